This is an optimization exercise on Yosys and OpenROAD, whose aim is small area, a short achievable clock period and few clock cycles per item, not a production implementation.
RTL that was checked went through simulation tests only; none was proved equivalent to the original.
Order is by start time. A run may have started before the one above it ended, and the first run may already hold edits.
Some runs may be left out. An edit can pass the tests and still lose a function that they never use.
Function not checked in runs 1 to 3, 5 to 7, 10 to 12, 15 and 22: the RTL went through the layout flow alone.
Power figures rest on the tool's default switching activity, not on a simulated workload.

`design/flow/config.mk`:
```
export PLATFORM = sky130hd
export DESIGN_NAME = range_gen_2d
export DESIGN_NICKNAME = range_gen_2d
export VERILOG_FILES = /design/flow/design.v
export SDC_FILE = /design/flow/constraint.sdc
export NUM_CORES = 4
export LEC_CHECK = 0
export CAP_MARGIN = 20
export CORE_MARGIN = 2
export CORE_UTILIZATION = 40
export SLEW_MARGIN = 20
```
`design/flow/constraint.sdc`:
```
create_clock -name core_clock -period 13.0 [get_ports {clk}]
set_input_delay 2.6000 -clock core_clock [delete_from_list [all_inputs] [get_ports {clk}]]
set_output_delay 2.6000 -clock core_clock [all_outputs]
set_load 0.01 [all_outputs]
```
`design/flow/design.v`:
```
package range_gen_pkg;
  localparam int W      = 16;         
  localparam int SQ_W   = 2 * W + 1;  
  localparam int ROOT_W = W + 1;      
  localparam int REM_W  = ROOT_W + 1; 
  localparam logic [W-1:0] SAT_MAX = '1;
endpackage
import range_gen_pkg::*;
module isqrt_seq (
  input  logic [REM_W-1:0]  rem,
  input  logic [ROOT_W-1:0] root,
  input  logic [1:0]        pair,
  output logic [REM_W-1:0]  rem_n,
  output logic [ROOT_W-1:0] root_n
);
  logic [REM_W+1:0] rem_sh;   
  logic [REM_W+1:0] trial;    
  logic [REM_W+2:0] diff;     
  always_comb begin
    rem_sh = {rem, pair};
    trial  = {1'b0, root, 2'b01};
    diff   = {1'b0, rem_sh} - {1'b0, trial};
    if (!diff[REM_W+2]) begin
      rem_n  = diff[REM_W-1:0];
      root_n = {root[ROOT_W-2:0], 1'b1};
    end else begin
      rem_n  = rem_sh[REM_W-1:0];
      root_n = {root[ROOT_W-2:0], 1'b0};
    end
  end
endmodule
import range_gen_pkg::*;
module range_gen_2d (
  input  logic         clk,
  input  logic         reset,
  input  logic         start,
  input  logic [W-1:0] x_tag,
  input  logic [W-1:0] y_tag,
  input  logic [W-1:0] x0,
  input  logic [W-1:0] x1,
  input  logic [W-1:0] x2,
  input  logic [W-1:0] x3,
  input  logic [W-1:0] y0,
  input  logic [W-1:0] y1,
  input  logic [W-1:0] y2,
  input  logic [W-1:0] y3,
  output logic         busy,
  output logic         done,
  output logic [W-1:0] r0,
  output logic [W-1:0] r1,
  output logic [W-1:0] r2,
  output logic [W-1:0] r3,
  output logic [3:0]   ovf
);
  localparam logic [4:0] LAST = 5'd20;
  logic         busy_q, done_q;
  logic [4:0]   c_q;
  logic [W-1:0] tx_q, ty_q;
  logic [3:0][2*W-1:0] a_q;       
  logic [W-1:0] dx_q, dy_q;
  logic [3:0][REM_W-1:0]  rem_q;
  logic [3:0][ROOT_W-1:0] root_q;
  logic [3:0][W-1:0] r_q;
  logic [3:0]   ovf_q;
  logic         accept;
  logic [3:0][2*W-1:0] a_in;
  logic [2*W-1:0] a_sel;
  logic [W:0]   ddx, ddy;
  logic [W-1:0] dx, dy;
  logic [2*W-1:0] sqx, sqy;
  logic [SQ_W-1:0] sq;
  logic [3:0]   ld, act;
  logic [3:0][REM_W-1:0]  rem_n;
  logic [3:0][ROOT_W-1:0] root_n;
  assign accept = start && !busy_q;
  assign a_in[0] = {x0, y0};
  assign a_in[1] = {x1, y1};
  assign a_in[2] = {x2, y2};
  assign a_in[3] = {x3, y3};
  always_comb begin
    a_sel = a_q[c_q[1:0]];
    ddx = {1'b0, tx_q} - {1'b0, a_sel[2*W-1:W]};
    ddy = {1'b0, ty_q} - {1'b0, a_sel[W-1:0]};
    dx  = ddx[W] ? -ddx[W-1:0] : ddx[W-1:0];
    dy  = ddy[W] ? -ddy[W-1:0] : ddy[W-1:0];
  end
  always_comb begin
    sq = '0;
    for (int i = 0; i < W; i++) begin
      sq = sq + ({{(SQ_W-1){1'b0}}, dx_q[i]} << (2*i))
              + ({{(SQ_W-1){1'b0}}, dy_q[i]} << (2*i));
      for (int j = i + 1; j < W; j++) begin
        sq = sq + ({{(SQ_W-1){1'b0}}, dx_q[i] & dx_q[j]} << (i+j+1))
                + ({{(SQ_W-1){1'b0}}, dy_q[i] & dy_q[j]} << (i+j+1));
      end
    end
  end
  genvar k;
  generate
    for (k = 0; k < 4; k++) begin : g_eng
      assign ld[k]  = busy_q && (c_q == 5'(k + 1));
      assign act[k] = busy_q && (c_q >= 5'(k + 2)) && (c_q <= 5'(k + 17));
      isqrt_seq u_step (
        .rem    (rem_q[k]),
        .root   (root_q[k]),
        .pair   (a_q[k][2*W-1 -: 2]),
        .rem_n  (rem_n[k]),
        .root_n (root_n[k])
      );
    end
  endgenerate
  always_ff @(posedge clk) begin
    if (accept) begin
      tx_q <= x_tag;
      ty_q <= y_tag;
    end
    dx_q <= dx;
    dy_q <= dy;
    for (int i = 0; i < 4; i++) begin
      if (accept) begin
        a_q[i] <= a_in[i];
      end else if (ld[i]) begin
        a_q[i] <= sq[2*W-1:0];
      end else if (act[i]) begin
        a_q[i] <= {a_q[i][2*W-3:0], 2'b00};
      end
      if (ld[i]) begin
        rem_q[i]  <= '0;
        root_q[i] <= {{(ROOT_W-1){1'b0}}, sq[SQ_W-1]};
      end else if (act[i]) begin
        rem_q[i]  <= rem_n[i];
        root_q[i] <= root_n[i];
      end
    end
  end
  always_ff @(posedge clk or negedge reset) begin
    if (!reset) begin
      busy_q <= 1'b0;
      done_q <= 1'b0;
      c_q    <= '0;
      r_q    <= '0;
      ovf_q  <= '0;
    end else begin
      done_q <= 1'b0;
      if (accept) begin
        busy_q <= 1'b1;
        c_q    <= '0;
      end else if (busy_q) begin
        c_q <= c_q + 5'd1;
        if (c_q == LAST) begin
          busy_q <= 1'b0;
          done_q <= 1'b1;
          for (int i = 0; i < 3; i++) begin
            r_q[i]   <= root_q[i][ROOT_W-1] ? SAT_MAX : root_q[i][W-1:0];
            ovf_q[i] <= root_q[i][ROOT_W-1];
          end
          r_q[3]   <= root_n[3][ROOT_W-1] ? SAT_MAX : root_n[3][W-1:0];
          ovf_q[3] <= root_n[3][ROOT_W-1];
        end
      end
    end
  end
  assign busy = busy_q;
  assign done = done_q;
  assign r0   = r_q[0];
  assign r1   = r_q[1];
  assign r2   = r_q[2];
  assign r3   = r_q[3];
  assign ovf  = ovf_q;
endmodule
```
`design/flow/run.sh`:
```
#!/bin/bash
# synth_recipe.tcl (not shown) runs the flow's synth.tcl, then flattens the netlist and writes it again
# the make line also repeats each setting of config.mk as NAME=value (left out here)
make -C /OpenROAD-flow-scripts/flow DESIGN_CONFIG=/design/flow/config.mk WORK_HOME=/design/flow/orfs CLKGATE_MAP_FILE= SYNTH_SCRIPT=/design/flow/synth_recipe.tcl finish
```
==> results of run 1 <==
## layer usage
layer / wire length (µm) / share of wire [%] / up-vias
met5: 40 / 0.043 / -
met3: 8700 / 9.3 / 149
met4: 2730 / 2.9 / 6
met1: 41400 / 44 / 12200
li1: - / - / 11900
met2: 40700 / 43 / 861
## cell families (layout without fill, tap and decap cells)
group,after synthesis,count (layout),synth area share (%)
compound gates,790,790,15.9
xor+xnor,129,129,3.66
fa+ha+maj,425,425,22.5
buf+inv,561,735,6.84
flops,407,407,32.9
mux,60,60,3.27
other cells,0,5,0
simple gates,1044,1044,14.9
## cells in the final DEF (no fill, tap or decap), types with 12 or more instances in the layout
cell             synthesis  final
clkdlybuf4s50_1          0    231
a21o_1                  40     40
xnor2_1                 86     86
a22o_1                  12     12
ha_1                   210    210
o211ai_1                17     17
buf_4                    0     26
and2_1                  86     86
or3_1                   12     12
nand2_1                468    464
xor2_1                  43     43
dfrtp_1                 75     73
edfxtp_1               164    164
nor2_1                 276    273
a21oi_1                243    243
dfxtp_1                168    168
o21ai_0                165    164
nor2b_1                 16     16
nand3_1                 63     60
fa_1                   215    215
inv_1                  381    381
and3_1                  28     27
a31oi_1                117    117
clkbuf_16                0     51
o21a_1                  34     34
o22ai_1                 18     18
mux4_2                  32     32
o21bai_1                21     20
a211oi_1                29     29
nor3_1                  39     39
mux2i_1                 22     22
## how the worst max path moves through the flow
stage                      endpoint  depth (start not counted)
6_report        root_q[0]$_DFFE_PP_                         20
5_1_grt         root_q[0]$_DFFE_PP_                         22
4_1_cts         root_q[0]$_DFFE_PP_                         20
3_5_place_dp    root_q[0]$_DFFE_PP_                         20
3_3_place_gp   root_q[51]$_DFFE_PP_                         20
2_1_floorplan     a_q[94]$_DFFE_PP_                         21
## area by class of cell
cell class | instances | area (µm²) | share of cell area, %
Antenna cell | 5 | 12.5 | 0.0349
Clock buffer | 67 | 1430 | 3.98
Clock inverter | 23 | 310 | 0.866
Inverter | 387 | 1460 | 4.06
Multi-Input combinational cell | 2448 | 18700 | 52.1
Sequential cell | 407 | 10200 | 28.4
Tap cell | 1030 | 1290 | 3.60
Timing Repair Buffer | 258 | 2520 | 7.03
## worst reg2reg max path, cell delays in order (launching register included)
cell	delay, ns
dfxtp_1	0.79
inv_1	0.26
fa_1	0.56
inv_1	0.05
fa_1	0.52
fa_1	0.46
fa_1	0.50
fa_1	0.58
inv_1	0.07
fa_1	0.54
inv_1	0.05
ha_1	0.36
a21o_1	0.20
a21oi_1	0.13
o21bai_1	0.09
a22oi_1	0.29
a31oi_1	0.30
a311oi_1	0.34
o21bai_1	0.12
xnor2_1	0.58
a21oi_1	0.17
## registers in the layout, summed over array words and instances (netlist names)
name	flops
tx_q	16
ovf_q	4
done_q	1
dy_q	16
rem_q	72
busy_q	1
c_q	5
root_q	68
dx_q	16
r_q	64
a_q	128
ty_q	16
## stage by stage
stage	hold slack (ns)	instance area (µm²)	setup WS (ns)
2_1_floorplan	0.429	30900	6.86
3_3_place_gp	0.445	34100	5.90
3_5_place_dp	0.449	34100	5.84
4_1_cts	0.456	35800	5.78
5_1_grt	0.480	35800	5.30
6_report	0.453	35800	5.76
==> impl_metrics.ini, run 1 <==
[outcome]
status = timing/DRC/antenna clean

[cts]
cts_tree = built
clkLatencyLatePin_ns = 0.61
cts.htree.levels = 2
cts.sinks = 407
numCtsBuffers = 48
ctsHoldBuffers = 0
clockBufferDepth = 3
ctsResizeCount = 0
path_clk_slew_ns = 0.06
ctsRootBufferMaster = clkbuf_16
cts_setup_buffers = 0

[synthesis]
syn_area_mm2 = 0.0309
yosysSeqAreaShare_pct = 32.9
syn_nets = 4004
synth_cell_types = 82
avgSynthCellArea_um2 = 9.03
synth_top_area_share_pct = 16.0
synthArstFlopShare_pct = 18.4
synth_warnings = 2
synth-main-ff-cell = dfxtp_1
synth_common_cells = nand2_1 (468), inv_1 (381), nor2_1 (276), a21oi_1 (243), fa_1 (215)
ys_seq_elements = 407
yosys.cell_count.top_type = nand2_1
synth_area_leaders = edfxtp_1 (16%), fa_1 (14%), dfxtp_1 (11%), ha_1 (8.5%), dfrtp_1 (6.1%)
netlist_instances = 3416
synth-edff-count = 164
synth_area_leader_cell = edfxtp_1

[global_routing]
grt_use_met3_pct = 6.70
use_met2_pct = 35.5
grt_first_pass_wirelength_mm = 144
grt_pass1_vias = 24700
grt_antenna_before_repair = 7
globalRouteOverflowTotal = 0
grt.total_usage_pct = 23.7
grt_max_degree = 93
grt_util_met1_pct = 33.1
busiest_layer = met2

[setup_path]
crit_path_top_delay_cell = dfxtp_1
cp.required_ns = 13.31
cp-end-kind = flop
rr_startpoint = dy_q[7]$_DFF_P_
cp_top_family = adder cells
crit_start = dy_q[7]$_DFF_P_
path_buf_inv = 4
cp_common_cell = fa_1
r2r_slack_ns = 5.76
critPathMaxStageDelay_ns = 0.79
start_kind = flop
crit_type = reg2reg
cp_cell_sequence = inv_1, fa_1, inv_1, fa_1, fa_1, fa_1, fa_1, inv_1, fa_1, inv_1, ha_1, a21o_1, a21oi_1, o21bai_1, a22oi_1, a31oi_1, a311oi_1, o21bai_1, xnor2_1, a21oi_1
r2r_end = root_q[0]$_DFFE_PP_
cp_max_fo = 14
cp.arrival_ns = 7.55
ff2ff_path_depth = 20

[die]
start_util_pct = 40.5
io-pin-count = 233
die_width_um = 282
core_mm2 = 0.0762
row_count = 101
die_h_um = 282
die_area_mm2 = 0.0794

[worst_hold_path]
holdCritStartpoint = root_q[67]$_SDFFE_PP0P_
min_to = root_q[67]$_SDFFE_PP0P_
hp-class = reg2reg
hold_path_depth = 2

[final_layout]
area_growth_pct = 16.2
nFillCells = 7285
final_net_count = 4138
final_cells = 4625
drive_gt1_share_pct = 5.24
final_core_util_pct = 47.0

[sta]
min_period_ns = 7.24
rsz0062_at_grt = false
skew_ns = 0.0267
relSlewSlack_pct = 27.3
finalCritPeriodShare_pct = 55.7
setup_viol = 0
max_freq_ghz = 0.138
final_max_slew_viol_count = 0
tns_ns = 0
worst_pin_slew_ns = 1.09
hold_viol = 0

[drt]
routed_wl_mm = 93.5
wire_per_inst_um = 20.2
drc = 0
vias = 25200
ant_nets = 0
drt-pass1-iter-count = 5
drt_iter0_markers = 1860
routed_via_density = 5.44

[placed_design]
dp_hpwl_mm = 69.0
gp_congestion = 0.895
placed_cells = 4530
port_buffers = 232

[run]
cap_violations = 0
Power of run 1 is left out: the tool's default activity adds up to more than one toggle a clock period on the data nets, which glitch-free logic cannot reach.
==> run 2: changes to the inputs <==
==> design/flow/design.v (replaced) <==
package range_gen_pkg;
  localparam int W      = 16;         
  localparam int SQ_W   = 2 * W + 1;  
  localparam int ROOT_W = W + 1;      
  localparam int REM_W  = ROOT_W + 1; 
  localparam logic [W-1:0] SAT_MAX = '1;
endpackage
import range_gen_pkg::*;
module isqrt_seq (
  input  logic [REM_W-1:0]  rem,
  input  logic [ROOT_W-1:0] root,
  input  logic [1:0]        pair,
  output logic [REM_W-1:0]  rem_n,
  output logic [ROOT_W-1:0] root_n
);
  logic [REM_W+1:0] rem_sh;   
  logic [REM_W+1:0] trial;    
  logic [REM_W+2:0] diff;     
  always_comb begin
    rem_sh = {rem, pair};
    trial  = {1'b0, root, 2'b01};
    diff   = {1'b0, rem_sh} - {1'b0, trial};
    if (!diff[REM_W+2]) begin
      rem_n  = diff[REM_W-1:0];
      root_n = {root[ROOT_W-2:0], 1'b1};
    end else begin
      rem_n  = rem_sh[REM_W-1:0];
      root_n = {root[ROOT_W-2:0], 1'b0};
    end
  end
endmodule
module sq_tree (
  input  logic [15:0] x,
  input  logic [15:0] y,
  output logic [32:0] ra,
  output logic [32:0] rb
);
  logic px_0_1;
  logic px_0_2;
  logic px_0_3;
  logic px_0_4;
  logic px_0_5;
  logic px_0_6;
  logic px_0_7;
  logic px_0_8;
  logic px_0_9;
  logic px_0_10;
  logic px_0_11;
  logic px_0_12;
  logic px_0_13;
  logic px_0_14;
  logic px_0_15;
  logic px_1_2;
  logic px_1_3;
  logic px_1_4;
  logic px_1_5;
  logic px_1_6;
  logic px_1_7;
  logic px_1_8;
  logic px_1_9;
  logic px_1_10;
  logic px_1_11;
  logic px_1_12;
  logic px_1_13;
  logic px_1_14;
  logic px_1_15;
  logic px_2_3;
  logic px_2_4;
  logic px_2_5;
  logic px_2_6;
  logic px_2_7;
  logic px_2_8;
  logic px_2_9;
  logic px_2_10;
  logic px_2_11;
  logic px_2_12;
  logic px_2_13;
  logic px_2_14;
  logic px_2_15;
  logic px_3_4;
  logic px_3_5;
  logic px_3_6;
  logic px_3_7;
  logic px_3_8;
  logic px_3_9;
  logic px_3_10;
  logic px_3_11;
  logic px_3_12;
  logic px_3_13;
  logic px_3_14;
  logic px_3_15;
  logic px_4_5;
  logic px_4_6;
  logic px_4_7;
  logic px_4_8;
  logic px_4_9;
  logic px_4_10;
  logic px_4_11;
  logic px_4_12;
  logic px_4_13;
  logic px_4_14;
  logic px_4_15;
  logic px_5_6;
  logic px_5_7;
  logic px_5_8;
  logic px_5_9;
  logic px_5_10;
  logic px_5_11;
  logic px_5_12;
  logic px_5_13;
  logic px_5_14;
  logic px_5_15;
  logic px_6_7;
  logic px_6_8;
  logic px_6_9;
  logic px_6_10;
  logic px_6_11;
  logic px_6_12;
  logic px_6_13;
  logic px_6_14;
  logic px_6_15;
  logic px_7_8;
  logic px_7_9;
  logic px_7_10;
  logic px_7_11;
  logic px_7_12;
  logic px_7_13;
  logic px_7_14;
  logic px_7_15;
  logic px_8_9;
  logic px_8_10;
  logic px_8_11;
  logic px_8_12;
  logic px_8_13;
  logic px_8_14;
  logic px_8_15;
  logic px_9_10;
  logic px_9_11;
  logic px_9_12;
  logic px_9_13;
  logic px_9_14;
  logic px_9_15;
  logic px_10_11;
  logic px_10_12;
  logic px_10_13;
  logic px_10_14;
  logic px_10_15;
  logic px_11_12;
  logic px_11_13;
  logic px_11_14;
  logic px_11_15;
  logic px_12_13;
  logic px_12_14;
  logic px_12_15;
  logic px_13_14;
  logic px_13_15;
  logic px_14_15;
  logic py_0_1;
  logic py_0_2;
  logic py_0_3;
  logic py_0_4;
  logic py_0_5;
  logic py_0_6;
  logic py_0_7;
  logic py_0_8;
  logic py_0_9;
  logic py_0_10;
  logic py_0_11;
  logic py_0_12;
  logic py_0_13;
  logic py_0_14;
  logic py_0_15;
  logic py_1_2;
  logic py_1_3;
  logic py_1_4;
  logic py_1_5;
  logic py_1_6;
  logic py_1_7;
  logic py_1_8;
  logic py_1_9;
  logic py_1_10;
  logic py_1_11;
  logic py_1_12;
  logic py_1_13;
  logic py_1_14;
  logic py_1_15;
  logic py_2_3;
  logic py_2_4;
  logic py_2_5;
  logic py_2_6;
  logic py_2_7;
  logic py_2_8;
  logic py_2_9;
  logic py_2_10;
  logic py_2_11;
  logic py_2_12;
  logic py_2_13;
  logic py_2_14;
  logic py_2_15;
  logic py_3_4;
  logic py_3_5;
  logic py_3_6;
  logic py_3_7;
  logic py_3_8;
  logic py_3_9;
  logic py_3_10;
  logic py_3_11;
  logic py_3_12;
  logic py_3_13;
  logic py_3_14;
  logic py_3_15;
  logic py_4_5;
  logic py_4_6;
  logic py_4_7;
  logic py_4_8;
  logic py_4_9;
  logic py_4_10;
  logic py_4_11;
  logic py_4_12;
  logic py_4_13;
  logic py_4_14;
  logic py_4_15;
  logic py_5_6;
  logic py_5_7;
  logic py_5_8;
  logic py_5_9;
  logic py_5_10;
  logic py_5_11;
  logic py_5_12;
  logic py_5_13;
  logic py_5_14;
  logic py_5_15;
  logic py_6_7;
  logic py_6_8;
  logic py_6_9;
  logic py_6_10;
  logic py_6_11;
  logic py_6_12;
  logic py_6_13;
  logic py_6_14;
  logic py_6_15;
  logic py_7_8;
  logic py_7_9;
  logic py_7_10;
  logic py_7_11;
  logic py_7_12;
  logic py_7_13;
  logic py_7_14;
  logic py_7_15;
  logic py_8_9;
  logic py_8_10;
  logic py_8_11;
  logic py_8_12;
  logic py_8_13;
  logic py_8_14;
  logic py_8_15;
  logic py_9_10;
  logic py_9_11;
  logic py_9_12;
  logic py_9_13;
  logic py_9_14;
  logic py_9_15;
  logic py_10_11;
  logic py_10_12;
  logic py_10_13;
  logic py_10_14;
  logic py_10_15;
  logic py_11_12;
  logic py_11_13;
  logic py_11_14;
  logic py_11_15;
  logic py_12_13;
  logic py_12_14;
  logic py_12_15;
  logic py_13_14;
  logic py_13_15;
  logic py_14_15;
  logic s1;
  logic c2;
  logic s3;
  logic c4;
  logic s5;
  logic c6;
  logic s7;
  logic c8;
  logic s9;
  logic c10;
  logic s11;
  logic c12;
  logic s13;
  logic c14;
  logic s15;
  logic c16;
  logic s17;
  logic c18;
  logic s19;
  logic c20;
  logic s21;
  logic c22;
  logic s23;
  logic c24;
  logic s25;
  logic c26;
  logic s27;
  logic c28;
  logic s29;
  logic c30;
  logic s31;
  logic c32;
  logic s33;
  logic c34;
  logic s35;
  logic c36;
  logic s37;
  logic c38;
  logic s39;
  logic c40;
  logic s41;
  logic c42;
  logic s43;
  logic c44;
  logic s45;
  logic c46;
  logic s47;
  logic c48;
  logic s49;
  logic c50;
  logic s51;
  logic c52;
  logic s53;
  logic c54;
  logic s55;
  logic c56;
  logic s57;
  logic c58;
  logic s59;
  logic c60;
  logic s61;
  logic c62;
  logic s63;
  logic c64;
  logic s65;
  logic c66;
  logic s67;
  logic c68;
  logic s69;
  logic c70;
  logic s71;
  logic c72;
  logic s73;
  logic c74;
  logic s75;
  logic c76;
  logic s77;
  logic c78;
  logic s79;
  logic c80;
  logic s81;
  logic c82;
  logic s83;
  logic c84;
  logic s85;
  logic c86;
  logic s87;
  logic c88;
  logic s89;
  logic c90;
  logic s91;
  logic c92;
  logic s93;
  logic c94;
  logic s95;
  logic c96;
  logic s97;
  logic c98;
  logic s99;
  logic c100;
  logic s101;
  logic c102;
  logic s103;
  logic c104;
  logic s105;
  logic c106;
  logic s107;
  logic c108;
  logic s109;
  logic c110;
  logic s111;
  logic c112;
  logic s113;
  logic c114;
  logic s115;
  logic c116;
  logic s117;
  logic c118;
  logic s119;
  logic c120;
  logic s121;
  logic c122;
  logic s123;
  logic c124;
  logic s125;
  logic c126;
  logic s127;
  logic c128;
  logic s129;
  logic c130;
  logic s131;
  logic c132;
  logic s133;
  logic c134;
  logic s135;
  logic c136;
  logic s137;
  logic c138;
  logic s139;
  logic c140;
  logic s141;
  logic c142;
  logic s143;
  logic c144;
  logic s145;
  logic c146;
  logic s147;
  logic c148;
  logic s149;
  logic c150;
  logic s151;
  logic c152;
  logic s153;
  logic c154;
  logic s155;
  logic c156;
  logic s157;
  logic c158;
  logic s159;
  logic c160;
  logic s161;
  logic c162;
  logic s163;
  logic c164;
  logic s165;
  logic c166;
  logic s167;
  logic c168;
  logic s169;
  logic c170;
  logic s171;
  logic c172;
  logic s173;
  logic c174;
  logic s175;
  logic c176;
  logic s177;
  logic c178;
  logic s179;
  logic c180;
  logic s181;
  logic c182;
  logic s183;
  logic c184;
  logic s185;
  logic c186;
  logic s187;
  logic c188;
  logic s189;
  logic c190;
  logic s191;
  logic c192;
  logic s193;
  logic c194;
  logic s195;
  logic c196;
  logic s197;
  logic c198;
  logic s199;
  logic c200;
  logic s201;
  logic c202;
  logic s203;
  logic c204;
  logic s205;
  logic c206;
  logic s207;
  logic c208;
  logic s209;
  logic c210;
  logic s211;
  logic c212;
  logic s213;
  logic c214;
  logic s215;
  logic c216;
  logic s217;
  logic c218;
  logic s219;
  logic c220;
  logic s221;
  logic c222;
  logic s223;
  logic c224;
  logic s225;
  logic c226;
  logic s227;
  logic c228;
  logic s229;
  logic c230;
  logic s231;
  logic c232;
  logic s233;
  logic c234;
  logic s235;
  logic c236;
  logic s237;
  logic c238;
  logic s239;
  logic c240;
  logic s241;
  logic c242;
  logic s243;
  logic c244;
  logic s245;
  logic c246;
  logic s247;
  logic c248;
  logic s249;
  logic c250;
  logic s251;
  logic c252;
  logic s253;
  logic c254;
  logic s255;
  logic c256;
  logic s257;
  logic c258;
  logic s259;
  logic c260;
  logic s261;
  logic c262;
  logic s263;
  logic c264;
  logic s265;
  logic c266;
  logic s267;
  logic c268;
  logic s269;
  logic c270;
  logic s271;
  logic c272;
  logic s273;
  logic c274;
  logic s275;
  logic c276;
  logic s277;
  logic c278;
  logic s279;
  logic c280;
  logic s281;
  logic c282;
  logic s283;
  logic c284;
  logic s285;
  logic c286;
  logic s287;
  logic c288;
  logic s289;
  logic c290;
  logic s291;
  logic c292;
  logic s293;
  logic c294;
  logic s295;
  logic c296;
  logic s297;
  logic c298;
  logic s299;
  logic c300;
  logic s301;
  logic c302;
  logic s303;
  logic c304;
  logic s305;
  logic c306;
  logic s307;
  logic c308;
  logic s309;
  logic c310;
  logic s311;
  logic c312;
  logic s313;
  logic c314;
  logic s315;
  logic c316;
  logic s317;
  logic c318;
  logic s319;
  logic c320;
  logic s321;
  logic c322;
  logic s323;
  logic c324;
  logic s325;
  logic c326;
  logic s327;
  logic c328;
  logic s329;
  logic c330;
  logic s331;
  logic c332;
  logic s333;
  logic c334;
  logic s335;
  logic c336;
  logic s337;
  logic c338;
  logic s339;
  logic c340;
  logic s341;
  logic c342;
  logic s343;
  logic c344;
  logic s345;
  logic c346;
  logic s347;
  logic c348;
  logic s349;
  logic c350;
  logic s351;
  logic c352;
  logic s353;
  logic c354;
  logic s355;
  logic c356;
  logic s357;
  logic c358;
  logic s359;
  logic c360;
  logic s361;
  logic c362;
  logic s363;
  logic c364;
  logic s365;
  logic c366;
  logic s367;
  logic c368;
  logic s369;
  logic c370;
  logic s371;
  logic c372;
  logic s373;
  logic c374;
  logic s375;
  logic c376;
  logic s377;
  logic c378;
  logic s379;
  logic c380;
  logic s381;
  logic c382;
  logic s383;
  logic c384;
  logic s385;
  logic c386;
  logic s387;
  logic c388;
  logic s389;
  logic c390;
  logic s391;
  logic c392;
  logic s393;
  logic c394;
  logic s395;
  logic c396;
  logic s397;
  logic c398;
  logic s399;
  logic c400;
  logic s401;
  logic c402;
  logic s403;
  logic c404;
  logic s405;
  logic c406;
  logic s407;
  logic c408;
  logic s409;
  logic c410;
  logic s411;
  logic c412;
  logic s413;
  logic c414;
  logic s415;
  logic c416;
  logic s417;
  logic c418;
  logic s419;
  logic c420;
  logic s421;
  logic c422;
  logic s423;
  logic c424;
  logic s425;
  logic c426;
  logic s427;
  logic c428;
  logic s429;
  logic c430;
  logic s431;
  logic c432;
  logic s433;
  logic c434;
  logic s435;
  logic c436;
  logic s437;
  logic c438;
  logic s439;
  logic c440;
  logic s441;
  logic c442;
  logic s443;
  logic c444;
  logic s445;
  logic c446;
  logic s447;
  logic c448;
  logic s449;
  logic c450;
  logic s451;
  logic c452;
  assign px_0_1 = x[0] & x[1];
  assign px_0_2 = x[0] & x[2];
  assign px_0_3 = x[0] & x[3];
  assign px_0_4 = x[0] & x[4];
  assign px_0_5 = x[0] & x[5];
  assign px_0_6 = x[0] & x[6];
  assign px_0_7 = x[0] & x[7];
  assign px_0_8 = x[0] & x[8];
  assign px_0_9 = x[0] & x[9];
  assign px_0_10 = x[0] & x[10];
  assign px_0_11 = x[0] & x[11];
  assign px_0_12 = x[0] & x[12];
  assign px_0_13 = x[0] & x[13];
  assign px_0_14 = x[0] & x[14];
  assign px_0_15 = x[0] & x[15];
  assign px_1_2 = x[1] & x[2];
  assign px_1_3 = x[1] & x[3];
  assign px_1_4 = x[1] & x[4];
  assign px_1_5 = x[1] & x[5];
  assign px_1_6 = x[1] & x[6];
  assign px_1_7 = x[1] & x[7];
  assign px_1_8 = x[1] & x[8];
  assign px_1_9 = x[1] & x[9];
  assign px_1_10 = x[1] & x[10];
  assign px_1_11 = x[1] & x[11];
  assign px_1_12 = x[1] & x[12];
  assign px_1_13 = x[1] & x[13];
  assign px_1_14 = x[1] & x[14];
  assign px_1_15 = x[1] & x[15];
  assign px_2_3 = x[2] & x[3];
  assign px_2_4 = x[2] & x[4];
  assign px_2_5 = x[2] & x[5];
  assign px_2_6 = x[2] & x[6];
  assign px_2_7 = x[2] & x[7];
  assign px_2_8 = x[2] & x[8];
  assign px_2_9 = x[2] & x[9];
  assign px_2_10 = x[2] & x[10];
  assign px_2_11 = x[2] & x[11];
  assign px_2_12 = x[2] & x[12];
  assign px_2_13 = x[2] & x[13];
  assign px_2_14 = x[2] & x[14];
  assign px_2_15 = x[2] & x[15];
  assign px_3_4 = x[3] & x[4];
  assign px_3_5 = x[3] & x[5];
  assign px_3_6 = x[3] & x[6];
  assign px_3_7 = x[3] & x[7];
  assign px_3_8 = x[3] & x[8];
  assign px_3_9 = x[3] & x[9];
  assign px_3_10 = x[3] & x[10];
  assign px_3_11 = x[3] & x[11];
  assign px_3_12 = x[3] & x[12];
  assign px_3_13 = x[3] & x[13];
  assign px_3_14 = x[3] & x[14];
  assign px_3_15 = x[3] & x[15];
  assign px_4_5 = x[4] & x[5];
  assign px_4_6 = x[4] & x[6];
  assign px_4_7 = x[4] & x[7];
  assign px_4_8 = x[4] & x[8];
  assign px_4_9 = x[4] & x[9];
  assign px_4_10 = x[4] & x[10];
  assign px_4_11 = x[4] & x[11];
  assign px_4_12 = x[4] & x[12];
  assign px_4_13 = x[4] & x[13];
  assign px_4_14 = x[4] & x[14];
  assign px_4_15 = x[4] & x[15];
  assign px_5_6 = x[5] & x[6];
  assign px_5_7 = x[5] & x[7];
  assign px_5_8 = x[5] & x[8];
  assign px_5_9 = x[5] & x[9];
  assign px_5_10 = x[5] & x[10];
  assign px_5_11 = x[5] & x[11];
  assign px_5_12 = x[5] & x[12];
  assign px_5_13 = x[5] & x[13];
  assign px_5_14 = x[5] & x[14];
  assign px_5_15 = x[5] & x[15];
  assign px_6_7 = x[6] & x[7];
  assign px_6_8 = x[6] & x[8];
  assign px_6_9 = x[6] & x[9];
  assign px_6_10 = x[6] & x[10];
  assign px_6_11 = x[6] & x[11];
  assign px_6_12 = x[6] & x[12];
  assign px_6_13 = x[6] & x[13];
  assign px_6_14 = x[6] & x[14];
  assign px_6_15 = x[6] & x[15];
  assign px_7_8 = x[7] & x[8];
  assign px_7_9 = x[7] & x[9];
  assign px_7_10 = x[7] & x[10];
  assign px_7_11 = x[7] & x[11];
  assign px_7_12 = x[7] & x[12];
  assign px_7_13 = x[7] & x[13];
  assign px_7_14 = x[7] & x[14];
  assign px_7_15 = x[7] & x[15];
  assign px_8_9 = x[8] & x[9];
  assign px_8_10 = x[8] & x[10];
  assign px_8_11 = x[8] & x[11];
  assign px_8_12 = x[8] & x[12];
  assign px_8_13 = x[8] & x[13];
  assign px_8_14 = x[8] & x[14];
  assign px_8_15 = x[8] & x[15];
  assign px_9_10 = x[9] & x[10];
  assign px_9_11 = x[9] & x[11];
  assign px_9_12 = x[9] & x[12];
  assign px_9_13 = x[9] & x[13];
  assign px_9_14 = x[9] & x[14];
  assign px_9_15 = x[9] & x[15];
  assign px_10_11 = x[10] & x[11];
  assign px_10_12 = x[10] & x[12];
  assign px_10_13 = x[10] & x[13];
  assign px_10_14 = x[10] & x[14];
  assign px_10_15 = x[10] & x[15];
  assign px_11_12 = x[11] & x[12];
  assign px_11_13 = x[11] & x[13];
  assign px_11_14 = x[11] & x[14];
  assign px_11_15 = x[11] & x[15];
  assign px_12_13 = x[12] & x[13];
  assign px_12_14 = x[12] & x[14];
  assign px_12_15 = x[12] & x[15];
  assign px_13_14 = x[13] & x[14];
  assign px_13_15 = x[13] & x[15];
  assign px_14_15 = x[14] & x[15];
  assign py_0_1 = y[0] & y[1];
  assign py_0_2 = y[0] & y[2];
  assign py_0_3 = y[0] & y[3];
  assign py_0_4 = y[0] & y[4];
  assign py_0_5 = y[0] & y[5];
  assign py_0_6 = y[0] & y[6];
  assign py_0_7 = y[0] & y[7];
  assign py_0_8 = y[0] & y[8];
  assign py_0_9 = y[0] & y[9];
  assign py_0_10 = y[0] & y[10];
  assign py_0_11 = y[0] & y[11];
  assign py_0_12 = y[0] & y[12];
  assign py_0_13 = y[0] & y[13];
  assign py_0_14 = y[0] & y[14];
  assign py_0_15 = y[0] & y[15];
  assign py_1_2 = y[1] & y[2];
  assign py_1_3 = y[1] & y[3];
  assign py_1_4 = y[1] & y[4];
  assign py_1_5 = y[1] & y[5];
  assign py_1_6 = y[1] & y[6];
  assign py_1_7 = y[1] & y[7];
  assign py_1_8 = y[1] & y[8];
  assign py_1_9 = y[1] & y[9];
  assign py_1_10 = y[1] & y[10];
  assign py_1_11 = y[1] & y[11];
  assign py_1_12 = y[1] & y[12];
  assign py_1_13 = y[1] & y[13];
  assign py_1_14 = y[1] & y[14];
  assign py_1_15 = y[1] & y[15];
  assign py_2_3 = y[2] & y[3];
  assign py_2_4 = y[2] & y[4];
  assign py_2_5 = y[2] & y[5];
  assign py_2_6 = y[2] & y[6];
  assign py_2_7 = y[2] & y[7];
  assign py_2_8 = y[2] & y[8];
  assign py_2_9 = y[2] & y[9];
  assign py_2_10 = y[2] & y[10];
  assign py_2_11 = y[2] & y[11];
  assign py_2_12 = y[2] & y[12];
  assign py_2_13 = y[2] & y[13];
  assign py_2_14 = y[2] & y[14];
  assign py_2_15 = y[2] & y[15];
  assign py_3_4 = y[3] & y[4];
  assign py_3_5 = y[3] & y[5];
  assign py_3_6 = y[3] & y[6];
  assign py_3_7 = y[3] & y[7];
  assign py_3_8 = y[3] & y[8];
  assign py_3_9 = y[3] & y[9];
  assign py_3_10 = y[3] & y[10];
  assign py_3_11 = y[3] & y[11];
  assign py_3_12 = y[3] & y[12];
  assign py_3_13 = y[3] & y[13];
  assign py_3_14 = y[3] & y[14];
  assign py_3_15 = y[3] & y[15];
  assign py_4_5 = y[4] & y[5];
  assign py_4_6 = y[4] & y[6];
  assign py_4_7 = y[4] & y[7];
  assign py_4_8 = y[4] & y[8];
  assign py_4_9 = y[4] & y[9];
  assign py_4_10 = y[4] & y[10];
  assign py_4_11 = y[4] & y[11];
  assign py_4_12 = y[4] & y[12];
  assign py_4_13 = y[4] & y[13];
  assign py_4_14 = y[4] & y[14];
  assign py_4_15 = y[4] & y[15];
  assign py_5_6 = y[5] & y[6];
  assign py_5_7 = y[5] & y[7];
  assign py_5_8 = y[5] & y[8];
  assign py_5_9 = y[5] & y[9];
  assign py_5_10 = y[5] & y[10];
  assign py_5_11 = y[5] & y[11];
  assign py_5_12 = y[5] & y[12];
  assign py_5_13 = y[5] & y[13];
  assign py_5_14 = y[5] & y[14];
  assign py_5_15 = y[5] & y[15];
  assign py_6_7 = y[6] & y[7];
  assign py_6_8 = y[6] & y[8];
  assign py_6_9 = y[6] & y[9];
  assign py_6_10 = y[6] & y[10];
  assign py_6_11 = y[6] & y[11];
  assign py_6_12 = y[6] & y[12];
  assign py_6_13 = y[6] & y[13];
  assign py_6_14 = y[6] & y[14];
  assign py_6_15 = y[6] & y[15];
  assign py_7_8 = y[7] & y[8];
  assign py_7_9 = y[7] & y[9];
  assign py_7_10 = y[7] & y[10];
  assign py_7_11 = y[7] & y[11];
  assign py_7_12 = y[7] & y[12];
  assign py_7_13 = y[7] & y[13];
  assign py_7_14 = y[7] & y[14];
  assign py_7_15 = y[7] & y[15];
  assign py_8_9 = y[8] & y[9];
  assign py_8_10 = y[8] & y[10];
  assign py_8_11 = y[8] & y[11];
  assign py_8_12 = y[8] & y[12];
  assign py_8_13 = y[8] & y[13];
  assign py_8_14 = y[8] & y[14];
  assign py_8_15 = y[8] & y[15];
  assign py_9_10 = y[9] & y[10];
  assign py_9_11 = y[9] & y[11];
  assign py_9_12 = y[9] & y[12];
  assign py_9_13 = y[9] & y[13];
  assign py_9_14 = y[9] & y[14];
  assign py_9_15 = y[9] & y[15];
  assign py_10_11 = y[10] & y[11];
  assign py_10_12 = y[10] & y[12];
  assign py_10_13 = y[10] & y[13];
  assign py_10_14 = y[10] & y[14];
  assign py_10_15 = y[10] & y[15];
  assign py_11_12 = y[11] & y[12];
  assign py_11_13 = y[11] & y[13];
  assign py_11_14 = y[11] & y[14];
  assign py_11_15 = y[11] & y[15];
  assign py_12_13 = y[12] & y[13];
  assign py_12_14 = y[12] & y[14];
  assign py_12_15 = y[12] & y[15];
  assign py_13_14 = y[13] & y[14];
  assign py_13_15 = y[13] & y[15];
  assign py_14_15 = y[14] & y[15];
  assign s1 = px_0_11 ^ px_1_10;
  assign c2 = px_0_11 & px_1_10;
  assign s3 = px_0_13 ^ px_1_12 ^ px_2_11;
  assign c4 = (px_0_13 & px_1_12) | (px_0_13 & px_2_11) | (px_1_12 & px_2_11);
  assign s5 = px_3_10 ^ px_4_9;
  assign c6 = px_3_10 & px_4_9;
  assign s7 = px_0_14 ^ px_1_13 ^ px_2_12;
  assign c8 = (px_0_14 & px_1_13) | (px_0_14 & px_2_12) | (px_1_13 & px_2_12);
  assign s9 = px_3_11 ^ px_4_10;
  assign c10 = px_3_11 & px_4_10;
  assign s11 = px_0_15 ^ px_1_14 ^ px_2_13;
  assign c12 = (px_0_15 & px_1_14) | (px_0_15 & px_2_13) | (px_1_14 & px_2_13);
  assign s13 = px_3_12 ^ px_4_11 ^ px_5_10;
  assign c14 = (px_3_12 & px_4_11) | (px_3_12 & px_5_10) | (px_4_11 & px_5_10);
  assign s15 = px_6_9 ^ px_7_8 ^ x[8];
  assign c16 = (px_6_9 & px_7_8) | (px_6_9 & x[8]) | (px_7_8 & x[8]);
  assign s17 = py_0_15 ^ py_1_14;
  assign c18 = py_0_15 & py_1_14;
  assign s19 = px_1_15 ^ px_2_14 ^ px_3_13;
  assign c20 = (px_1_15 & px_2_14) | (px_1_15 & px_3_13) | (px_2_14 & px_3_13);
  assign s21 = px_4_12 ^ px_5_11 ^ px_6_10;
  assign c22 = (px_4_12 & px_5_11) | (px_4_12 & px_6_10) | (px_5_11 & px_6_10);
  assign s23 = px_7_9 ^ py_1_15;
  assign c24 = px_7_9 & py_1_15;
  assign s25 = px_2_15 ^ px_3_14 ^ px_4_13;
  assign c26 = (px_2_15 & px_3_14) | (px_2_15 & px_4_13) | (px_3_14 & px_4_13);
  assign s27 = px_5_12 ^ px_6_11 ^ px_7_10;
  assign c28 = (px_5_12 & px_6_11) | (px_5_12 & px_7_10) | (px_6_11 & px_7_10);
  assign s29 = px_8_9 ^ x[9] ^ py_2_15;
  assign c30 = (px_8_9 & x[9]) | (px_8_9 & py_2_15) | (x[9] & py_2_15);
  assign s31 = px_3_15 ^ px_4_14 ^ px_5_13;
  assign c32 = (px_3_15 & px_4_14) | (px_3_15 & px_5_13) | (px_4_14 & px_5_13);
  assign s33 = px_4_15 ^ px_5_14 ^ px_6_13;
  assign c34 = (px_4_15 & px_5_14) | (px_4_15 & px_6_13) | (px_5_14 & px_6_13);
  assign s35 = px_0_7 ^ px_1_6;
  assign c36 = px_0_7 & px_1_6;
  assign s37 = px_0_9 ^ px_1_8 ^ px_2_7;
  assign c38 = (px_0_9 & px_1_8) | (px_0_9 & px_2_7) | (px_1_8 & px_2_7);
  assign s39 = px_3_6 ^ px_4_5;
  assign c40 = px_3_6 & px_4_5;
  assign s41 = px_0_10 ^ px_1_9 ^ px_2_8;
  assign c42 = (px_0_10 & px_1_9) | (px_0_10 & px_2_8) | (px_1_9 & px_2_8);
  assign s43 = px_3_7 ^ px_4_6;
  assign c44 = px_3_7 & px_4_6;
  assign s45 = s1 ^ px_2_9 ^ px_3_8;
  assign c46 = (s1 & px_2_9) | (s1 & px_3_8) | (px_2_9 & px_3_8);
  assign s47 = px_4_7 ^ px_5_6 ^ x[6];
  assign c48 = (px_4_7 & px_5_6) | (px_4_7 & x[6]) | (px_5_6 & x[6]);
  assign s49 = py_0_11 ^ py_1_10 ^ py_2_9;
  assign c50 = (py_0_11 & py_1_10) | (py_0_11 & py_2_9) | (py_1_10 & py_2_9);
  assign s51 = c2 ^ px_0_12 ^ px_1_11;
  assign c52 = (c2 & px_0_12) | (c2 & px_1_11) | (px_0_12 & px_1_11);
  assign s53 = px_2_10 ^ px_3_9 ^ px_4_8;
  assign c54 = (px_2_10 & px_3_9) | (px_2_10 & px_4_8) | (px_3_9 & px_4_8);
  assign s55 = px_5_7 ^ py_0_12 ^ py_1_11;
  assign c56 = (px_5_7 & py_0_12) | (px_5_7 & py_1_11) | (py_0_12 & py_1_11);
  assign s57 = py_2_10 ^ py_3_9;
  assign c58 = py_2_10 & py_3_9;
  assign s59 = s3 ^ s5 ^ px_5_8;
  assign c60 = (s3 & s5) | (s3 & px_5_8) | (s5 & px_5_8);
  assign s61 = px_6_7 ^ x[7] ^ py_0_13;
  assign c62 = (px_6_7 & x[7]) | (px_6_7 & py_0_13) | (x[7] & py_0_13);
  assign s63 = py_1_12 ^ py_2_11 ^ py_3_10;
  assign c64 = (py_1_12 & py_2_11) | (py_1_12 & py_3_10) | (py_2_11 & py_3_10);
  assign s65 = py_4_9 ^ py_5_8 ^ py_6_7;
  assign c66 = (py_4_9 & py_5_8) | (py_4_9 & py_6_7) | (py_5_8 & py_6_7);
  assign s67 = c4 ^ c6 ^ s7;
  assign c68 = (c4 & c6) | (c4 & s7) | (c6 & s7);
  assign s69 = s9 ^ px_5_9 ^ px_6_8;
  assign c70 = (s9 & px_5_9) | (s9 & px_6_8) | (px_5_9 & px_6_8);
  assign s71 = py_0_14 ^ py_1_13 ^ py_2_12;
  assign c72 = (py_0_14 & py_1_13) | (py_0_14 & py_2_12) | (py_1_13 & py_2_12);
  assign s73 = py_3_11 ^ py_4_10 ^ py_5_9;
  assign c74 = (py_3_11 & py_4_10) | (py_3_11 & py_5_9) | (py_4_10 & py_5_9);
  assign s75 = c8 ^ c10 ^ s11;
  assign c76 = (c8 & c10) | (c8 & s11) | (c10 & s11);
  assign s77 = s13 ^ s15 ^ s17;
  assign c78 = (s13 & s15) | (s13 & s17) | (s15 & s17);
  assign s79 = py_2_13 ^ py_3_12 ^ py_4_11;
  assign c80 = (py_2_13 & py_3_12) | (py_2_13 & py_4_11) | (py_3_12 & py_4_11);
  assign s81 = py_5_10 ^ py_6_9 ^ py_7_8;
  assign c82 = (py_5_10 & py_6_9) | (py_5_10 & py_7_8) | (py_6_9 & py_7_8);
  assign s83 = c12 ^ c14 ^ c16;
  assign c84 = (c12 & c14) | (c12 & c16) | (c14 & c16);
  assign s85 = c18 ^ s19 ^ s21;
  assign c86 = (c18 & s19) | (c18 & s21) | (s19 & s21);
  assign s87 = s23 ^ py_2_14 ^ py_3_13;
  assign c88 = (s23 & py_2_14) | (s23 & py_3_13) | (py_2_14 & py_3_13);
  assign s89 = py_4_12 ^ py_5_11 ^ py_6_10;
  assign c90 = (py_4_12 & py_5_11) | (py_4_12 & py_6_10) | (py_5_11 & py_6_10);
  assign s91 = c20 ^ c22 ^ c24;
  assign c92 = (c20 & c22) | (c20 & c24) | (c22 & c24);
  assign s93 = s25 ^ s27 ^ s29;
  assign c94 = (s25 & s27) | (s25 & s29) | (s27 & s29);
  assign s95 = py_3_14 ^ py_4_13 ^ py_5_12;
  assign c96 = (py_3_14 & py_4_13) | (py_3_14 & py_5_12) | (py_4_13 & py_5_12);
  assign s97 = py_6_11 ^ py_7_10 ^ py_8_9;
  assign c98 = (py_6_11 & py_7_10) | (py_6_11 & py_8_9) | (py_7_10 & py_8_9);
  assign s99 = c26 ^ c28 ^ c30;
  assign c100 = (c26 & c28) | (c26 & c30) | (c28 & c30);
  assign s101 = s31 ^ px_6_12 ^ px_7_11;
  assign c102 = (s31 & px_6_12) | (s31 & px_7_11) | (px_6_12 & px_7_11);
  assign s103 = px_8_10 ^ py_3_15 ^ py_4_14;
  assign c104 = (px_8_10 & py_3_15) | (px_8_10 & py_4_14) | (py_3_15 & py_4_14);
  assign s105 = py_5_13 ^ py_6_12 ^ py_7_11;
  assign c106 = (py_5_13 & py_6_12) | (py_5_13 & py_7_11) | (py_6_12 & py_7_11);
  assign s107 = c32 ^ s33 ^ px_7_12;
  assign c108 = (c32 & s33) | (c32 & px_7_12) | (s33 & px_7_12);
  assign s109 = px_8_11 ^ px_9_10 ^ x[10];
  assign c110 = (px_8_11 & px_9_10) | (px_8_11 & x[10]) | (px_9_10 & x[10]);
  assign s111 = py_4_15 ^ py_5_14 ^ py_6_13;
  assign c112 = (py_4_15 & py_5_14) | (py_4_15 & py_6_13) | (py_5_14 & py_6_13);
  assign s113 = py_7_12 ^ py_8_11 ^ py_9_10;
  assign c114 = (py_7_12 & py_8_11) | (py_7_12 & py_9_10) | (py_8_11 & py_9_10);
  assign s115 = c34 ^ px_5_15 ^ px_6_14;
  assign c116 = (c34 & px_5_15) | (c34 & px_6_14) | (px_5_15 & px_6_14);
  assign s117 = px_7_13 ^ px_8_12 ^ px_9_11;
  assign c118 = (px_7_13 & px_8_12) | (px_7_13 & px_9_11) | (px_8_12 & px_9_11);
  assign s119 = py_5_15 ^ py_6_14 ^ py_7_13;
  assign c120 = (py_5_15 & py_6_14) | (py_5_15 & py_7_13) | (py_6_14 & py_7_13);
  assign s121 = px_6_15 ^ px_7_14 ^ px_8_13;
  assign c122 = (px_6_15 & px_7_14) | (px_6_15 & px_8_13) | (px_7_14 & px_8_13);
  assign s123 = px_9_12 ^ px_10_11 ^ x[11];
  assign c124 = (px_9_12 & px_10_11) | (px_9_12 & x[11]) | (px_10_11 & x[11]);
  assign s125 = py_6_15 ^ py_7_14 ^ py_8_13;
  assign c126 = (py_6_15 & py_7_14) | (py_6_15 & py_8_13) | (py_7_14 & py_8_13);
  assign s127 = px_7_15 ^ px_8_14 ^ px_9_13;
  assign c128 = (px_7_15 & px_8_14) | (px_7_15 & px_9_13) | (px_8_14 & px_9_13);
  assign s129 = px_8_15 ^ px_9_14 ^ px_10_13;
  assign c130 = (px_8_15 & px_9_14) | (px_8_15 & px_10_13) | (px_9_14 & px_10_13);
  assign s131 = px_0_5 ^ px_1_4 ^ px_2_3;
  assign c132 = (px_0_5 & px_1_4) | (px_0_5 & px_2_3) | (px_1_4 & px_2_3);
  assign s133 = px_0_6 ^ px_1_5;
  assign c134 = px_0_6 & px_1_5;
  assign s135 = s35 ^ px_2_5 ^ px_3_4;
  assign c136 = (s35 & px_2_5) | (s35 & px_3_4) | (px_2_5 & px_3_4);
  assign s137 = x[4] ^ py_0_7 ^ py_1_6;
  assign c138 = (x[4] & py_0_7) | (x[4] & py_1_6) | (py_0_7 & py_1_6);
  assign s139 = c36 ^ px_0_8 ^ px_1_7;
  assign c140 = (c36 & px_0_8) | (c36 & px_1_7) | (px_0_8 & px_1_7);
  assign s141 = px_2_6 ^ px_3_5 ^ py_0_8;
  assign c142 = (px_2_6 & px_3_5) | (px_2_6 & py_0_8) | (px_3_5 & py_0_8);
  assign s143 = py_1_7 ^ py_2_6;
  assign c144 = py_1_7 & py_2_6;
  assign s145 = s37 ^ s39 ^ x[5];
  assign c146 = (s37 & s39) | (s37 & x[5]) | (s39 & x[5]);
  assign s147 = py_0_9 ^ py_1_8 ^ py_2_7;
  assign c148 = (py_0_9 & py_1_8) | (py_0_9 & py_2_7) | (py_1_8 & py_2_7);
  assign s149 = py_3_6 ^ py_4_5 ^ y[5];
  assign c150 = (py_3_6 & py_4_5) | (py_3_6 & y[5]) | (py_4_5 & y[5]);
  assign s151 = c38 ^ c40 ^ s41;
  assign c152 = (c38 & c40) | (c38 & s41) | (c40 & s41);
  assign s153 = s43 ^ py_0_10 ^ py_1_9;
  assign c154 = (s43 & py_0_10) | (s43 & py_1_9) | (py_0_10 & py_1_9);
  assign s155 = py_2_8 ^ py_3_7 ^ py_4_6;
  assign c156 = (py_2_8 & py_3_7) | (py_2_8 & py_4_6) | (py_3_7 & py_4_6);
  assign s157 = c42 ^ c44 ^ s45;
  assign c158 = (c42 & c44) | (c42 & s45) | (c44 & s45);
  assign s159 = s47 ^ s49 ^ py_3_8;
  assign c160 = (s47 & s49) | (s47 & py_3_8) | (s49 & py_3_8);
  assign s161 = py_4_7 ^ py_5_6 ^ y[6];
  assign c162 = (py_4_7 & py_5_6) | (py_4_7 & y[6]) | (py_5_6 & y[6]);
  assign s163 = c46 ^ c48 ^ c50;
  assign c164 = (c46 & c48) | (c46 & c50) | (c48 & c50);
  assign s165 = s51 ^ s53 ^ s55;
  assign c166 = (s51 & s53) | (s51 & s55) | (s53 & s55);
  assign s167 = s57 ^ py_4_8 ^ py_5_7;
  assign c168 = (s57 & py_4_8) | (s57 & py_5_7) | (py_4_8 & py_5_7);
  assign s169 = c52 ^ c54 ^ c56;
  assign c170 = (c52 & c54) | (c52 & c56) | (c54 & c56);
  assign s171 = c58 ^ s59 ^ s61;
  assign c172 = (c58 & s59) | (c58 & s61) | (s59 & s61);
  assign s173 = s63 ^ s65 ^ y[7];
  assign c174 = (s63 & s65) | (s63 & y[7]) | (s65 & y[7]);
  assign s175 = c60 ^ c62 ^ c64;
  assign c176 = (c60 & c62) | (c60 & c64) | (c62 & c64);
  assign s177 = c66 ^ s67 ^ s69;
  assign c178 = (c66 & s67) | (c66 & s69) | (s67 & s69);
  assign s179 = s71 ^ s73 ^ py_6_8;
  assign c180 = (s71 & s73) | (s71 & py_6_8) | (s73 & py_6_8);
  assign s181 = c68 ^ c70 ^ c72;
  assign c182 = (c68 & c70) | (c68 & c72) | (c70 & c72);
  assign s183 = c74 ^ s75 ^ s77;
  assign c184 = (c74 & s75) | (c74 & s77) | (s75 & s77);
  assign s185 = s79 ^ s81 ^ y[8];
  assign c186 = (s79 & s81) | (s79 & y[8]) | (s81 & y[8]);
  assign s187 = c76 ^ c78 ^ c80;
  assign c188 = (c76 & c78) | (c76 & c80) | (c78 & c80);
  assign s189 = c82 ^ s83 ^ s85;
  assign c190 = (c82 & s83) | (c82 & s85) | (s83 & s85);
  assign s191 = s87 ^ s89 ^ py_7_9;
  assign c192 = (s87 & s89) | (s87 & py_7_9) | (s89 & py_7_9);
  assign s193 = c84 ^ c86 ^ c88;
  assign c194 = (c84 & c86) | (c84 & c88) | (c86 & c88);
  assign s195 = c90 ^ s91 ^ s93;
  assign c196 = (c90 & s91) | (c90 & s93) | (s91 & s93);
  assign s197 = s95 ^ s97 ^ y[9];
  assign c198 = (s95 & s97) | (s95 & y[9]) | (s97 & y[9]);
  assign s199 = c92 ^ c94 ^ c96;
  assign c200 = (c92 & c94) | (c92 & c96) | (c94 & c96);
  assign s201 = c98 ^ s99 ^ s101;
  assign c202 = (c98 & s99) | (c98 & s101) | (s99 & s101);
  assign s203 = s103 ^ s105 ^ py_8_10;
  assign c204 = (s103 & s105) | (s103 & py_8_10) | (s105 & py_8_10);
  assign s205 = c100 ^ c102 ^ c104;
  assign c206 = (c100 & c102) | (c100 & c104) | (c102 & c104);
  assign s207 = c106 ^ s107 ^ s109;
  assign c208 = (c106 & s107) | (c106 & s109) | (s107 & s109);
  assign s209 = s111 ^ s113 ^ y[10];
  assign c210 = (s111 & s113) | (s111 & y[10]) | (s113 & y[10]);
  assign s211 = c108 ^ c110 ^ c112;
  assign c212 = (c108 & c110) | (c108 & c112) | (c110 & c112);
  assign s213 = c114 ^ s115 ^ s117;
  assign c214 = (c114 & s115) | (c114 & s117) | (s115 & s117);
  assign s215 = s119 ^ py_8_12 ^ py_9_11;
  assign c216 = (s119 & py_8_12) | (s119 & py_9_11) | (py_8_12 & py_9_11);
  assign s217 = c116 ^ c118 ^ c120;
  assign c218 = (c116 & c118) | (c116 & c120) | (c118 & c120);
  assign s219 = s121 ^ s123 ^ s125;
  assign c220 = (s121 & s123) | (s121 & s125) | (s123 & s125);
  assign s221 = py_9_12 ^ py_10_11 ^ y[11];
  assign c222 = (py_9_12 & py_10_11) | (py_9_12 & y[11]) | (py_10_11 & y[11]);
  assign s223 = c122 ^ c124 ^ c126;
  assign c224 = (c122 & c124) | (c122 & c126) | (c124 & c126);
  assign s225 = s127 ^ px_10_12 ^ py_7_15;
  assign c226 = (s127 & px_10_12) | (s127 & py_7_15) | (px_10_12 & py_7_15);
  assign s227 = py_8_14 ^ py_9_13 ^ py_10_12;
  assign c228 = (py_8_14 & py_9_13) | (py_8_14 & py_10_12) | (py_9_13 & py_10_12);
  assign s229 = c128 ^ s129 ^ px_11_12;
  assign c230 = (c128 & s129) | (c128 & px_11_12) | (s129 & px_11_12);
  assign s231 = x[12] ^ py_8_15 ^ py_9_14;
  assign c232 = (x[12] & py_8_15) | (x[12] & py_9_14) | (py_8_15 & py_9_14);
  assign s233 = py_10_13 ^ py_11_12 ^ y[12];
  assign c234 = (py_10_13 & py_11_12) | (py_10_13 & y[12]) | (py_11_12 & y[12]);
  assign s235 = c130 ^ px_9_15 ^ px_10_14;
  assign c236 = (c130 & px_9_15) | (c130 & px_10_14) | (px_9_15 & px_10_14);
  assign s237 = px_11_13 ^ py_9_15 ^ py_10_14;
  assign c238 = (px_11_13 & py_9_15) | (px_11_13 & py_10_14) | (py_9_15 & py_10_14);
  assign s239 = px_10_15 ^ px_11_14 ^ px_12_13;
  assign c240 = (px_10_15 & px_11_14) | (px_10_15 & px_12_13) | (px_11_14 & px_12_13);
  assign s241 = x[13] ^ py_10_15 ^ py_11_14;
  assign c242 = (x[13] & py_10_15) | (x[13] & py_11_14) | (py_10_15 & py_11_14);
  assign s243 = px_0_3 ^ px_1_2 ^ x[2];
  assign c244 = (px_0_3 & px_1_2) | (px_0_3 & x[2]) | (px_1_2 & x[2]);
  assign s245 = px_0_4 ^ px_1_3;
  assign c246 = px_0_4 & px_1_3;
  assign s247 = s131 ^ x[3] ^ py_0_5;
  assign c248 = (s131 & x[3]) | (s131 & py_0_5) | (x[3] & py_0_5);
  assign s249 = py_1_4 ^ py_2_3;
  assign c250 = py_1_4 & py_2_3;
  assign s251 = c132 ^ s133 ^ px_2_4;
  assign c252 = (c132 & s133) | (c132 & px_2_4) | (s133 & px_2_4);
  assign s253 = py_0_6 ^ py_1_5 ^ py_2_4;
  assign c254 = (py_0_6 & py_1_5) | (py_0_6 & py_2_4) | (py_1_5 & py_2_4);
  assign s255 = c134 ^ s135 ^ s137;
  assign c256 = (c134 & s135) | (c134 & s137) | (s135 & s137);
  assign s257 = py_2_5 ^ py_3_4 ^ y[4];
  assign c258 = (py_2_5 & py_3_4) | (py_2_5 & y[4]) | (py_3_4 & y[4]);
  assign s259 = c136 ^ c138 ^ s139;
  assign c260 = (c136 & c138) | (c136 & s139) | (c138 & s139);
  assign s261 = s141 ^ s143 ^ py_3_5;
  assign c262 = (s141 & s143) | (s141 & py_3_5) | (s143 & py_3_5);
  assign s263 = c140 ^ c142 ^ c144;
  assign c264 = (c140 & c142) | (c140 & c144) | (c142 & c144);
  assign s265 = s145 ^ s147 ^ s149;
  assign c266 = (s145 & s147) | (s145 & s149) | (s147 & s149);
  assign s267 = c146 ^ c148 ^ c150;
  assign c268 = (c146 & c148) | (c146 & c150) | (c148 & c150);
  assign s269 = s151 ^ s153 ^ s155;
  assign c270 = (s151 & s153) | (s151 & s155) | (s153 & s155);
  assign s271 = c152 ^ c154 ^ c156;
  assign c272 = (c152 & c154) | (c152 & c156) | (c154 & c156);
  assign s273 = s157 ^ s159 ^ s161;
  assign c274 = (s157 & s159) | (s157 & s161) | (s159 & s161);
  assign s275 = c158 ^ c160 ^ c162;
  assign c276 = (c158 & c160) | (c158 & c162) | (c160 & c162);
  assign s277 = s163 ^ s165 ^ s167;
  assign c278 = (s163 & s165) | (s163 & s167) | (s165 & s167);
  assign s279 = c164 ^ c166 ^ c168;
  assign c280 = (c164 & c166) | (c164 & c168) | (c166 & c168);
  assign s281 = s169 ^ s171 ^ s173;
  assign c282 = (s169 & s171) | (s169 & s173) | (s171 & s173);
  assign s283 = c170 ^ c172 ^ c174;
  assign c284 = (c170 & c172) | (c170 & c174) | (c172 & c174);
  assign s285 = s175 ^ s177 ^ s179;
  assign c286 = (s175 & s177) | (s175 & s179) | (s177 & s179);
  assign s287 = c176 ^ c178 ^ c180;
  assign c288 = (c176 & c178) | (c176 & c180) | (c178 & c180);
  assign s289 = s181 ^ s183 ^ s185;
  assign c290 = (s181 & s183) | (s181 & s185) | (s183 & s185);
  assign s291 = c182 ^ c184 ^ c186;
  assign c292 = (c182 & c184) | (c182 & c186) | (c184 & c186);
  assign s293 = s187 ^ s189 ^ s191;
  assign c294 = (s187 & s189) | (s187 & s191) | (s189 & s191);
  assign s295 = c188 ^ c190 ^ c192;
  assign c296 = (c188 & c190) | (c188 & c192) | (c190 & c192);
  assign s297 = s193 ^ s195 ^ s197;
  assign c298 = (s193 & s195) | (s193 & s197) | (s195 & s197);
  assign s299 = c194 ^ c196 ^ c198;
  assign c300 = (c194 & c196) | (c194 & c198) | (c196 & c198);
  assign s301 = s199 ^ s201 ^ s203;
  assign c302 = (s199 & s201) | (s199 & s203) | (s201 & s203);
  assign s303 = c200 ^ c202 ^ c204;
  assign c304 = (c200 & c202) | (c200 & c204) | (c202 & c204);
  assign s305 = s205 ^ s207 ^ s209;
  assign c306 = (s205 & s207) | (s205 & s209) | (s207 & s209);
  assign s307 = c206 ^ c208 ^ c210;
  assign c308 = (c206 & c208) | (c206 & c210) | (c208 & c210);
  assign s309 = s211 ^ s213 ^ s215;
  assign c310 = (s211 & s213) | (s211 & s215) | (s213 & s215);
  assign s311 = c212 ^ c214 ^ c216;
  assign c312 = (c212 & c214) | (c212 & c216) | (c214 & c216);
  assign s313 = s217 ^ s219 ^ s221;
  assign c314 = (s217 & s219) | (s217 & s221) | (s219 & s221);
  assign s315 = c218 ^ c220 ^ c222;
  assign c316 = (c218 & c220) | (c218 & c222) | (c220 & c222);
  assign s317 = s223 ^ s225 ^ s227;
  assign c318 = (s223 & s225) | (s223 & s227) | (s225 & s227);
  assign s319 = c224 ^ c226 ^ c228;
  assign c320 = (c224 & c226) | (c224 & c228) | (c226 & c228);
  assign s321 = s229 ^ s231 ^ s233;
  assign c322 = (s229 & s231) | (s229 & s233) | (s231 & s233);
  assign s323 = c230 ^ c232 ^ c234;
  assign c324 = (c230 & c232) | (c230 & c234) | (c232 & c234);
  assign s325 = s235 ^ s237 ^ py_11_13;
  assign c326 = (s235 & s237) | (s235 & py_11_13) | (s237 & py_11_13);
  assign s327 = c236 ^ c238 ^ s239;
  assign c328 = (c236 & c238) | (c236 & s239) | (c238 & s239);
  assign s329 = s241 ^ py_12_13 ^ y[13];
  assign c330 = (s241 & py_12_13) | (s241 & y[13]) | (py_12_13 & y[13]);
  assign s331 = c240 ^ c242 ^ px_11_15;
  assign c332 = (c240 & c242) | (c240 & px_11_15) | (c242 & px_11_15);
  assign s333 = px_12_14 ^ py_11_15 ^ py_12_14;
  assign c334 = (px_12_14 & py_11_15) | (px_12_14 & py_12_14) | (py_11_15 & py_12_14);
  assign s335 = px_12_15 ^ px_13_14 ^ x[14];
  assign c336 = (px_12_15 & px_13_14) | (px_12_15 & x[14]) | (px_13_14 & x[14]);
  assign s337 = py_12_15 ^ py_13_14 ^ y[14];
  assign c338 = (py_12_15 & py_13_14) | (py_12_15 & y[14]) | (py_13_14 & y[14]);
  assign s339 = px_0_1 ^ x[1];
  assign c340 = px_0_1 & x[1];
  assign s341 = s243 ^ py_0_3;
  assign c342 = s243 & py_0_3;
  assign s343 = c244 ^ s245 ^ py_0_4;
  assign c344 = (c244 & s245) | (c244 & py_0_4) | (s245 & py_0_4);
  assign s345 = c246 ^ s247 ^ s249;
  assign c346 = (c246 & s247) | (c246 & s249) | (s247 & s249);
  assign s347 = c248 ^ c250 ^ s251;
  assign c348 = (c248 & c250) | (c248 & s251) | (c250 & s251);
  assign s349 = c252 ^ c254 ^ s255;
  assign c350 = (c252 & c254) | (c252 & s255) | (c254 & s255);
  assign s351 = c256 ^ c258 ^ s259;
  assign c352 = (c256 & c258) | (c256 & s259) | (c258 & s259);
  assign s353 = c260 ^ c262 ^ s263;
  assign c354 = (c260 & c262) | (c260 & s263) | (c262 & s263);
  assign s355 = c264 ^ c266 ^ s267;
  assign c356 = (c264 & c266) | (c264 & s267) | (c266 & s267);
  assign s357 = c268 ^ c270 ^ s271;
  assign c358 = (c268 & c270) | (c268 & s271) | (c270 & s271);
  assign s359 = c272 ^ c274 ^ s275;
  assign c360 = (c272 & c274) | (c272 & s275) | (c274 & s275);
  assign s361 = c276 ^ c278 ^ s279;
  assign c362 = (c276 & c278) | (c276 & s279) | (c278 & s279);
  assign s363 = c280 ^ c282 ^ s283;
  assign c364 = (c280 & c282) | (c280 & s283) | (c282 & s283);
  assign s365 = c284 ^ c286 ^ s287;
  assign c366 = (c284 & c286) | (c284 & s287) | (c286 & s287);
  assign s367 = c288 ^ c290 ^ s291;
  assign c368 = (c288 & c290) | (c288 & s291) | (c290 & s291);
  assign s369 = c292 ^ c294 ^ s295;
  assign c370 = (c292 & c294) | (c292 & s295) | (c294 & s295);
  assign s371 = c296 ^ c298 ^ s299;
  assign c372 = (c296 & c298) | (c296 & s299) | (c298 & s299);
  assign s373 = c300 ^ c302 ^ s303;
  assign c374 = (c300 & c302) | (c300 & s303) | (c302 & s303);
  assign s375 = c304 ^ c306 ^ s307;
  assign c376 = (c304 & c306) | (c304 & s307) | (c306 & s307);
  assign s377 = c308 ^ c310 ^ s311;
  assign c378 = (c308 & c310) | (c308 & s311) | (c310 & s311);
  assign s379 = c312 ^ c314 ^ s315;
  assign c380 = (c312 & c314) | (c312 & s315) | (c314 & s315);
  assign s381 = c316 ^ c318 ^ s319;
  assign c382 = (c316 & c318) | (c316 & s319) | (c318 & s319);
  assign s383 = c320 ^ c322 ^ s323;
  assign c384 = (c320 & c322) | (c320 & s323) | (c322 & s323);
  assign s385 = c324 ^ c326 ^ s327;
  assign c386 = (c324 & c326) | (c324 & s327) | (c326 & s327);
  assign s387 = c328 ^ c330 ^ s331;
  assign c388 = (c328 & c330) | (c328 & s331) | (c330 & s331);
  assign s389 = c332 ^ c334 ^ s335;
  assign c390 = (c332 & c334) | (c332 & s335) | (c334 & s335);
  assign s391 = c336 ^ c338 ^ px_13_15;
  assign c392 = (c336 & c338) | (c336 & px_13_15) | (c338 & px_13_15);
  assign s393 = px_14_15 ^ x[15] ^ py_14_15;
  assign c394 = (px_14_15 & x[15]) | (px_14_15 & py_14_15) | (x[15] & py_14_15);
  assign s395 = s339 ^ py_0_1;
  assign c396 = s339 & py_0_1;
  assign s397 = c340 ^ px_0_2 ^ py_0_2;
  assign c398 = (c340 & px_0_2) | (c340 & py_0_2) | (px_0_2 & py_0_2);
  assign s399 = s341 ^ py_1_2 ^ y[2];
  assign c400 = (s341 & py_1_2) | (s341 & y[2]) | (py_1_2 & y[2]);
  assign s401 = c342 ^ s343 ^ py_1_3;
  assign c402 = (c342 & s343) | (c342 & py_1_3) | (s343 & py_1_3);
  assign s403 = c344 ^ s345 ^ y[3];
  assign c404 = (c344 & s345) | (c344 & y[3]) | (s345 & y[3]);
  assign s405 = c346 ^ s347 ^ s253;
  assign c406 = (c346 & s347) | (c346 & s253) | (s347 & s253);
  assign s407 = c348 ^ s349 ^ s257;
  assign c408 = (c348 & s349) | (c348 & s257) | (s349 & s257);
  assign s409 = c350 ^ s351 ^ s261;
  assign c410 = (c350 & s351) | (c350 & s261) | (s351 & s261);
  assign s411 = c352 ^ s353 ^ s265;
  assign c412 = (c352 & s353) | (c352 & s265) | (s353 & s265);
  assign s413 = c354 ^ s355 ^ s269;
  assign c414 = (c354 & s355) | (c354 & s269) | (s355 & s269);
  assign s415 = c356 ^ s357 ^ s273;
  assign c416 = (c356 & s357) | (c356 & s273) | (s357 & s273);
  assign s417 = c358 ^ s359 ^ s277;
  assign c418 = (c358 & s359) | (c358 & s277) | (s359 & s277);
  assign s419 = c360 ^ s361 ^ s281;
  assign c420 = (c360 & s361) | (c360 & s281) | (s361 & s281);
  assign s421 = c362 ^ s363 ^ s285;
  assign c422 = (c362 & s363) | (c362 & s285) | (s363 & s285);
  assign s423 = c364 ^ s365 ^ s289;
  assign c424 = (c364 & s365) | (c364 & s289) | (s365 & s289);
  assign s425 = c366 ^ s367 ^ s293;
  assign c426 = (c366 & s367) | (c366 & s293) | (s367 & s293);
  assign s427 = c368 ^ s369 ^ s297;
  assign c428 = (c368 & s369) | (c368 & s297) | (s369 & s297);
  assign s429 = c370 ^ s371 ^ s301;
  assign c430 = (c370 & s371) | (c370 & s301) | (s371 & s301);
  assign s431 = c372 ^ s373 ^ s305;
  assign c432 = (c372 & s373) | (c372 & s305) | (s373 & s305);
  assign s433 = c374 ^ s375 ^ s309;
  assign c434 = (c374 & s375) | (c374 & s309) | (s375 & s309);
  assign s435 = c376 ^ s377 ^ s313;
  assign c436 = (c376 & s377) | (c376 & s313) | (s377 & s313);
  assign s437 = c378 ^ s379 ^ s317;
  assign c438 = (c378 & s379) | (c378 & s317) | (s379 & s317);
  assign s439 = c380 ^ s381 ^ s321;
  assign c440 = (c380 & s381) | (c380 & s321) | (s381 & s321);
  assign s441 = c382 ^ s383 ^ s325;
  assign c442 = (c382 & s383) | (c382 & s325) | (s383 & s325);
  assign s443 = c384 ^ s385 ^ s329;
  assign c444 = (c384 & s385) | (c384 & s329) | (s385 & s329);
  assign s445 = c386 ^ s387 ^ s333;
  assign c446 = (c386 & s387) | (c386 & s333) | (s387 & s333);
  assign s447 = c388 ^ s389 ^ s337;
  assign c448 = (c388 & s389) | (c388 & s337) | (s389 & s337);
  assign s449 = c390 ^ s391 ^ py_13_15;
  assign c450 = (c390 & s391) | (c390 & py_13_15) | (s391 & py_13_15);
  assign s451 = c392 ^ s393 ^ y[15];
  assign c452 = (c392 & s393) | (c392 & y[15]) | (s393 & y[15]);
  assign ra[0] = x[0];
  assign rb[0] = y[0];
  assign ra[1] = 1'b0;
  assign rb[1] = 1'b0;
  assign ra[2] = s395;
  assign rb[2] = y[1];
  assign ra[3] = c396;
  assign rb[3] = s397;
  assign ra[4] = c398;
  assign rb[4] = s399;
  assign ra[5] = c400;
  assign rb[5] = s401;
  assign ra[6] = c402;
  assign rb[6] = s403;
  assign ra[7] = c404;
  assign rb[7] = s405;
  assign ra[8] = c406;
  assign rb[8] = s407;
  assign ra[9] = c408;
  assign rb[9] = s409;
  assign ra[10] = c410;
  assign rb[10] = s411;
  assign ra[11] = c412;
  assign rb[11] = s413;
  assign ra[12] = c414;
  assign rb[12] = s415;
  assign ra[13] = c416;
  assign rb[13] = s417;
  assign ra[14] = c418;
  assign rb[14] = s419;
  assign ra[15] = c420;
  assign rb[15] = s421;
  assign ra[16] = c422;
  assign rb[16] = s423;
  assign ra[17] = c424;
  assign rb[17] = s425;
  assign ra[18] = c426;
  assign rb[18] = s427;
  assign ra[19] = c428;
  assign rb[19] = s429;
  assign ra[20] = c430;
  assign rb[20] = s431;
  assign ra[21] = c432;
  assign rb[21] = s433;
  assign ra[22] = c434;
  assign rb[22] = s435;
  assign ra[23] = c436;
  assign rb[23] = s437;
  assign ra[24] = c438;
  assign rb[24] = s439;
  assign ra[25] = c440;
  assign rb[25] = s441;
  assign ra[26] = c442;
  assign rb[26] = s443;
  assign ra[27] = c444;
  assign rb[27] = s445;
  assign ra[28] = c446;
  assign rb[28] = s447;
  assign ra[29] = c448;
  assign rb[29] = s449;
  assign ra[30] = c450;
  assign rb[30] = s451;
  assign ra[31] = c452;
  assign rb[31] = c394;
  assign ra[32] = 1'b0;
  assign rb[32] = 1'b0;
endmodule
import range_gen_pkg::*;
module range_gen_2d (
  input  logic         clk,
  input  logic         reset,
  input  logic         start,
  input  logic [W-1:0] x_tag,
  input  logic [W-1:0] y_tag,
  input  logic [W-1:0] x0,
  input  logic [W-1:0] x1,
  input  logic [W-1:0] x2,
  input  logic [W-1:0] x3,
  input  logic [W-1:0] y0,
  input  logic [W-1:0] y1,
  input  logic [W-1:0] y2,
  input  logic [W-1:0] y3,
  output logic         busy,
  output logic         done,
  output logic [W-1:0] r0,
  output logic [W-1:0] r1,
  output logic [W-1:0] r2,
  output logic [W-1:0] r3,
  output logic [3:0]   ovf
);
  localparam logic [4:0] LAST = 5'd21;
  logic         busy_q, done_q, fin_q;
  logic [4:0]   c_q;
  logic [3:0]   sel_q;              
  logic [3:0]   ld_q, act_q;        
  logic         busy_d;
  logic [4:0]   c_d;
  logic [W-1:0] tx_q, ty_q;
  logic [3:0][2*W-1:0] a_q;         
  logic [W-1:0] dx_q, dy_q;
  logic [SQ_W-1:0] ra_q, rb_q;
  logic [3:0][REM_W-1:0]  rem_q;
  logic [3:0][ROOT_W-1:0] root_q;
  logic [3:0][W-1:0] r_q;
  logic [3:0]   ovf_q;
  logic [3:0][2*W-1:0] a_in;
  logic [2*W-1:0] a_sel;
  logic [W:0]   dxp, dxn, dyp, dyn;
  logic [W-1:0] dx, dy;
  logic [SQ_W-1:0] ra, rb, sq;
  logic [3:0][REM_W-1:0]  rem_n;
  logic [3:0][ROOT_W-1:0] root_n;
  assign a_in[0] = {x0, y0};
  assign a_in[1] = {x1, y1};
  assign a_in[2] = {x2, y2};
  assign a_in[3] = {x3, y3};
  always_comb begin
    a_sel = '0;
    for (int i = 0; i < 4; i++) begin
      a_sel = a_sel | (a_q[i] & {(2*W){sel_q[i]}});
    end
    dxp = {1'b0, tx_q} - {1'b0, a_sel[2*W-1:W]};
    dxn = {1'b0, a_sel[2*W-1:W]} - {1'b0, tx_q};
    dyp = {1'b0, ty_q} - {1'b0, a_sel[W-1:0]};
    dyn = {1'b0, a_sel[W-1:0]} - {1'b0, ty_q};
    dx  = dxp[W] ? dxn[W-1:0] : dxp[W-1:0];
    dy  = dyp[W] ? dyn[W-1:0] : dyp[W-1:0];
  end
  sq_tree u_sq (
    .x  (dx_q),
    .y  (dy_q),
    .ra (ra),
    .rb (rb)
  );
  assign sq = ra_q + rb_q;
  genvar k;
  generate
    for (k = 0; k < 4; k++) begin : g_eng
      isqrt_seq u_step (
        .rem    (rem_q[k]),
        .root   (root_q[k]),
        .pair   (a_q[k][2*W-1 -: 2]),
        .rem_n  (rem_n[k]),
        .root_n (root_n[k])
      );
    end
  endgenerate
  always_ff @(posedge clk) begin
    if (!busy_q) begin
      tx_q <= x_tag;
      ty_q <= y_tag;
    end
    dx_q <= dx;
    dy_q <= dy;
    ra_q <= ra;
    rb_q <= rb;
    for (int i = 0; i < 4; i++) begin
      if (!busy_q) begin
        a_q[i] <= a_in[i];
      end else if (ld_q[i]) begin
        a_q[i] <= sq[2*W-1:0];
      end else if (act_q[i]) begin
        a_q[i] <= {a_q[i][2*W-3:0], 2'b00};
      end
      if (ld_q[i]) begin
        rem_q[i]  <= '0;
        root_q[i] <= {{(ROOT_W-1){1'b0}}, sq[SQ_W-1]};
      end else if (act_q[i]) begin
        rem_q[i]  <= rem_n[i];
        root_q[i] <= root_n[i];
      end
    end
  end
  always_comb begin
    busy_d = busy_q;
    c_d    = c_q + 5'd1;
    if (!busy_q) begin
      busy_d = start;
      c_d    = '0;
    end else if (fin_q) begin
      busy_d = 1'b0;
    end
  end
  always_ff @(posedge clk or negedge reset) begin
    if (!reset) begin
      busy_q <= 1'b0;
      done_q <= 1'b0;
      fin_q  <= 1'b0;
      c_q    <= '0;
      sel_q  <= '0;
      ld_q   <= '0;
      act_q  <= '0;
      r_q    <= '0;
      ovf_q  <= '0;
    end else begin
      busy_q <= busy_d;
      c_q    <= c_d;
      done_q <= fin_q;
      fin_q  <= busy_d && (c_d == LAST);
      sel_q  <= (!busy_q) ? 4'b0001 : {sel_q[2:0], 1'b0};
      for (int i = 0; i < 4; i++) begin
        ld_q[i]  <= busy_d && (c_d == 5'(i + 2));
        act_q[i] <= busy_d && (c_d >= 5'(i + 3)) && (c_d <= 5'(i + 18));
      end
      if (fin_q) begin
        for (int i = 0; i < 3; i++) begin
          r_q[i]   <= root_q[i][ROOT_W-1] ? SAT_MAX : root_q[i][W-1:0];
          ovf_q[i] <= root_q[i][ROOT_W-1];
        end
        r_q[3]   <= root_n[3][ROOT_W-1] ? SAT_MAX : root_n[3][W-1:0];
        ovf_q[3] <= root_n[3][ROOT_W-1];
      end
    end
  end
  assign busy = busy_q;
  assign done = done_q;
  assign r0   = r_q[0];
  assign r1   = r_q[1];
  assign r2   = r_q[2];
  assign r3   = r_q[3];
  assign ovf  = ovf_q;
endmodule
==> impl_metrics.ini, run 2 <==
[outcome]
status = timing/DRC/antenna clean

[global_routing]
grt.total_usage_pct = 22.6
grt_pass1_vias = 26000
grt_max_degree = 94
globalRouteOverflowTotal = 0
grt_antenna_before_repair = 3
grt_first_pass_wirelength_mm = 152

[cts]
cts_setup_buffers = 0
cts.htree.levels = 2
cts_tree = built
path_clk_slew_ns = 0.06
clockBufferDepth = 3
ctsResizeCount = 0
ctsHoldBuffers = 0
cts.sinks = 482
ctsRootBufferMaster = clkbuf_16
clkLatencyLatePin_ns = 0.67
numCtsBuffers = 57

[sta]
tns_ns = 0
hold_viol = 0
rsz0062_at_grt = false
finalCritPeriodShare_pct = 38.3
final.setup.worst_slack_ns = 8.02
final_max_slew_viol_count = 0
skew_ns = 0.0815
min_period_ns = 4.98
max_freq_ghz = 0.201
relSlewSlack_pct = 24.8
setup_viol = 0
worst_pin_slew_ns = 1.13

[synthesis]
syn_nets = 4182
netlist_instances = 3626
avgSynthCellArea_um2 = 9.33
synth_common_cells = nor2_1 (410), inv_1 (374), dfxtp_1 (230), a21oi_1 (225), nand2_1 (220)
synthArstFlopShare_pct = 18.3
synth-main-ff-cell = dfxtp_1
syn_area_mm2 = 0.0338
synth_cell_types = 77
synth_top_area_share_pct = 14.6
yosys.cell_count.top_type = nor2_1
synth_area_leader_cell = edfxtp_1
synth_area_leaders = edfxtp_1 (15%), dfxtp_1 (14%), fa_1 (12%), ha_1 (7.2%), dfrtp_1 (6.5%)
yosysSeqAreaShare_pct = 34.7
synth-edff-count = 164
synth_warnings = 2
ys_seq_elements = 482

[final_layout]
final_cell_mix = nor2_1 (410), inv_1 (373), clkdlybuf4s50_1 (231)
reg_top3 = a_q x128, rem_q x72, root_q x68
area_growth_pct = 15.4
final_net_count = 4309
final_core_util_pct = 46.7
mostFrequentLayoutCell = nor2_1
drive_gt1_share_pct = 4.58
largest_reg_flops = 128
final_cells = 4938
regMostFlops = a_q
nFillCells = 8029

[placed_design]
port_buffers = 232
pre_cts_slack_ns = 8.51
gp_congestion = 0.919
dp_hpwl_mm = 72.9
placed_cells = 4828

[setup_path]
cp-end-kind = primary output
cp.required_ns = 10.40
crit_path_top_delay_cell = dfrtp_4
cp.arrival_ns = 2.38
critPathMaxStageDelay_ns = 0.94
cp_max_fo = 80
path_buf_inv = 1
cp_top_family = flip-flops
cp_cell_sequence = clkdlybuf4s50_1
start_kind = flop
crit_type = reg2out

[die]
io-pin-count = 233
core_mm2 = 0.0837
die_width_um = 295
row_count = 106
start_util_pct = 40.4
die_area_mm2 = 0.0870
die_h_um = 295

[drt]
ant_nets = 0
routed_via_density = 5.37
routed_wl_mm = 98.6
wire_per_inst_um = 20.0
dr_wl_met3_mm = 6.78
drc = 0
route.met2.wl_mm = 45.2
drt_iter0_markers = 2088
vias = 26500
top_layer_used = met5
wl_met1_mm = 44.9
drt-pass1-iter-count = 6

[run]
cap_violations = 0

[worst_hold_path]
hp-class = reg2reg
## run 2: cell count changes after synthesis, moves of 32 or more
cell / previous run / this run
o21ai_0: 165 / 77
a211oi_1: 29 / 68
a22oi_1: 1 / 68
nor2_1: 276 / 410
mux2i_1: 22 / 213
nand2_1: 468 / 220
dfxtp_1: 168 / 230
and2_1: 86 / 167
a31oi_1: 117 / 80
mux4_2: 32 / 0
## run 2: per-stage QoR
stage          hold WS [ns]  area [µm²]
6_report              0.474       39100
5_1_grt               0.495       39100
4_1_cts               0.478       39000
3_5_place_dp          0.468       37100
3_3_place_gp          0.455       37100
2_1_floorplan         0.352       33800
## run 2: area by class of cell
| type | instances | area (µm²) | share of cell area [%] |
|---|---|---|---|
| multi-input combinational | 2572 | 20000 | 51.1 |
| inverter | 378 | 1420 | 3.63 |
| antenna | 2 | 5.00 | 0.0128 |
| timing repair buffer | 262 | 2540 | 6.51 |
| tap | 1134 | 1420 | 3.63 |
| clock inverter | 26 | 297 | 0.759 |
| clock buffer | 82 | 1670 | 4.27 |
| sequential | 482 | 11800 | 30.1 |
## run 2: kinds of logic (layout without fill, tap and decap cells)
kind of cell	after synthesis	in the layout	synth area share [%]
AND/OR/NAND/NOR	1018	1018	14.1
AO/OA/AOI/OAI	805	805	15.7
buffers and inverters	572	748	6.43
flip-flops	482	482	34.7
adder cells (fa/ha/maj)	393	393	18.9
multiplexers	231	231	6.90
XOR/XNOR	125	125	3.23
other	0	2	0
## run 2: layer usage
layer / GRT usage (%) / vias up
li1: - / 12700
met1: 31.2 / 12900
met2: 37.0 / 728
met3: 4.09 / 109
met4: 4.33 / 4
met5: 0 / -
## run 2: worst paths after layout
path	from	endpoint	slack, ns	depth (start not counted)
worst max-delay path	busy_q$_DFF_PN0_	busy	8.02	1
worst min-delay path	rem_q[49]$_SDFFE_PP0P_	rem_q[49]$_SDFFE_PP0P_	0.47	2
worst max register to register	sel_q[2]$_DFF_PN0_	dy_q[10]$_DFF_P_	8.42	14
worst min register to register	rem_q[49]$_SDFFE_PP0P_	rem_q[49]$_SDFFE_PP0P_	0.47	2
max in group asynchronous	reset	ld_q[0]$_DFF_PN0_	9.90	2
min in group asynchronous	reset	r_q[26]$_DFFE_PN0P_	1.84	1
Power of run 2 is left out for the same reason.
==> run 3: changes to the inputs <==
==> design/flow/flow/run.sh (new file) <==
#!/bin/bash
set -euo pipefail
bash standard.sh SETUP_SLACK_MARGIN=9 finish > standard.log 2>&1
==> design/flow/standard.sh (new file) <==
#!/bin/bash
# synth_recipe.tcl (not shown) runs the flow's synth.tcl, then flattens the netlist and writes it again
# the make line also repeats each setting of config.mk as NAME=value (left out here)
make -C /OpenROAD-flow-scripts/flow DESIGN_CONFIG=/design/flow/config.mk WORK_HOME=/design/flow/orfs CLKGATE_MAP_FILE= SYNTH_SCRIPT=/design/flow/synth_recipe.tcl "${@:-finish}"
removed: design/flow/run.sh
==> impl_metrics.ini, run 3 <==
[outcome]
status = timing/DRC/antenna clean

[setup_path]
r2r_end = rb_q[14]$_DFF_P_
start_kind = flop
cp_top_family = flip-flops
cp_cell_sequence = dlygate4sd2_1
critPathMaxStageDelay_ns = 0.40
endpoint = r0[14]
path_buf_inv = 1
critical_path_depth = 1
rr_startpoint = dy_q[12]$_DFF_P_
cp_max_fo = 2
ff2ff_path_depth = 9
crit_path_top_delay_cell = dfrtp_1
cp.required_ns = 10.40
cp.arrival_ns = 1.35
crit_start = r_q[14]$_DFFE_PN0P_
r2r_slack_ns = 9.09
crit_type = reg2out
cp-end-kind = primary output

[global_routing]
grt_pass1_vias = 26100
globalRouteOverflowTotal = 0
grt_max_degree = 94
grt_antenna_before_repair = 4
grt_first_pass_wirelength_mm = 153
grt.total_usage_pct = 22.7

[synthesis]
synth_area_leaders = edfxtp_1 (15%), dfxtp_1 (14%), fa_1 (12%), ha_1 (7.2%), dfrtp_1 (6.5%)
syn_area_mm2 = 0.0338
synth_warnings = 2
synth_common_cells = nor2_1 (410), inv_1 (374), dfxtp_1 (230), a21oi_1 (225), nand2_1 (220)
yosys.cell_count.top_type = nor2_1
syn_nets = 4182
synth_comb_area_leader = adder cells
synthXorXnorAreaFrac_pct = 3.23
synth_area_leader_cell = edfxtp_1
yosysSeqAreaShare_pct = 34.7
synthArstFlopShare_pct = 18.3
synth_simple_gate_area_share_pct = 14.1
muxShareOfSynthArea_pct = 6.90
synth-edff-count = 164
netlist_instances = 3626
synth_compound_area_share_pct = 15.7
synth-main-ff-cell = dfxtp_1
synth_fa_ha_area_share_pct = 18.9
synth_top_area_share_pct = 14.6
ys_seq_elements = 482
avgSynthCellArea_um2 = 9.33
synth_cell_types = 77

[final_layout]
area_growth_pct = 15.7
regMostFlops = a_q
final_cell_mix = nor2_1 (410), inv_1 (373), a21oi_1 (224)
reg_top3 = a_q x128, rem_q x72, root_q x68
drive_gt1_share_pct = 5.38
mostFrequentLayoutCell = nor2_1
final_net_count = 4315
largest_reg_flops = 128

[sta]
min_period_ns = 3.95
relSlewSlack_pct = 24.3
skew_ns = 0.0835
final_max_slew_viol_count = 0
final.setup.worst_slack_ns = 9.05
rsz0062_at_grt = true
worst_pin_slew_ns = 1.14
finalCritPeriodShare_pct = 30.4
setup_viol = 0
max_freq_ghz = 0.253
tns_ns = 0
hold_viol = 0

[placed_design]
gp_congestion = 0.919
pre_cts_slack_ns = 8.51
dp_hpwl_mm = 72.9
port_buffers = 232

[run]
cap_violations = 0

[drt]
top_layer_used = met5
drt-pass1-iter-count = 5
ant_nets = 0
routed_wl_mm = 99.1
wl_met1_mm = 45.1
routed_via_density = 5.37
wire_per_inst_um = 20.0
dr_wl_met3_mm = 6.69
route.met2.wl_mm = 45.6
drt_iter0_markers = 2020
drc = 0
vias = 26600

[cts]
clkLatencyLatePin_ns = 0.67
cts.sinks = 482
clockBufferDepth = 3
ctsRootBufferMaster = clkbuf_16
cts_tree = built
path_clk_slew_ns = 0.06
ctsHoldBuffers = 0
cts.htree.levels = 2
numCtsBuffers = 57

[die]
die_width_um = 295
core_mm2 = 0.0837
row_count = 106
die_area_mm2 = 0.0870
io-pin-count = 233
die_h_um = 295
start_util_pct = 40.4

[worst_hold_path]
hp-class = reg2reg
==> run 3: area by class of cell <==
cell class	instances	area, µm²
flip-flops and latches	482	11800
repair buffers	268	2520
clock inverters	26	297
clock buffers	82	1670
well taps	1134	1420
fillers	8053	44500
multi-input cells	2572	20000
inverters	378	1420
diodes	2	5.00
==> run 3: logic make-up after synthesis <==
logic type,count (synthesis)
AND/OR/NAND/NOR,1018
AO/OA/AOI/OAI,805
buffers and inverters,572
flip-flops,482
adder cells (fa/ha/maj),393
multiplexers,231
XOR/XNOR,125
==> run 3: metal layers <==
metal	vias up	global-route usage (%)
li1	12800	-
met1	12900	31.4
met2	739	37.3
met3	111	4.14
met4	6	4.36
met5	-	0
==> run 3: worst min-delay path by stage <==
stage                                      start                     end  depth (start not counted)
after detailed placement  rem_q[47]$_SDFFE_PP0P_  rem_q[47]$_SDFFE_PP0P_                          2
after global routing             dx_q[0]$_DFF_P_         ra_q[0]$_DFF_P_                          0
final                            dx_q[0]$_DFF_P_         ra_q[0]$_DFF_P_                          0
after floorplan                  fin_q$_DFF_PN0_        done_q$_DFF_PN0_                          0
after CTS                 rem_q[47]$_SDFFE_PP0P_  rem_q[47]$_SDFFE_PP0P_                          2
after global placement    rem_q[36]$_SDFFE_PP0P_  rem_q[36]$_SDFFE_PP0P_                          2
==> run 3: metrics by stage <==
step	instances	utilization [%]	hold slack [ns]	cell area, µm²
finish	4944	46.8	0.467	39100
global route	4942	46.8	0.473	39100
CTS	4939	46.7	0.478	39100
detailed placement	4828	44.3	0.468	37100
global placement	4828	44.3	0.455	37100
floorplan	3626	-	0.352	33800
==> run 3: repair_timing <==
item	CTS	global route
endpoints found under the setup margin	101	49
cloned	0	0
setup buffers	3	3
pin swaps	0	1
gates resized for setup	88	21
Power of run 3 is left out for the same reason.
==> run 4: changes to the inputs <==
--- a/design/flow/design.v
+++ b/design/flow/design.v
@@ -1509,7 +1509,7 @@
   output logic [W-1:0] r3,
   output logic [3:0]   ovf
 );
-  localparam logic [4:0] LAST = 5'd21;
+  localparam logic [4:0] LAST = 5'd19;
   logic         busy_q, done_q, fin_q;
   logic [4:0]   c_q;
   logic [3:0]   sel_q;              
@@ -1529,6 +1529,8 @@
   logic [W:0]   dxp, dxn, dyp, dyn;
   logic [W-1:0] dx, dy;
   logic [SQ_W-1:0] ra, rb, sq;
+  logic [REM_W-1:0]  rem1, rem2;
+  logic [ROOT_W-1:0] root1, root2;
   logic [3:0][REM_W-1:0]  rem_n;
   logic [3:0][ROOT_W-1:0] root_n;
   assign a_in[0] = {x0, y0};
@@ -1554,6 +1556,20 @@
     .rb (rb)
   );
   assign sq = ra_q + rb_q;
+  isqrt_seq u_step1 (
+    .rem    ('0),
+    .root   ({{(ROOT_W-1){1'b0}}, sq[SQ_W-1]}),
+    .pair   (sq[31:30]),
+    .rem_n  (rem1),
+    .root_n (root1)
+  );
+  isqrt_seq u_step2 (
+    .rem    ({{(REM_W-2){1'b0}}, rem1[1:0]}),
+    .root   ({{(ROOT_W-2){1'b0}}, root1[1:0]}),
+    .pair   (sq[29:28]),
+    .rem_n  (rem2),
+    .root_n (root2)
+  );
   genvar k;
   generate
     for (k = 0; k < 4; k++) begin : g_eng
@@ -1579,13 +1595,13 @@
       if (!busy_q) begin
         a_q[i] <= a_in[i];
       end else if (ld_q[i]) begin
-        a_q[i] <= sq[2*W-1:0];
+        a_q[i] <= {sq[2*W-5:0], 4'b0000};
       end else if (act_q[i]) begin
         a_q[i] <= {a_q[i][2*W-3:0], 2'b00};
       end
       if (ld_q[i]) begin
-        rem_q[i]  <= '0;
-        root_q[i] <= {{(ROOT_W-1){1'b0}}, sq[SQ_W-1]};
+        rem_q[i]  <= {{(REM_W-4){1'b0}}, rem2[3:0]};
+        root_q[i] <= {{(ROOT_W-3){1'b0}}, root2[2:0]};
       end else if (act_q[i]) begin
         rem_q[i]  <= rem_n[i];
         root_q[i] <= root_n[i];
@@ -1621,7 +1637,7 @@
       sel_q  <= (!busy_q) ? 4'b0001 : {sel_q[2:0], 1'b0};
       for (int i = 0; i < 4; i++) begin
         ld_q[i]  <= busy_d && (c_d == 5'(i + 2));
-        act_q[i] <= busy_d && (c_d >= 5'(i + 3)) && (c_d <= 5'(i + 18));
+        act_q[i] <= busy_d && (c_d >= 5'(i + 3)) && (c_d <= 5'(i + 16));
       end
       if (fin_q) begin
         for (int i = 0; i < 3; i++) begin
==> design/flow/run.sh (new file) <==
#!/bin/bash
# synth_recipe.tcl (not shown) runs the flow's synth.tcl, then flattens the netlist and writes it again
# the make line also repeats each setting of config.mk as NAME=value (left out here)
make -C /OpenROAD-flow-scripts/flow DESIGN_CONFIG=/design/flow/config.mk WORK_HOME=/design/flow/orfs CLKGATE_MAP_FILE= SYNTH_SCRIPT=/design/flow/synth_recipe.tcl finish
removed: design/flow/flow/run.sh
removed: design/flow/standard.sh
==> impl_metrics.ini, run 4 <==
[sta]
setup_viol = 0
skew_ns = 0.0448
worst_pin_slew_ns = 1.07
final.setup.worst_slack_ns = 8.40
rsz0062_at_grt = false
relSlewSlack_pct = 28.7
min_period_ns = 4.60
finalCritPeriodShare_pct = 35.4
hold_viol = 0
tns_ns = 0
final_max_slew_viol_count = 0
max_freq_ghz = 0.218

[final_layout]
area_growth_pct = 15.1
final_cell_mix = nor2_1 (390), inv_1 (386), a21oi_1 (263)
drive_gt1_share_pct = 4.63
largest_reg_flops = 128
reg_top3 = a_q x128, rem_q x72, root_q x68
regMostFlops = a_q
mostFrequentLayoutCell = nor2_1
diodes = 0
final_net_count = 4266

[die]
io-pin-count = 233
core_mm2 = 0.0837
die_width_um = 295
die_area_mm2 = 0.0868
start_util_pct = 40.4
die_h_um = 295
row_count = 106

[synthesis]
synth-edff-count = 188
synth_top_area_share_pct = 16.7
synth_area_leader_cell = edfxtp_1
syn_nets = 4141
synth_common_cells = nor2_1 (391), inv_1 (387), a21oi_1 (263), nand2_1 (217), dfxtp_1 (206)
yosysSeqAreaShare_pct = 35.4
synth-main-ff-cell = dfxtp_1
synthArstFlopShare_pct = 18.3
synth_warnings = 2
syn_area_mm2 = 0.0338
synth_cell_types = 93
avgSynthCellArea_um2 = 9.43
yosys.cell_count.top_type = nor2_1
synth_area_leaders = edfxtp_1 (17%), dfxtp_1 (12%), fa_1 (12%), ha_1 (7.3%), dfrtp_1 (6.5%)
netlist_instances = 3583
ys_seq_elements = 482

[worst_hold_path]
hp-class = reg2reg
holdCritStartpoint = rem_q[53]$_SDFFE_PP0P_
min_to = rem_q[53]$_SDFFE_PP0P_
hold_path_depth = 2

[drt]
drc = 0
routed_via_density = 5.34
ant_nets = 0
routed_wl_mm = 94.8
wire_per_inst_um = 19.4
drt-pass1-iter-count = 9
drt_iter0_markers = 1619
vias = 26100

[placed_design]
pre_cts_slack_ns = 8.42
dp_hpwl_mm = 70.4
gp_congestion = 0.887
port_buffers = 232

[setup_path]
start_kind = flop
r2r_slack_ns = 8.41
cp-end-kind = primary output
cp_top_family = flip-flops
crit_type = reg2out
cp.required_ns = 10.40
cp_cell_sequence = clkdlybuf4s50_1
rr_startpoint = ra_q[3]$_DFF_P_
cp.arrival_ns = 2.00
critPathMaxStageDelay_ns = 0.73
crit_path_top_delay_cell = dfrtp_4
critical_path_depth = 1
cp_max_fo = 32
r2r_end = rem_q[3]$_DFFE_PP_
path_buf_inv = 1
ff2ff_path_depth = 14

[cts]
ctsResizeCount = 0
cts.sinks = 482
clockBufferDepth = 3
ctsRootBufferMaster = clkbuf_16
path_clk_slew_ns = 0.06
clkLatencyLatePin_ns = 0.64
cts.htree.levels = 2
cts_tree = built
cts_setup_buffers = 0
numCtsBuffers = 57
ctsHoldBuffers = 0

[global_routing]
globalRouteOverflowTotal = 0
grt_antenna_before_repair = 2
grt.total_usage_pct = 21.8
grt_max_degree = 93
grt_pass1_vias = 25700
grt_first_pass_wirelength_mm = 148

[run]
cap_violations = 0

[outcome]
status = timing/DRC/antenna clean
[run 4: changes by cell type in the layout (fill, tap and decap cells not counted), moves of 11 or more]
cell / previous run / this run
a21oi_1: 224 / 263
dfxtp_2: 12 / 0
o31ai_1: 22 / 3
inv_1: 373 / 386
edfxtp_1: 164 / 188
nor2_1: 410 / 390
a21o_1: 57 / 81
mux2i_1: 213 / 199
and2_1: 167 / 156
dlygate4sd2_1: 69 / 0
clkdlybuf4s50_1: 161 / 231
a211oi_1: 68 / 86
[run 4: cell type report]
| cell class | count | area, µm² |
|---|---|---|
| clock inverter | 23 | 299 |
| sequential | 482 | 12000 |
| clock buffer | 85 | 1700 |
| timing repair buffer | 257 | 2510 |
| inverter | 392 | 1470 |
| tap | 1134 | 1420 |
| multi-input combinational | 2518 | 19500 |
| fill | 8056 | 44800 |
[run 4: worst register-to-register path: stages (launching register included)]
cell,delay (ns)
dfxtp_1,0.33
ha_1,0.31
a211oi_1,0.43
nor3_1,0.12
nor3_1,0.43
nor3_1,0.13
or4_2,0.68
nand2_1,0.12
ha_1,0.23
nand3_1,0.09
a211o_2,0.29
o311a_2,0.15
o22ai_4,0.35
mux2i_1,0.51
a21oi_1,0.14
[run 4: how the worst max path moves through the flow]
| stage | start | endpoint |
|---|---|---|
| after floorplan | dx_q[14]$_DFF_P_ | rb_q[19]$_DFF_P_ |
| after global placement | ra_q[3]$_DFF_P_ | rem_q[3]$_DFFE_PP_ |
| after detailed placement | ra_q[3]$_DFF_P_ | rem_q[3]$_DFFE_PP_ |
| after CTS | busy_q$_DFF_PN0_ | busy |
| after global routing | sel_q[3]$_DFF_PN0_ | dy_q[15]$_DFF_P_ |
| final | busy_q$_DFF_PN0_ | busy |
[run 4: stage by stage]
step | std cells | cell area, µm² | utilization, % | hold slack (ns)
floorplan | 3583 | 33800 | - | 0.352
global placement | 4783 | 36900 | 44.1 | 0.465
finish | 4891 | 38900 | 46.5 | 0.482
CTS | 4891 | 38900 | 46.5 | 0.490
detailed placement | 4783 | 36900 | 44.1 | 0.481
global route | 4891 | 38900 | 46.5 | 0.513
[run 4: per-layer routing]
| metal | vias to the layer above | GRT usage, % | part of all wire (%) |
|---|---|---|---|
| met5 | - | 0 | 0.014 |
| met4 | 2 | 6.27 | 2.9 |
| met3 | 151 | 2.75 | 5.5 |
| met2 | 708 | 36.0 | 47 |
| met1 | 12700 | 29.9 | 45 |
| li1 | 12500 | - | - |
[run 4: kinds of logic after synthesis]
group           synth area share [%]
compound gates                  15.7
mux                             6.19
buf+inv                         6.92
fa+ha+maj                       19.0
simple gates                    13.6
xor+xnor                        3.16
flops                           35.4
Testbench counts for the RTL of run 4, summed over its fixed seeds: cycles 10,752, items 512.
Power of run 4 is left out for the same reason.
==> run 5: changes to the inputs <==
--- a/design/flow/design.v
+++ b/design/flow/design.v
@@ -1509,17 +1509,21 @@
   output logic [W-1:0] r3,
   output logic [3:0]   ovf
 );
-  localparam logic [4:0] LAST = 5'd19;
+  localparam int NIT = ROOT_W - 3;    
+  logic         idle_q;             
   logic         busy_q, done_q, fin_q;
-  logic [4:0]   c_q;
+  logic [2:0]   c_q;                
   logic [3:0]   sel_q;              
-  logic [3:0]   ld_q, act_q;        
-  logic         busy_d;
-  logic [4:0]   c_d;
+  logic [3:0]   ld_q;               
+  logic [3:0][3:0] n_q;             
+  logic         busy_d, fin_d;
+  logic [2:0]   c_d;
+  logic [3:0][3:0] n_d;
   logic [W-1:0] tx_q, ty_q;
   logic [3:0][2*W-1:0] a_q;         
   logic [W-1:0] dx_q, dy_q;
   logic [SQ_W-1:0] ra_q, rb_q;
+  logic [1:0]   z_q;                
   logic [3:0][REM_W-1:0]  rem_q;
   logic [3:0][ROOT_W-1:0] root_q;
   logic [3:0][W-1:0] r_q;
@@ -1528,9 +1532,11 @@
   logic [2*W-1:0] a_sel;
   logic [W:0]   dxp, dxn, dyp, dyn;
   logic [W-1:0] dx, dy;
-  logic [SQ_W-1:0] ra, rb, sq;
+  logic [SQ_W-1:0] ra, rb, ras, rbs, sq;
+  logic [1:0]   z;
   logic [REM_W-1:0]  rem1, rem2;
   logic [ROOT_W-1:0] root1, root2;
+  logic [3:0]   act, last;
   logic [3:0][REM_W-1:0]  rem_n;
   logic [3:0][ROOT_W-1:0] root_n;
   assign a_in[0] = {x0, y0};
@@ -1555,7 +1561,23 @@
     .ra (ra),
     .rb (rb)
   );
-  assign sq = ra_q + rb_q;
+  always_comb begin
+    if (|{dx_q[W-1:W-2], dy_q[W-1:W-2]}) begin
+      z = 2'd0;
+    end else if (|{dx_q[W-3:W-4], dy_q[W-3:W-4]}) begin
+      z = 2'd1;
+    end else begin
+      z = 2'd2;
+    end
+  end
+  always_comb begin
+    unique case (z_q)
+      2'd1:    begin ras = {ra_q[SQ_W-5:0], 4'd0}; rbs = {rb_q[SQ_W-5:0], 4'd0}; end
+      2'd2:    begin ras = {ra_q[SQ_W-9:0], 8'd0}; rbs = {rb_q[SQ_W-9:0], 8'd0}; end
+      default: begin ras = ra_q; rbs = rb_q; end
+    endcase
+    sq = ras + rbs;
+  end
   isqrt_seq u_step1 (
     .rem    ('0),
     .root   ({{(ROOT_W-1){1'b0}}, sq[SQ_W-1]}),
@@ -1573,6 +1595,8 @@
   genvar k;
   generate
     for (k = 0; k < 4; k++) begin : g_eng
+      assign act[k]  = |n_q[k];
+      assign last[k] = (n_q[k] == 4'd1);
       isqrt_seq u_step (
         .rem    (rem_q[k]),
         .root   (root_q[k]),
@@ -1583,7 +1607,7 @@
     end
   endgenerate
   always_ff @(posedge clk) begin
-    if (!busy_q) begin
+    if (idle_q) begin
       tx_q <= x_tag;
       ty_q <= y_tag;
     end
@@ -1591,61 +1615,78 @@
     dy_q <= dy;
     ra_q <= ra;
     rb_q <= rb;
+    z_q  <= z;
     for (int i = 0; i < 4; i++) begin
-      if (!busy_q) begin
+      if (idle_q) begin
         a_q[i] <= a_in[i];
       end else if (ld_q[i]) begin
         a_q[i] <= {sq[2*W-5:0], 4'b0000};
-      end else if (act_q[i]) begin
+      end else if (act[i]) begin
         a_q[i] <= {a_q[i][2*W-3:0], 2'b00};
       end
       if (ld_q[i]) begin
         rem_q[i]  <= {{(REM_W-4){1'b0}}, rem2[3:0]};
         root_q[i] <= {{(ROOT_W-3){1'b0}}, root2[2:0]};
-      end else if (act_q[i]) begin
+      end else if (act[i]) begin
         rem_q[i]  <= rem_n[i];
         root_q[i] <= root_n[i];
       end
     end
   end
   always_comb begin
-    busy_d = busy_q;
-    c_d    = c_q + 5'd1;
-    if (!busy_q) begin
+    busy_d = !idle_q;
+    c_d    = (c_q == 3'd7) ? c_q : c_q + 3'd1;
+    if (idle_q) begin
       busy_d = start;
       c_d    = '0;
     end else if (fin_q) begin
       busy_d = 1'b0;
     end
+    fin_d = busy_d && !fin_q && (c_d >= 3'd6);
+    for (int i = 0; i < 4; i++) begin
+      if (ld_q[i]) begin
+        n_d[i] = 4'(NIT) - {1'b0, z_q, 1'b0};
+      end else if (act[i]) begin
+        n_d[i] = n_q[i] - 4'd1;
+      end else begin
+        n_d[i] = n_q[i];
+      end
+      if (n_d[i] > 4'd1) fin_d = 1'b0;
+    end
   end
   always_ff @(posedge clk or negedge reset) begin
     if (!reset) begin
+      idle_q <= 1'b1;
       busy_q <= 1'b0;
       done_q <= 1'b0;
       fin_q  <= 1'b0;
       c_q    <= '0;
       sel_q  <= '0;
       ld_q   <= '0;
-      act_q  <= '0;
+      n_q    <= '0;
       r_q    <= '0;
       ovf_q  <= '0;
     end else begin
+      idle_q <= !busy_d;
       busy_q <= busy_d;
       c_q    <= c_d;
       done_q <= fin_q;
-      fin_q  <= busy_d && (c_d == LAST);
-      sel_q  <= (!busy_q) ? 4'b0001 : {sel_q[2:0], 1'b0};
+      fin_q  <= fin_d;
+      sel_q  <= idle_q ? 4'b0001 : {sel_q[2:0], 1'b0};
       for (int i = 0; i < 4; i++) begin
-        ld_q[i]  <= busy_d && (c_d == 5'(i + 2));
-        act_q[i] <= busy_d && (c_d >= 5'(i + 3)) && (c_d <= 5'(i + 16));
+        ld_q[i] <= busy_d && (c_d == 3'(i + 2));
       end
+      n_q    <= n_d;
       if (fin_q) begin
-        for (int i = 0; i < 3; i++) begin
-          r_q[i]   <= root_q[i][ROOT_W-1] ? SAT_MAX : root_q[i][W-1:0];
-          ovf_q[i] <= root_q[i][ROOT_W-1];
+        for (int i = 0; i < 4; i++) begin
+          if (last[i]) begin
+            r_q[i]   <= root_n[i][ROOT_W-1] ? SAT_MAX : root_n[i][W-1:0];
+            ovf_q[i] <= root_n[i][ROOT_W-1];
+          end else begin
+            r_q[i]   <= root_q[i][ROOT_W-1] ? SAT_MAX : root_q[i][W-1:0];
+            ovf_q[i] <= root_q[i][ROOT_W-1];
+          end
         end
-        r_q[3]   <= root_n[3][ROOT_W-1] ? SAT_MAX : root_n[3][W-1:0];
-        ovf_q[3] <= root_n[3][ROOT_W-1];
       end
     end
   end
==> design/flow/flow/run.sh (new file) <==
#!/bin/bash
set -euo pipefail
bash standard.sh SETUP_SLACK_MARGIN=9.5 \
  "BUFFER_PORTS_ARGS=-buffer_cell sky130_fd_sc_hd__buf_2" \
  finish > standard.log 2>&1
==> design/flow/standard.sh (new file) <==
#!/bin/bash
# synth_recipe.tcl (not shown) runs the flow's synth.tcl, then flattens the netlist and writes it again
# the make line also repeats each setting of config.mk as NAME=value (left out here)
make -C /OpenROAD-flow-scripts/flow DESIGN_CONFIG=/design/flow/config.mk WORK_HOME=/design/flow/orfs CLKGATE_MAP_FILE= SYNTH_SCRIPT=/design/flow/synth_recipe.tcl "${@:-finish}"
removed: design/flow/run.sh
==> impl_metrics.ini, run 5 <==
[cts]
ctsHoldBuffers = 0
cts.sinks = 495
clockBufferDepth = 3
clkLatencyLatePin_ns = 0.66
cts.htree.levels = 2
ctsRootBufferMaster = clkbuf_16
path_clk_slew_ns = 0.06
cts_tree = built
numCtsBuffers = 59

[setup_path]
endpoint = rem_q[57]$_DFFE_PP_
cp_max_fo = 7
start_kind = flop
cp.arrival_ns = 5.07
cp-end-kind = flop
r2r_end = rem_q[57]$_DFFE_PP_
crit_type = reg2reg
rr_startpoint = z_q[0]$_SDFF_PP0_
ff2ff_path_depth = 22
r2r_slack_ns = 8.29
crit_start = z_q[0]$_SDFF_PP0_
cp.required_ns = 13.36

[synthesis]
yosys.cell_count.top_type = nand2_1
syn_nets = 4624
yosysSeqAreaShare_pct = 34.1
ys_seq_elements = 495
synth_area_leaders = edfxtp_1 (16%), dfxtp_1 (12%), fa_1 (11%), ha_1 (7.2%), dfrtp_1 (6.8%)
netlist_instances = 4056
synth_warnings = 2
synth_cell_types = 92
avgSynthCellArea_um2 = 8.89
synth_area_leader_cell = edfxtp_1
synth_common_cells = nand2_1 (547), inv_1 (466), o21ai_0 (310), a21oi_1 (214), nor2_1 (211)
synthArstFlopShare_pct = 20.0
synth-edff-count = 188
synth_top_area_share_pct = 15.7
syn_area_mm2 = 0.0361
synth-main-ff-cell = dfxtp_1

[placed_design]
gp_congestion = 0.931
pre_cts_slack_ns = 7.43
port_buffers = 232
placed_cells = 5268
dp_hpwl_mm = 79.2

[final_layout]
drive_gt1_share_pct = 24.0
largest_reg_flops = 128
final_cell_mix = nand2_1 (502), inv_1 (428), o21ai_0 (255)
area_growth_pct = 25.0
reg_top3 = a_q x128, rem_q x72, root_q x68
diodes = 0
final_net_count = 5007
nFillCells = 8244
mostFrequentLayoutCell = nand2_1
regMostFlops = a_q
final_cells = 5665

[sta]
final.setup.worst_slack_ns = 8.29
hold_viol = 0
worst_pin_slew_ns = 1.11
setup_viol = 0
rsz0062_at_grt = true
final_max_slew_viol_count = 0
tns_ns = 0
skew_ns = 0.0358
finalCritPeriodShare_pct = 36.2
min_period_ns = 4.71
max_freq_ghz = 0.212
relSlewSlack_pct = 26.1

[drt]
drt_iter0_markers = 2849
ant_nets = 0
wire_per_inst_um = 21.0
vias = 31400
drc = 0
routed_wl_mm = 119
routed_via_density = 5.54
drt-pass1-iter-count = 6

[die]
core_mm2 = 0.0897
die_width_um = 304
row_count = 110
die_area_mm2 = 0.0926
io-pin-count = 233
start_util_pct = 40.2
die_h_um = 304

[global_routing]
globalRouteOverflowTotal = 0
grt_antenna_before_repair = 3
grt.total_usage_pct = 24.7
grt_max_degree = 218
grt_pass1_vias = 30900
grt_first_pass_wirelength_mm = 180

[worst_hold_path]
hp-class = reg2reg

[power_and_ir_drop]
powerDensity_mw_per_mm2 = 185
p_leak_nw = 19.5
ir_drop_v = 0.000146

[run]
cap_violations = 0

[outcome]
status = timing/DRC/antenna clean
run 5: layer usage:
layer  vias to the layer above  wire length, µm  GRT usage [%]
li1                      14600                -              -
met1                     15200            50700           33.0
met2                      1244            54200           39.8
met3                       317             8540           4.05
met4                         0             5300           10.0
met5                         -                0              0
run 5: kinds of logic (layout without fill, tap and decap cells):
kind of cell	after synthesis	in the layout	synth area share [%]
and+or+nand+nor	1151	1151	14.6
AOI/OAI and AO/OA	1022	1022	18.3
buffers and inverters	695	1128	7.33
DFF	495	495	34.1
adders and majority gates	405	405	18.2
muxes	162	162	4.53
xor gates and xnor gates	126	126	3.06
run 5: power by group:
| part | switching, W | total [W] | internal, W |
|---|---|---|---|
| logic | 0.00220 | 0.00393 | 0.00173 |
| registers | 0.000443 | 0.00268 | 0.00223 |
| clock network | 0.000717 | 0.00172 | 0.000999 |
run 5: cell type report:
| cell class | count | area (µm²) | share of cell area (%) |
|---|---|---|---|
| multi-input combinational | 2866 | 23100 | 51.2 |
| sequential | 495 | 12400 | 27.5 |
| timing repair buffer | 550 | 4380 | 9.71 |
| inverter | 467 | 1760 | 3.90 |
| clock buffer | 80 | 1690 | 3.76 |
| tap | 1176 | 1470 | 3.26 |
| clock inverter | 31 | 314 | 0.697 |
run 5: worst min-delay path by stage:
stage                            startpoint                      end  slack, ns  cells past startpoint
floorplan                   dx_q[0]$_DFF_P_          ra_q[0]$_DFF_P_       0.38                      0
global placement    root_q[16]$_SDFFE_PP0N_  root_q[16]$_SDFFE_PP0N_       0.44                      2
detailed placement  root_q[16]$_SDFFE_PP0N_  root_q[16]$_SDFFE_PP0N_       0.45                      2
CTS                 root_q[16]$_SDFFE_PP0N_  root_q[16]$_SDFFE_PP0N_       0.46                      2
global route        root_q[50]$_SDFFE_PP0N_  root_q[50]$_SDFFE_PP0N_       0.48                      2
finish              root_q[16]$_SDFFE_PP0N_  root_q[16]$_SDFFE_PP0N_       0.45                      2
run 5: repair_timing:
item | 4_1_cts | 5_1_grt
endpoints found under the setup margin | 258 | 261
pin swaps | 126 | 108
resized for setup | 360 | 175
setup buffers | 203 | 68
gates cloned | 14 | 1
run 5: stage by stage:
stage          area [µm²]  power (W)  utilization (%)  hold slack [ns]
2_1_floorplan       36500    0.00533                -            0.382
3_3_place_gp        38300    0.00622             42.7            0.441
3_5_place_dp        38300    0.00626             42.7            0.448
4_1_cts             43800    0.00816             48.9            0.457
5_1_grt             45100    0.00891             50.2            0.483
6_report            45100    0.00832             50.2            0.452
run 5: worst max-delay path, cell delays in order, from the launching register on:
cell       delay (ns)
dfxtp_4          0.34
inv_2            0.04
ha_4             0.34
buf_12           0.15
buf_8            0.12
buf_16           0.12
nand2_1          0.06
o21ai_0          0.12
ha_1             0.37
a21o_1           0.23
a21oi_4          0.06
a21oi_4          0.23
a31oi_4          0.15
a2111oi_4        0.42
or3_4            0.22
and2_4           0.17
inv_4            0.04
ha_4             0.23
a41o_1           0.20
a41oi_4          0.30
o21ai_1          0.22
o31ai_4          0.13
mux2i_1          0.13
==> run 6: changes to the inputs <==
==> design/flow/flow/run.sh (replaced) <==
#!/bin/bash
set -euo pipefail
bash standard.sh SETUP_SLACK_MARGIN=9.0 \
  "BUFFER_PORTS_ARGS=-buffer_cell sky130_fd_sc_hd__buf_2" \
  finish > standard.log 2>&1
==> impl_metrics.ini, run 6 <==
[outcome]
status = timing/DRC/antenna clean

[power_and_ir_drop]
internal-power_w = 0.00495
p_sw_w = 0.00332
sw_frac_of_total_pct = 40.1
comb_power_share_pct = 45.9
ir_drop_v = 0.000144
p_leak_nw = 18.6
p_seq_share_pct = 32.5
powerDensity_mw_per_mm2 = 195
pwr-share-clk_pct = 21.6

[cts]
numCtsBuffers = 59
cts.sinks = 495
path_clk_slew_ns = 0.07
clockBufferDepth = 3
ctsHoldBuffers = 0
clkLatencyLatePin_ns = 0.65
ctsRootBufferMaster = clkbuf_16
cts_tree = built
cts.htree.levels = 2

[setup_path]
critPathMaxStageDelay_ns = 0.39
path_buf_inv = 4
ff2ff_path_depth = 20
start_kind = flop
cp.required_ns = 13.50
cp_cell_sequence = inv_2, ha_4, buf_12, buf_16, o21ai_0, ha_1, a21o_1, a21oi_4, a21oi_4, a31oi_4, a2111oi_4, or3_4, and2_4, inv_4, ha_4, a41o_1, a41oi_4, mux2i_4, nor2_1, nor2_1
cp_max_fo = 7
crit_type = reg2reg
cp.arrival_ns = 5.07
crit_path_top_delay_cell = ha_1
cp-end-kind = flop
critical_path_depth = 20
cp_top_family = compound AO/OA/AOI/OAI gates

[die]
io-pin-count = 233
start_util_pct = 40.2
die_h_um = 304
die_area_mm2 = 0.0926
row_count = 110
core_mm2 = 0.0897
die_width_um = 304

[final_layout]
reg_top3 = a_q x128, rem_q x72, root_q x68
mostFrequentLayoutCell = nand2_1
final_net_count = 4855
multi_input_area_mm2 = 0.0219
regMostFlops = a_q
largest_reg_flops = 128
seqCellArea_mm2 = 0.0124
final_cell_mix = nand2_1 (532), inv_1 (465), o21ai_0 (283)
area_growth_pct = 17.8
finalInstanceArea_mm2 = 0.0425
drive_gt1_share_pct = 16.4
nFillCells = 8566

[placed_design]
gp_congestion = 0.926
dp_hpwl_mm = 79.5
place_area_mm2 = 0.0381
port_buffers = 232

[sta]
tns_ns = 0
finalCritPeriodShare_pct = 35.1
setup_viol = 0
final_max_slew_viol_count = 0
rsz0062_at_grt = true
hold_viol = 0
hold_ws_ns = 0.453
skew_ns = 0.0350
worst_pin_slew_ns = 1.07
relSlewSlack_pct = 28.7
min_period_ns = 4.57
max_freq_ghz = 0.219

[synthesis]
syn_area_mm2 = 0.0361
synth_area_leader_cell = edfxtp_1
synth_top_area_share_pct = 15.7
avgSynthCellArea_um2 = 8.89
synth-edff-count = 188
syn_nets = 4624
synth_area_leaders = edfxtp_1 (16%), dfxtp_1 (12%), fa_1 (11%), ha_1 (7.2%), dfrtp_1 (6.8%)
netlist_instances = 4056
yosys.cell_count.top_type = nand2_1
ys_seq_elements = 495
synth_common_cells = nand2_1 (547), inv_1 (466), o21ai_0 (310), a21oi_1 (214), nor2_1 (211)
synth-main-ff-cell = dfxtp_1
synth_warnings = 2
synthArstFlopShare_pct = 20.0
yosysSeqAreaShare_pct = 34.1
synth_cell_types = 92

[drt]
ant_nets = 0
routed_wl_mm = 114
drc = 0
drt_iter0_markers = 2393
routed_via_density = 5.53
vias = 30500
wire_per_inst_um = 20.6
drt-pass1-iter-count = 6

[worst_hold_path]
hold_path_depth = 1
hp-class = reg2reg

[global_routing]
grt.total_usage_pct = 23.5
globalRouteOverflowTotal = 0
grt_first_pass_wirelength_mm = 172
grt_pass1_vias = 29600
grt_max_degree = 116
grt_antenna_before_repair = 1

[run]
cap_violations = 0
## run 6: area by class of cell
type | count | share of cell area (%)
Clock inverter | 31 | 0.768
Antenna cell | 1 | 0.00589
Clock buffer | 80 | 4.20
Multi-Input combinational cell | 2866 | 51.6
Sequential cell | 495 | 29.1
Tap cell | 1176 | 3.46
Timing Repair Buffer | 398 | 6.66
Inverter | 467 | 4.13
## run 6: worst register-to-register path: cells and delay by family, from the launching register on
family                     cells  cell delay [ns]
and+or+nand+nor                4             0.77
muxes                          1             0.34
AOI/OAI and AO/OA              8             1.62
DFF                            1             0.35
buffers and inverters          4             0.40
adders and majority gates      3             0.95
## run 6: cell families (layout without fill, tap and decap cells)
| kind of cell | after synthesis | count (layout) | synth area share [%] |
|---|---|---|---|
| AND/OR/NAND/NOR | 1151 | 1151 | 14.6 |
| AO/OA/AOI/OAI | 1022 | 1022 | 18.3 |
| buffers and inverters | 695 | 976 | 7.33 |
| flip-flops | 495 | 495 | 34.1 |
| adder cells (fa/ha/maj) | 405 | 405 | 18.2 |
| multiplexers | 162 | 162 | 4.53 |
| XOR/XNOR | 126 | 126 | 3.06 |
| other | 0 | 1 | 0 |
## run 6: metal layers
metal | vias up | track usage [%] | routed length [µm]
li1 | 14300 | - | -
met1 | 14800 | 32.7 | 49900
met2 | 1134 | 37.6 | 51900
met3 | 223 | 3.82 | 8200
met4 | 0 | 7.35 | 3690
met5 | - | 0 | 0
## run 6: power by group through the flow
stage          logic (W)  registers (W)  clock network, W
3_3_place_gp     0.00350        0.00270                 0
5_1_grt          0.00424        0.00275           0.00188
2_1_floorplan    0.00283        0.00249                 0
6_report         0.00380        0.00269           0.00179
4_1_cts          0.00367        0.00268           0.00182
3_5_place_dp     0.00354        0.00270                 0
## run 6: final timing paths
path	from	to	slack, ns
setup / recovery	z_q[0]$_SDFF_PP0_	rem_q[1]$_DFFE_PP_	8.43
hold / removal	c_q[0]$_DFF_PN0_	ld_q[1]$_DFF_PN0_	0.45
setup reg to reg	z_q[0]$_SDFF_PP0_	rem_q[1]$_DFFE_PP_	8.43
hold reg to reg	c_q[0]$_DFF_PN0_	ld_q[1]$_DFF_PN0_	0.45
max in group asynchronous	reset	fin_q$_DFF_PN0_	9.70
min in group asynchronous	reset	r_q[62]$_DFFE_PN0P_	1.93
## run 6: timing repair
action | 4_1_cts | 5_1_grt
resized for setup | 134 | 101
pin swaps | 49 | 42
gates cloned | 10 | 3
setup endpoints to repair | 128 | 77
setup buffers | 76 | 49
## run 6: stage by stage
stage          total power (W)  cells  util (%)  setup slack, ns
2_1_floorplan          0.00532   4056         -             8.45
3_3_place_gp           0.00620   5263      42.5             7.64
3_5_place_dp           0.00624   5263      42.5             7.50
4_1_cts                0.00816   5460      46.4             8.54
5_1_grt                0.00886   5513      47.4             8.27
6_report               0.00827   5514      47.4             8.43
==> run 7: changes to the inputs <==
--- a/design/flow/design.v
+++ b/design/flow/design.v
@@ -1532,10 +1532,13 @@
   logic [2*W-1:0] a_sel;
   logic [W:0]   dxp, dxn, dyp, dyn;
   logic [W-1:0] dx, dy;
-  logic [SQ_W-1:0] ra, rb, ras, rbs, sq;
+  logic [SQ_W-1:0] ra, rb, sq;
   logic [1:0]   z;
-  logic [REM_W-1:0]  rem1, rem2;
-  logic [ROOT_W-1:0] root1, root2;
+  logic [2:0][3:0] pre_rem;
+  logic [2:0][2:0] pre_root;
+  logic [3:0]   rem0;
+  logic [2:0]   root0;
+  logic [2*W-1:0] rad0;
   logic [3:0]   act, last;
   logic [3:0][REM_W-1:0]  rem_n;
   logic [3:0][ROOT_W-1:0] root_n;
@@ -1570,29 +1573,37 @@
       z = 2'd2;
     end
   end
+  assign sq = ra_q + rb_q;
+  genvar k;
+  generate
+    for (k = 0; k < 3; k++) begin : g_pre
+      logic [REM_W-1:0]  rem1, rem2;
+      logic [ROOT_W-1:0] root1, root2;
+      isqrt_seq u_step1 (
+        .rem    ('0),
+        .root   ({{(ROOT_W-1){1'b0}}, sq[SQ_W-1-4*k]}),
+        .pair   (sq[31-4*k:30-4*k]),
+        .rem_n  (rem1),
+        .root_n (root1)
+      );
+      isqrt_seq u_step2 (
+        .rem    ({{(REM_W-2){1'b0}}, rem1[1:0]}),
+        .root   ({{(ROOT_W-2){1'b0}}, root1[1:0]}),
+        .pair   (sq[29-4*k:28-4*k]),
+        .rem_n  (rem2),
+        .root_n (root2)
+      );
+      assign pre_rem[k]  = rem2[3:0];
+      assign pre_root[k] = root2[2:0];
+    end
+  endgenerate
   always_comb begin
     unique case (z_q)
-      2'd1:    begin ras = {ra_q[SQ_W-5:0], 4'd0}; rbs = {rb_q[SQ_W-5:0], 4'd0}; end
-      2'd2:    begin ras = {ra_q[SQ_W-9:0], 8'd0}; rbs = {rb_q[SQ_W-9:0], 8'd0}; end
-      default: begin ras = ra_q; rbs = rb_q; end
+      2'd1:    begin rem0 = pre_rem[1]; root0 = pre_root[1]; rad0 = {sq[2*W-9:0], 8'd0}; end
+      2'd2:    begin rem0 = pre_rem[2]; root0 = pre_root[2]; rad0 = {sq[2*W-13:0], 12'd0}; end
+      default: begin rem0 = pre_rem[0]; root0 = pre_root[0]; rad0 = {sq[2*W-5:0], 4'd0}; end
     endcase
-    sq = ras + rbs;
   end
-  isqrt_seq u_step1 (
-    .rem    ('0),
-    .root   ({{(ROOT_W-1){1'b0}}, sq[SQ_W-1]}),
-    .pair   (sq[31:30]),
-    .rem_n  (rem1),
-    .root_n (root1)
-  );
-  isqrt_seq u_step2 (
-    .rem    ({{(REM_W-2){1'b0}}, rem1[1:0]}),
-    .root   ({{(ROOT_W-2){1'b0}}, root1[1:0]}),
-    .pair   (sq[29:28]),
-    .rem_n  (rem2),
-    .root_n (root2)
-  );
-  genvar k;
   generate
     for (k = 0; k < 4; k++) begin : g_eng
       assign act[k]  = |n_q[k];
@@ -1620,13 +1631,13 @@
       if (idle_q) begin
         a_q[i] <= a_in[i];
       end else if (ld_q[i]) begin
-        a_q[i] <= {sq[2*W-5:0], 4'b0000};
+        a_q[i] <= rad0;
       end else if (act[i]) begin
         a_q[i] <= {a_q[i][2*W-3:0], 2'b00};
       end
       if (ld_q[i]) begin
-        rem_q[i]  <= {{(REM_W-4){1'b0}}, rem2[3:0]};
-        root_q[i] <= {{(ROOT_W-3){1'b0}}, root2[2:0]};
+        rem_q[i]  <= {{(REM_W-4){1'b0}}, rem0};
+        root_q[i] <= {{(ROOT_W-3){1'b0}}, root0};
       end else if (act[i]) begin
         rem_q[i]  <= rem_n[i];
         root_q[i] <= root_n[i];
==> design/flow/flow/run.sh (replaced) <==
#!/bin/bash
set -euo pipefail
bash standard.sh SETUP_SLACK_MARGIN=9.5 \
  "BUFFER_PORTS_ARGS=-buffer_cell sky130_fd_sc_hd__buf_2" \
  finish > standard.log 2>&1
==> impl_metrics.ini, run 7 <==
[cts]
ctsHoldBuffers = 0
cts.htree.levels = 2
cts_tree = built
cts.sinks = 495
ctsRootBufferMaster = clkbuf_16
path_clk_slew_ns = 0.06
numCtsBuffers = 58
clkLatencyLatePin_ns = 0.65
clockBufferDepth = 3

[setup_path]
cp_max_fo = 4
r2r_slack_ns = 9.03
critPathMaxStageDelay_ns = 0.37
rr_startpoint = rb_q[2]$_DFF_P_
crit_path_top_delay_cell = fa_2
crit_type = reg2reg
cp.arrival_ns = 4.31
cp_cell_sequence = ha_4, fa_2, a211oi_4, o211ai_2, nand3_2, nand3_4, a211oi_4, buf_4, o31ai_4, inv_2, nand4_1, and2_4, ha_4, inv_4, a311oi_4, a311oi_4, buf_4, mux2i_2, o2bb2ai_4, a21oi_1
r2r_end = rem_q[55]$_DFFE_PP_
ff2ff_path_depth = 20
cp.required_ns = 13.34
start_kind = flop
cp-end-kind = flop

[synthesis]
synth_area_leaders = edfxtp_1 (16%), dfxtp_1 (12%), fa_1 (11%), ha_1 (7.3%), dfrtp_1 (6.8%)
yosysSeqAreaShare_pct = 34.2
synthArstFlopShare_pct = 20.0
yosys.cell_count.top_type = nand2_1
synth_top_area_share_pct = 15.7
synth-edff-count = 188
avgSynthCellArea_um2 = 8.86
synth_cell_types = 92
syn_area_mm2 = 0.0359
synth_warnings = 2
syn_nets = 4629
synth_common_cells = nand2_1 (570), inv_1 (430), nor2_1 (299), a21oi_1 (236), ha_1 (210)
ys_seq_elements = 495
synth-main-ff-cell = dfxtp_1
netlist_instances = 4058
synth_area_leader_cell = edfxtp_1

[die]
io-pin-count = 233
start_util_pct = 40.5
core_mm2 = 0.0886
row_count = 109
die_h_um = 304
die_area_mm2 = 0.0923
die_width_um = 304

[sta]
hold_viol = 0
final_max_slew_viol_count = 0
setup_viol = 0
max_freq_ghz = 0.252
finalCritPeriodShare_pct = 30.5
skew_ns = 0.0433
rsz0062_at_grt = true
worst_pin_slew_ns = 1.13
tns_ns = 0
min_period_ns = 3.97
relSlewSlack_pct = 24.7

[drt]
routed_wl_mm = 117
wire_per_inst_um = 20.7
drt-pass1-iter-count = 5
routed_via_density = 5.50
vias = 31000
drt_iter0_markers = 2658
drc = 0
ant_nets = 0

[global_routing]
globalRouteOverflowTotal = 0
grt.total_usage_pct = 24.3
grt_pass1_vias = 29700
grt_first_pass_wirelength_mm = 175
grt_antenna_before_repair = 14
grt_max_degree = 114

[power_and_ir_drop]
comb_power_share_pct = 50.4
p_leak_nw = 19.4
internal-power_w = 0.00523
pwr-share-clk_pct = 19.7
powerDensity_mw_per_mm2 = 198
ir_drop_v = 0.000152
p_seq_share_pct = 29.9
sw_frac_of_total_pct = 40.7
p_sw_w = 0.00359

[worst_hold_path]
hp-class = reg2reg
holdCritStartpoint = root_q[33]$_SDFFE_PP0N_
hold_path_depth = 2
min_to = root_q[33]$_SDFFE_PP0N_

[final_layout]
final_cell_mix = nand2_1 (525), inv_1 (378), nor2_1 (292)
area_growth_pct = 23.7
regMostFlops = a_q
final_net_count = 4995
reg_top3 = a_q x128, rem_q x72, root_q x68
final_core_util_pct = 50.2
largest_reg_flops = 128
drive_gt1_share_pct = 24.3
final_cells = 5645
mostFrequentLayoutCell = nand2_1

[placed_design]
port_buffers = 232
gp_congestion = 0.940
dp_hpwl_mm = 82.7
placed_cells = 5270

[run]
cap_violations = 0

[outcome]
status = timing/DRC/antenna clean
## run 7: cell count changes in the layout (fill, tap and decap cells not counted), moves of 36 or more
cell	before	now
buf_4	127	227
o21ai_0	283	184
inv_1	465	378
a22oi_1	99	59
fa_1	195	138
buf_6	15	55
nor3_1	45	91
inv_2	1	51
nor2_1	209	292
fa_2	3	60
o221ai_1	50	0
a31oi_1	29	65
## run 7: final cells by class
class                   count  area, µm²
diodes                      7       17.5
clock buffers              81       1800
clock inverters            28        268
fillers                  8346      44200
inverters                 435       1650
multi-input cells        2908      22900
flip-flops and latches    495      12400
well taps                1165       1460
repair buffers            526       3940
## run 7: worst max-delay path: cells and delay by family, from the launching register on
| family | cells | cell delay, ns |
|---|---|---|
| AO/OA/AOI/OAI | 8 | 1.43 |
| adder cells (fa/ha/maj) | 3 | 0.82 |
| multiplexers | 1 | 0.16 |
| buffers and inverters | 4 | 0.45 |
| flip-flops | 1 | 0.33 |
| AND/OR/NAND/NOR | 4 | 0.51 |
## run 7: repair_timing
action / CTS / global route
resized for setup: 292 / 224
pin swaps: 115 / 128
cloned: 2 / 5
setup buffers: 149 / 103
setup endpoints to repair: 248 / 255
## run 7: logic make-up after synthesis
kind of cell | Yosys count | share of synthesized area [%]
AOI/OAI and AO/OA | 942 | 17.2
muxes | 148 | 4.17
adders and majority gates | 408 | 18.3
xor gates and xnor gates | 120 | 2.92
DFF | 495 | 34.2
and+or+nand+nor | 1289 | 16.1
buffers and inverters | 656 | 7.01
## run 7: power by group through the flow
| stage | clock network [W] | logic, W | registers [W] |
|---|---|---|---|
| 6_report | 0.00174 | 0.00445 | 0.00263 |
| 3_3_place_gp | 0 | 0.00378 | 0.00266 |
| 3_5_place_dp | 0 | 0.00383 | 0.00266 |
| 4_1_cts | 0.00177 | 0.00410 | 0.00263 |
| 5_1_grt | 0.00184 | 0.00495 | 0.00268 |
| 2_1_floorplan | 0 | 0.00304 | 0.00249 |
## run 7: metal layers
layer / routed length [µm] / global-route usage (%) / vias up
met5: 41 / 0 / -
met4: 4290 / 8.42 / 6
met3: 8940 / 4.53 / 200
met2: 53900 / 39.5 / 1104
met1: 49900 / 32.5 / 15200
li1: - / - / 14600
## run 7: metrics by stage
step                hold WS [ns]  setup WS, ns  cell area (µm²)  power (W)
floorplan                  0.382          9.25            36400    0.00553
global placement           0.438          8.54            38300    0.00644
detailed placement         0.443          8.41            38300    0.00649
CTS                        0.452          9.05            42600    0.00850
global route               0.483          8.88            44400    0.00947
finish                     0.453          9.03            44500    0.00882
## run 7: worst max path at each step
stage	startpoint	end	slack [ns]	cells after the start
after floorplan	ra_q[2]$_DFF_P_	rem_q[0]$_DFFE_PP_	9.25	18
after global placement	sel_q[1]$_DFF_PN0_	dy_q[15]$_DFF_P_	8.54	16
after detailed placement	sel_q[1]$_DFF_PN0_	dy_q[15]$_DFF_P_	8.41	16
after CTS	rb_q[2]$_DFF_P_	rem_q[54]$_DFFE_PP_	9.05	20
after global routing	rb_q[2]$_DFF_P_	rem_q[55]$_DFFE_PP_	8.88	20
final	rb_q[2]$_DFF_P_	rem_q[55]$_DFFE_PP_	9.03	20
==> run 8: changes to the inputs <==
==> design/flow/design.v: back to that of run 4 <==
==> impl_metrics.ini, run 8 <==
[placed_design]
gp_congestion = 0.895
dp_hpwl_mm = 72.8
pre_cts_slack_ns = 8.54
placed_cells = 4786
port_buffers = 232

[final_layout]
reg_top3 = a_q x128, rem_q x72, root_q x68
final_cell_mix = nor2_1 (388), inv_1 (354), a21oi_1 (245)
drive_gt1_share_pct = 22.2
seqCellArea_mm2 = 0.0121
final_net_count = 4446
mostFrequentLayoutCell = nor2_1
multi_input_area_mm2 = 0.0207
regMostFlops = a_q
final_cells = 5077
nFillCells = 7932
largest_reg_flops = 128
area_growth_pct = 20.4

[setup_path]
crit_start = busy_q$_DFF_PN0_
cp.arrival_ns = 1.28
endpoint = busy
r2r_end = rb_q[17]$_DFF_P_
cp_top_family = flip-flops
critical_path_depth = 1
r2r_slack_ns = 9.16
crit_type = reg2out
cp-end-kind = primary output
cp_cell_sequence = buf_6
rr_startpoint = dx_q[12]$_DFF_P_
ff2ff_path_depth = 11
critPathMaxStageDelay_ns = 0.49
start_kind = flop
cp.required_ns = 10.40
crit_path_top_delay_cell = dfrtp_4
path_buf_inv = 1
cp_max_fo = 2

[synthesis]
syn_area_mm2 = 0.0338
synth_area_leader_cell = edfxtp_1
synth_simple_gate_area_share_pct = 13.6
synth-edff-count = 188
muxShareOfSynthArea_pct = 6.19
avgSynthCellArea_um2 = 9.43
synth_area_leaders = edfxtp_1 (17%), dfxtp_1 (12%), fa_1 (12%), ha_1 (7.3%), dfrtp_1 (6.5%)
synthXorXnorAreaFrac_pct = 3.16
yosysSeqAreaShare_pct = 35.4
synth_compound_area_share_pct = 15.7
synthArstFlopShare_pct = 18.3
synth_common_cells = nor2_1 (391), inv_1 (387), a21oi_1 (263), nand2_1 (217), dfxtp_1 (206)
netlist_instances = 3583
synth_warnings = 2
synth_fa_ha_area_share_pct = 19.0
synth-main-ff-cell = dfxtp_1
ys_seq_elements = 482
synth_cell_types = 93
synth_top_area_share_pct = 16.7
synth_comb_area_leader = adder cells
syn_nets = 4141
yosys.cell_count.top_type = nor2_1

[die]
start_util_pct = 40.4
die_area_mm2 = 0.0868
core_mm2 = 0.0837
row_count = 106
die_h_um = 295
io-pin-count = 233
die_width_um = 295

[global_routing]
grt_antenna_before_repair = 14
grt_first_pass_wirelength_mm = 153
globalRouteOverflowTotal = 0
grt_pass1_vias = 26500
grt_max_degree = 99
grt.total_usage_pct = 22.8

[sta]
final_max_slew_viol_count = 0
rsz0062_at_grt = true
hold_viol = 0
skew_ns = 0.0764
tns_ns = 0
relSlewSlack_pct = 29.1
max_freq_ghz = 0.257
finalCritPeriodShare_pct = 29.9
min_period_ns = 3.88
setup_viol = 0
worst_pin_slew_ns = 1.06
hold_ws_ns = 0.474
final.setup.worst_slack_ns = 9.12

[run]
cap_violations = 0

[outcome]
status = timing/DRC/antenna clean

[worst_hold_path]
hp-class = reg2reg

[cts]
clockBufferDepth = 3
path_clk_slew_ns = 0.06
numCtsBuffers = 58
cts.htree.levels = 2
cts.sinks = 482
cts_tree = built
clkLatencyLatePin_ns = 0.67
ctsRootBufferMaster = clkbuf_16

[drt]
drt-pass1-iter-count = 6
drc = 0
vias = 27000
ant_nets = 0
drt_iter0_markers = 1800
wire_per_inst_um = 19.9
routed_via_density = 5.33
routed_wl_mm = 101
## run 8: cell types whose count changed after synthesis, moves of 27 or more
cell / delta
nand2_1: -353
o21ai_0: -122
nor2_1: +92
mux2i_1: +66
nor3_1: -56
inv_1: -43
clkbuf_1: -33
a21oi_1: +27
## run 8: area by class of cell
class,instances,share of cell area (%)
inverters,392,3.62
clock buffers,73,3.90
diodes,6,0.0369
well taps,1134,3.49
clock inverters,36,0.968
flip-flops and latches,482,29.7
repair buffers,433,7.46
multi-input cells,2521,50.8
## run 8: worst reg2reg max path, stage by stage, from the launching register on
cell and delay [ns]:
dfxtp_4 0.39, and2_4 0.16, fa_1 0.54, inv_1 0.05
fa_1 0.49, inv_2 0.05, fa_2 0.56, inv_2 0.04
fa_2 0.34, fa_2 0.56, inv_2 0.04, fa_2 0.51
## run 8: metal layers
layer,up-vias,share of wire (%),global-route usage [%]
met2,819,46,37.2
met5,-,0.074,0
met4,12,3.4,7.13
met3,160,7.1,4.10
li1,12900,-,-
met1,13200,43,30.7
## run 8: how the worst min path moves through the flow
| stage | from | endpoint | slack, ns | cells past startpoint |
|---|---|---|---|---|
| 2_1_floorplan | fin_q$_DFF_PN0_ | done_q$_DFF_PN0_ | 0.35 | 0 |
| 3_3_place_gp | rem_q[53]$_SDFFE_PP0P_ | rem_q[53]$_SDFFE_PP0P_ | 0.46 | 2 |
| 3_5_place_dp | rem_q[53]$_SDFFE_PP0P_ | rem_q[53]$_SDFFE_PP0P_ | 0.47 | 2 |
| 4_1_cts | dx_q[0]$_DFF_P_ | ra_q[0]$_DFF_P_ | 0.47 | 0 |
| 5_1_grt | dx_q[0]$_DFF_P_ | ra_q[0]$_DFF_P_ | 0.47 | 0 |
| 6_report | rem_q[53]$_SDFFE_PP0P_ | rem_q[53]$_SDFFE_PP0P_ | 0.47 | 2 |
## run 8: cells by family (layout without fill, tap and decap cells)
kind of cell	after synthesis	in the layout
flops	482	482
mux	208	208
compound gates	811	811
buf+inv	583	934
xor+xnor	121	121
simple gates	983	986
other cells	0	6
fa+ha+maj	395	395
## run 8: timing repair
action,CTS,global route
gates cloned,3,3
pin swaps,64,83
hold buffers,0,0
setup buffers,104,66
gates resized for setup,240,148
setup endpoints to repair,164,184
## run 8: metrics by stage
| step | util (%) | instance area [µm²] |
|---|---|---|
| 2_1_floorplan | - | 34100 |
| 3_3_place_gp | 42.9 | 35900 |
| 3_5_place_dp | 42.9 | 35900 |
| 4_1_cts | 47.3 | 39600 |
| 5_1_grt | 48.6 | 40700 |
| 6_report | 48.6 | 40700 |
Testbench counts for the RTL of run 8, summed over its fixed seeds: cycles 10,752, items 512.
Power of run 8 is not shown: default switching activity piles up to over one toggle a cycle in this logic, so the estimate is an artifact.
==> run 9: changes to the inputs <==
==> design/flow/flow/run.sh (replaced) <==
#!/bin/bash
# The standard layout (standard.sh) with changes to how it is made only:
#  - the port buffers that buffer_ports inserts are plain buf_2 cells.
# Constraints, period and every other setting are the standard flow's own. make's full
# output goes to standard.log here; ORFS's per-step logs stay under orfs/logs.
set -euo pipefail
bash standard.sh SETUP_SLACK_MARGIN=9.5 TNS_END_PERCENT=0 \
  "BUFFER_PORTS_ARGS=-buffer_cell sky130_fd_sc_hd__buf_2" \
  finish > standard.log 2>&1
==> impl_metrics.ini, run 9 <==
[outcome]
status = timing/DRC/antenna clean

[synthesis]
synth_warnings = 2
yosys.cell_count.top_type = nor2_1
avgSynthCellArea_um2 = 9.43
synth_common_cells = nor2_1 (391), inv_1 (387), a21oi_1 (263), nand2_1 (217), dfxtp_1 (206)
synth_area_leader_cell = edfxtp_1
syn_nets = 4141
synth-main-ff-cell = dfxtp_1
ys_seq_elements = 482
synth-edff-count = 188
synthArstFlopShare_pct = 18.3
netlist_instances = 3583
synth_area_leaders = edfxtp_1 (17%), dfxtp_1 (12%), fa_1 (12%), ha_1 (7.3%), dfrtp_1 (6.5%)
yosysSeqAreaShare_pct = 35.4
synth_top_area_share_pct = 16.7
syn_area_mm2 = 0.0338
synth_cell_types = 93

[drt]
drt-pass1-iter-count = 5
vias = 26100
routed_wl_mm = 96.4
wire_per_inst_um = 19.5
drc = 0
routed_via_density = 5.29
ant_nets = 0
drt_iter0_markers = 2013

[sta]
tns_ns = 0
relSlewSlack_pct = 29.3
worst_pin_slew_ns = 1.06
finalCritPeriodShare_pct = 29.8
hold_viol = 0
setup_viol = 0
rsz0062_at_grt = true
skew_ns = 0.0499
min_period_ns = 3.87
max_freq_ghz = 0.258
final_max_slew_viol_count = 0

[cts]
path_clk_slew_ns = 0.07
cts_tree = built
ctsRootBufferMaster = clkbuf_16
cts.htree.levels = 2
cts.sinks = 482
ctsHoldBuffers = 0
numCtsBuffers = 56
clkLatencyLatePin_ns = 0.64
clockBufferDepth = 3

[final_layout]
final_cell_mix = nor2_1 (389), inv_1 (386), a21oi_1 (256)
regMostFlops = a_q
final_net_count = 4310
reg_top3 = a_q x128, rem_q x72, root_q x68
drive_gt1_share_pct = 14.1
seqCellArea_mm2 = 0.0121
largest_reg_flops = 128
area_growth_pct = 14.1
multi_input_area_mm2 = 0.0199
mostFrequentLayoutCell = nor2_1
nFillCells = 8093

[global_routing]
grt_max_degree = 88
grt.total_usage_pct = 21.9
grt_first_pass_wirelength_mm = 147
grt_antenna_before_repair = 9
grt_pass1_vias = 25600
globalRouteOverflowTotal = 0

[worst_hold_path]
hp-class = reg2reg

[die]
die_area_mm2 = 0.0868
die_width_um = 295
start_util_pct = 40.4
row_count = 106
io-pin-count = 233
die_h_um = 295
core_mm2 = 0.0837

[placed_design]
dp_hpwl_mm = 70.6
port_buffers = 232
gp_congestion = 0.885

[setup_path]
start_kind = flop
cp_common_cell = nor3_2
critPathMaxStageDelay_ns = 0.53
cp_cell_sequence = ha_1, o21ai_1, nor3_1, nor3_2, nor3_2, or4_4, nand2_1, ha_4, nand2b_1, o311a_1, o311a_4, o22ai_4, mux2i_4, a21oi_2
cp.arrival_ns = 4.22
path_buf_inv = 0
cp_top_family = simple AND/OR/NAND/NOR gates
crit_path_top_delay_cell = or4_4
cp-end-kind = flop
cp.required_ns = 13.35
cp_max_fo = 5
crit_type = reg2reg

[run]
cap_violations = 0
## run 9: cell types whose count changed in the layout (fill, tap and decap cells not counted), sizes merged, moves of 3 or more
cell,change
clkinv,-6
clkbuf,+7
buf,-131
inv,-3
## run 9: final cells by class
class                           count  share of cell area [%]
Sequential cell                   482                    31.3
Clock buffer                       81                    4.31
Clock inverter                     24                   0.766
Multi-Input combinational cell   2519                    51.5
Inverter                          392                    3.82
Tap cell                         1134                    3.68
Timing Repair Buffer              301                    4.61
Antenna cell                        4                  0.0260
## run 9: cells by family after synthesis
family          after synthesis  synth area share [%]
compound gates              811                  15.7
xor+xnor                    121                  3.16
fa+ha+maj                   395                  19.0
buf+inv                     583                  6.92
flops                       482                  35.4
mux                         208                  6.19
simple gates                983                  13.6
## run 9: metal layers
metal	part of all wire, %	wire [µm]	global-route usage (%)	vias to the layer above
met5	0.026	25	0	-
met4	3.6	3470	7.49	4
met3	6.9	6670	4.40	151
met2	46	44500	35.7	724
met1	43	41700	29.0	12700
li1	-	-	-	12600
## run 9: timing repair
action | CTS | global route
endpoints found under the setup margin | 173 | 181
pin swaps | 6 | 30
gates resized for setup | 71 | 57
cloned | 0 | 2
setup buffers | 16 | 26
## run 9: worst paths after layout
check                                start                  end  slack [ns]  cells after the start
min                        dx_q[0]$_DFF_P_      ra_q[0]$_DFF_P_        0.46                      0
max                        ra_q[4]$_DFF_P_  rem_q[57]$_DFFE_PP_        9.13                     14
min reg2reg                dx_q[0]$_DFF_P_      ra_q[0]$_DFF_P_        0.46                      0
max reg2reg                ra_q[4]$_DFF_P_  rem_q[57]$_DFFE_PP_        9.13                     14
min in group asynchronous            reset  r_q[10]$_DFFE_PN0P_        1.91                      1
max in group asynchronous            reset    ld_q[2]$_DFF_PN0_        9.90                      2
## run 9: through the flow
stage	hold slack (ns)	cells	setup WS [ns]	area (µm²)	utilization (%)
6_report	0.463	4937	9.13	38600	46.1
5_1_grt	0.483	4933	9.00	38500	46.1
4_1_cts	0.472	4905	9.11	38100	45.5
3_5_place_dp	0.462	4784	8.54	35800	42.7
3_3_place_gp	0.465	4784	8.62	35800	42.7
2_1_floorplan	0.352	3583	9.27	33900	-
Power of run 9 is left out for the same reason.
==> run 10: changes to the inputs <==
==> design/flow/design.v: back to that of run 7 <==
==> impl_metrics.ini, run 10 <==
[sta]
hold_viol = 0
rsz0062_at_grt = true
setup_viol = 0
hold_ws_ns = 0.451
worst_pin_slew_ns = 1.09
final_max_slew_viol_count = 0
max_freq_ghz = 0.252
skew_ns = 0.0148
relSlewSlack_pct = 27.6
finalCritPeriodShare_pct = 30.5
min_period_ns = 3.96
tns_ns = 0

[global_routing]
grt_max_degree = 104
grt.total_usage_pct = 23.1
grt_first_pass_wirelength_mm = 167
busiest_layer = met2
grt_use_met3_pct = 3.78
grt_antenna_before_repair = 11
globalRouteOverflowTotal = 0
use_met2_pct = 37.7
grt_pass1_vias = 28400
grt_util_met1_pct = 31.3

[final_layout]
area_growth_pct = 13.4
drive_gt1_share_pct = 13.0
largest_reg_flops = 128
final_cells = 5424
regMostFlops = a_q
final_cell_mix = nand2_1 (569), inv_1 (429), nor2_1 (297)
final_core_util_pct = 46.0
mostFrequentLayoutCell = nand2_1
final_net_count = 4774
reg_top3 = a_q x128, rem_q x72, root_q x68

[placed_design]
dp_hpwl_mm = 81.6
placed_cells = 5274
port_buffers = 232
gp_congestion = 0.925

[synthesis]
synthArstFlopShare_pct = 20.0
synth_area_leader_cell = edfxtp_1
synth_cell_types = 92
synth_top_area_share_pct = 15.7
synth-edff-count = 188
netlist_instances = 4058
syn_area_mm2 = 0.0359
synth_warnings = 2
yosys.cell_count.top_type = nand2_1
synth-main-ff-cell = dfxtp_1
yosysSeqAreaShare_pct = 34.2
syn_nets = 4629
synth_common_cells = nand2_1 (570), inv_1 (430), nor2_1 (299), a21oi_1 (236), ha_1 (210)
synth_area_leaders = edfxtp_1 (16%), dfxtp_1 (12%), fa_1 (11%), ha_1 (7.3%), dfrtp_1 (6.8%)
ys_seq_elements = 495
avgSynthCellArea_um2 = 8.86

[setup_path]
crit_type = reg2reg
cp.arrival_ns = 4.34
cp-end-kind = flop
start_kind = flop
cp.required_ns = 13.38
cp_max_fo = 10

[power_and_ir_drop]
pwr-share-clk_pct = 20.0
internal-power_w = 0.00488
p_seq_share_pct = 32.0
p_sw_w = 0.00339
comb_power_share_pct = 48.0
power_w = 0.00827
powerDensity_mw_per_mm2 = 203
p_leak_nw = 18.1
ir_drop_v = 0.000135
sw_frac_of_total_pct = 41.0

[cts]
numCtsBuffers = 56
clkLatencyLatePin_ns = 0.64
cts.sinks = 495
ctsHoldBuffers = 0
clockBufferDepth = 3
ctsRootBufferMaster = clkbuf_16
path_clk_slew_ns = 0.06
cts_tree = built
cts.htree.levels = 2

[die]
die_h_um = 304
start_util_pct = 40.5
row_count = 109
die_area_mm2 = 0.0923
die_width_um = 304
io-pin-count = 233
core_mm2 = 0.0886

[drt]
routed_via_density = 5.47
drt-pass1-iter-count = 6
drt_iter0_markers = 2389
ant_nets = 0
routed_wl_mm = 109
wire_per_inst_um = 20.2
drc = 0
vias = 29700

[run]
cap_violations = 0

[worst_hold_path]
hp-class = reg2reg

[outcome]
status = timing/DRC/antenna clean
[run 10: changes by cell type after synthesis, moves of 27 or more]
cell / change
mux2i_1: -66
nor3_1: +56
clkbuf_1: +33
a21oi_1: -27
nor2_1: -92
inv_1: +43
o21ai_0: +122
nand2_1: +353
[run 10: final timing paths]
| check | startpoint | end | slack, ns | cells past startpoint |
|---|---|---|---|---|
| max in group asynchronous | reset | ld_q[1]$_DFF_PN0_ | 9.69 | 2 |
| worst max register to register | ra_q[24]$_DFF_P_ | rem_q[0]$_DFFE_PP_ | 9.04 | 15 |
| worst max-delay path | ra_q[24]$_DFF_P_ | rem_q[0]$_DFFE_PP_ | 9.04 | 15 |
| min in group asynchronous | reset | r_q[57]$_DFFE_PN0P_ | 1.92 | 1 |
| worst min register to register | root_q[67]$_SDFFE_PP0N_ | root_q[67]$_SDFFE_PP0N_ | 0.45 | 2 |
| worst min-delay path | root_q[67]$_SDFFE_PP0N_ | root_q[67]$_SDFFE_PP0N_ | 0.45 | 2 |
[run 10: per-stage QoR]
step           setup WS, ns  instance area [µm²]
2_1_floorplan          9.25                36100
3_5_place_dp           8.40                38100
4_1_cts                9.04                40500
6_report               9.04                40700
3_3_place_gp           8.50                38100
5_1_grt                8.90                40700
[run 10: final cells by class]
type	instances	area [µm²]
Sequential cell	495	12300
Multi-Input combinational cell	2907	21600
Antenna cell	8	20.0
Tap cell	1165	1460
Inverter	435	1640
Clock buffer	82	1710
Clock inverter	24	218
Fill cell	8734	47900
Timing Repair Buffer	308	1780
[run 10: power groups by stage]
stage	clock network (W)	registers, W	logic (W)
after floorplan	0	0.00249	0.00299
after global placement	0	0.00267	0.00372
after detailed placement	0	0.00267	0.00377
after CTS	0.00169	0.00264	0.00391
after global routing	0.00175	0.00270	0.00446
final	0.00165	0.00265	0.00397
[run 10: repair_timing]
item                                    4_1_cts  5_1_grt
endpoints found under the setup margin      243      275
gates resized for setup                      77       35
setup buffers                                31        4
pin swaps                                    27        8
cloned                                        0        1
[run 10: routing by layer]
metal | wire (µm) | up-vias
met5 | 11 | -
met4 | 3710 | 2
met3 | 7230 | 169
met2 | 50200 | 935
met1 | 48300 | 14400
li1 | - | 14100
[run 10: cells by family (layout without fill, tap and decap cells)]
kind of cell,Yosys count,after routing,share of synthesized area (%)
compound gates,942,942,17.2
xor+xnor,120,120,2.92
fa+ha+maj,408,408,18.3
buf+inv,656,849,7.01
flops,495,495,34.2
mux,148,148,4.17
other cells,0,8,0
simple gates,1289,1289,16.1
[run 10: critical path: stages (launching register included)]
cell	delay, ns
dfxtp_1	0.33
ha_4	0.36
a21oi_1	0.10
nor2b_1	0.10
o21ai_0	0.08
a211o_1	0.30
o21ai_1	0.20
mux2_2	0.37
nor3b_2	0.29
and2_4	0.20
ha_4	0.21
buf_6	0.12
a311oi_4	0.39
xnor2_2	0.18
a22oi_2	0.17
mux2_4	0.31
==> run 11: changes to the inputs <==
--- a/design/flow/design.v
+++ b/design/flow/design.v
@@ -1539,7 +1539,8 @@
   logic [3:0]   rem0;
   logic [2:0]   root0;
   logic [2*W-1:0] rad0;
-  logic [3:0]   act, last;
+  logic [3:0]   act;
+  logic         last3;
   logic [3:0][REM_W-1:0]  rem_n;
   logic [3:0][ROOT_W-1:0] root_n;
   assign a_in[0] = {x0, y0};
@@ -1604,10 +1605,10 @@
       default: begin rem0 = pre_rem[0]; root0 = pre_root[0]; rad0 = {sq[2*W-5:0], 4'd0}; end
     endcase
   end
+  assign last3 = (n_q[3] == 4'd1);
   generate
     for (k = 0; k < 4; k++) begin : g_eng
       assign act[k]  = |n_q[k];
-      assign last[k] = (n_q[k] == 4'd1);
       isqrt_seq u_step (
         .rem    (rem_q[k]),
         .root   (root_q[k]),
@@ -1662,7 +1663,7 @@
       end else begin
         n_d[i] = n_q[i];
       end
-      if (n_d[i] > 4'd1) fin_d = 1'b0;
+      if (n_d[i] > ((i == 3) ? 4'd1 : 4'd0)) fin_d = 1'b0;
     end
   end
   always_ff @(posedge clk or negedge reset) begin
@@ -1689,14 +1690,16 @@
       end
       n_q    <= n_d;
       if (fin_q) begin
-        for (int i = 0; i < 4; i++) begin
-          if (last[i]) begin
-            r_q[i]   <= root_n[i][ROOT_W-1] ? SAT_MAX : root_n[i][W-1:0];
-            ovf_q[i] <= root_n[i][ROOT_W-1];
-          end else begin
-            r_q[i]   <= root_q[i][ROOT_W-1] ? SAT_MAX : root_q[i][W-1:0];
-            ovf_q[i] <= root_q[i][ROOT_W-1];
-          end
+        for (int i = 0; i < 3; i++) begin
+          r_q[i]   <= root_q[i][ROOT_W-1] ? SAT_MAX : root_q[i][W-1:0];
+          ovf_q[i] <= root_q[i][ROOT_W-1];
+        end
+        if (last3) begin
+          r_q[3]   <= root_n[3][ROOT_W-1] ? SAT_MAX : root_n[3][W-1:0];
+          ovf_q[3] <= root_n[3][ROOT_W-1];
+        end else begin
+          r_q[3]   <= root_q[3][ROOT_W-1] ? SAT_MAX : root_q[3][W-1:0];
+          ovf_q[3] <= root_q[3][ROOT_W-1];
         end
       end
     end
==> impl_metrics.ini, run 11 <==
[synthesis]
syn_area_mm2 = 0.0356
synth_simple_gate_area_share_pct = 15.2
synthArstFlopShare_pct = 20.0
synth_fa_ha_area_share_pct = 18.4
synth_area_leader_cell = edfxtp_1
synth_area_leaders = edfxtp_1 (16%), dfxtp_1 (12%), fa_1 (11%), ha_1 (7.3%), dfrtp_1 (6.9%)
muxShareOfSynthArea_pct = 3.77
ys_seq_elements = 495
synth_common_cells = nand2_1 (545), inv_1 (431), o21ai_0 (257), a21oi_1 (247), nor2_1 (236)
yosys.cell_count.top_type = nand2_1
syn_nets = 4566
synthXorXnorAreaFrac_pct = 2.76
synth-main-ff-cell = dfxtp_1
synth_cell_types = 81
yosysSeqAreaShare_pct = 34.6
synth_comb_area_leader = adder cells
synth_warnings = 2
synth_compound_area_share_pct = 18.2
synth_top_area_share_pct = 15.9
synth-edff-count = 188
netlist_instances = 3998
avgSynthCellArea_um2 = 8.90

[setup_path]
ff2ff_path_depth = 16
cp-end-kind = flop
cp_max_fo = 6
cp.arrival_ns = 4.39
path_buf_inv = 2
cp_top_family = compound AO/OA/AOI/OAI gates
start_kind = flop
critical_path_depth = 16
cp.required_ns = 13.39
crit_type = reg2reg
crit_path_top_delay_cell = a221o_2
cp_cell_sequence = ha_4, fa_2, a211oi_4, o211ai_2, and3b_2, a21oi_4, a21oi_2, a221o_2, inv_4, a21oi_4, ha_4, a41oi_2, o21a_1, buf_6, a32oi_4, mux2_4
critPathMaxStageDelay_ns = 0.39

[drt]
drc = 0
drt_iter0_markers = 2488
wl_met1_mm = 46.5
routed_wl_mm = 107
top_layer_used = met4
wire_per_inst_um = 19.9
drt-pass1-iter-count = 6
routed_via_density = 5.47
vias = 29300
dr_wl_met3_mm = 8.33
ant_nets = 0
route.met2.wl_mm = 48.6

[placed_design]
place_area_mm2 = 0.0377
port_buffers = 232
gp_congestion = 0.912
dp_hpwl_mm = 77.7

[power_and_ir_drop]
ir_drop_v = 0.000155
powerDensity_mw_per_mm2 = 181
p_leak_nw = 17.7
power_w = 0.00732

[cts]
path_clk_slew_ns = 0.06
clockBufferDepth = 3
numCtsBuffers = 58
clkLatencyLatePin_ns = 0.67
cts.htree.levels = 2
ctsRootBufferMaster = clkbuf_16
cts_tree = built
cts.sinks = 495

[die]
row_count = 109
die_h_um = 302
die_area_mm2 = 0.0913
start_util_pct = 40.3
io-pin-count = 233
die_width_um = 302
core_mm2 = 0.0882

[worst_hold_path]
hp-class = reg2reg
hold_path_depth = 2

[global_routing]
grt_first_pass_wirelength_mm = 165
grt.total_usage_pct = 23.1
grt_pass1_vias = 29000
globalRouteOverflowTotal = 0
grt_antenna_before_repair = 4
grt_max_degree = 112

[final_layout]
nFillCells = 8533
reg_top3 = a_q x128, rem_q x72, root_q x68
area_growth_pct = 13.5
final_cell_mix = nand2_1 (540), inv_1 (425), o21ai_0 (251)
drive_gt1_share_pct = 12.7
final_net_count = 4700
finalInstanceArea_mm2 = 0.0404
mostFrequentLayoutCell = nand2_1
largest_reg_flops = 128
regMostFlops = a_q
final_core_util_pct = 45.7

[sta]
hold_viol = 0
finalCritPeriodShare_pct = 30.7
relSlewSlack_pct = 22.6
final_max_slew_viol_count = 0
tns_ns = 0
hold_ws_ns = 0.462
skew_ns = 0.0404
setup_viol = 0
rsz0062_at_grt = true
worst_pin_slew_ns = 1.16
max_freq_ghz = 0.250
min_period_ns = 3.99

[outcome]
status = timing/DRC/antenna clean

[run]
cap_violations = 0
==> run 11: area by class of cell <==
cell class	count	area, µm²	area share, %
flip-flops and latches	495	12300	30.6
inverters	434	1640	4.05
multi-input cells	2854	21200	52.6
diodes	2	5.00	0.0124
repair buffers	289	1700	4.22
clock inverters	23	249	0.617
well taps	1165	1460	3.61
clock buffers	85	1730	4.28
==> run 11: worst paths after layout <==
| path | from | endpoint | slack [ns] |
|---|---|---|---|
| setup / recovery | ra_q[2]$_DFF_P_ | root_q[34]$_DFFE_PP_ | 9.01 |
| hold / removal | root_q[7]$_SDFFE_PP0N_ | root_q[8]$_SDFFE_PP0N_ | 0.46 |
| setup reg to reg | ra_q[2]$_DFF_P_ | root_q[34]$_DFFE_PP_ | 9.01 |
| hold reg to reg | root_q[7]$_SDFFE_PP0N_ | root_q[8]$_SDFFE_PP0N_ | 0.46 |
| max in group asynchronous | reset | r_q[5]$_DFFE_PN0P_ | 9.82 |
| min in group asynchronous | reset | r_q[59]$_DFFE_PN0P_ | 1.99 |
==> run 11: cell families after synthesis <==
kind of cell	count (synthesis)
AND/OR/NAND/NOR	1183
AO/OA/AOI/OAI	1023
buffers and inverters	649
flip-flops	495
adder cells (fa/ha/maj)	405
multiplexers	131
XOR/XNOR	112
==> run 11: stage by stage <==
step           instances  worst slack, ns
2_1_floorplan       3998             9.27
3_3_place_gp        5212             8.55
3_5_place_dp        5214             8.51
4_1_cts             5339             8.99
5_1_grt             5345             8.82
6_report            5347             9.01
==> run 11: metal layers <==
metal	vias to the layer above	track usage, %
met4	0	7.06
met3	191	4.73
li1	14000	-
met5	-	0
met2	941	37.5
met1	14200	31.0
==> run 11: timing repair <==
| item | CTS | global route |
|---|---|---|
| hold buffers | 0 | 0 |
| setup buffers | 16 | 3 |
| gates cloned | 1 | 1 |
| setup endpoints to repair | 192 | 256 |
| pin swaps | 22 | 16 |
| endpoints found under the hold margin | 0 | 0 |
| gates resized for setup | 71 | 31 |
==> run 11: worst min-delay path, delay by kind of cell, from the launching register on <==
family	cells	cell delay, ns
and+or+nand+nor	1	0.06
DFF	1	0.31
AOI/OAI and AO/OA	1	0.05
==> run 11: report_power, final <==
group	leakage, nW	internal [W]	switching (W)
registers	5.04	0.00220	0.000358
logic	11.7	0.00134	0.00174
clock network	0.971	0.000983	0.000708
total	17.7	0.00452	0.00280
==> run 12: changes to the inputs <==
--- a/design/flow/design.v
+++ b/design/flow/design.v
@@ -1486,6 +1486,39 @@
   assign ra[32] = 1'b0;
   assign rb[32] = 1'b0;
 endmodule
+module absdiff (
+  input  logic [15:0] t,
+  input  logic [15:0] a,
+  output logic [15:0] d
+);
+  logic [4:0][15:0] gl, pl;    
+  logic [15:0] g, p, c, s;
+  logic        cout;
+  assign g = t & ~a;
+  assign p = ~(t ^ a);
+  assign gl[0] = g;
+  assign pl[0] = p;
+  genvar l, i;
+  generate
+    for (l = 0; l < 4; l++) begin : g_lvl
+      for (i = 0; i < 16; i++) begin : g_bit
+        if (((i >> l) & 1) == 1) begin : g_join
+          localparam int J = ((i >> l) << l) - 1;
+          assign gl[l+1][i] = gl[l][i] | (pl[l][i] & gl[l][J]);
+          assign pl[l+1][i] = pl[l][i] & pl[l][J];
+        end else begin : g_pass
+          assign gl[l+1][i] = gl[l][i];
+          assign pl[l+1][i] = pl[l][i];
+        end
+      end
+    end
+  endgenerate
+  assign cout = gl[4][15];
+  assign c[0] = cout;
+  assign c[15:1] = gl[4][14:0] | (pl[4][14:0] & {15{cout}});
+  assign s = p ^ c;
+  assign d = s ^ {16{~cout}};
+endmodule
 import range_gen_pkg::*;
 module range_gen_2d (
   input  logic         clk,
@@ -1509,38 +1542,27 @@
   output logic [W-1:0] r3,
   output logic [3:0]   ovf
 );
-  localparam int NIT = ROOT_W - 3;    
-  logic         idle_q;             
+  localparam logic [4:0] LAST = 5'd19;
   logic         busy_q, done_q, fin_q;
-  logic [2:0]   c_q;                
+  logic [4:0]   c_q;
   logic [3:0]   sel_q;              
-  logic [3:0]   ld_q;               
-  logic [3:0][3:0] n_q;             
-  logic         busy_d, fin_d;
-  logic [2:0]   c_d;
-  logic [3:0][3:0] n_d;
+  logic [3:0]   ld_q, act_q;        
+  logic         busy_d;
+  logic [4:0]   c_d;
   logic [W-1:0] tx_q, ty_q;
   logic [3:0][2*W-1:0] a_q;         
   logic [W-1:0] dx_q, dy_q;
   logic [SQ_W-1:0] ra_q, rb_q;
-  logic [1:0]   z_q;                
   logic [3:0][REM_W-1:0]  rem_q;
   logic [3:0][ROOT_W-1:0] root_q;
   logic [3:0][W-1:0] r_q;
   logic [3:0]   ovf_q;
   logic [3:0][2*W-1:0] a_in;
   logic [2*W-1:0] a_sel;
-  logic [W:0]   dxp, dxn, dyp, dyn;
   logic [W-1:0] dx, dy;
   logic [SQ_W-1:0] ra, rb, sq;
-  logic [1:0]   z;
-  logic [2:0][3:0] pre_rem;
-  logic [2:0][2:0] pre_root;
-  logic [3:0]   rem0;
-  logic [2:0]   root0;
-  logic [2*W-1:0] rad0;
-  logic [3:0]   act;
-  logic         last3;
+  logic [REM_W-1:0]  rem1, rem2;
+  logic [ROOT_W-1:0] root1, root2;
   logic [3:0][REM_W-1:0]  rem_n;
   logic [3:0][ROOT_W-1:0] root_n;
   assign a_in[0] = {x0, y0};
@@ -1552,63 +1574,33 @@
     for (int i = 0; i < 4; i++) begin
       a_sel = a_sel | (a_q[i] & {(2*W){sel_q[i]}});
     end
-    dxp = {1'b0, tx_q} - {1'b0, a_sel[2*W-1:W]};
-    dxn = {1'b0, a_sel[2*W-1:W]} - {1'b0, tx_q};
-    dyp = {1'b0, ty_q} - {1'b0, a_sel[W-1:0]};
-    dyn = {1'b0, a_sel[W-1:0]} - {1'b0, ty_q};
-    dx  = dxp[W] ? dxn[W-1:0] : dxp[W-1:0];
-    dy  = dyp[W] ? dyn[W-1:0] : dyp[W-1:0];
   end
+  absdiff u_adx (.t(tx_q), .a(a_sel[2*W-1:W]), .d(dx));
+  absdiff u_ady (.t(ty_q), .a(a_sel[W-1:0]),   .d(dy));
   sq_tree u_sq (
     .x  (dx_q),
     .y  (dy_q),
     .ra (ra),
     .rb (rb)
   );
-  always_comb begin
-    if (|{dx_q[W-1:W-2], dy_q[W-1:W-2]}) begin
-      z = 2'd0;
-    end else if (|{dx_q[W-3:W-4], dy_q[W-3:W-4]}) begin
-      z = 2'd1;
-    end else begin
-      z = 2'd2;
-    end
-  end
   assign sq = ra_q + rb_q;
+  isqrt_seq u_step1 (
+    .rem    ('0),
+    .root   ({{(ROOT_W-1){1'b0}}, sq[SQ_W-1]}),
+    .pair   (sq[31:30]),
+    .rem_n  (rem1),
+    .root_n (root1)
+  );
+  isqrt_seq u_step2 (
+    .rem    ({{(REM_W-2){1'b0}}, rem1[1:0]}),
+    .root   ({{(ROOT_W-2){1'b0}}, root1[1:0]}),
+    .pair   (sq[29:28]),
+    .rem_n  (rem2),
+    .root_n (root2)
+  );
   genvar k;
   generate
-    for (k = 0; k < 3; k++) begin : g_pre
-      logic [REM_W-1:0]  rem1, rem2;
-      logic [ROOT_W-1:0] root1, root2;
-      isqrt_seq u_step1 (
-        .rem    ('0),
-        .root   ({{(ROOT_W-1){1'b0}}, sq[SQ_W-1-4*k]}),
-        .pair   (sq[31-4*k:30-4*k]),
-        .rem_n  (rem1),
-        .root_n (root1)
-      );
-      isqrt_seq u_step2 (
-        .rem    ({{(REM_W-2){1'b0}}, rem1[1:0]}),
-        .root   ({{(ROOT_W-2){1'b0}}, root1[1:0]}),
-        .pair   (sq[29-4*k:28-4*k]),
-        .rem_n  (rem2),
-        .root_n (root2)
-      );
-      assign pre_rem[k]  = rem2[3:0];
-      assign pre_root[k] = root2[2:0];
-    end
-  endgenerate
-  always_comb begin
-    unique case (z_q)
-      2'd1:    begin rem0 = pre_rem[1]; root0 = pre_root[1]; rad0 = {sq[2*W-9:0], 8'd0}; end
-      2'd2:    begin rem0 = pre_rem[2]; root0 = pre_root[2]; rad0 = {sq[2*W-13:0], 12'd0}; end
-      default: begin rem0 = pre_rem[0]; root0 = pre_root[0]; rad0 = {sq[2*W-5:0], 4'd0}; end
-    endcase
-  end
-  assign last3 = (n_q[3] == 4'd1);
-  generate
     for (k = 0; k < 4; k++) begin : g_eng
-      assign act[k]  = |n_q[k];
       isqrt_seq u_step (
         .rem    (rem_q[k]),
         .root   (root_q[k]),
@@ -1619,7 +1611,7 @@
     end
   endgenerate
   always_ff @(posedge clk) begin
-    if (idle_q) begin
+    if (!busy_q) begin
       tx_q <= x_tag;
       ty_q <= y_tag;
     end
@@ -1627,80 +1619,61 @@
     dy_q <= dy;
     ra_q <= ra;
     rb_q <= rb;
-    z_q  <= z;
     for (int i = 0; i < 4; i++) begin
-      if (idle_q) begin
+      if (!busy_q) begin
         a_q[i] <= a_in[i];
       end else if (ld_q[i]) begin
-        a_q[i] <= rad0;
-      end else if (act[i]) begin
+        a_q[i] <= {sq[2*W-5:0], 4'b0000};
+      end else if (act_q[i]) begin
         a_q[i] <= {a_q[i][2*W-3:0], 2'b00};
       end
       if (ld_q[i]) begin
-        rem_q[i]  <= {{(REM_W-4){1'b0}}, rem0};
-        root_q[i] <= {{(ROOT_W-3){1'b0}}, root0};
-      end else if (act[i]) begin
+        rem_q[i]  <= {{(REM_W-4){1'b0}}, rem2[3:0]};
+        root_q[i] <= {{(ROOT_W-3){1'b0}}, root2[2:0]};
+      end else if (act_q[i]) begin
         rem_q[i]  <= rem_n[i];
         root_q[i] <= root_n[i];
       end
     end
   end
   always_comb begin
-    busy_d = !idle_q;
-    c_d    = (c_q == 3'd7) ? c_q : c_q + 3'd1;
-    if (idle_q) begin
+    busy_d = busy_q;
+    c_d    = c_q + 5'd1;
+    if (!busy_q) begin
       busy_d = start;
       c_d    = '0;
     end else if (fin_q) begin
       busy_d = 1'b0;
     end
-    fin_d = busy_d && !fin_q && (c_d >= 3'd6);
-    for (int i = 0; i < 4; i++) begin
-      if (ld_q[i]) begin
-        n_d[i] = 4'(NIT) - {1'b0, z_q, 1'b0};
-      end else if (act[i]) begin
-        n_d[i] = n_q[i] - 4'd1;
-      end else begin
-        n_d[i] = n_q[i];
-      end
-      if (n_d[i] > ((i == 3) ? 4'd1 : 4'd0)) fin_d = 1'b0;
-    end
   end
   always_ff @(posedge clk or negedge reset) begin
     if (!reset) begin
-      idle_q <= 1'b1;
       busy_q <= 1'b0;
       done_q <= 1'b0;
       fin_q  <= 1'b0;
       c_q    <= '0;
       sel_q  <= '0;
       ld_q   <= '0;
-      n_q    <= '0;
+      act_q  <= '0;
       r_q    <= '0;
       ovf_q  <= '0;
     end else begin
-      idle_q <= !busy_d;
       busy_q <= busy_d;
       c_q    <= c_d;
       done_q <= fin_q;
-      fin_q  <= fin_d;
-      sel_q  <= idle_q ? 4'b0001 : {sel_q[2:0], 1'b0};
+      fin_q  <= busy_d && (c_d == LAST);
+      sel_q  <= (!busy_q) ? 4'b0001 : {sel_q[2:0], 1'b0};
       for (int i = 0; i < 4; i++) begin
-        ld_q[i] <= busy_d && (c_d == 3'(i + 2));
+        ld_q[i]  <= busy_d && (c_d == 5'(i + 2));
+        act_q[i] <= busy_d && (c_d >= 5'(i + 3)) && (c_d <= 5'(i + 16));
       end
-      n_q    <= n_d;
       if (fin_q) begin
         for (int i = 0; i < 3; i++) begin
           r_q[i]   <= root_q[i][ROOT_W-1] ? SAT_MAX : root_q[i][W-1:0];
           ovf_q[i] <= root_q[i][ROOT_W-1];
         end
-        if (last3) begin
-          r_q[3]   <= root_n[3][ROOT_W-1] ? SAT_MAX : root_n[3][W-1:0];
-          ovf_q[3] <= root_n[3][ROOT_W-1];
-        end else begin
-          r_q[3]   <= root_q[3][ROOT_W-1] ? SAT_MAX : root_q[3][W-1:0];
-          ovf_q[3] <= root_q[3][ROOT_W-1];
-        end
+        r_q[3]   <= root_n[3][ROOT_W-1] ? SAT_MAX : root_n[3][W-1:0];
+        ovf_q[3] <= root_n[3][ROOT_W-1];
       end
     end
   end
==> impl_metrics.ini, run 12 <==
[global_routing]
grt_antenna_before_repair = 7
grt_first_pass_wirelength_mm = 138
grt.total_usage_pct = 21.7
grt_max_degree = 198
grt_pass1_vias = 23900
globalRouteOverflowTotal = 0

[drt]
ant_nets = 0
routed_via_density = 5.31
route.met2.wl_mm = 40.8
routed_wl_mm = 90.1
wl_met1_mm = 40.3
top_layer_used = met5
drt-pass1-iter-count = 5
drc = 0
vias = 24200
drt_iter0_markers = 1633
dr_wl_met3_mm = 6.15
wire_per_inst_um = 19.7

[outcome]
status = timing/DRC/antenna clean

[synthesis]
synth_cell_types = 67
synth_warnings = 2
synth_compound_area_share_pct = 14.4
synth_area_leaders = edfxtp_1 (18%), dfxtp_1 (13%), fa_1 (12%), dfrtp_1 (6.9%), ha_1 (6.6%)
synth_comb_area_leader = adder cells
synth_fa_ha_area_share_pct = 18.8
synth_simple_gate_area_share_pct = 13.3
synth-edff-count = 188
muxShareOfSynthArea_pct = 5.91
syn_area_mm2 = 0.0318
avgSynthCellArea_um2 = 9.68
synth_top_area_share_pct = 17.7
ys_seq_elements = 482
synthArstFlopShare_pct = 18.3
yosys.cell_count.top_type = nor2_1
syn_nets = 3812
synth_area_leader_cell = edfxtp_1
synth-main-ff-cell = dfxtp_1
yosysSeqAreaShare_pct = 37.6
synthXorXnorAreaFrac_pct = 4.07
synth_common_cells = nor2_1 (378), inv_1 (323), a21oi_1 (231), dfxtp_1 (206), fa_1 (194)
netlist_instances = 3288

[worst_hold_path]
hp-class = reg2reg

[sta]
tns_ns = 0
hold_viol = 0
final_max_slew_viol_count = 0
min_period_ns = 4.13
worst_pin_slew_ns = 1.07
finalCritPeriodShare_pct = 31.8
setup_viol = 0
relSlewSlack_pct = 28.5
final.setup.worst_slack_ns = 8.87
rsz0062_at_grt = true
skew_ns = 0.0359
max_freq_ghz = 0.242

[final_layout]
seqCellArea_mm2 = 0.0120
reg_top3 = a_q x128, rem_q x72, root_q x68
drive_gt1_share_pct = 13.6
final_cell_mix = nor2_1 (377), inv_1 (322), buf_2 (231)
multi_input_area_mm2 = 0.0183
final_net_count = 3990
area_growth_pct = 14.9
final_cells = 4567
nFillCells = 7565
mostFrequentLayoutCell = nor2_1
largest_reg_flops = 128
regMostFlops = a_q

[setup_path]
cp_top_family = compound AO/OA/AOI/OAI gates
crit_path_top_delay_cell = fa_2
critPathMaxStageDelay_ns = 0.37
cp_max_fo = 6
cp_common_cell = a21oi_2
crit_type = reg2reg
path_buf_inv = 1
cp_cell_sequence = ha_4, fa_2, a21oi_2, o22ai_2, a211o_1, nand3_2, nand3b_1, o2111a_2, a211oi_4, a21oi_2, ha_4, nand2b_4, a2111oi_4, a311oi_4, buf_4, mux2_4, a21oi_2
start_kind = flop
cp.arrival_ns = 4.62
cp.required_ns = 13.49
cp-end-kind = flop

[die]
die_h_um = 286
start_util_pct = 40.4
row_count = 103
io-pin-count = 233
die_area_mm2 = 0.0819
core_mm2 = 0.0789
die_width_um = 286

[placed_design]
dp_hpwl_mm = 65.1
gp_congestion = 0.870
placed_cells = 4421
pre_cts_slack_ns = 8.16
port_buffers = 232

[cts]
cts_tree = built
cts.sinks = 482
ctsHoldBuffers = 0
cts.htree.levels = 2
path_clk_slew_ns = 0.06
clockBufferDepth = 3
numCtsBuffers = 55
clkLatencyLatePin_ns = 0.64
ctsRootBufferMaster = clkbuf_16

[run]
cap_violations = 0
[run 12: cell count changes after synthesis, sizes merged, moves of 24 or more]
cell    before  now
nor2       236  378
o21ai      263   81
ha         207  167
a22oi       83    5
mux2i      108  179
o21a        40   16
clkbuf     187  157
nand2      545  168
inv        431  324
a311oi      31    3
[run 12: routing by layer]
| metal | up-vias | track usage [%] |
|---|---|---|
| met1 | 11800 | 30.0 |
| met4 | 4 | 7.17 |
| met5 | - | 0 |
| li1 | 11700 | - |
| met3 | 135 | 4.08 |
| met2 | 675 | 34.2 |
[run 12: path summary, 6_finish.rpt]
check                                       start                      to  slack [ns]  depth (start not counted)
setup / recovery                  rb_q[2]$_DFF_P_     rem_q[19]$_DFFE_PP_        8.87                         17
hold / removal             rem_q[35]$_SDFFE_PP0P_  rem_q[35]$_SDFFE_PP0P_        0.48                          2
setup reg to reg                  rb_q[2]$_DFF_P_     rem_q[19]$_DFFE_PP_        8.87                         17
hold reg to reg            rem_q[35]$_SDFFE_PP0P_  rem_q[35]$_SDFFE_PP0P_        0.48                          2
max in group asynchronous                   reset       ld_q[1]$_DFF_PN0_        9.83                          2
min in group asynchronous                   reset     r_q[13]$_DFFE_PN0P_        1.84                          1
[run 12: kinds of logic after synthesis]
family | Yosys count
and+or+nand+nor | 905
DFF | 482
adders and majority gates | 361
muxes | 187
xor gates and xnor gates | 148
AOI/OAI and AO/OA | 703
buffers and inverters | 502
[run 12: timing repair]
| action | in CTS | in global routing |
|---|---|---|
| cloned | 3 | 0 |
| resized for setup | 40 | 31 |
| setup endpoints to repair | 187 | 206 |
| setup buffers | 25 | 10 |
| pin swaps | 19 | 23 |
[run 12: cell type report]
cell class	instances	area share [%]
antenna	4	0.0274
sequential	482	32.9
tap	1050	3.59
clock inverter	26	0.896
inverter	328	3.37
timing repair buffer	294	4.84
clock buffer	78	4.50
multi-input combinational	2305	49.9
[run 12: tightest hold or removal path, cell delays in order (launching register included)]
cell,delay (ns)
dfxtp_1,0.32
nand2b_1,0.07
a21oi_1,0.05
[run 12: through the flow]
| step | util [%] | area [µm²] | hold slack, ns |
|---|---|---|---|
| 3_5_place_dp | 43.1 | 34000 | 0.469 |
| 2_1_floorplan | - | 31900 | 0.352 |
| 6_report | 46.4 | 36600 | 0.481 |
| 4_1_cts | 46.1 | 36400 | 0.480 |
| 3_3_place_gp | 43.1 | 34000 | 0.461 |
| 5_1_grt | 46.4 | 36600 | 0.496 |
Power of run 12 is not shown: default switching activity piles up to over one toggle a cycle in this logic, so the estimate is an artifact.
==> run 13: changes to the inputs <==
--- a/design/flow/design.v
+++ b/design/flow/design.v
@@ -1542,17 +1542,21 @@
   output logic [W-1:0] r3,
   output logic [3:0]   ovf
 );
-  localparam logic [4:0] LAST = 5'd19;
+  localparam int NIT = ROOT_W - 3;    
+  logic         idle_q;             
   logic         busy_q, done_q, fin_q;
-  logic [4:0]   c_q;
+  logic [2:0]   c_q;                
   logic [3:0]   sel_q;              
-  logic [3:0]   ld_q, act_q;        
-  logic         busy_d;
-  logic [4:0]   c_d;
+  logic [3:0]   ld_q;               
+  logic [3:0][3:0] n_q;             
+  logic         busy_d, fin_d;
+  logic [2:0]   c_d;
+  logic [3:0][3:0] n_d;
   logic [W-1:0] tx_q, ty_q;
   logic [3:0][2*W-1:0] a_q;         
   logic [W-1:0] dx_q, dy_q;
   logic [SQ_W-1:0] ra_q, rb_q;
+  logic [1:0]   z_q;                
   logic [3:0][REM_W-1:0]  rem_q;
   logic [3:0][ROOT_W-1:0] root_q;
   logic [3:0][W-1:0] r_q;
@@ -1561,8 +1565,14 @@
   logic [2*W-1:0] a_sel;
   logic [W-1:0] dx, dy;
   logic [SQ_W-1:0] ra, rb, sq;
-  logic [REM_W-1:0]  rem1, rem2;
-  logic [ROOT_W-1:0] root1, root2;
+  logic [1:0]   z;
+  logic [2:0][3:0] pre_rem;
+  logic [2:0][2:0] pre_root;
+  logic [3:0]   rem0;
+  logic [2:0]   root0;
+  logic [2*W-1:0] rad0;
+  logic [3:0]   act;
+  logic         last3;
   logic [3:0][REM_W-1:0]  rem_n;
   logic [3:0][ROOT_W-1:0] root_n;
   assign a_in[0] = {x0, y0};
@@ -1583,24 +1593,50 @@
     .ra (ra),
     .rb (rb)
   );
+  always_comb begin
+    if (|{dx_q[W-1:W-2], dy_q[W-1:W-2]}) begin
+      z = 2'd0;
+    end else if (|{dx_q[W-3:W-4], dy_q[W-3:W-4]}) begin
+      z = 2'd1;
+    end else begin
+      z = 2'd2;
+    end
+  end
   assign sq = ra_q + rb_q;
-  isqrt_seq u_step1 (
-    .rem    ('0),
-    .root   ({{(ROOT_W-1){1'b0}}, sq[SQ_W-1]}),
-    .pair   (sq[31:30]),
-    .rem_n  (rem1),
-    .root_n (root1)
-  );
-  isqrt_seq u_step2 (
-    .rem    ({{(REM_W-2){1'b0}}, rem1[1:0]}),
-    .root   ({{(ROOT_W-2){1'b0}}, root1[1:0]}),
-    .pair   (sq[29:28]),
-    .rem_n  (rem2),
-    .root_n (root2)
-  );
   genvar k;
   generate
+    for (k = 0; k < 3; k++) begin : g_pre
+      logic [REM_W-1:0]  rem1, rem2;
+      logic [ROOT_W-1:0] root1, root2;
+      isqrt_seq u_step1 (
+        .rem    ('0),
+        .root   ({{(ROOT_W-1){1'b0}}, sq[SQ_W-1-4*k]}),
+        .pair   (sq[31-4*k:30-4*k]),
+        .rem_n  (rem1),
+        .root_n (root1)
+      );
+      isqrt_seq u_step2 (
+        .rem    ({{(REM_W-2){1'b0}}, rem1[1:0]}),
+        .root   ({{(ROOT_W-2){1'b0}}, root1[1:0]}),
+        .pair   (sq[29-4*k:28-4*k]),
+        .rem_n  (rem2),
+        .root_n (root2)
+      );
+      assign pre_rem[k]  = rem2[3:0];
+      assign pre_root[k] = root2[2:0];
+    end
+  endgenerate
+  always_comb begin
+    unique case (z_q)
+      2'd1:    begin rem0 = pre_rem[1]; root0 = pre_root[1]; rad0 = {sq[2*W-9:0], 8'd0}; end
+      2'd2:    begin rem0 = pre_rem[2]; root0 = pre_root[2]; rad0 = {sq[2*W-13:0], 12'd0}; end
+      default: begin rem0 = pre_rem[0]; root0 = pre_root[0]; rad0 = {sq[2*W-5:0], 4'd0}; end
+    endcase
+  end
+  assign last3 = (n_q[3] == 4'd1);
+  generate
     for (k = 0; k < 4; k++) begin : g_eng
+      assign act[k]  = |n_q[k];
       isqrt_seq u_step (
         .rem    (rem_q[k]),
         .root   (root_q[k]),
@@ -1611,7 +1647,7 @@
     end
   endgenerate
   always_ff @(posedge clk) begin
-    if (!busy_q) begin
+    if (idle_q) begin
       tx_q <= x_tag;
       ty_q <= y_tag;
     end
@@ -1619,61 +1655,80 @@
     dy_q <= dy;
     ra_q <= ra;
     rb_q <= rb;
+    z_q  <= z;
     for (int i = 0; i < 4; i++) begin
-      if (!busy_q) begin
+      if (idle_q) begin
         a_q[i] <= a_in[i];
       end else if (ld_q[i]) begin
-        a_q[i] <= {sq[2*W-5:0], 4'b0000};
-      end else if (act_q[i]) begin
+        a_q[i] <= rad0;
+      end else if (act[i]) begin
         a_q[i] <= {a_q[i][2*W-3:0], 2'b00};
       end
       if (ld_q[i]) begin
-        rem_q[i]  <= {{(REM_W-4){1'b0}}, rem2[3:0]};
-        root_q[i] <= {{(ROOT_W-3){1'b0}}, root2[2:0]};
-      end else if (act_q[i]) begin
+        rem_q[i]  <= {{(REM_W-4){1'b0}}, rem0};
+        root_q[i] <= {{(ROOT_W-3){1'b0}}, root0};
+      end else if (act[i]) begin
         rem_q[i]  <= rem_n[i];
         root_q[i] <= root_n[i];
       end
     end
   end
   always_comb begin
-    busy_d = busy_q;
-    c_d    = c_q + 5'd1;
-    if (!busy_q) begin
+    busy_d = !idle_q;
+    c_d    = (c_q == 3'd7) ? c_q : c_q + 3'd1;
+    if (idle_q) begin
       busy_d = start;
       c_d    = '0;
     end else if (fin_q) begin
       busy_d = 1'b0;
     end
+    fin_d = busy_d && !fin_q && (c_d >= 3'd6);
+    for (int i = 0; i < 4; i++) begin
+      if (ld_q[i]) begin
+        n_d[i] = 4'(NIT) - {1'b0, z_q, 1'b0};
+      end else if (act[i]) begin
+        n_d[i] = n_q[i] - 4'd1;
+      end else begin
+        n_d[i] = n_q[i];
+      end
+      if (n_d[i] > ((i == 3) ? 4'd1 : 4'd0)) fin_d = 1'b0;
+    end
   end
   always_ff @(posedge clk or negedge reset) begin
     if (!reset) begin
+      idle_q <= 1'b1;
       busy_q <= 1'b0;
       done_q <= 1'b0;
       fin_q  <= 1'b0;
       c_q    <= '0;
       sel_q  <= '0;
       ld_q   <= '0;
-      act_q  <= '0;
+      n_q    <= '0;
       r_q    <= '0;
       ovf_q  <= '0;
     end else begin
+      idle_q <= !busy_d;
       busy_q <= busy_d;
       c_q    <= c_d;
       done_q <= fin_q;
-      fin_q  <= busy_d && (c_d == LAST);
-      sel_q  <= (!busy_q) ? 4'b0001 : {sel_q[2:0], 1'b0};
+      fin_q  <= fin_d;
+      sel_q  <= idle_q ? 4'b0001 : {sel_q[2:0], 1'b0};
       for (int i = 0; i < 4; i++) begin
-        ld_q[i]  <= busy_d && (c_d == 5'(i + 2));
-        act_q[i] <= busy_d && (c_d >= 5'(i + 3)) && (c_d <= 5'(i + 16));
+        ld_q[i] <= busy_d && (c_d == 3'(i + 2));
       end
+      n_q    <= n_d;
       if (fin_q) begin
         for (int i = 0; i < 3; i++) begin
           r_q[i]   <= root_q[i][ROOT_W-1] ? SAT_MAX : root_q[i][W-1:0];
           ovf_q[i] <= root_q[i][ROOT_W-1];
         end
-        r_q[3]   <= root_n[3][ROOT_W-1] ? SAT_MAX : root_n[3][W-1:0];
-        ovf_q[3] <= root_n[3][ROOT_W-1];
+        if (last3) begin
+          r_q[3]   <= root_n[3][ROOT_W-1] ? SAT_MAX : root_n[3][W-1:0];
+          ovf_q[3] <= root_n[3][ROOT_W-1];
+        end else begin
+          r_q[3]   <= root_q[3][ROOT_W-1] ? SAT_MAX : root_q[3][W-1:0];
+          ovf_q[3] <= root_q[3][ROOT_W-1];
+        end
       end
     end
   end
==> impl_metrics.ini, run 13 <==
[global_routing]
grt_pass1_vias = 26500
grt.total_usage_pct = 22.4
grt_first_pass_wirelength_mm = 153
grt_max_degree = 116
globalRouteOverflowTotal = 0
grt_antenna_before_repair = 2

[setup_path]
cp_common_cell = a21oi_2
cp_max_fo = 5
crit_path_top_delay_cell = fa_2
ff2ff_path_depth = 20
cp.required_ns = 13.47
cp_cell_sequence = ha_2, fa_2, a211oi_4, o21ai_4, a22oi_2, buf_6, a21oi_2, o2111ai_4, nand2_2, xor2_4, inv_4, a21boi_2, ha_4, o311a_4, o21ba_4, a221o_1, o22ai_2, mux2i_2, buf_4, a21oi_2
critPathMaxStageDelay_ns = 0.37
r2r_end = rem_q[20]$_DFFE_PP_
start_kind = flop
crit_type = reg2reg
rr_startpoint = ra_q[2]$_DFF_P_
r2r_slack_ns = 8.89
crit_start = ra_q[2]$_DFF_P_
cp.arrival_ns = 4.58
cp-end-kind = flop

[outcome]
status = timing/DRC/antenna clean

[worst_hold_path]
hold_path_depth = 2
min_to = root_q[29]$_SDFFE_PP0N_
holdCritStartpoint = root_q[29]$_SDFFE_PP0N_
hp-class = reg2reg

[die]
io-pin-count = 233
die_width_um = 296
die_area_mm2 = 0.0875
die_h_um = 296
core_mm2 = 0.0847
row_count = 107
start_util_pct = 40.2

[power_and_ir_drop]
p_seq_share_pct = 34.4
internal-power_w = 0.00459
ir_drop_v = 0.000122
p_leak_nw = 16.8
powerDensity_mw_per_mm2 = 191
comb_power_share_pct = 42.6
p_sw_w = 0.00284
pwr-share-clk_pct = 23.0
sw_frac_of_total_pct = 38.2
power_w = 0.00744

[synthesis]
netlist_instances = 3732
syn_area_mm2 = 0.0341
synth_common_cells = nand2_1 (500), inv_1 (363), nor2_1 (237), o21ai_0 (230), dfxtp_1 (208)
ys_seq_elements = 495
yosys.cell_count.top_type = nand2_1
synth_area_leader_cell = edfxtp_1
avgSynthCellArea_um2 = 9.13
synthArstFlopShare_pct = 20.0
yosysSeqAreaShare_pct = 36.1
synth_warnings = 2
synth_area_leaders = edfxtp_1 (17%), dfxtp_1 (12%), fa_1 (11%), dfrtp_1 (7.2%), ha_1 (6.5%)
syn_nets = 4266
synth-edff-count = 188
synth_top_area_share_pct = 16.6
synth_cell_types = 82
synth-main-ff-cell = dfxtp_1

[sta]
tns_ns = 0
finalCritPeriodShare_pct = 31.6
hold_viol = 0
max_freq_ghz = 0.244
worst_pin_slew_ns = 1.23
final_max_slew_viol_count = 0
min_period_ns = 4.11
rsz0062_at_grt = true
relSlewSlack_pct = 17.3
setup_viol = 0
skew_ns = 0.0383

[cts]
path_clk_slew_ns = 0.06
clkLatencyLatePin_ns = 0.65
cts_tree = built
ctsRootBufferMaster = clkbuf_16
clockBufferDepth = 3
cts.sinks = 495
numCtsBuffers = 58
cts.htree.levels = 2

[final_layout]
area_growth_pct = 14.4
nFillCells = 8248
largest_reg_flops = 128
mostFrequentLayoutCell = nand2_1
reg_top3 = a_q x128, rem_q x72, root_q x68
drive_gt1_share_pct = 13.6
regMostFlops = a_q
final_cell_mix = nand2_1 (498), inv_1 (360), nor2_1 (235)
final_net_count = 4432

[drt]
drt_iter0_markers = 1963
wire_per_inst_um = 19.6
drc = 0
routed_wl_mm = 99.7
vias = 27400
routed_via_density = 5.38
drt-pass1-iter-count = 7
ant_nets = 0

[placed_design]
port_buffers = 232
gp_congestion = 0.872
dp_hpwl_mm = 74.5

[run]
cap_violations = 0
-- run 13: changes by cell type after synthesis, sizes merged, moves of 15 or more --
cell and change:
a21o -22, a21oi -40, a22oi +15, clkbuf +16, inv +39, mux2i -60
nand2 +332, nand3 +20, nor2 -141, nor3 +28, o21ai +156, or3 +16
-- run 13: routing by layer --
layer / vias up / global-route usage, % / part of all wire [%]
met5: - / 0 / 0
met4: 0 / 5.45 / 2.4
met3: 150 / 2.90 / 5.3
met2: 763 / 37.7 / 48
met1: 13300 / 30.5 / 44
li1: 13200 / - / -
-- run 13: kinds of logic (layout without fill, tap and decap cells) --
logic type | after synthesis | after routing | share of synthesized area (%)
and+or+nand+nor | 1170 | 1170 | 15.8
adders and majority gates | 371 | 371 | 17.9
buffers and inverters | 565 | 780 | 6.28
xor gates and xnor gates | 148 | 148 | 3.81
other | 0 | 1 | 0
AOI/OAI and AO/OA | 856 | 856 | 16.4
DFF | 495 | 495 | 36.1
muxes | 127 | 127 | 3.76
-- run 13: worst max-delay path by stage --
stage                          end  depth (start not counted)
6_report       rem_q[20]$_DFFE_PP_                         20
5_1_grt        rem_q[37]$_DFFE_PP_                         20
4_1_cts        rem_q[20]$_DFFE_PP_                         20
3_5_place_dp       dx_q[7]$_DFF_P_                         15
3_3_place_gp       dx_q[7]$_DFF_P_                         15
2_1_floorplan  rem_q[20]$_DFFE_PP_                         18
-- run 13: critical path, delay by kind of cell, from the launching register on --
| kind | cells | cell delay (ns) |
|---|---|---|
| simple gates | 1 | 0.12 |
| compound gates | 11 | 2.06 |
| buf+inv | 3 | 0.39 |
| xor+xnor | 1 | 0.19 |
| fa+ha+maj | 3 | 0.80 |
| flops | 1 | 0.30 |
| mux | 1 | 0.10 |
-- run 13: cell type report --
class / count / area, µm² / share of cell area [%]
antenna: 1 / 2.50 / 0.00642
clock buffer: 73 / 1620 / 4.16
clock inverter: 36 / 395 / 1.01
inverter: 367 / 1380 / 3.54
multi-input combinational: 2672 / 20100 / 51.6
sequential: 495 / 12300 / 31.6
tap: 1144 / 1430 / 3.67
timing repair buffer: 304 / 1710 / 4.38
-- run 13: what timing repair did --
| action | 4_1_cts | 5_1_grt |
|---|---|---|
| endpoints found under the setup margin | 223 | 256 |
| gates cloned | 0 | 0 |
| hold endpoints to repair | 0 | 0 |
| hold buffers | 0 | 0 |
| pin swaps | 20 | 21 |
| resized for setup | 48 | 50 |
| setup buffers | 25 | 12 |
-- run 13: power by group through the flow --
stage                     registers [W]  logic [W]  clock network [W]
after floorplan                 0.00242    0.00253                  0
after global placement          0.00257    0.00308                  0
after detailed placement        0.00258    0.00312                  0
after CTS                       0.00255    0.00315            0.00174
after global routing            0.00261    0.00359            0.00180
final                           0.00256    0.00317            0.00171
-- run 13: per-stage QoR --
stage | std cells | hold WS, ns | util (%) | setup slack, ns | cell area [µm²]
2_1_floorplan | 3732 | 0.386 | - | 9.20 | 34200
3_3_place_gp | 4945 | 0.453 | 42.8 | 8.44 | 36300
3_5_place_dp | 4945 | 0.456 | 42.8 | 8.31 | 36300
4_1_cts | 5079 | 0.465 | 45.6 | 8.93 | 38700
5_1_grt | 5091 | 0.482 | 46.0 | 8.76 | 39000
6_report | 5092 | 0.462 | 46.0 | 8.89 | 39000
Testbench counts for the RTL of run 13, summed over its fixed seeds: cycles 9,777, items 512.
==> run 14: changes to the inputs <==
==> design/flow/flow/run.sh (replaced) <==
#!/bin/bash
# The standard layout (standard.sh) with changes to how it is made only:
#  - the port buffers that buffer_ports inserts are plain buf_2 cells;
#  - clock tree synthesis builds the tree from clkbuf_4/clkbuf_8 cells and
#    adds no dummy loads (ORFS's own CTS arguments otherwise).
# Constraints, period and every other setting are the standard flow's own. make's full
# output goes to standard.log here; ORFS's per-step logs stay under orfs/logs.
set -euo pipefail
bash standard.sh SETUP_SLACK_MARGIN=9.5 TNS_END_PERCENT=0 \
  "BUFFER_PORTS_ARGS=-buffer_cell sky130_fd_sc_hd__buf_2" \
  "CTS_ARGS=-sink_clustering_enable -repair_clock_nets -dont_use_dummy_load -buf_list {sky130_fd_sc_hd__clkbuf_4 sky130_fd_sc_hd__clkbuf_8}" \
  finish > standard.log 2>&1
==> impl_metrics.ini, run 14 <==
[outcome]
status = timing/DRC/antenna clean

[die]
row_count = 107
die_h_um = 296
core_mm2 = 0.0847
die_area_mm2 = 0.0875
start_util_pct = 40.2
die_width_um = 296
io-pin-count = 233

[setup_path]
cp_max_fo = 4
cp.required_ns = 13.48
start_kind = flop
crit_type = reg2reg
cp-end-kind = flop
cp.arrival_ns = 4.54

[final_layout]
final_cell_mix = nand2_1 (497), inv_1 (362), nor2_1 (235)
largest_reg_flops = 128
reg_top3 = a_q x128, rem_q x72, root_q x68
mostFrequentLayoutCell = nand2_1
final_core_util_pct = 45.1
finalInstanceArea_mm2 = 0.0382
area_growth_pct = 12.1
regMostFlops = a_q
final_net_count = 4460
drive_gt1_share_pct = 13.2

[synthesis]
synth_cell_types = 82
syn_nets = 4266
synth_top_area_share_pct = 16.6
syn_area_mm2 = 0.0341
synth_common_cells = nand2_1 (500), inv_1 (363), nor2_1 (237), o21ai_0 (230), dfxtp_1 (208)
synth_warnings = 2
avgSynthCellArea_um2 = 9.13
synth_area_leader_cell = edfxtp_1
yosys.cell_count.top_type = nand2_1
synth-edff-count = 188
ys_seq_elements = 495
netlist_instances = 3732
synth_area_leaders = edfxtp_1 (17%), dfxtp_1 (12%), fa_1 (11%), dfrtp_1 (7.2%), ha_1 (6.5%)
synth-main-ff-cell = dfxtp_1
synthArstFlopShare_pct = 20.0
yosysSeqAreaShare_pct = 36.1

[drt]
vias = 27400
routed_wl_mm = 99.8
drt-pass1-iter-count = 5
wire_per_inst_um = 19.7
routed_via_density = 5.40
drt_iter0_markers = 1914
ant_nets = 0
drc = 0

[placed_design]
place_area_mm2 = 0.0363
dp_hpwl_mm = 74.5
gp_congestion = 0.872
port_buffers = 232
pre_cts_slack_ns = 8.31

[sta]
final_max_slew_viol_count = 0
relSlewSlack_pct = 21.0
skew_ns = 0.122
hold_viol = 0
setup_viol = 0
tns_ns = 0
min_period_ns = 4.05
final.setup.worst_slack_ns = 8.95
max_freq_ghz = 0.247
rsz0062_at_grt = true
worst_pin_slew_ns = 1.17
finalCritPeriodShare_pct = 31.2

[cts]
numCtsBuffers = 91
path_clk_slew_ns = 0.06
cts_tree = built
clockBufferDepth = 3
cts.sinks = 495
clkLatencyLatePin_ns = 0.73
ctsRootBufferMaster = clkbuf_8
cts.htree.levels = 3

[worst_hold_path]
hp-class = reg2reg

[global_routing]
grt.total_usage_pct = 22.6
grt_max_degree = 116
grt_first_pass_wirelength_mm = 154
grt_pass1_vias = 26700
globalRouteOverflowTotal = 0
grt_antenna_before_repair = 5

[power_and_ir_drop]
p_leak_nw = 16.5
ir_drop_v = 0.0000950
powerDensity_mw_per_mm2 = 182

[run]
cap_violations = 0
-- run 14: repair_timing --
item,in CTS,in global routing
resized for setup,68,26
hold buffers,0,0
setup buffers,30,2
setup endpoints to repair,219,252
pin swaps,29,10
-- run 14: per-stage QoR --
| step | power [W] | instances | hold WS [ns] |
|---|---|---|---|
| 2_1_floorplan | 0.00494 | 3732 | 0.386 |
| 3_3_place_gp | 0.00566 | 4945 | 0.453 |
| 3_5_place_dp | 0.00570 | 4945 | 0.456 |
| 4_1_cts | 0.00697 | 5066 | 0.425 |
| 5_1_grt | 0.00750 | 5071 | 0.433 |
| 6_report | 0.00693 | 5072 | 0.430 |
-- run 14: routing by layer --
metal,vias up,routed length (µm),global-route usage (%)
met5,-,13,0
met1,13300,44100,30.6
li1,13200,-,-
met2,782,47600,37.8
met4,2,2260,5.91
met3,144,5790,3.21
-- run 14: path summary, 6_finish.rpt --
kind	from	cells after the start	endpoint	slack [ns]
min in group asynchronous	reset	1	r_q[38]$_DFFE_PN0P_	1.89
max	ra_q[2]$_DFF_P_	20	rem_q[20]$_DFFE_PP_	8.95
max in group asynchronous	reset	2	ld_q[1]$_DFF_PN0_	9.69
max reg2reg	ra_q[2]$_DFF_P_	20	rem_q[20]$_DFFE_PP_	8.95
min reg2reg	root_q[4]$_SDFFE_PP0N_	2	root_q[5]$_SDFFE_PP0N_	0.43
min	root_q[4]$_SDFFE_PP0N_	2	root_q[5]$_SDFFE_PP0N_	0.43
-- run 14: cell families after synthesis --
group                      Yosys count  share of synthesized area [%]
AOI/OAI and AO/OA                  856                           16.4
xor gates and xnor gates           148                           3.81
adders and majority gates          371                           17.9
buffers and inverters              565                           6.28
DFF                                495                           36.1
muxes                              127                           3.76
and+or+nand+nor                   1170                           15.8
-- run 14: power by group --
part           internal, W  total, W  switching, W
combinational      0.00138   0.00316       0.00177
sequential         0.00220   0.00256      0.000357
clock             0.000611   0.00122      0.000612
total              0.00419   0.00693       0.00274
-- run 14: layout make-up --
cell class                      instances  area [µm²]
Fill cell                            8301       46500
Multi-Input combinational cell       2672       20100
Sequential cell                       495       12300
Timing Repair Buffer                  299        1670
Tap cell                             1144        1430
Inverter                              367        1380
Clock buffer                           91        1250
Antenna cell                            4        10.0
-- run 14: critical path: stages, from the launching register on --
cell,delay [ns]
dfxtp_2,0.32
ha_4,0.16
fa_2,0.36
a211oi_4,0.29
o21ai_4,0.11
a22oi_2,0.15
buf_6,0.15
a21oi_4,0.06
o2111ai_4,0.21
nand2_2,0.11
xor2_4,0.17
inv_2,0.10
a21boi_2,0.06
ha_1,0.30
o311a_4,0.15
o21ba_4,0.24
a221o_1,0.33
o22ai_2,0.20
mux2i_2,0.10
buf_4,0.19
a21oi_2,0.11
==> run 15: changes to the inputs <==
--- a/design/flow/design.v
+++ b/design/flow/design.v
@@ -1546,7 +1546,7 @@
   logic         idle_q;             
   logic         busy_q, done_q, fin_q;
   logic [2:0]   c_q;                
-  logic [3:0]   sel_q;              
+  logic         rot_q;              
   logic [3:0]   ld_q;               
   logic [3:0][3:0] n_q;             
   logic         busy_d, fin_d;
@@ -1562,7 +1562,6 @@
   logic [3:0][W-1:0] r_q;
   logic [3:0]   ovf_q;
   logic [3:0][2*W-1:0] a_in;
-  logic [2*W-1:0] a_sel;
   logic [W-1:0] dx, dy;
   logic [SQ_W-1:0] ra, rb, sq;
   logic [1:0]   z;
@@ -1572,21 +1571,15 @@
   logic [2:0]   root0;
   logic [2*W-1:0] rad0;
   logic [3:0]   act;
-  logic         last3;
+  logic         last0;
   logic [3:0][REM_W-1:0]  rem_n;
   logic [3:0][ROOT_W-1:0] root_n;
   assign a_in[0] = {x0, y0};
   assign a_in[1] = {x1, y1};
   assign a_in[2] = {x2, y2};
   assign a_in[3] = {x3, y3};
-  always_comb begin
-    a_sel = '0;
-    for (int i = 0; i < 4; i++) begin
-      a_sel = a_sel | (a_q[i] & {(2*W){sel_q[i]}});
-    end
-  end
-  absdiff u_adx (.t(tx_q), .a(a_sel[2*W-1:W]), .d(dx));
-  absdiff u_ady (.t(ty_q), .a(a_sel[W-1:0]),   .d(dy));
+  absdiff u_adx (.t(tx_q), .a(a_q[0][2*W-1:W]), .d(dx));
+  absdiff u_ady (.t(ty_q), .a(a_q[0][W-1:0]),   .d(dy));
   sq_tree u_sq (
     .x  (dx_q),
     .y  (dy_q),
@@ -1633,7 +1626,7 @@
       default: begin rem0 = pre_rem[0]; root0 = pre_root[0]; rad0 = {sq[2*W-5:0], 4'd0}; end
     endcase
   end
-  assign last3 = (n_q[3] == 4'd1);
+  assign last0 = (n_q[0] == 4'd1);
   generate
     for (k = 0; k < 4; k++) begin : g_eng
       assign act[k]  = |n_q[k];
@@ -1661,6 +1654,8 @@
         a_q[i] <= a_in[i];
       end else if (ld_q[i]) begin
         a_q[i] <= rad0;
+      end else if (rot_q && i < 3) begin
+        a_q[i] <= a_q[(i < 3) ? i + 1 : i];
       end else if (act[i]) begin
         a_q[i] <= {a_q[i][2*W-3:0], 2'b00};
       end
@@ -1691,7 +1686,7 @@
       end else begin
         n_d[i] = n_q[i];
       end
-      if (n_d[i] > ((i == 3) ? 4'd1 : 4'd0)) fin_d = 1'b0;
+      if (n_d[i] > ((i == 0) ? 4'd1 : 4'd0)) fin_d = 1'b0;
     end
   end
   always_ff @(posedge clk or negedge reset) begin
@@ -1701,7 +1696,7 @@
       done_q <= 1'b0;
       fin_q  <= 1'b0;
       c_q    <= '0;
-      sel_q  <= '0;
+      rot_q  <= 1'b0;
       ld_q   <= '0;
       n_q    <= '0;
       r_q    <= '0;
@@ -1712,22 +1707,22 @@
       c_q    <= c_d;
       done_q <= fin_q;
       fin_q  <= fin_d;
-      sel_q  <= idle_q ? 4'b0001 : {sel_q[2:0], 1'b0};
+      rot_q  <= busy_d && (c_d <= 3'd2);
       for (int i = 0; i < 4; i++) begin
-        ld_q[i] <= busy_d && (c_d == 3'(i + 2));
+        ld_q[i] <= busy_d && (c_d == 3'(5 - i));
       end
       n_q    <= n_d;
       if (fin_q) begin
-        for (int i = 0; i < 3; i++) begin
-          r_q[i]   <= root_q[i][ROOT_W-1] ? SAT_MAX : root_q[i][W-1:0];
-          ovf_q[i] <= root_q[i][ROOT_W-1];
+        for (int i = 1; i < 4; i++) begin
+          r_q[3-i]   <= root_q[i][ROOT_W-1] ? SAT_MAX : root_q[i][W-1:0];
+          ovf_q[3-i] <= root_q[i][ROOT_W-1];
         end
-        if (last3) begin
-          r_q[3]   <= root_n[3][ROOT_W-1] ? SAT_MAX : root_n[3][W-1:0];
-          ovf_q[3] <= root_n[3][ROOT_W-1];
+        if (last0) begin
+          r_q[3]   <= root_n[0][ROOT_W-1] ? SAT_MAX : root_n[0][W-1:0];
+          ovf_q[3] <= root_n[0][ROOT_W-1];
         end else begin
-          r_q[3]   <= root_q[3][ROOT_W-1] ? SAT_MAX : root_q[3][W-1:0];
-          ovf_q[3] <= root_q[3][ROOT_W-1];
+          r_q[3]   <= root_q[0][ROOT_W-1] ? SAT_MAX : root_q[0][W-1:0];
+          ovf_q[3] <= root_q[0][ROOT_W-1];
         end
       end
     end
==> impl_metrics.ini, run 15 <==
[placed_design]
place_area_mm2 = 0.0367
port_buffers = 232
dp_hpwl_mm = 71.3
gp_congestion = 0.866

[synthesis]
synth_top_area_share_pct = 16.4
yosysSeqAreaShare_pct = 35.4
syn_area_mm2 = 0.0345
synth_area_leaders = edfxtp_1 (16%), dfxtp_1 (12%), fa_1 (11%), dfrtp_1 (6.9%), ha_1 (6.4%)
netlist_instances = 3887
avgSynthCellArea_um2 = 8.87
synth_area_leader_cell = edfxtp_1
synth_warnings = 2
ys_seq_elements = 492
synth-edff-count = 188
synth_cell_types = 95
yosys.cell_count.top_type = nand2_1
syn_nets = 4421
synth-main-ff-cell = dfxtp_1
synthArstFlopShare_pct = 19.5
synth_common_cells = nand2_1 (500), inv_1 (408), nor2_1 (333), a21oi_1 (257), o21ai_0 (229)

[cts]
clkLatencyLatePin_ns = 0.71
clockBufferDepth = 3
cts.sinks = 492
path_clk_slew_ns = 0.06
cts.htree.levels = 3
numCtsBuffers = 89
ctsRootBufferMaster = clkbuf_8
cts_tree = built

[run]
cap_violations = 0

[setup_path]
crit_start = rb_q[3]$_DFF_P_
r2r_end = rem_q[36]$_DFFE_PP_
critPathMaxStageDelay_ns = 0.47
ff2ff_path_depth = 18
cp_max_fo = 6
crit_type = reg2reg
cp.required_ns = 13.33
rr_startpoint = rb_q[3]$_DFF_P_
cp-end-kind = flop
cp.arrival_ns = 4.53
cp_cell_sequence = ha_4, a211oi_4, o211ai_1, a221o_2, buf_6, o2111ai_4, a21oi_2, a221oi_2, mux2i_2, o2bb2ai_2, inv_2, ha_4, o21ai_1, o221a_4, xnor2_2, mux2i_2, buf_4, a21oi_1
crit_path_top_delay_cell = a221o_2
start_kind = flop
endpoint = rem_q[36]$_DFFE_PP_
r2r_slack_ns = 8.80

[sta]
max_freq_ghz = 0.238
relSlewSlack_pct = 20.2
hold_ws_ns = 0.455
worst_pin_slew_ns = 1.18
hold_viol = 0
rsz0062_at_grt = true
min_period_ns = 4.20
final_max_slew_viol_count = 0
skew_ns = 0.112
setup_viol = 0
finalCritPeriodShare_pct = 32.3
tns_ns = 0

[final_layout]
area_growth_pct = 11.4
finalInstanceArea_mm2 = 0.0384
largest_reg_flops = 128
regMostFlops = a_q
drive_gt1_share_pct = 12.9
final_cell_mix = nand2_1 (497), inv_1 (405), nor2_1 (330)
mostFrequentLayoutCell = nand2_1
final_net_count = 4593
reg_top3 = a_q x128, rem_q x72, root_q x68
nFillCells = 8424

[global_routing]
grt_pass1_vias = 27100
globalRouteOverflowTotal = 0
grt_max_degree = 200
grt_first_pass_wirelength_mm = 154
grt.total_usage_pct = 21.9
grt_antenna_before_repair = 6

[die]
die_h_um = 298
die_area_mm2 = 0.0886
io-pin-count = 233
row_count = 107
start_util_pct = 40.4
die_width_um = 298
core_mm2 = 0.0853

[drt]
drt-pass1-iter-count = 7
drt_iter0_markers = 2208
vias = 28000
wire_per_inst_um = 19.0
ant_nets = 0
routed_via_density = 5.38
drc = 0
routed_wl_mm = 98.7

[worst_hold_path]
hp-class = reg2reg

[outcome]
status = timing/DRC/antenna clean
==> run 15: cell types whose count changed in the layout (fill, tap and decap cells not counted), sizes merged, moves of 20 or more <==
| cell | before | now |
|---|---|---|
| inv | 363 | 410 |
| a221oi | 47 | 11 |
| a22o | 35 | 10 |
| a21oi | 191 | 257 |
| nor2 | 237 | 333 |
| and2 | 171 | 150 |
| mux2i | 119 | 139 |
==> run 15: per-layer routing <==
metal,vias to the layer above,wire length (µm),GRT usage [%]
met5,-,13,0
met3,139,6470,3.99
li1,13500,-,-
met2,794,44900,35.0
met4,2,1580,4.70
met1,13600,45800,30.8
==> run 15: kinds of logic after synthesis <==
logic type                 after synthesis  synth area share, %
adders and majority gates              371                 17.7
AOI/OAI and AO/OA                      873                 15.8
and+or+nand+nor                       1245                 16.3
xor gates and xnor gates               131                 3.35
muxes                                  155                 4.57
DFF                                    492                 35.4
buffers and inverters                  620                 6.83
==> run 15: repair_timing <==
item                       in CTS  in global routing
resized for setup              42                 25
hold buffers                    0                  0
pin swaps                      24                 24
setup endpoints to repair     204                249
setup buffers                  19                  9
==> run 15: critical path, delay by kind of cell (launching register included) <==
kind	cells	cell delay, ns
AOI/OAI and AO/OA	10	2.09
adders and majority gates	2	0.55
buffers and inverters	3	0.39
DFF	1	0.36
muxes	2	0.27
xor gates and xnor gates	1	0.14
==> run 15: cell type report <==
type	instances	area, µm²	share of cell area (%)
Timing Repair Buffer	287	1600	4.17
Inverter	414	1560	4.06
Sequential cell	492	12300	31.9
Clock buffer	89	1220	3.19
Tap cell	1144	1430	3.73
Multi-Input combinational cell	2775	20300	52.9
Antenna cell	2	5.00	0.0130
==> run 15: worst min path at each step <==
stage,start,endpoint,slack [ns],cells after the start
CTS,root_q[25]$_SDFFE_PP0N_,root_q[26]$_SDFFE_PP0N_,0.44,2
detailed placement,root_q[41]$_SDFFE_PP0N_,root_q[41]$_SDFFE_PP0N_,0.46,2
global route,root_q[41]$_SDFFE_PP0N_,root_q[42]$_SDFFE_PP0N_,0.46,2
finish,root_q[25]$_SDFFE_PP0N_,root_q[26]$_SDFFE_PP0N_,0.45,2
floorplan,dx_q[0]$_DFF_P_,ra_q[0]$_DFF_P_,0.38,0
global placement,root_q[48]$_SDFFE_PP0N_,root_q[48]$_SDFFE_PP0N_,0.45,2
==> run 15: per-stage QoR <==
stage / util, % / setup WS, ns / cells
after floorplan: - / 9.26 / 3887
after global placement: 43.0 / 8.62 / 5083
after detailed placement: 43.0 / 8.54 / 5084
after CTS: 44.8 / 8.80 / 5192
after global routing: 45.0 / 8.68 / 5203
final: 45.0 / 8.80 / 5203
Power of run 15 is not shown: default switching activity piles up to over one toggle a cycle in this logic, so the estimate is an artifact.
==> run 16: changes to the inputs <==
==> design/flow/design.v: back to that of run 13 <==
--- a/design/flow/config.mk
+++ b/design/flow/config.mk
@@ -7,5 +7,6 @@
 export LEC_CHECK = 0
 export CAP_MARGIN = 20
 export CORE_MARGIN = 2
-export CORE_UTILIZATION = 40
+export CORE_UTILIZATION = 55
+export PLACE_DENSITY = 0.65
 export SLEW_MARGIN = 20
==> impl_metrics.ini, run 16 <==
[outcome]
status = timing/DRC/antenna clean

[final_layout]
mostFrequentLayoutCell = nand2_1
largest_reg_flops = 128
final_cells = 4716
drive_gt1_share_pct = 12.9
area_growth_pct = 10.6
final_net_count = 4460
reg_top3 = a_q x128, rem_q x72, root_q x68
nFillCells = 5373
final_cell_mix = nand2_1 (499), inv_1 (361), nor2_1 (235)
regMostFlops = a_q

[synthesis]
yosys.cell_count.top_type = nand2_1
synth-main-ff-cell = dfxtp_1
synth_area_leaders = edfxtp_1 (17%), dfxtp_1 (12%), fa_1 (11%), dfrtp_1 (7.2%), ha_1 (6.5%)
ys_seq_elements = 495
syn_nets = 4266
syn_area_mm2 = 0.0341
synth_warnings = 2
synth_cell_types = 82
synth-edff-count = 188
synth_top_area_share_pct = 16.6
netlist_instances = 3732
synth_area_leader_cell = edfxtp_1
synth_common_cells = nand2_1 (500), inv_1 (363), nor2_1 (237), o21ai_0 (230), dfxtp_1 (208)
avgSynthCellArea_um2 = 9.13
synthArstFlopShare_pct = 20.0
yosysSeqAreaShare_pct = 36.1

[power_and_ir_drop]
powerDensity_mw_per_mm2 = 185
p_leak_nw = 16.4
ir_drop_v = 0.000126

[placed_design]
placed_cells = 4594
dp_hpwl_mm = 71.8
gp_congestion = 0.910
port_buffers = 232

[run]
cap_violations = 0

[die]
die_area_mm2 = 0.0639
row_count = 91
io-pin-count = 233
die_width_um = 253
die_h_um = 253
start_util_pct = 55.4
core_mm2 = 0.0615

[cts]
clockBufferDepth = 3
ctsRootBufferMaster = clkbuf_8
numCtsBuffers = 86
cts.sinks = 495
cts.htree.levels = 3
ctsHoldBuffers = 0
path_clk_slew_ns = 0.05
cts_tree = built
clkLatencyLatePin_ns = 0.68

[sta]
relSlewSlack_pct = 23.0
hold_ws_ns = 0.467
tns_ns = 0
worst_pin_slew_ns = 1.16
hold_viol = 0
finalCritPeriodShare_pct = 31.6
skew_ns = 0.0631
max_freq_ghz = 0.243
final_max_slew_viol_count = 0
min_period_ns = 4.11
rsz0062_at_grt = true
setup_viol = 0

[drt]
routed_via_density = 5.92
vias = 27900
wire_per_inst_um = 20.9
drt-pass1-iter-count = 6
drt_iter0_markers = 2217
drc = 0
routed_wl_mm = 98.5
ant_nets = 0

[global_routing]
grt_max_degree = 113
grt.total_usage_pct = 30.5
grt_first_pass_wirelength_mm = 152
globalRouteOverflowTotal = 0
grt_pass1_vias = 27800
grt_antenna_before_repair = 4

[setup_path]
crit_path_top_delay_cell = dfrtp_2
cp_max_fo = 23
critPathMaxStageDelay_ns = 0.51
cp_cell_sequence = buf_6, a22o_1, a221oi_1, ha_1, a21oi_1, o21bai_1, a21oi_1, o21ai_1, a221oi_2, o21bai_1, a41oi_2, o21ai_2, a41oi_1, a31oi_1, o32ai_4
start_kind = flop
cp.arrival_ns = 4.60
crit_type = reg2reg
cp.required_ns = 13.49
cp-end-kind = flop

[worst_hold_path]
hp-class = reg2reg
run 16: power breakdown:
group	leakage (nW)	switching, W	internal (W)	total (W)
sequential	5.05	0.000351	0.00220	0.00255
combinational	10.8	0.00186	0.00140	0.00325
clock	0.618	0.000592	0.000580	0.00117
total	16.4	0.00280	0.00418	0.00698
run 16: timing repair:
action,4_1_cts,5_1_grt
pin swaps,20,21
hold endpoints to repair,0,0
setup endpoints to repair,192,288
gates resized for setup,53,33
setup buffers,22,10
run 16: layout make-up:
type                            instances  area (µm²)  area share, %
Sequential cell                       495       12300           32.7
Timing Repair Buffer                  304        1740           4.61
Clock buffer                           86        1180           3.14
Antenna cell                            2        5.00         0.0133
Multi-Input combinational cell       2672       20100           53.3
Inverter                              367        1380           3.66
Tap cell                              790         988           2.62
run 16: cells by family (layout without fill, tap and decap cells):
logic type	count (synthesis)	in the layout	share of synthesized area, %
AOI/OAI and AO/OA	856	856	16.4
xor gates and xnor gates	148	148	3.81
adders and majority gates	371	371	17.9
buffers and inverters	565	757	6.28
DFF	495	495	36.1
muxes	127	127	3.76
other	0	2	0
and+or+nand+nor	1170	1170	15.8
run 16: path summary, 6_finish.rpt:
check                                             start                 endpoint  slack (ns)  cells after the start
max in group asynchronous                         reset      r_q[11]$_DFFE_PN0P_        9.97                      2
worst max register to register       sel_q[1]$_DFF_PN0_         dx_q[15]$_DFF_P_        8.89                     15
min in group asynchronous                         reset      r_q[41]$_DFFE_PN0P_        2.02                      1
worst min register to register  root_q[20]$_SDFFE_PP0N_  root_q[20]$_SDFFE_PP0N_        0.47                      2
worst max-delay path                 sel_q[1]$_DFF_PN0_         dx_q[15]$_DFF_P_        8.89                     15
worst min-delay path            root_q[20]$_SDFFE_PP0N_  root_q[20]$_SDFFE_PP0N_        0.47                      2
run 16: worst max-delay path: cells and delay by family (launching register included):
family	cells	cell delay (ns)
AOI/OAI and AO/OA	13	2.83
adders and majority gates	1	0.35
buffers and inverters	1	0.23
DFF	1	0.51
run 16: routing by layer:
metal	vias to the layer above	part of all wire [%]	global-route usage [%]
met5	-	0.010	0
met4	2	4.5	14.0
met3	237	6.2	4.66
met2	973	48	51.2
met1	13600	41	38.9
li1	13100	-	-
run 16: per-stage QoR:
step / instance area (µm²) / total power [W] / setup slack [ns] / util (%)
after floorplan: 34200 / 0.00494 / 9.20 / -
after global placement: 35800 / 0.00562 / 8.26 / 58.3
after detailed placement: 35800 / 0.00574 / 8.22 / 58.3
after CTS: 37400 / 0.00696 / 8.86 / 60.8
after global routing: 37700 / 0.00751 / 8.74 / 61.3
final: 37700 / 0.00698 / 8.89 / 61.3
Testbench counts for the RTL of run 16, summed over its fixed seeds: cycles 9,777, items 512.
==> run 17: changes to the inputs <==
--- a/design/flow/flow/run.sh
+++ b/design/flow/flow/run.sh
@@ -6,7 +6,7 @@
 # Constraints, period and every other setting are the standard flow's own. make's full
 # output goes to standard.log here; ORFS's per-step logs stay under orfs/logs.
 set -euo pipefail
-bash standard.sh SETUP_SLACK_MARGIN=9.5 TNS_END_PERCENT=0 \
+bash standard.sh SETUP_SLACK_MARGIN=9.5 TNS_END_PERCENT=10 \
   "BUFFER_PORTS_ARGS=-buffer_cell sky130_fd_sc_hd__buf_2" \
   "CTS_ARGS=-sink_clustering_enable -repair_clock_nets -dont_use_dummy_load -buf_list {sky130_fd_sc_hd__clkbuf_4 sky130_fd_sc_hd__clkbuf_8}" \
   finish > standard.log 2>&1
--- a/design/flow/config.mk
+++ b/design/flow/config.mk
@@ -7,6 +7,5 @@
 export LEC_CHECK = 0
 export CAP_MARGIN = 20
 export CORE_MARGIN = 2
-export CORE_UTILIZATION = 55
-export PLACE_DENSITY = 0.65
+export CORE_UTILIZATION = 40
 export SLEW_MARGIN = 20
==> impl_metrics.ini, run 17 <==
[synthesis]
syn_area_mm2 = 0.0341
avgSynthCellArea_um2 = 9.13
synth_warnings = 2
synth_area_leaders = edfxtp_1 (17%), dfxtp_1 (12%), fa_1 (11%), dfrtp_1 (7.2%), ha_1 (6.5%)
synth_fa_ha_area_share_pct = 17.9
synth_area_leader_cell = edfxtp_1
synthXorXnorAreaFrac_pct = 3.81
synth_cell_types = 82
synth-edff-count = 188
synthArstFlopShare_pct = 20.0
synth_comb_area_leader = adder cells
muxShareOfSynthArea_pct = 3.76
yosysSeqAreaShare_pct = 36.1
syn_nets = 4266
ys_seq_elements = 495
netlist_instances = 3732
synth_top_area_share_pct = 16.6
synth_common_cells = nand2_1 (500), inv_1 (363), nor2_1 (237), o21ai_0 (230), dfxtp_1 (208)
synth_compound_area_share_pct = 16.4
synth-main-ff-cell = dfxtp_1
synth_simple_gate_area_share_pct = 15.8
yosys.cell_count.top_type = nand2_1

[sta]
skew_ns = 0.139
hold_viol = 0
finalCritPeriodShare_pct = 31.0
max_freq_ghz = 0.248
rsz0062_at_grt = true
setup_viol = 0
relSlewSlack_pct = 26.3
final.setup.worst_slack_ns = 8.96
min_period_ns = 4.04
worst_pin_slew_ns = 1.09
final_max_slew_viol_count = 0
tns_ns = 0

[final_layout]
finalInstanceArea_mm2 = 0.0398
final_cell_mix = nand2_1 (486), inv_1 (338), nor2_1 (235)
mostFrequentLayoutCell = nand2_1
final_core_util_pct = 46.9
area_growth_pct = 16.7
reg_top3 = a_q x128, rem_q x72, root_q x68
final_net_count = 4541
drive_gt1_share_pct = 18.3
largest_reg_flops = 128
regMostFlops = a_q

[placed_design]
pre_cts_slack_ns = 7.95
port_buffers = 232
dp_hpwl_mm = 73.7
gp_congestion = 0.901
place_area_mm2 = 0.0363

[power_and_ir_drop]
ir_drop_v = 0.000118
p_seq_share_pct = 36.6
comb_power_share_pct = 46.1
powerDensity_mw_per_mm2 = 177
p_sw_w = 0.00281
internal-power_w = 0.00423
sw_frac_of_total_pct = 39.9
pwr-share-clk_pct = 17.3
p_leak_nw = 17.0

[die]
die_area_mm2 = 0.0875
start_util_pct = 40.2
core_mm2 = 0.0847
row_count = 107
io-pin-count = 233
die_h_um = 296
die_width_um = 296

[setup_path]
cp.required_ns = 13.36
crit_type = reg2reg
start_kind = flop
critPathMaxStageDelay_ns = 0.38
cp.arrival_ns = 4.40
cp-end-kind = flop
crit_path_top_delay_cell = a221oi_4
cp_cell_sequence = ha_4, fa_2, a211oi_4, o21ai_2, a22oi_2, buf_6, buf_6, a21boi_4, nor3_4, nor2_4, o21a_1, ha_4, nor2b_4, a221oi_4, nor3b_4, o22ai_2, mux2i_4, a21oi_2
rr_startpoint = ra_q[2]$_DFF_P_
crit_start = ra_q[2]$_DFF_P_
cp_max_fo = 5

[drt]
wl_met1_mm = 45.6
routed_wl_mm = 104
drc = 0
dr_wl_met3_mm = 6.11
ant_nets = 0
drt-pass1-iter-count = 5
vias = 28000
wire_per_inst_um = 20.2
route.met2.wl_mm = 49.0
top_layer_used = met5
drt_iter0_markers = 1909
routed_via_density = 5.43

[cts]
clockBufferDepth = 3
cts_tree = built
clkLatencyLatePin_ns = 0.74
cts.sinks = 495
numCtsBuffers = 91
ctsRootBufferMaster = clkbuf_8
path_clk_slew_ns = 0.05
cts.htree.levels = 3
ctsHoldBuffers = 0

[global_routing]
grt_max_degree = 108
grt.total_usage_pct = 23.0
grt_antenna_before_repair = 4
grt_pass1_vias = 27400
globalRouteOverflowTotal = 0
grt_first_pass_wirelength_mm = 156

[run]
cap_violations = 0

[worst_hold_path]
hp-class = reg2reg
holdCritStartpoint = root_q[38]$_SDFFE_PP0N_

[outcome]
status = timing/DRC/antenna clean
==> run 17: cell counts after synthesis <==
Identical to the previous run, type by type.
==> run 17: final cells by class <==
cell class / count / area, µm²
Timing Repair Buffer: 380 / 2550
Multi-Input combinational cell: 2672 / 20800
Antenna cell: 1 / 2.50
Inverter: 367 / 1380
Sequential cell: 495 / 12400
Fill cell: 8107 / 45000
Tap cell: 1144 / 1430
Clock buffer: 91 / 1250
==> run 17: power groups by stage <==
stage               logic, W  clock network (W)  registers, W
floorplan            0.00253                  0       0.00242
global placement     0.00311                  0       0.00259
detailed placement   0.00314                  0       0.00259
CTS                  0.00320            0.00125       0.00257
global route         0.00367            0.00131       0.00262
finish               0.00325            0.00122       0.00258
==> run 17: kinds of logic after synthesis <==
kind of cell,Yosys count
compound gates,856
xor+xnor,148
flops,495
fa+ha+maj,371
simple gates,1170
buf+inv,565
mux,127
==> run 17: critical path, delay by kind of cell, from the launching register on <==
| family | cells | cell delay, ns |
|---|---|---|
| multiplexers | 1 | 0.33 |
| AND/OR/NAND/NOR | 4 | 0.66 |
| flip-flops | 1 | 0.32 |
| AO/OA/AOI/OAI | 8 | 1.43 |
| adder cells (fa/ha/maj) | 3 | 0.77 |
| buffers and inverters | 2 | 0.25 |
==> run 17: per-stage QoR <==
| stage | power (W) | std cells | hold WS [ns] |
|---|---|---|---|
| final | 0.00704 | 5150 | 0.431 |
| after CTS | 0.00702 | 5096 | 0.422 |
| after global routing | 0.00760 | 5150 | 0.451 |
| after floorplan | 0.00494 | 3732 | 0.386 |
| after detailed placement | 0.00574 | 4950 | 0.459 |
| after global placement | 0.00570 | 4950 | 0.452 |
==> run 17: timing repair <==
action	CTS	global route
pin swaps	60	78
setup endpoints to repair	225	297
gates cloned	1	3
setup buffers	54	50
resized for setup	138	171
==> run 17: path summary, 6_finish.rpt <==
path                                                 to  slack, ns  depth (start not counted)
max in group asynchronous            sel_q[2]$_DFF_PN0_       9.56                          3
min in group asynchronous            r_q[9]$_DFFE_PN0P_       1.86                          1
worst max register to register      rem_q[20]$_DFFE_PP_       8.96                         18
worst max-delay path                rem_q[20]$_DFFE_PP_       8.96                         18
worst min register to register  root_q[39]$_SDFFE_PP0N_       0.43                          2
worst min-delay path            root_q[39]$_SDFFE_PP0N_       0.43                          2
==> run 17: layer usage <==
| layer | track usage (%) | vias up |
|---|---|---|
| met1 | 30.7 | 13600 |
| met2 | 38.5 | 840 |
| met4 | 7.24 | 2 |
| met3 | 3.43 | 187 |
| met5 | 0 | - |
| li1 | - | 13300 |
==> run 18: changes to the inputs <==
==> design/flow/flow/run.sh (replaced) <==
#!/bin/bash
# The standard layout (standard.sh) with changes to how it is made only:
#  - the port buffers that buffer_ports inserts are plain buf_2 cells;
#  - clock tree synthesis builds the tree from clkbuf_4/clkbuf_8 cells, with
#    leaf clusters of up to 16 sinks, and adds no dummy loads (ORFS's own
#    CTS arguments otherwise).
# Constraints, period and every other setting are the standard flow's own. make's full
# output goes to standard.log here; ORFS's per-step logs stay under orfs/logs.
set -euo pipefail
bash standard.sh SETUP_SLACK_MARGIN=9.5 TNS_END_PERCENT=0 \
  "BUFFER_PORTS_ARGS=-buffer_cell sky130_fd_sc_hd__buf_2" \
  "CTS_ARGS=-sink_clustering_enable -repair_clock_nets -dont_use_dummy_load -sink_clustering_size 16 -sink_clustering_max_diameter 60 -buf_list {sky130_fd_sc_hd__clkbuf_4 sky130_fd_sc_hd__clkbuf_8}" \
  finish > standard.log 2>&1
==> impl_metrics.ini, run 18 <==
[synthesis]
synth-main-ff-cell = dfxtp_1
synth_cell_types = 82
synth_top_area_share_pct = 16.6
synth_common_cells = nand2_1 (500), inv_1 (363), nor2_1 (237), o21ai_0 (230), dfxtp_1 (208)
yosys.cell_count.top_type = nand2_1
synthArstFlopShare_pct = 20.0
netlist_instances = 3732
yosysSeqAreaShare_pct = 36.1
synth_warnings = 2
ys_seq_elements = 495
avgSynthCellArea_um2 = 9.13
syn_area_mm2 = 0.0341
synth-edff-count = 188
syn_nets = 4266
synth_area_leader_cell = edfxtp_1
synth_area_leaders = edfxtp_1 (17%), dfxtp_1 (12%), fa_1 (11%), dfrtp_1 (7.2%), ha_1 (6.5%)

[power_and_ir_drop]
powerDensity_mw_per_mm2 = 176
ir_drop_v = 0.000120
p_leak_nw = 16.2

[sta]
final_max_slew_viol_count = 0
hold_ws_ns = 0.396
skew_ns = 0.157
finalCritPeriodShare_pct = 32.7
final.setup.worst_slack_ns = 8.75
worst_pin_slew_ns = 1.20
relSlewSlack_pct = 19.1
max_freq_ghz = 0.235
hold_viol = 0
rsz0062_at_grt = true
min_period_ns = 4.25
setup_viol = 0
tns_ns = 0

[final_layout]
final_cell_mix = nand2_1 (498), inv_1 (362), nor2_1 (236)
drive_gt1_share_pct = 11.7
reg_top3 = a_q x128, rem_q x72, root_q x68
mostFrequentLayoutCell = nand2_1
nFillCells = 8331
regMostFlops = a_q
final_net_count = 4425
area_growth_pct = 10.2
largest_reg_flops = 128

[global_routing]
grt.total_usage_pct = 22.3
grt_pass1_vias = 26200
globalRouteOverflowTotal = 0
grt_antenna_before_repair = 4
grt_max_degree = 116
grt_first_pass_wirelength_mm = 152

[setup_path]
cp.required_ns = 13.43
endpoint = rem_q[56]$_DFFE_PP_
r2r_slack_ns = 8.75
crit_type = reg2reg
crit_start = ra_q[2]$_DFF_P_
start_kind = flop
cp_max_fo = 4
cp.arrival_ns = 4.68
r2r_end = rem_q[56]$_DFFE_PP_
cp-end-kind = flop
rr_startpoint = ra_q[2]$_DFF_P_
ff2ff_path_depth = 20

[drt]
drc = 0
routed_via_density = 5.40
vias = 27200
ant_nets = 0
drt-pass1-iter-count = 6
drt_iter0_markers = 2001
routed_wl_mm = 99.0
wire_per_inst_um = 19.7

[die]
io-pin-count = 233
die_width_um = 296
core_mm2 = 0.0847
row_count = 107
die_area_mm2 = 0.0875
start_util_pct = 40.2
die_h_um = 296

[worst_hold_path]
holdCritStartpoint = root_q[21]$_SDFFE_PP0N_
hp-class = reg2reg

[cts]
ctsRootBufferMaster = clkbuf_8
clkLatencyLatePin_ns = 0.75
cts.sinks = 495
clockBufferDepth = 3
numCtsBuffers = 54
cts_tree = built
path_clk_slew_ns = 0.10
cts.htree.levels = 2

[run]
cap_violations = 0

[placed_design]
dp_hpwl_mm = 74.5
port_buffers = 232
pre_cts_slack_ns = 8.31
gp_congestion = 0.872

[outcome]
status = timing/DRC/antenna clean
[run 18: per-layer routing]
| metal | vias up | part of all wire [%] | global-route usage (%) |
|---|---|---|---|
| met5 | - | 0.0091 | 0 |
| met4 | 2 | 2.0 | 5.08 |
| met3 | 126 | 5.4 | 2.80 |
| met2 | 749 | 48 | 37.6 |
| met1 | 13200 | 45 | 30.5 |
| li1 | 13100 | - | - |
[run 18: kinds of logic (layout without fill, tap and decap cells)]
family / Yosys count / count (layout) / share of synthesized area (%)
compound gates: 856 / 856 / 16.4
xor+xnor: 148 / 148 / 3.81
buf+inv: 565 / 722 / 6.28
simple gates: 1170 / 1170 / 15.8
flops: 495 / 495 / 36.1
fa+ha+maj: 371 / 371 / 17.9
mux: 127 / 127 / 3.76
other cells: 0 / 2 / 0
[run 18: cell type report]
cell class                 instances  area (µm²)  share of cell area [%]
clock buffer                      54         743                    1.98
timing repair buffer             301        1680                    4.48
inverter                         367        1380                    3.67
tap                             1144        1430                    3.81
sequential                       495       12300                    32.8
multi-input combinational       2672       20000                    53.2
antenna                            2        5.00                  0.0133
[run 18: worst min-delay path by stage]
stage                                          to  slack, ns  cells past startpoint
after global routing      root_q[22]$_SDFFE_PP0N_       0.44                      2
after floorplan                   rb_q[2]$_DFF_P_       0.39                      0
after CTS                 root_q[22]$_SDFFE_PP0N_       0.41                      2
after detailed placement  root_q[37]$_SDFFE_PP0N_       0.46                      2
final                     root_q[22]$_SDFFE_PP0N_       0.40                      2
after global placement    root_q[29]$_SDFFE_PP0N_       0.45                      2
[run 18: critical path, cell delays in order (launching register included)]
cell	delay, ns
dfxtp_2	0.34
ha_4	0.16
fa_2	0.36
a211oi_4	0.30
o21ai_4	0.12
a22oi_2	0.25
buf_4	0.19
a21oi_4	0.06
o2111ai_4	0.22
nand2_2	0.12
xor2_4	0.17
inv_2	0.10
a21boi_2	0.06
ha_1	0.30
o311a_1	0.15
o21ba_4	0.23
a311oi_2	0.27
o22ai_2	0.12
mux2i_2	0.19
buf_4	0.18
a21oi_2	0.05
[run 18: report_power, final]
group / total, W / internal [W] / switching [W]
registers: 0.00255 / 0.00219 / 0.000357
clock network: 0.000915 / 0.000366 / 0.000549
logic: 0.00315 / 0.00138 / 0.00177
[run 18: timing repair]
| item | CTS | global route |
|---|---|---|
| resized for setup | 33 | 23 |
| pin swaps | 17 | 17 |
| setup buffers | 20 | 14 |
| hold buffers | 0 | 0 |
| endpoints found under the setup margin | 228 | 267 |
[run 18: stage by stage]
stage | utilization (%) | area (µm²) | cells | total power, W
2_1_floorplan | - | 34200 | 3732 | 0.00494
3_3_place_gp | 42.8 | 36300 | 4945 | 0.00566
3_5_place_dp | 42.8 | 36300 | 4945 | 0.00570
4_1_cts | 44.0 | 37300 | 5019 | 0.00664
5_1_grt | 44.3 | 37500 | 5034 | 0.00717
6_report | 44.3 | 37500 | 5035 | 0.00662
==> run 19: changes to the inputs <==
--- a/design/flow/design.v
+++ b/design/flow/design.v
@@ -1557,6 +1557,9 @@
   logic [W-1:0] dx_q, dy_q;
   logic [SQ_W-1:0] ra_q, rb_q;
   logic [1:0]   z_q;                
+  logic [3:0]   prem_q;             
+  logic [2:0]   proot_q;            
+  logic [3:0]   first_q;            
   logic [3:0][REM_W-1:0]  rem_q;
   logic [3:0][ROOT_W-1:0] root_q;
   logic [3:0][W-1:0] r_q;
@@ -1575,6 +1578,8 @@
   logic         last3;
   logic [3:0][REM_W-1:0]  rem_n;
   logic [3:0][ROOT_W-1:0] root_n;
+  logic [3:0][REM_W-1:0]  rem_i;
+  logic [3:0][ROOT_W-1:0] root_i;
   assign a_in[0] = {x0, y0};
   assign a_in[1] = {x1, y1};
   assign a_in[2] = {x2, y2};
@@ -1637,9 +1642,11 @@
   generate
     for (k = 0; k < 4; k++) begin : g_eng
       assign act[k]  = |n_q[k];
+      assign rem_i[k]  = rem_q[k]  | {{(REM_W-4){1'b0}},  prem_q  & {4{first_q[k]}}};
+      assign root_i[k] = root_q[k] | {{(ROOT_W-3){1'b0}}, proot_q & {3{first_q[k]}}};
       isqrt_seq u_step (
-        .rem    (rem_q[k]),
-        .root   (root_q[k]),
+        .rem    (rem_i[k]),
+        .root   (root_i[k]),
         .pair   (a_q[k][2*W-1 -: 2]),
         .rem_n  (rem_n[k]),
         .root_n (root_n[k])
@@ -1656,6 +1663,8 @@
     ra_q <= ra;
     rb_q <= rb;
     z_q  <= z;
+    prem_q  <= rem0;
+    proot_q <= root0;
     for (int i = 0; i < 4; i++) begin
       if (idle_q) begin
         a_q[i] <= a_in[i];
@@ -1665,8 +1674,8 @@
         a_q[i] <= {a_q[i][2*W-3:0], 2'b00};
       end
       if (ld_q[i]) begin
-        rem_q[i]  <= {{(REM_W-4){1'b0}}, rem0};
-        root_q[i] <= {{(ROOT_W-3){1'b0}}, root0};
+        rem_q[i]  <= '0;
+        root_q[i] <= '0;
       end else if (act[i]) begin
         rem_q[i]  <= rem_n[i];
         root_q[i] <= root_n[i];
@@ -1703,6 +1712,7 @@
       c_q    <= '0;
       sel_q  <= '0;
       ld_q   <= '0;
+      first_q <= '0;
       n_q    <= '0;
       r_q    <= '0;
       ovf_q  <= '0;
@@ -1717,6 +1727,7 @@
         ld_q[i] <= busy_d && (c_d == 3'(i + 2));
       end
       n_q    <= n_d;
+      first_q <= ld_q;
       if (fin_q) begin
         for (int i = 0; i < 3; i++) begin
           r_q[i]   <= root_q[i][ROOT_W-1] ? SAT_MAX : root_q[i][W-1:0];
==> design/flow/flow/run.sh (replaced) <==
#!/bin/bash
# The standard layout (standard.sh) with changes to how it is made only:
#  - the port buffers that buffer_ports inserts are plain buf_2 cells;
#  - clock tree synthesis builds the tree from clkbuf_4/clkbuf_8 cells and
#    adds no dummy loads (ORFS's own CTS arguments otherwise).
# Constraints, period and every other setting are the standard flow's own. make's full
# output goes to standard.log here; ORFS's per-step logs stay under orfs/logs.
set -euo pipefail
bash standard.sh SETUP_SLACK_MARGIN=10 TNS_END_PERCENT=0 \
  "BUFFER_PORTS_ARGS=-buffer_cell sky130_fd_sc_hd__buf_2" \
  "CTS_ARGS=-sink_clustering_enable -repair_clock_nets -dont_use_dummy_load -buf_list {sky130_fd_sc_hd__clkbuf_4 sky130_fd_sc_hd__clkbuf_8}" \
  finish > standard.log 2>&1
==> impl_metrics.ini, run 19 <==
[outcome]
status = timing/DRC/antenna clean

[final_layout]
drive_gt1_share_pct = 12.7
final_cells = 5040
area_growth_pct = 11.2
final_core_util_pct = 44.8
largest_reg_flops = 128
final_cell_mix = nand2_1 (468), inv_1 (333), nor2_1 (270)
final_net_count = 4432
mostFrequentLayoutCell = nand2_1
reg_top3 = a_q x128, rem_q x72, root_q x68
nFillCells = 8334
regMostFlops = a_q

[synthesis]
synth_area_leaders = dfxtp_1 (14%), edfxtp_1 (14%), fa_1 (11%), dfrtp_1 (7.5%), ha_1 (6.5%)
synth-edff-count = 160
synth_area_leader_cell = dfxtp_1
syn_area_mm2 = 0.0342
synth_simple_gate_area_share_pct = 15.3
yosys.cell_count.top_type = nand2_1
muxShareOfSynthArea_pct = 4.68
synthXorXnorAreaFrac_pct = 3.94
yosysSeqAreaShare_pct = 35.8
synth_common_cells = nand2_1 (469), inv_1 (333), nor2_1 (271), dfxtp_1 (243), o21ai_0 (235)
syn_nets = 4249
synth_fa_ha_area_share_pct = 17.9
ys_seq_elements = 506
netlist_instances = 3714
synth_comb_area_leader = adder cells
synth_compound_area_share_pct = 16.5
synth_cell_types = 92
synthArstFlopShare_pct = 20.4
avgSynthCellArea_um2 = 9.20
synth-main-ff-cell = dfxtp_1
synth_top_area_share_pct = 14.2
synth_warnings = 2

[worst_hold_path]
hp-class = reg2reg

[setup_path]
cp-end-kind = flop
cp.arrival_ns = 4.55
cp_top_family = compound AO/OA/AOI/OAI gates
cp.required_ns = 13.58
critPathMaxStageDelay_ns = 0.36
path_buf_inv = 2
crit_path_top_delay_cell = fa_2
cp_common_cell = o31ai_4
cp_max_fo = 5
cp_cell_sequence = ha_2, fa_2, a211oi_2, nor2_2, a21o_1, o31ai_4, buf_6, o31ai_4, o41ai_4, buf_4, xnor2_4, or2_4, and2_4, ha_4, nand2b_4, o21ai_4, mux2_4, a21oi_2
start_kind = flop
crit_type = reg2reg

[placed_design]
port_buffers = 232
placed_cells = 4927
dp_hpwl_mm = 72.7
gp_congestion = 0.873

[drt]
routed_wl_mm = 99.1
drt-pass1-iter-count = 5
wire_per_inst_um = 19.7
vias = 27300
drc = 0
routed_via_density = 5.41
drt_iter0_markers = 1846
ant_nets = 0

[cts]
numCtsBuffers = 89
cts.htree.levels = 3
cts_tree = built
clkLatencyLatePin_ns = 0.72
ctsRootBufferMaster = clkbuf_8
ctsHoldBuffers = 0
path_clk_slew_ns = 0.06
cts.sinks = 506
clockBufferDepth = 3

[run]
cap_violations = 0

[global_routing]
grt.total_usage_pct = 22.3
grt_max_degree = 198
grt_first_pass_wirelength_mm = 151
grt_pass1_vias = 26400
globalRouteOverflowTotal = 0
grt_antenna_before_repair = 4

[die]
core_mm2 = 0.0849
die_area_mm2 = 0.0878
die_width_um = 296
die_h_um = 296
start_util_pct = 40.3
row_count = 107
io-pin-count = 233

[sta]
relSlewSlack_pct = 16.7
final_max_slew_viol_count = 0
worst_pin_slew_ns = 1.24
skew_ns = 0.104
max_freq_ghz = 0.252
tns_ns = 0
rsz0062_at_grt = true
setup_viol = 0
finalCritPeriodShare_pct = 30.6
min_period_ns = 3.97
hold_viol = 0
[run 19: changes by cell type in the layout (fill, tap and decap cells not counted), sizes merged, moves of 28 or more]
cell | previous run | this run
inv | 363 | 334
nand2 | 500 | 469
mux2i | 119 | 153
edfxtp | 188 | 160
dfxtp | 208 | 243
clkbuf | 54 | 89
nor2 | 237 | 272
a211oi | 64 | 96
[run 19: metrics by stage]
step / hold slack [ns] / worst slack (ns) / area, µm²
2_1_floorplan: 0.352 / 9.13 / 34200
3_3_place_gp: 0.441 / 8.73 / 36400
3_5_place_dp: 0.449 / 8.72 / 36400
4_1_cts: 0.453 / 9.03 / 37800
5_1_grt: 0.483 / 8.88 / 38000
6_report: 0.448 / 9.03 / 38000
[run 19: area by class of cell]
type,instances,area [µm²],share of cell area (%)
Inverter,336,1270,3.33
Tap cell,1144,1430,3.77
Antenna cell,1,2.50,0.00659
Multi-Input combinational cell,2676,20200,53.1
Sequential cell,506,12300,32.4
Timing Repair Buffer,288,1600,4.22
Clock buffer,89,1220,3.22
[run 19: tightest hold or removal path: cells and delay by family (launching register included)]
kind / cells / cell delay [ns]
AO/OA/AOI/OAI: 1 / 0.05
flip-flops: 1 / 0.30
AND/OR/NAND/NOR: 1 / 0.05
[run 19: worst paths after layout]
check | startpoint | to | slack [ns] | cells past startpoint
min | rem_q[37]$_SDFFE_PP0N_ | rem_q[37]$_SDFFE_PP0N_ | 0.45 | 2
max reg2reg | rb_q[2]$_DFF_P_ | prem_q[1]$_DFF_P_ | 9.03 | 18
min in group asynchronous | reset | r_q[47]$_DFFE_PN0P_ | 1.92 | 1
min reg2reg | rem_q[37]$_SDFFE_PP0N_ | rem_q[37]$_SDFFE_PP0N_ | 0.45 | 2
max in group asynchronous | reset | fin_q$_DFF_PN0_ | 9.75 | 2
max | rb_q[2]$_DFF_P_ | prem_q[1]$_DFF_P_ | 9.03 | 18
[run 19: metal layers]
metal,wire (µm),share of wire [%],track usage [%],vias to the layer above
li1,-,-,-,13000
met1,43600,44,30.3,13200
met2,45100,46,35.5,856
met3,6850,6.9,4.18,213
met4,3510,3.5,8.25,4
met5,27,0.027,0,-
[run 19: logic make-up (layout without fill, tap and decap cells)]
family | Yosys count | after routing
AND/OR/NAND/NOR | 1136 | 1136
AO/OA/AOI/OAI | 857 | 857
multiplexers | 159 | 159
XOR/XNOR | 152 | 152
adder cells (fa/ha/maj) | 372 | 372
flip-flops | 506 | 506
other | 0 | 1
buffers and inverters | 532 | 713
[run 19: timing repair]
| action | 4_1_cts | 5_1_grt |
|---|---|---|
| endpoints found under the setup margin | 354 | 369 |
| gates resized for setup | 34 | 23 |
| setup buffers | 10 | 12 |
| pin swaps | 13 | 9 |
Testbench counts for the RTL of run 19, summed over its fixed seeds: cycles 9,777, items 512.
Power of run 19 is not shown: the default activity estimate is doubtful for this run.
==> run 20: changes to the inputs <==
--- a/design/flow/flow/run.sh
+++ b/design/flow/flow/run.sh
@@ -6,7 +6,7 @@
 # Constraints, period and every other setting are the standard flow's own. make's full
 # output goes to standard.log here; ORFS's per-step logs stay under orfs/logs.
 set -euo pipefail
-bash standard.sh SETUP_SLACK_MARGIN=10 TNS_END_PERCENT=0 \
+bash standard.sh SETUP_SLACK_MARGIN=9.5 TNS_END_PERCENT=0 \
   "BUFFER_PORTS_ARGS=-buffer_cell sky130_fd_sc_hd__buf_2" \
   "CTS_ARGS=-sink_clustering_enable -repair_clock_nets -dont_use_dummy_load -buf_list {sky130_fd_sc_hd__clkbuf_4 sky130_fd_sc_hd__clkbuf_8}" \
   finish > standard.log 2>&1
==> impl_metrics.ini, run 20 <==
[outcome]
status = timing/DRC/antenna clean

[global_routing]
grt_first_pass_wirelength_mm = 151
grt_max_degree = 198
grt_pass1_vias = 26400
globalRouteOverflowTotal = 0
grt.total_usage_pct = 22.3
grt_antenna_before_repair = 4

[final_layout]
drive_gt1_share_pct = 12.7
final_net_count = 4432
final_cell_mix = nand2_1 (468), inv_1 (333), nor2_1 (270)
area_growth_pct = 11.2
reg_top3 = a_q x128, rem_q x72, root_q x68
mostFrequentLayoutCell = nand2_1
regMostFlops = a_q
largest_reg_flops = 128

[setup_path]
cp-end-kind = flop
start_kind = flop
cp.required_ns = 13.58
cp.arrival_ns = 4.55
rr_startpoint = rb_q[2]$_DFF_P_
cp_max_fo = 5
r2r_slack_ns = 9.03
ff2ff_path_depth = 18
crit_type = reg2reg
r2r_end = prem_q[1]$_DFF_P_

[cts]
numCtsBuffers = 89
ctsRootBufferMaster = clkbuf_8
cts.htree.levels = 3
cts_tree = built
clkLatencyLatePin_ns = 0.72
clockBufferDepth = 3
ctsHoldBuffers = 0
path_clk_slew_ns = 0.06
cts.sinks = 506

[drt]
routed_wl_mm = 99.1
drc = 0
wire_per_inst_um = 19.7
drt_iter0_markers = 1846
ant_nets = 0
drt-pass1-iter-count = 5
vias = 27300
routed_via_density = 5.41

[sta]
skew_ns = 0.104
finalCritPeriodShare_pct = 30.6
rsz0062_at_grt = true
hold_viol = 0
final_max_slew_viol_count = 0
max_freq_ghz = 0.252
min_period_ns = 3.97
setup_viol = 0
relSlewSlack_pct = 16.7
tns_ns = 0
worst_pin_slew_ns = 1.24

[worst_hold_path]
min_to = rem_q[37]$_SDFFE_PP0N_
hold_path_depth = 2
hp-class = reg2reg
holdCritStartpoint = rem_q[37]$_SDFFE_PP0N_

[synthesis]
synth_common_cells = nand2_1 (469), inv_1 (333), nor2_1 (271), dfxtp_1 (243), o21ai_0 (235)
muxShareOfSynthArea_pct = 4.68
synthArstFlopShare_pct = 20.4
synth_comb_area_leader = adder cells
synth_fa_ha_area_share_pct = 17.9
synth-main-ff-cell = dfxtp_1
syn_nets = 4249
ys_seq_elements = 506
avgSynthCellArea_um2 = 9.20
synth_simple_gate_area_share_pct = 15.3
yosys.cell_count.top_type = nand2_1
synth_top_area_share_pct = 14.2
synth-edff-count = 160
synth_cell_types = 92
synth_area_leaders = dfxtp_1 (14%), edfxtp_1 (14%), fa_1 (11%), dfrtp_1 (7.5%), ha_1 (6.5%)
synth_warnings = 2
synth_compound_area_share_pct = 16.5
syn_area_mm2 = 0.0342
yosysSeqAreaShare_pct = 35.8
synthXorXnorAreaFrac_pct = 3.94
netlist_instances = 3714
synth_area_leader_cell = dfxtp_1

[die]
row_count = 107
die_width_um = 296
die_h_um = 296
die_area_mm2 = 0.0878
io-pin-count = 233
start_util_pct = 40.3
core_mm2 = 0.0849

[run]
cap_violations = 0

[placed_design]
dp_hpwl_mm = 72.7
gp_congestion = 0.873
port_buffers = 232
[run 20: cell counts after synthesis]
No cell type changed its count.
[run 20: worst max-delay path: stages, from the launching register on]
cell and delay, ns:
dfxtp_1 0.30, ha_2 0.19, fa_2 0.36, a211oi_2 0.22, nor2_2 0.08, a21o_1 0.20, o31ai_4 0.32, buf_6 0.16
o31ai_4 0.08, o41ai_4 0.20, buf_4 0.19, xnor2_4 0.10, or2_4 0.26, and2_4 0.16, ha_4 0.29, nand2b_4 0.07
o21ai_4 0.25, mux2_4 0.33, a21oi_2 0.10
[run 20: cell families after synthesis]
kind of cell	Yosys count
xor gates and xnor gates	152
buffers and inverters	532
adders and majority gates	372
DFF	506
AOI/OAI and AO/OA	857
muxes	159
and+or+nand+nor	1136
[run 20: repair_timing]
action / 4_1_cts / 5_1_grt
pin swaps: 13 / 9
cloned: 0 / 0
setup buffers: 10 / 12
resized for setup: 34 / 23
hold endpoints to repair: 0 / 0
endpoints found under the setup margin: 223 / 266
[run 20: worst max path at each step]
stage,from,slack [ns],to
2_1_floorplan,rb_q[2]$_DFF_P_,9.13,prem_q[1]$_DFF_P_
3_3_place_gp,sel_q[2]$_DFF_PN0_,8.73,dy_q[15]$_DFF_P_
3_5_place_dp,sel_q[2]$_DFF_PN0_,8.72,dy_q[15]$_DFF_P_
4_1_cts,r_q[35]$_DFFE_PN0P_,9.03,r2[3]
5_1_grt,ra_q[4]$_DFF_P_,8.88,prem_q[2]$_DFF_P_
6_report,rb_q[2]$_DFF_P_,9.03,prem_q[1]$_DFF_P_
[run 20: layout make-up]
cell class / instances / area (µm²)
inverter: 336 / 1270
tap: 1144 / 1430
antenna: 1 / 2.50
multi-input combinational: 2676 / 20200
sequential: 506 / 12300
clock buffer: 89 / 1220
timing repair buffer: 288 / 1600
fill: 8334 / 46900
[run 20: metal layers]
layer	up-vias	global-route usage, %	share of wire [%]
met5	-	0	0.027
met4	4	8.25	3.5
met3	213	4.18	6.9
met2	856	35.5	46
met1	13200	30.3	44
li1	13000	-	-
[run 20: through the flow]
| stage | setup slack [ns] | util, % | std cells | hold WS, ns | instance area (µm²) |
|---|---|---|---|---|---|
| final | 9.03 | 44.8 | 5040 | 0.448 | 38000 |
| after global routing | 8.88 | 44.8 | 5040 | 0.483 | 38000 |
| after CTS | 9.03 | 44.5 | 5026 | 0.453 | 37800 |
| after detailed placement | 8.72 | 42.8 | 4927 | 0.449 | 36400 |
| after global placement | 8.73 | 42.8 | 4927 | 0.441 | 36400 |
| after floorplan | 9.13 | - | 3714 | 0.352 | 34200 |
Power of run 20 is not shown: the default activity estimate is doubtful for this run.
==> run 21: changes to the inputs <==
--- a/design/flow/flow/run.sh
+++ b/design/flow/flow/run.sh
@@ -6,7 +6,7 @@
 # Constraints, period and every other setting are the standard flow's own. make's full
 # output goes to standard.log here; ORFS's per-step logs stay under orfs/logs.
 set -euo pipefail
-bash standard.sh SETUP_SLACK_MARGIN=9.5 TNS_END_PERCENT=0 \
+bash standard.sh SETUP_SLACK_MARGIN=9.5 TNS_END_PERCENT=3 \
   "BUFFER_PORTS_ARGS=-buffer_cell sky130_fd_sc_hd__buf_2" \
   "CTS_ARGS=-sink_clustering_enable -repair_clock_nets -dont_use_dummy_load -buf_list {sky130_fd_sc_hd__clkbuf_4 sky130_fd_sc_hd__clkbuf_8}" \
   finish > standard.log 2>&1
==> impl_metrics.ini, run 21 <==
[drt]
drt_iter0_markers = 2158
vias = 27600
wire_per_inst_um = 19.7
routed_via_density = 5.42
drt-pass1-iter-count = 5
routed_wl_mm = 100
ant_nets = 0
drc = 0

[cts]
numCtsBuffers = 89
ctsRootBufferMaster = clkbuf_8
path_clk_slew_ns = 0.06
clkLatencyLatePin_ns = 0.72
cts.sinks = 506
cts.htree.levels = 3
cts_tree = built
clockBufferDepth = 3

[final_layout]
nFillCells = 8277
drive_gt1_share_pct = 15.0
reg_top3 = a_q x128, rem_q x72, root_q x68
mostFrequentLayoutCell = nand2_1
area_growth_pct = 13.2
regMostFlops = a_q
largest_reg_flops = 128
final_net_count = 4483
final_cell_mix = nand2_1 (464), inv_1 (332), nor2_1 (270)
final_cells = 5091

[synthesis]
synth_area_leaders = dfxtp_1 (14%), edfxtp_1 (14%), fa_1 (11%), dfrtp_1 (7.5%), ha_1 (6.5%)
netlist_instances = 3714
synthArstFlopShare_pct = 20.4
synth-edff-count = 160
avgSynthCellArea_um2 = 9.20
synth_top_area_share_pct = 14.2
synth_warnings = 2
syn_nets = 4249
synth_area_leader_cell = dfxtp_1
synth_cell_types = 92
synth-main-ff-cell = dfxtp_1
yosys.cell_count.top_type = nand2_1
syn_area_mm2 = 0.0342
yosysSeqAreaShare_pct = 35.8
ys_seq_elements = 506
synth_common_cells = nand2_1 (469), inv_1 (333), nor2_1 (271), dfxtp_1 (243), o21ai_0 (235)

[die]
core_mm2 = 0.0849
die_width_um = 296
row_count = 107
io-pin-count = 233
start_util_pct = 40.3
die_area_mm2 = 0.0878
die_h_um = 296

[worst_hold_path]
holdCritStartpoint = rem_q[37]$_SDFFE_PP0N_
hp-class = reg2reg

[sta]
tns_ns = 0
min_period_ns = 3.92
final_max_slew_viol_count = 0
relSlewSlack_pct = 21.9
final.setup.worst_slack_ns = 9.08
skew_ns = 0.105
hold_viol = 0
setup_viol = 0
rsz0062_at_grt = true
finalCritPeriodShare_pct = 30.2
max_freq_ghz = 0.255
worst_pin_slew_ns = 1.16

[setup_path]
critPathMaxStageDelay_ns = 0.40
cp_max_fo = 5
crit_type = reg2reg
cp-end-kind = flop
cp.required_ns = 13.58
cp_top_family = compound AO/OA/AOI/OAI gates
rr_startpoint = rb_q[2]$_DFF_P_
path_buf_inv = 1
crit_path_top_delay_cell = o31ai_4
cp.arrival_ns = 4.50
cp_cell_sequence = ha_4, fa_2, a211oi_2, nor2_2, a21o_1, o31ai_4, o31ai_4, o41ai_4, buf_6, o21ai_4, or2_4, and2_4, ha_4, nand2b_4, o21ai_4, mux2_4, a21oi_2
start_kind = flop
crit_start = rb_q[2]$_DFF_P_

[placed_design]
dp_hpwl_mm = 72.7
port_buffers = 232
gp_congestion = 0.873
placed_cells = 4927
pre_cts_slack_ns = 8.72

[run]
cap_violations = 0

[global_routing]
grt_antenna_before_repair = 3
grt.total_usage_pct = 22.5
grt_pass1_vias = 26700
grt_max_degree = 198
grt_first_pass_wirelength_mm = 152
globalRouteOverflowTotal = 0

[outcome]
status = timing/DRC/antenna clean
-- run 21: metrics by stage --
stage | util [%] | hold slack [ns] | area [µm²]
after floorplan | - | 0.352 | 34200
after global placement | 42.8 | 0.441 | 36400
after detailed placement | 42.8 | 0.449 | 36400
after CTS | 45.0 | 0.453 | 38200
after global routing | 45.6 | 0.483 | 38700
final | 45.6 | 0.448 | 38700
-- run 21: what timing repair did --
action / 4_1_cts / 5_1_grt
setup buffers: 43 / 30
gates cloned: 0 / 0
resized for setup: 82 / 54
endpoints found under the setup margin: 223 / 267
pin swaps: 35 / 28
hold buffers: 0 / 0
-- run 21: routing by layer --
metal	vias to the layer above	GRT usage (%)	part of all wire, %
met3	225	4.01	7.2
met4	4	8.43	3.6
met1	13300	30.4	43
met2	934	36.0	46
met5	-	0	0.027
li1	13200	-	-
-- run 21: tightest hold or removal path, stage by stage, from the launching register on --
cell,delay [ns]
dfxtp_1,0.30
nand2_1,0.05
a21oi_1,0.05
-- run 21: kinds of logic after synthesis --
family | after synthesis | share of synthesized area (%)
xor+xnor | 152 | 3.94
fa+ha+maj | 372 | 17.9
compound gates | 857 | 16.5
buf+inv | 532 | 5.92
simple gates | 1136 | 15.3
flops | 506 | 35.8
mux | 159 | 4.68
-- run 21: final timing paths --
kind | slack [ns] | cells past startpoint | to
worst max-delay path | 9.08 | 17 | prem_q[1]$_DFF_P_
max in group asynchronous | 9.75 | 2 | fin_q$_DFF_PN0_
worst min-delay path | 0.45 | 2 | rem_q[37]$_SDFFE_PP0N_
worst max register to register | 9.08 | 17 | prem_q[1]$_DFF_P_
min in group asynchronous | 1.91 | 1 | r_q[47]$_DFFE_PN0P_
worst min register to register | 0.45 | 2 | rem_q[37]$_SDFFE_PP0N_
-- run 21: area by class of cell --
type,count,area [µm²],area share (%)
flip-flops and latches,506,12300,31.9
diodes,1,2.50,0.00647
clock buffers,89,1220,3.16
well taps,1144,1430,3.70
inverters,336,1270,3.27
multi-input cells,2676,20400,52.7
repair buffers,339,2040,5.28
Power of run 21 is not shown: the default activity estimate is doubtful for this run.
==> run 22: changes to the inputs <==
--- a/design/flow/design.v
+++ b/design/flow/design.v
@@ -1560,6 +1560,7 @@
   logic [3:0]   prem_q;             
   logic [2:0]   proot_q;            
   logic [3:0]   first_q;            
+  logic [2*W-1:0] prad_q;           
   logic [3:0][REM_W-1:0]  rem_q;
   logic [3:0][ROOT_W-1:0] root_q;
   logic [3:0][W-1:0] r_q;
@@ -1647,7 +1648,7 @@
       isqrt_seq u_step (
         .rem    (rem_i[k]),
         .root   (root_i[k]),
-        .pair   (a_q[k][2*W-1 -: 2]),
+        .pair   (first_q[k] ? prad_q[2*W-1 -: 2] : a_q[k][2*W-1 -: 2]),
         .rem_n  (rem_n[k]),
         .root_n (root_n[k])
       );
@@ -1664,12 +1665,13 @@
     rb_q <= rb;
     z_q  <= z;
     prem_q  <= rem0;
+    prad_q  <= rad0;
     proot_q <= root0;
     for (int i = 0; i < 4; i++) begin
       if (idle_q) begin
         a_q[i] <= a_in[i];
-      end else if (ld_q[i]) begin
-        a_q[i] <= rad0;
+      end else if (first_q[i]) begin
+        a_q[i] <= {prad_q[2*W-3:0], 2'b00};
       end else if (act[i]) begin
         a_q[i] <= {a_q[i][2*W-3:0], 2'b00};
       end
--- a/design/flow/flow/run.sh
+++ b/design/flow/flow/run.sh
@@ -6,7 +6,7 @@
 # Constraints, period and every other setting are the standard flow's own. make's full
 # output goes to standard.log here; ORFS's per-step logs stay under orfs/logs.
 set -euo pipefail
-bash standard.sh SETUP_SLACK_MARGIN=9.5 TNS_END_PERCENT=3 \
+bash standard.sh SETUP_SLACK_MARGIN=9.5 TNS_END_PERCENT=0 \
   "BUFFER_PORTS_ARGS=-buffer_cell sky130_fd_sc_hd__buf_2" \
   "CTS_ARGS=-sink_clustering_enable -repair_clock_nets -dont_use_dummy_load -buf_list {sky130_fd_sc_hd__clkbuf_4 sky130_fd_sc_hd__clkbuf_8}" \
   finish > standard.log 2>&1
==> impl_metrics.ini, run 22 <==
[outcome]
status = timing/DRC/antenna clean

[final_layout]
reg_top3 = a_q x128, rem_q x72, root_q x68
area_growth_pct = 13.0
mostFrequentLayoutCell = nand2_1
final_cell_mix = nand2_1 (449), inv_1 (334), dfxtp_1 (245)
seqCellArea_mm2 = 0.0129
regMostFlops = a_q
final_net_count = 4602
largest_reg_flops = 128
multi_input_area_mm2 = 0.0210
drive_gt1_share_pct = 14.0
nFillCells = 8583

[cts]
cts.sinks = 534
cts.htree.levels = 3
clockBufferDepth = 3
ctsHoldBuffers = 0
numCtsBuffers = 95
ctsRootBufferMaster = clkbuf_8
cts_tree = built
clkLatencyLatePin_ns = 0.74
path_clk_slew_ns = 0.06

[sta]
setup_viol = 0
min_period_ns = 3.90
final_max_slew_viol_count = 0
tns_ns = 0
hold_viol = 0
finalCritPeriodShare_pct = 30.0
rsz0062_at_grt = true
skew_ns = 0.0761
relSlewSlack_pct = 17.1
max_freq_ghz = 0.256
worst_pin_slew_ns = 1.24

[die]
die_area_mm2 = 0.0908
io-pin-count = 233
die_width_um = 301
start_util_pct = 40.2
core_mm2 = 0.0880
row_count = 109
die_h_um = 301

[run]
cap_violations = 0

[global_routing]
grt_use_met3_pct = 4.55
grt.total_usage_pct = 22.0
grt_max_degree = 117
grt_pass1_vias = 27500
grt_first_pass_wirelength_mm = 157
busiest_layer = met2
grt_util_met1_pct = 30.3
use_met2_pct = 34.5
globalRouteOverflowTotal = 0
grt_antenna_before_repair = 5

[synthesis]
ys_seq_elements = 534
synth_top_area_share_pct = 15.3
synth_cell_types = 87
synthArstFlopShare_pct = 19.3
synth-main-ff-cell = dfxtp_1
synth_area_leader_cell = dfxtp_1
avgSynthCellArea_um2 = 9.20
synth_comb_area_leader = adder cells
synth_fa_ha_area_share_pct = 17.3
syn_area_mm2 = 0.0354
yosysSeqAreaShare_pct = 36.2
yosys.cell_count.top_type = nand2_1
synth_warnings = 2
synth_compound_area_share_pct = 15.9
synth-edff-count = 160
synth_area_leaders = dfxtp_1 (15%), edfxtp_1 (14%), fa_1 (11%), dfrtp_1 (7.2%), ha_1 (6.3%)
syn_nets = 4381
synthXorXnorAreaFrac_pct = 3.73
muxShareOfSynthArea_pct = 3.81
synth_simple_gate_area_share_pct = 17.2
netlist_instances = 3845
synth_common_cells = nand2_1 (450), inv_1 (335), dfxtp_1 (271), nor2_1 (243), o21ai_0 (232)

[setup_path]
cp.arrival_ns = 1.30
critPathMaxStageDelay_ns = 0.42
crit_path_top_delay_cell = dfrtp_1
cp_top_family = flip-flops
cp_cell_sequence = buf_2
crit_type = reg2out
path_buf_inv = 1
start_kind = flop
rr_startpoint = ra_q[2]$_DFF_P_
cp.required_ns = 10.40
cp_max_fo = 2
cp-end-kind = primary output
crit_start = r_q[0]$_DFFE_PN0P_
r2r_slack_ns = 9.15

[placed_design]
port_buffers = 232
dp_hpwl_mm = 72.5
gp_congestion = 0.899

[drt]
drt_iter0_markers = 2106
ant_nets = 0
vias = 28700
drc = 0
routed_wl_mm = 103
wire_per_inst_um = 19.8
drt-pass1-iter-count = 5
routed_via_density = 5.48

[worst_hold_path]
hp-class = reg2reg
holdCritStartpoint = root_q[47]$_SDFFE_PP0N_
-- run 22: changes by cell type after synthesis, moves of 28 or more --
cell and delta:
nand3_1 +84, o211ai_1 +34, a21oi_1 -39, a211oi_1 -66
nor2_1 -28, nand3b_1 +41, dfxtp_1 +28
-- run 22: metrics by stage --
stage / hold slack (ns) / worst slack [ns] / utilization (%) / cell area [µm²] / cells
after floorplan: 0.373 / 9.29 / - / 35500 / 3845
after global placement: 0.454 / 8.46 / 42.6 / 37500 / 5063
after detailed placement: 0.458 / 8.40 / 42.6 / 37500 / 5063
after CTS: 0.441 / 9.03 / 44.5 / 39100 / 5166
after global routing: 0.461 / 9.01 / 45.4 / 40000 / 5232
final: 0.445 / 9.10 / 45.4 / 40000 / 5232
-- run 22: layout make-up --
cell class,instances,share of cell area (%)
Antenna cell,3,0.0188
Clock buffer,95,3.27
Inverter,336,3.16
Multi-Input combinational cell,2762,52.5
Sequential cell,534,32.3
Tap cell,1165,3.65
Timing Repair Buffer,337,5.17
-- run 22: worst paths after layout --
| path | to | cells past startpoint |
|---|---|---|
| max in group asynchronous | first_q[1]$_DFF_PN0_ | 2 |
| min in group asynchronous | r_q[44]$_DFFE_PN0P_ | 1 |
| min | root_q[48]$_SDFFE_PP0N_ | 2 |
| max reg2reg | prem_q[1]$_DFF_P_ | 15 |
| max | r0[0] | 1 |
| min reg2reg | root_q[48]$_SDFFE_PP0N_ | 2 |
-- run 22: repair_timing --
| action | CTS | global route |
|---|---|---|
| gates resized for setup | 56 | 69 |
| pin swaps | 6 | 30 |
| setup buffers | 7 | 59 |
| gates cloned | 1 | 4 |
| endpoints found under the setup margin | 214 | 210 |
-- run 22: cells by family after synthesis --
kind of cell,after synthesis
compound gates,854
xor+xnor,146
fa+ha+maj,373
buf+inv,551
flops,534
mux,134
simple gates,1253
-- run 22: routing by layer --
layer / vias up / part of all wire (%) / wire [µm]
met5: - / 0 / 0
met4: 0 / 2.7 / 2840
met3: 185 / 6.3 / 6480
met2: 838 / 45 / 47000
met1: 14000 / 46 / 47100
li1: 13700 / - / -
Power of run 22 is not shown: the default activity estimate is doubtful for this run.
==> run 23: changes to the inputs <==
--- a/design/flow/design.v
+++ b/design/flow/design.v
@@ -1560,7 +1560,6 @@
   logic [3:0]   prem_q;             
   logic [2:0]   proot_q;            
   logic [3:0]   first_q;            
-  logic [2*W-1:0] prad_q;           
   logic [3:0][REM_W-1:0]  rem_q;
   logic [3:0][ROOT_W-1:0] root_q;
   logic [3:0][W-1:0] r_q;
@@ -1648,7 +1647,7 @@
       isqrt_seq u_step (
         .rem    (rem_i[k]),
         .root   (root_i[k]),
-        .pair   (first_q[k] ? prad_q[2*W-1 -: 2] : a_q[k][2*W-1 -: 2]),
+        .pair   (a_q[k][2*W-1 -: 2]),
         .rem_n  (rem_n[k]),
         .root_n (root_n[k])
       );
@@ -1665,13 +1664,12 @@
     rb_q <= rb;
     z_q  <= z;
     prem_q  <= rem0;
-    prad_q  <= rad0;
     proot_q <= root0;
     for (int i = 0; i < 4; i++) begin
       if (idle_q) begin
         a_q[i] <= a_in[i];
-      end else if (first_q[i]) begin
-        a_q[i] <= {prad_q[2*W-3:0], 2'b00};
+      end else if (ld_q[i]) begin
+        a_q[i] <= rad0;
       end else if (act[i]) begin
         a_q[i] <= {a_q[i][2*W-3:0], 2'b00};
       end
==> design/flow/flow/run.sh (replaced) <==
#!/bin/bash
# The standard layout (standard.sh) with changes to how it is made only:
#  - the port buffers that buffer_ports inserts are plain buf_1 cells;
#  - clock tree synthesis builds the tree from clkbuf_4/clkbuf_8 cells and
#    adds no dummy loads (ORFS's own CTS arguments otherwise).
# Constraints, period and every other setting are the standard flow's own. make's full
# output goes to standard.log here; ORFS's per-step logs stay under orfs/logs.
set -euo pipefail
bash standard.sh SETUP_SLACK_MARGIN=9.5 TNS_END_PERCENT=0 \
  "BUFFER_PORTS_ARGS=-buffer_cell sky130_fd_sc_hd__buf_1" \
  "CTS_ARGS=-sink_clustering_enable -repair_clock_nets -dont_use_dummy_load -buf_list {sky130_fd_sc_hd__clkbuf_4 sky130_fd_sc_hd__clkbuf_8}" \
  finish > standard.log 2>&1
==> impl_metrics.ini, run 23 <==
[outcome]
status = timing/DRC/antenna clean

[synthesis]
synth_cell_types = 92
yosys.cell_count.top_type = nand2_1
netlist_instances = 3714
avgSynthCellArea_um2 = 9.20
syn_nets = 4249
synth_warnings = 2
synth_area_leaders = dfxtp_1 (14%), edfxtp_1 (14%), fa_1 (11%), dfrtp_1 (7.5%), ha_1 (6.5%)
yosysSeqAreaShare_pct = 35.8
syn_area_mm2 = 0.0342
synth-main-ff-cell = dfxtp_1
synth_top_area_share_pct = 14.2
synth_area_leader_cell = dfxtp_1
ys_seq_elements = 506
synth_common_cells = nand2_1 (469), inv_1 (333), nor2_1 (271), dfxtp_1 (243), o21ai_0 (235)
synthArstFlopShare_pct = 20.4
synth-edff-count = 160

[global_routing]
grt_max_degree = 101
grt_use_met3_pct = 3.23
globalRouteOverflowTotal = 0
grt.total_usage_pct = 22.0
use_met2_pct = 36.2
busiest_layer = met2
grt_first_pass_wirelength_mm = 150
grt_antenna_before_repair = 1
grt_util_met1_pct = 30.8
grt_pass1_vias = 25800

[die]
io-pin-count = 233
die_width_um = 296
core_mm2 = 0.0849
die_area_mm2 = 0.0878
start_util_pct = 40.3
row_count = 107
die_h_um = 296

[final_layout]
area_growth_pct = 10.2
mostFrequentLayoutCell = nand2_1
final_cells = 5038
final_net_count = 4428
reg_top3 = a_q x128, rem_q x72, root_q x68
drive_gt1_share_pct = 6.53
regMostFlops = a_q
largest_reg_flops = 128
final_cell_mix = nand2_1 (467), inv_1 (333), nor2_1 (270)

[placed_design]
dp_hpwl_mm = 72.6
placed_cells = 4927
gp_congestion = 0.880
port_buffers = 232

[drt]
routed_via_density = 5.38
routed_wl_mm = 98.1
vias = 27100
wire_per_inst_um = 19.5
drt_iter0_markers = 1948
ant_nets = 0
drc = 0
drt-pass1-iter-count = 6

[cts]
cts.htree.levels = 3
ctsRootBufferMaster = clkbuf_8
cts_tree = built
path_clk_slew_ns = 0.06
numCtsBuffers = 88
clkLatencyLatePin_ns = 0.72
ctsHoldBuffers = 0
clockBufferDepth = 3
cts.sinks = 506

[sta]
worst_pin_slew_ns = 1.15
relSlewSlack_pct = 22.7
rsz0062_at_grt = true
tns_ns = 0
min_period_ns = 3.99
setup_viol = 0
max_freq_ghz = 0.250
final_max_slew_viol_count = 0
hold_viol = 0
skew_ns = 0.114
finalCritPeriodShare_pct = 30.7

[setup_path]
r2r_slack_ns = 9.01
critPathMaxStageDelay_ns = 0.39
cp_cell_sequence = ha_2, fa_2, a211oi_2, nor2_2, a21o_1, o31ai_4, buf_12, o31ai_4, o41ai_4, buf_4, xnor2_4, or2_4, and2_4, ha_4, nand2b_4, o21ai_4, mux2_4, a21oi_2
rr_startpoint = rb_q[2]$_DFF_P_
crit_path_top_delay_cell = fa_2
cp.arrival_ns = 4.53
crit_start = rb_q[2]$_DFF_P_
cp.required_ns = 13.54
crit_type = reg2reg
start_kind = flop
cp_max_fo = 7
cp_common_cell = o31ai_4
cp-end-kind = flop

[worst_hold_path]
holdCritStartpoint = root_q[49]$_SDFFE_PP0N_
hp-class = reg2reg

[run]
cap_violations = 0
## run 23: cell types whose count changed after synthesis, moves of 25 or more
cell,change
a311oi_1,-26
o211ai_1,-34
a211oi_1,+66
mux2i_1,+25
nand3_1,-84
nor2_1,+28
nand3b_1,-41
dfxtp_1,-28
a21oi_1,+39
## run 23: layout make-up
cell class / count / area (µm²)
antenna: 3 / 7.51
clock buffer: 88 / 1210
multi-input combinational: 2676 / 20100
fill: 8405 / 47200
tap: 1144 / 1430
sequential: 506 / 12300
inverter: 336 / 1270
timing repair buffer: 285 / 1290
## run 23: through the flow
| step | hold WS (ns) | cell area [µm²] | utilization [%] | worst slack, ns |
|---|---|---|---|---|
| floorplan | 0.352 | 34200 | - | 9.13 |
| global placement | 0.441 | 36100 | 42.5 | 8.82 |
| detailed placement | 0.444 | 36100 | 42.5 | 8.73 |
| CTS | 0.395 | 37400 | 44.1 | 9.05 |
| global route | 0.427 | 37700 | 44.4 | 8.84 |
| finish | 0.405 | 37700 | 44.4 | 9.01 |
## run 23: worst paths after layout
| check | end | depth (start not counted) |
|---|---|---|
| setup / recovery | prem_q[1]$_DFF_P_ | 18 |
| hold / removal | root_q[50]$_SDFFE_PP0N_ | 2 |
| setup reg to reg | prem_q[1]$_DFF_P_ | 18 |
| hold reg to reg | root_q[50]$_SDFFE_PP0N_ | 2 |
| max in group asynchronous | fin_q$_DFF_PN0_ | 2 |
| min in group asynchronous | r_q[41]$_DFFE_PN0P_ | 1 |
## run 23: logic make-up after synthesis
family                   count (synthesis)  synth area share [%]
flip-flops                             506                  35.8
AO/OA/AOI/OAI                          857                  16.5
buffers and inverters                  532                  5.92
multiplexers                           159                  4.68
AND/OR/NAND/NOR                       1136                  15.3
adder cells (fa/ha/maj)                372                  17.9
XOR/XNOR                               152                  3.94
## run 23: layer usage
layer	up-vias	routed length, µm
li1	13000	-
met1	13100	44000
met2	817	46200
met3	129	5990
met4	0	1920
met5	-	0
## run 23: repair_timing
item	in CTS	in global routing
endpoints found under the setup margin	231	270
setup buffers	6	14
resized for setup	35	18
hold endpoints to repair	0	0
pin swaps	10	14
## run 23: worst max-delay path, delay by kind of cell, from the launching register on
family,cells,cell delay [ns]
compound gates,7,1.34
fa+ha+maj,3,0.87
simple gates,4,0.59
buf+inv,2,0.35
mux,1,0.33
flops,1,0.30
xor+xnor,1,0.09
Testbench counts for the RTL of run 23, summed over its fixed seeds: cycles 9,777, items 512.
Power of run 23 is not shown: the default activity estimate is doubtful for this run.
==> run 24: changes to the inputs <==
--- a/design/flow/config.mk
+++ b/design/flow/config.mk
@@ -8,4 +8,5 @@
 export CAP_MARGIN = 20
 export CORE_MARGIN = 2
 export CORE_UTILIZATION = 40
+export PLACE_DENSITY = 0.7
 export SLEW_MARGIN = 20
==> impl_metrics.ini, run 24 <==
[setup_path]
cp_top_family = flip-flops
cp_cell_sequence = buf_1
crit_type = reg2out
ff2ff_path_depth = 16
cp.arrival_ns = 1.26
r2r_slack_ns = 9.14
critPathMaxStageDelay_ns = 0.38
cp_max_fo = 2
critical_path_depth = 1
path_buf_inv = 1
cp.required_ns = 10.40
crit_path_top_delay_cell = dfrtp_1
cp-end-kind = primary output
start_kind = flop

[global_routing]
grt_first_pass_wirelength_mm = 150
grt.total_usage_pct = 22.1
globalRouteOverflowTotal = 0
grt_antenna_before_repair = 8
grt_max_degree = 112
grt_pass1_vias = 26300

[drt]
routed_wl_mm = 98.8
drt-pass1-iter-count = 6
drt_iter0_markers = 2446
routed_via_density = 5.46
vias = 27500
drc = 0
ant_nets = 0
wire_per_inst_um = 19.6

[synthesis]
synthArstFlopShare_pct = 20.4
synth_top_area_share_pct = 14.2
synth-edff-count = 160
synth_area_leaders = dfxtp_1 (14%), edfxtp_1 (14%), fa_1 (11%), dfrtp_1 (7.5%), ha_1 (6.5%)
syn_area_mm2 = 0.0342
synth_warnings = 2
synth-main-ff-cell = dfxtp_1
netlist_instances = 3714
synth_cell_types = 92
yosysSeqAreaShare_pct = 35.8
synth_area_leader_cell = dfxtp_1
ys_seq_elements = 506
yosys.cell_count.top_type = nand2_1
syn_nets = 4249
avgSynthCellArea_um2 = 9.20
synth_common_cells = nand2_1 (469), inv_1 (333), nor2_1 (271), dfxtp_1 (243), o21ai_0 (235)

[sta]
final.setup.worst_slack_ns = 9.14
relSlewSlack_pct = 25.4
tns_ns = 0
finalCritPeriodShare_pct = 29.7
hold_ws_ns = 0.420
min_period_ns = 3.86
setup_viol = 0
rsz0062_at_grt = true
hold_viol = 0
worst_pin_slew_ns = 1.12
max_freq_ghz = 0.259
skew_ns = 0.0802
final_max_slew_viol_count = 0

[die]
start_util_pct = 40.3
core_mm2 = 0.0849
die_area_mm2 = 0.0878
io-pin-count = 233
die_width_um = 296
die_h_um = 296
row_count = 107

[final_layout]
mostFrequentLayoutCell = nand2_1
drive_gt1_share_pct = 7.04
reg_top3 = a_q x128, rem_q x72, root_q x68
nFillCells = 8198
final_cell_mix = nand2_1 (469), inv_1 (333), nor2_1 (270)
area_growth_pct = 10.4
largest_reg_flops = 128
finalInstanceArea_mm2 = 0.0378
regMostFlops = a_q
final_net_count = 4428

[cts]
cts.htree.levels = 3
path_clk_slew_ns = 0.06
numCtsBuffers = 87
clockBufferDepth = 3
ctsRootBufferMaster = clkbuf_8
cts_tree = built
clkLatencyLatePin_ns = 0.71
cts.sinks = 506

[placed_design]
pre_cts_slack_ns = 8.80
port_buffers = 232
dp_hpwl_mm = 74.2
place_area_mm2 = 0.0360
gp_congestion = 0.935

[worst_hold_path]
hp-class = reg2reg
hold_path_depth = 2

[run]
cap_violations = 0

[outcome]
status = timing/DRC/antenna clean
## run 24: cell counts after synthesis
Identical to the previous run, type by type.
## run 24: worst paths after layout
kind,start,to
worst max register to register,ra_q[5]$_DFF_P_,prem_q[3]$_DFF_P_
max in group asynchronous,reset,ld_q[0]$_DFF_PN0_
worst min-delay path,root_q[28]$_SDFFE_PP0N_,root_q[29]$_SDFFE_PP0N_
min in group asynchronous,reset,r_q[41]$_DFFE_PN0P_
worst max-delay path,r_q[19]$_DFFE_PN0P_,r1[3]
worst min register to register,root_q[28]$_SDFFE_PP0N_,root_q[29]$_SDFFE_PP0N_
## run 24: per-layer routing
layer  GRT usage, %  wire (µm)
met5              0         62
met4           8.71       3850
met3           6.05       9140
met2           33.9      43800
met1           29.6      42000
## run 24: final cells by class
type	instances	area, µm²	area share (%)
antenna	4	10.0	0.0265
clock buffer	87	1200	3.17
inverter	336	1270	3.35
multi-input combinational	2676	20200	53.5
sequential	506	12300	32.7
tap	1144	1430	3.79
timing repair buffer	286	1310	3.47
## run 24: worst reg2reg max path: cells and delay by family (launching register included)
family / cells / cell delay, ns
compound gates: 11 / 2.28
fa+ha+maj: 2 / 0.62
flops: 1 / 0.30
simple gates: 2 / 0.38
xor+xnor: 1 / 0.16
## run 24: metrics by stage
stage / cells / utilization [%]
4_1_cts: 5013 / 44.0
3_5_place_dp: 4921 / 42.4
6_report: 5039 / 44.5
5_1_grt: 5036 / 44.5
3_3_place_gp: 4921 / 42.4
2_1_floorplan: 3714 / -
## run 24: logic make-up (layout without fill, tap and decap cells)
| family | Yosys count | after routing | synth area share (%) |
|---|---|---|---|
| and+or+nand+nor | 1136 | 1136 | 15.3 |
| AOI/OAI and AO/OA | 857 | 857 | 16.5 |
| buffers and inverters | 532 | 709 | 5.92 |
| DFF | 506 | 506 | 35.8 |
| adders and majority gates | 372 | 372 | 17.9 |
| muxes | 159 | 159 | 4.68 |
| xor gates and xnor gates | 152 | 152 | 3.94 |
| other | 0 | 4 | 0 |
## run 24: timing repair
item,CTS,global route
pin swaps,5,17
setup buffers,5,21
hold buffers,0,0
resized for setup,38,49
cloned,0,0
endpoints found under the setup margin,252,288
Power of run 24 is not shown: the default activity estimate is doubtful for this run.
==> run 25: changes to the inputs <==
--- a/design/flow/config.mk
+++ b/design/flow/config.mk
@@ -8,5 +8,5 @@
 export CAP_MARGIN = 20
 export CORE_MARGIN = 2
 export CORE_UTILIZATION = 40
-export PLACE_DENSITY = 0.7
+export PLACE_DENSITY = 0.8
 export SLEW_MARGIN = 20
==> impl_metrics.ini, run 25 <==
[final_layout]
finalInstanceArea_mm2 = 0.0376
final_core_util_pct = 44.3
regMostFlops = a_q
final_net_count = 4421
largest_reg_flops = 128
drive_gt1_share_pct = 6.44
mostFrequentLayoutCell = nand2_1
reg_top3 = a_q x128, rem_q x72, root_q x68
area_growth_pct = 9.96
final_cell_mix = nand2_1 (469), inv_1 (333), nor2_1 (271)

[cts]
path_clk_slew_ns = 0.06
ctsRootBufferMaster = clkbuf_8
clockBufferDepth = 3
clkLatencyLatePin_ns = 0.69
ctsHoldBuffers = 0
cts.sinks = 506
cts_tree = built
cts.htree.levels = 3
numCtsBuffers = 85

[drt]
routed_wl_mm = 99.0
ant_nets = 0
drt_iter0_markers = 2615
drc = 0
drt-pass1-iter-count = 6
vias = 28000
wire_per_inst_um = 19.7
routed_via_density = 5.56

[synthesis]
synth_area_leader_cell = dfxtp_1
yosys.cell_count.top_type = nand2_1
synth_cell_types = 92
yosysSeqAreaShare_pct = 35.8
synth-edff-count = 160
avgSynthCellArea_um2 = 9.20
syn_area_mm2 = 0.0342
netlist_instances = 3714
synth_common_cells = nand2_1 (469), inv_1 (333), nor2_1 (271), dfxtp_1 (243), o21ai_0 (235)
ys_seq_elements = 506
synthArstFlopShare_pct = 20.4
synth_top_area_share_pct = 14.2
synth-main-ff-cell = dfxtp_1
synth_area_leaders = dfxtp_1 (14%), edfxtp_1 (14%), fa_1 (11%), dfrtp_1 (7.5%), ha_1 (6.5%)
synth_warnings = 2
syn_nets = 4249

[sta]
worst_pin_slew_ns = 1.07
final_max_slew_viol_count = 0
finalCritPeriodShare_pct = 30.4
rsz0062_at_grt = true
hold_viol = 0
setup_viol = 0
relSlewSlack_pct = 28.8
skew_ns = 0.0769
min_period_ns = 3.95
max_freq_ghz = 0.253
tns_ns = 0

[die]
die_width_um = 296
die_area_mm2 = 0.0878
die_h_um = 296
row_count = 107
core_mm2 = 0.0849
start_util_pct = 40.3
io-pin-count = 233

[global_routing]
grt_pass1_vias = 26500
grt.total_usage_pct = 22.1
grt_antenna_before_repair = 8
grt_max_degree = 223
grt_first_pass_wirelength_mm = 151
globalRouteOverflowTotal = 0

[setup_path]
ff2ff_path_depth = 17
cp.required_ns = 13.58
r2r_slack_ns = 9.05
cp-end-kind = flop
start_kind = flop
rr_startpoint = rb_q[2]$_DFF_P_
r2r_end = prem_q[1]$_DFF_P_
crit_type = reg2reg
cp_max_fo = 7
cp.arrival_ns = 4.53

[worst_hold_path]
hp-class = reg2reg
min_to = root_q[30]$_SDFFE_PP0N_
holdCritStartpoint = root_q[29]$_SDFFE_PP0N_
hold_path_depth = 2

[placed_design]
place_area_mm2 = 0.0360
gp_congestion = 0.934
dp_hpwl_mm = 74.3
port_buffers = 232

[run]
cap_violations = 0

[outcome]
status = timing/DRC/antenna clean
==> run 25: worst max-delay path, stage by stage, from the launching register on <==
cell and delay (ns):
dfxtp_1 0.30, ha_2 0.19, fa_2 0.36, a211oi_2 0.19, nor2_1 0.09, a21o_1 0.23
o31ai_4 0.43, o31ai_4 0.14, o41ai_4 0.21, buf_4 0.19, xnor2_4 0.10, or2_4 0.27
and2_4 0.17, ha_4 0.30, nand2b_4 0.07, o21ai_4 0.24, mux2_4 0.33, a21oi_2 0.10
==> run 25: cell families after synthesis <==
group / Yosys count / synth area share (%)
compound gates: 857 / 16.5
xor+xnor: 152 / 3.94
fa+ha+maj: 372 / 17.9
buf+inv: 532 / 5.92
flops: 506 / 35.8
mux: 159 / 4.68
simple gates: 1136 / 15.3
==> run 25: per-layer routing <==
| metal | share of wire [%] | wire length [µm] | track usage [%] | vias to the layer above |
|---|---|---|---|---|
| met5 | 0.042 | 42 | 0 | - |
| met4 | 3.9 | 3880 | 9.00 | 8 |
| met3 | 9.9 | 9810 | 4.92 | 212 |
| met2 | 45 | 44700 | 34.7 | 1280 |
| met1 | 41 | 40500 | 29.6 | 13500 |
| li1 | - | - | - | 13000 |
==> run 25: repair_timing <==
item | 4_1_cts | 5_1_grt
setup endpoints to repair | 241 | 263
cloned | 0 | 0
setup buffers | 5 | 15
pin swaps | 12 | 12
gates resized for setup | 35 | 22
==> run 25: final cells by class <==
class	instances	area, µm²
diodes	6	15.0
inverters	336	1270
multi-input cells	2676	20100
repair buffers	281	1270
fillers	8027	47300
flip-flops and latches	506	12300
well taps	1144	1430
clock buffers	85	1170
==> run 25: stage by stage <==
| stage | hold WS [ns] | instances | setup WS [ns] |
|---|---|---|---|
| 3_3_place_gp | 0.440 | 4922 | 8.91 |
| 4_1_cts | 0.449 | 5012 | 9.07 |
| 5_1_grt | 0.479 | 5031 | 8.89 |
| 6_report | 0.452 | 5034 | 9.05 |
| 2_1_floorplan | 0.352 | 3714 | 9.13 |
| 3_5_place_dp | 0.456 | 4922 | 8.77 |
==> run 25: worst max path at each step <==
stage / to / slack (ns) / startpoint
finish: prem_q[1]$_DFF_P_ / 9.05 / rb_q[2]$_DFF_P_
global route: prem_q[1]$_DFF_P_ / 8.89 / rb_q[2]$_DFF_P_
CTS: r2[3] / 9.07 / r_q[35]$_DFFE_PN0P_
detailed placement: prem_q[3]$_DFF_P_ / 8.77 / rb_q[2]$_DFF_P_
global placement: rb_q[15]$_DFF_P_ / 8.91 / dx_q[13]$_DFF_P_
floorplan: prem_q[1]$_DFF_P_ / 9.13 / rb_q[2]$_DFF_P_
Power of run 25 is not shown: the default activity estimate is doubtful for this run.

-- afterwards: timing with drivers on the ports --
In the flow no input, the clock included, has a driving cell. The finished layouts below were timed again as built, in two steps. Step 1: set_driving_cell puts a clkbuf_16 on clk and a buf_2 on each other input, an assumption about the parent block. Step 2 also shifts input and output timing later by t, the mid clock arrival at the registers, as if the neighbouring blocks saw the same clock. Slacks: ideal / step 1 / step 2; pairs: ideal / step 1.
run | shift t [ns] | setup slack, ns | worst hold slack (ns) | latest minus earliest clock arrival (ns)
run 1 | 0.664 | 5.762 / 5.762 / 5.762 | 0.453 / 0.453 / 0.453 | 0.028 / 0.028
run 2 | 0.691 | 8.017 / 7.952 / 8.421 | 0.474 / 0.474 / 0.474 | 0.081 / 0.081
run 3 | 0.692 | 9.047 / 8.982 / 8.923 | 0.467 / 0.467 / 0.467 | 0.083 / 0.083
run 4 | 0.685 | 8.404 / 8.337 / 8.409 | 0.482 / 0.482 / 0.482 | 0.046 / 0.047
run 5 | 0.702 | 8.292 / 8.292 / 8.292 | 0.452 / 0.452 / 0.452 | 0.036 / 0.036
run 6 | 0.700 | 8.435 / 8.435 / 8.435 | 0.453 / 0.453 / 0.453 | 0.036 / 0.036
run 7 | 0.693 | 9.032 / 9.032 / 9.032 | 0.453 / 0.453 / 0.453 | 0.045 / 0.045
run 8 | 0.692 | 9.115 / 9.052 / 9.162 | 0.474 / 0.474 / 0.474 | 0.077 / 0.077
run 9 | 0.680 | 9.127 / 9.084 / 9.127 | 0.463 / 0.463 / 0.463 | 0.050 / 0.050
run 10 | 0.696 | 9.038 / 9.038 / 9.038 | 0.451 / 0.451 / 0.451 | 0.022 / 0.022
run 11 | 0.712 | 9.005 / 9.005 / 9.005 | 0.462 / 0.462 / 0.462 | 0.042 / 0.043
run 12 | 0.690 | 8.871 / 8.853 / 8.871 | 0.481 / 0.481 / 0.481 | 0.036 / 0.037
run 13 | 0.703 | 8.895 / 8.895 / 8.895 | 0.462 / 0.462 / 0.462 | 0.039 / 0.039
run 14 | 0.740 | 8.945 / 8.945 / 8.945 | 0.430 / 0.430 / 0.430 | 0.123 / 0.124
run 15 | 0.731 | 8.801 / 8.801 / 8.801 | 0.455 / 0.455 / 0.455 | 0.127 / 0.127
run 16 | 0.715 | 8.887 / 8.887 / 8.887 | 0.467 / 0.467 / 0.467 | 0.079 / 0.079
run 17 | 0.743 | 8.964 / 8.964 / 8.860 | 0.431 / 0.431 / 0.431 | 0.142 / 0.142
run 18 | 0.734 | 8.747 / 8.747 / 8.747 | 0.396 / 0.396 / 0.396 | 0.157 / 0.157
run 19 | 0.737 | 9.026 / 9.026 / 9.026 | 0.448 / 0.448 / 0.448 | 0.104 / 0.104
run 20 | 0.737 | 9.026 / 9.026 / 9.026 | 0.448 / 0.448 / 0.448 | 0.104 / 0.104
run 21 | 0.739 | 9.075 / 9.042 / 9.051 | 0.448 / 0.448 / 0.448 | 0.105 / 0.106
run 22 | 0.765 | 9.096 / 9.027 / 9.090 | 0.445 / 0.445 / 0.445 | 0.077 / 0.078
run 23 | 0.723 | 9.006 / 9.006 / 8.984 | 0.405 / 0.405 / 0.405 | 0.127 / 0.126
run 24 | 0.737 | 9.144 / 9.081 / 9.077 | 0.420 / 0.420 / 0.420 | 0.081 / 0.082
run 25 | 0.711 | 9.051 / 9.051 / 9.051 | 0.452 / 0.452 / 0.452 | 0.078 / 0.078
After both steps every run listed still meets setup and hold. For run 3, which loses most, drivers alone change the setup slack by -0.065 ns; drivers and shift together by -0.124 ns. Setup slack includes reset recovery checks.
